What follows belongs to an exercise in optimizing a design on an open flow for small area and a short achievable clock period; a production flow would make more cautious choices.
At most, simulation tests tie the RTL to the original design; equivalence was not proved.
The runs stand in the order in which they began. Some may have run side by side, so a run need not build on the results above it, and the first need not be the original design.
Not every run is shown, and edits may drop behaviour that the tests do not exercise.
For runs 1 to 10, 12, 13, 16, 17, 20, 22, 23 and 32 to 34, only the layout was checked, not whether the RTL still works.

### flow/design.v
package st_map_pkg;
	localparam logic [15:0] ST_ID_WORD  = 16'h5253;
	localparam logic [15:0] ST_VER_WORD = 16'h1205;
	localparam logic [7:0] ST_OFF_ID       = 8'h00;
	localparam logic [7:0] ST_OFF_VER      = 8'h02;
	localparam logic [7:0] ST_OFF_CTRL     = 8'h04;
	localparam logic [7:0] ST_OFF_STAT     = 8'h06;
	localparam logic [7:0] ST_OFF_FIFO     = 8'h08;
	localparam logic [7:0] ST_OFF_FSTAT    = 8'h0c;
	localparam logic [7:0] ST_OFF_RCNT     = 8'h0e;
	localparam logic [7:0] ST_OFF_SS_CMD   = 8'h10;
	localparam logic [7:0] ST_OFF_SS_DATA  = 8'h12;
	localparam logic [7:0] ST_OFF_SS_CTRL  = 8'h14;
	localparam logic [7:0] ST_OFF_CR1      = 8'h18;
	localparam logic [7:0] ST_OFF_CR2      = 8'h1a;
	localparam logic [7:0] ST_OFF_CR3      = 8'h1c;
	localparam logic [7:0] ST_OFF_CR4      = 8'h1e;
	localparam logic [7:0] ST_OFF_RESP1    = 8'h20;
	localparam logic [7:0] ST_OFF_RESP2    = 8'h22;
	localparam logic [7:0] ST_OFF_RESP3    = 8'h24;
	localparam logic [7:0] ST_OFF_RESP4    = 8'h26;
	localparam logic [7:0] ST_OFF_HIRQ     = 8'h28;
	localparam logic [7:0] ST_OFF_MASK     = 8'h2a;
	localparam logic [7:0] ST_OFF_HIRQ_CLR = 8'h2c;
	localparam int CTRL_CDC_EN   = 0;
	localparam int CTRL_CMD_EN   = 1;
	localparam int CTRL_FIFO_EN  = 2;
	localparam int CTRL_FIFO_RST = 8;
	localparam int CTRL_FIFO_DIR = 9;
	typedef enum logic [3:0] {
		ST_OP_NONE, ST_OP_READ, ST_OP_CTRL_WR, ST_OP_IRQ_ACK,
		ST_OP_FIFO_WR, ST_OP_FIFO_RD, ST_OP_RCNT_CLR, ST_OP_CMD_CLR,
		ST_OP_DATA_WR, ST_OP_RESP_WR, ST_OP_HIRQ_SET, ST_OP_HIRQ_CLR
	} st_op_e;
endpackage
package ss_map_pkg;
	localparam logic [2:0] SS_RGN_CDC = 3'b000;
	localparam logic [2:0] SS_RGN_REG = 3'b111;
	localparam logic [3:0] SS_CDC_FIFO = 4'd0;
	localparam logic [3:0] SS_CDC_HIRQ = 4'd2;
	localparam logic [3:0] SS_CDC_MASK = 4'd3;
	localparam logic [3:0] SS_CDC_CR1  = 4'd6;
	localparam logic [3:0] SS_CDC_CR2  = 4'd7;
	localparam logic [3:0] SS_CDC_CR3  = 4'd8;
	localparam logic [3:0] SS_CDC_CR4  = 4'd9;
	localparam logic [4:0] SS_REG_ID    = 5'd0;
	localparam logic [4:0] SS_REG_VER   = 5'd1;
	localparam logic [3:0] SS_REG_CTRL  = 4'd1;
	localparam logic [3:0] SS_REG_FSTAT = 4'd2;
	localparam logic [3:0] SS_REG_CMD   = 4'd4;
	localparam logic [3:0] SS_REG_DATA  = 4'd5;
	localparam logic [3:0] SS_REG_FIFO  = 4'd6;
	localparam logic [15:0] SS_CTRL_RESET = 16'h0100;
	typedef enum logic [3:0] {
		SS_OP_NONE, SS_OP_READ, SS_OP_CTRL_WR, SS_OP_HIRQ_AND, SS_OP_MASK_WR,
		SS_OP_CR_WR, SS_OP_CMD_WR, SS_OP_DATA_WR, SS_OP_FIFO_WR, SS_OP_FIFO_RD
	} ss_op_e;
endpackage
import st_map_pkg::*;
import ss_map_pkg::*;
module ss_bridge_top #(
	parameter int FIFO_AW = 6
) (
	input  logic        mclk,
	input  logic        ST_ALE,
	input  logic        st_req,
	input  logic        st_we,
	input  logic [7:0]  st_addr,
	input  logic [15:0] st_wdata,
	output logic [15:0] st_rdata,
	output logic        st_rvalid,
	output logic        st_irq,
	input  logic        ss_req,
	input  logic        ss_we,
	input  logic        ss_cs2,
	input  logic [14:1] ss_addr,
	input  logic [15:0] ss_wdata,
	output logic [15:0] ss_rdata,
	output logic        ss_rvalid,
	output logic        ss_irq
);
	localparam int DEPTH = 1 << FIFO_AW;
	logic       st_rd, st_wr, st_ok;
	logic [4:0] st_w;
	logic       st_ctrl_we, st_ack, st_fifo_wr, st_fifo_rd, st_rcnt_clr;
	logic       st_cmd_clr, st_data_we, st_resp_we, st_hirq_set, st_hirq_clr;
	assign st_rd = st_req & ~st_we;
	assign st_wr = st_req & st_we;
	assign st_ok = (st_addr[7:6] == 2'b00) & ~st_addr[0];
	assign st_w  = st_addr[5:1];
	assign st_ctrl_we  = st_wr & (st_addr == ST_OFF_CTRL);
	assign st_ack      = st_wr & (st_addr == ST_OFF_STAT);
	assign st_fifo_wr  = st_wr & (st_addr == ST_OFF_FIFO);
	assign st_fifo_rd  = st_rd & (st_addr == ST_OFF_FIFO);
	assign st_rcnt_clr = st_wr & (st_addr == ST_OFF_RCNT);
	assign st_cmd_clr  = st_wr & (st_addr == ST_OFF_SS_CMD);
	assign st_data_we  = st_wr & (st_addr == ST_OFF_SS_DATA);
	assign st_resp_we  = st_wr & st_ok & (st_w[4:2] == 3'b100);
	assign st_hirq_set = st_wr & (st_addr == ST_OFF_HIRQ);
	assign st_hirq_clr = st_wr & (st_addr == ST_OFF_HIRQ_CLR);
	logic       ss_hit, ss_rd, ss_wr, rgn_cdc, rgn_reg, ss_fifo_off;
	logic [3:0] woff;
	logic [1:0] ss_idx;
	logic       ss_fifo_rd, ss_fifo_wr, ss_hirq_and, ss_mask_we, ss_cr_we;
	logic       ss_ctrl_we, ss_cmd_we, ss_data_we;
	assign ss_hit  = ss_req & ss_cs2;
	assign ss_rd   = ss_hit & ~ss_we;
	assign ss_wr   = ss_hit & ss_we;
	assign rgn_cdc = (ss_addr[14:12] == SS_RGN_CDC);
	assign rgn_reg = (ss_addr[14:12] == SS_RGN_REG);
	assign woff    = ss_addr[5:2];
	assign ss_idx  = {woff[3], woff[0]};
	assign ss_fifo_off = (rgn_cdc & (woff == SS_CDC_FIFO)) | (rgn_reg & (woff == SS_REG_FIFO));
	assign ss_fifo_rd  = ss_rd & ss_fifo_off;
	assign ss_fifo_wr  = ss_wr & ss_fifo_off;
	assign ss_hirq_and = ss_wr & rgn_cdc & (woff == SS_CDC_HIRQ);
	assign ss_mask_we  = ss_wr & rgn_cdc & (woff == SS_CDC_MASK);
	assign ss_cr_we    = ss_wr & rgn_cdc & (woff >= SS_CDC_CR1) & (woff <= SS_CDC_CR4);
	assign ss_ctrl_we  = ss_wr & rgn_reg & (woff == SS_REG_CTRL);
	assign ss_cmd_we   = ss_wr & rgn_reg & (woff == SS_REG_CMD);
	assign ss_data_we  = ss_wr & rgn_reg & (woff == SS_REG_DATA);
	logic [15:0]      st_ctrl, ss_ctrl, ss_cmd, ss_data, hirq, hirq_mask, rcnt;
	logic [15:0]      st_ctrl_n, hirq_n, hirq_mask_n;
	logic [3:0][15:0] cr, resp;
	logic             flag_cdc, flag_cmd, flag_fifo;
	logic             flag_cdc_n, flag_cmd_n, flag_fifo_n;
	logic             fifo_empty_d;
	logic [15:0]        mem [DEPTH];
	logic [FIFO_AW-1:0] wr_ptr, rd_ptr;
	logic [FIFO_AW:0]   cnt;
	logic               fifo_empty, fifo_full;
	logic               fifo_dir, fifo_clr;
	logic               push, pop, wr_en, rd_en;
	logic [15:0]        wr_word;
	logic [15:0]        fifo_head;
	assign fifo_dir  = st_ctrl[CTRL_FIFO_DIR];
	assign fifo_clr  = st_ctrl[CTRL_FIFO_RST];
	assign fifo_full = cnt[FIFO_AW];
	assign st_ctrl_n   = st_ctrl_we ? st_wdata : st_ctrl;
	assign hirq_mask_n = ss_mask_we ? ss_wdata : hirq_mask;
	always_comb
	begin
		if (st_hirq_set)
			hirq_n = hirq | st_wdata;
		else if (st_hirq_clr)
			hirq_n = hirq & ~st_wdata;
		else if (ss_hirq_and)
			hirq_n = hirq & ss_wdata;
		else
			hirq_n = hirq;
	end
	assign flag_cdc_n  = (ss_cr_we & (ss_idx == 2'd3))
		| (flag_cdc & ~(st_ack & st_wdata[CTRL_CDC_EN]));
	assign flag_cmd_n  = ss_cmd_we
		| (flag_cmd & ~(st_ack & st_wdata[CTRL_CMD_EN]));
	assign flag_fifo_n = (fifo_empty & ~fifo_empty_d)
		| (flag_fifo & ~(st_ack & st_wdata[CTRL_FIFO_EN]));
	always_ff @(posedge mclk or posedge ST_ALE)
	begin
		if (ST_ALE)
		begin
			st_ctrl      <= '0;
			ss_ctrl      <= SS_CTRL_RESET;
			ss_cmd       <= '0;
			ss_data      <= '0;
			hirq         <= '0;
			hirq_mask    <= '0;
			rcnt         <= '0;
			flag_cdc     <= 1'b0;
			flag_cmd     <= 1'b0;
			flag_fifo    <= 1'b0;
			fifo_empty_d <= 1'b1;
			st_irq       <= 1'b0;
			ss_irq       <= 1'b0;
		end
		else
		begin
			st_ctrl      <= st_ctrl_n;
			hirq         <= hirq_n;
			hirq_mask    <= hirq_mask_n;
			flag_cdc     <= flag_cdc_n;
			flag_cmd     <= flag_cmd_n;
			flag_fifo    <= flag_fifo_n;
			fifo_empty_d <= fifo_empty;
			st_irq       <= |(st_ctrl_n[2:0] & {flag_fifo_n, flag_cmd_n, flag_cdc_n});
			ss_irq       <= |(hirq_n & hirq_mask_n);
			if (ss_ctrl_we)
				ss_ctrl <= ss_wdata;
			if (st_cmd_clr)
				ss_cmd <= '0;
			else if (ss_cmd_we)
				ss_cmd <= ss_wdata;
			if (ss_data_we)
				ss_data <= ss_wdata;
			else if (st_data_we)
				ss_data <= st_wdata;
			if (st_rcnt_clr)
				rcnt <= '0;
			else if (ss_fifo_rd)
				rcnt <= rcnt + 1'b1;
		end
	end
	always_ff @(posedge mclk)
	begin
		if (ss_cr_we)
			cr[ss_idx] <= ss_wdata;
		if (st_resp_we)
			resp[st_w[1:0]] <= st_wdata;
	end
	assign push    = fifo_dir ? ss_fifo_wr : st_fifo_wr;
	assign pop     = fifo_dir ? st_fifo_rd : ss_fifo_rd;
	assign wr_en   = push & ~fifo_full;
	assign rd_en   = pop & ~fifo_empty;
	assign wr_word = fifo_dir ? {ss_wdata[7:0], ss_wdata[15:8]} : st_wdata;
	always_ff @(posedge mclk)
	begin
		if (wr_en)
			mem[wr_ptr] <= wr_word;
	end
	assign fifo_head = mem[rd_ptr];
	always_ff @(posedge mclk or posedge ST_ALE)
	begin
		if (ST_ALE)
		begin
			wr_ptr     <= '0;
			rd_ptr     <= '0;
			cnt        <= '0;
			fifo_empty <= 1'b1;
		end
		else if (fifo_clr)
		begin
			wr_ptr     <= '0;
			rd_ptr     <= '0;
			cnt        <= '0;
			fifo_empty <= 1'b1;
		end
		else
		begin
			if (wr_en)
				wr_ptr <= wr_ptr + 1'b1;
			if (rd_en)
				rd_ptr <= rd_ptr + 1'b1;
			if (wr_en & ~rd_en)
			begin
				cnt        <= cnt + 1'b1;
				fifo_empty <= 1'b0;
			end
			else if (rd_en & ~wr_en)
			begin
				cnt        <= cnt - 1'b1;
				fifo_empty <= (cnt == 7'd1);
			end
		end
	end
	logic [15:0] fifo_stat, head_sw, st_word, ss_word;
	assign fifo_stat = 16'({fifo_full, cnt[FIFO_AW-1:0]});
	assign head_sw   = {fifo_head[7:0], fifo_head[15:8]};
	always_comb
	begin
		case (st_addr)
			ST_OFF_ID:      st_word = ST_ID_WORD;
			ST_OFF_VER:     st_word = ST_VER_WORD;
			ST_OFF_CTRL:    st_word = st_ctrl;
			ST_OFF_STAT:    st_word = {1'b0, st_irq, 11'd0, flag_fifo, flag_cmd, flag_cdc};
			ST_OFF_FIFO:    st_word = fifo_head;
			ST_OFF_FSTAT:   st_word = fifo_stat;
			ST_OFF_RCNT:    st_word = rcnt;
			ST_OFF_SS_CMD:  st_word = ss_cmd;
			ST_OFF_SS_DATA: st_word = ss_data;
			ST_OFF_SS_CTRL: st_word = ss_ctrl;
			ST_OFF_CR1, ST_OFF_CR2, ST_OFF_CR3, ST_OFF_CR4:
				st_word = cr[st_addr[2:1]];
			ST_OFF_RESP1, ST_OFF_RESP2, ST_OFF_RESP3, ST_OFF_RESP4:
				st_word = resp[st_addr[2:1]];
			ST_OFF_HIRQ:    st_word = hirq;
			ST_OFF_MASK:    st_word = hirq_mask;
			default:        st_word = 16'hffff;
		endcase
	end
	always_comb
	begin
		ss_word = 16'h0000;
		if (rgn_reg)
		begin
			case (woff)
				4'd0:         ss_word = ss_addr[1] ? ST_VER_WORD : ST_ID_WORD;
				SS_REG_CTRL:  ss_word = ss_ctrl;
				SS_REG_FSTAT: ss_word = fifo_stat;
				SS_REG_CMD:   ss_word = ss_cmd;
				SS_REG_DATA:  ss_word = ss_data;
				SS_REG_FIFO:  ss_word = head_sw;
				default:      ss_word = 16'h0000;
			endcase
		end
		else if (rgn_cdc)
		begin
			case (woff)
				SS_CDC_FIFO: ss_word = head_sw;
				SS_CDC_HIRQ: ss_word = hirq;
				SS_CDC_MASK: ss_word = hirq_mask;
				SS_CDC_CR1, SS_CDC_CR2, SS_CDC_CR3, SS_CDC_CR4:
					ss_word = resp[ss_idx];
				default:     ss_word = 16'h0000;
			endcase
		end
	end
	always_ff @(posedge mclk or posedge ST_ALE)
	begin
		if (ST_ALE)
		begin
			st_rvalid <= 1'b0;
			ss_rvalid <= 1'b0;
		end
		else
		begin
			st_rvalid <= st_rd;
			ss_rvalid <= ss_rd;
		end
	end
	always_ff @(posedge mclk)
	begin
		st_rdata <= st_word;
		ss_rdata <= ss_word;
	end
endmodule
### flow/run.sh
#!/bin/bash
# synth_recipe.tcl (not shown) runs the flow's synth.tcl, then flattens the netlist and writes it again
# the make line also repeats each setting of config.mk as NAME=value (left out here)
make -C /OpenROAD-flow-scripts/flow DESIGN_CONFIG=/design/flow/config.mk WORK_HOME=/design/flow/orfs CLKGATE_MAP_FILE= SYNTH_SCRIPT=/design/flow/synth_recipe.tcl finish
### flow/config.mk
export PLATFORM = sky130hd
export DESIGN_NAME = ss_bridge_top
export DESIGN_NICKNAME = ss_bridge_top
export VERILOG_FILES = /design/flow/design.v
export SDC_FILE = /design/flow/constraint.sdc
export NUM_CORES = 4
export LEC_CHECK = 0
export CAP_MARGIN = 20
export CORE_MARGIN = 2
export CORE_UTILIZATION = 40
export SLEW_MARGIN = 20
### flow/constraint.sdc
create_clock -name core_clock -period 4.5 [get_ports {mclk}]
set_input_delay 0.9000 -clock core_clock [delete_from_list [all_inputs] [get_ports {mclk}]]
set_output_delay 0.9000 -clock core_clock [all_outputs]
set_load 0.01 [all_outputs]
==> results of run 1 <==
stage by stage:
stage | cells | hold WS, ns
floorplan | 3534 | 0.373
global placement | 5494 | 0.421
detailed placement | 5494 | 0.422
CTS | 5749 | 0.440
global route | 5749 | 0.442
finish | 5750 | 0.431
synthesized netlist by cell type (35+ instances only):
cell	count
a211oi_1	38
a21oi_1	87
a22oi_1	45
buf_2	60
clkbuf_1	136
dfrtp_1	137
edfxtp_1	1152
inv_1	151
mux2_2	66
mux2i_1	187
mux4_2	236
nand2_1	371
nor2_1	123
nor3_1	38
o21ai_0	203
o221ai_1	35
o22ai_1	48
cell type report:
class                      count  share of cell area [%]
antenna                        1                 0.00386
clock buffer                 191                    6.24
clock inverter                64                   0.644
inverter                     152                   0.887
multi-input combinational   1812                    24.1
sequential                  1324                    59.7
tap                         1876                    3.62
timing repair buffer         330                    4.79
state kept, by name, indices dropped and copies added (netlist names), 6 cells and up:
name / count
cnt: 7
cr: 64
hirq: 16
hirq_mask: 16
mem: 1024
rcnt: 16
rd_ptr: 6
resp: 64
ss_cmd: 16
ss_ctrl: 16
ss_data: 16
ss_rdata: 16
st_ctrl: 16
st_rdata: 16
wr_ptr: 6
per-layer routing:
metal  vias to the layer above  GRT usage (%)  share of wire [%]
met3                       318           3.92                7.7
met2                      1505           34.5                 46
li1                      14300              -                  -
met1                     17200           30.8                 42
met4                         0           9.40                4.4
met5                         -              0                  0
cells by family after synthesis:
group | share of synthesized area (%)
compound gates | 7.21
xor+xnor | 0.313
fa+ha+maj | 0.336
buf+inv | 3.08
flops | 69.3
mux | 14.2
simple gates | 5.63
worst reg2reg max path: stages, from the launching register on:
cell       delay (ns)
dfrtp_4          0.85
inv_1            0.22
nand2_1          0.36
buf_4            0.28
o22ai_1          0.10
a2111oi_0        0.69
nor2_1           0.33
a2111oi_0        0.53
o31ai_1          0.27
worst max-delay path by stage:
| stage | from | end | slack [ns] |
|---|---|---|---|
| after floorplan | st_addr[3] | mem[59][0] | 0.23 |
| after global placement | st_addr[4] | mem[2][0] | 0.27 |
| after CTS | rd_ptr[0] | st_rdata[5] | 0.67 |
| after global routing | rd_ptr[0] | st_rdata[5] | 0.47 |
| after detailed placement | st_addr[4] | mem[26][14] | 0.27 |
| final | rd_ptr[0] | st_rdata[5] | 0.67 |
==> metrics.md, run 1 <==
| Metric | Value |
|---|---|
| Worst EP required | `5.06 ns` |
| Largest cells by area after synthesis | `edfxtp_1, mux4_2, dfrtp_1` |
| Die width | `378 um` |
| Root Buffer | `clkbuf_16` |
| Grt ovf | `0` |
| DRT Wirelength | `159000 um` |
| # resized after CTS | `0` |
| Initial DRC count | `approximately 4.2k` |
| Slew @ Worst Pin | `roughly 1.1 ns` |
| Placed cell areas | `slightly above 60000 um^2` |
| Sink Count | `~1.3k` |
| Area grow syn2layout | `16.0%` |
| DR DRC count | `0` |
| Slowest stage delay, CP | `approximately 0.85 ns` |
| Hold Vio Cnt, Final | `0` |
| Number of buffers created by CTS | `around 140` |
| IO Port Bufs | `90` |
| DP Worst Slack | `roughly 0.27 ns` |
| # Post-CTS Setup Buffers | `0` |
| Post-CTS Hold Buffers | `0` |
| Worst Setup Slack, final | `between 0.6 and 0.7 ns` |
| WP data arrival | `~4.4 ns` |
| Max Cap Viol | `0` |
| Final Util | `between 40 and 50%` |
| CP Launch Type | `register` |
| I/O Pins | `97` |
| Area share of the largest cell type after synthesis | `between 60 and 70%` |
| Initial core utilization | `around two fifths` |
| Warnings from Yosys | `1` |
| Max clock buf depth | `3` |
| Finished Cell Area | `64900 um^2` |
| Cell area after synthesis | `55900 um^2` |
| Per-cell routed wire length | `27.6 um` |
| Worst-skew pair later-pin latency | `0.76 ns` |
| Slew HR | `between 20% and 30%` |
| R2r setup slk | `around 0.67 ns` |
| FF-to-FF path depth | `8` |
| Crit. End Element | `register` |
| Post-synth top area cell | `edfxtp_1` |
| Reg2reg end | `st_rdata[5]` |
| Sequential share of the synthesized area | `69.3%` |
| Synth Flop Type | `edfxtp_1` |
| Tmin final | `about 3.8 ns` |
| Crit-path slowest cell | `dfrtp_4` |
| Via density | `a little under 6` |
| First-pass iteration count of the detailed router | `9` |
| Hold depth | `0` |
| Final setup fails | `0` |
| Synth cell types | `86` |
| Syn Area/Cell | `15.8 um^2` |
| Status | `timing/DRC/antenna clean` |
| Crit path kind | `register to register` |
| Largest net degree at the start of global routing | `65` |
| Global-route wire length before repair | `between 200000 and 250000 um` |
| Antenna Violating Nets Remaining | `0` |
| Worst hold start | `fifo_empty` |
| WP buf/inv | `2` |
| Core Footprint | `approximately 140000 um^2` |
| Setup Total Neg Slack | `0 ns` |
| CTS tree | `built` |
| Most frequent cells in the layout | `edfxtp_1, nand2_1, mux4_2` |
| Post-Syn Instances | `3534` |
| Crit-path most repeated cell | `a2111oi_0` |
| Fmax | `approximately 260 MHz` |
| H-tree Lvls | `4` |
| Multi-input gate area | `~16000 um^2` |
| Hold Path Class | `register to register` |
| Crit-path leading delay family | `compound AO/OA/AOI/OAI gates` |
| Critical Path, Cell by Cell | `inv_1, nand2_1, buf_4, o22ai_1, a2111oi_0, nor2_1, a2111oi_0, o31ai_1` |
| Commonest non-fill, non-tap cell in the layout | `edfxtp_1` |
| Nets@finish | `between 3k and 4k` |
| Synthesized flop and latch total | `1324` |
| Fillers | `around 12k` |
| Vert. Die Dim | `378 um` |
| Worst-path maximum fanout | `30` |
| Max Slew Vio Count | `0` |
| Crit path depth | `8` |
| Clock Pin Slew Worst Setup and Hold Paths | `about 0.06 ns` |
| Post-detail-place hpwl | `approximately 100000 um` |
| Period utilization | `85.1%` |
| Register area | `approximately 39000 um^2` |
| Routability cong. | `just over 0.9` |
| Total number of vias | `roughly 33k` |
| RSZ-0062 raised after global routing | `no` |
| Row count | `between 100 and 150` |
| Vias in the first global route | `~33k` |
| EDFF count, synth | `1152` |
| Gr usage total | `about 22%` |
| RR Startpoint | `rd_ptr[0]` |
| Hold EP | `fifo_empty_d` |
| Initial antenna violation count | `1` |
| Asr flop ratio synth | `10.6%` |
| Clock Skews | `around 0.028 ns` |
| Die Area | `143000 um^2` |
| Share of cells above drive strength 1 | `20.9%` |
Power of run 1 is not shown: the default activity estimate is doubtful for this run.
==> run 2, diff against run 1 <==
--- a/flow/config.mk
+++ b/flow/config.mk
@@ -7,5 +7,6 @@
 export LEC_CHECK = 0
 export CAP_MARGIN = 20
 export CORE_MARGIN = 2
-export CORE_UTILIZATION = 40
+export CORE_UTILIZATION = 60
+export SETUP_SLACK_MARGIN = 2.3
 export SLEW_MARGIN = 20
==> run 2 against run 1 <==
  * Global-route usage rose by 16 points
  * Sequential share of layout area decreased by 4.9 points
  * Critical path type unchanged
  * Die area fell by 33%
  * Count of clock-buffer cells in the layout is 16 lower
  * Sequential cell count is the same
  * Clock skew rose by 0.014 ns
  * Wire length up 19%
  * Hold slack lost 0.015 ns
==> metrics.md, run 2 <==
| Metric | Value |
|---|---|
| Status | `timing/DRC/antenna clean` |
| Max Cap Viol | `0` |
| CTS tree | `built` |
| Share of cells above drive strength 1 | `approximately a third` |
| Initial DRC count | `between 5k and 6k` |
| Count leader, synth | `edfxtp_1` |
| Routability cong. | `between 1 and 1.5` |
| Clock Skews | `about 0.042 ns` |
| Syn Area/Cell | `roughly 16 um^2` |
| Fmax | `around 330 MHz` |
| Grt ovf | `0` |
| Total number of vias | `~37k` |
| First-pass iteration count of the detailed router | `10` |
| Most frequent cells in the layout | `edfxtp_1, nand2_1, buf_4` |
| Crit path kind | `register to register` |
| RR Startpoint | `rd_ptr[0]` |
| Max clock buf depth | `3` |
| Hold Path Class | `register to register` |
| Hold depth | `0` |
| DR DRC count | `0` |
| XOR/XNOR Fraction of Synth Area | `0.313%` |
| Vert. Die Dim | `approximately 310 um` |
| Clock Pin Slew Worst Setup and Hold Paths | `0.06 ns` |
| Area grow syn2layout | `26.4%` |
| Worst-path maximum fanout | `12` |
| Via density | `around 7` |
| Sink Count | `about 1.3k` |
| Vias in the first global route | `about 36k` |
| Final setup fails | `0` |
| IO Port Bufs | `90` |
| Per-cell routed wire length | `around 35 um` |
| Post-CTS Hold Buffers | `0` |
| Die width | `around 310 um` |
| Cell area after synthesis | `between 50000 and 60000 um^2` |
| Sequential share of the synthesized area | `a little under 70%` |
| Global-route wire length before repair | `~260000 um` |
| Period utilization | `between 60% and 70%` |
| Commonest cells in the synthesized netlist | `edfxtp_1, nand2_1, mux4_2` |
| Gr usage total | `roughly two fifths` |
| I/O Pins | `97` |
| Root Buffer | `clkbuf_16` |
| Largest net degree at the start of global routing | `76` |
| Post-detail-place hpwl | `about 100000 um` |
| Area share of the largest cell type after synthesis | `around 62%` |
| Number of buffers created by CTS | `about 140` |
| Reg2reg end | `st_rdata[7]` |
| Post-Syn Instances | `3534` |
| Slew @ Worst Pin | `around 1.1 ns` |
| Initial core utilization | `a little over 60%` |
| H-tree Lvls | `4` |
| Die Area | `between 90000 and 100000 um^2` |
| Fillers | `between 5k and 6k` |
| Hold EP | `fifo_empty_d` |
| Largest Register | `mem` |
| Final Util | `roughly three quarters` |
| Warnings from Yosys | `1` |
| Synthesized flop and latch total | `between 1k and 1.5k` |
| Antenna Violating Nets Remaining | `0` |
| Critical Path, Cell by Cell | `buf_12, buf_16, buf_16, buf_16, buf_4, mux4_2, nand2_1, a21oi_1, a211oi_2, nor2_2, a22oi_2, nand2_1` |
| Post-synth top area cell | `edfxtp_1` |
| Initial antenna violation count | `3` |
| Row count | `about 110` |
| Slew HR | `about 29%` |
| Crit-path most repeated cell | `buf_16` |
| Worst-skew pair later-pin latency | `slightly below 0.8 ns` |
| R2r setup slk | `approximately 1.5 ns` |
| Crit-path slowest cell | `dfrtp_4` |
| Largest family of logic cells by synthesized area | `multiplexers` |
| Worst EP required | `5.14 ns` |
| Simple-gate share of the synthesized area | `5.63%` |
| Commonest non-fill, non-tap cell in the layout | `edfxtp_1` |
| FF-to-FF path depth | `12` |
| Asr flop ratio synth | `roughly a tenth` |
| Adder-cell share of the synthesized area | `0.336%` |
| EDFF count, synth | `around 1.2k` |
| Compound-Gate Fraction of Synth Area | `about 7.2%` |
| Synth Flop Type | `edfxtp_1` |
| Slowest stage delay, CP | `0.53 ns` |
| WP data arrival | `around 3.7 ns` |
| Largest cells by area after synthesis | `edfxtp_1, mux4_2, dfrtp_1` |
| Max Slew Vio Count | `0` |
| Post-synthesis mux area share | `between 10% and 20%` |
| Largest register FFs | `1024` |
| Worst hold start | `fifo_empty` |
| Crit. End Element | `register` |
| Tmin final | `3.03 ns` |
| Synth cell types | `86` |
| Hold Vio Cnt, Final | `0` |
| Core Footprint | `~92000 um^2` |
| Nets@finish | `4133` |
| RSZ-0062 raised after global routing | `yes` |
| CP Launch Type | `register` |
| DRT Wirelength | `~190000 um` |
[run 2: layout make-up]
cell class / instances / area (um^2) / share of cell area [%]
multi-input cells: 1813 / 17700 / 25.0
well taps: 1243 / 1560 / 2.20
repair buffers: 628 / 7530 / 10.7
inverters: 152 / 591 / 0.835
clock buffers: 175 / 3720 / 5.26
clock inverters: 77 / 837 / 1.18
diodes: 2 / 5.00 / 0.00708
flip-flops and latches: 1324 / 38800 / 54.9
[run 2: stage by stage]
step                cells  hold WS, ns  setup WS (ns)  setup TNS [ns]  area (um^2)
finish               5414        0.416           1.47               0        70700
global route         5412        0.420           1.49               0        70700
CTS                  5349        0.413           1.68               0        69400
detailed placement   4870        0.414          0.300               0        59800
global placement     4870        0.412         -0.304          -0.304        59800
floorplan            3534        0.373          0.960               0        56300
[run 2: kinds of logic (layout without fill, tap and decap cells)]
group,count (synthesis),in the layout
buffers and inverters,398,1032
muxes,489,489
DFF,1324,1324
other,0,2
adders and majority gates,15,15
and+or+nand+nor,682,682
xor gates and xnor gates,20,20
AOI/OAI and AO/OA,606,607
[run 2: metal layers]
metal  part of all wire, %  global-route usage, %
met3                    11                   8.23
met5                 0.011                      0
met2                    48                   61.7
met1                    34                   49.0
met4                   7.6                   22.9
[run 2: worst max path at each step]
stage          slack (ns)        from  depth (start not counted)      endpoint
6_report             1.47   rd_ptr[0]                         12   st_rdata[7]
5_1_grt              1.49   rd_ptr[0]                         12   st_rdata[7]
4_1_cts              1.68   rd_ptr[0]                         10  st_rdata[10]
3_5_place_dp         0.30  st_addr[4]                          9     mem[9][4]
3_3_place_gp        -0.30  st_addr[4]                          9  st_rdata[10]
2_1_floorplan        0.96  st_addr[5]                          7    mem[13][0]
[run 2: worst max-delay path: cells and delay by family (launching register included)]
family,cells,cell delay [ns]
buffers and inverters,5,0.77
AOI/OAI and AO/OA,3,0.73
DFF,1,0.53
muxes,1,0.48
and+or+nand+nor,3,0.38
[run 2: timing repair]
action / CTS / global route
setup endpoints to repair: 2250 / 1311
resized for setup: 907 / 167
setup buffers: 165 / 59
pin swaps: 121 / 80
endpoints found under the hold margin: 0 / 0
cloned: 62 / 4
Power of run 2 is not shown: the default activity estimate is doubtful for this run.
==> run 3, diff against run 2 <==
--- a/flow/design.v
+++ b/flow/design.v
@@ -56,6 +56,13 @@
 		SS_OP_CR_WR, SS_OP_CMD_WR, SS_OP_DATA_WR, SS_OP_FIFO_WR, SS_OP_FIFO_RD
 	} ss_op_e;
 endpackage
+module fifo_sel8 (
+	input  logic [7:0] d,
+	input  logic [7:0] s,
+	output logic       y
+);
+	assign y = |(d & s);
+endmodule
 import st_map_pkg::*;
 import ss_map_pkg::*;
 module ss_bridge_top #(
@@ -125,9 +132,8 @@
 	logic             flag_cdc, flag_cmd, flag_fifo;
 	logic             flag_cdc_n, flag_cmd_n, flag_fifo_n;
 	logic             fifo_empty_d;
-	logic [15:0]        mem [DEPTH];
-	logic [FIFO_AW-1:0] wr_ptr, rd_ptr;
-	logic [FIFO_AW:0]   cnt;
+	logic [15:0]        sr [DEPTH];
+	logic [FIFO_AW:0]   m, m_inc, m_dec;
 	logic               fifo_empty, fifo_full;
 	logic               fifo_dir, fifo_clr;
 	logic               push, pop, wr_en, rd_en;
@@ -135,7 +141,10 @@
 	logic [15:0]        fifo_head;
 	assign fifo_dir  = st_ctrl[CTRL_FIFO_DIR];
 	assign fifo_clr  = st_ctrl[CTRL_FIFO_RST];
-	assign fifo_full = cnt[FIFO_AW];
+	assign m_inc      = m + 1'b1;
+	assign m_dec      = m - 1'b1;
+	assign fifo_empty = m[FIFO_AW];
+	assign fifo_full  = (m == FIFO_AW'(DEPTH - 1));
 	assign st_ctrl_n   = st_ctrl_we ? st_wdata : st_ctrl;
 	assign hirq_mask_n = ss_mask_we ? ss_wdata : hirq_mask;
 	always_comb
@@ -215,45 +224,46 @@
 	always_ff @(posedge mclk)
 	begin
 		if (wr_en)
-			mem[wr_ptr] <= wr_word;
+		begin
+			sr[0] <= wr_word;
+			for (int i = 1; i < DEPTH; i++)
+				sr[i] <= sr[i-1];
+		end
 	end
-	assign fifo_head = mem[rd_ptr];
 	always_ff @(posedge mclk or posedge ST_ALE)
 	begin
 		if (ST_ALE)
-		begin
-			wr_ptr     <= '0;
-			rd_ptr     <= '0;
-			cnt        <= '0;
-			fifo_empty <= 1'b1;
-		end
+			m <= '1;
 		else if (fifo_clr)
+			m <= '1;
+		else if (wr_en & ~rd_en)
+			m <= m_inc;
+		else if (rd_en & ~wr_en)
+			m <= m_dec;
+	end
+	logic [7:0] sel_hi, sel_lo;
+	always_comb
+	begin
+		for (int j = 0; j < 8; j++)
 		begin
-			wr_ptr     <= '0;
-			rd_ptr     <= '0;
-			cnt        <= '0;
-			fifo_empty <= 1'b1;
+			sel_hi[j] = (m[5:3] == 3'(j));
+			sel_lo[j] = (m[2:0] == 3'(j));
 		end
-		else
-		begin
-			if (wr_en)
-				wr_ptr <= wr_ptr + 1'b1;
-			if (rd_en)
-				rd_ptr <= rd_ptr + 1'b1;
-			if (wr_en & ~rd_en)
-			begin
-				cnt        <= cnt + 1'b1;
-				fifo_empty <= 1'b0;
-			end
-			else if (rd_en & ~wr_en)
-			begin
-				cnt        <= cnt - 1'b1;
-				fifo_empty <= (cnt == 7'd1);
-			end
+	end
+	for (genvar b = 0; b < 16; b++)
+	begin : g_head
+		logic [7:0] grp;
+		for (genvar j = 0; j < 8; j++)
+		begin : g_grp
+			logic [7:0] d;
+			for (genvar k = 0; k < 8; k++)
+				assign d[k] = sr[8*j+k][b];
+			fifo_sel8 u_lo (.d(d), .s(sel_lo), .y(grp[j]));
 		end
+		fifo_sel8 u_hi (.d(grp), .s(sel_hi), .y(fifo_head[b]));
 	end
 	logic [15:0] fifo_stat, head_sw, st_word, ss_word;
-	assign fifo_stat = 16'({fifo_full, cnt[FIFO_AW-1:0]});
+	assign fifo_stat = 16'(m_inc);
 	assign head_sw   = {fifo_head[7:0], fifo_head[15:8]};
 	always_comb
 	begin
--- a/flow/config.mk
+++ b/flow/config.mk
@@ -8,5 +8,8 @@
 export CAP_MARGIN = 20
 export CORE_MARGIN = 2
 export CORE_UTILIZATION = 60
+export CTS_BUF_LIST = sky130_fd_sc_hd__clkbuf_4 sky130_fd_sc_hd__clkbuf_8
 export SETUP_SLACK_MARGIN = 2.3
 export SLEW_MARGIN = 20
+export SYNTH_HIERARCHICAL = 1
+export SYNTH_MINIMUM_KEEP_SIZE = 0
==> run 3 against run 2 <==
  * Still clean on timing, DRC and antenna
  * Die area down 7.1%
  * Sequential cell count shrank 13
  * Global-route usage rose by 1.3 points
  * Count of clock-buffer cells in the layout grew 107
  * Utilization up 4.9 points
  * Area after synthesis down 7.1%
  * Hold slack better by 0.0073 ns
  * Maximum frequency is 15% lower
  * Non-clock buffer count is 78 higher
  * Register-to-register slack lost 0.55 ns
  * Setup slack got worse by 0.55 ns
  * Critical endpoint is now ss_rdata[4]
  * Largest cell class unchanged
==> metrics.md, run 3 <==
| Metric | Value |
|---|---|
| Vias in the first global route | `38.4k` |
| Row count | `between 100 and 150` |
| Share of cells above drive strength 1 | `between 30% and 40%` |
| Core Footprint | `~85000 um^2` |
| CP Launch Type | `register` |
| GRT busiest layer | `met2` |
| Global-route wire length before repair | `roughly 260000 um` |
| Die Area | `between 80000 and 90000 um^2` |
| Post-synth top area cell | `edfxtp_1` |
| Hold Path Class | `register to register` |
| Cell area after synthesis | `51900 um^2` |
| Clock Skews | `~0.073 ns` |
| Fmax | `about 280 MHz` |
| Max clock buf depth | `3` |
| Initial core utilization | `~60%` |
| Warnings from Yosys | `8` |
| Per-cell routed wire length | `roughly 34 um` |
| Worst EP required | `about 5.2 ns` |
| Total number of vias | `a little under 40k` |
| Count leader, synth | `edfxtp_1` |
| Sink Count | `1311` |
| M2 GR Usage | `around three fifths` |
| Commonest cells in the synthesized netlist | `edfxtp_1, a22oi_1, nand2_1` |
| Slew @ Worst Pin | `1.09 ns` |
| Max Slew Vio Count | `0` |
| Grt ovf | `0` |
| RSZ-0062 raised after global routing | `yes` |
| Initial DRC count | `approximately 6k` |
| Synth cell types | `65` |
| Initial antenna violation count | `11` |
| CTS tree | `built` |
| Crit path kind | `register to register` |
| Fillers | `4225` |
| GR Util met3 | `a little under a tenth` |
| Tmin final | `between 3 and 4 ns` |
| I/O Pins | `between 90 and 100` |
| Worst-path maximum fanout | `6` |
| Largest Register | `sr` |
| Asr flop ratio synth | `~9.7%` |
| Via density | `roughly 7.1` |
| H-tree Lvls | `4` |
| Slew HR | `between 20% and 30%` |
| Largest cells by area after synthesis | `edfxtp_1, a22oi_1, dfrtp_1` |
| Final setup fails | `0` |
| Max Cap Viol | `0` |
| Gr usage total | `about two fifths` |
| DRT Wirelength | `between 150000 and 200000 um` |
| Hold Vio Cnt, Final | `0` |
| WP data arrival | `around 4.3 ns` |
| Period utilization | `between 70% and 80%` |
| IO Port Bufs | `90` |
| DR DRC count | `0` |
| Synth Flop Type | `edfxtp_1` |
| Synthesized flop and latch total | `roughly 1.3k` |
| Clock Pin Slew Worst Setup and Hold Paths | `roughly 0.06 ns` |
| Die width | `just under 300 um` |
| First-pass iteration count of the detailed router | `7` |
| Met1 global-route usage | `between 50% and 60%` |
| Post-Syn Instances | `3358` |
| EDFF count, synth | `about 1.2k` |
| Routability cong. | `~0.97` |
| Sequential share of the synthesized area | `74.0%` |
| Setup Total Neg Slack | `0 ns` |
| Vert. Die Dim | `between 200 and 300 um` |
| Post-detail-place hpwl | `between 90000 and 100000 um` |
| Area share of the largest cell type after synthesis | `between 60% and 70%` |
| Number of buffers created by CTS | `about 200` |
| Commonest non-fill, non-tap cell in the layout | `edfxtp_1` |
| Largest register FFs | `a little over 1k` |
| Status | `timing/DRC/antenna clean` |
| Most frequent cells in the layout | `edfxtp_1, a22oi_1, nand2_1` |
| Largest net degree at the start of global routing | `65` |
| Antenna Violating Nets Remaining | `0` |
| Root Buffer | `clkbuf_8` |
| Worst-skew pair later-pin latency | `~0.9 ns` |
| Crit. End Element | `register` |
| Area grow syn2layout | `34.3%` |
| Syn Area/Cell | `~15 um^2` |
| Nets@finish | `roughly 4.2k` |
[run 3: cell types whose count changed after synthesis, sizes merged, moves of 48 or more]
cell and change:
nand2 -119, mux4 -188, o22ai -48, buf -67, nor2 -87, mux2i -135
a22oi +563, clkbuf -54, nand4 +143
[run 3: through the flow]
| step | hold WS (ns) | setup slack (ns) | area, um^2 | util (%) | instances |
|---|---|---|---|---|---|
| finish | 0.423 | 0.913 | 69800 | 81.7 | 5465 |
| global route | 0.434 | 0.860 | 69800 | 81.7 | 5463 |
| global placement | 0.390 | 0.438 | 55600 | 65.1 | 4641 |
| floorplan | 0.380 | -13.01 | 52000 | - | 3358 |
| CTS | 0.421 | 1.24 | 68100 | 79.7 | 5394 |
| detailed placement | 0.395 | 0.388 | 55600 | 65.1 | 4641 |
[run 3: path summary, 6_finish.rpt]
check | from | end | slack (ns) | cells past startpoint
max | m[0] | ss_rdata[4] | 0.91 | 14
min | m[6] | fifo_empty_d | 0.42 | 0
max reg2reg | m[0] | ss_rdata[4] | 0.91 | 14
min reg2reg | m[6] | fifo_empty_d | 0.42 | 0
max in group asynchronous | ST_ALE | hirq[10] | 3.16 | 3
min in group asynchronous | ST_ALE | ss_ctrl[1] | 0.46 | 2
[run 3: cell type report]
type                            instances  area [um^2]  share of cell area, %
Antenna cell                            8         20.0                 0.0287
Clock buffer                          282         3440                   4.93
Clock inverter                         84          475                  0.682
Inverter                              174          659                  0.945
Multi-Input combinational cell       1756        13900                   19.9
Sequential cell                      1311        38500                   55.2
Tap cell                             1144         1430                   2.05
Timing Repair Buffer                  706        11400                   16.3
[run 3: logic make-up (layout without fill, tap and decap cells)]
| group | Yosys count | count (layout) | synth area share (%) |
|---|---|---|---|
| flops | 1311 | 1311 | 74.0 |
| compound gates | 988 | 988 | 13.4 |
| simple gates | 578 | 586 | 5.62 |
| buf+inv | 299 | 1246 | 2.24 |
| mux | 145 | 145 | 4.06 |
| xor+xnor | 20 | 20 | 0.337 |
| fa+ha+maj | 17 | 17 | 0.410 |
| other cells | 0 | 8 | 0 |
[run 3: repair_timing]
action	in CTS	in global routing
setup buffers	219	46
endpoints found under the setup margin	1358	1226
pin swaps	111	125
cloned	168	17
resized for setup	829	193
hold buffers	0	0
[run 3: worst max-delay path, stage by stage (launching register included)]
cell	delay, ns
dfstp_2	0.57
clkinvlp_4	0.15
ha_4	0.23
and2_4	0.23
buf_4	0.16
buf_12	0.14
buf_12	0.15
a22oi_2	0.15
nand4_1	0.22
a22oi_2	0.26
nand4_1	0.25
buf_4	0.24
a222oi_1	0.34
o21ai_1	0.11
a21o_1	0.22
[run 3: routing by layer]
metal / vias up / share of wire [%]
met1: 19100 / 34
met4: 2 / 6.5
met3: 737 / 13
li1: 15400 / -
met2: 3440 / 46
met5: - / 0.0081
[run 3: modules after synthesis (local to each module, per instance)]
module | area, um^2 | flops+latches | times used
fifo_sel8 | 36.3 | 0 | 144
ss_bridge_top | 46700 | 1311 | 1
Power of run 3 is not shown: the default activity estimate is doubtful for this run.
==> run 4, diff against run 3 <==
--- a/flow/design.v
+++ b/flow/design.v
@@ -241,7 +241,8 @@
 		else if (rd_en & ~wr_en)
 			m <= m_dec;
 	end
-	logic [7:0] sel_hi, sel_lo;
+	logic [7:0]  sel_hi, sel_lo;
+	logic [15:0] fifo_next;
 	always_comb
 	begin
 		for (int j = 0; j < 8; j++)
@@ -251,68 +252,81 @@
 		end
 	end
 	for (genvar b = 0; b < 16; b++)
-	begin : g_head
+	begin : g_next
 		logic [7:0] grp;
 		for (genvar j = 0; j < 8; j++)
 		begin : g_grp
 			logic [7:0] d;
 			for (genvar k = 0; k < 8; k++)
-				assign d[k] = sr[8*j+k][b];
+			begin : g_bit
+				if (8*j+k == 0)
+					assign d[k] = 1'b0;
+				else
+					assign d[k] = sr[8*j+k-1][b];
+			end
 			fifo_sel8 u_lo (.d(d), .s(sel_lo), .y(grp[j]));
 		end
-		fifo_sel8 u_hi (.d(grp), .s(sel_hi), .y(fifo_head[b]));
+		fifo_sel8 u_hi (.d(grp), .s(sel_hi), .y(fifo_next[b]));
+	end
+	always_ff @(posedge mclk)
+	begin
+		if (fifo_empty | (rd_en & (m == '0)))
+			fifo_head <= wr_word;
+		else if (rd_en)
+			fifo_head <= fifo_next;
 	end
 	logic [15:0] fifo_stat, head_sw, st_word, ss_word;
 	assign fifo_stat = 16'(m_inc);
 	assign head_sw   = {fifo_head[7:0], fifo_head[15:8]};
+	logic [31:0] st_sel;
+	logic        st_dflt;
 	always_comb
 	begin
-		case (st_addr)
-			ST_OFF_ID:      st_word = ST_ID_WORD;
-			ST_OFF_VER:     st_word = ST_VER_WORD;
-			ST_OFF_CTRL:    st_word = st_ctrl;
-			ST_OFF_STAT:    st_word = {1'b0, st_irq, 11'd0, flag_fifo, flag_cmd, flag_cdc};
-			ST_OFF_FIFO:    st_word = fifo_head;
-			ST_OFF_FSTAT:   st_word = fifo_stat;
-			ST_OFF_RCNT:    st_word = rcnt;
-			ST_OFF_SS_CMD:  st_word = ss_cmd;
-			ST_OFF_SS_DATA: st_word = ss_data;
-			ST_OFF_SS_CTRL: st_word = ss_ctrl;
-			ST_OFF_CR1, ST_OFF_CR2, ST_OFF_CR3, ST_OFF_CR4:
-				st_word = cr[st_addr[2:1]];
-			ST_OFF_RESP1, ST_OFF_RESP2, ST_OFF_RESP3, ST_OFF_RESP4:
-				st_word = resp[st_addr[2:1]];
-			ST_OFF_HIRQ:    st_word = hirq;
-			ST_OFF_MASK:    st_word = hirq_mask;
-			default:        st_word = 16'hffff;
-		endcase
+		for (int i = 0; i < 32; i++)
+			st_sel[i] = st_ok & (st_w == 5'(i));
 	end
+	assign st_dflt = ~st_ok | st_sel[5] | st_sel[11] | (|st_sel[31:22]);
+	logic [15:0] st_stat;
+	assign st_stat = {1'b0, st_irq, 11'd0, flag_fifo, flag_cmd, flag_cdc};
+	for (genvar b = 0; b < 16; b++)
+	begin : g_st_word
+		logic y0, y1;
+		fifo_sel8 u_regs (
+			.d ({ss_ctrl[b], ss_data[b], ss_cmd[b], rcnt[b], fifo_head[b], st_ctrl[b], hirq[b], hirq_mask[b]}),
+			.s ({st_sel[10], st_sel[9], st_sel[8], st_sel[7], st_sel[4], st_sel[2], st_sel[20], st_sel[21]}),
+			.y (y0)
+		);
+		fifo_sel8 u_mbox (
+			.d ({cr[3][b], cr[2][b], cr[1][b], cr[0][b], resp[3][b], resp[2][b], resp[1][b], resp[0][b]}),
+			.s ({st_sel[15], st_sel[14], st_sel[13], st_sel[12], st_sel[19], st_sel[18], st_sel[17], st_sel[16]}),
+			.y (y1)
+		);
+		assign st_word[b] = y0 | y1 | st_dflt
+			| (st_sel[3] & st_stat[b]) | (st_sel[6] & fifo_stat[b])
+			| (st_sel[0] & ST_ID_WORD[b]) | (st_sel[1] & ST_VER_WORD[b]);
+	end
+	logic [15:0] ss_sel;
 	always_comb
 	begin
-		ss_word = 16'h0000;
-		if (rgn_reg)
-		begin
-			case (woff)
-				4'd0:         ss_word = ss_addr[1] ? ST_VER_WORD : ST_ID_WORD;
-				SS_REG_CTRL:  ss_word = ss_ctrl;
-				SS_REG_FSTAT: ss_word = fifo_stat;
-				SS_REG_CMD:   ss_word = ss_cmd;
-				SS_REG_DATA:  ss_word = ss_data;
-				SS_REG_FIFO:  ss_word = head_sw;
-				default:      ss_word = 16'h0000;
-			endcase
-		end
-		else if (rgn_cdc)
-		begin
-			case (woff)
-				SS_CDC_FIFO: ss_word = head_sw;
-				SS_CDC_HIRQ: ss_word = hirq;
-				SS_CDC_MASK: ss_word = hirq_mask;
-				SS_CDC_CR1, SS_CDC_CR2, SS_CDC_CR3, SS_CDC_CR4:
-					ss_word = resp[ss_idx];
-				default:     ss_word = 16'h0000;
-			endcase
-		end
+		for (int i = 0; i < 16; i++)
+			ss_sel[i] = (woff == 4'(i));
+	end
+	for (genvar b = 0; b < 16; b++)
+	begin : g_ss_word
+		logic y0;
+		fifo_sel8 u_regs (
+			.d ({ss_ctrl[b], ss_cmd[b], ss_data[b], head_sw[b], hirq[b], hirq_mask[b], resp[0][b], resp[1][b]}),
+			.s ({rgn_reg & ss_sel[SS_REG_CTRL], rgn_reg & ss_sel[SS_REG_CMD], rgn_reg & ss_sel[SS_REG_DATA],
+				(rgn_reg & ss_sel[SS_REG_FIFO]) | (rgn_cdc & ss_sel[SS_CDC_FIFO]),
+				rgn_cdc & ss_sel[SS_CDC_HIRQ], rgn_cdc & ss_sel[SS_CDC_MASK],
+				rgn_cdc & ss_sel[SS_CDC_CR1], rgn_cdc & ss_sel[SS_CDC_CR2]}),
+			.y (y0)
+		);
+		assign ss_word[b] = y0
+			| (rgn_cdc & ss_sel[SS_CDC_CR3] & resp[2][b])
+			| (rgn_cdc & ss_sel[SS_CDC_CR4] & resp[3][b])
+			| (rgn_reg & ss_sel[SS_REG_FSTAT] & fifo_stat[b])
+			| (rgn_reg & ss_sel[0] & (ss_addr[1] ? ST_VER_WORD[b] : ST_ID_WORD[b]));
 	end
 	always_ff @(posedge mclk or posedge ST_ALE)
 	begin
--- a/flow/config.mk
+++ b/flow/config.mk
@@ -8,8 +8,6 @@
 export CAP_MARGIN = 20
 export CORE_MARGIN = 2
 export CORE_UTILIZATION = 60
-export CTS_BUF_LIST = sky130_fd_sc_hd__clkbuf_4 sky130_fd_sc_hd__clkbuf_8
-export SETUP_SLACK_MARGIN = 2.3
 export SLEW_MARGIN = 20
 export SYNTH_HIERARCHICAL = 1
 export SYNTH_MINIMUM_KEEP_SIZE = 0
==> run 4 against run 3 <==
  * Final area shrank 15%
  * Setup slack lost 0.037 ns
  * Die area shrank 1.2%
  * Synthesized cell count shrank 0.83%
  * Maximum frequency shrank 1.0%
  * Critical path depth shrank 5
  * Sequential share of layout area grew 9.9 points
  * Critical endpoint is now fifo_head[15]
  * Largest cell class unchanged
==> metrics.md, run 4 <==
| Metric | Value |
|---|---|
| First-pass iteration count of the detailed router | `6` |
| Worst-skew pair later-pin latency | `0.76 ns` |
| Core Footprint | `85000 um^2` |
| Tmin final | `3.62 ns` |
| Max Cap Viol | `0` |
| Root Buffer | `clkbuf_16` |
| Routability cong. | `between 0.9 and 1` |
| I/O Pins | `97` |
| Period utilization | `about four fifths` |
| Gr usage total | `between 30 and 40%` |
| Asr flop ratio synth | `under 10%` |
| WP data arrival | `approximately 4 ns` |
| Area grow syn2layout | `15.1%` |
| Final setup fails | `0` |
| Crit. End Element | `register` |
| DRT Wirelength | `approximately 140000 um` |
| IO Port Bufs | `90` |
| Syn Area/Cell | `15.4 um^2` |
| Via density | `about 6.9` |
| Largest net degree at the start of global routing | `122` |
| Status | `timing/DRC/antenna clean` |
| Slew HR | `23.9%` |
| Die width | `296 um` |
| Warnings from Yosys | `8` |
| Post-detail-place hpwl | `86800 um` |
| Initial DRC count | `about 3.8k` |
| Sink Count | `1311` |
| Largest register FFs | `1008` |
| Commonest non-fill, non-tap cell in the layout | `edfxtp_1` |
| Finished Cell Area | `just under 60000 um^2` |
| Slew @ Worst Pin | `1.14 ns` |
| Vias in the first global route | `33.0k` |
| Routed wl met2 | `between 60000 and 70000 um` |
| Hold_ws | `between 0.4 and 0.5 ns` |
| Area share of the largest cell type after synthesis | `about two thirds` |
| Global-route wire length before repair | `between 200000 and 250000 um` |
| Max Slew Vio Count | `0` |
| Clock Pin Slew Worst Setup and Hold Paths | `roughly 0.06 ns` |
| Setup Total Neg Slack | `0 ns` |
| Commonest cells in the synthesized netlist | `edfxtp_1, a22oi_1, nand2_1` |
| Synth cell types | `between 60 and 70` |
| Post-synth top area cell | `edfxtp_1` |
| Sequential share of the synthesized area | `approximately 75%` |
| Placed cell areas | `approximately 55000 um^2` |
| Fillers | `5599` |
| Vert. Die Dim | `between 200 and 300 um` |
| Hold Path Class | `register to register` |
| CP Launch Type | `register` |
| Share of cells above drive strength 1 | `roughly an eighth` |
| Met3 WL | `approximately 14000 um` |
| Initial antenna violation count | `0` |
| Inserted Diodes | `0` |
| Hold Vio Cnt, Final | `0` |
| Crit path kind | `register to register` |
| Grt ovf | `0` |
| Worst-path maximum fanout | `57` |
| # resized after CTS | `0` |
| EDFF count, synth | `1152` |
| # Post-CTS Setup Buffers | `0` |
| Fmax | `276 MHz` |
| DR DRC count | `0` |
| Largest cells by area after synthesis | `edfxtp_1, a22oi_1, dfrtp_1` |
| Row count | `107` |
| Cell area after synthesis | `51300 um^2` |
| Total number of vias | `~33k` |
| Number of buffers created by CTS | `between 100 and 150` |
| Most frequent cells in the layout | `edfxtp_1, a22oi_1, nand2_1` |
| Synth Flop Type | `edfxtp_1` |
| Nets@finish | `3680` |
| H-tree Lvls | `4` |
| Largest Register | `sr` |
| Clock Skews | `between 0.02 and 0.03 ns` |
| Post-Syn Instances | `about 3.3k` |
| CTS tree | `built` |
| Die Area | `87900 um^2` |
| Per-cell routed wire length | `29.4 um` |
| Worst EP required | `~5 ns` |
| Initial core utilization | `about 60%` |
| Synthesized flop and latch total | `roughly 1.3k` |
| Max clock buf depth | `3` |
| Count leader, synth | `edfxtp_1` |
| Met1 WL | `~57000 um` |
| Highest Signal Layer | `met4` |
| Antenna Violating Nets Remaining | `0` |
| Post-CTS Hold Buffers | `0` |
| RSZ-0062 raised after global routing | `no` |
run 4: logic make-up after synthesis:
| family | synth area share, % |
|---|---|
| flip-flops | 74.9 |
| adder cells (fa/ha/maj) | 0.512 |
| buffers and inverters | 1.73 |
| multiplexers | 2.06 |
| XOR/XNOR | 0.375 |
| AND/OR/NAND/NOR | 6.21 |
| other | 0.00731 |
| AO/OA/AOI/OAI | 14.2 |
run 4: Yosys stat by module, one instance, submodules excluded:
module	cells inside	cell area (um^2)	times used
ss_bridge_top	2370	44400	1
fifo_sel8	5	36.3	192
run 4: area by class of cell:
| cell class | count | area (um^2) | area share (%) |
|---|---|---|---|
| Tap cell | 1144 | 1430 | 2.42 |
| Multi-Input combinational cell | 1805 | 12300 | 20.8 |
| Clock buffer | 173 | 3650 | 6.18 |
| Inverter | 141 | 532 | 0.900 |
| Clock inverter | 73 | 703 | 1.19 |
| Timing Repair Buffer | 205 | 2040 | 3.45 |
| Sequential cell | 1311 | 38400 | 65.1 |
run 4: metal layers:
layer | global-route usage, % | vias to the layer above
li1 | - | 14100
met1 | 46.5 | 17000
met2 | 50.4 | 2022
met3 | 6.42 | 295
met4 | 11.4 | 0
met5 | 0 | -
run 4: path summary, 6_finish.rpt:
check                       start             to  slack [ns]  depth (start not counted)
setup / recovery             m[0]  fifo_head[15]        0.88                          9
max in group asynchronous  ST_ALE   hirq_mask[7]        2.79                          4
hold / removal               m[6]   fifo_empty_d        0.42                          0
setup reg to reg             m[0]  fifo_head[15]        0.88                          9
min in group asynchronous  ST_ALE      ss_rvalid        0.64                          2
hold reg to reg              m[6]   fifo_empty_d        0.42                          0
run 4: critical path: stages (launching register included):
cell	delay, ns
dfstp_2	0.68
inv_1	0.15
ha_1	0.28
and2_4	0.43
buf_4	0.49
a22oi_1	0.23
nand4_1	0.20
a22oi_1	0.26
nand4_1	0.20
mux2_2	0.31
run 4: per-stage QoR:
step / worst slack, ns / std cells / utilization, %
6_report: 0.876 / 4852 / 69.5
5_1_grt: 0.760 / 4852 / 69.5
4_1_cts: 0.946 / 4852 / 69.5
3_5_place_dp: 0.544 / 4606 / 64.3
3_3_place_gp: 0.530 / 4606 / 64.3
2_1_floorplan: -13.24 / 3345 / -
Power of run 4 is not shown: the default activity estimate is doubtful for this run.
==> run 5, diff against run 4 <==
--- a/flow/config.mk
+++ b/flow/config.mk
@@ -8,6 +8,7 @@
 export CAP_MARGIN = 20
 export CORE_MARGIN = 2
 export CORE_UTILIZATION = 60
+export SETUP_SLACK_MARGIN = 2.1
 export SLEW_MARGIN = 20
 export SYNTH_HIERARCHICAL = 1
 export SYNTH_MINIMUM_KEEP_SIZE = 0
==> run 5 against run 4 <==
  * Still clean on timing, DRC and antenna
  * Area after synthesis is the same
  * Sequential cell count stayed put
  * Setup slack improved by 0.72 ns
  * Synthesized cell count stayed put
  * Via count grew 7.0%
  * Wire length grew 17%
  * Largest cell class unchanged
  * Highest routed layer unchanged
==> metrics.md, run 5 <==
| Metric | Value |
|---|---|
| Asr flop ratio synth | `9.69%` |
| Commonest non-fill, non-tap cell in the layout | `edfxtp_1` |
| Reg2reg end | `fifo_head[7]` |
| Core Footprint | `between 80000 and 90000 um^2` |
| Synthesized flop and latch total | `about 1.3k` |
| Layout Cells excl Fill | `5049` |
| Sink Count | `~1.3k` |
| Largest net degree at the start of global routing | `between 60 and 70` |
| FF-to-FF path depth | `10` |
| Number of placed cells counting well taps | `4613` |
| Row count | `between 100 and 150` |
| Gr usage total | `between 30 and 40%` |
| Die Area | `87900 um^2` |
| Initial DRC count | `approximately 5.5k` |
| Global-route wire length before repair | `234000 um` |
| Post-detail-place hpwl | `just under 90000 um` |
| DP Worst Slack | `0.593 ns` |
| Tmin final | `between 2 and 3 ns` |
| EDFF count, synth | `between 1k and 1.5k` |
| Final setup fails | `0` |
| Setup Total Neg Slack | `0 ns` |
| Hold Path Class | `register to register` |
| Worst EP required | `4.98 ns` |
| Worst-path maximum fanout | `10` |
| Post-CTS Hold Buffers | `0` |
| DR DRC count | `0` |
| Worst Setup Slack, final | `1.59 ns` |
| Largest register FFs | `between 1k and 1.5k` |
| Area grow syn2layout | `24.7%` |
| Routability cong. | `approximately 1` |
| Max clock buf depth | `3` |
| Crit path kind | `register to register` |
| Antenna Violating Nets Remaining | `0` |
| Fmax | `~340 MHz` |
| Vias in the first global route | `about 35k` |
| Commonest cells in the synthesized netlist | `edfxtp_1, a22oi_1, nand2_1` |
| Die width | `296 um` |
| Synth Flop Type | `edfxtp_1` |
| Area share of the largest cell type after synthesis | `67.4%` |
| Sequential share of the synthesized area | `around 75%` |
| CTS tree | `built` |
| WP data arrival | `between 3 and 4 ns` |
| Slew @ Worst Pin | `1.09 ns` |
| Period utilization | `between 60 and 70%` |
| DRT Wirelength | `approximately 170000 um` |
| Crit. End Element | `register` |
| Most frequent cells in the layout | `edfxtp_1, a22oi_1, nand2_1` |
| Max Cap Viol | `0` |
| Grt ovf | `0` |
| Largest cells by area after synthesis | `edfxtp_1, a22oi_1, dfrtp_1` |
| R2r setup slk | `1.59 ns` |
| Setup crit start | `m[2]` |
| Largest Register | `sr` |
| Vert. Die Dim | `296 um` |
| Clock Skews | `0.0271 ns` |
| Syn Area/Cell | `15.4 um^2` |
| Slew HR | `between 20 and 30%` |
| IO Port Bufs | `90` |
| Hold Vio Cnt, Final | `0` |
| Post-Syn Instances | `~3.3k` |
| Cell area after synthesis | `about 50000 um^2` |
| Total number of vias | `around 36k` |
| Initial antenna violation count | `10` |
| RR Startpoint | `m[2]` |
| Share of cells above drive strength 1 | `20.9%` |
| Worst setup endpoint | `fifo_head[7]` |
| First-pass iteration count of the detailed router | `6` |
| Post-synth top area cell | `edfxtp_1` |
| Worst-skew pair later-pin latency | `between 0.7 and 0.8 ns` |
| Clock Pin Slew Worst Setup and Hold Paths | `roughly 0.07 ns` |
| Count leader, synth | `edfxtp_1` |
| Initial core utilization | `about three fifths` |
| Synth cell types | `66` |
| H-tree Lvls | `4` |
| Nets@finish | `about 3.9k` |
| Number of buffers created by CTS | `around 130` |
| Warnings from Yosys | `8` |
| Root Buffer | `clkbuf_16` |
| Via density | `7.09` |
| RSZ-0062 raised after global routing | `yes` |
| Per-cell routed wire length | `roughly 33 um` |
| CP Launch Type | `register` |
| Status | `timing/DRC/antenna clean` |
| I/O Pins | `between 90 and 100` |
| Max Slew Vio Count | `0` |
-- run 5: cell counts after synthesis --
Identical to the previous run, type by type.
-- run 5: worst min-delay path by stage --
stage          startpoint            to  slack (ns)  cells after the start
4_1_cts              m[6]  fifo_empty_d        0.43                      0
6_report         sr[4][5]      sr[5][5]        0.43                      0
3_3_place_gp         m[6]  fifo_empty_d        0.41                      0
5_1_grt          sr[4][5]      sr[5][5]        0.45                      0
2_1_floorplan        m[6]  fifo_empty_d        0.39                      0
3_5_place_dp         m[6]  fifo_empty_d        0.40                      0
-- run 5: logic make-up (layout without fill, tap and decap cells) --
| kind of cell | after synthesis | in the layout | share of synthesized area [%] |
|---|---|---|---|
| flops | 1311 | 1311 | 74.9 |
| compound gates | 1032 | 1032 | 14.2 |
| mux | 96 | 96 | 2.06 |
| xor+xnor | 22 | 22 | 0.375 |
| fa+ha+maj | 21 | 21 | 0.512 |
| other cells | 1 | 25 | 0.00731 |
| buf+inv | 229 | 770 | 1.73 |
| simple gates | 618 | 628 | 6.21 |
-- run 5: metal layers --
| metal | wire length (um) | vias to the layer above | GRT usage, % |
|---|---|---|---|
| met5 | 0 | - | 0 |
| met4 | 7910 | 0 | 16.4 |
| met3 | 19000 | 476 | 6.98 |
| met2 | 77800 | 2601 | 57.1 |
| met1 | 61600 | 18100 | 51.3 |
| li1 | - | 14600 | - |
-- run 5: area by class of cell --
class                      instances  area [um^2]
sequential                      1311        38400
clock inverter                    67          608
timing repair buffer             392         6010
inverter                         141          544
fill                            5014        21000
clock buffer                     170         3590
multi-input combinational       1815        13400
tap                             1144         1430
antenna                            9         22.5
-- run 5: worst max-delay path, cell delays in order, from the launching register on --
cell and delay (ns):
dfstp_4 0.66, clkinvlp_4 0.13, ha_4 0.26, buf_12 0.17, buf_4 0.14, buf_16 0.16
a22oi_1 0.20, nand4_1 0.16, a22oi_2 0.19, nand4_1 0.24, mux2_2 0.33
-- run 5: timing repair --
item | in CTS | in global routing
setup endpoints to repair | 1382 | 993
gates resized for setup | 374 | 111
pin swaps | 123 | 68
setup buffers | 70 | 26
cloned | 61 | 33
-- run 5: stage by stage --
| step | util [%] | area [um^2] | hold slack, ns |
|---|---|---|---|
| floorplan | - | 51500 | 0.390 |
| global placement | 64.5 | 54800 | 0.405 |
| detailed placement | 64.5 | 54900 | 0.404 |
| CTS | 73.6 | 62500 | 0.429 |
| global route | 75.3 | 64000 | 0.450 |
| finish | 75.3 | 64000 | 0.434 |
-- run 5: modules after synthesis, one instance, submodules excluded --
module,area (um^2),cells inside,flip-flops and latches,copies in the design
fifo_sel8,36.3,5,0,192
ss_bridge_top,44400,2370,1311,1
Power of run 5 is not shown: the default activity estimate is doubtful for this run.
==> run 6, diff against run 5 <==
--- a/flow/design.v
+++ b/flow/design.v
@@ -230,27 +230,38 @@
 				sr[i] <= sr[i-1];
 		end
 	end
-	always_ff @(posedge mclk or posedge ST_ALE)
+	logic [FIFO_AW:0] m_n;
+	always_comb
 	begin
-		if (ST_ALE)
-			m <= '1;
-		else if (fifo_clr)
-			m <= '1;
+		if (fifo_clr)
+			m_n = '1;
 		else if (wr_en & ~rd_en)
-			m <= m_inc;
+			m_n = m_inc;
 		else if (rd_en & ~wr_en)
-			m <= m_dec;
+			m_n = m_dec;
+		else
+			m_n = m;
 	end
-	logic [7:0]  sel_hi, sel_lo;
-	logic [15:0] fifo_next;
-	always_comb
+	logic [7:0] sel_hi, sel_lo;
+	always_ff @(posedge mclk or posedge ST_ALE)
 	begin
-		for (int j = 0; j < 8; j++)
+		if (ST_ALE)
 		begin
-			sel_hi[j] = (m[5:3] == 3'(j));
-			sel_lo[j] = (m[2:0] == 3'(j));
+			m      <= '1;
+			sel_hi <= 8'h80;
+			sel_lo <= 8'h80;
+		end
+		else
+		begin
+			m <= m_n;
+			for (int j = 0; j < 8; j++)
+			begin
+				sel_hi[j] <= (m_n[5:3] == 3'(j));
+				sel_lo[j] <= (m_n[2:0] == 3'(j));
+			end
 		end
 	end
+	logic [15:0] fifo_next;
 	for (genvar b = 0; b < 16; b++)
 	begin : g_next
 		logic [7:0] grp;
==> run 6 against run 5 <==
  * Maximum frequency increased by 14%
  * Synthesized cell count increased by 1.7%
  * Setup slack improved by 0.36 ns
  * Global-route usage decreased by 2.0 points
  * Critical path depth increased by 1
  * Critical path type is now input pin to register
==> metrics.md, run 6 <==
| Metric | Value |
|---|---|
| Largest register FFs | `slightly above 1k` |
| Status | `timing/DRC/antenna clean` |
| Area share of the largest cell type after synthesis | `66.4%` |
| Slew HR | `23.8%` |
| Post-synthesis mux area share | `around 2.1%` |
| Die Area | `slightly below 90000 um^2` |
| Fillers | `roughly 5.2k` |
| I/O Pins | `97` |
| Gr usage total | `a little over a third` |
| Hold_ws | `about 0.44 ns` |
| Clock Pin Slew Worst Setup and Hold Paths | `~0.060 ns` |
| Via density | `around 6.9` |
| Final setup fails | `0` |
| Hold Vio Cnt, Final | `0` |
| Antenna Violating Nets Remaining | `0` |
| Largest cells by area after synthesis | `edfxtp_1, a22oi_1, dfrtp_1` |
| Number of placed cells counting well taps | `roughly 4.7k` |
| DRT Wirelength | `roughly 160000 um` |
| DP Worst Slack | `0.537 ns` |
| Max Cap Viol | `0` |
| Initial antenna violation count | `2` |
| Reg2reg end | `fifo_head[13]` |
| Tmin final | `2.54 ns` |
| Adder-cell share of the synthesized area | `0.408%` |
| Worst Setup Slack, final | `a little under 2 ns` |
| Row count | `108` |
| Fmax | `between 300 and 400 MHz` |
| Max clock buf depth | `3` |
| Post-Syn Instances | `around 3.4k` |
| DR DRC count | `0` |
| First-pass iteration count of the detailed router | `7` |
| Most frequent cells in the layout | `edfxtp_1, a22oi_1, nand2_1` |
| CTS tree | `built` |
| Commonest cells in the synthesized netlist | `edfxtp_1, a22oi_1, nand2_1` |
| Grt ovf | `0` |
| Count leader, synth | `edfxtp_1` |
| Synthesized flop and latch total | `~1.3k` |
| Vias in the first global route | `34.7k` |
| Sequential share of the synthesized area | `between 70% and 80%` |
| Synth cell types | `81` |
| Clock Skews | `roughly 0.026 ns` |
| Slew @ Worst Pin | `roughly 1.1 ns` |
| Largest family of logic cells by synthesized area | `compound AO/OA/AOI/OAI gates` |
| Post-detail-place hpwl | `87400 um` |
| Per-cell routed wire length | `31.1 um` |
| Share of cells above drive strength 1 | `about a fifth` |
| Compound-Gate Fraction of Synth Area | `between 10% and 20%` |
| Crit. End Element | `register` |
| FF-to-FF path depth | `7` |
| H-tree Lvls | `4` |
| Worst setup endpoint | `sel_hi[2]` |
| Largest net degree at the start of global routing | `around 70` |
| Worst EP required | `between 5 and 6 ns` |
| CP Launch Type | `input pin` |
| Post-synth top area cell | `edfxtp_1` |
| Global-route wire length before repair | `229000 um` |
| Die width | `roughly 300 um` |
| WP data arrival | `approximately 3.2 ns` |
| Warnings from Yosys | `8` |
| Setup Total Neg Slack | `0 ns` |
| IO Port Bufs | `90` |
| Routability cong. | `approximately 0.94` |
| Total number of vias | `about 35k` |
| Root Buffer | `clkbuf_16` |
| Sink Count | `around 1.3k` |
| Simple-gate share of the synthesized area | `6.31%` |
| Period utilization | `56.5%` |
| Initial core utilization | `between 60% and 70%` |
| Asr flop ratio synth | `10.8%` |
| Vert. Die Dim | `roughly 300 um` |
| RR Startpoint | `sel_lo[2]` |
| Initial DRC count | `between 4k and 5k` |
| Largest Register | `sr` |
| Synth Flop Type | `edfxtp_1` |
| Area grow syn2layout | `22.9%` |
| Max Slew Vio Count | `0` |
| XOR/XNOR Fraction of Synth Area | `less than 1%` |
| Cell area after synthesis | `52100 um^2` |
| RSZ-0062 raised after global routing | `yes` |
| Setup crit start | `st_addr[7]` |
| Worst-path maximum fanout | `5` |
| Number of buffers created by CTS | `between 100 and 150` |
| R2r setup slk | `around 2.0 ns` |
| Nets@finish | `3916` |
| Crit path kind | `input pin to register` |
| Worst-skew pair later-pin latency | `about 0.75 ns` |
| Core Footprint | `86300 um^2` |
| Syn Area/Cell | `15.4 um^2` |
| Hold Path Class | `register to register` |
| Layout Cells excl Fill | `roughly 5k` |
| EDFF count, synth | `1152` |
| Commonest non-fill, non-tap cell in the layout | `edfxtp_1` |
==> run 6: changes by cell type after synthesis, sizes merged, moves of 6 or more <==
| cell | delta |
|---|---|
| inv | +13 |
| clkbuf | -9 |
| dfrtp | +14 |
| mux2 | -9 |
| or4 | -6 |
| and2 | +6 |
| o211ai | -14 |
| o21ai | +6 |
| a211oi | +13 |
| a21oi | +32 |
| and3 | +6 |
| mux2i | +11 |
==> run 6: critical path, cell delays in order <==
cell,delay (ns)
buf_4,0.14
nor4_4,0.38
buf_4,0.18
nand4_1,0.20
o41a_4,0.19
buf_6,0.13
buf_6,0.11
nor4_4,0.28
o221a_2,0.30
nand3_4,0.13
and3b_1,0.25
==> run 6: modules after synthesis (local to each module, per instance) <==
module / flip-flops and latches / cell area [um^2] / cells / copies in the design
fifo_sel8: 0 / 36.3 / 5 / 192
ss_bridge_top: 1327 / 45100 / 2426 / 1
==> run 6: worst min path at each step <==
stage               startpoint            to  slack (ns)  depth (start not counted)
finish               sr[2][13]     sr[3][13]        0.44                          0
global route        sr[49][15]    sr[50][15]        0.45                          0
CTS                  sr[12][9]     sr[13][9]        0.44                          0
detailed placement   sr[55][3]     sr[56][3]        0.43                          0
global placement    sr[12][14]    sr[13][14]        0.43                          0
floorplan                 m[6]  fifo_empty_d        0.35                          0
==> run 6: final cells by class <==
| cell class | instances | area (um^2) | share of cell area [%] |
|---|---|---|---|
| Sequential cell | 1327 | 38900 | 60.7 |
| Multi-Input combinational cell | 1839 | 13500 | 21.1 |
| Timing Repair Buffer | 378 | 5210 | 8.14 |
| Clock buffer | 192 | 3830 | 5.99 |
| Tap cell | 1155 | 1450 | 2.26 |
| Inverter | 154 | 594 | 0.928 |
| Clock inverter | 59 | 514 | 0.803 |
| Antenna cell | 2 | 5.00 | 0.00782 |
| Timing Repair inverter | 1 | 3.75 | 0.00586 |
==> run 6: timing repair <==
action	CTS	global route
setup endpoints to repair	1382	708
gates cloned	34	18
pin swaps	59	81
setup buffers	110	21
hold buffers	0	0
resized for setup	312	171
==> run 6: per-layer routing <==
metal / wire [um] / track usage (%) / part of all wire (%) / up-vias
met1: 60100 / 47.4 / 38 / 17900
met5: 0 / 0 / 0 / -
met4: 6750 / 14.6 / 4.3 / 0
li1: - / - / - / 14800
met2: 76300 / 55.4 / 48 / 2280
met3: 15500 / 6.86 / 9.8 / 414
==> run 6: cell families (layout without fill, tap and decap cells) <==
group	after synthesis	count (layout)
simple gates	620	622
compound gates	1067	1067
flops	1327	1327
xor+xnor	18	18
other cells	1	18
fa+ha+maj	17	17
buf+inv	238	784
mux	98	99
==> run 6: stage by stage <==
step           utilization [%]  area (um^2)
6_report                  74.1        64000
5_1_grt                   74.1        64000
4_1_cts                   72.7        62700
3_5_place_dp              64.3        55500
3_3_place_gp              64.3        55500
2_1_floorplan                -        52200
Power of run 6 is not shown: the default activity estimate is doubtful for this run.
==> run 7, diff against run 6 <==
--- a/flow/design.v
+++ b/flow/design.v
@@ -254,10 +254,22 @@
 		else
 		begin
 			m <= m_n;
-			for (int j = 0; j < 8; j++)
+			if (fifo_clr)
 			begin
-				sel_hi[j] <= (m_n[5:3] == 3'(j));
-				sel_lo[j] <= (m_n[2:0] == 3'(j));
+				sel_hi <= 8'h80;
+				sel_lo <= 8'h80;
+			end
+			else if (wr_en & ~rd_en)
+			begin
+				sel_lo <= {sel_lo[6:0], sel_lo[7]};
+				if (sel_lo[7])
+					sel_hi <= {sel_hi[6:0], sel_hi[7]};
+			end
+			else if (rd_en & ~wr_en)
+			begin
+				sel_lo <= {sel_lo[0], sel_lo[7:1]};
+				if (sel_lo[0])
+					sel_hi <= {sel_hi[0], sel_hi[7:1]};
 			end
 		end
 	end
--- a/flow/config.mk
+++ b/flow/config.mk
@@ -8,6 +8,8 @@
 export CAP_MARGIN = 20
 export CORE_MARGIN = 2
 export CORE_UTILIZATION = 60
+export CTS_CLUSTER_DIAMETER = 80
+export CTS_CLUSTER_SIZE = 30
 export SETUP_SLACK_MARGIN = 2.1
 export SLEW_MARGIN = 20
 export SYNTH_HIERARCHICAL = 1
==> run 7 against run 6 <==
  * Still clean
  * Area after synthesis about the same
  * Utilization increased by 2.1 points
  * Global-route usage increased by 1.8 points
  * Setup slack worse by 0.23 ns
  * Critical path depth rose by 3
  * Die area is essentially flat
  * Sequential share of layout area down 1.8 points
  * Count of clock-buffer cells in the layout shrank 107
  * First-iteration DRC count rose by 9.4%
  * Clock skew increased by 0.010 ns
  * Synthesized cell count fell by 0.30%
  * Sequential cell count did not move
  * Critical endpoint is now sr[10][15]
  * Largest cell class unchanged
==> metrics.md, run 7 <==
| Metric | Value |
|---|---|
| Post-detail-place hpwl | `88900 um` |
| DP Worst Slack | `~0.42 ns` |
| Period utilization | `61.7%` |
| Clock Pin Slew Worst Setup and Hold Paths | `0.11 ns` |
| Max Slew Vio Count | `0` |
| Grt ovf | `0` |
| Vias in the first global route | `around 37k` |
| Die Area | `approximately 90000 um^2` |
| Area grow syn2layout | `26.5%` |
| Tmin final | `2.78 ns` |
| Synthesized flop and latch total | `1327` |
| Worst hold start | `m[6]` |
| Gr usage total | `roughly 37%` |
| Root Buffer | `clkbuf_16` |
| Area share of the largest cell type after synthesis | `66.4%` |
| Clock Skews | `around 0.036 ns` |
| Post-Syn Instances | `3376` |
| Worst Setup Slack, final | `~1.7 ns` |
| WP data arrival | `3.20 ns` |
| Sink Count | `1327` |
| Hold Path Class | `register to register` |
| Slew HR | `23.9%` |
| CTS tree | `built` |
| Vert. Die Dim | `~300 um` |
| Number of placed cells counting well taps | `roughly 4.7k` |
| Largest register FFs | `between 1k and 1.5k` |
| DR DRC count | `0` |
| Largest cells by area after synthesis | `edfxtp_1, a22oi_1, dfrtp_1` |
| Total number of vias | `37.0k` |
| Reg2reg end | `fifo_head[2]` |
| I/O Pins | `97` |
| Synth Flop Type | `edfxtp_1` |
| CP Launch Type | `input pin` |
| Final setup fails | `0` |
| Setup Total Neg Slack | `0 ns` |
| Hold depth | `0` |
| Count leader, synth | `edfxtp_1` |
| Layout Cells excl Fill | `~5.2k` |
| FF-to-FF path depth | `6` |
| Fmax | `approximately 360 MHz` |
| Per-cell routed wire length | `about 33 um` |
| Max clock buf depth | `3` |
| Most frequent cells in the layout | `edfxtp_1, a22oi_1, nand2_1` |
| Sequential share of the synthesized area | `between 70% and 80%` |
| Antenna Violating Nets Remaining | `0` |
| Slew @ Worst Pin | `approximately 1.1 ns` |
| Warnings from Yosys | `8` |
| Initial DRC count | `5158` |
| Multi-input gate area | `approximately 13000 um^2` |
| Placed cell areas | `approximately 56000 um^2` |
| Hold EP | `fifo_empty_d` |
| Finished Cell Area | `about 66000 um^2` |
| EDFF count, synth | `between 1k and 1.5k` |
| Initial core utilization | `between 60% and 70%` |
| Crit. End Element | `register` |
| Register area | `roughly 40000 um^2` |
| Via density | `7.11` |
| Worst EP required | `4.92 ns` |
| Worst-path maximum fanout | `6` |
| Hold Vio Cnt, Final | `0` |
| Initial antenna violation count | `7` |
| Crit path kind | `input pin to register` |
| Cell area after synthesis | `52100 um^2` |
| Core Footprint | `approximately 86000 um^2` |
| IO Port Bufs | `90` |
| Synth cell types | `between 70 and 80` |
| Max Cap Viol | `0` |
| DRT Wirelength | `171000 um` |
| R2r setup slk | `between 1.5 and 2 ns` |
| Largest net degree at the start of global routing | `71` |
| RR Startpoint | `sel_lo[1]` |
| Largest Register | `sr` |
| H-tree Lvls | `2` |
| Asr flop ratio synth | `10.8%` |
| Row count | `between 100 and 150` |
| RSZ-0062 raised after global routing | `yes` |
| Post-CTS Hold Buffers | `0` |
| Worst-skew pair later-pin latency | `approximately 0.7 ns` |
| Post-synth top area cell | `edfxtp_1` |
| Commonest cells in the synthesized netlist | `edfxtp_1, a22oi_1, nand2_1` |
| Syn Area/Cell | `around 15 um^2` |
| Global-route wire length before repair | `242000 um` |
| Status | `timing/DRC/antenna clean` |
| Share of cells above drive strength 1 | `between 20 and 25%` |
| Routability cong. | `between 0.9 and 1` |
| First-pass iteration count of the detailed router | `6` |
| Fillers | `just under 5k` |
| Commonest non-fill, non-tap cell in the layout | `edfxtp_1` |
| Number of buffers created by CTS | `55` |
| Die width | `299 um` |
| Nets@finish | `around 4k` |
## run 7: cell types whose count changed after synthesis, sizes merged, moves of 7 or more
cell,before,now
o2bb2ai,0,7
nand4,202,194
mux2i,29,38
o21ai,172,143
a211oi,17,4
nor2,45,55
mux2,69,79
o211ai,3,14
## run 7: Yosys stat by module, one instance, submodules excluded
module / area (um^2) / cells inside
ss_bridge_top: 45200 / 2416
fifo_sel8: 36.3 / 5
## run 7: how the worst max path moves through the flow
stage	from	end	slack [ns]	depth (start not counted)
global route	st_addr[6]	sr[45][2]	1.71	14
finish	st_addr[6]	sr[10][15]	1.72	14
detailed placement	ss_addr[2]	sel_hi[1]	0.42	10
CTS	st_addr[6]	ss_irq	1.80	9
global placement	st_addr[0]	ss_irq	0.43	10
floorplan	st_addr[4]	m[0]	-15.57	8
## run 7: critical path, stage by stage
cell and delay [ns]:
buf_6 0.09, or4b_4 0.58, buf_12 0.16, nor3_4 0.16, a22oi_2 0.11, buf_6 0.14
nor2_4 0.18, buf_12 0.18, buf_12 0.12, buf_16 0.13, buf_12 0.11, buf_8 0.09
buf_6 0.10, buf_16 0.10
## run 7: repair_timing
action,in CTS,in global routing
cloned,130,18
pin swaps,45,28
setup endpoints to repair,1324,1086
setup buffers,217,59
resized for setup,488,110
## run 7: logic make-up (layout without fill, tap and decap cells)
logic type,count (synthesis),in the layout,synth area share (%)
other,1,18,0.00719
AND/OR/NAND/NOR,605,606,6.03
buffers and inverters,238,897,1.84
XOR/XNOR,19,19,0.319
multiplexers,117,117,2.44
adder cells (fa/ha/maj),17,17,0.408
flip-flops,1327,1327,74.5
AO/OA/AOI/OAI,1052,1052,14.5
## run 7: area by class of cell
type                    count  share of cell area [%]
flip-flops and latches   1327                    59.0
clock inverters            18                   0.351
repair buffers            643                    15.5
multi-input cells        1827                    19.8
inverters                 151                   0.873
diodes                      2                 0.00759
well taps                1155                    2.19
clock buffers              85                    2.30
## run 7: through the flow
step	hold WS (ns)	util, %
floorplan	0.398	-
global placement	0.428	64.3
detailed placement	0.432	64.3
CTS	0.456	74.6
global route	0.460	76.2
finish	0.441	76.2
## run 7: layer usage
layer  vias to the layer above  global-route usage, %  part of all wire (%)
li1                      15000                      -                     -
met1                     18700                   49.4                    36
met2                      2718                   58.5                    47
met3                       536                   7.34                    11
met4                        12                   15.7                   5.5
met5                         -                      0                 0.044
Power of run 7 is not shown: the default activity estimate is doubtful for this run.
==> run 8, diff against run 7 <==
--- a/flow/design.v
+++ b/flow/design.v
@@ -132,7 +132,9 @@
 	logic             flag_cdc, flag_cmd, flag_fifo;
 	logic             flag_cdc_n, flag_cmd_n, flag_fifo_n;
 	logic             fifo_empty_d;
-	logic [15:0]        sr [DEPTH];
+	logic [15:0]        sr [DEPTH-1];
+	logic [15:0]        stage;
+	logic               push_q;
 	logic [FIFO_AW:0]   m, m_inc, m_dec;
 	logic               fifo_empty, fifo_full;
 	logic               fifo_dir, fifo_clr;
@@ -223,14 +225,16 @@
 	assign wr_word = fifo_dir ? {ss_wdata[7:0], ss_wdata[15:8]} : st_wdata;
 	always_ff @(posedge mclk)
 	begin
-		if (wr_en)
+		stage <= wr_word;
+		if (push_q)
 		begin
-			sr[0] <= wr_word;
-			for (int i = 1; i < DEPTH; i++)
+			sr[0] <= stage;
+			for (int i = 1; i < DEPTH-1; i++)
 				sr[i] <= sr[i-1];
 		end
 	end
-	logic [FIFO_AW:0] m_n;
+	logic [FIFO_AW:0] m_n, m_dec2;
+	assign m_dec2 = m - 2'd2;
 	always_comb
 	begin
 		if (fifo_clr)
@@ -242,34 +246,26 @@
 		else
 			m_n = m;
 	end
-	logic [7:0] sel_hi, sel_lo;
+	logic [FIFO_AW:0] p_n;
+	logic [7:0]       sel_hi, sel_lo;
+	assign p_n = rd_en ? m_dec2 : m_dec;
 	always_ff @(posedge mclk or posedge ST_ALE)
 	begin
 		if (ST_ALE)
 		begin
 			m      <= '1;
+			push_q <= 1'b0;
 			sel_hi <= 8'h80;
-			sel_lo <= 8'h80;
+			sel_lo <= 8'h40;
 		end
 		else
 		begin
-			m <= m_n;
-			if (fifo_clr)
+			m      <= m_n;
+			push_q <= wr_en;
+			for (int j = 0; j < 8; j++)
 			begin
-				sel_hi <= 8'h80;
-				sel_lo <= 8'h80;
-			end
-			else if (wr_en & ~rd_en)
-			begin
-				sel_lo <= {sel_lo[6:0], sel_lo[7]};
-				if (sel_lo[7])
-					sel_hi <= {sel_hi[6:0], sel_hi[7]};
-			end
-			else if (rd_en & ~wr_en)
-			begin
-				sel_lo <= {sel_lo[0], sel_lo[7:1]};
-				if (sel_lo[0])
-					sel_hi <= {sel_hi[0], sel_hi[7:1]};
+				sel_hi[j] <= (p_n[5:3] == 3'(j));
+				sel_lo[j] <= (p_n[2:0] == 3'(j));
 			end
 		end
 	end
@@ -282,10 +278,10 @@
 			logic [7:0] d;
 			for (genvar k = 0; k < 8; k++)
 			begin : g_bit
-				if (8*j+k == 0)
-					assign d[k] = 1'b0;
+				if (8*j+k == DEPTH-1)
+					assign d[k] = stage[b];
 				else
-					assign d[k] = sr[8*j+k-1][b];
+					assign d[k] = sr[8*j+k][b];
 			end
 			fifo_sel8 u_lo (.d(d), .s(sel_lo), .y(grp[j]));
 		end
--- a/flow/config.mk
+++ b/flow/config.mk
@@ -8,8 +8,6 @@
 export CAP_MARGIN = 20
 export CORE_MARGIN = 2
 export CORE_UTILIZATION = 60
-export CTS_CLUSTER_DIAMETER = 80
-export CTS_CLUSTER_SIZE = 30
 export SETUP_SLACK_MARGIN = 2.1
 export SLEW_MARGIN = 20
 export SYNTH_HIERARCHICAL = 1
==> run 8 against run 7 <==
  * Register-to-register slack worse by 0.04 ns
  * Synthesized cell count rose by 2.2%
  * Maximum frequency is 9.5% lower
  * Area after synthesis grew 0.51%
  * Utilization decreased by 5.0 points
  * Die area grew 0.50%
  * Wire length is 11% lower
  * Critical path depth is 5 lower
  * Via count fell by 4.4%
  * Critical path type unchanged
==> metrics.md, run 8 <==
| Metric | Value |
|---|---|
| Status | `timing/DRC/antenna clean` |
| Synthesized flop and latch total | `1344` |
| Largest Register | `sr` |
| Hold EP | `sr[18][10]` |
| Clock Pin Slew Worst Setup and Hold Paths | `roughly 0.06 ns` |
| WP data arrival | `around 3.7 ns` |
| RR Startpoint | `sel_lo[0]` |
| I/O Pins | `97` |
| Count leader, synth | `edfxtp_1` |
| Antenna Violating Nets Remaining | `0` |
| H-tree Lvls | `4` |
| Cell area after synthesis | `52400 um^2` |
| Warnings from Yosys | `8` |
| Crit-path leading delay family | `simple AND/OR/NAND/NOR gates` |
| Crit-path most repeated cell | `a2111o_1` |
| Die Area | `approximately 90000 um^2` |
| Largest net degree at the start of global routing | `between 150 and 200` |
| Post-synth top area cell | `edfxtp_1` |
| Syn Area/Cell | `15.2 um^2` |
| Commonest cells in the synthesized netlist | `edfxtp_1, a22oi_1, nand2_1` |
| Hold depth | `0` |
| Slowest stage delay, CP | `0.59 ns` |
| CP Launch Type | `input pin` |
| FF-to-FF path depth | `6` |
| RSZ-0062 raised after global routing | `yes` |
| Area grow syn2layout | `17.7%` |
| Via density | `between 6 and 7` |
| Critical Path, Cell by Cell | `buf_2, or4b_4, buf_4, or4_1, o21ai_2, a21boi_1, a2111o_1, a2111o_1, or4b_1` |
| Worst-path maximum fanout | `6` |
| Finished Cell Area | `about 60000 um^2` |
| Per-cell routed wire length | `30.2 um` |
| Slew HR | `approximately 29%` |
| Initial core utilization | `about three fifths` |
| Worst Setup Slack, final | `roughly 1.4 ns` |
| Worst hold start | `sr[17][10]` |
| Clock Skews | `0.0336 ns` |
| Worst EP required | `5.12 ns` |
| Post-CTS Hold Buffers | `0` |
| Slew @ Worst Pin | `about 1.1 ns` |
| Die width | `between 200 and 300 um` |
| Reg2reg end | `fifo_head[11]` |
| WP buf/inv | `2` |
| Post-Syn Instances | `between 3k and 4k` |
| Row count | `108` |
| EDFF count, synth | `~1.2k` |
| Crit-path slowest cell | `or4b_4` |
| Sink Count | `about 1.3k` |
| Most frequent cells in the layout | `edfxtp_1, a22oi_1, nand2_1` |
| R2r setup slk | `roughly 1.8 ns` |
| Largest cells by area after synthesis | `edfxtp_1, a22oi_1, dfrtp_1` |
| Fillers | `roughly 5.6k` |
| Nets@finish | `between 3k and 4k` |
| Commonest non-fill, non-tap cell in the layout | `edfxtp_1` |
| Hold Path Class | `register to register` |
| Crit path kind | `input pin to register` |
| Post-detail-place hpwl | `approximately 90000 um` |
| Fmax | `roughly 330 MHz` |
| Core Footprint | `86600 um^2` |
| Final setup fails | `0` |
| CTS tree | `built` |
| Max clock buf depth | `3` |
| Initial antenna violation count | `9` |
| Routability cong. | `between 0.9 and 1` |
| Share of cells above drive strength 1 | `between 10% and 20%` |
| Synth Flop Type | `edfxtp_1` |
| Area share of the largest cell type after synthesis | `roughly 66%` |
| Max Slew Vio Count | `0` |
| Total number of vias | `between 30k and 40k` |
| Grt ovf | `0` |
| First-pass iteration count of the detailed router | `6` |
| DP Worst Slack | `around 0.032 ns` |
| Worst-skew pair later-pin latency | `between 0.7 and 0.8 ns` |
| Vert. Die Dim | `~300 um` |
| Asr flop ratio synth | `10.7%` |
| Number of buffers created by CTS | `between 100 and 150` |
| Max Cap Viol | `0` |
| IO Port Bufs | `90` |
| DRT Wirelength | `about 150000 um` |
| Crit. End Element | `register` |
| Initial DRC count | `4869` |
| Synth cell types | `66` |
| Tmin final | `approximately 3.1 ns` |
| Gr usage total | `between 30% and 40%` |
| Placed cell areas | `approximately 56000 um^2` |
| Largest register FFs | `around 1.0k` |
| Period utilization | `approximately 70%` |
| Sequential share of the synthesized area | `around 75%` |
| Vias in the first global route | `34.8k` |
| Hold Vio Cnt, Final | `0` |
| Root Buffer | `clkbuf_16` |
| DR DRC count | `0` |
| Global-route wire length before repair | `between 200000 and 250000 um` |
==> run 8: cell types whose count changed in the layout (fill, tap and decap cells not counted), moves of 38 or more <==
| cell | before | now |
|---|---|---|
| nand2_1 | 217 | 255 |
| buf_6 | 84 | 25 |
| buf_8 | 47 | 2 |
| buf_16 | 147 | 1 |
| clkbuf_16 | 71 | 142 |
| buf_12 | 109 | 34 |
==> run 8: area by class of cell <==
cell class	count	area (um^2)	area share [%]
diodes	1	2.50	0.00406
clock buffers	189	3860	6.26
clock inverters	67	587	0.951
inverters	161	612	0.992
multi-input cells	1856	13000	21.1
flip-flops and latches	1344	39200	63.6
well taps	1155	1450	2.34
repair buffers	301	2950	4.78
==> run 8: cell families (layout without fill, tap and decap cells) <==
logic type / count (synthesis) / after routing / synth area share, %
flops: 1344 / 1344 / 74.8
compound gates: 1069 / 1069 / 14.4
simple gates: 663 / 663 / 6.44
buf+inv: 251 / 718 / 1.82
mux: 81 / 81 / 1.71
xor+xnor: 23 / 23 / 0.385
fa+ha+maj: 20 / 20 / 0.478
other cells: 0 / 1 / 0
==> run 8: metrics by stage <==
step / setup TNS [ns] / hold slack [ns] / util, % / cells
3_3_place_gp: 0 / 0.426 / 64.5 / 4744
6_report: 0 / 0.436 / 71.2 / 5074
2_1_floorplan: -7774.70 / 0.353 / - / 3451
5_1_grt: 0 / 0.444 / 71.2 / 5073
3_5_place_dp: 0 / 0.418 / 64.5 / 4744
4_1_cts: 0 / 0.433 / 70.8 / 5056
==> run 8: worst max path at each step <==
stage / start / to / cells after the start / slack (ns)
6_report: ss_addr[4] / ss_irq / 9 / 1.43
3_5_place_dp: ss_addr[5] / ss_irq / 8 / 0.03
5_1_grt: ss_addr[12] / ss_irq / 8 / 1.39
3_3_place_gp: ss_addr[5] / ss_irq / 8 / 0.05
4_1_cts: ss_addr[12] / ss_irq / 8 / 1.42
2_1_floorplan: push_q / sr[0][0] / 0 / -7.71
==> run 8: layer usage <==
metal,up-vias,routed length (um),track usage (%)
li1,14700,-,-
met1,17900,60700,49.4
met2,2368,69500,50.2
met3,385,17000,7.12
met4,6,5960,13.4
met5,-,40,0
==> run 8: per-module statistics from Yosys, one instance, submodules excluded <==
module         cells inside  copies in the design  cell area (um^2)  flops+latches
fifo_sel8                 5                   192              36.3              0
ss_bridge_top          2491                     1             45400           1344
==> run 8: what timing repair did <==
action / in CTS / in global routing
cloned: 1 / 1
setup endpoints to repair: 345 / 139
pin swaps: 41 / 31
resized for setup: 224 / 56
setup buffers: 55 / 16
Power of run 8 is not shown: the default activity estimate is doubtful for this run.
==> run 9, diff against run 8 <==
--- a/flow/config.mk
+++ b/flow/config.mk
@@ -8,7 +8,8 @@
 export CAP_MARGIN = 20
 export CORE_MARGIN = 2
 export CORE_UTILIZATION = 60
-export SETUP_SLACK_MARGIN = 2.1
+export SETUP_SLACK_MARGIN = 2.2
 export SLEW_MARGIN = 20
 export SYNTH_HIERARCHICAL = 1
 export SYNTH_MINIMUM_KEEP_SIZE = 0
+export TNS_END_PERCENT = 5
==> run 9 against run 8 <==
  * Global-route usage is 0.13 points lower
  * Setup slack worse by 0.0096 ns
  * Via count is 0.88% lower
  * Clock skew is 0.0068 ns lower
  * Maximum frequency is 0.31% lower
  * Final area is 0.37% lower
  * Die area stayed put
  * Hold slack better by 0.0016 ns
  * Area after synthesis stayed put
  * Still clean
  * Non-clock buffer count is 14 lower
  * Critical endpoint unchanged
  * Critical path depth is 1 lower
==> metrics.md, run 9 <==
| Metric | Value |
|---|---|
| Status | `timing/DRC/antenna clean` |
| First-pass iteration count of the detailed router | `8` |
| Area grow syn2layout | `17.3%` |
| Row count | `~110` |
| WP data arrival | `between 3 and 4 ns` |
| CTS tree | `built` |
| Commonest non-fill, non-tap cell in the layout | `edfxtp_1` |
| Grt ovf | `0` |
| Hold Vio Cnt, Final | `0` |
| Root Buffer | `clkbuf_16` |
| H-tree Lvls | `4` |
| Critical Path, Cell by Cell | `buf_6, or3_4, or4_4, buf_12, mux2_4, a2111o_1, a2111o_1, or4b_1` |
| DR DRC count | `0` |
| Synth cell types | `66` |
| Crit path depth | `8` |
| Crit-path most repeated cell | `a2111o_1` |
| FF-to-FF path depth | `6` |
| Per-cell routed wire length | `30.1 um` |
| Worst-skew pair later-pin latency | `0.75 ns` |
| Warnings from Yosys | `8` |
| Post-Syn Instances | `~3.5k` |
| Initial antenna violation count | `5` |
| Slowest stage delay, CP | `about 0.6 ns` |
| Fillers | `about 5.6k` |
| Slew @ Worst Pin | `between 1 and 1.5 ns` |
| Global-route wire length before repair | `roughly 220000 um` |
| Number of buffers created by CTS | `136` |
| Placed cell areas | `around 56000 um^2` |
| Period utilization | `between 60% and 70%` |
| Gr usage total | `between 30% and 40%` |
| Vias in the first global route | `~35k` |
| Hold_ws | `between 0.4 and 0.5 ns` |
| Largest cells by area after synthesis | `edfxtp_1, a22oi_1, dfrtp_1` |
| Highest Signal Layer | `met5` |
| Via density | `approximately 6.9` |
| Crit-path leading delay family | `simple AND/OR/NAND/NOR gates` |
| Routability cong. | `around 0.96` |
| Die Area | `roughly 90000 um^2` |
| Count leader, synth | `edfxtp_1` |
| Synth Flop Type | `edfxtp_1` |
| Nets@finish | `3867` |
| Core Footprint | `86600 um^2` |
| I/O Pins | `between 90 and 100` |
| Final Util | `a little under three quarters` |
| Finished Cell Area | `61500 um^2` |
| Max Cap Viol | `0` |
| Met3 WL | `around 16000 um` |
| Hold depth | `0` |
| Max clock buf depth | `3` |
| Max Slew Vio Count | `0` |
| Routed wl met2 | `approximately 71000 um` |
| Antenna Violating Nets Remaining | `0` |
| Sink Count | `roughly 1.3k` |
| Crit-path slowest cell | `or4_4` |
| Final setup fails | `0` |
| Largest Register | `sr` |
| Sequential share of the synthesized area | `between 70 and 80%` |
| Synthesized flop and latch total | `1344` |
| Vert. Die Dim | `between 200 and 300 um` |
| Met1 WL | `between 50000 and 60000 um` |
| Post-detail-place hpwl | `approximately 90000 um` |
| Worst EP required | `roughly 5.1 ns` |
| Commonest cells in the synthesized netlist | `edfxtp_1, a22oi_1, nand2_1` |
| Share of cells above drive strength 1 | `between 10% and 20%` |
| CP Launch Type | `input pin` |
| Clock Pin Slew Worst Setup and Hold Paths | `approximately 0.060 ns` |
| Fmax | `325 MHz` |
| Cell area after synthesis | `52400 um^2` |
| IO Port Bufs | `90` |
| Initial core utilization | `between 60% and 70%` |
| Tmin final | `3.08 ns` |
| Most frequent cells in the layout | `edfxtp_1, a22oi_1, nand2_1` |
| WP buf/inv | `2` |
| Total number of vias | `around 35k` |
| DRT Wirelength | `152000 um` |
| Crit path kind | `input pin to register` |
| EDFF count, synth | `1152` |
| Asr flop ratio synth | `between 10 and 15%` |
| Hold Path Class | `register to register` |
| Post-synth top area cell | `edfxtp_1` |
| Initial DRC count | `4705` |
| Area share of the largest cell type after synthesis | `66.0%` |
| Largest net degree at the start of global routing | `approximately 180` |
| Syn Area/Cell | `15.2 um^2` |
| Die width | `299 um` |
| Crit. End Element | `register` |
| Largest register FFs | `1008` |
| Worst-path maximum fanout | `4` |
| RSZ-0062 raised after global routing | `yes` |
| Clock Skews | `0.0268 ns` |
| Slew HR | `between 15 and 20%` |
-- run 9: cell counts after synthesis --
Identical to the previous run, type by type.
-- run 9: path summary, 6_finish.rpt --
kind / startpoint / to / slack, ns
setup / recovery: ss_addr[13] / ss_irq / 1.42
hold / removal: sr[38][8] / sr[39][8] / 0.44
setup reg to reg: sel_lo[2] / fifo_head[2] / 1.70
hold reg to reg: sr[38][8] / sr[39][8] / 0.44
max in group asynchronous: ST_ALE / ss_data[7] / 2.91
min in group asynchronous: ST_ALE / ss_rvalid / 0.65
-- run 9: layout make-up --
type | instances | area [um^2] | share of cell area [%]
multi-input cells | 1856 | 12900 | 21.0
repair buffers | 287 | 2890 | 4.70
well taps | 1155 | 1450 | 2.35
flip-flops and latches | 1344 | 39200 | 63.8
inverters | 161 | 616 | 1.00
diodes | 5 | 12.5 | 0.0204
clock inverters | 62 | 582 | 0.947
clock buffers | 188 | 3810 | 6.20
-- run 9: modules after synthesis (local to each module, per instance) --
module / cell area, um^2 / cells inside / flip-flops and latches / times used
ss_bridge_top: 45400 / 2491 / 1344 / 1
fifo_sel8: 36.3 / 5 / 0 / 192
-- run 9: layer usage --
layer	GRT usage, %	up-vias
met5	0	-
met4	15.3	8
met3	7.63	406
met2	51.2	2160
met1	46.9	17800
li1	-	14700
-- run 9: worst register-to-register path: cells and delay by family (launching register included) --
kind | cells | cell delay, ns
compound gates | 2 | 0.54
buf+inv | 1 | 0.42
mux | 1 | 0.37
flops | 1 | 0.74
simple gates | 2 | 0.49
-- run 9: what timing repair did --
| action | CTS | global route |
|---|---|---|
| hold buffers | 0 | 0 |
| pin swaps | 31 | 28 |
| endpoints found under the setup margin | 444 | 409 |
| gates resized for setup | 146 | 97 |
| gates cloned | 0 | 4 |
| setup buffers | 38 | 23 |
-- run 9: kinds of logic after synthesis --
logic type	after synthesis	synth area share (%)
buffers and inverters	251	1.82
AOI/OAI and AO/OA	1069	14.4
xor gates and xnor gates	23	0.385
and+or+nand+nor	663	6.44
DFF	1344	74.8
adders and majority gates	20	0.478
muxes	81	1.71
-- run 9: metrics by stage --
step                      worst slack, ns  setup TNS (ns)  instances
after floorplan                     -7.71        -7961.70       3451
final                                1.42               0       5058
after detailed placement            0.100               0       4738
after global placement             0.0974               0       4738
after CTS                            1.47               0       5026
after global routing                 1.43               0       5053
Power of run 9 is not shown: the default activity estimate is doubtful for this run.
==> run 10, diff against run 9 <==
--- a/flow/config.mk
+++ b/flow/config.mk
@@ -12,4 +12,4 @@
 export SLEW_MARGIN = 20
 export SYNTH_HIERARCHICAL = 1
 export SYNTH_MINIMUM_KEEP_SIZE = 0
-export TNS_END_PERCENT = 5
+export TNS_END_PERCENT = 20
==> run 10 against run 9 <==
  * Highest routed layer unchanged
  * Utilization is 0.99 points higher
  * First-iteration DRC count is 2.1% higher
  * Still clean
  * Largest cell class unchanged
  * Count of clock-buffer cells in the layout is the same
==> metrics.md, run 10 <==
| Metric | Value |
|---|---|
| Status | `timing/DRC/antenna clean` |
| Fillers | `approximately 5.5k` |
| RSZ-0062 raised after global routing | `yes` |
| Nets@finish | `between 3k and 4k` |
| Largest cells by area after synthesis | `edfxtp_1, a22oi_1, dfrtp_1` |
| Fmax | `~320 MHz` |
| EDFF count, synth | `between 1k and 1.5k` |
| Total number of vias | `35.5k` |
| Vert. Die Dim | `roughly 300 um` |
| Sink Count | `1344` |
| Max clock buf depth | `3` |
| WP data arrival | `3.69 ns` |
| Most frequent cells in the layout | `edfxtp_1, a22oi_1, nand2_1` |
| Multi-input gate area | `13200 um^2` |
| IO Port Bufs | `90` |
| Post-Syn Instances | `3451` |
| Die Area | `about 90000 um^2` |
| Per-cell routed wire length | `around 30 um` |
| Syn Area/Cell | `around 15 um^2` |
| Period utilization | `roughly two thirds` |
| I/O Pins | `97` |
| R2r setup slk | `approximately 1.8 ns` |
| Inserted Diodes | `0` |
| Tmin final | `3.08 ns` |
| Worst EP required | `slightly above 5 ns` |
| Slew HR | `between 15 and 20%` |
| Routability cong. | `between 0.9 and 1` |
| Synth Flop Type | `edfxtp_1` |
| Worst-path maximum fanout | `4` |
| Hold Vio Cnt, Final | `0` |
| Finished Cell Area | `between 60000 and 70000 um^2` |
| Worst Setup Slack, final | `1.42 ns` |
| Largest Register | `sr` |
| Crit path kind | `input pin to register` |
| Post-detail-place hpwl | `between 90000 and 100000 um` |
| Core Footprint | `about 87000 um^2` |
| Die width | `between 200 and 300 um` |
| Asr flop ratio synth | `10.7%` |
| Sequential share of the synthesized area | `between 70% and 80%` |
| Via density | `approximately 7` |
| Placed cell areas | `~56000 um^2` |
| Row count | `between 100 and 150` |
| Largest register FFs | `1008` |
| Number of buffers created by CTS | `roughly 140` |
| Cell area after synthesis | `approximately 52000 um^2` |
| Post-synth top area cell | `edfxtp_1` |
| Synthesized flop and latch total | `roughly 1.3k` |
| Crit. End Element | `register` |
| DR DRC count | `0` |
| Grt ovf | `0` |
| Gr usage total | `34.4%` |
| Synth cell types | `66` |
| Clock Pin Slew Worst Setup and Hold Paths | `approximately 0.060 ns` |
| DP Worst Slack | `0.100 ns` |
| Clock Skews | `~0.029 ns` |
| Register area | `~40000 um^2` |
| Area grow syn2layout | `18.9%` |
| Post-CTS Hold Buffers | `0` |
| CTS tree | `built` |
| Initial core utilization | `between 60% and 70%` |
| Max Slew Vio Count | `0` |
| Slew @ Worst Pin | `1.23 ns` |
| Count leader, synth | `edfxtp_1` |
| Max Cap Viol | `0` |
| Worst-skew pair later-pin latency | `approximately 0.75 ns` |
| H-tree Lvls | `4` |
| Initial DRC count | `about 4.8k` |
| DRT Wirelength | `around 160000 um` |
| CP Launch Type | `input pin` |
| First-pass iteration count of the detailed router | `6` |
| Commonest cells in the synthesized netlist | `edfxtp_1, a22oi_1, nand2_1` |
| Global-route wire length before repair | `227000 um` |
| Root Buffer | `clkbuf_16` |
| Warnings from Yosys | `8` |
| Vias in the first global route | `around 35k` |
| Final Util | `between 70% and 80%` |
| Final setup fails | `0` |
| Commonest non-fill, non-tap cell in the layout | `edfxtp_1` |
| Hold Path Class | `register to register` |
| Area share of the largest cell type after synthesis | `66.0%` |
| Antenna Violating Nets Remaining | `0` |
| Initial antenna violation count | `4` |
| Share of cells above drive strength 1 | `approximately 17%` |
| Largest net degree at the start of global routing | `between 150 and 200` |
## run 10: changes by cell type in the layout (fill, tap and decap cells not counted), moves of 8 or more
cell             delta
dlymetal6s2s_1     +12
clkdlybuf4s50_1    -13
buf_4              +15
and2_4              +9
buf_12              +8
nor3_1              -9
## run 10: critical path, cell delays in order
cell	delay, ns
buf_6	0.09
or3_4	0.41
or4_4	0.60
buf_12	0.17
mux2_4	0.30
a2111o_1	0.46
a2111o_1	0.29
or4b_1	0.47
## run 10: layout make-up
| cell class | instances | share of cell area [%] |
|---|---|---|
| clock buffer | 188 | 6.11 |
| multi-input combinational | 1856 | 21.2 |
| inverter | 161 | 0.984 |
| tap | 1155 | 2.32 |
| timing repair buffer | 321 | 5.48 |
| clock inverter | 62 | 0.934 |
| sequential | 1344 | 62.9 |
## run 10: metal layers
layer / wire, um / part of all wire [%] / GRT usage, % / vias to the layer above
li1: - / - / - / 14800
met1: 60600 / 39 / 48.1 / 17900
met2: 71200 / 46 / 52.0 / 2335
met3: 16000 / 10 / 7.58 / 447
met4: 7320 / 4.7 / 16.3 / 4
met5: 27 / 0.017 / 0 / -
## run 10: cells by family after synthesis
family,count (synthesis),share of synthesized area (%)
multiplexers,81,1.71
XOR/XNOR,23,0.385
adder cells (fa/ha/maj),20,0.478
AO/OA/AOI/OAI,1069,14.4
buffers and inverters,251,1.82
AND/OR/NAND/NOR,663,6.44
flip-flops,1344,74.8
## run 10: Yosys stat by module, one instance, submodules excluded
| module | cells inside | copies in the design | flip-flops and latches |
|---|---|---|---|
| ss_bridge_top | 2491 | 1 | 1344 |
| fifo_sel8 | 5 | 192 | 0 |
## run 10: timing repair
action	4_1_cts	5_1_grt
pin swaps	66	28
gates resized for setup	272	71
setup buffers	83	12
cloned	3	0
endpoints found under the setup margin	444	291
## run 10: worst paths after layout
path | startpoint | end | cells after the start
max in group asynchronous | ST_ALE | ss_data[7] | 3
min in group asynchronous | ST_ALE | ss_rvalid | 2
worst max-delay path | ss_addr[13] | ss_irq | 8
worst max register to register | m[0] | m[1] | 8
worst min-delay path | sr[58][8] | sr[59][8] | 0
worst min register to register | sr[58][8] | sr[59][8] | 0
## run 10: stage by stage
| step | hold WS (ns) | std cells | setup TNS (ns) |
|---|---|---|---|
| CTS | 0.436 | 5074 | 0 |
| global route | 0.446 | 5087 | 0 |
| floorplan | 0.353 | 3451 | -7961.70 |
| detailed placement | 0.422 | 4738 | 0 |
| global placement | 0.422 | 4738 | 0 |
| finish | 0.438 | 5087 | 0 |
Power of run 10 is not shown: the default activity estimate is doubtful for this run.
==> run 11, diff against run 10 <==
--- a/flow/design.v
+++ b/flow/design.v
@@ -63,6 +63,13 @@
 );
 	assign y = |(d & s);
 endmodule
+module irq_any16 (
+	input  logic [15:0] a,
+	input  logic [15:0] b,
+	output logic        y
+);
+	assign y = |(a & b);
+endmodule
 import st_map_pkg::*;
 import ss_map_pkg::*;
 module ss_bridge_top #(
@@ -160,6 +167,30 @@
 		else
 			hirq_n = hirq;
 	end
+	logic [15:0] h_set, h_clr, h_and;
+	logic        i_set_m, i_clr_m, i_and_m, i_hold_m, i_set_w, i_clr_w, i_hold_w;
+	logic        ss_irq_n;
+	assign h_set = hirq | st_wdata;
+	assign h_clr = hirq & ~st_wdata;
+	assign h_and = hirq & ss_wdata;
+	irq_any16 u_i_set_m  (.a(h_set), .b(hirq_mask), .y(i_set_m));
+	irq_any16 u_i_clr_m  (.a(h_clr), .b(hirq_mask), .y(i_clr_m));
+	irq_any16 u_i_and_m  (.a(h_and), .b(hirq_mask), .y(i_and_m));
+	irq_any16 u_i_hold_m (.a(hirq),  .b(hirq_mask), .y(i_hold_m));
+	irq_any16 u_i_set_w  (.a(h_set), .b(ss_wdata),  .y(i_set_w));
+	irq_any16 u_i_clr_w  (.a(h_clr), .b(ss_wdata),  .y(i_clr_w));
+	irq_any16 u_i_hold_w (.a(hirq),  .b(ss_wdata),  .y(i_hold_w));
+	always_comb
+	begin
+		if (st_hirq_set)
+			ss_irq_n = ss_mask_we ? i_set_w : i_set_m;
+		else if (st_hirq_clr)
+			ss_irq_n = ss_mask_we ? i_clr_w : i_clr_m;
+		else if (ss_hirq_and)
+			ss_irq_n = i_and_m;
+		else
+			ss_irq_n = ss_mask_we ? i_hold_w : i_hold_m;
+	end
 	assign flag_cdc_n  = (ss_cr_we & (ss_idx == 2'd3))
 		| (flag_cdc & ~(st_ack & st_wdata[CTRL_CDC_EN]));
 	assign flag_cmd_n  = ss_cmd_we
@@ -194,7 +225,7 @@
 			flag_fifo    <= flag_fifo_n;
 			fifo_empty_d <= fifo_empty;
 			st_irq       <= |(st_ctrl_n[2:0] & {flag_fifo_n, flag_cmd_n, flag_cdc_n});
-			ss_irq       <= |(hirq_n & hirq_mask_n);
+			ss_irq       <= ss_irq_n;
 			if (ss_ctrl_we)
 				ss_ctrl <= ss_wdata;
 			if (st_cmd_clr)
==> run 11 against run 10 <==
  * Sequential share of layout area down 1.4 points
  * Setup slack better by 0.54 ns
  * Clock skew down 0.0066 ns
  * Utilization up 0.32 points
==> metrics.md, run 11 <==
| Metric | Value |
|---|---|
| First-pass iteration count of the detailed router | `8` |
| Commonest non-fill, non-tap cell in the layout | `edfxtp_1` |
| Largest cells by area after synthesis | `edfxtp_1, a22oi_1, dfrtp_1` |
| Slew HR | `11.1%` |
| Sink Count | `roughly 1.3k` |
| Initial antenna violation count | `15` |
| Clock Pin Slew Worst Setup and Hold Paths | `roughly 0.060 ns` |
| Count leader, synth | `edfxtp_1` |
| Die Area | `slightly above 90000 um^2` |
| Hold Path Class | `register to register` |
| Synth cell types | `about 70` |
| Area share of the largest cell type after synthesis | `between 60% and 70%` |
| FF-to-FF path depth | `7` |
| Most frequent cells in the layout | `edfxtp_1, a22oi_1, nand2_1` |
| Global-route wire length before repair | `between 200000 and 250000 um` |
| Tmin final | `2.55 ns` |
| Post-detail-place hpwl | `between 90000 and 100000 um` |
| Per-cell routed wire length | `roughly 33 um` |
| EDFF count, synth | `1152` |
| Post-Syn Instances | `approximately 3.5k` |
| Hold EP | `sr[58][3]` |
| RSZ-0062 raised after global routing | `yes` |
| Synth Flop Type | `edfxtp_1` |
| DR DRC count | `0` |
| Share of cells above drive strength 1 | `18.1%` |
| Slew @ Worst Pin | `roughly 1.3 ns` |
| Max clock buf depth | `3` |
| Crit. End Element | `register` |
| Vias in the first global route | `around 37k` |
| Worst-skew pair later-pin latency | `0.76 ns` |
| Total number of vias | `37.0k` |
| IO Port Bufs | `90` |
| CTS tree | `built` |
| Final Util | `between 70 and 80%` |
| Area grow syn2layout | `19.5%` |
| Worst-path maximum fanout | `16` |
| DP Worst Slack | `about 0.53 ns` |
| Grt ovf | `0` |
| Vert. Die Dim | `a little over 300 um` |
| Fmax | `just under 400 MHz` |
| Via density | `approximately 7.1` |
| CP Launch Type | `input pin` |
| Post-CTS Hold Buffers | `0` |
| Hold depth | `0` |
| RR Startpoint | `sel_lo[2]` |
| R2r setup slk | `1.96 ns` |
| Core Footprint | `88200 um^2` |
| Nets@finish | `~4.0k` |
| Sequential share of the synthesized area | `about 73%` |
| Crit path kind | `input pin to register` |
| Row count | `~110` |
| Max Cap Viol | `0` |
| Gr usage total | `a little under two fifths` |
| H-tree Lvls | `4` |
| Clock Skews | `approximately 0.022 ns` |
| Routability cong. | `between 1 and 1.5` |
| Syn Area/Cell | `around 15 um^2` |
| Cell area after synthesis | `roughly 53000 um^2` |
| Initial core utilization | `60.5%` |
| Final setup fails | `0` |
| Antenna Violating Nets Remaining | `0` |
| Largest register FFs | `1008` |
| Reg2reg end | `fifo_head[14]` |
| Max Slew Vio Count | `0` |
| Status | `timing/DRC/antenna clean` |
| WP data arrival | `roughly 3.2 ns` |
| Register area | `slightly below 40000 um^2` |
| DRT Wirelength | `approximately 170000 um` |
| Hold Vio Cnt, Final | `0` |
| Fillers | `5489` |
| I/O Pins | `97` |
| Worst hold start | `sr[57][3]` |
| Asr flop ratio synth | `between 10 and 15%` |
| Worst EP required | `5.12 ns` |
| Worst Setup Slack, final | `1.95 ns` |
| Post-synth top area cell | `edfxtp_1` |
| Largest Register | `sr` |
| Die width | `slightly above 300 um` |
| Largest net degree at the start of global routing | `roughly 140` |
| Root Buffer | `clkbuf_16` |
| Initial DRC count | `slightly below 6k` |
| Multi-input gate area | `approximately 14000 um^2` |
| Synthesized flop and latch total | `approximately 1.3k` |
| Warnings from Yosys | `8` |
| Hold_ws | `roughly 0.43 ns` |
| Period utilization | `a little under three fifths` |
| Number of buffers created by CTS | `136` |
| Commonest cells in the synthesized netlist | `edfxtp_1, a22oi_1, nand2_1` |
run 11: logic make-up (layout without fill, tap and decap cells):
logic type / after synthesis / in the layout / synth area share [%]
AND/OR/NAND/NOR: 686 / 686 / 6.76
other: 0 / 8 / 0
buffers and inverters: 238 / 713 / 1.70
adder cells (fa/ha/maj): 19 / 19 / 0.446
multiplexers: 101 / 101 / 2.09
AO/OA/AOI/OAI: 1120 / 1121 / 15.2
flip-flops: 1344 / 1344 / 73.4
XOR/XNOR: 23 / 23 / 0.403
run 11: modules after synthesis, one instance, submodules excluded:
| module | times used | cells inside | area, um^2 |
|---|---|---|---|
| ss_bridge_top | 1 | 2508 | 45700 |
| irq_any16 | 7 | 9 | 101 |
| fifo_sel8 | 192 | 5 | 36.3 |
run 11: timing repair:
action,CTS,global route
gates resized for setup,266,17
pin swaps,88,4
cloned,23,0
endpoints found under the setup margin,369,234
setup buffers,95,0
run 11: layout make-up:
type,instances,share of cell area (%)
Sequential cell,1344,61.5
Multi-Input combinational cell,1950,22.0
Timing Repair Buffer,323,6.24
Clock buffer,170,5.70
Tap cell,1165,2.29
Clock inverter,75,1.36
Inverter,145,0.867
Antenna cell,8,0.0314
run 11: through the flow:
stage | area [um^2] | setup TNS (ns) | std cells
after floorplan | 53400 | -8031.73 | 3531
after global placement | 56600 | 0 | 4809
after detailed placement | 56600 | 0 | 4809
after CTS | 63700 | 0 | 5172
after global routing | 63700 | 0 | 5173
final | 63800 | 0 | 5180
run 11: how the worst max path moves through the flow:
stage	start	to	slack, ns	depth (start not counted)
finish	st_addr[1]	st_rdata[14]	1.95	9
global route	st_rdata[4]	st_rdata[4]	1.94	1
detailed placement	ss_addr[14]	m[5]	0.53	7
floorplan	push_q	sr[0][0]	-7.71	0
CTS	ss_req	cr[12]	1.94	5
global placement	ss_addr[14]	m[5]	0.56	7
run 11: per-layer routing:
| layer | track usage, % | vias up | routed length (um) | part of all wire (%) |
|---|---|---|---|---|
| li1 | - | 15200 | - | - |
| met1 | 51.7 | 18500 | 63100 | 37 |
| met2 | 54.6 | 2755 | 75500 | 44 |
| met3 | 11.2 | 474 | 22900 | 13 |
| met4 | 18.0 | 4 | 8800 | 5.2 |
| met5 | 0 | - | 23 | 0.014 |
run 11: critical path: stages:
cell             delay, ns
clkdlybuf4s15_1       0.25
buf_6                 0.17
buf_4                 0.15
ha_2                  0.28
and3_4                0.27
a22oi_1               0.23
nand4_1               0.39
a311oi_1              0.41
nand2_1               0.11
Power of run 11 is not shown: the default activity estimate is doubtful for this run.
==> run 12, diff against run 11 <==
--- a/flow/design.v
+++ b/flow/design.v
@@ -56,6 +56,111 @@
 		SS_OP_CR_WR, SS_OP_CMD_WR, SS_OP_DATA_WR, SS_OP_FIFO_WR, SS_OP_FIFO_RD
 	} ss_op_e;
 endpackage
+import st_map_pkg::*;
+module st_decode (
+	input  logic        st_req,
+	input  logic        st_we,
+	input  logic [7:0]  st_addr,
+	output logic        st_rd,
+	output logic        st_ctrl_we,
+	output logic        st_ack,
+	output logic        st_fifo_wr,
+	output logic        st_fifo_rd,
+	output logic        st_rcnt_clr,
+	output logic        st_cmd_clr,
+	output logic        st_data_we,
+	output logic        st_resp_we,
+	output logic        st_hirq_set,
+	output logic        st_hirq_clr,
+	output logic [31:0] st_sel,
+	output logic        st_dflt
+);
+	logic       st_wr, st_ok;
+	logic [4:0] st_w;
+	assign st_rd = st_req & ~st_we;
+	assign st_wr = st_req & st_we;
+	assign st_ok = (st_addr[7:6] == 2'b00) & ~st_addr[0];
+	assign st_w  = st_addr[5:1];
+	assign st_ctrl_we  = st_wr & (st_addr == ST_OFF_CTRL);
+	assign st_ack      = st_wr & (st_addr == ST_OFF_STAT);
+	assign st_fifo_wr  = st_wr & (st_addr == ST_OFF_FIFO);
+	assign st_fifo_rd  = st_rd & (st_addr == ST_OFF_FIFO);
+	assign st_rcnt_clr = st_wr & (st_addr == ST_OFF_RCNT);
+	assign st_cmd_clr  = st_wr & (st_addr == ST_OFF_SS_CMD);
+	assign st_data_we  = st_wr & (st_addr == ST_OFF_SS_DATA);
+	assign st_resp_we  = st_wr & st_ok & (st_w[4:2] == 3'b100);
+	assign st_hirq_set = st_wr & (st_addr == ST_OFF_HIRQ);
+	assign st_hirq_clr = st_wr & (st_addr == ST_OFF_HIRQ_CLR);
+	always_comb
+	begin
+		for (int i = 0; i < 32; i++)
+			st_sel[i] = st_ok & (st_w == 5'(i));
+	end
+	assign st_dflt = ~st_ok | st_sel[5] | st_sel[11] | (|st_sel[31:22]);
+endmodule
+import ss_map_pkg::*;
+module ss_decode (
+	input  logic        ss_req,
+	input  logic        ss_we,
+	input  logic        ss_cs2,
+	input  logic [14:1] ss_addr,
+	output logic        ss_rd,
+	output logic        ss_fifo_rd,
+	output logic        ss_fifo_wr,
+	output logic        ss_hirq_and,
+	output logic        ss_mask_we,
+	output logic        ss_cr_we,
+	output logic [1:0]  ss_idx,
+	output logic        ss_ctrl_we,
+	output logic        ss_cmd_we,
+	output logic        ss_data_we,
+	output logic        rs_ctrl,
+	output logic        rs_fstat,
+	output logic        rs_cmd,
+	output logic        rs_data,
+	output logic        rs_fifo,
+	output logic        rs_hirq,
+	output logic        rs_mask,
+	output logic [3:0]  rs_resp,
+	output logic        rs_id,
+	output logic        rs_ver
+);
+	logic        ss_hit, ss_wr, rgn_cdc, rgn_reg, ss_fifo_off;
+	logic [3:0]  woff;
+	logic [15:0] ss_sel;
+	assign ss_hit  = ss_req & ss_cs2;
+	assign ss_rd   = ss_hit & ~ss_we;
+	assign ss_wr   = ss_hit & ss_we;
+	assign rgn_cdc = (ss_addr[14:12] == SS_RGN_CDC);
+	assign rgn_reg = (ss_addr[14:12] == SS_RGN_REG);
+	assign woff    = ss_addr[5:2];
+	assign ss_idx  = {woff[3], woff[0]};
+	always_comb
+	begin
+		for (int i = 0; i < 16; i++)
+			ss_sel[i] = (woff == 4'(i));
+	end
+	assign ss_fifo_off = (rgn_cdc & ss_sel[SS_CDC_FIFO]) | (rgn_reg & ss_sel[SS_REG_FIFO]);
+	assign ss_fifo_rd  = ss_rd & ss_fifo_off;
+	assign ss_fifo_wr  = ss_wr & ss_fifo_off;
+	assign ss_hirq_and = ss_wr & rgn_cdc & ss_sel[SS_CDC_HIRQ];
+	assign ss_mask_we  = ss_wr & rgn_cdc & ss_sel[SS_CDC_MASK];
+	assign ss_cr_we    = ss_wr & rgn_cdc & (woff >= SS_CDC_CR1) & (woff <= SS_CDC_CR4);
+	assign ss_ctrl_we  = ss_wr & rgn_reg & ss_sel[SS_REG_CTRL];
+	assign ss_cmd_we   = ss_wr & rgn_reg & ss_sel[SS_REG_CMD];
+	assign ss_data_we  = ss_wr & rgn_reg & ss_sel[SS_REG_DATA];
+	assign rs_ctrl  = rgn_reg & ss_sel[SS_REG_CTRL];
+	assign rs_fstat = rgn_reg & ss_sel[SS_REG_FSTAT];
+	assign rs_cmd   = rgn_reg & ss_sel[SS_REG_CMD];
+	assign rs_data  = rgn_reg & ss_sel[SS_REG_DATA];
+	assign rs_fifo  = ss_fifo_off;
+	assign rs_hirq  = rgn_cdc & ss_sel[SS_CDC_HIRQ];
+	assign rs_mask  = rgn_cdc & ss_sel[SS_CDC_MASK];
+	assign rs_resp  = {rgn_cdc & ss_sel[SS_CDC_CR4], rgn_cdc & ss_sel[SS_CDC_CR3],
+		rgn_cdc & ss_sel[SS_CDC_CR2], rgn_cdc & ss_sel[SS_CDC_CR1]};
+	assign rs_id    = rgn_reg & ss_sel[0] & ~ss_addr[1];
+	assign rs_ver   = rgn_reg & ss_sel[0] & ss_addr[1];
+endmodule
 module fifo_sel8 (
 	input  logic [7:0] d,
 	input  logic [7:0] s,
@@ -94,45 +199,18 @@
 	output logic        ss_irq
 );
 	localparam int DEPTH = 1 << FIFO_AW;
-	logic       st_rd, st_wr, st_ok;
-	logic [4:0] st_w;
-	logic       st_ctrl_we, st_ack, st_fifo_wr, st_fifo_rd, st_rcnt_clr;
-	logic       st_cmd_clr, st_data_we, st_resp_we, st_hirq_set, st_hirq_clr;
-	assign st_rd = st_req & ~st_we;
-	assign st_wr = st_req & st_we;
-	assign st_ok = (st_addr[7:6] == 2'b00) & ~st_addr[0];
-	assign st_w  = st_addr[5:1];
-	assign st_ctrl_we  = st_wr & (st_addr == ST_OFF_CTRL);
-	assign st_ack      = st_wr & (st_addr == ST_OFF_STAT);
-	assign st_fifo_wr  = st_wr & (st_addr == ST_OFF_FIFO);
-	assign st_fifo_rd  = st_rd & (st_addr == ST_OFF_FIFO);
-	assign st_rcnt_clr = st_wr & (st_addr == ST_OFF_RCNT);
-	assign st_cmd_clr  = st_wr & (st_addr == ST_OFF_SS_CMD);
-	assign st_data_we  = st_wr & (st_addr == ST_OFF_SS_DATA);
-	assign st_resp_we  = st_wr & st_ok & (st_w[4:2] == 3'b100);
-	assign st_hirq_set = st_wr & (st_addr == ST_OFF_HIRQ);
-	assign st_hirq_clr = st_wr & (st_addr == ST_OFF_HIRQ_CLR);
-	logic       ss_hit, ss_rd, ss_wr, rgn_cdc, rgn_reg, ss_fifo_off;
-	logic [3:0] woff;
-	logic [1:0] ss_idx;
-	logic       ss_fifo_rd, ss_fifo_wr, ss_hirq_and, ss_mask_we, ss_cr_we;
-	logic       ss_ctrl_we, ss_cmd_we, ss_data_we;
-	assign ss_hit  = ss_req & ss_cs2;
-	assign ss_rd   = ss_hit & ~ss_we;
-	assign ss_wr   = ss_hit & ss_we;
-	assign rgn_cdc = (ss_addr[14:12] == SS_RGN_CDC);
-	assign rgn_reg = (ss_addr[14:12] == SS_RGN_REG);
-	assign woff    = ss_addr[5:2];
-	assign ss_idx  = {woff[3], woff[0]};
-	assign ss_fifo_off = (rgn_cdc & (woff == SS_CDC_FIFO)) | (rgn_reg & (woff == SS_REG_FIFO));
-	assign ss_fifo_rd  = ss_rd & ss_fifo_off;
-	assign ss_fifo_wr  = ss_wr & ss_fifo_off;
-	assign ss_hirq_and = ss_wr & rgn_cdc & (woff == SS_CDC_HIRQ);
-	assign ss_mask_we  = ss_wr & rgn_cdc & (woff == SS_CDC_MASK);
-	assign ss_cr_we    = ss_wr & rgn_cdc & (woff >= SS_CDC_CR1) & (woff <= SS_CDC_CR4);
-	assign ss_ctrl_we  = ss_wr & rgn_reg & (woff == SS_REG_CTRL);
-	assign ss_cmd_we   = ss_wr & rgn_reg & (woff == SS_REG_CMD);
-	assign ss_data_we  = ss_wr & rgn_reg & (woff == SS_REG_DATA);
+	logic        st_rd, st_ctrl_we, st_ack, st_fifo_wr, st_fifo_rd, st_rcnt_clr;
+	logic        st_cmd_clr, st_data_we, st_resp_we, st_hirq_set, st_hirq_clr;
+	logic [31:0] st_sel;
+	logic        st_dflt;
+	logic        ss_rd, ss_fifo_rd, ss_fifo_wr, ss_hirq_and, ss_mask_we, ss_cr_we;
+	logic [1:0]  ss_idx;
+	logic        ss_ctrl_we, ss_cmd_we, ss_data_we;
+	logic        rs_ctrl, rs_fstat, rs_cmd, rs_data, rs_fifo, rs_hirq, rs_mask;
+	logic [3:0]  rs_resp;
+	logic        rs_id, rs_ver;
+	st_decode st_decode_inst (.*);
+	ss_decode ss_decode_inst (.*);
 	logic [15:0]      st_ctrl, ss_ctrl, ss_cmd, ss_data, hirq, hirq_mask, rcnt;
 	logic [15:0]      st_ctrl_n, hirq_n, hirq_mask_n;
 	logic [3:0][15:0] cr, resp;
@@ -247,7 +325,7 @@
 		if (ss_cr_we)
 			cr[ss_idx] <= ss_wdata;
 		if (st_resp_we)
-			resp[st_w[1:0]] <= st_wdata;
+			resp[st_addr[2:1]] <= st_wdata;
 	end
 	assign push    = fifo_dir ? ss_fifo_wr : st_fifo_wr;
 	assign pop     = fifo_dir ? st_fifo_rd : ss_fifo_rd;
@@ -328,14 +406,6 @@
 	logic [15:0] fifo_stat, head_sw, st_word, ss_word;
 	assign fifo_stat = 16'(m_inc);
 	assign head_sw   = {fifo_head[7:0], fifo_head[15:8]};
-	logic [31:0] st_sel;
-	logic        st_dflt;
-	always_comb
-	begin
-		for (int i = 0; i < 32; i++)
-			st_sel[i] = st_ok & (st_w == 5'(i));
-	end
-	assign st_dflt = ~st_ok | st_sel[5] | st_sel[11] | (|st_sel[31:22]);
 	logic [15:0] st_stat;
 	assign st_stat = {1'b0, st_irq, 11'd0, flag_fifo, flag_cmd, flag_cdc};
 	for (genvar b = 0; b < 16; b++)
@@ -355,28 +425,16 @@
 			| (st_sel[3] & st_stat[b]) | (st_sel[6] & fifo_stat[b])
 			| (st_sel[0] & ST_ID_WORD[b]) | (st_sel[1] & ST_VER_WORD[b]);
 	end
-	logic [15:0] ss_sel;
-	always_comb
-	begin
-		for (int i = 0; i < 16; i++)
-			ss_sel[i] = (woff == 4'(i));
-	end
 	for (genvar b = 0; b < 16; b++)
 	begin : g_ss_word
 		logic y0;
 		fifo_sel8 u_regs (
 			.d ({ss_ctrl[b], ss_cmd[b], ss_data[b], head_sw[b], hirq[b], hirq_mask[b], resp[0][b], resp[1][b]}),
-			.s ({rgn_reg & ss_sel[SS_REG_CTRL], rgn_reg & ss_sel[SS_REG_CMD], rgn_reg & ss_sel[SS_REG_DATA],
-				(rgn_reg & ss_sel[SS_REG_FIFO]) | (rgn_cdc & ss_sel[SS_CDC_FIFO]),
-				rgn_cdc & ss_sel[SS_CDC_HIRQ], rgn_cdc & ss_sel[SS_CDC_MASK],
-				rgn_cdc & ss_sel[SS_CDC_CR1], rgn_cdc & ss_sel[SS_CDC_CR2]}),
+			.s ({rs_ctrl, rs_cmd, rs_data, rs_fifo, rs_hirq, rs_mask, rs_resp[0], rs_resp[1]}),
 			.y (y0)
 		);
-		assign ss_word[b] = y0
-			| (rgn_cdc & ss_sel[SS_CDC_CR3] & resp[2][b])
-			| (rgn_cdc & ss_sel[SS_CDC_CR4] & resp[3][b])
-			| (rgn_reg & ss_sel[SS_REG_FSTAT] & fifo_stat[b])
-			| (rgn_reg & ss_sel[0] & (ss_addr[1] ? ST_VER_WORD[b] : ST_ID_WORD[b]));
+		assign ss_word[b] = y0 | (rs_resp[2] & resp[2][b]) | (rs_resp[3] & resp[3][b])
+			| (rs_fstat & fifo_stat[b]) | (rs_id & ST_ID_WORD[b]) | (rs_ver & ST_VER_WORD[b]);
 	end
 	always_ff @(posedge mclk or posedge ST_ALE)
 	begin
==> flow/flow/run.sh (new file) <==
#!/bin/bash
# Standard layout (standard synthesis included) with two changes: the port
# buffers are buf_4 cells, and the resizer may change a cell's footprint.
set -euo pipefail
export BUFFER_PORTS_ARGS="-buffer_cell sky130_fd_sc_hd__buf_4"
bash standard.sh MATCH_CELL_FOOTPRINT=0 finish > standard_flow.log 2>&1
==> flow/standard.sh (new file) <==
#!/bin/bash
# synth_recipe.tcl (not shown) runs the flow's synth.tcl, then flattens the netlist and writes it again
# the make line also repeats each setting of config.mk as NAME=value (left out here)
make -C /OpenROAD-flow-scripts/flow DESIGN_CONFIG=/design/flow/config.mk WORK_HOME=/design/flow/orfs CLKGATE_MAP_FILE= SYNTH_SCRIPT=/design/flow/synth_recipe.tcl "${@:-finish}"
removed: flow/run.sh
==> run 12 against run 11 <==
  * Area after synthesis grew 0.44%
  * Still clean on timing, DRC and antenna
  * First-iteration DRC count shrank 13%
  * Critical path type is now register to register
  * Critical path depth shrank 2
  * Critical endpoint is now fifo_head[2]
==> metrics.md, run 12 <==
| Metric | Value |
|---|---|
| H-tree Lvls | `4` |
| Status | `timing/DRC/antenna clean` |
| Die Area | `91700 um^2` |
| Post-Syn Instances | `between 3k and 4k` |
| Critical Path, Cell by Cell | `buf_6, buf_12, a22oi_2, nand4_1, a22oi_1, nand4_1, mux2_4` |
| Crit-path most repeated cell | `nand4_1` |
| Commonest non-fill, non-tap cell in the layout | `edfxtp_1` |
| Largest net degree at the start of global routing | `between 100 and 150` |
| Global-route wire length before repair | `about 230000 um` |
| Fmax | `401 MHz` |
| Sink Count | `1344` |
| Die width | `303 um` |
| Row count | `~110` |
| Via density | `7.06` |
| Total number of vias | `~36k` |
| Gr usage total | `roughly 35%` |
| Initial antenna violation count | `4` |
| Fillers | `just under 6k` |
| Max Cap Viol | `0` |
| Syn Area/Cell | `15.3 um^2` |
| Vias in the first global route | `~35k` |
| WP data arrival | `between 2 and 3 ns` |
| Largest register FFs | `1008` |
| Slowest stage delay, CP | `roughly 0.58 ns` |
| Period utilization | `between 50% and 60%` |
| Slew HR | `between 20% and 30%` |
| Final setup fails | `0` |
| Core Footprint | `between 80000 and 90000 um^2` |
| Clock Skews | `approximately 0.026 ns` |
| DR DRC count | `0` |
| Initial core utilization | `roughly three fifths` |
| CTS tree | `built` |
| Routability cong. | `~0.93` |
| CP Launch Type | `register` |
| Post-detail-place hpwl | `about 90000 um` |
| Area grow syn2layout | `16.2%` |
| Largest Register | `sr` |
| Nets@finish | `3865` |
| DRT Wirelength | `around 160000 um` |
| RR Startpoint | `sel_lo[2]` |
| Multi-input gate area | `13900 um^2` |
| Setup Total Neg Slack | `0 ns` |
| First-pass iteration count of the detailed router | `6` |
| Max clock buf depth | `3` |
| Max Slew Vio Count | `0` |
| Warnings from Yosys | `10` |
| Slew @ Worst Pin | `1.09 ns` |
| Root Buffer | `clkbuf_16` |
| Post-CTS Hold Buffers | `0` |
| Hold Path Class | `input pin to async pin` |
| Per-cell routed wire length | `~31 um` |
| Crit path kind | `register to register` |
| Setup crit start | `sel_lo[2]` |
| I/O Pins | `97` |
| Register area | `just under 40000 um^2` |
| Worst EP required | `approximately 5 ns` |
| RSZ-0062 raised after global routing | `yes` |
| Vert. Die Dim | `approximately 300 um` |
| Crit-path slowest cell | `dfrtp_4` |
| Cell area after synthesis | `~54000 um^2` |
| Grt ovf | `0` |
| Hold Vio Cnt, Final | `0` |
| Share of cells above drive strength 1 | `between 10% and 20%` |
| Worst-path maximum fanout | `21` |
| Initial DRC count | `roughly 5.1k` |
| Most frequent cells in the layout | `edfxtp_1, a22oi_1, nand4_1` |
| Tmin final | `about 2.5 ns` |
| Number of buffers created by CTS | `135` |
| IO Port Bufs | `90` |
| Worst-skew pair later-pin latency | `0.74 ns` |
| Antenna Violating Nets Remaining | `0` |
| Clock Pin Slew Worst Setup and Hold Paths | `0.06 ns` |
| Crit. End Element | `register` |
-- run 12: per-stage QoR --
step	hold WS, ns	cells	util (%)	setup slack (ns)	cell area (um^2)
3_3_place_gp	0.427	4734	63.6	1.03	56300
2_1_floorplan	0.400	3498	-	-7.71	53600
6_report	0.327	5057	70.4	2.00	62300
3_5_place_dp	0.421	4735	63.6	1.00	56300
5_1_grt	0.341	5054	70.3	1.98	62300
4_1_cts	0.323	5044	70.0	2.09	61900
-- run 12: routing by layer --
layer,vias up,track usage (%),share of wire (%)
met5,-,0,0.026
met2,2354,52.2,46
met3,378,7.52,11
met1,18100,49.7,39
met4,6,13.4,4.0
li1,14900,-,-
-- run 12: area by class of cell --
| class | instances | area share [%] |
|---|---|---|
| inverters | 143 | 0.876 |
| repair buffers | 259 | 4.67 |
| flip-flops and latches | 1344 | 63.0 |
| diodes | 3 | 0.0121 |
| clock inverters | 59 | 0.940 |
| well taps | 1165 | 2.34 |
| multi-input cells | 1904 | 22.3 |
| clock buffers | 180 | 5.93 |
-- run 12: worst paths after layout --
check | end | depth (start not counted) | slack, ns
min in group core_clock | ss_rvalid | 2 | 0.37
worst max-delay path | fifo_head[2] | 7 | 2.00
max in group asynchronous | sel_lo[6] | 3 | 3.32
worst min-delay path | ss_data[10] | 2 | 0.33
worst min register to register | sr[29][1] | 0 | 0.43
worst max register to register | fifo_head[2] | 7 | 2.00
-- run 12: worst max-delay path, delay by kind of cell (launching register included) --
kind / cells / cell delay, ns
buffers and inverters: 2 / 0.35
AND/OR/NAND/NOR: 2 / 0.49
multiplexers: 1 / 0.42
flip-flops: 1 / 0.58
AO/OA/AOI/OAI: 2 / 0.38
-- run 12: repair_timing --
item / in CTS / in global routing
setup buffers: 54 / 8
endpoints found under the setup margin: 59 / 93
gates cloned: 16 / 2
pin swaps: 31 / 19
resized for setup: 68 / 41
Power of run 12 is not shown: the default activity estimate is doubtful for this run.
==> run 13, diff against run 12 <==
--- a/flow/config.mk
+++ b/flow/config.mk
@@ -8,7 +8,7 @@
 export CAP_MARGIN = 20
 export CORE_MARGIN = 2
 export CORE_UTILIZATION = 60
-export SETUP_SLACK_MARGIN = 2.2
+export SETUP_SLACK_MARGIN = 2.4
 export SLEW_MARGIN = 20
 export SYNTH_HIERARCHICAL = 1
 export SYNTH_MINIMUM_KEEP_SIZE = 0
==> run 13 against run 12 <==
  * Wire length grew 3.7%
  * Final area grew 3.0%
  * Cell count up 1.6%
  * Hold slack gained 0.0010 ns
  * Via count is 2.3% higher
  * Synthesized cell count unchanged
  * Register-to-register slack about the same
  * Utilization grew 2.1 points
  * Count of clock-buffer cells in the layout unchanged
  * First-iteration DRC count up 1.6%
  * Sequential cell count unchanged
  * Largest cell class unchanged
  * Setup slack gained 0.0063 ns
  * Still clean
==> metrics.md, run 13 <==
| Metric | Value |
|---|---|
| Worst-skew pair later-pin latency | `around 0.75 ns` |
| Antenna Violating Nets Remaining | `0` |
| Initial core utilization | `between 60% and 70%` |
| Slew @ Worst Pin | `approximately 1.1 ns` |
| Clock Pin Slew Worst Setup and Hold Paths | `0.06 ns` |
| Tmin final | `between 2 and 2.5 ns` |
| Largest net degree at the start of global routing | `around 140` |
| DR DRC count | `0` |
| Final Util | `approximately 72%` |
| Grt ovf | `0` |
| Initial DRC count | `slightly above 5k` |
| Clock Skews | `~0.03 ns` |
| H-tree Lvls | `4` |
| Gr usage total | `between 30% and 40%` |
| DP Worst Slack | `about 1 ns` |
| Syn Area/Cell | `roughly 15 um^2` |
| Max clock buf depth | `3` |
| Max Slew Vio Count | `0` |
| Period utilization | `55.3%` |
| Area grow syn2layout | `19.7%` |
| Warnings from Yosys | `10` |
| WP data arrival | `between 2 and 3 ns` |
| Total number of vias | `around 37k` |
| Placed cell areas | `56300 um^2` |
| Core Footprint | `roughly 89000 um^2` |
| Commonest non-fill, non-tap cell in the layout | `edfxtp_1` |
| Number of buffers created by CTS | `roughly 140` |
| CP Launch Type | `register` |
| Vias in the first global route | `roughly 35k` |
| Max Cap Viol | `0` |
| Slowest stage delay, CP | `around 0.6 ns` |
| Routability cong. | `around 0.9` |
| Final setup fails | `0` |
| Crit. End Element | `register` |
| Hold Vio Cnt, Final | `0` |
| Root Buffer | `clkbuf_16` |
| Finished Cell Area | `about 64000 um^2` |
| Nets@finish | `about 4k` |
| Layout Cells excl Fill | `5136` |
| Row count | `roughly 110` |
| Worst Setup Slack, final | `2.01 ns` |
| Largest Register | `sr` |
| Post-Syn Instances | `3498` |
| IO Port Bufs | `90` |
| CTS tree | `built` |
| Crit-path slowest cell | `dfrtp_4` |
| Status | `timing/DRC/antenna clean` |
| Per-cell routed wire length | `32.1 um` |
| Most frequent cells in the layout | `edfxtp_1, a22oi_1, nand4_1` |
| DRT Wirelength | `between 150000 and 200000 um` |
| Crit path kind | `register to register` |
| Sink Count | `approximately 1.3k` |
| I/O Pins | `97` |
| Die width | `~300 um` |
| Vert. Die Dim | `303 um` |
| Largest register FFs | `1008` |
| Cell area after synthesis | `approximately 54000 um^2` |
| RSZ-0062 raised after global routing | `yes` |
| Critical Path, Cell by Cell | `buf_16, a22oi_1, nand4_1, a22oi_2, nand4_1, mux2_4` |
| Die Area | `about 92000 um^2` |
| Global-route wire length before repair | `232000 um` |
| Crit-path most repeated cell | `nand4_1` |
| Hold Path Class | `input pin to async pin` |
| Number of placed cells counting well taps | `4735` |
| Slew HR | `between 20% and 30%` |
| Fmax | `approximately 400 MHz` |
| Via density | `between 7 and 8` |
| Worst EP required | `~5 ns` |
| Share of cells above drive strength 1 | `between 20 and 25%` |
| Post-detail-place hpwl | `about 90000 um` |
| Worst-path maximum fanout | `11` |
| First-pass iteration count of the detailed router | `6` |
| Initial antenna violation count | `5` |
## run 13: cell type report
| cell class | instances | area, um^2 |
|---|---|---|
| Antenna cell | 5 | 12.5 |
| Clock buffer | 180 | 3690 |
| Clock inverter | 59 | 586 |
| Fill cell | 5541 | 24400 |
| Inverter | 143 | 553 |
| Multi-Input combinational cell | 1904 | 14700 |
| Sequential cell | 1344 | 39200 |
| Tap cell | 1165 | 1460 |
| Timing Repair Buffer | 336 | 3950 |
## run 13: through the flow
step | hold WS (ns) | setup TNS [ns]
6_report | 0.328 | 0
5_1_grt | 0.352 | 0
4_1_cts | 0.323 | 0
3_5_place_dp | 0.421 | 0
3_3_place_gp | 0.427 | 0
2_1_floorplan | 0.400 | -7955.19
## run 13: final timing paths
kind	slack (ns)	end	cells past startpoint	startpoint
max in group asynchronous	3.33	m[0]	3	ST_ALE
max	2.01	fifo_head[2]	6	sel_lo[0]
max reg2reg	2.01	fifo_head[2]	6	sel_lo[0]
min in group core_clock	0.36	ss_rvalid	2	ss_we
min	0.33	ss_cmd[15]	2	ST_ALE
min reg2reg	0.43	sr[29][1]	0	sr[28][1]
## run 13: worst max-delay path: cells and delay by family (launching register included)
family	cells	cell delay [ns]
and+or+nand+nor	2	0.55
muxes	1	0.42
buffers and inverters	1	0.21
AOI/OAI and AO/OA	2	0.45
DFF	1	0.60
## run 13: routing by layer
metal	share of wire (%)	GRT usage, %	vias up
met5	0.075	0	-
met4	4.6	13.9	8
met3	11	7.33	453
met2	46	51.9	2467
met1	39	49.6	18500
li1	-	-	15100
## run 13: timing repair
action,CTS,global route
gates resized for setup,120,215
pin swaps,63,124
setup endpoints to repair,381,743
gates cloned,13,16
hold buffers,0,0
setup buffers,65,63
Power of run 13 is not shown: the default activity estimate is doubtful for this run.
==> run 14, diff against run 13 <==
==> flow/design.v: back to that of run 11 <==
--- a/flow/config.mk
+++ b/flow/config.mk
@@ -8,7 +8,7 @@
 export CAP_MARGIN = 20
 export CORE_MARGIN = 2
 export CORE_UTILIZATION = 60
-export SETUP_SLACK_MARGIN = 2.4
+export SETUP_SLACK_MARGIN = 2.2
 export SLEW_MARGIN = 20
 export SYNTH_HIERARCHICAL = 1
 export SYNTH_MINIMUM_KEEP_SIZE = 0
==> run 14 against run 13 <==
  * Still clean on timing, DRC and antenna
  * Sequential cell count unchanged
  * Die area down 0.44%
  * Critical path depth rose by 2
  * Maximum frequency grew 4.5%
  * Utilization fell by 1.4 points
  * Cell count fell by 0.19%
  * Register-to-register slack better by 0.12 ns
  * Global-route usage increased by 0.90 points
  * Critical endpoint is now st_rdata[0]
==> metrics.md, run 14 <==
| Metric | Value |
|---|---|
| Largest register FFs | `approximately 1.0k` |
| Nets@finish | `3919` |
| Global-route wire length before repair | `between 200000 and 250000 um` |
| H-tree Lvls | `4` |
| Post-detail-place hpwl | `92800 um` |
| DR DRC count | `0` |
| Synth cell types | `71` |
| First-pass iteration count of the detailed router | `8` |
| Count leader, synth | `edfxtp_1` |
| CTS tree | `built` |
| Post-synth top area cell | `edfxtp_1` |
| Largest family of logic cells by synthesized area | `compound AO/OA/AOI/OAI gates` |
| Row count | `109` |
| Worst EP required | `approximately 5.1 ns` |
| Die width | `slightly above 300 um` |
| Root Buffer | `clkbuf_16` |
| Post-Syn Instances | `about 3.5k` |
| Hold Vio Cnt, Final | `0` |
| R2r setup slk | `between 2 and 2.5 ns` |
| Status | `timing/DRC/antenna clean` |
| Initial antenna violation count | `8` |
| Clock Pin Slew Worst Setup and Hold Paths | `0.06 ns` |
| Multi-input gate area | `14000 um^2` |
| Area grow syn2layout | `17.5%` |
| Initial core utilization | `between 60 and 70%` |
| Reg2reg end | `fifo_head[8]` |
| Slew HR | `about 22%` |
| Period utilization | `between 50% and 60%` |
| Max Cap Viol | `0` |
| Fmax | `420 MHz` |
| Tmin final | `approximately 2.4 ns` |
| Hold_ws | `between 0.2 and 0.3 ns` |
| Fillers | `5683` |
| FF-to-FF path depth | `7` |
| Die Area | `~90000 um^2` |
| XOR/XNOR Fraction of Synth Area | `less than 1%` |
| DRT Wirelength | `roughly 160000 um` |
| Synthesized flop and latch total | `around 1.3k` |
| Number of placed cells counting well taps | `4775` |
| Total number of vias | `36.6k` |
| CP Launch Type | `input pin` |
| Commonest cells in the synthesized netlist | `edfxtp_1, a22oi_1, nand2_1` |
| Synth Flop Type | `edfxtp_1` |
| Setup Total Neg Slack | `0 ns` |
| Crit path kind | `input pin to register` |
| Syn Area/Cell | `around 15 um^2` |
| Sink Count | `roughly 1.3k` |
| Grt ovf | `0` |
| Asr flop ratio synth | `between 10% and 20%` |
| Per-cell routed wire length | `between 30 and 40 um` |
| Most frequent cells in the layout | `edfxtp_1, a22oi_1, nand2_1` |
| Max clock buf depth | `3` |
| Commonest non-fill, non-tap cell in the layout | `edfxtp_1` |
| Worst-path maximum fanout | `12` |
| Number of buffers created by CTS | `roughly 140` |
| Crit. End Element | `register` |
| IO Port Bufs | `90` |
| Final setup fails | `0` |
| Core Footprint | `~90000 um^2` |
| Post-synthesis mux area share | `under 10%` |
| Hold Path Class | `input pin to async pin` |
| Post-CTS Hold Buffers | `0` |
| Layout Cells excl Fill | `5126` |
| Gr usage total | `35.4%` |
| Vias in the first global route | `35.6k` |
| RR Startpoint | `sel_lo[3]` |
| EDFF count, synth | `1152` |
| Warnings from Yosys | `8` |
| RSZ-0062 raised after global routing | `yes` |
| Register area | `39200 um^2` |
| Compound-Gate Fraction of Synth Area | `~15%` |
| Simple-gate share of the synthesized area | `slightly below 7%` |
| Sequential share of the synthesized area | `roughly 73%` |
| Area share of the largest cell type after synthesis | `between 60% and 70%` |
| Adder-cell share of the synthesized area | `less than 1%` |
| Slew @ Worst Pin | `1.17 ns` |
| I/O Pins | `97` |
| WP data arrival | `3.01 ns` |
| Largest Register | `sr` |
| Routability cong. | `0.980` |
| Final Util | `between 70% and 80%` |
| Worst-skew pair later-pin latency | `roughly 0.77 ns` |
| Share of cells above drive strength 1 | `18.9%` |
| Largest net degree at the start of global routing | `between 100 and 150` |
| Largest cells by area after synthesis | `edfxtp_1, a22oi_1, dfrtp_1` |
| Cell area after synthesis | `~53000 um^2` |
| Via density | `between 7 and 8` |
| Clock Skews | `~0.031 ns` |
| Vert. Die Dim | `just over 300 um` |
| Antenna Violating Nets Remaining | `0` |
| Initial DRC count | `approximately 5.6k` |
| Max Slew Vio Count | `0` |
-- run 14: cell count changes in the layout (fill, tap and decap cells not counted), sizes merged, moves of 6 or more --
cell | before | now
buf | 316 | 245
and2 | 16 | 31
mux2i | 44 | 19
nand2 | 183 | 238
a22oi | 790 | 770
inv | 141 | 150
nor2 | 96 | 42
or4 | 3 | 10
a22o | 45 | 29
a21oi | 12 | 64
and3 | 3 | 9
o21ai | 160 | 183
-- run 14: logic make-up (layout without fill, tap and decap cells) --
| group | after synthesis | in the layout |
|---|---|---|
| xor gates and xnor gates | 23 | 23 |
| and+or+nand+nor | 686 | 687 |
| buffers and inverters | 238 | 659 |
| muxes | 101 | 101 |
| DFF | 1344 | 1344 |
| AOI/OAI and AO/OA | 1120 | 1120 |
| other | 0 | 8 |
| adders and majority gates | 19 | 19 |
-- run 14: through the flow --
stage | worst slack [ns] | area [um^2]
CTS | 2.03 | 61800
finish | 2.12 | 62700
global placement | 0.775 | 56100
global route | 2.10 | 62700
detailed placement | 0.754 | 56100
floorplan | -7.71 | 53400
-- run 14: modules after synthesis (local to each module, per instance) --
| module | times used | area (um^2) | cells |
|---|---|---|---|
| irq_any16 | 7 | 101 | 9 |
| fifo_sel8 | 192 | 36.3 | 5 |
| ss_bridge_top | 1 | 45700 | 2508 |
-- run 14: layout make-up --
type / instances / share of cell area, %
tap: 1165 / 2.32
multi-input combinational: 1950 / 22.3
antenna: 8 / 0.0319
sequential: 1344 / 62.6
clock buffer: 187 / 6.02
clock inverter: 67 / 1.12
timing repair buffer: 260 / 4.74
inverter: 145 / 0.888
-- run 14: worst max path at each step --
stage                           start             to  slack, ns  cells past startpoint
after floorplan                push_q       sr[0][0]      -7.71                      0
after global placement     ss_addr[3]      sel_hi[4]       0.78                      8
after detailed placement   ss_addr[3]      sel_hi[4]       0.75                      8
after CTS                 ss_addr[14]           m[5]       2.03                      8
after global routing        sel_lo[5]  fifo_head[12]       2.10                      7
final                      st_addr[1]    st_rdata[0]       2.12                      8
-- run 14: per-layer routing --
layer,track usage [%],vias to the layer above,part of all wire [%]
li1,-,15100,-
met1,50.4,18400,38
met4,15.1,14,4.6
met5,0,-,0.10
met2,51.1,2610,44
met3,10.6,460,13
-- run 14: repair_timing --
item	CTS	global route
setup endpoints to repair	155	378
setup buffers	47	25
gates resized for setup	87	126
pin swaps	27	52
gates cloned	10	7
-- run 14: worst max-delay path: stages --
cell        delay (ns)
buf_6             0.15
clkinvlp_4        0.16
ha_2              0.32
o31ai_1           0.21
and3_1            0.21
o221ai_2          0.27
nand2b_1          0.28
or4_1             0.50
Power of run 14 is not shown: the default activity estimate is doubtful for this run.
==> run 15, diff against run 14 <==
--- a/flow/design.v
+++ b/flow/design.v
@@ -56,6 +56,111 @@
 		SS_OP_CR_WR, SS_OP_CMD_WR, SS_OP_DATA_WR, SS_OP_FIFO_WR, SS_OP_FIFO_RD
 	} ss_op_e;
 endpackage
+import st_map_pkg::*;
+module st_decode (
+	input  logic        st_req,
+	input  logic        st_we,
+	input  logic [7:0]  st_addr,
+	output logic        st_rd,
+	output logic        st_ctrl_we,
+	output logic        st_ack,
+	output logic        st_fifo_wr,
+	output logic        st_fifo_rd,
+	output logic        st_rcnt_clr,
+	output logic        st_cmd_clr,
+	output logic        st_data_we,
+	output logic        st_resp_we,
+	output logic        st_hirq_set,
+	output logic        st_hirq_clr,
+	output logic [31:0] st_sel,
+	output logic        st_dflt
+);
+	logic       st_wr, st_ok;
+	logic [4:0] st_w;
+	assign st_rd = st_req & ~st_we;
+	assign st_wr = st_req & st_we;
+	assign st_ok = (st_addr[7:6] == 2'b00) & ~st_addr[0];
+	assign st_w  = st_addr[5:1];
+	assign st_ctrl_we  = st_wr & (st_addr == ST_OFF_CTRL);
+	assign st_ack      = st_wr & (st_addr == ST_OFF_STAT);
+	assign st_fifo_wr  = st_wr & (st_addr == ST_OFF_FIFO);
+	assign st_fifo_rd  = st_rd & (st_addr == ST_OFF_FIFO);
+	assign st_rcnt_clr = st_wr & (st_addr == ST_OFF_RCNT);
+	assign st_cmd_clr  = st_wr & (st_addr == ST_OFF_SS_CMD);
+	assign st_data_we  = st_wr & (st_addr == ST_OFF_SS_DATA);
+	assign st_resp_we  = st_wr & st_ok & (st_w[4:2] == 3'b100);
+	assign st_hirq_set = st_wr & (st_addr == ST_OFF_HIRQ);
+	assign st_hirq_clr = st_wr & (st_addr == ST_OFF_HIRQ_CLR);
+	always_comb
+	begin
+		for (int i = 0; i < 32; i++)
+			st_sel[i] = st_ok & (st_w == 5'(i));
+	end
+	assign st_dflt = ~st_ok | st_sel[5] | st_sel[11] | (|st_sel[31:22]);
+endmodule
+import ss_map_pkg::*;
+module ss_decode (
+	input  logic        ss_req,
+	input  logic        ss_we,
+	input  logic        ss_cs2,
+	input  logic [14:1] ss_addr,
+	output logic        ss_rd,
+	output logic        ss_fifo_rd,
+	output logic        ss_fifo_wr,
+	output logic        ss_hirq_and,
+	output logic        ss_mask_we,
+	output logic        ss_cr_we,
+	output logic [1:0]  ss_idx,
+	output logic        ss_ctrl_we,
+	output logic        ss_cmd_we,
+	output logic        ss_data_we,
+	output logic        rs_ctrl,
+	output logic        rs_fstat,
+	output logic        rs_cmd,
+	output logic        rs_data,
+	output logic        rs_fifo,
+	output logic        rs_hirq,
+	output logic        rs_mask,
+	output logic [3:0]  rs_resp,
+	output logic        rs_id,
+	output logic        rs_ver
+);
+	logic        ss_hit, ss_wr, rgn_cdc, rgn_reg, ss_fifo_off;
+	logic [3:0]  woff;
+	logic [15:0] ss_sel;
+	assign ss_hit  = ss_req & ss_cs2;
+	assign ss_rd   = ss_hit & ~ss_we;
+	assign ss_wr   = ss_hit & ss_we;
+	assign rgn_cdc = (ss_addr[14:12] == SS_RGN_CDC);
+	assign rgn_reg = (ss_addr[14:12] == SS_RGN_REG);
+	assign woff    = ss_addr[5:2];
+	assign ss_idx  = {woff[3], woff[0]};
+	always_comb
+	begin
+		for (int i = 0; i < 16; i++)
+			ss_sel[i] = (woff == 4'(i));
+	end
+	assign ss_fifo_off = (rgn_cdc & ss_sel[SS_CDC_FIFO]) | (rgn_reg & ss_sel[SS_REG_FIFO]);
+	assign ss_fifo_rd  = ss_rd & ss_fifo_off;
+	assign ss_fifo_wr  = ss_wr & ss_fifo_off;
+	assign ss_hirq_and = ss_wr & rgn_cdc & ss_sel[SS_CDC_HIRQ];
+	assign ss_mask_we  = ss_wr & rgn_cdc & ss_sel[SS_CDC_MASK];
+	assign ss_cr_we    = ss_wr & rgn_cdc & (woff >= SS_CDC_CR1) & (woff <= SS_CDC_CR4);
+	assign ss_ctrl_we  = ss_wr & rgn_reg & ss_sel[SS_REG_CTRL];
+	assign ss_cmd_we   = ss_wr & rgn_reg & ss_sel[SS_REG_CMD];
+	assign ss_data_we  = ss_wr & rgn_reg & ss_sel[SS_REG_DATA];
+	assign rs_ctrl  = rgn_reg & ss_sel[SS_REG_CTRL];
+	assign rs_fstat = rgn_reg & ss_sel[SS_REG_FSTAT];
+	assign rs_cmd   = rgn_reg & ss_sel[SS_REG_CMD];
+	assign rs_data  = rgn_reg & ss_sel[SS_REG_DATA];
+	assign rs_fifo  = ss_fifo_off;
+	assign rs_hirq  = rgn_cdc & ss_sel[SS_CDC_HIRQ];
+	assign rs_mask  = rgn_cdc & ss_sel[SS_CDC_MASK];
+	assign rs_resp  = {rgn_cdc & ss_sel[SS_CDC_CR4], rgn_cdc & ss_sel[SS_CDC_CR3],
+		rgn_cdc & ss_sel[SS_CDC_CR2], rgn_cdc & ss_sel[SS_CDC_CR1]};
+	assign rs_id    = rgn_reg & ss_sel[0] & ~ss_addr[1];
+	assign rs_ver   = rgn_reg & ss_sel[0] & ss_addr[1];
+endmodule
 module fifo_sel8 (
 	input  logic [7:0] d,
 	input  logic [7:0] s,
@@ -94,45 +199,18 @@
 	output logic        ss_irq
 );
 	localparam int DEPTH = 1 << FIFO_AW;
-	logic       st_rd, st_wr, st_ok;
-	logic [4:0] st_w;
-	logic       st_ctrl_we, st_ack, st_fifo_wr, st_fifo_rd, st_rcnt_clr;
-	logic       st_cmd_clr, st_data_we, st_resp_we, st_hirq_set, st_hirq_clr;
-	assign st_rd = st_req & ~st_we;
-	assign st_wr = st_req & st_we;
-	assign st_ok = (st_addr[7:6] == 2'b00) & ~st_addr[0];
-	assign st_w  = st_addr[5:1];
-	assign st_ctrl_we  = st_wr & (st_addr == ST_OFF_CTRL);
-	assign st_ack      = st_wr & (st_addr == ST_OFF_STAT);
-	assign st_fifo_wr  = st_wr & (st_addr == ST_OFF_FIFO);
-	assign st_fifo_rd  = st_rd & (st_addr == ST_OFF_FIFO);
-	assign st_rcnt_clr = st_wr & (st_addr == ST_OFF_RCNT);
-	assign st_cmd_clr  = st_wr & (st_addr == ST_OFF_SS_CMD);
-	assign st_data_we  = st_wr & (st_addr == ST_OFF_SS_DATA);
-	assign st_resp_we  = st_wr & st_ok & (st_w[4:2] == 3'b100);
-	assign st_hirq_set = st_wr & (st_addr == ST_OFF_HIRQ);
-	assign st_hirq_clr = st_wr & (st_addr == ST_OFF_HIRQ_CLR);
-	logic       ss_hit, ss_rd, ss_wr, rgn_cdc, rgn_reg, ss_fifo_off;
-	logic [3:0] woff;
-	logic [1:0] ss_idx;
-	logic       ss_fifo_rd, ss_fifo_wr, ss_hirq_and, ss_mask_we, ss_cr_we;
-	logic       ss_ctrl_we, ss_cmd_we, ss_data_we;
-	assign ss_hit  = ss_req & ss_cs2;
-	assign ss_rd   = ss_hit & ~ss_we;
-	assign ss_wr   = ss_hit & ss_we;
-	assign rgn_cdc = (ss_addr[14:12] == SS_RGN_CDC);
-	assign rgn_reg = (ss_addr[14:12] == SS_RGN_REG);
-	assign woff    = ss_addr[5:2];
-	assign ss_idx  = {woff[3], woff[0]};
-	assign ss_fifo_off = (rgn_cdc & (woff == SS_CDC_FIFO)) | (rgn_reg & (woff == SS_REG_FIFO));
-	assign ss_fifo_rd  = ss_rd & ss_fifo_off;
-	assign ss_fifo_wr  = ss_wr & ss_fifo_off;
-	assign ss_hirq_and = ss_wr & rgn_cdc & (woff == SS_CDC_HIRQ);
-	assign ss_mask_we  = ss_wr & rgn_cdc & (woff == SS_CDC_MASK);
-	assign ss_cr_we    = ss_wr & rgn_cdc & (woff >= SS_CDC_CR1) & (woff <= SS_CDC_CR4);
-	assign ss_ctrl_we  = ss_wr & rgn_reg & (woff == SS_REG_CTRL);
-	assign ss_cmd_we   = ss_wr & rgn_reg & (woff == SS_REG_CMD);
-	assign ss_data_we  = ss_wr & rgn_reg & (woff == SS_REG_DATA);
+	logic        st_rd, st_ctrl_we, st_ack, st_fifo_wr, st_fifo_rd, st_rcnt_clr;
+	logic        st_cmd_clr, st_data_we, st_resp_we, st_hirq_set, st_hirq_clr;
+	logic [31:0] st_sel;
+	logic        st_dflt;
+	logic        ss_rd, ss_fifo_rd, ss_fifo_wr, ss_hirq_and, ss_mask_we, ss_cr_we;
+	logic [1:0]  ss_idx;
+	logic        ss_ctrl_we, ss_cmd_we, ss_data_we;
+	logic        rs_ctrl, rs_fstat, rs_cmd, rs_data, rs_fifo, rs_hirq, rs_mask;
+	logic [3:0]  rs_resp;
+	logic        rs_id, rs_ver;
+	st_decode st_decode_inst (.*);
+	ss_decode ss_decode_inst (.*);
 	logic [15:0]      st_ctrl, ss_ctrl, ss_cmd, ss_data, hirq, hirq_mask, rcnt;
 	logic [15:0]      st_ctrl_n, hirq_n, hirq_mask_n;
 	logic [3:0][15:0] cr, resp;
@@ -247,7 +325,7 @@
 		if (ss_cr_we)
 			cr[ss_idx] <= ss_wdata;
 		if (st_resp_we)
-			resp[st_w[1:0]] <= st_wdata;
+			resp[st_addr[2:1]] <= st_wdata;
 	end
 	assign push    = fifo_dir ? ss_fifo_wr : st_fifo_wr;
 	assign pop     = fifo_dir ? st_fifo_rd : ss_fifo_rd;
@@ -328,16 +406,9 @@
 	logic [15:0] fifo_stat, head_sw, st_word, ss_word;
 	assign fifo_stat = 16'(m_inc);
 	assign head_sw   = {fifo_head[7:0], fifo_head[15:8]};
-	logic [31:0] st_sel;
-	logic        st_dflt;
-	always_comb
-	begin
-		for (int i = 0; i < 32; i++)
-			st_sel[i] = st_ok & (st_w == 5'(i));
-	end
-	assign st_dflt = ~st_ok | st_sel[5] | st_sel[11] | (|st_sel[31:22]);
 	logic [15:0] st_stat;
-	assign st_stat = {1'b0, st_irq, 11'd0, flag_fifo, flag_cmd, flag_cdc};
+	assign st_stat = {1'b0, |(st_ctrl[2:0] & {flag_fifo, flag_cmd, flag_cdc}), 11'd0,
+		flag_fifo, flag_cmd, flag_cdc};
 	for (genvar b = 0; b < 16; b++)
 	begin : g_st_word
 		logic y0, y1;
@@ -355,28 +426,16 @@
 			| (st_sel[3] & st_stat[b]) | (st_sel[6] & fifo_stat[b])
 			| (st_sel[0] & ST_ID_WORD[b]) | (st_sel[1] & ST_VER_WORD[b]);
 	end
-	logic [15:0] ss_sel;
-	always_comb
-	begin
-		for (int i = 0; i < 16; i++)
-			ss_sel[i] = (woff == 4'(i));
-	end
 	for (genvar b = 0; b < 16; b++)
 	begin : g_ss_word
 		logic y0;
 		fifo_sel8 u_regs (
 			.d ({ss_ctrl[b], ss_cmd[b], ss_data[b], head_sw[b], hirq[b], hirq_mask[b], resp[0][b], resp[1][b]}),
-			.s ({rgn_reg & ss_sel[SS_REG_CTRL], rgn_reg & ss_sel[SS_REG_CMD], rgn_reg & ss_sel[SS_REG_DATA],
-				(rgn_reg & ss_sel[SS_REG_FIFO]) | (rgn_cdc & ss_sel[SS_CDC_FIFO]),
-				rgn_cdc & ss_sel[SS_CDC_HIRQ], rgn_cdc & ss_sel[SS_CDC_MASK],
-				rgn_cdc & ss_sel[SS_CDC_CR1], rgn_cdc & ss_sel[SS_CDC_CR2]}),
+			.s ({rs_ctrl, rs_cmd, rs_data, rs_fifo, rs_hirq, rs_mask, rs_resp[0], rs_resp[1]}),
 			.y (y0)
 		);
-		assign ss_word[b] = y0
-			| (rgn_cdc & ss_sel[SS_CDC_CR3] & resp[2][b])
-			| (rgn_cdc & ss_sel[SS_CDC_CR4] & resp[3][b])
-			| (rgn_reg & ss_sel[SS_REG_FSTAT] & fifo_stat[b])
-			| (rgn_reg & ss_sel[0] & (ss_addr[1] ? ST_VER_WORD[b] : ST_ID_WORD[b]));
+		assign ss_word[b] = y0 | (rs_resp[2] & resp[2][b]) | (rs_resp[3] & resp[3][b])
+			| (rs_fstat & fifo_stat[b]) | (rs_id & ST_ID_WORD[b]) | (rs_ver & ST_VER_WORD[b]);
 	end
 	always_ff @(posedge mclk or posedge ST_ALE)
 	begin
--- a/flow/config.mk
+++ b/flow/config.mk
@@ -8,6 +8,8 @@
 export CAP_MARGIN = 20
 export CORE_MARGIN = 2
 export CORE_UTILIZATION = 60
+export CTS_CLUSTER_DIAMETER = 70
+export CTS_CLUSTER_SIZE = 25
 export SETUP_SLACK_MARGIN = 2.2
 export SLEW_MARGIN = 20
 export SYNTH_HIERARCHICAL = 1
==> run 15 against run 14 <==
  * Still clean
  * Non-clock buffer count grew 4
  * Cell count decreased by 3.4%
  * Global-route usage shrank 2.3 points
  * First-iteration DRC count decreased by 3.0%
  * Final area decreased by 3.6%
  * Clock skew is 0.0037 ns lower
  * Setup slack worse by 0.16 ns
==> metrics.md, run 15 <==
| Metric | Value |
|---|---|
| Clock Pin Slew Worst Setup and Hold Paths | `roughly 0.10 ns` |
| Sink Count | `approximately 1.3k` |
| Total number of vias | `around 35k` |
| Worst-path maximum fanout | `80` |
| Initial antenna violation count | `9` |
| Warnings from Yosys | `10` |
| DRT Wirelength | `around 160000 um` |
| Post-CTS Hold Buffers | `0` |
| Antenna Violating Nets Remaining | `0` |
| Worst EP required | `roughly 4.9 ns` |
| Hold Vio Cnt, Final | `0` |
| Hold Path Class | `input pin to async pin` |
| Period utilization | `56.5%` |
| Nets@finish | `3812` |
| Multi-input gate area | `approximately 14000 um^2` |
| Die Area | `approximately 92000 um^2` |
| Per-cell routed wire length | `~32 um` |
| Fmax | `393 MHz` |
| Post-detail-place hpwl | `87600 um` |
| Final Util | `about two thirds` |
| Initial core utilization | `about 61%` |
| Max Cap Viol | `0` |
| Row count | `about 110` |
| RSZ-0062 raised after global routing | `yes` |
| Final setup fails | `0` |
| CTS tree | `built` |
| Root Buffer | `clkbuf_16` |
| Crit. End Element | `register` |
| DP Worst Slack | `just over 0.9 ns` |
| Share of cells above drive strength 1 | `~17%` |
| H-tree Lvls | `3` |
| Core Footprint | `88500 um^2` |
| Max clock buf depth | `3` |
| Commonest non-fill, non-tap cell in the layout | `edfxtp_1` |
| DR DRC count | `0` |
| IO Port Bufs | `90` |
| First-pass iteration count of the detailed router | `6` |
| Via density | `roughly 7` |
| Routability cong. | `around 0.94` |
| Gr usage total | `33.1%` |
| Die width | `303 um` |
| I/O Pins | `97` |
| Max Slew Vio Count | `0` |
| Initial DRC count | `about 5.4k` |
| Most frequent cells in the layout | `edfxtp_1, a22oi_1, nand4_1` |
| Tmin final | `~2.5 ns` |
| Clock Skews | `between 0.02 and 0.03 ns` |
| Global-route wire length before repair | `223000 um` |
| Cell area after synthesis | `roughly 54000 um^2` |
| Number of buffers created by CTS | `71` |
| Post-Syn Instances | `~3.5k` |
| Vert. Die Dim | `303 um` |
| Status | `timing/DRC/antenna clean` |
| Largest Register | `sr` |
| Register area | `between 30000 and 40000 um^2` |
| Crit path kind | `register to register` |
| Slew HR | `about a quarter` |
| Largest net degree at the start of global routing | `177` |
| CP Launch Type | `register` |
| Grt ovf | `0` |
| WP data arrival | `2.97 ns` |
| Largest register FFs | `1008` |
| Worst Setup Slack, final | `slightly below 2 ns` |
| Slew @ Worst Pin | `about 1.1 ns` |
| Syn Area/Cell | `roughly 15 um^2` |
| Worst-skew pair later-pin latency | `0.66 ns` |
| FF-to-FF path depth | `6` |
| Fillers | `approximately 6k` |
| Vias in the first global route | `roughly 34k` |
| Area grow syn2layout | `12.7%` |
run 15: worst max-delay path, cell delays in order (launching register included):
cell	delay, ns
dfrtp_4	0.56
buf_12	0.22
a22oi_1	0.31
nand4_1	0.16
a22oi_2	0.22
nand4_1	0.27
mux2_4	0.34
run 15: stage by stage:
stage | setup TNS [ns] | cell area, um^2 | cells | hold WS (ns)
after floorplan | -7955.19 | 53700 | 3505 | 0.352
after global placement | 0 | 56300 | 4729 | 0.424
after detailed placement | 0 | 56300 | 4730 | 0.421
after CTS | 0 | 59400 | 4904 | 0.400
after global routing | 0 | 60500 | 4951 | 0.408
final | 0 | 60500 | 4953 | 0.396
run 15: timing repair:
action,in CTS,in global routing
resized for setup,24,120
setup buffers,40,35
gates cloned,10,11
pin swaps,9,61
endpoints found under the setup margin,67,220
run 15: cell type report:
class,count,area share [%]
diodes,3,0.0124
well taps,1165,2.41
multi-input cells,1904,23.3
inverters,149,0.946
clock inverters,18,0.331
flip-flops and latches,1344,64.9
repair buffers,264,4.83
clock buffers,106,3.33
run 15: metal layers:
| metal | GRT usage [%] | wire (um) |
|---|---|---|
| met1 | 47.8 | 61600 |
| met5 | 0 | 48 |
| met4 | 13.4 | 6330 |
| met3 | 8.77 | 17700 |
| met2 | 48.4 | 71200 |
run 15: worst paths after layout:
check | startpoint | slack (ns) | end
min in group core_clock | ss_we | 0.42 | ss_rvalid
hold / removal | ST_ALE | 0.40 | hirq_mask[10]
hold reg to reg | stage[2] | 0.43 | sr[0][2]
setup / recovery | sel_lo[5] | 1.96 | fifo_head[15]
max in group asynchronous | ST_ALE | 3.16 | m[1]
setup reg to reg | sel_lo[5] | 1.96 | fifo_head[15]
Power of run 15 is not shown: the default activity estimate is doubtful for this run.
==> run 16, diff against run 15 <==
--- a/flow/design.v
+++ b/flow/design.v
@@ -175,6 +175,15 @@
 );
 	assign y = |(a & b);
 endmodule
+module rd_sel #(
+	parameter int N = 8
+) (
+	input  logic [N-1:0] d,
+	input  logic [N-1:0] s,
+	output logic         y
+);
+	assign y = |(d & s);
+endmodule
 import st_map_pkg::*;
 import ss_map_pkg::*;
 module ss_bridge_top #(
@@ -223,7 +232,7 @@
 	logic [FIFO_AW:0]   m, m_inc, m_dec;
 	logic               fifo_empty, fifo_full;
 	logic               fifo_dir, fifo_clr;
-	logic               push, pop, wr_en, rd_en;
+	logic               wr_en, rd_en;
 	logic [15:0]        wr_word;
 	logic [15:0]        fifo_head;
 	assign fifo_dir  = st_ctrl[CTRL_FIFO_DIR];
@@ -327,10 +336,13 @@
 		if (st_resp_we)
 			resp[st_addr[2:1]] <= st_wdata;
 	end
-	assign push    = fifo_dir ? ss_fifo_wr : st_fifo_wr;
-	assign pop     = fifo_dir ? st_fifo_rd : ss_fifo_rd;
-	assign wr_en   = push & ~fifo_full;
-	assign rd_en   = pop & ~fifo_empty;
+	logic push_st_ok, push_ss_ok, pop_st_ok, pop_ss_ok;
+	assign push_st_ok = ~fifo_dir & ~fifo_full;
+	assign push_ss_ok = fifo_dir & ~fifo_full;
+	assign pop_st_ok  = fifo_dir & ~fifo_empty;
+	assign pop_ss_ok  = ~fifo_dir & ~fifo_empty;
+	assign wr_en   = (st_fifo_wr & push_st_ok) | (ss_fifo_wr & push_ss_ok);
+	assign rd_en   = (st_fifo_rd & pop_st_ok) | (ss_fifo_rd & pop_ss_ok);
 	assign wr_word = fifo_dir ? {ss_wdata[7:0], ss_wdata[15:8]} : st_wdata;
 	always_ff @(posedge mclk)
 	begin
@@ -348,16 +360,22 @@
 	begin
 		if (fifo_clr)
 			m_n = '1;
-		else if (wr_en & ~rd_en)
-			m_n = m_inc;
-		else if (rd_en & ~wr_en)
-			m_n = m_dec;
+		else if (wr_en)
+			m_n = rd_en ? m : m_inc;
 		else
-			m_n = m;
+			m_n = rd_en ? m_dec : m;
+	end
+	logic [7:0] sel_hi, sel_lo, oh1_hi, oh1_lo, oh2_hi, oh2_lo;
+	always_comb
+	begin
+		for (int j = 0; j < 8; j++)
+		begin
+			oh1_hi[j] = (m_dec[5:3] == 3'(j));
+			oh1_lo[j] = (m_dec[2:0] == 3'(j));
+			oh2_hi[j] = (m_dec2[5:3] == 3'(j));
+			oh2_lo[j] = (m_dec2[2:0] == 3'(j));
+		end
 	end
-	logic [FIFO_AW:0] p_n;
-	logic [7:0]       sel_hi, sel_lo;
-	assign p_n = rd_en ? m_dec2 : m_dec;
 	always_ff @(posedge mclk or posedge ST_ALE)
 	begin
 		if (ST_ALE)
@@ -371,11 +389,8 @@
 		begin
 			m      <= m_n;
 			push_q <= wr_en;
-			for (int j = 0; j < 8; j++)
-			begin
-				sel_hi[j] <= (p_n[5:3] == 3'(j));
-				sel_lo[j] <= (p_n[2:0] == 3'(j));
-			end
+			sel_hi <= rd_en ? oh2_hi : oh1_hi;
+			sel_lo <= rd_en ? oh2_lo : oh1_lo;
 		end
 	end
 	logic [15:0] fifo_next;
@@ -396,12 +411,12 @@
 		end
 		fifo_sel8 u_hi (.d(grp), .s(sel_hi), .y(fifo_next[b]));
 	end
+	logic [15:0] head_pop, head_stay;
+	assign head_pop  = (m == '0) ? wr_word : fifo_next;
+	assign head_stay = fifo_empty ? wr_word : fifo_head;
 	always_ff @(posedge mclk)
 	begin
-		if (fifo_empty | (rd_en & (m == '0)))
-			fifo_head <= wr_word;
-		else if (rd_en)
-			fifo_head <= fifo_next;
+		fifo_head <= rd_en ? head_pop : head_stay;
 	end
 	logic [15:0] fifo_stat, head_sw, st_word, ss_word;
 	assign fifo_stat = 16'(m_inc);
@@ -411,31 +426,25 @@
 		flag_fifo, flag_cmd, flag_cdc};
 	for (genvar b = 0; b < 16; b++)
 	begin : g_st_word
-		logic y0, y1;
-		fifo_sel8 u_regs (
-			.d ({ss_ctrl[b], ss_data[b], ss_cmd[b], rcnt[b], fifo_head[b], st_ctrl[b], hirq[b], hirq_mask[b]}),
-			.s ({st_sel[10], st_sel[9], st_sel[8], st_sel[7], st_sel[4], st_sel[2], st_sel[20], st_sel[21]}),
-			.y (y0)
-		);
-		fifo_sel8 u_mbox (
-			.d ({cr[3][b], cr[2][b], cr[1][b], cr[0][b], resp[3][b], resp[2][b], resp[1][b], resp[0][b]}),
-			.s ({st_sel[15], st_sel[14], st_sel[13], st_sel[12], st_sel[19], st_sel[18], st_sel[17], st_sel[16]}),
-			.y (y1)
+		rd_sel #(.N(21)) u_sel (
+			.d ({ss_ctrl[b], ss_data[b], ss_cmd[b], rcnt[b], fifo_head[b], st_ctrl[b], hirq[b], hirq_mask[b],
+				cr[3][b], cr[2][b], cr[1][b], cr[0][b], resp[3][b], resp[2][b], resp[1][b], resp[0][b],
+				st_stat[b], fifo_stat[b], ST_ID_WORD[b], ST_VER_WORD[b], 1'b1}),
+			.s ({st_sel[10], st_sel[9], st_sel[8], st_sel[7], st_sel[4], st_sel[2], st_sel[20], st_sel[21],
+				st_sel[15], st_sel[14], st_sel[13], st_sel[12], st_sel[19], st_sel[18], st_sel[17], st_sel[16],
+				st_sel[3], st_sel[6], st_sel[0], st_sel[1], st_dflt}),
+			.y (st_word[b])
 		);
-		assign st_word[b] = y0 | y1 | st_dflt
-			| (st_sel[3] & st_stat[b]) | (st_sel[6] & fifo_stat[b])
-			| (st_sel[0] & ST_ID_WORD[b]) | (st_sel[1] & ST_VER_WORD[b]);
 	end
 	for (genvar b = 0; b < 16; b++)
 	begin : g_ss_word
-		logic y0;
-		fifo_sel8 u_regs (
-			.d ({ss_ctrl[b], ss_cmd[b], ss_data[b], head_sw[b], hirq[b], hirq_mask[b], resp[0][b], resp[1][b]}),
-			.s ({rs_ctrl, rs_cmd, rs_data, rs_fifo, rs_hirq, rs_mask, rs_resp[0], rs_resp[1]}),
-			.y (y0)
+		rd_sel #(.N(13)) u_sel (
+			.d ({ss_ctrl[b], ss_cmd[b], ss_data[b], head_sw[b], hirq[b], hirq_mask[b],
+				resp[0][b], resp[1][b], resp[2][b], resp[3][b], fifo_stat[b], ST_ID_WORD[b], ST_VER_WORD[b]}),
+			.s ({rs_ctrl, rs_cmd, rs_data, rs_fifo, rs_hirq, rs_mask,
+				rs_resp[0], rs_resp[1], rs_resp[2], rs_resp[3], rs_fstat, rs_id, rs_ver}),
+			.y (ss_word[b])
 		);
-		assign ss_word[b] = y0 | (rs_resp[2] & resp[2][b]) | (rs_resp[3] & resp[3][b])
-			| (rs_fstat & fifo_stat[b]) | (rs_id & ST_ID_WORD[b]) | (rs_ver & ST_VER_WORD[b]);
 	end
 	always_ff @(posedge mclk or posedge ST_ALE)
 	begin
==> run 16 against run 15 <==
  * Final area increased by 1.2%
  * Hold slack got worse by 0.074 ns
  * Wire length increased by 5.9%
  * Cell count increased by 3.8%
  * Count of clock-buffer cells in the layout decreased by 2
  * Sequential cell count unchanged
  * Sequential share of layout area decreased by 0.74 points
  * Non-clock buffer count increased by 7
  * First-iteration DRC count increased by 7.3%
  * Clock skew increased by 0.0056 ns
  * Critical endpoint is now st_rdata[0]
  * Highest routed layer unchanged
==> metrics.md, run 16 <==
| Metric | Value |
|---|---|
| Number of buffers created by CTS | `between 70 and 80` |
| Largest Register | `sr` |
| Total number of vias | `approximately 37k` |
| Register area | `just under 40000 um^2` |
| Max Cap Viol | `0` |
| Slew @ Worst Pin | `approximately 1.3 ns` |
| Period utilization | `around 58%` |
| Status | `timing/DRC/antenna clean` |
| Crit path kind | `input pin to register` |
| Largest register FFs | `between 1k and 1.5k` |
| Post-CTS Hold Buffers | `0` |
| Via density | `approximately 7.1` |
| Max Slew Vio Count | `0` |
| Number of placed cells counting well taps | `~4.9k` |
| Antenna Violating Nets Remaining | `0` |
| Die width | `between 300 and 400 um` |
| H-tree Lvls | `3` |
| Initial antenna violation count | `21` |
| Crit. End Element | `register` |
| Post-detail-place hpwl | `about 95000 um` |
| CTS tree | `built` |
| I/O Pins | `97` |
| Fmax | `approximately 380 MHz` |
| Vert. Die Dim | `around 300 um` |
| Max clock buf depth | `3` |
| WP data arrival | `around 3.2 ns` |
| Hold Vio Cnt, Final | `0` |
| Routability cong. | `slightly below 1` |
| Syn Area/Cell | `around 15 um^2` |
| Final setup fails | `0` |
| Worst-path maximum fanout | `16` |
| Layout Cells excl Fill | `between 5k and 6k` |
| Most frequent cells in the layout | `edfxtp_1, a22oi_1, buf_4` |
| Die Area | `roughly 90000 um^2` |
| DR DRC count | `0` |
| Worst EP required | `5.12 ns` |
| Row count | `between 100 and 150` |
| Hold Path Class | `input pin to async pin` |
| Global-route wire length before repair | `242000 um` |
| Clock Pin Slew Worst Setup and Hold Paths | `approximately 0.090 ns` |
| Area grow syn2layout | `13.0%` |
| Share of cells above drive strength 1 | `between 10% and 20%` |
| CP Launch Type | `input pin` |
| Slew HR | `between 10% and 20%` |
| IO Port Bufs | `90` |
| RSZ-0062 raised after global routing | `yes` |
| Warnings from Yosys | `10` |
| First-pass iteration count of the detailed router | `10` |
| Gr usage total | `35.4%` |
| Fillers | `roughly 6.2k` |
| Per-cell routed wire length | `around 32 um` |
| Clock Skews | `approximately 0.033 ns` |
| Core Footprint | `around 90000 um^2` |
| Nets@finish | `3978` |
| Largest net degree at the start of global routing | `around 150` |
| Vias in the first global route | `35.7k` |
| Sink Count | `1344` |
| Worst-skew pair later-pin latency | `0.70 ns` |
| Root Buffer | `clkbuf_16` |
| Initial DRC count | `5794` |
| Post-Syn Instances | `approximately 3.5k` |
| Grt ovf | `0` |
| R2r setup slk | `about 2.0 ns` |
| Tmin final | `about 2.6 ns` |
| Commonest non-fill, non-tap cell in the layout | `edfxtp_1` |
| DRT Wirelength | `roughly 170000 um` |
| Initial core utilization | `about three fifths` |
| Multi-input gate area | `roughly 15000 um^2` |
| Cell area after synthesis | `about 54000 um^2` |
-- run 16: worst paths after layout --
path / from / end / depth (start not counted)
worst max register to register: sel_lo[7] / fifo_head[7] / 6
worst min-delay path: ST_ALE / st_ctrl[13] / 2
max in group asynchronous: ST_ALE / rcnt[8] / 3
min in group core_clock: sr[6][4] / sr[7][4] / 0
worst min register to register: sr[6][4] / sr[7][4] / 0
worst max-delay path: st_addr[6] / st_rdata[0] / 8
-- run 16: final cells by class --
class | count | area share (%)
sequential | 1344 | 64.1
multi-input combinational | 2069 | 24.3
timing repair buffer | 271 | 4.48
clock buffer | 104 | 3.19
tap | 1176 | 2.41
inverter | 143 | 0.898
clock inverter | 26 | 0.589
antenna | 8 | 0.0327
-- run 16: worst max-delay path: stages --
cell	delay, ns
buf_6	0.11
nor4b_4	0.26
buf_4	0.15
nand2_1	0.12
nor2_2	0.98
a222oi_1	0.36
nand3_1	0.18
or3_1	0.14
-- run 16: repair_timing --
item / 4_1_cts / 5_1_grt
resized for setup: 72 / 23
pin swaps: 24 / 19
setup buffers: 60 / 41
setup endpoints to repair: 216 / 264
gates cloned: 1 / 1
-- run 16: through the flow --
step | TNS (ns) | util [%] | setup slack [ns] | area [um^2] | hold WS [ns]
floorplan | -7956.42 | - | -7.71 | 54500 | 0.374
global placement | 0 | 63.7 | 0.781 | 57200 | 0.422
detailed placement | 0 | 63.7 | 0.736 | 57200 | 0.423
CTS | 0 | 67.5 | 1.91 | 60600 | 0.336
global route | 0 | 68.1 | 1.87 | 61200 | 0.357
finish | 0 | 68.2 | 1.90 | 61200 | 0.322
-- run 16: routing by layer --
metal | global-route usage (%) | up-vias | part of all wire (%)
met5 | 0.207 | - | 0.085
met4 | 13.9 | 24 | 4.6
met3 | 10.2 | 491 | 14
met2 | 51.3 | 2589 | 43
met1 | 51.2 | 18500 | 38
li1 | - | 15200 | -
Power of run 16 is not shown: the default activity estimate is doubtful for this run.
==> run 17, diff against run 16 <==
--- a/flow/config.mk
+++ b/flow/config.mk
@@ -10,7 +10,7 @@
 export CORE_UTILIZATION = 60
 export CTS_CLUSTER_DIAMETER = 70
 export CTS_CLUSTER_SIZE = 25
-export SETUP_SLACK_MARGIN = 2.2
+export SETUP_SLACK_MARGIN = 2.3
 export SLEW_MARGIN = 20
 export SYNTH_HIERARCHICAL = 1
 export SYNTH_MINIMUM_KEEP_SIZE = 0
==> run 17 against run 16 <==
  * Still clean
  * Count of clock-buffer cells in the layout unchanged
  * Register-to-register slack better by 0.02 ns
  * Cell count up 0.62%
  * Sequential cell count unchanged
  * Critical path depth up 2
  * Utilization up 0.51 points
  * Sequential share of layout area down 0.48 points
  * Hold slack better by 0.0011 ns
  * First-iteration DRC count up 4.1%
  * Via count up 0.99%
  * Area after synthesis unchanged
  * Non-clock buffer count up 32
  * Critical endpoint is now fifo_head[14]
==> metrics.md, run 17 <==
| Metric | Value |
|---|---|
| Max Cap Viol | `0` |
| IO Port Bufs | `90` |
| Most frequent cells in the layout | `edfxtp_1, a22oi_1, buf_4` |
| Slowest stage delay, CP | `between 0.3 and 0.4 ns` |
| Hold Path Class | `input pin to async pin` |
| Slew @ Worst Pin | `just over 1 ns` |
| Vias in the first global route | `about 36k` |
| RSZ-0062 raised after global routing | `yes` |
| Sink Count | `roughly 1.3k` |
| Max clock buf depth | `3` |
| Status | `timing/DRC/antenna clean` |
| WP buf/inv | `3` |
| Per-cell routed wire length | `between 30 and 40 um` |
| Period utilization | `between 50% and 60%` |
| Area grow syn2layout | `13.8%` |
| Nets@finish | `roughly 4.0k` |
| Core Footprint | `between 80000 and 90000 um^2` |
| Crit-path slowest cell | `nor4_4` |
| Global-route wire length before repair | `about 240000 um` |
| Hold Vio Cnt, Final | `0` |
| Largest net degree at the start of global routing | `roughly 150` |
| Routability cong. | `roughly 0.97` |
| First-pass iteration count of the detailed router | `10` |
| Worst-skew pair later-pin latency | `slightly below 0.7 ns` |
| Initial core utilization | `60.3%` |
| I/O Pins | `slightly below 100` |
| Share of cells above drive strength 1 | `between 10% and 20%` |
| Antenna Violating Nets Remaining | `0` |
| Fmax | `between 300 and 400 MHz` |
| Worst Setup Slack, final | `1.89 ns` |
| Fillers | `a little over 6k` |
| Syn Area/Cell | `15.3 um^2` |
| Die Area | `92600 um^2` |
| Hold_ws | `approximately 0.32 ns` |
| WP data arrival | `around 3.0 ns` |
| Max Slew Vio Count | `0` |
| Worst-path maximum fanout | `8` |
| Crit-path leading delay family | `simple AND/OR/NAND/NOR gates` |
| Largest Register | `sr` |
| Number of buffers created by CTS | `roughly 70` |
| Worst EP required | `a little under 5 ns` |
| Multi-input gate area | `around 15000 um^2` |
| Register area | `between 30000 and 40000 um^2` |
| Cell area after synthesis | `between 50000 and 60000 um^2` |
| Root Buffer | `clkbuf_16` |
| Crit path depth | `10` |
| Slew HR | `between 30% and 40%` |
| Tmin final | `about 2.6 ns` |
| Row count | `110` |
| FF-to-FF path depth | `7` |
| Grt ovf | `0` |
| Initial antenna violation count | `19` |
| Crit. End Element | `register` |
| Final setup fails | `0` |
| Total number of vias | `between 30k and 40k` |
| Post-detail-place hpwl | `between 90000 and 100000 um` |
| Clock Skews | `slightly below 0.03 ns` |
| Warnings from Yosys | `10` |
| DR DRC count | `0` |
| Post-Syn Instances | `3549` |
| Via density | `7.17` |
| CP Launch Type | `input pin` |
| Gr usage total | `between 30% and 40%` |
| Initial DRC count | `just over 6k` |
| CTS tree | `built` |
| Largest register FFs | `between 1k and 1.5k` |
| Clock Pin Slew Worst Setup and Hold Paths | `~0.090 ns` |
| Commonest non-fill, non-tap cell in the layout | `edfxtp_1` |
| Critical Path, Cell by Cell | `buf_8, nor3_4, a32oi_4, nor4_4, buf_6, mux2_4, nand2_8, nor2_4, clkbuf_16, mux2_4` |
| Die width | `between 300 and 400 um` |
| Setup Total Neg Slack | `0 ns` |
| DRT Wirelength | `168000 um` |
| Crit-path most repeated cell | `mux2_4` |
| Crit path kind | `input pin to register` |
| DP Worst Slack | `~0.74 ns` |
| H-tree Lvls | `3` |
| Vert. Die Dim | `between 300 and 400 um` |
[run 17: cell type report]
class	count	area share, %
diodes	7	0.0284
multi-input cells	2070	24.4
clock buffers	104	3.17
inverters	143	0.897
repair buffers	303	4.92
clock inverters	26	0.585
flip-flops and latches	1344	63.6
well taps	1176	2.39
[run 17: per-stage QoR]
stage	cell area (um^2)	std cells	util (%)
global placement	57200	4900	63.7
detailed placement	57200	4900	63.7
CTS	60500	5091	67.4
floorplan	54500	3657	-
global route	61600	5168	68.7
finish	61600	5173	68.7
[run 17: timing repair]
item	in CTS	in global routing
setup buffers	60	73
cloned	1	2
gates resized for setup	60	73
setup endpoints to repair	258	293
hold buffers	0	0
pin swaps	18	38
[run 17: path summary, 6_finish.rpt]
kind / slack [ns] / end / start
worst min register to register: 0.44 / sr[13][4] / sr[12][4]
worst min-delay path: 0.32 / st_ctrl[13] / ST_ALE
min in group core_clock: 0.44 / sr[13][4] / sr[12][4]
max in group asynchronous: 3.14 / rcnt[8] / ST_ALE
worst max register to register: 2.02 / fifo_head[14] / m[1]
worst max-delay path: 1.89 / fifo_head[14] / ss_addr[12]
[run 17: worst register-to-register path, delay by kind of cell, from the launching register on]
family	cells	cell delay, ns
flip-flops	1	0.65
AND/OR/NAND/NOR	3	0.61
buffers and inverters	2	0.39
multiplexers	1	0.32
adder cells (fa/ha/maj)	1	0.26
[run 17: per-layer routing]
layer	vias to the layer above	global-route usage (%)	wire length, um
li1	15200	-	-
met1	18600	51.1	64400
met2	2747	51.3	72900
met3	473	10.2	22900
met4	24	13.2	7290
met5	-	0.207	144
Power of run 17 is not shown: the default activity estimate is doubtful for this run.
==> run 18, diff against run 17 <==
==> flow/design.v: back to that of run 15 <==
--- a/flow/config.mk
+++ b/flow/config.mk
@@ -8,10 +8,8 @@
 export CAP_MARGIN = 20
 export CORE_MARGIN = 2
 export CORE_UTILIZATION = 60
-export CTS_CLUSTER_DIAMETER = 70
-export CTS_CLUSTER_SIZE = 25
-export SETUP_SLACK_MARGIN = 2.3
-export SLEW_MARGIN = 20
+export SETUP_SLACK_MARGIN = 2.2
+export SLEW_MARGIN = 50
 export SYNTH_HIERARCHICAL = 1
 export SYNTH_MINIMUM_KEEP_SIZE = 0
 export TNS_END_PERCENT = 20
==> run 18 against run 17 <==
  * Sequential share of layout area decreased by 1.4 points
  * Area after synthesis is 0.89% lower
  * Largest cell class unchanged
  * Register-to-register slack gained 0.04 ns
  * Via count decreased by 2.8%
  * Critical path depth fell by 3
  * Maximum frequency is 7.3% higher
  * Sequential cell count unchanged
  * Wire length fell by 3.3%
  * First-iteration DRC count down 10%
  * Final area up 2.3%
  * Clock skew rose by 0.0047 ns
  * Highest routed layer unchanged
  * Still clean on timing, DRC and antenna
==> metrics.md, run 18 <==
| Metric | Value |
|---|---|
| First-pass iteration count of the detailed router | `8` |
| Via density | `between 7 and 8` |
| Routability cong. | `between 0.9 and 1` |
| RR Startpoint | `sel_lo[4]` |
| Total number of vias | `about 36k` |
| Root Buffer | `clkbuf_16` |
| Share of cells above drive strength 1 | `19.1%` |
| Slew @ Worst Pin | `roughly 0.74 ns` |
| Post-Syn Instances | `approximately 3.5k` |
| Final setup fails | `0` |
| Gr usage total | `35.2%` |
| Warnings from Yosys | `10` |
| Critical Path, Cell by Cell | `buf_4, clkbuf_16, a22oi_1, nand4_1, a22oi_1, nand4_1, mux2_2` |
| Crit-path slowest cell | `dfrtp_4` |
| Antenna Violating Nets Remaining | `0` |
| DR DRC count | `0` |
| Crit path kind | `register to register` |
| Area grow syn2layout | `17.5%` |
| Nets@finish | `approximately 4k` |
| Worst EP required | `roughly 5.0 ns` |
| Initial antenna violation count | `11` |
| Slew HR | `about half` |
| Post-detail-place hpwl | `~88000 um` |
| Sink Count | `~1.3k` |
| DRT Wirelength | `around 160000 um` |
| Post-CTS Hold Buffers | `0` |
| Row count | `approximately 110` |
| Clock Pin Slew Worst Setup and Hold Paths | `roughly 0.060 ns` |
| Largest Register | `sr` |
| Global-route wire length before repair | `between 200000 and 250000 um` |
| Hold Vio Cnt, Final | `0` |
| Max Slew Vio Count | `0` |
| CTS tree | `built` |
| Fillers | `5737` |
| Fmax | `around 410 MHz` |
| I/O Pins | `between 90 and 100` |
| Syn Area/Cell | `between 15 and 20 um^2` |
| Worst-path maximum fanout | `23` |
| Grt ovf | `0` |
| WP data arrival | `~3 ns` |
| Number of placed cells counting well taps | `~4.7k` |
| Slowest stage delay, CP | `0.59 ns` |
| Multi-input gate area | `around 14000 um^2` |
| Cell area after synthesis | `roughly 54000 um^2` |
| Final Util | `between 70% and 80%` |
| Vias in the first global route | `between 30k and 40k` |
| Largest net degree at the start of global routing | `approximately 160` |
| Commonest non-fill, non-tap cell in the layout | `edfxtp_1` |
| Die Area | `a little over 90000 um^2` |
| Register area | `39200 um^2` |
| Setup crit start | `sel_lo[4]` |
| Largest register FFs | `1008` |
| Core Footprint | `slightly below 90000 um^2` |
| Max Cap Viol | `0` |
| H-tree Lvls | `4` |
| Number of buffers created by CTS | `about 140` |
| Max clock buf depth | `3` |
| Per-cell routed wire length | `31.9 um` |
| Tmin final | `about 2.4 ns` |
| CP Launch Type | `register` |
| Most frequent cells in the layout | `edfxtp_1, a22oi_1, nand4_1` |
| Layout Cells excl Fill | `5087` |
| Hold Path Class | `input pin to async pin` |
| Die width | `roughly 300 um` |
| Period utilization | `approximately 54%` |
| Clock Skews | `0.0335 ns` |
| Worst-skew pair later-pin latency | `0.75 ns` |
| Status | `timing/DRC/antenna clean` |
| Vert. Die Dim | `303 um` |
| Initial DRC count | `5419` |
| Initial core utilization | `60.6%` |
| Crit. End Element | `register` |
| RSZ-0062 raised after global routing | `yes` |
| IO Port Bufs | `90` |
[run 18: worst paths after layout]
path | to | slack [ns] | cells after the start
worst max-delay path | fifo_head[3] | 2.06 | 7
worst min-delay path | st_ctrl[7] | 0.09 | 2
worst max register to register | fifo_head[3] | 2.06 | 7
worst min register to register | sr[0][2] | 0.43 | 0
max in group asynchronous | m[2] | 3.37 | 4
min in group core_clock | ss_rvalid | 0.35 | 2
[run 18: through the flow]
step | TNS (ns) | area (um^2) | hold slack, ns | setup WS [ns]
2_1_floorplan | -7955.19 | 53700 | 0.352 | -7.71
3_3_place_gp | 0 | 56300 | 0.424 | 0.991
3_5_place_dp | 0 | 56500 | 0.421 | 1.07
4_1_cts | 0 | 62500 | 0.253 | 2.02
5_1_grt | 0 | 63000 | 0.0864 | 1.96
6_report | 0 | 63000 | 0.0933 | 2.06
[run 18: worst max-delay path, delay by kind of cell (launching register included)]
kind            cells  cell delay (ns)
compound gates      2             0.38
buf+inv             2             0.43
flops               1             0.59
mux                 1             0.36
simple gates        2             0.42
[run 18: cell type report]
class / instances / share of cell area, %
clock buffer: 188 / 6.10
tap: 1165 / 2.31
multi-input combinational: 1904 / 22.3
timing repair buffer: 271 / 5.17
sequential: 1344 / 62.2
clock inverter: 62 / 0.988
inverter: 149 / 0.905
antenna: 4 / 0.0159
[run 18: routing by layer]
metal / track usage (%) / up-vias / wire, um
li1: - / 15000 / -
met1: 50.2 / 18300 / 62100
met2: 51.3 / 2367 / 72800
met3: 10.3 / 394 / 20200
met4: 14.3 / 12 / 6950
met5: 0 / - / 86
[run 18: repair_timing]
item | in CTS | in global routing
setup endpoints to repair | 36 | 62
setup buffers | 49 | 11
gates resized for setup | 77 | 62
pin swaps | 37 | 46
cloned | 31 | 3
Power of run 18 is not shown: the default activity estimate is doubtful for this run.
==> run 19, diff against run 18 <==
--- a/flow/config.mk
+++ b/flow/config.mk
@@ -8,6 +8,8 @@
 export CAP_MARGIN = 20
 export CORE_MARGIN = 2
 export CORE_UTILIZATION = 60
+export CTS_CLUSTER_DIAMETER = 70
+export CTS_CLUSTER_SIZE = 25
 export SETUP_SLACK_MARGIN = 2.2
 export SLEW_MARGIN = 50
 export SYNTH_HIERARCHICAL = 1
==> run 19 against run 18 <==
  * Still clean
  * Register-to-register slack about the same
  * Setup slack got worse by 0.0037 ns
  * Critical path depth unchanged
  * Count of clock-buffer cells in the layout decreased by 94
  * Clock skew decreased by 0.0035 ns
  * Area after synthesis unchanged
  * Hold slack improved by 0.23 ns
  * First-iteration DRC count decreased by 4.8%
  * Critical endpoint is now fifo_head[6]
==> metrics.md, run 19 <==
| Metric | Value |
|---|---|
| Die width | `303 um` |
| Routability cong. | `0.941` |
| Die Area | `91800 um^2` |
| Initial DRC count | `~5.2k` |
| Nets@finish | `3819` |
| Crit path kind | `register to register` |
| Largest Register | `sr` |
| Worst Setup Slack, final | `around 2.1 ns` |
| RR Startpoint | `sel_lo[3]` |
| Max Slew Vio Count | `0` |
| Gr usage total | `roughly a third` |
| Number of placed cells counting well taps | `roughly 4.7k` |
| Worst EP required | `4.92 ns` |
| IO Port Bufs | `90` |
| Most frequent cells in the layout | `edfxtp_1, a22oi_1, nand4_1` |
| Fillers | `~6k` |
| Slew @ Worst Pin | `between 0.7 and 0.8 ns` |
| Layout Cells excl Fill | `just under 5k` |
| Worst-path maximum fanout | `5` |
| Vert. Die Dim | `303 um` |
| Vias in the first global route | `between 30k and 40k` |
| Share of cells above drive strength 1 | `between 10% and 20%` |
| Max clock buf depth | `3` |
| Finished Cell Area | `between 60000 and 70000 um^2` |
| Sink Count | `about 1.3k` |
| Placed cell areas | `56500 um^2` |
| Post-detail-place hpwl | `slightly below 90000 um` |
| Root Buffer | `clkbuf_16` |
| Worst setup endpoint | `fifo_head[6]` |
| WP data arrival | `around 2.9 ns` |
| Setup Total Neg Slack | `0 ns` |
| DRT Wirelength | `approximately 160000 um` |
| First-pass iteration count of the detailed router | `10` |
| Setup crit start | `sel_lo[3]` |
| Max Cap Viol | `0` |
| Grt ovf | `0` |
| Row count | `around 110` |
| Hold Vio Cnt, Final | `0` |
| Cell area after synthesis | `about 54000 um^2` |
| Crit. End Element | `register` |
| Total number of vias | `35.3k` |
| DP Worst Slack | `1.07 ns` |
| Clock Pin Slew Worst Setup and Hold Paths | `roughly 0.10 ns` |
| R2r setup slk | `between 2 and 2.5 ns` |
| Post-Syn Instances | `between 3k and 4k` |
| Reg2reg end | `fifo_head[6]` |
| I/O Pins | `97` |
| Per-cell routed wire length | `between 30 and 40 um` |
| Initial core utilization | `60.6%` |
| Period utilization | `between 50% and 60%` |
| Status | `timing/DRC/antenna clean` |
| Tmin final | `~2.4 ns` |
| Final setup fails | `0` |
| Global-route wire length before repair | `225000 um` |
| Slew HR | `just under 50%` |
| Hold Path Class | `input pin to async pin` |
| Fmax | `approximately 410 MHz` |
| Area grow syn2layout | `13.2%` |
| Syn Area/Cell | `~15 um^2` |
| Commonest non-fill, non-tap cell in the layout | `edfxtp_1` |
| Multi-input gate area | `between 10000 and 15000 um^2` |
| Clock Skews | `about 0.030 ns` |
| Worst-skew pair later-pin latency | `~0.67 ns` |
| Largest register FFs | `between 1k and 1.5k` |
| CP Launch Type | `register` |
| H-tree Lvls | `3` |
| DR DRC count | `0` |
| RSZ-0062 raised after global routing | `yes` |
| Warnings from Yosys | `10` |
| FF-to-FF path depth | `7` |
| Initial antenna violation count | `8` |
| Via density | `~7.1` |
| Register area | `slightly below 40000 um^2` |
| Number of buffers created by CTS | `70` |
| CTS tree | `built` |
| Core Footprint | `between 80000 and 90000 um^2` |
| Antenna Violating Nets Remaining | `0` |
| Largest net degree at the start of global routing | `~160` |
## run 19: worst min path at each step
stage | cells after the start | slack (ns) | from | to
floorplan | 0 | 0.35 | m[6] | fifo_empty_d
global placement | 0 | 0.42 | stage[2] | sr[0][2]
detailed placement | 0 | 0.42 | stage[2] | sr[0][2]
CTS | 2 | 0.34 | ST_ALE | st_ctrl[7]
global route | 2 | 0.35 | ST_ALE | hirq_mask[10]
finish | 2 | 0.33 | ST_ALE | hirq_mask[10]
## run 19: critical path, cell delays in order (launching register included)
cell and delay (ns):
dfrtp_4 0.52, buf_6 0.19, buf_4 0.16, a22oi_1 0.16
nand4_1 0.19, a22oi_2 0.21, nand4_1 0.37, mux2_4 0.40
## run 19: what timing repair did
item                       4_1_cts  5_1_grt
gates cloned                    10       22
pin swaps                       12       61
gates resized for setup         42      101
setup buffers                   40       23
setup endpoints to repair       44       85
hold buffers                     0        0
## run 19: layout make-up
cell class              instances  area share [%]
clock buffers                  94            3.14
repair buffers                272            5.23
well taps                    1165            2.40
multi-input cells            1904            23.2
flip-flops and latches       1344            64.6
clock inverters                25           0.474
inverters                     149           0.940
diodes                          7          0.0289
## run 19: layer usage
layer	track usage, %	vias to the layer above	part of all wire [%]	wire [um]
li1	-	14800	-	-
met1	48.8	18000	39	62200
met2	49.0	2241	45	72400
met3	7.60	324	12	19100
met4	12.2	10	3.9	6170
met5	0	-	0.13	212
## run 19: per-stage QoR
| step | util, % | hold slack [ns] |
|---|---|---|
| 6_report | 68.6 | 0.328 |
| 5_1_grt | 68.6 | 0.352 |
| 4_1_cts | 67.2 | 0.335 |
| 3_5_place_dp | 63.8 | 0.421 |
| 3_3_place_gp | 63.6 | 0.424 |
| 2_1_floorplan | - | 0.352 |
Power of run 19 is not shown: the default activity estimate is doubtful for this run.
==> run 20, diff against run 19 <==
--- a/flow/design.v
+++ b/flow/design.v
@@ -175,6 +175,15 @@
 );
 	assign y = |(a & b);
 endmodule
+module rd_sel #(
+	parameter int N = 8
+) (
+	input  logic [N-1:0] d,
+	input  logic [N-1:0] s,
+	output logic         y
+);
+	assign y = |(d & s);
+endmodule
 import st_map_pkg::*;
 import ss_map_pkg::*;
 module ss_bridge_top #(
@@ -357,15 +366,32 @@
 	end
 	logic [FIFO_AW:0] p_n;
 	logic [7:0]       sel_hi, sel_lo;
-	assign p_n = rd_en ? m_dec2 : m_dec;
+	logic             sel_w, sel_w_n;
+	logic             z_m, z_inc, z_dec;
+	assign p_n   = rd_en ? m_dec2 : m_dec;
+	assign z_m   = m[FIFO_AW] | (m == '0);
+	assign z_inc = (m_inc == '0);
+	assign z_dec = (m == FIFO_AW'(1)) | (m == '0);
+	always_comb
+	begin
+		if (fifo_clr)
+			sel_w_n = 1'b1;
+		else if (wr_en & ~rd_en)
+			sel_w_n = z_inc;
+		else if (rd_en & ~wr_en)
+			sel_w_n = z_dec;
+		else
+			sel_w_n = z_m;
+	end
 	always_ff @(posedge mclk or posedge ST_ALE)
 	begin
 		if (ST_ALE)
 		begin
 			m      <= '1;
 			push_q <= 1'b0;
-			sel_hi <= 8'h80;
+			sel_hi <= 8'h00;
 			sel_lo <= 8'h40;
+			sel_w  <= 1'b1;
 		end
 		else
 		begin
@@ -373,9 +399,10 @@
 			push_q <= wr_en;
 			for (int j = 0; j < 8; j++)
 			begin
-				sel_hi[j] <= (p_n[5:3] == 3'(j));
+				sel_hi[j] <= (p_n[5:3] == 3'(j)) & ~sel_w_n;
 				sel_lo[j] <= (p_n[2:0] == 3'(j));
 			end
+			sel_w <= sel_w_n;
 		end
 	end
 	logic [15:0] fifo_next;
@@ -394,13 +421,11 @@
 			end
 			fifo_sel8 u_lo (.d(d), .s(sel_lo), .y(grp[j]));
 		end
-		fifo_sel8 u_hi (.d(grp), .s(sel_hi), .y(fifo_next[b]));
+		rd_sel #(.N(9)) u_hi (.d({wr_word[b], grp}), .s({sel_w, sel_hi}), .y(fifo_next[b]));
 	end
 	always_ff @(posedge mclk)
 	begin
-		if (fifo_empty | (rd_en & (m == '0)))
-			fifo_head <= wr_word;
-		else if (rd_en)
+		if (fifo_empty | rd_en)
 			fifo_head <= fifo_next;
 	end
 	logic [15:0] fifo_stat, head_sw, st_word, ss_word;
==> run 20 against run 19 <==
  * Synthesized cell count is 0.91% lower
  * Critical path depth increased by 2
  * Via count about the same
  * Utilization shrank 0.97 points
  * Critical endpoint is now sel_hi[0]
  * Largest cell class unchanged
  * Highest routed layer unchanged
==> metrics.md, run 20 <==
| Metric | Value |
|---|---|
| Crit-path most repeated cell | `nor4_2` |
| Layout Cells excl Fill | `between 4k and 5k` |
| Core Footprint | `88400 um^2` |
| Final setup fails | `0` |
| I/O Pins | `97` |
| Crit-path slowest cell | `a221o_2` |
| Tmin final | `between 2 and 3 ns` |
| Hold Path Class | `input pin to async pin` |
| Share of cells above drive strength 1 | `~15%` |
| First-pass iteration count of the detailed router | `6` |
| Slew HR | `around 52%` |
| Per-cell routed wire length | `31.7 um` |
| Hold Vio Cnt, Final | `0` |
| RSZ-0062 raised after global routing | `yes` |
| Warnings from Yosys | `10` |
| Syn Area/Cell | `around 15 um^2` |
| Number of buffers created by CTS | `69` |
| Status | `timing/DRC/antenna clean` |
| Critical Path, Cell by Cell | `buf_8, and3_4, a32oi_4, nor4_2, buf_4, mux2_4, a221o_1, a221o_2, nor4_2` |
| Crit-path leading delay family | `compound AO/OA/AOI/OAI gates` |
| Via density | `~7.2` |
| Die width | `a little over 300 um` |
| FF-to-FF path depth | `4` |
| Largest Register | `sr` |
| Period utilization | `between 50% and 60%` |
| Initial antenna violation count | `10` |
| CTS tree | `built` |
| Cell area after synthesis | `about 53000 um^2` |
| Number of placed cells counting well taps | `~4.7k` |
| Total number of vias | `about 35k` |
| Crit. End Element | `register` |
| Worst EP required | `~5 ns` |
| Clock Skews | `just under 0.03 ns` |
| Worst-skew pair later-pin latency | `between 0.6 and 0.7 ns` |
| Largest net degree at the start of global routing | `between 100 and 150` |
| Area grow syn2layout | `11.8%` |
| Clock Pin Slew Worst Setup and Hold Paths | `0.09 ns` |
| Sink Count | `1345` |
| Routability cong. | `about 0.96` |
| Gr usage total | `approximately 34%` |
| WP data arrival | `~3.2 ns` |
| Crit path depth | `9` |
| Initial DRC count | `around 4.8k` |
| Max Cap Viol | `0` |
| Slew @ Worst Pin | `around 0.72 ns` |
| Commonest non-fill, non-tap cell in the layout | `edfxtp_1` |
| Die Area | `roughly 92000 um^2` |
| Vias in the first global route | `around 34k` |
| Antenna Violating Nets Remaining | `0` |
| Vert. Die Dim | `approximately 300 um` |
| Max clock buf depth | `3` |
| Row count | `between 100 and 150` |
| Global-route wire length before repair | `228000 um` |
| Largest register FFs | `~1.0k` |
| Post-detail-place hpwl | `just over 90000 um` |
| H-tree Lvls | `3` |
| WP buf/inv | `2` |
| Slowest stage delay, CP | `~0.46 ns` |
| DR DRC count | `0` |
| Crit path kind | `input pin to register` |
| CP Launch Type | `input pin` |
| IO Port Bufs | `90` |
| Initial core utilization | `around three fifths` |
| Root Buffer | `clkbuf_16` |
| DRT Wirelength | `156000 um` |
| R2r setup slk | `just over 2 ns` |
| Most frequent cells in the layout | `edfxtp_1, a22oi_1, nand4_1` |
| Nets@finish | `about 3.8k` |
| Fmax | `~380 MHz` |
| Grt ovf | `0` |
| Max Slew Vio Count | `0` |
| Worst-path maximum fanout | `7` |
| Post-Syn Instances | `between 3k and 4k` |
run 20: changes by cell type in the layout (fill, tap and decap cells not counted), moves of 15 or more:
cell	previous run	this run
a22oi_2	67	0
nand4_1	207	189
a222oi_1	2	18
a22o_1	45	61
a221oi_2	29	44
a22oi_1	722	737
run 20: routing by layer:
metal | GRT usage (%) | vias up | wire, um | part of all wire, %
li1 | - | 14600 | - | -
met1 | 48.4 | 18000 | 60600 | 39
met4 | 14.5 | 2 | 7000 | 4.5
met3 | 6.57 | 354 | 16800 | 11
met2 | 51.6 | 2326 | 71500 | 46
met5 | 0 | - | 13 | 0.0083
run 20: worst paths after layout:
kind / endpoint / start
max in group asynchronous: m[0] / ST_ALE
worst max register to register: sel_hi[0] / m[6]
worst min register to register: sr[0][11] / stage[11]
worst min-delay path: ss_ctrl[9] / ST_ALE
min in group core_clock: ss_rvalid / ss_we
worst max-delay path: sel_hi[0] / ss_addr[14]
run 20: through the flow:
stage / TNS [ns] / util, % / worst slack, ns / instance area [um^2] / hold slack, ns
6_report: 0 / 67.6 / 1.85 / 59800 / 0.169
5_1_grt: 0 / 67.6 / 1.84 / 59800 / 0.170
4_1_cts: 0 / 67.2 / 1.93 / 59400 / 0.305
3_5_place_dp: 0 / 63.9 / 0.971 / 56400 / 0.419
3_3_place_gp: 0 / 63.6 / 0.995 / 56200 / 0.428
2_1_floorplan: -7960.47 / - / -7.71 / 53500 / 0.354
run 20: worst reg2reg max path, delay by kind of cell (launching register included):
family,cells,cell delay (ns)
AOI/OAI and AO/OA,2,0.96
DFF,1,0.67
buffers and inverters,1,0.43
and+or+nand+nor,1,0.31
run 20: final cells by class:
cell class / count / area, um^2
Sequential cell: 1345 / 39300
Fill cell: 6062 / 28600
Multi-Input combinational cell: 1883 / 13700
Timing Repair Buffer: 250 / 2670
Clock buffer: 103 / 1930
Tap cell: 1165 / 1460
Inverter: 143 / 544
Clock inverter: 22 / 223
Antenna cell: 6 / 15.0
run 20: timing repair:
action,4_1_cts,5_1_grt
hold buffers,0,0
setup endpoints to repair,138,79
setup buffers,35,10
resized for setup,39,34
pin swaps,14,20
gates cloned,12,0
Power of run 20 is not shown: the default activity estimate is doubtful for this run.
==> run 21, diff against run 20 <==
--- a/flow/design.v
+++ b/flow/design.v
@@ -175,15 +175,6 @@
 );
 	assign y = |(a & b);
 endmodule
-module rd_sel #(
-	parameter int N = 8
-) (
-	input  logic [N-1:0] d,
-	input  logic [N-1:0] s,
-	output logic         y
-);
-	assign y = |(d & s);
-endmodule
 import st_map_pkg::*;
 import ss_map_pkg::*;
 module ss_bridge_top #(
@@ -366,32 +357,15 @@
 	end
 	logic [FIFO_AW:0] p_n;
 	logic [7:0]       sel_hi, sel_lo;
-	logic             sel_w, sel_w_n;
-	logic             z_m, z_inc, z_dec;
-	assign p_n   = rd_en ? m_dec2 : m_dec;
-	assign z_m   = m[FIFO_AW] | (m == '0);
-	assign z_inc = (m_inc == '0);
-	assign z_dec = (m == FIFO_AW'(1)) | (m == '0);
-	always_comb
-	begin
-		if (fifo_clr)
-			sel_w_n = 1'b1;
-		else if (wr_en & ~rd_en)
-			sel_w_n = z_inc;
-		else if (rd_en & ~wr_en)
-			sel_w_n = z_dec;
-		else
-			sel_w_n = z_m;
-	end
+	assign p_n = rd_en ? m_dec2 : m_dec;
 	always_ff @(posedge mclk or posedge ST_ALE)
 	begin
 		if (ST_ALE)
 		begin
 			m      <= '1;
 			push_q <= 1'b0;
-			sel_hi <= 8'h00;
+			sel_hi <= 8'h80;
 			sel_lo <= 8'h40;
-			sel_w  <= 1'b1;
 		end
 		else
 		begin
@@ -399,10 +373,9 @@
 			push_q <= wr_en;
 			for (int j = 0; j < 8; j++)
 			begin
-				sel_hi[j] <= (p_n[5:3] == 3'(j)) & ~sel_w_n;
+				sel_hi[j] <= (p_n[5:3] == 3'(j));
 				sel_lo[j] <= (p_n[2:0] == 3'(j));
 			end
-			sel_w <= sel_w_n;
 		end
 	end
 	logic [15:0] fifo_next;
@@ -421,11 +394,13 @@
 			end
 			fifo_sel8 u_lo (.d(d), .s(sel_lo), .y(grp[j]));
 		end
-		rd_sel #(.N(9)) u_hi (.d({wr_word[b], grp}), .s({sel_w, sel_hi}), .y(fifo_next[b]));
+		fifo_sel8 u_hi (.d(grp), .s(sel_hi), .y(fifo_next[b]));
 	end
 	always_ff @(posedge mclk)
 	begin
-		if (fifo_empty | rd_en)
+		if (fifo_empty | (rd_en & (m == '0)))
+			fifo_head <= wr_word;
+		else if (rd_en)
 			fifo_head <= fifo_next;
 	end
 	logic [15:0] fifo_stat, head_sw, st_word, ss_word;
--- a/flow/config.mk
+++ b/flow/config.mk
@@ -7,7 +7,7 @@
 export LEC_CHECK = 0
 export CAP_MARGIN = 20
 export CORE_MARGIN = 2
-export CORE_UTILIZATION = 60
+export CORE_UTILIZATION = 65
 export CTS_CLUSTER_DIAMETER = 70
 export CTS_CLUSTER_SIZE = 25
 export SETUP_SLACK_MARGIN = 2.2
==> run 21 against run 20 <==
  * Highest routed layer unchanged
  * Register-to-register slack improved by 0.02 ns
  * Critical endpoint is now fifo_head[7]
  * Hold slack better by 0.064 ns
  * Critical path type is now register to register
  * Global-route usage rose by 1.5 points
  * Largest cell class unchanged
  * Maximum frequency is 8.5% higher
==> metrics.md, run 21 <==
| Metric | Value |
|---|---|
| Grt ovf | `0` |
| Max Cap Viol | `0` |
| Period utilization | `between 50% and 60%` |
| Area grow syn2layout | `12.5%` |
| Gr usage total | `35.4%` |
| Global-route wire length before repair | `about 220000 um` |
| Fmax | `approximately 410 MHz` |
| Status | `timing/DRC/antenna clean` |
| Nets@finish | `between 3k and 4k` |
| CP Launch Type | `register` |
| Post-detail-place hpwl | `91400 um` |
| Slew HR | `slightly above 50%` |
| H-tree Lvls | `3` |
| Worst-skew pair later-pin latency | `about 0.66 ns` |
| Hold Vio Cnt, Final | `0` |
| Core Footprint | `roughly 82000 um^2` |
| Max clock buf depth | `3` |
| Antenna Violating Nets Remaining | `0` |
| DR DRC count | `0` |
| RR Startpoint | `sel_lo[3]` |
| Die width | `291 um` |
| Root Buffer | `clkbuf_16` |
| Worst Setup Slack, final | `between 2 and 2.5 ns` |
| Reg2reg end | `fifo_head[7]` |
| Largest register FFs | `about 1k` |
| Routability cong. | `around 0.95` |
| Initial antenna violation count | `4` |
| Row count | `between 100 and 150` |
| Most frequent cells in the layout | `edfxtp_1, a22oi_1, nand4_1` |
| Total number of vias | `35.5k` |
| RSZ-0062 raised after global routing | `yes` |
| CTS tree | `built` |
| Hold Path Class | `input pin to async pin` |
| Fillers | `approximately 5.0k` |
| WP data arrival | `between 2 and 3 ns` |
| M2 GR Usage | `54.3%` |
| I/O Pins | `just under 100` |
| First-pass iteration count of the detailed router | `7` |
| Register area | `39200 um^2` |
| Per-cell routed wire length | `~31 um` |
| FF-to-FF path depth | `8` |
| Tmin final | `2.44 ns` |
| Initial core utilization | `around 66%` |
| Warnings from Yosys | `10` |
| Syn Area/Cell | `~15 um^2` |
| Multi-input gate area | `between 10000 and 15000 um^2` |
| DP Worst Slack | `1.08 ns` |
| Share of cells above drive strength 1 | `between 10% and 20%` |
| Finished Cell Area | `about 60000 um^2` |
| Worst-path maximum fanout | `8` |
| Clock Skews | `0.0355 ns` |
| Sink Count | `1344` |
| Setup Total Neg Slack | `0 ns` |
| Largest Register | `sr` |
| GRT busiest layer | `met2` |
| Initial DRC count | `between 5k and 6k` |
| Commonest non-fill, non-tap cell in the layout | `edfxtp_1` |
| Placed cell areas | `~57000 um^2` |
| Hold_ws | `0.234 ns` |
| Die Area | `between 80000 and 90000 um^2` |
| Worst EP required | `~4.9 ns` |
| Crit. End Element | `register` |
| Vert. Die Dim | `between 200 and 300 um` |
| GR Util met3 | `a little under 8%` |
| Number of buffers created by CTS | `67` |
| Slew @ Worst Pin | `approximately 0.72 ns` |
| Cell area after synthesis | `~54000 um^2` |
| Post-Syn Instances | `between 3k and 4k` |
| Met1 global-route usage | `between 40% and 50%` |
| R2r setup slk | `2.06 ns` |
| Vias in the first global route | `34.8k` |
| Via density | `7.29` |
| Crit path kind | `register to register` |
| DRT Wirelength | `153000 um` |
| Final setup fails | `0` |
| Largest net degree at the start of global routing | `between 100 and 150` |
| IO Port Bufs | `90` |
| Clock Pin Slew Worst Setup and Hold Paths | `about 0.10 ns` |
| Max Slew Vio Count | `0` |
==> run 21: per-layer routing <==
layer | routed length (um) | vias to the layer above
met4 | 7340 | 8
met2 | 70600 | 2418
li1 | - | 14800
met3 | 17100 | 418
met1 | 57500 | 17900
met5 | 55 | -
==> run 21: how the worst max path moves through the flow <==
stage                           start       endpoint  slack (ns)
after CTS                 ss_addr[12]  fifo_head[12]        2.07
final                       sel_lo[3]   fifo_head[7]        2.06
after global routing        sel_lo[1]   fifo_head[3]        2.01
after detailed placement   ss_addr[4]  fifo_head[11]        1.08
after global placement     ss_addr[4]   fifo_head[7]        1.02
after floorplan                push_q       sr[0][0]       -7.71
==> run 21: through the flow <==
stage,std cells,util (%)
after floorplan,3505,-
after global placement,4647,68.7
after detailed placement,4665,69.1
after CTS,4843,72.9
after global routing,4862,73.7
final,4864,73.8
==> run 21: critical path, cell delays in order, from the launching register on <==
cell     delay (ns)
dfrtp_4        0.51
buf_12         0.17
buf_16         0.16
buf_16         0.17
a22oi_2        0.14
nand4_1        0.21
a22oi_2        0.24
nand4_1        0.24
mux2_4         0.32
==> run 21: final cells by class <==
| class | count | area share [%] |
|---|---|---|
| antenna | 2 | 0.00829 |
| clock inverter | 18 | 0.427 |
| timing repair buffer | 278 | 5.08 |
| clock buffer | 99 | 3.06 |
| multi-input combinational | 1904 | 23.3 |
| inverter | 149 | 0.953 |
| tap | 1070 | 2.22 |
| sequential | 1344 | 65.0 |
==> run 21: repair_timing <==
| action | in CTS | in global routing |
|---|---|---|
| hold buffers | 0 | 0 |
| setup buffers | 49 | 15 |
| resized for setup | 60 | 84 |
| setup endpoints to repair | 62 | 71 |
| gates cloned | 12 | 3 |
| pin swaps | 21 | 55 |
Power of run 21 is not shown: the default activity estimate is doubtful for this run.
==> run 22, diff against run 21 <==
--- a/flow/design.v
+++ b/flow/design.v
@@ -175,6 +175,15 @@
 );
 	assign y = |(a & b);
 endmodule
+module rd_sel #(
+	parameter int N = 8
+) (
+	input  logic [N-1:0] d,
+	input  logic [N-1:0] s,
+	output logic         y
+);
+	assign y = |(d & s);
+endmodule
 import st_map_pkg::*;
 import ss_map_pkg::*;
 module ss_bridge_top #(
@@ -223,7 +232,7 @@
 	logic [FIFO_AW:0]   m, m_inc, m_dec;
 	logic               fifo_empty, fifo_full;
 	logic               fifo_dir, fifo_clr;
-	logic               push, pop, wr_en, rd_en;
+	logic               wr_en, rd_en;
 	logic [15:0]        wr_word;
 	logic [15:0]        fifo_head;
 	assign fifo_dir  = st_ctrl[CTRL_FIFO_DIR];
@@ -327,10 +336,13 @@
 		if (st_resp_we)
 			resp[st_addr[2:1]] <= st_wdata;
 	end
-	assign push    = fifo_dir ? ss_fifo_wr : st_fifo_wr;
-	assign pop     = fifo_dir ? st_fifo_rd : ss_fifo_rd;
-	assign wr_en   = push & ~fifo_full;
-	assign rd_en   = pop & ~fifo_empty;
+	logic push_st_ok, push_ss_ok, pop_st_ok, pop_ss_ok;
+	assign push_st_ok = ~fifo_dir & ~fifo_full;
+	assign push_ss_ok = fifo_dir & ~fifo_full;
+	assign pop_st_ok  = fifo_dir & ~fifo_empty;
+	assign pop_ss_ok  = ~fifo_dir & ~fifo_empty;
+	assign wr_en   = (st_fifo_wr & push_st_ok) | (ss_fifo_wr & push_ss_ok);
+	assign rd_en   = (st_fifo_rd & pop_st_ok) | (ss_fifo_rd & pop_ss_ok);
 	assign wr_word = fifo_dir ? {ss_wdata[7:0], ss_wdata[15:8]} : st_wdata;
 	always_ff @(posedge mclk)
 	begin
@@ -348,34 +360,78 @@
 	begin
 		if (fifo_clr)
 			m_n = '1;
-		else if (wr_en & ~rd_en)
-			m_n = m_inc;
-		else if (rd_en & ~wr_en)
-			m_n = m_dec;
 		else
-			m_n = m;
+			case ({wr_en, rd_en})
+				2'b10:   m_n = m_inc;
+				2'b01:   m_n = m_dec;
+				default: m_n = m;
+			endcase
 	end
-	logic [FIFO_AW:0] p_n;
 	logic [7:0]       sel_hi, sel_lo;
-	assign p_n = rd_en ? m_dec2 : m_dec;
+	logic             sel_w, sel_w_n;
+	logic             z_m, z_inc, z_dec;
+	assign z_m   = m[FIFO_AW] | (m == '0);
+	assign z_inc = (m_inc == '0);
+	assign z_dec = (m == FIFO_AW'(1)) | (m == '0);
+	logic [7:0] oh1_hi, oh1_lo, oh2_hi, oh2_lo, sel_hi_n, sel_lo_n;
+	always_comb
+	begin
+		for (int j = 0; j < 8; j++)
+		begin
+			oh1_hi[j] = (m_dec[5:3] == 3'(j));
+			oh1_lo[j] = (m_dec[2:0] == 3'(j));
+			oh2_hi[j] = (m_dec2[5:3] == 3'(j));
+			oh2_lo[j] = (m_dec2[2:0] == 3'(j));
+		end
+		case ({wr_en, rd_en})
+			2'b10:
+			begin
+				sel_w_n  = z_inc;
+				sel_hi_n = oh1_hi & ~{8{z_inc}};
+				sel_lo_n = oh1_lo;
+			end
+			2'b01:
+			begin
+				sel_w_n  = z_dec;
+				sel_hi_n = oh2_hi & ~{8{z_dec}};
+				sel_lo_n = oh2_lo;
+			end
+			2'b11:
+			begin
+				sel_w_n  = z_m;
+				sel_hi_n = oh2_hi & ~{8{z_m}};
+				sel_lo_n = oh2_lo;
+			end
+			default:
+			begin
+				sel_w_n  = z_m;
+				sel_hi_n = oh1_hi & ~{8{z_m}};
+				sel_lo_n = oh1_lo;
+			end
+		endcase
+		if (fifo_clr)
+		begin
+			sel_w_n  = 1'b1;
+			sel_hi_n = 8'h00;
+		end
+	end
 	always_ff @(posedge mclk or posedge ST_ALE)
 	begin
 		if (ST_ALE)
 		begin
 			m      <= '1;
 			push_q <= 1'b0;
-			sel_hi <= 8'h80;
+			sel_hi <= 8'h00;
 			sel_lo <= 8'h40;
+			sel_w  <= 1'b1;
 		end
 		else
 		begin
 			m      <= m_n;
 			push_q <= wr_en;
-			for (int j = 0; j < 8; j++)
-			begin
-				sel_hi[j] <= (p_n[5:3] == 3'(j));
-				sel_lo[j] <= (p_n[2:0] == 3'(j));
-			end
+			sel_hi <= sel_hi_n;
+			sel_lo <= sel_lo_n;
+			sel_w  <= sel_w_n;
 		end
 	end
 	logic [15:0] fifo_next;
@@ -394,13 +450,11 @@
 			end
 			fifo_sel8 u_lo (.d(d), .s(sel_lo), .y(grp[j]));
 		end
-		fifo_sel8 u_hi (.d(grp), .s(sel_hi), .y(fifo_next[b]));
+		rd_sel #(.N(9)) u_hi (.d({wr_word[b], grp}), .s({sel_w, sel_hi}), .y(fifo_next[b]));
 	end
 	always_ff @(posedge mclk)
 	begin
-		if (fifo_empty | (rd_en & (m == '0)))
-			fifo_head <= wr_word;
-		else if (rd_en)
+		if (fifo_empty | rd_en)
 			fifo_head <= fifo_next;
 	end
 	logic [15:0] fifo_stat, head_sw, st_word, ss_word;
@@ -411,7 +465,7 @@
 		flag_fifo, flag_cmd, flag_cdc};
 	for (genvar b = 0; b < 16; b++)
 	begin : g_st_word
-		logic y0, y1;
+		logic y0, y1, y2;
 		fifo_sel8 u_regs (
 			.d ({ss_ctrl[b], ss_data[b], ss_cmd[b], rcnt[b], fifo_head[b], st_ctrl[b], hirq[b], hirq_mask[b]}),
 			.s ({st_sel[10], st_sel[9], st_sel[8], st_sel[7], st_sel[4], st_sel[2], st_sel[20], st_sel[21]}),
@@ -422,20 +476,27 @@
 			.s ({st_sel[15], st_sel[14], st_sel[13], st_sel[12], st_sel[19], st_sel[18], st_sel[17], st_sel[16]}),
 			.y (y1)
 		);
-		assign st_word[b] = y0 | y1 | st_dflt
-			| (st_sel[3] & st_stat[b]) | (st_sel[6] & fifo_stat[b])
-			| (st_sel[0] & ST_ID_WORD[b]) | (st_sel[1] & ST_VER_WORD[b]);
+		fifo_sel8 u_misc (
+			.d ({st_stat[b], fifo_stat[b], ST_ID_WORD[b], ST_VER_WORD[b], 1'b1, 3'b000}),
+			.s ({st_sel[3], st_sel[6], st_sel[0], st_sel[1], st_dflt, 3'b000}),
+			.y (y2)
+		);
+		assign st_word[b] = y0 | y1 | y2;
 	end
 	for (genvar b = 0; b < 16; b++)
 	begin : g_ss_word
-		logic y0;
+		logic y0, y1;
 		fifo_sel8 u_regs (
 			.d ({ss_ctrl[b], ss_cmd[b], ss_data[b], head_sw[b], hirq[b], hirq_mask[b], resp[0][b], resp[1][b]}),
 			.s ({rs_ctrl, rs_cmd, rs_data, rs_fifo, rs_hirq, rs_mask, rs_resp[0], rs_resp[1]}),
 			.y (y0)
 		);
-		assign ss_word[b] = y0 | (rs_resp[2] & resp[2][b]) | (rs_resp[3] & resp[3][b])
-			| (rs_fstat & fifo_stat[b]) | (rs_id & ST_ID_WORD[b]) | (rs_ver & ST_VER_WORD[b]);
+		fifo_sel8 u_misc (
+			.d ({resp[2][b], resp[3][b], fifo_stat[b], ST_ID_WORD[b], ST_VER_WORD[b], 3'b000}),
+			.s ({rs_resp[2], rs_resp[3], rs_fstat, rs_id, rs_ver, 3'b000}),
+			.y (y1)
+		);
+		assign ss_word[b] = y0 | y1;
 	end
 	always_ff @(posedge mclk or posedge ST_ALE)
 	begin
--- a/flow/config.mk
+++ b/flow/config.mk
@@ -7,7 +7,7 @@
 export LEC_CHECK = 0
 export CAP_MARGIN = 20
 export CORE_MARGIN = 2
-export CORE_UTILIZATION = 65
+export CORE_UTILIZATION = 60
 export CTS_CLUSTER_DIAMETER = 70
 export CTS_CLUSTER_SIZE = 25
 export SETUP_SLACK_MARGIN = 2.2
==> run 22 against run 21 <==
  * Still clean on timing, DRC and antenna
  * Via count grew 5.5%
  * Cell count grew 12%
  * Die area grew 10%
  * Register-to-register slack lost 0.02 ns
  * Wire length grew 6.9%
  * Setup slack lost 0.061 ns
  * Hold slack gained 0.019 ns
  * Count of clock-buffer cells in the layout grew 2
  * Clock skew shrank 0.00071 ns
  * Utilization shrank 4.2 points
  * Non-clock buffer count grew 1
  * First-iteration DRC count grew 13%
  * Critical path type is now input pin to register
  * Critical endpoint is now m[6]
==> metrics.md, run 22 <==
| Metric | Value |
|---|---|
| Gr usage total | `34.4%` |
| Number of placed cells counting well taps | `between 5k and 6k` |
| R2r setup slk | `around 2.0 ns` |
| Per-cell routed wire length | `around 30 um` |
| I/O Pins | `a little under 100` |
| Worst Setup Slack, final | `around 2 ns` |
| WP buf/inv | `3` |
| Routability cong. | `0.942` |
| WP data arrival | `~3.1 ns` |
| Largest net degree at the start of global routing | `~150` |
| Die Area | `around 94000 um^2` |
| DR DRC count | `0` |
| Sink Count | `around 1.3k` |
| Setup Total Neg Slack | `0 ns` |
| Crit-path leading delay family | `compound AO/OA/AOI/OAI gates` |
| Final setup fails | `0` |
| Largest register FFs | `1008` |
| Global-route wire length before repair | `238000 um` |
| Reg2reg end | `m[5]` |
| FF-to-FF path depth | `10` |
| Area grow syn2layout | `14.6%` |
| Worst setup endpoint | `m[6]` |
| Largest Register | `sr` |
| Cell area after synthesis | `around 55000 um^2` |
| Die width | `just over 300 um` |
| Post-detail-place hpwl | `slightly below 100000 um` |
| Status | `timing/DRC/antenna clean` |
| Fmax | `between 300 and 400 MHz` |
| Hold Vio Cnt, Final | `0` |
| Period utilization | `55.6%` |
| First-pass iteration count of the detailed router | `6` |
| Grt ovf | `0` |
| Via density | `6.89` |
| Nets@finish | `around 4.3k` |
| Crit path depth | `12` |
| Max Slew Vio Count | `0` |
| Vias in the first global route | `between 30k and 40k` |
| Syn Area/Cell | `between 15 and 20 um^2` |
| IO Port Bufs | `90` |
| CTS tree | `built` |
| Layout Cells excl Fill | `between 5k and 6k` |
| Hold Path Class | `input pin to async pin` |
| Warnings from Yosys | `10` |
| RSZ-0062 raised after global routing | `yes` |
| Initial core utilization | `between 60 and 70%` |
| Most frequent cells in the layout | `edfxtp_1, a22oi_1, conb_1` |
| Post-Syn Instances | `about 3.6k` |
| Max Cap Viol | `0` |
| Setup crit start | `st_addr[6]` |
| Number of buffers created by CTS | `74` |
| Slew HR | `between 50% and 60%` |
| Share of cells above drive strength 1 | `approximately 15%` |
| Crit-path slowest cell | `a2111o_1` |
| Vert. Die Dim | `a little over 300 um` |
| Commonest non-fill, non-tap cell in the layout | `edfxtp_1` |
| Row count | `between 100 and 150` |
| Max clock buf depth | `3` |
| Worst-path maximum fanout | `6` |
| Worst EP required | `5.11 ns` |
| DRT Wirelength | `about 160000 um` |
| Hold_ws | `between 0.2 and 0.3 ns` |
| RR Startpoint | `m[1]` |
| Crit path kind | `input pin to register` |
| Total number of vias | `~37k` |
| Post-CTS Hold Buffers | `0` |
| Slew @ Worst Pin | `roughly 0.74 ns` |
| Root Buffer | `clkbuf_16` |
| Initial antenna violation count | `14` |
| CP Launch Type | `input pin` |
| Clock Pin Slew Worst Setup and Hold Paths | `0.09 ns` |
| H-tree Lvls | `3` |
| Slowest stage delay, CP | `a little under 0.4 ns` |
| DP Worst Slack | `0.590 ns` |
| Clock Skews | `approximately 0.035 ns` |
| Core Footprint | `about 90000 um^2` |
| Initial DRC count | `5652` |
| Worst-skew pair later-pin latency | `approximately 0.69 ns` |
| Critical Path, Cell by Cell | `buf_8, nor4b_4, nand2b_1, buf_4, nor3_2, mux2_4, a21boi_4, inv_1, ha_4, a21boi_1, o21a_1, a2111o_1` |
| Tmin final | `around 2.5 ns` |
| Crit. End Element | `register` |
| Antenna Violating Nets Remaining | `0` |
## run 22: changes by cell type in the layout (fill, tap and decap cells not counted), moves of 15 or more
cell      previous run  this run
nand4_1            207       222
buf_4              191       210
a222oi_1             2        18
conb_1               0       302
a22oi_2             50         2
a22o_1              45        61
a221oi_2            28        44
a22oi_1            739       862
## run 22: per-layer routing
| layer | routed length [um] | global-route usage (%) | up-vias | share of wire, % |
|---|---|---|---|---|
| met5 | 49 | 0 | - | 0.030 |
| met4 | 6390 | 14.2 | 8 | 3.9 |
| met3 | 19600 | 7.58 | 367 | 12 |
| met2 | 73300 | 51.8 | 2492 | 45 |
| met1 | 63700 | 49.3 | 18800 | 39 |
| li1 | - | - | 15800 | - |
## run 22: worst min path at each step
stage,startpoint,end,cells past startpoint
2_1_floorplan,m[6],fifo_empty_d,0
3_3_place_gp,stage[6],sr[0][6],0
3_5_place_dp,stage[6],sr[0][6],0
4_1_cts,ST_ALE,hirq[13],2
5_1_grt,ST_ALE,sel_lo[2],2
6_report,ST_ALE,sel_lo[2],2
## run 22: metrics by stage
step                cell area [um^2]  util, %
floorplan                      55800        -
global placement               58600     65.1
detailed placement             58900     65.4
CTS                            62400     69.2
global route                   62700     69.5
finish                         62700     69.5
## run 22: cell type report
class,count,area (um^2)
Timing Repair Buffer,279,2900
Multi-Input combinational cell,2340,16100
Clock buffer,101,2010
Fill cell,6066,27500
Inverter,150,579
Sequential cell,1345,39200
Clock inverter,30,369
Tap cell,1176,1470
Antenna cell,11,27.5
## run 22: worst reg2reg max path, cell delays in order, from the launching register on
cell	delay, ns
dfstp_2	0.64
ha_2	0.27
nand3_1	0.17
nor2_4	0.22
a21boi_4	0.10
inv_1	0.13
ha_4	0.18
and4b_1	0.23
a32oi_1	0.21
xnor2_1	0.16
nand2_1	0.08
## run 22: timing repair
item,in CTS,in global routing
setup buffers,43,11
gates cloned,14,0
setup endpoints to repair,97,138
pin swaps,20,18
gates resized for setup,63,25
Power of run 22 is not shown: the default activity estimate is doubtful for this run.
==> run 23, diff against run 22 <==
--- a/flow/design.v
+++ b/flow/design.v
@@ -465,7 +465,7 @@
 		flag_fifo, flag_cmd, flag_cdc};
 	for (genvar b = 0; b < 16; b++)
 	begin : g_st_word
-		logic y0, y1, y2;
+		logic y0, y1;
 		fifo_sel8 u_regs (
 			.d ({ss_ctrl[b], ss_data[b], ss_cmd[b], rcnt[b], fifo_head[b], st_ctrl[b], hirq[b], hirq_mask[b]}),
 			.s ({st_sel[10], st_sel[9], st_sel[8], st_sel[7], st_sel[4], st_sel[2], st_sel[20], st_sel[21]}),
@@ -476,27 +476,20 @@
 			.s ({st_sel[15], st_sel[14], st_sel[13], st_sel[12], st_sel[19], st_sel[18], st_sel[17], st_sel[16]}),
 			.y (y1)
 		);
-		fifo_sel8 u_misc (
-			.d ({st_stat[b], fifo_stat[b], ST_ID_WORD[b], ST_VER_WORD[b], 1'b1, 3'b000}),
-			.s ({st_sel[3], st_sel[6], st_sel[0], st_sel[1], st_dflt, 3'b000}),
-			.y (y2)
-		);
-		assign st_word[b] = y0 | y1 | y2;
+		assign st_word[b] = y0 | y1 | st_dflt
+			| (st_sel[3] & st_stat[b]) | (st_sel[6] & fifo_stat[b])
+			| (st_sel[0] & ST_ID_WORD[b]) | (st_sel[1] & ST_VER_WORD[b]);
 	end
 	for (genvar b = 0; b < 16; b++)
 	begin : g_ss_word
-		logic y0, y1;
+		logic y0;
 		fifo_sel8 u_regs (
 			.d ({ss_ctrl[b], ss_cmd[b], ss_data[b], head_sw[b], hirq[b], hirq_mask[b], resp[0][b], resp[1][b]}),
 			.s ({rs_ctrl, rs_cmd, rs_data, rs_fifo, rs_hirq, rs_mask, rs_resp[0], rs_resp[1]}),
 			.y (y0)
 		);
-		fifo_sel8 u_misc (
-			.d ({resp[2][b], resp[3][b], fifo_stat[b], ST_ID_WORD[b], ST_VER_WORD[b], 3'b000}),
-			.s ({rs_resp[2], rs_resp[3], rs_fstat, rs_id, rs_ver, 3'b000}),
-			.y (y1)
-		);
-		assign ss_word[b] = y0 | y1;
+		assign ss_word[b] = y0 | (rs_resp[2] & resp[2][b]) | (rs_resp[3] & resp[3][b])
+			| (rs_fstat & fifo_stat[b]) | (rs_id & ST_ID_WORD[b]) | (rs_ver & ST_VER_WORD[b]);
 	end
 	always_ff @(posedge mclk or posedge ST_ALE)
 	begin
--- a/flow/config.mk
+++ b/flow/config.mk
@@ -7,7 +7,7 @@
 export LEC_CHECK = 0
 export CAP_MARGIN = 20
 export CORE_MARGIN = 2
-export CORE_UTILIZATION = 60
+export CORE_UTILIZATION = 65
 export CTS_CLUSTER_DIAMETER = 70
 export CTS_CLUSTER_SIZE = 25
 export SETUP_SLACK_MARGIN = 2.2
==> run 23 against run 22 <==
  * Still clean on timing, DRC and antenna
  * Hold slack gained 0.075 ns
  * Area after synthesis shrank 2.0%
  * Wire length shrank 4.9%
  * Clock skew shrank 0.00061 ns
==> metrics.md, run 23 <==
| Metric | Value |
|---|---|
| Post-CTS Hold Buffers | `0` |
| H-tree Lvls | `3` |
| Worst-skew pair later-pin latency | `0.66 ns` |
| Initial antenna violation count | `11` |
| Hold_ws | `around 0.33 ns` |
| DR DRC count | `0` |
| Largest register FFs | `1008` |
| DP Worst Slack | `about 0.84 ns` |
| Die Area | `around 85000 um^2` |
| Hold Path Class | `input pin to async pin` |
| Syn Area/Cell | `around 15 um^2` |
| Per-cell routed wire length | `~32 um` |
| Hold Vio Cnt, Final | `0` |
| Largest Register | `sr` |
| Slew HR | `between 40 and 50%` |
| Worst EP required | `5.07 ns` |
| Final Util | `between 70% and 80%` |
| WP data arrival | `3.23 ns` |
| Tmin final | `approximately 2.7 ns` |
| RR Startpoint | `m[0]` |
| Via density | `about 7.4` |
| Crit. End Element | `register` |
| Gr usage total | `between 30% and 40%` |
| Die width | `around 290 um` |
| Max Slew Vio Count | `0` |
| Fmax | `~380 MHz` |
| Worst Setup Slack, final | `around 1.8 ns` |
| Global-route wire length before repair | `226000 um` |
| RSZ-0062 raised after global routing | `yes` |
| Number of buffers created by CTS | `68` |
| Clock Skews | `roughly 0.034 ns` |
| CP Launch Type | `input pin` |
| Routed wl met2 | `between 70000 and 80000 um` |
| Period utilization | `about 60%` |
| Met3 WL | `between 15000 and 20000 um` |
| Final setup fails | `0` |
| Row count | `105` |
| Max clock buf depth | `3` |
| Post-Syn Instances | `3494` |
| Max Cap Viol | `0` |
| Cell area after synthesis | `around 54000 um^2` |
| Share of cells above drive strength 1 | `about 16%` |
| DRT Wirelength | `about 160000 um` |
| Vias in the first global route | `about 35k` |
| Total number of vias | `between 30k and 40k` |
| Highest Signal Layer | `met5` |
| Setup Total Neg Slack | `0 ns` |
| Vert. Die Dim | `just under 300 um` |
| Initial DRC count | `about 5.2k` |
| Post-detail-place hpwl | `92900 um` |
| Initial core utilization | `65.5%` |
| Nets@finish | `between 3k and 4k` |
| Slew @ Worst Pin | `around 0.79 ns` |
| Met1 WL | `between 50000 and 60000 um` |
| Worst setup endpoint | `sel_hi[3]` |
| First-pass iteration count of the detailed router | `8` |
| Clock Pin Slew Worst Setup and Hold Paths | `0.10 ns` |
| Status | `timing/DRC/antenna clean` |
| Setup crit start | `st_addr[5]` |
| FF-to-FF path depth | `9` |
| Grt ovf | `0` |
| Fillers | `just over 5k` |
| Sink Count | `1345` |
| CTS tree | `built` |
| Area grow syn2layout | `11.7%` |
| Most frequent cells in the layout | `edfxtp_1, a22oi_1, nand2_1, buf_4, nand4_1` |
| Crit path kind | `input pin to register` |
| Root Buffer | `clkbuf_16` |
| Commonest non-fill, non-tap cell in the layout | `edfxtp_1` |
| Routability cong. | `~0.95` |
| R2r setup slk | `1.92 ns` |
| IO Port Bufs | `90` |
| I/O Pins | `97` |
| Largest net degree at the start of global routing | `134` |
| Warnings from Yosys | `10` |
| Reg2reg end | `sel_hi[3]` |
| Core Footprint | `just over 80000 um^2` |
| Worst-path maximum fanout | `4` |
| Antenna Violating Nets Remaining | `0` |
## run 23: metrics by stage
stage,cells,area [um^2]
global placement,4638,56200
floorplan,3494,53600
global route,4846,59900
detailed placement,4649,56400
finish,4852,59900
CTS,4814,59400
## run 23: timing repair
action,in CTS,in global routing
endpoints found under the setup margin,122,200
gates cloned,7,0
pin swaps,30,29
setup buffers,34,27
gates resized for setup,62,53
## run 23: area by class of cell
cell class	instances	area, um^2	share of cell area (%)
sequential	1345	39300	65.6
multi-input combinational	1901	13900	23.3
inverter	143	556	0.928
antenna	10	25.0	0.0418
tap	1070	1340	2.24
timing repair buffer	259	2610	4.36
clock inverter	19	273	0.455
clock buffer	105	1880	3.14
## run 23: critical path, cell delays in order
cell      delay (ns)
buf_12          0.11
nor4b_4         0.34
nand2b_1        0.19
nor4_4          0.22
mux2i_4         0.15
or2_4           0.29
inv_8           0.06
ha_4            0.12
nor2b_1         0.04
o211ai_1        0.20
nand3b_1        0.20
buf_4           0.19
o32ai_2         0.23
## run 23: how the worst min path moves through the flow
stage	from	end	slack, ns	cells past startpoint
finish	ST_ALE	rcnt[11]	0.33	2
floorplan	m[6]	fifo_empty_d	0.36	0
detailed placement	stage[8]	sr[0][8]	0.42	0
global route	ST_ALE	rcnt[9]	0.37	2
global placement	stage[4]	sr[0][4]	0.42	0
CTS	ST_ALE	hirq_mask[14]	0.34	2
## run 23: layer usage
metal | track usage [%] | up-vias
met3 | 6.57 | 449
met4 | 18.4 | 8
met2 | 54.7 | 2596
li1 | - | 14700
met5 | 0 | -
met1 | 50.8 | 17900
Power of run 23 is not shown: the default activity estimate is doubtful for this run.
==> run 24, diff against run 23 <==
==> flow/design.v: back to that of run 15 <==
--- a/flow/config.mk
+++ b/flow/config.mk
@@ -7,9 +7,10 @@
 export LEC_CHECK = 0
 export CAP_MARGIN = 20
 export CORE_MARGIN = 2
-export CORE_UTILIZATION = 65
-export CTS_CLUSTER_DIAMETER = 70
-export CTS_CLUSTER_SIZE = 25
+export CORE_UTILIZATION = 60
+export CTS_BUF_LIST = sky130_fd_sc_hd__clkbuf_8
+export CTS_CLUSTER_DIAMETER = 50
+export CTS_CLUSTER_SIZE = 16
 export SETUP_SLACK_MARGIN = 2.2
 export SLEW_MARGIN = 50
 export SYNTH_HIERARCHICAL = 1
==> run 24 against run 23 <==
  * Area after synthesis about the same
  * Sequential cell count decreased by 1
  * Critical path depth down 7
  * Count of clock-buffer cells in the layout increased by 39
  * Sequential share of layout area down 1.4 points
  * Highest routed layer unchanged
==> metrics.md, run 24 <==
| Metric | Value |
|---|---|
| Largest net degree at the start of global routing | `roughly 160` |
| Routed wl met2 | `a little over 70000 um` |
| Number of buffers created by CTS | `136` |
| Critical Path, Cell by Cell | `buf_12, a22oi_1, nand4_1, a22oi_1, nand4_1, mux2_2` |
| Clock Pin Slew Worst Setup and Hold Paths | `0.09 ns` |
| Share of cells above drive strength 1 | `19.1%` |
| Via density | `7.06` |
| CTS tree | `built` |
| Nets@finish | `3872` |
| Max clock buf depth | `3` |
| Die Area | `91800 um^2` |
| Core Footprint | `88500 um^2` |
| Crit. End Element | `register` |
| Sink Count | `about 1.3k` |
| Worst EP required | `between 5 and 6 ns` |
| Period utilization | `between 50% and 60%` |
| WP buf/inv | `1` |
| Largest register FFs | `between 1k and 1.5k` |
| Met3 WL | `between 15000 and 20000 um` |
| Most frequent cells in the layout | `edfxtp_1, a22oi_1, nand4_1` |
| Largest Register | `sr` |
| Post-detail-place hpwl | `88200 um` |
| Syn Area/Cell | `15.3 um^2` |
| CP Launch Type | `register` |
| Initial DRC count | `roughly 5.4k` |
| Initial antenna violation count | `12` |
| Hold Path Class | `input pin to register` |
| Vert. Die Dim | `approximately 300 um` |
| Met1 WL | `approximately 62000 um` |
| Setup Total Neg Slack | `0 ns` |
| Die width | `slightly above 300 um` |
| Initial core utilization | `60.6%` |
| Crit-path slowest cell | `dfrtp_4` |
| Tmin final | `between 2 and 3 ns` |
| Total number of vias | `between 30k and 40k` |
| Status | `timing/DRC/antenna clean` |
| Antenna Violating Nets Remaining | `0` |
| Worst-skew pair later-pin latency | `between 0.8 and 0.9 ns` |
| Gr usage total | `34.6%` |
| First-pass iteration count of the detailed router | `6` |
| I/O Pins | `97` |
| H-tree Lvls | `4` |
| Crit path kind | `register to register` |
| IO Port Bufs | `90` |
| Slew @ Worst Pin | `0.726 ns` |
| Final setup fails | `0` |
| Post-Syn Instances | `about 3.5k` |
| Vias in the first global route | `around 35k` |
| Per-cell routed wire length | `31.4 um` |
| Max Slew Vio Count | `0` |
| Clock Skews | `0.0368 ns` |
| Slew HR | `51.6%` |
| Row count | `109` |
| R2r setup slk | `a little under 2 ns` |
| Global-route wire length before repair | `roughly 230000 um` |
| DR DRC count | `0` |
| Hold Vio Cnt, Final | `0` |
| Warnings from Yosys | `10` |
| Cell area after synthesis | `between 50000 and 60000 um^2` |
| Area grow syn2layout | `14.0%` |
| Root Buffer | `clkbuf_8` |
| Crit-path leading delay family | `compound AO/OA/AOI/OAI gates` |
| Slowest stage delay, CP | `between 0.5 and 0.6 ns` |
| Highest Signal Layer | `met5` |
| WP data arrival | `~3.1 ns` |
| Max Cap Viol | `0` |
| RSZ-0062 raised after global routing | `yes` |
| Commonest non-fill, non-tap cell in the layout | `edfxtp_1` |
| Worst-path maximum fanout | `80` |
| Fmax | `a little under 400 MHz` |
| Grt ovf | `0` |
| DRT Wirelength | `around 160000 um` |
| Routability cong. | `around 0.94` |
==> run 24: path summary, 6_finish.rpt <==
path,startpoint,endpoint,depth (start not counted)
max,sel_lo[5],fifo_head[10],6
min,ss_we,ss_rvalid,2
max reg2reg,sel_lo[5],fifo_head[10],6
min reg2reg,sr[26][13],sr[27][13],0
max in group asynchronous,ST_ALE,m[2],5
min in group asynchronous,ST_ALE,ss_ctrl[5],3
==> run 24: per-stage QoR <==
step                      hold WS [ns]  utilization [%]  cell area, um^2  instances  setup slack [ns]
after global placement           0.424             63.6            56300       4729             0.991
final                            0.278             69.1            61200       5079              1.93
after floorplan                  0.352                -            53700       3505             -7.71
after global routing             0.238             69.1            61200       5077              1.99
after CTS                        0.141             68.5            60700       5057              2.05
after detailed placement         0.421             63.8            56500       4735              1.07
==> run 24: worst register-to-register path, cell delays in order, from the launching register on <==
cell,delay (ns)
dfrtp_4,0.56
buf_12,0.21
a22oi_1,0.52
nand4_1,0.16
a22oi_1,0.28
nand4_1,0.27
mux2_2,0.34
==> run 24: repair_timing <==
item	CTS	global route
gates cloned	22	5
hold buffers	0	1
hold endpoints to repair	0	20
endpoints found under the setup margin	32	37
pin swaps	12	35
setup buffers	49	5
gates resized for setup	38	50
==> run 24: layer usage <==
layer	track usage, %	up-vias
li1	-	15000
met1	50.1	18200
met2	50.7	2406
met3	9.07	340
met4	13.4	8
met5	0	-
==> run 24: final cells by class <==
cell class                      count  area (um^2)
Sequential cell                  1344        39200
Fill cell                        5970        27300
Multi-Input combinational cell   1904        13900
Timing Repair Buffer              259         2940
Clock buffer                      144         1980
Tap cell                         1165         1460
Clock inverter                    107         1120
Inverter                          149          571
Antenna cell                        7         17.5
Power of run 24 is not shown: the default activity estimate is doubtful for this run.
==> run 25, diff against run 24 <==
--- a/flow/config.mk
+++ b/flow/config.mk
@@ -8,9 +8,9 @@
 export CAP_MARGIN = 20
 export CORE_MARGIN = 2
 export CORE_UTILIZATION = 60
-export CTS_BUF_LIST = sky130_fd_sc_hd__clkbuf_8
-export CTS_CLUSTER_DIAMETER = 50
-export CTS_CLUSTER_SIZE = 16
+export CTS_BUF_LIST = sky130_fd_sc_hd__clkbuf_8 sky130_fd_sc_hd__clkbuf_16
+export CTS_CLUSTER_DIAMETER = 70
+export CTS_CLUSTER_SIZE = 25
 export SETUP_SLACK_MARGIN = 2.2
 export SLEW_MARGIN = 50
 export SYNTH_HIERARCHICAL = 1
==> run 25 against run 24 <==
  * Register-to-register slack better by 0.13 ns
  * Hold slack better by 0.039 ns
  * Wire length down 0.17%
  * Area after synthesis unchanged
  * Sequential cell count unchanged
  * Utilization down 0.61 points
  * Maximum frequency up 5.3%
  * Still clean
  * Synthesized cell count unchanged
  * Final area down 0.89%
==> metrics.md, run 25 <==
| Metric | Value |
|---|---|
| Tmin final | `2.44 ns` |
| CP Launch Type | `register` |
| Vias in the first global route | `approximately 34k` |
| Gr usage total | `roughly a third` |
| Hold Path Class | `input pin to async pin` |
| Nets@finish | `3817` |
| Number of buffers created by CTS | `70` |
| Die Area | `91800 um^2` |
| Clock Pin Slew Worst Setup and Hold Paths | `approximately 0.10 ns` |
| Syn Area/Cell | `approximately 15 um^2` |
| DR DRC count | `0` |
| Share of cells above drive strength 1 | `between 10% and 20%` |
| H-tree Lvls | `3` |
| IO Port Bufs | `90` |
| Vert. Die Dim | `between 300 and 400 um` |
| I/O Pins | `97` |
| WP data arrival | `2.86 ns` |
| Clock Skews | `a little under 0.03 ns` |
| Status | `timing/DRC/antenna clean` |
| Core Footprint | `just under 90000 um^2` |
| Setup Total Neg Slack | `0 ns` |
| Initial core utilization | `60.6%` |
| Multi-input gate area | `14000 um^2` |
| Sink Count | `around 1.3k` |
| RSZ-0062 raised after global routing | `yes` |
| Via density | `about 7` |
| Per-cell routed wire length | `roughly 32 um` |
| Grt ovf | `0` |
| Global-route wire length before repair | `around 220000 um` |
| Slowest stage delay, CP | `0.53 ns` |
| Initial DRC count | `approximately 5.3k` |
| Worst-skew pair later-pin latency | `between 0.6 and 0.7 ns` |
| Final setup fails | `0` |
| Max Slew Vio Count | `0` |
| Period utilization | `54.3%` |
| Root Buffer | `clkbuf_16` |
| Crit. End Element | `register` |
| CTS tree | `built` |
| WP buf/inv | `2` |
| Commonest non-fill, non-tap cell in the layout | `edfxtp_1` |
| Post-CTS Hold Buffers | `0` |
| Post-Syn Instances | `~3.5k` |
| Most frequent cells in the layout | `edfxtp_1, a22oi_1, nand4_1` |
| Worst EP required | `~5 ns` |
| DRT Wirelength | `~160000 um` |
| Register area | `~40000 um^2` |
| Hold Vio Cnt, Final | `0` |
| Crit-path leading delay family | `flip-flops` |
| Total number of vias | `~35k` |
| Max clock buf depth | `3` |
| Antenna Violating Nets Remaining | `0` |
| Area grow syn2layout | `13.0%` |
| Largest register FFs | `around 1.0k` |
| Warnings from Yosys | `10` |
| Row count | `109` |
| Worst-path maximum fanout | `7` |
| Crit path kind | `register to register` |
| First-pass iteration count of the detailed router | `6` |
| Initial antenna violation count | `7` |
| Routability cong. | `approximately 0.94` |
| Die width | `about 300 um` |
| Slew @ Worst Pin | `approximately 0.74 ns` |
| Fillers | `about 6k` |
| Largest net degree at the start of global routing | `approximately 160` |
| Crit-path slowest cell | `dfrtp_4` |
| Largest Register | `sr` |
| Post-detail-place hpwl | `88200 um` |
| Cell area after synthesis | `about 54000 um^2` |
| Fmax | `409 MHz` |
| Critical Path, Cell by Cell | `buf_12, buf_4, a22oi_2, nand4_1, a22oi_2, nand4_1, mux2_4` |
| Max Cap Viol | `0` |
| Slew HR | `between 50% and 60%` |
## run 25: timing repair
action | in CTS | in global routing
setup buffers | 40 | 22
gates resized for setup | 42 | 94
setup endpoints to repair | 44 | 85
gates cloned | 10 | 21
pin swaps | 12 | 54
## run 25: cell type report
cell class	instances	share of cell area [%]
Clock buffer	73	3.01
Sequential cell	1344	64.7
Multi-Input combinational cell	1904	23.2
Timing Repair Buffer	270	5.18
Clock inverter	46	0.605
Inverter	149	0.941
Antenna cell	4	0.0165
Tap cell	1165	2.40
## run 25: per-layer routing
metal | up-vias | global-route usage (%) | share of wire [%]
met5 | - | 0 | 0.033
met1 | 18000 | 48.8 | 39
met4 | 8 | 12.2 | 3.6
met3 | 301 | 7.60 | 12
li1 | 14800 | - | -
met2 | 2374 | 49.0 | 46
## run 25: stage by stage
step,cell area [um^2],hold slack [ns],setup slack [ns],util [%],cells
after floorplan,53700,0.352,-7.71,-,3505
after global placement,56300,0.424,0.991,63.6,4729
after detailed placement,56500,0.421,1.07,63.8,4735
after CTS,59500,0.335,1.94,67.2,4904
after global routing,60600,0.352,2.03,68.5,4953
final,60600,0.317,2.06,68.5,4955
## run 25: worst paths after layout
| check | startpoint | endpoint | slack [ns] | cells past startpoint |
|---|---|---|---|---|
| max in group asynchronous | ST_ALE | m[2] | 3.29 | 3 |
| min in group core_clock | ss_we | ss_rvalid | 0.42 | 2 |
| worst max register to register | sel_lo[2] | fifo_head[6] | 2.06 | 7 |
| worst min register to register | sr[13][9] | sr[14][9] | 0.44 | 0 |
| worst max-delay path | sel_lo[2] | fifo_head[6] | 2.06 | 7 |
| worst min-delay path | ST_ALE | hirq_mask[10] | 0.32 | 2 |
Power of run 25 is not shown: the default activity estimate is doubtful for this run.
==> run 26, diff against run 25 <==
--- a/flow/config.mk
+++ b/flow/config.mk
@@ -8,10 +8,9 @@
 export CAP_MARGIN = 20
 export CORE_MARGIN = 2
 export CORE_UTILIZATION = 60
-export CTS_BUF_LIST = sky130_fd_sc_hd__clkbuf_8 sky130_fd_sc_hd__clkbuf_16
 export CTS_CLUSTER_DIAMETER = 70
 export CTS_CLUSTER_SIZE = 25
-export SETUP_SLACK_MARGIN = 2.2
+export SETUP_SLACK_MARGIN = 2.05
 export SLEW_MARGIN = 50
 export SYNTH_HIERARCHICAL = 1
 export SYNTH_MINIMUM_KEEP_SIZE = 0
==> run 26 against run 25 <==
  * Largest cell class unchanged
  * Non-clock buffer count decreased by 22
  * Critical path depth stayed put
  * Maximum frequency fell by 2.7%
  * Utilization decreased by 0.87 points
  * Sequential cell count stayed put
  * Still clean
  * Register-to-register slack got worse by 0.07 ns
==> metrics.md, run 26 <==
| Metric | Value |
|---|---|
| Grt ovf | `0` |
| Area grow syn2layout | `11.6%` |
| Largest Register | `sr` |
| Largest net degree at the start of global routing | `159` |
| Crit. End Element | `register` |
| Initial DRC count | `slightly above 5k` |
| Nets@finish | `3795` |
| DR DRC count | `0` |
| Hold Path Class | `input pin to async pin` |
| Layout Cells excl Fill | `4934` |
| Vias in the first global route | `roughly 34k` |
| Fillers | `6101` |
| Antenna Violating Nets Remaining | `0` |
| Total number of vias | `around 35k` |
| Multi-input gate area | `~14000 um^2` |
| Post-CTS Hold Buffers | `0` |
| Met1 global-route usage | `between 40% and 50%` |
| Gr usage total | `about a third` |
| Commonest non-fill, non-tap cell in the layout | `edfxtp_1` |
| Worst-skew pair later-pin latency | `approximately 0.67 ns` |
| Max Slew Vio Count | `0` |
| Sink Count | `roughly 1.3k` |
| Root Buffer | `clkbuf_16` |
| Vert. Die Dim | `303 um` |
| Worst-path maximum fanout | `between 60 and 70` |
| Max Cap Viol | `0` |
| Global-route wire length before repair | `approximately 220000 um` |
| Hold Vio Cnt, Final | `0` |
| WP data arrival | `around 3 ns` |
| DRT Wirelength | `~150000 um` |
| Via density | `7.08` |
| Post-Syn Instances | `around 3.5k` |
| Tmin final | `approximately 2.5 ns` |
| Post-detail-place hpwl | `88200 um` |
| Warnings from Yosys | `10` |
| Slew @ Worst Pin | `just over 0.7 ns` |
| Number of buffers created by CTS | `70` |
| Clock Skews | `between 0.02 and 0.03 ns` |
| Share of cells above drive strength 1 | `between 10% and 20%` |
| Die width | `303 um` |
| Number of placed cells counting well taps | `4735` |
| Die Area | `91800 um^2` |
| Period utilization | `55.8%` |
| I/O Pins | `between 90 and 100` |
| Initial core utilization | `about three fifths` |
| Syn Area/Cell | `between 15 and 20 um^2` |
| Worst EP required | `a little under 5 ns` |
| Max clock buf depth | `3` |
| Clock Pin Slew Worst Setup and Hold Paths | `~0.1 ns` |
| CP Launch Type | `register` |
| Finished Cell Area | `approximately 60000 um^2` |
| Fmax | `between 300 and 400 MHz` |
| H-tree Lvls | `3` |
| M2 GR Usage | `between 40% and 50%` |
| Cell area after synthesis | `53700 um^2` |
| First-pass iteration count of the detailed router | `7` |
| Row count | `between 100 and 150` |
| Final setup fails | `0` |
| IO Port Bufs | `90` |
| Core Footprint | `between 80000 and 90000 um^2` |
| Per-cell routed wire length | `approximately 31 um` |
| Largest register FFs | `about 1.0k` |
| Placed cell areas | `56500 um^2` |
| CTS tree | `built` |
| Initial antenna violation count | `11` |
| Register area | `about 39000 um^2` |
| Most frequent cells in the layout | `edfxtp_1, a22oi_1, nand4_1` |
| Slew HR | `a little over half` |
| Final Util | `67.6%` |
| GR Util met3 | `under 10%` |
| RSZ-0062 raised after global routing | `yes` |
| GRT busiest layer | `met2` |
| Routability cong. | `roughly 0.94` |
| Crit path kind | `register to register` |
| Status | `timing/DRC/antenna clean` |
run 26: path summary, 6_finish.rpt:
path	startpoint	to	slack [ns]	cells after the start
min in group core_clock	ss_we	ss_rvalid	0.42	2
setup / recovery	sel_lo[1]	fifo_head[9]	1.99	7
setup reg to reg	sel_lo[1]	fifo_head[9]	1.99	7
hold / removal	ST_ALE	ss_cmd[5]	0.15	2
max in group asynchronous	ST_ALE	m[1]	3.28	4
hold reg to reg	sr[40][14]	sr[41][14]	0.44	0
run 26: critical path: stages, from the launching register on:
cell and delay [ns]:
dfrtp_4 0.56, buf_12 0.21, buf_12 0.30, a22oi_1 0.17
nand4_1 0.15, a22oi_1 0.22, nand4_1 0.17, mux2_2 0.30
run 26: metrics by stage:
stage | TNS [ns] | setup WS (ns) | hold WS (ns)
final | 0 | 1.99 | 0.154
after global routing | 0 | 1.95 | 0.144
after CTS | 0 | 1.94 | 0.335
after detailed placement | 0 | 1.07 | 0.421
after global placement | 0 | 0.991 | 0.424
after floorplan | -7955.19 | -7.71 | 0.352
run 26: final cells by class:
cell class | count | share of cell area (%)
Sequential cell | 1344 | 65.5
Multi-Input combinational cell | 1904 | 22.9
Timing Repair Buffer | 248 | 4.53
Clock buffer | 94 | 3.18
Tap cell | 1165 | 2.43
Inverter | 149 | 0.953
Clock inverter | 25 | 0.481
Antenna cell | 5 | 0.0209
run 26: per-layer routing:
layer / routed length [um] / vias up
met3: 16800 / 349
met2: 70300 / 2105
met4: 6130 / 12
li1: - / 14700
met5: 79 / -
met1: 60700 / 17700
run 26: what timing repair did:
item,4_1_cts,5_1_grt
gates resized for setup,19,24
pin swaps,7,12
cloned,7,6
setup endpoints to repair,33,29
setup buffers,28,29
Power of run 26 is not shown: the default activity estimate is doubtful for this run.
==> run 27, diff against run 26 <==
--- a/flow/config.mk
+++ b/flow/config.mk
@@ -10,7 +10,7 @@
 export CORE_UTILIZATION = 60
 export CTS_CLUSTER_DIAMETER = 70
 export CTS_CLUSTER_SIZE = 25
-export SETUP_SLACK_MARGIN = 2.05
+export SETUP_SLACK_MARGIN = 2.3
 export SLEW_MARGIN = 50
 export SYNTH_HIERARCHICAL = 1
 export SYNTH_MINIMUM_KEEP_SIZE = 0
==> run 27 against run 26 <==
  * Final area up 2.7%
  * Maximum frequency up 2.8%
  * Wire length up 4.4%
  * Hold slack worse by 0.0052 ns
  * Register-to-register slack better by 0.07 ns
  * First-iteration DRC count up 5.8%
  * Count of clock-buffer cells in the layout unchanged
  * Critical path depth unchanged
  * Sequential share of layout area down 1.7 points
  * Synthesized cell count unchanged
==> metrics.md, run 27 <==
| Metric | Value |
|---|---|
| I/O Pins | `between 90 and 100` |
| Vias in the first global route | `34.2k` |
| Die width | `about 300 um` |
| Hold Path Class | `input pin to async pin` |
| Number of buffers created by CTS | `70` |
| Most frequent cells in the layout | `edfxtp_1, a22oi_1, nand4_1` |
| Fmax | `410 MHz` |
| Gr usage total | `~34%` |
| Post-CTS Hold Buffers | `0` |
| DRT Wirelength | `between 150000 and 200000 um` |
| Worst-skew pair later-pin latency | `around 0.67 ns` |
| Area grow syn2layout | `14.6%` |
| Commonest non-fill, non-tap cell in the layout | `edfxtp_1` |
| Root Buffer | `clkbuf_16` |
| Final setup fails | `0` |
| Clock Pin Slew Worst Setup and Hold Paths | `~0.1 ns` |
| CTS tree | `built` |
| Max clock buf depth | `3` |
| Worst-path maximum fanout | `6` |
| R2r setup slk | `roughly 2.1 ns` |
| Hold Vio Cnt, Final | `0` |
| Largest register FFs | `approximately 1.0k` |
| Post-Syn Instances | `approximately 3.5k` |
| Clock Skews | `roughly 0.032 ns` |
| Crit. End Element | `register` |
| Sink Count | `~1.3k` |
| Via density | `about 7` |
| Setup Total Neg Slack | `0 ns` |
| Grt ovf | `0` |
| DR DRC count | `0` |
| Global-route wire length before repair | `between 200000 and 250000 um` |
| Total number of vias | `~36k` |
| Initial core utilization | `around three fifths` |
| Die Area | `slightly above 90000 um^2` |
| Initial DRC count | `roughly 5.5k` |
| Fillers | `5891` |
| Max Cap Viol | `0` |
| Setup crit start | `sel_lo[3]` |
| RSZ-0062 raised after global routing | `yes` |
| Max Slew Vio Count | `0` |
| IO Port Bufs | `90` |
| CP Launch Type | `register` |
| Warnings from Yosys | `10` |
| Post-detail-place hpwl | `88200 um` |
| Period utilization | `a little over half` |
| Cell area after synthesis | `53700 um^2` |
| Worst EP required | `4.92 ns` |
| First-pass iteration count of the detailed router | `7` |
| Syn Area/Cell | `between 15 and 20 um^2` |
| RR Startpoint | `sel_lo[3]` |
| Slew HR | `a little under half` |
| WP data arrival | `2.86 ns` |
| Nets@finish | `around 3.9k` |
| Slew @ Worst Pin | `between 0.8 and 0.9 ns` |
| Per-cell routed wire length | `32.2 um` |
| Reg2reg end | `fifo_head[6]` |
| Tmin final | `~2.4 ns` |
| Share of cells above drive strength 1 | `approximately a fifth` |
| FF-to-FF path depth | `7` |
| Core Footprint | `between 80000 and 90000 um^2` |
| Vert. Die Dim | `between 300 and 400 um` |
| Row count | `about 110` |
| Largest Register | `sr` |
| Largest net degree at the start of global routing | `about 160` |
| Initial antenna violation count | `8` |
| Antenna Violating Nets Remaining | `0` |
| Routability cong. | `roughly 0.94` |
| Status | `timing/DRC/antenna clean` |
| H-tree Lvls | `3` |
| Crit path kind | `register to register` |
==> run 27: changes by cell type in the layout (fill, tap and decap cells not counted), moves of 4 or more <==
cell	before	now
mux2_4	4	20
clkbuf_16	84	94
a22oi_1	780	684
buf_8	2	12
buf_4	184	195
mux2_2	79	65
buf_12	26	32
a211oi_1	9	5
a22oi_2	9	105
buf_6	10	31
==> run 27: critical path: stages, from the launching register on <==
cell and delay, ns:
dfrtp_4 0.59, buf_12 0.18, buf_4 0.14, a22oi_1 0.16
nand4_1 0.19, a22oi_2 0.20, nand4_1 0.35, mux2_4 0.39
==> run 27: cell type report <==
cell class | count | area, um^2 | share of cell area, %
diodes | 5 | 12.5 | 0.0203
clock buffers | 94 | 1910 | 3.10
clock inverters | 25 | 288 | 0.468
inverters | 149 | 571 | 0.928
multi-input cells | 1904 | 14400 | 23.5
flip-flops and latches | 1344 | 39200 | 63.8
well taps | 1165 | 1460 | 2.37
repair buffers | 307 | 3600 | 5.85
==> run 27: metal layers <==
metal | wire (um) | GRT usage [%]
met1 | 62800 | 49.6
met5 | 60 | 0
met2 | 72800 | 49.8
met4 | 6160 | 12.1
met3 | 18800 | 7.22
==> run 27: how the worst max path moves through the flow <==
stage               endpoint  cells past startpoint
2_1_floorplan       sr[0][0]                      0
5_1_grt         fifo_head[6]                      7
4_1_cts         fifo_head[6]                      7
3_3_place_gp   fifo_head[15]                      8
6_report        fifo_head[6]                      7
3_5_place_dp    fifo_head[5]                      9
==> run 27: what timing repair did <==
action | in CTS | in global routing
setup endpoints to repair | 101 | 186
cloned | 16 | 14
pin swaps | 32 | 103
gates resized for setup | 73 | 175
setup buffers | 56 | 43
==> run 27: per-stage QoR <==
stage / setup WS, ns / std cells / hold slack, ns / area (um^2) / utilization [%]
after floorplan: -7.71 / 3505 / 0.352 / 53700 / -
after global placement: 0.991 / 4729 / 0.424 / 56300 / 63.6
after detailed placement: 1.07 / 4735 / 0.421 / 56500 / 63.8
after CTS: 2.06 / 4926 / 0.335 / 59900 / 67.7
after global routing: 2.03 / 4990 / 0.144 / 61500 / 69.5
final: 2.06 / 4993 / 0.148 / 61500 / 69.5
Power of run 27 is not shown: the default activity estimate is doubtful for this run.
==> run 28, diff against run 27 <==
--- a/flow/config.mk
+++ b/flow/config.mk
@@ -10,8 +10,8 @@
 export CORE_UTILIZATION = 60
 export CTS_CLUSTER_DIAMETER = 70
 export CTS_CLUSTER_SIZE = 25
-export SETUP_SLACK_MARGIN = 2.3
-export SLEW_MARGIN = 50
+export SETUP_SLACK_MARGIN = 2.2
+export SLEW_MARGIN = 70
 export SYNTH_HIERARCHICAL = 1
 export SYNTH_MINIMUM_KEEP_SIZE = 0
 export TNS_END_PERCENT = 20
==> run 28 against run 27 <==
  * Cell count is 0.32% lower
  * Register-to-register slack got worse by 0.29 ns
  * Final area down 0.22%
  * Count of clock-buffer cells in the layout increased by 6
  * Maximum frequency is 11% lower
  * Synthesized cell count unchanged
  * Hold slack gained 0.067 ns
  * Global-route usage down 0.39 points
  * Utilization down 0.15 points
  * Critical path depth increased by 4
  * Die area unchanged
==> metrics.md, run 28 <==
| Metric | Value |
|---|---|
| Status | `timing/DRC/antenna clean` |
| Worst-path maximum fanout | `7` |
| Row count | `around 110` |
| Post-detail-place hpwl | `94400 um` |
| Global-route wire length before repair | `226000 um` |
| CP Launch Type | `register` |
| Vias in the first global route | `around 35k` |
| Routability cong. | `around 0.94` |
| Clock Skews | `between 0.02 and 0.03 ns` |
| RSZ-0062 raised after global routing | `yes` |
| DR DRC count | `0` |
| CTS tree | `built` |
| Initial DRC count | `between 5k and 6k` |
| Slew @ Worst Pin | `approximately 0.48 ns` |
| Via density | `7.08` |
| Worst-skew pair later-pin latency | `approximately 0.67 ns` |
| Max clock buf depth | `3` |
| Largest net degree at the start of global routing | `85` |
| Gr usage total | `between 30% and 40%` |
| Grt ovf | `0` |
| Crit. End Element | `register` |
| Max Slew Vio Count | `0` |
| Fmax | `around 370 MHz` |
| Post-Syn Instances | `~3.5k` |
| First-pass iteration count of the detailed router | `9` |
| DRT Wirelength | `153000 um` |
| Most frequent cells in the layout | `edfxtp_1, a22oi_1, nand4_1` |
| Total number of vias | `between 30k and 40k` |
| Antenna Violating Nets Remaining | `0` |
| Die Area | `approximately 90000 um^2` |
| DP Worst Slack | `0.916 ns` |
| Worst Setup Slack, final | `roughly 1.8 ns` |
| Per-cell routed wire length | `roughly 30 um` |
| Sink Count | `roughly 1.3k` |
| Fillers | `5856` |
| Clock Pin Slew Worst Setup and Hold Paths | `approximately 0.1 ns` |
| Worst EP required | `4.91 ns` |
| Largest register FFs | `between 1k and 1.5k` |
| Warnings from Yosys | `10` |
| Final setup fails | `0` |
| Period utilization | `about three fifths` |
| Nets@finish | `between 3k and 4k` |
| Number of buffers created by CTS | `70` |
| Vert. Die Dim | `303 um` |
| IO Port Bufs | `90` |
| Cell area after synthesis | `roughly 54000 um^2` |
| Hold Path Class | `input pin to async pin` |
| H-tree Lvls | `3` |
| Syn Area/Cell | `around 15 um^2` |
| Slew HR | `just under 70%` |
| Core Footprint | `88500 um^2` |
| Largest Register | `sr` |
| Share of cells above drive strength 1 | `between 10% and 20%` |
| Die width | `303 um` |
| Max Cap Viol | `0` |
| Root Buffer | `clkbuf_16` |
| Area grow syn2layout | `14.4%` |
| Tmin final | `around 2.7 ns` |
| WP data arrival | `roughly 3.1 ns` |
| Crit path kind | `register to register` |
| Initial antenna violation count | `11` |
| I/O Pins | `97` |
| Commonest non-fill, non-tap cell in the layout | `edfxtp_1` |
| Initial core utilization | `a little over 60%` |
| Hold Vio Cnt, Final | `0` |
==> run 28: routing by layer <==
metal | GRT usage (%) | share of wire, %
met1 | 48.3 | 40
met2 | 49.4 | 45
met3 | 8.44 | 12
met4 | 11.2 | 3.8
met5 | 0 | 0.056
==> run 28: worst paths after layout <==
path                       cells after the start        from             to  slack, ns
max reg2reg                                   11   sel_lo[2]  fifo_head[10]       1.76
min                                            2      ST_ALE     ss_cmd[13]       0.21
max in group asynchronous                      3      ST_ALE           m[0]       3.54
min reg2reg                                    0  sr[40][14]     sr[41][14]       0.45
max                                           11   sel_lo[2]  fifo_head[10]       1.76
min in group core_clock                        2       ss_we      ss_rvalid       0.43
==> run 28: cell type report <==
cell class | instances | area (um^2) | share of cell area, %
flip-flops and latches | 1344 | 39200 | 63.9
multi-input cells | 1904 | 14000 | 22.9
repair buffers | 290 | 3830 | 6.25
clock buffers | 100 | 1950 | 3.18
well taps | 1165 | 1460 | 2.38
inverters | 149 | 589 | 0.960
clock inverters | 21 | 258 | 0.420
diodes | 4 | 10.0 | 0.0163
==> run 28: timing repair <==
item / in CTS / in global routing
endpoints found under the setup margin: 36 / 72
pin swaps: 32 / 35
cloned: 21 / 0
resized for setup: 45 / 52
setup buffers: 34 / 6
hold endpoints to repair: 0 / 0
hold buffers: 0 / 0
==> run 28: per-stage QoR <==
step	util (%)	TNS [ns]	area, um^2	instances	hold WS, ns
floorplan	-	-7955.19	53700	3505	0.352
global placement	63.6	0	56300	4729	0.424
detailed placement	65.2	0	57700	4786	0.430
CTS	68.8	0	60900	4962	0.241
global route	69.3	0	61400	4974	0.210
finish	69.3	0	61400	4977	0.215
==> run 28: critical path, stage by stage (launching register included) <==
cell and delay [ns]:
dfrtp_4 0.52, buf_16 0.16, buf_16 0.13, buf_16 0.14, buf_16 0.15, buf_16 0.16
buf_16 0.16, a22oi_2 0.15, nand4_1 0.12, a22oi_2 0.18, nand4_1 0.26, mux2_4 0.33
Power of run 28 is not shown: the default activity estimate is doubtful for this run.
==> run 29, diff against run 28 <==
--- a/flow/config.mk
+++ b/flow/config.mk
@@ -10,8 +10,9 @@
 export CORE_UTILIZATION = 60
 export CTS_CLUSTER_DIAMETER = 70
 export CTS_CLUSTER_SIZE = 25
+export PLACE_DENSITY = 0.72
 export SETUP_SLACK_MARGIN = 2.2
-export SLEW_MARGIN = 70
+export SLEW_MARGIN = 50
 export SYNTH_HIERARCHICAL = 1
 export SYNTH_MINIMUM_KEEP_SIZE = 0
 export TNS_END_PERCENT = 20
==> run 29 against run 28 <==
  * Hold slack improved by 0.049 ns
  * Area after synthesis unchanged
  * Sequential cell count unchanged
  * Utilization decreased by 1.5 points
  * Wire length increased by 2.0%
  * Final area decreased by 2.2%
  * Still clean
  * Via count increased by 0.47%
  * Clock skew increased by 0.0096 ns
  * Sequential share of layout area increased by 1.4 points
  * Global-route usage increased by 0.055 points
  * Setup slack improved by 0.29 ns
  * Cell count decreased by 0.60%
==> metrics.md, run 29 <==
| Metric | Value |
|---|---|
| Status | `timing/DRC/antenna clean` |
| Core Footprint | `about 90000 um^2` |
| Die width | `303 um` |
| Routability cong. | `roughly 0.95` |
| I/O Pins | `97` |
| CTS tree | `built` |
| Slowest stage delay, CP | `between 0.6 and 0.7 ns` |
| Gr usage total | `between 30% and 40%` |
| Largest register FFs | `just over 1k` |
| H-tree Lvls | `3` |
| Final setup fails | `0` |
| Crit path kind | `register to register` |
| Total number of vias | `approximately 35k` |
| Number of buffers created by CTS | `70` |
| Slew @ Worst Pin | `roughly 0.73 ns` |
| Max Cap Viol | `0` |
| Commonest non-fill, non-tap cell in the layout | `edfxtp_1` |
| Sink Count | `1344` |
| Placed cell areas | `around 57000 um^2` |
| IO Port Bufs | `90` |
| WP data arrival | `2.87 ns` |
| Hold Path Class | `input pin to async pin` |
| Row count | `roughly 110` |
| Fmax | `~410 MHz` |
| RR Startpoint | `sel_lo[7]` |
| Share of cells above drive strength 1 | `between 10% and 20%` |
| Max clock buf depth | `3` |
| Setup Total Neg Slack | `0 ns` |
| Die Area | `~90000 um^2` |
| Root Buffer | `clkbuf_16` |
| Worst EP required | `roughly 4.9 ns` |
| Crit. End Element | `register` |
| Initial DRC count | `between 5k and 6k` |
| Fillers | `roughly 6k` |
| DR DRC count | `0` |
| Post-Syn Instances | `between 3k and 4k` |
| Grt ovf | `0` |
| Finished Cell Area | `around 60000 um^2` |
| Via density | `around 7` |
| FF-to-FF path depth | `7` |
| Clock Skews | `0.0380 ns` |
| Global-route wire length before repair | `around 220000 um` |
| Clock Pin Slew Worst Setup and Hold Paths | `0.11 ns` |
| Post-detail-place hpwl | `between 90000 and 100000 um` |
| Initial antenna violation count | `5` |
| CP Launch Type | `register` |
| Syn Area/Cell | `about 15 um^2` |
| R2r setup slk | `a little over 2 ns` |
| Max Slew Vio Count | `0` |
| Vert. Die Dim | `303 um` |
| Largest net degree at the start of global routing | `~150` |
| Worst-skew pair later-pin latency | `0.67 ns` |
| Most frequent cells in the layout | `edfxtp_1, a22oi_1, nand4_1` |
| Nets@finish | `between 3k and 4k` |
| DRT Wirelength | `156000 um` |
| Tmin final | `2.45 ns` |
| RSZ-0062 raised after global routing | `yes` |
| Critical Path, Cell by Cell | `buf_6, buf_4, a22oi_1, nand4_1, a22oi_1, nand4_1, mux2_2` |
| Area grow syn2layout | `11.9%` |
| Initial core utilization | `between 60 and 70%` |
| Cell area after synthesis | `53700 um^2` |
| Reg2reg end | `fifo_head[4]` |
| First-pass iteration count of the detailed router | `8` |
| Per-cell routed wire length | `31.6 um` |
| Vias in the first global route | `around 34k` |
| Antenna Violating Nets Remaining | `0` |
| Warnings from Yosys | `10` |
| Worst-path maximum fanout | `6` |
| Hold Vio Cnt, Final | `0` |
| Largest Register | `sr` |
| Period utilization | `a little over half` |
| Crit-path slowest cell | `dfrtp_4` |
| Slew HR | `slightly above 50%` |
[run 29: worst max-delay path, delay by kind of cell, from the launching register on]
family / cells / cell delay (ns)
and+or+nand+nor: 2 / 0.46
buffers and inverters: 2 / 0.38
muxes: 1 / 0.35
AOI/OAI and AO/OA: 2 / 0.38
DFF: 1 / 0.62
[run 29: timing repair]
action / in CTS / in global routing
setup endpoints to repair: 71 / 99
setup buffers: 29 / 25
pin swaps: 19 / 26
hold buffers: 0 / 0
gates cloned: 6 / 4
gates resized for setup: 42 / 43
[run 29: routing by layer]
| metal | up-vias | wire (um) | GRT usage (%) |
|---|---|---|---|
| li1 | 14700 | - | - |
| met1 | 17900 | 59600 | 46.7 |
| met2 | 2305 | 72200 | 51.2 |
| met3 | 412 | 17400 | 7.62 |
| met4 | 8 | 6940 | 12.8 |
| met5 | - | 51 | 0 |
[run 29: stage by stage]
step | setup WS, ns | std cells | hold slack, ns | utilization, %
6_report | 2.05 | 4947 | 0.264 | 67.8
4_1_cts | 2.05 | 4911 | 0.364 | 67.1
2_1_floorplan | -7.71 | 3505 | 0.352 | -
3_3_place_gp | 1.08 | 4737 | 0.421 | 63.6
3_5_place_dp | 1.03 | 4749 | 0.421 | 63.9
5_1_grt | 2.04 | 4943 | 0.278 | 67.8
[run 29: how the worst max path moves through the flow]
| stage | start | end | slack [ns] |
|---|---|---|---|
| floorplan | push_q | sr[0][0] | -7.71 |
| global placement | st_addr[2] | st_rdata[9] | 1.08 |
| detailed placement | ss_addr[5] | sel_hi[5] | 1.03 |
| CTS | st_addr[6] | sel_hi[1] | 2.05 |
| global route | sel_lo[4] | fifo_head[12] | 2.04 |
| finish | sel_lo[7] | fifo_head[4] | 2.05 |
[run 29: layout make-up]
type	count	area, um^2	area share (%)
diodes	4	10.0	0.0167
clock buffers	107	1980	3.30
clock inverters	20	221	0.369
inverters	149	576	0.959
multi-input cells	1904	13900	23.1
flip-flops and latches	1344	39200	65.4
well taps	1165	1460	2.43
repair buffers	254	2680	4.46
Power of run 29 is not shown: the default activity estimate is doubtful for this run.
==> run 30, diff against run 29 <==
--- a/flow/config.mk
+++ b/flow/config.mk
@@ -7,7 +7,7 @@
 export LEC_CHECK = 0
 export CAP_MARGIN = 20
 export CORE_MARGIN = 2
-export CORE_UTILIZATION = 60
+export CORE_UTILIZATION = 65
 export CTS_CLUSTER_DIAMETER = 70
 export CTS_CLUSTER_SIZE = 25
 export PLACE_DENSITY = 0.72
==> run 30 against run 29 <==
  * Critical path depth down 1
  * Non-clock buffer count is 10 higher
  * Setup slack got worse by 0.084 ns
  * Cell count is 2.0% lower
  * Sequential cell count is the same
  * Count of clock-buffer cells in the layout fell by 5
==> metrics.md, run 30 <==
| Metric | Value |
|---|---|
| Final Util | `73.4%` |
| Setup Total Neg Slack | `0 ns` |
| Fillers | `4982` |
| Row count | `between 100 and 150` |
| Post-CTS Hold Buffers | `0` |
| Vert. Die Dim | `291 um` |
| Post-Syn Instances | `~3.5k` |
| Clock Pin Slew Worst Setup and Hold Paths | `about 0.090 ns` |
| DR DRC count | `0` |
| RR Startpoint | `sel_lo[2]` |
| Max Slew Vio Count | `0` |
| Reg2reg end | `fifo_head[14]` |
| Slew @ Worst Pin | `0.718 ns` |
| Per-cell routed wire length | `around 31 um` |
| Post-detail-place hpwl | `89800 um` |
| Largest net degree at the start of global routing | `approximately 120` |
| Commonest non-fill, non-tap cell in the layout | `edfxtp_1` |
| Worst-path maximum fanout | `76` |
| Cell area after synthesis | `about 54000 um^2` |
| Via density | `roughly 7.3` |
| Area grow syn2layout | `12.0%` |
| Antenna Violating Nets Remaining | `0` |
| Final setup fails | `0` |
| Initial DRC count | `~5.1k` |
| CP Launch Type | `register` |
| Root Buffer | `clkbuf_16` |
| Crit path kind | `register to register` |
| Period utilization | `a little under three fifths` |
| Gr usage total | `between 30% and 40%` |
| Sink Count | `between 1k and 1.5k` |
| Worst EP required | `4.91 ns` |
| Total number of vias | `roughly 35k` |
| RSZ-0062 raised after global routing | `yes` |
| Worst Setup Slack, final | `~2.0 ns` |
| FF-to-FF path depth | `6` |
| Number of buffers created by CTS | `67` |
| Status | `timing/DRC/antenna clean` |
| Die Area | `between 80000 and 90000 um^2` |
| WP data arrival | `~2.9 ns` |
| R2r setup slk | `between 1.5 and 2 ns` |
| Largest Register | `sr` |
| Nets@finish | `~3.8k` |
| Tmin final | `about 2.5 ns` |
| Worst-skew pair later-pin latency | `between 0.6 and 0.7 ns` |
| Vias in the first global route | `34.6k` |
| Syn Area/Cell | `roughly 15 um^2` |
| CTS tree | `built` |
| Hold Vio Cnt, Final | `0` |
| Die width | `between 200 and 300 um` |
| Most frequent cells in the layout | `edfxtp_1, a22oi_1, nand4_1` |
| Fmax | `~400 MHz` |
| First-pass iteration count of the detailed router | `6` |
| Layout Cells excl Fill | `4849` |
| IO Port Bufs | `90` |
| Hold Path Class | `input pin to async pin` |
| I/O Pins | `just under 100` |
| H-tree Lvls | `3` |
| Initial antenna violation count | `6` |
| Max Cap Viol | `0` |
| Max clock buf depth | `3` |
| DP Worst Slack | `roughly 1.1 ns` |
| Crit. End Element | `register` |
| DRT Wirelength | `roughly 150000 um` |
| Clock Skews | `between 0.02 and 0.03 ns` |
| Slew HR | `between 50 and 60%` |
| Global-route wire length before repair | `approximately 220000 um` |
| Initial core utilization | `65.6%` |
| Number of placed cells counting well taps | `about 4.7k` |
| Grt ovf | `0` |
| Largest register FFs | `approximately 1k` |
| Core Footprint | `slightly above 80000 um^2` |
| Share of cells above drive strength 1 | `around 16%` |
| Routability cong. | `around 0.94` |
| Warnings from Yosys | `10` |
-- run 30: worst max path at each step --
| stage | from | slack, ns | to | cells after the start |
|---|---|---|---|---|
| after floorplan | push_q | -7.71 | sr[0][0] | 0 |
| after global placement | ss_addr[4] | 1.03 | fifo_head[5] | 8 |
| after detailed placement | st_addr[2] | 1.09 | st_rdata[2] | 7 |
| after CTS | ss_addr[12] | 2.05 | fifo_head[13] | 10 |
| after global routing | sel_lo[4] | 2.02 | fifo_head[14] | 7 |
| final | sel_lo[2] | 1.97 | fifo_head[14] | 6 |
-- run 30: critical path: stages, from the launching register on --
cell and delay, ns:
dfrtp_4 0.58, buf_12 0.25, a22oi_1 0.24, nand4_1 0.17, a22oi_1 0.25, nand4_1 0.34
mux2_4 0.37
-- run 30: what timing repair did --
item                                    CTS  global route
gates cloned                              9             4
endpoints found under the hold margin     0             0
setup buffers                            45            14
pin swaps                                28            45
resized for setup                        47            68
endpoints found under the setup margin   85           110
-- run 30: layout make-up --
type / instances / area [um^2] / area share (%)
timing repair buffer: 264 / 2950 / 4.91
inverter: 149 / 574 / 0.956
antenna: 3 / 7.51 / 0.0125
multi-input combinational: 1904 / 13900 / 23.2
clock inverter: 13 / 165 / 0.275
tap: 1070 / 1340 / 2.23
sequential: 1344 / 39200 / 65.3
clock buffer: 102 / 1890 / 3.15
-- run 30: through the flow --
step / hold WS [ns] / instance area, um^2
6_report: 0.265 / 60100
2_1_floorplan: 0.352 / 53700
5_1_grt: 0.309 / 60100
3_3_place_gp: 0.423 / 56200
3_5_place_dp: 0.424 / 56400
4_1_cts: 0.300 / 59500
-- run 30: routing by layer --
metal	vias up	GRT usage (%)	part of all wire (%)
met5	-	0.567	0.089
met4	12	13.5	4.2
met3	393	8.02	12
met2	2436	53.2	46
met1	17700	49.9	38
li1	14800	-	-
Power of run 30 is not shown: the default activity estimate is doubtful for this run.
==> run 31, diff against run 30 <==
--- a/flow/config.mk
+++ b/flow/config.mk
@@ -7,10 +7,10 @@
 export LEC_CHECK = 0
 export CAP_MARGIN = 20
 export CORE_MARGIN = 2
-export CORE_UTILIZATION = 65
+export CORE_UTILIZATION = 60
 export CTS_CLUSTER_DIAMETER = 70
 export CTS_CLUSTER_SIZE = 25
-export PLACE_DENSITY = 0.72
+export PLACE_DENSITY = 0.8
 export SETUP_SLACK_MARGIN = 2.2
 export SLEW_MARGIN = 50
 export SYNTH_HIERARCHICAL = 1
==> run 31 against run 30 <==
  * Critical path type unchanged
  * Non-clock buffer count increased by 2
  * Wire length decreased by 2.3%
  * Still clean
  * Count of clock-buffer cells in the layout is 3 higher
  * Sequential share of layout area grew 0.14 points
  * Maximum frequency increased by 3.4%
==> metrics.md, run 31 <==
| Metric | Value |
|---|---|
| Status | `timing/DRC/antenna clean` |
| First-pass iteration count of the detailed router | `9` |
| DRT Wirelength | `148000 um` |
| Via density | `about 7` |
| Vert. Die Dim | `slightly above 300 um` |
| Worst-skew pair later-pin latency | `0.67 ns` |
| Worst-path maximum fanout | `10` |
| Grt ovf | `0` |
| Initial DRC count | `~5.7k` |
| Tmin final | `2.45 ns` |
| Final setup fails | `0` |
| Largest net degree at the start of global routing | `about 120` |
| Register area | `~40000 um^2` |
| Max Cap Viol | `0` |
| RSZ-0062 raised after global routing | `yes` |
| Antenna Violating Nets Remaining | `0` |
| Initial core utilization | `between 60% and 70%` |
| Worst Setup Slack, final | `approximately 2.1 ns` |
| Multi-input gate area | `between 10000 and 15000 um^2` |
| Syn Area/Cell | `roughly 15 um^2` |
| Slew HR | `between 40% and 50%` |
| Root Buffer | `clkbuf_16` |
| Max Slew Vio Count | `0` |
| Hold Vio Cnt, Final | `0` |
| Fillers | `5657` |
| Share of cells above drive strength 1 | `~15%` |
| WP data arrival | `around 2.9 ns` |
| Largest register FFs | `a little over 1k` |
| DP Worst Slack | `around 1 ns` |
| Clock Skews | `approximately 0.033 ns` |
| I/O Pins | `97` |
| Commonest non-fill, non-tap cell in the layout | `edfxtp_1` |
| Most frequent cells in the layout | `edfxtp_1, a22oi_1, nand4_1` |
| Number of buffers created by CTS | `66` |
| CTS tree | `built` |
| H-tree Lvls | `3` |
| IO Port Bufs | `90` |
| Clock Pin Slew Worst Setup and Hold Paths | `approximately 0.090 ns` |
| Initial antenna violation count | `9` |
| Slew @ Worst Pin | `~0.80 ns` |
| Global-route wire length before repair | `217000 um` |
| Period utilization | `a little over half` |
| Die width | `303 um` |
| Placed cell areas | `about 57000 um^2` |
| Routability cong. | `1.00` |
| Largest Register | `sr` |
| Per-cell routed wire length | `roughly 30 um` |
| Area grow syn2layout | `11.7%` |
| Vias in the first global route | `between 30k and 40k` |
| Sink Count | `around 1.3k` |
| Layout Cells excl Fill | `just under 5k` |
| Post-Syn Instances | `between 3k and 4k` |
| DR DRC count | `0` |
| Gr usage total | `31.6%` |
| Number of placed cells counting well taps | `roughly 4.8k` |
| Crit. End Element | `register` |
| Post-detail-place hpwl | `just under 90000 um` |
| Worst EP required | `just under 5 ns` |
| CP Launch Type | `register` |
| Warnings from Yosys | `10` |
| Crit path kind | `register to register` |
| Core Footprint | `about 89000 um^2` |
| Die Area | `91800 um^2` |
| Row count | `approximately 110` |
| Nets@finish | `3809` |
| Cell area after synthesis | `53700 um^2` |
| Total number of vias | `35.5k` |
| Hold Path Class | `input pin to async pin` |
| Hold_ws | `between 0.2 and 0.3 ns` |
| Max clock buf depth | `3` |
| Finished Cell Area | `59900 um^2` |
| Fmax | `approximately 410 MHz` |
==> run 31: layer usage <==
layer / GRT usage [%] / up-vias / routed length (um)
met5: 0 / - / 80
met4: 15.8 / 12 / 8050
met3: 8.16 / 549 / 19400
met2: 47.3 / 2630 / 66600
met1: 43.5 / 17600 / 53400
li1: - / 14800 / -
==> run 31: path summary, 6_finish.rpt <==
check	cells after the start	startpoint	end	slack [ns]
min	2	ST_ALE	st_ctrl[15]	0.25
max in group asynchronous	3	ST_ALE	fifo_empty_d	3.33
max	7	sel_lo[3]	fifo_head[3]	2.05
min reg2reg	0	stage[5]	sr[0][5]	0.43
min in group core_clock	0	stage[5]	sr[0][5]	0.43
max reg2reg	7	sel_lo[3]	fifo_head[3]	2.05
==> run 31: worst max-delay path, stage by stage (launching register included) <==
cell and delay (ns):
dfrtp_4 0.63, buf_4 0.24, buf_8 0.17, a22oi_1 0.26, nand4_1 0.15, a22oi_1 0.26, nand4_1 0.20, mux2_4 0.29
==> run 31: layout make-up <==
class / count / area share, %
Antenna cell: 8 / 0.0334
Clock buffer: 105 / 3.04
Clock inverter: 15 / 0.445
Inverter: 149 / 0.960
Multi-Input combinational cell: 1904 / 23.1
Sequential cell: 1344 / 65.4
Tap cell: 1165 / 2.43
Timing Repair Buffer: 266 / 4.60
==> run 31: stage by stage <==
stage	TNS, ns	utilization [%]
detailed placement	0	63.9
floorplan	-7955.19	-
global placement	0	63.7
CTS	0	67.3
finish	0	67.7
global route	0	67.7
==> run 31: repair_timing <==
action                                  CTS  global route
gates cloned                              6             2
hold endpoints to repair                  0             0
setup buffers                            44            21
pin swaps                                15            18
hold buffers                              0             0
gates resized for setup                  57            30
endpoints found under the setup margin   78            76
Power of run 31 is not shown: the default activity estimate is doubtful for this run.
==> run 32, diff against run 31 <==
--- a/flow/design.v
+++ b/flow/design.v
@@ -168,13 +168,6 @@
 );
 	assign y = |(d & s);
 endmodule
-module irq_any16 (
-	input  logic [15:0] a,
-	input  logic [15:0] b,
-	output logic        y
-);
-	assign y = |(a & b);
-endmodule
 import st_map_pkg::*;
 import ss_map_pkg::*;
 module ss_bridge_top #(
@@ -245,30 +238,6 @@
 		else
 			hirq_n = hirq;
 	end
-	logic [15:0] h_set, h_clr, h_and;
-	logic        i_set_m, i_clr_m, i_and_m, i_hold_m, i_set_w, i_clr_w, i_hold_w;
-	logic        ss_irq_n;
-	assign h_set = hirq | st_wdata;
-	assign h_clr = hirq & ~st_wdata;
-	assign h_and = hirq & ss_wdata;
-	irq_any16 u_i_set_m  (.a(h_set), .b(hirq_mask), .y(i_set_m));
-	irq_any16 u_i_clr_m  (.a(h_clr), .b(hirq_mask), .y(i_clr_m));
-	irq_any16 u_i_and_m  (.a(h_and), .b(hirq_mask), .y(i_and_m));
-	irq_any16 u_i_hold_m (.a(hirq),  .b(hirq_mask), .y(i_hold_m));
-	irq_any16 u_i_set_w  (.a(h_set), .b(ss_wdata),  .y(i_set_w));
-	irq_any16 u_i_clr_w  (.a(h_clr), .b(ss_wdata),  .y(i_clr_w));
-	irq_any16 u_i_hold_w (.a(hirq),  .b(ss_wdata),  .y(i_hold_w));
-	always_comb
-	begin
-		if (st_hirq_set)
-			ss_irq_n = ss_mask_we ? i_set_w : i_set_m;
-		else if (st_hirq_clr)
-			ss_irq_n = ss_mask_we ? i_clr_w : i_clr_m;
-		else if (ss_hirq_and)
-			ss_irq_n = i_and_m;
-		else
-			ss_irq_n = ss_mask_we ? i_hold_w : i_hold_m;
-	end
 	assign flag_cdc_n  = (ss_cr_we & (ss_idx == 2'd3))
 		| (flag_cdc & ~(st_ack & st_wdata[CTRL_CDC_EN]));
 	assign flag_cmd_n  = ss_cmd_we
@@ -303,7 +272,7 @@
 			flag_fifo    <= flag_fifo_n;
 			fifo_empty_d <= fifo_empty;
 			st_irq       <= |(st_ctrl_n[2:0] & {flag_fifo_n, flag_cmd_n, flag_cdc_n});
-			ss_irq       <= ss_irq_n;
+			ss_irq       <= |(hirq_n & hirq_mask_n);
 			if (ss_ctrl_we)
 				ss_ctrl <= ss_wdata;
 			if (st_cmd_clr)
==> run 32 against run 31 <==
  * Via count shrank 3.9%
  * Synthesized cell count shrank 3.8%
  * Critical path depth grew 3
  * Critical endpoint is now m[5]
  * Cell count decreased by 2.8%
  * Hold slack improved by 0.026 ns
  * Sequential cell count is the same
  * Highest routed layer unchanged
==> metrics.md, run 32 <==
| Metric | Value |
|---|---|
| Largest register FFs | `around 1k` |
| Row count | `between 100 and 150` |
| Initial core utilization | `between 60% and 70%` |
| Largest net degree at the start of global routing | `approximately 130` |
| Root Buffer | `clkbuf_16` |
| Max clock buf depth | `3` |
| RSZ-0062 raised after global routing | `yes` |
| Highest Signal Layer | `met5` |
| Initial DRC count | `between 5k and 6k` |
| CP Launch Type | `input pin` |
| I/O Pins | `between 90 and 100` |
| Finished Cell Area | `about 59000 um^2` |
| Largest Register | `sr` |
| Max Slew Vio Count | `0` |
| Die width | `approximately 300 um` |
| Post-detail-place hpwl | `85300 um` |
| Worst-path maximum fanout | `9` |
| Total number of vias | `between 30k and 40k` |
| Crit. End Element | `register` |
| Global-route wire length before repair | `209000 um` |
| Nets@finish | `between 3k and 4k` |
| H-tree Lvls | `3` |
| Final setup fails | `0` |
| Via density | `~7.1` |
| Number of buffers created by CTS | `between 60 and 70` |
| Hold Path Class | `input pin to async pin` |
| Post-Syn Instances | `3372` |
| R2r setup slk | `2.01 ns` |
| Per-cell routed wire length | `29.6 um` |
| Worst-skew pair later-pin latency | `about 0.66 ns` |
| First-pass iteration count of the detailed router | `7` |
| Warnings from Yosys | `10` |
| Slew @ Worst Pin | `0.781 ns` |
| Fmax | `around 390 MHz` |
| DP Worst Slack | `~0.95 ns` |
| WP data arrival | `roughly 3.1 ns` |
| Placed cell areas | `approximately 55000 um^2` |
| Fillers | `around 5.6k` |
| Syn Area/Cell | `roughly 16 um^2` |
| Met3 WL | `20100 um` |
| Crit path kind | `input pin to register` |
| Clock Skews | `0.0344 ns` |
| Core Footprint | `roughly 87000 um^2` |
| Post-CTS Hold Buffers | `0` |
| Final Util | `about two thirds` |
| Grt ovf | `0` |
| Met1 WL | `between 50000 and 60000 um` |
| Hold Vio Cnt, Final | `0` |
| Worst Setup Slack, final | `1.95 ns` |
| Routed wl met2 | `around 64000 um` |
| Cell area after synthesis | `between 50000 and 60000 um^2` |
| Slew HR | `47.9%` |
| Gr usage total | `a little under a third` |
| IO Port Bufs | `90` |
| Worst EP required | `5.07 ns` |
| Routability cong. | `roughly 0.99` |
| Area grow syn2layout | `12.3%` |
| Status | `timing/DRC/antenna clean` |
| Antenna Violating Nets Remaining | `0` |
| Clock Pin Slew Worst Setup and Hold Paths | `0.10 ns` |
| Sink Count | `~1.3k` |
| Initial antenna violation count | `11` |
| Period utilization | `between 50% and 60%` |
| Share of cells above drive strength 1 | `15.0%` |
| CTS tree | `built` |
| Tmin final | `roughly 2.5 ns` |
| Vert. Die Dim | `approximately 300 um` |
| Die Area | `roughly 90000 um^2` |
| Commonest non-fill, non-tap cell in the layout | `edfxtp_1` |
| Vias in the first global route | `around 33k` |
| Most frequent cells in the layout | `edfxtp_1, a22oi_1, nand4_1` |
| Max Cap Viol | `0` |
| DR DRC count | `0` |
| DRT Wirelength | `142000 um` |
[run 32: worst max-delay path, cell delays in order]
cell and delay [ns]:
buf_6 0.10, nor3_4 0.23, buf_6 0.14, a32oi_4 0.06
buf_4 0.16, nor3_2 0.26, mux2i_2 0.20, a41o_2 0.38
mux2_4 0.34, a2111o_1 0.36
[run 32: cell type report]
class / count / area, um^2 / share of cell area (%)
Clock buffer: 108 / 1930 / 3.28
Tap cell: 1155 / 1450 / 2.46
Timing Repair Buffer: 263 / 2650 / 4.50
Antenna cell: 9 / 22.5 / 0.0383
Multi-Input combinational cell: 1778 / 12800 / 21.7
Sequential cell: 1344 / 39200 / 66.7
Inverter: 145 / 554 / 0.943
Clock inverter: 16 / 206 / 0.351
[run 32: per-stage QoR]
step / TNS [ns] / instances / hold slack (ns)
6_report: 0 / 4818 / 0.279
5_1_grt: 0 / 4809 / 0.311
4_1_cts: 0 / 4777 / 0.371
3_5_place_dp: 0 / 4618 / 0.424
3_3_place_gp: 0 / 4605 / 0.423
2_1_floorplan: -7955.19 / 3372 / 0.352
[run 32: worst paths after layout]
kind,startpoint,end,cells after the start
worst max-delay path,ss_addr[12],m[5],10
worst min-delay path,ST_ALE,ss_rvalid,2
worst max register to register,sel_lo[1],fifo_head[8],8
worst min register to register,sr[12][10],sr[13][10],0
max in group asynchronous,ST_ALE,ss_ctrl[8],3
min in group core_clock,ss_we,ss_rvalid,2
[run 32: timing repair]
action	CTS	global route
resized for setup	74	60
endpoints found under the setup margin	90	96
setup buffers	31	31
cloned	4	0
pin swaps	16	30
[run 32: per-layer routing]
| layer | global-route usage (%) | vias up |
|---|---|---|
| li1 | - | 14200 |
| met5 | 0 | - |
| met2 | 45.8 | 2626 |
| met4 | 11.6 | 8 |
| met1 | 44.8 | 16900 |
| met3 | 8.41 | 379 |
Power of run 32 is not shown: the default activity estimate is doubtful for this run.
==> run 33, diff against run 32 <==
--- a/flow/config.mk
+++ b/flow/config.mk
@@ -10,7 +10,7 @@
 export CORE_UTILIZATION = 60
 export CTS_CLUSTER_DIAMETER = 70
 export CTS_CLUSTER_SIZE = 25
-export PLACE_DENSITY = 0.8
+export PLACE_DENSITY = 0.72
 export SETUP_SLACK_MARGIN = 2.2
 export SLEW_MARGIN = 50
 export SYNTH_HIERARCHICAL = 1
==> run 33 against run 32 <==
  * Hold slack improved by 0.017 ns
  * Cell count decreased by 0.15%
  * Register-to-register slack barely moved
  * Via count decreased by 0.88%
  * Setup slack worse by 0.012 ns
  * Critical path depth unchanged
  * Synthesized cell count is the same
  * Die area did not move
  * Highest routed layer unchanged
  * Maximum frequency decreased by 0.48%
  * Clock skew is 0.0035 ns lower
  * Utilization rose by 0.32 points
==> metrics.md, run 33 <==
| Metric | Value |
|---|---|
| Largest register FFs | `roughly 1k` |
| Tmin final | `2.56 ns` |
| Placed cell areas | `55400 um^2` |
| Per-cell routed wire length | `between 30 and 40 um` |
| Fmax | `just under 400 MHz` |
| Commonest non-fill, non-tap cell in the layout | `edfxtp_1` |
| Warnings from Yosys | `10` |
| Hold_ws | `just under 0.3 ns` |
| Syn Area/Cell | `15.5 um^2` |
| Max Slew Vio Count | `0` |
| RSZ-0062 raised after global routing | `yes` |
| Max Cap Viol | `0` |
| Slew HR | `~49%` |
| Cell area after synthesis | `roughly 52000 um^2` |
| Hold Path Class | `input pin to async pin` |
| Vert. Die Dim | `~300 um` |
| Most frequent cells in the layout | `edfxtp_1, a22oi_1, nand4_1` |
| Worst-skew pair later-pin latency | `~0.67 ns` |
| Crit-path most repeated cell | `buf_12` |
| Hold Vio Cnt, Final | `0` |
| Max clock buf depth | `3` |
| DP Worst Slack | `approximately 0.81 ns` |
| Antenna Violating Nets Remaining | `0` |
| DR DRC count | `0` |
| GRT busiest layer | `met1` |
| Core Footprint | `between 80000 and 90000 um^2` |
| Die width | `299 um` |
| Global-route wire length before repair | `between 200000 and 250000 um` |
| First-pass iteration count of the detailed router | `6` |
| Critical Path, Cell by Cell | `buf_12, nor4b_4, nand2b_1, nor4_4, mux2i_4, inv_2, a31oi_4, buf_12, clkbuf_16, mux2_4` |
| Initial antenna violation count | `3` |
| Finished Cell Area | `slightly below 60000 um^2` |
| Worst EP required | `4.92 ns` |
| IO Port Bufs | `90` |
| Vias in the first global route | `~33k` |
| I/O Pins | `97` |
| Number of buffers created by CTS | `72` |
| Crit-path leading delay family | `simple AND/OR/NAND/NOR gates` |
| Largest Register | `sr` |
| Share of cells above drive strength 1 | `between 10 and 15%` |
| Period utilization | `around 57%` |
| Post-detail-place hpwl | `roughly 89000 um` |
| Clock Pin Slew Worst Setup and Hold Paths | `0.09 ns` |
| Final Util | `around 68%` |
| Sink Count | `around 1.3k` |
| Status | `timing/DRC/antenna clean` |
| Initial DRC count | `about 5.2k` |
| Worst Setup Slack, final | `approximately 1.9 ns` |
| Slew @ Worst Pin | `0.764 ns` |
| GR Util met3 | `6.62%` |
| Initial core utilization | `60.4%` |
| Area grow syn2layout | `12.8%` |
| Root Buffer | `clkbuf_16` |
| M2 GR Usage | `48.6%` |
| Worst-path maximum fanout | `8` |
| Crit. End Element | `register` |
| Routability cong. | `0.964` |
| Met1 global-route usage | `approximately 50%` |
| Clock Skews | `between 0.03 and 0.04 ns` |
| Post-Syn Instances | `between 3k and 4k` |
| Crit-path slowest cell | `nor4_4` |
| WP data arrival | `just under 3 ns` |
| DRT Wirelength | `roughly 150000 um` |
| Gr usage total | `32.5%` |
| Fillers | `roughly 5.7k` |
| CP Launch Type | `input pin` |
| Nets@finish | `3673` |
| CTS tree | `built` |
| Grt ovf | `0` |
| H-tree Lvls | `3` |
| Largest net degree at the start of global routing | `~130` |
| Row count | `approximately 110` |
| Die Area | `between 80000 and 90000 um^2` |
| Total number of vias | `between 30k and 40k` |
| Final setup fails | `0` |
| Crit path kind | `input pin to register` |
| Slowest stage delay, CP | `0.44 ns` |
| WP buf/inv | `4` |
| Via density | `7.03` |
## run 33: final cells by class
| cell class | count | area [um^2] | area share, % |
|---|---|---|---|
| timing repair buffer | 255 | 2870 | 4.85 |
| antenna | 4 | 10.0 | 0.0169 |
| multi-input combinational | 1778 | 12700 | 21.5 |
| sequential | 1344 | 39200 | 66.4 |
| inverter | 145 | 557 | 0.943 |
| tap | 1155 | 1450 | 2.45 |
| clock inverter | 31 | 365 | 0.619 |
| clock buffer | 99 | 1930 | 3.27 |
## run 33: worst paths after layout
| path | start | end | slack [ns] | cells after the start |
|---|---|---|---|---|
| setup / recovery | st_addr[7] | fifo_head[12] | 1.94 | 10 |
| hold / removal | ST_ALE | ss_rvalid | 0.30 | 2 |
| setup reg to reg | sel_lo[0] | fifo_head[12] | 2.01 | 8 |
| hold reg to reg | stage[8] | sr[0][8] | 0.44 | 0 |
| max in group asynchronous | ST_ALE | rcnt[1] | 3.43 | 3 |
| min in group core_clock | stage[8] | sr[0][8] | 0.44 | 0 |
## run 33: timing repair
item	in CTS	in global routing
hold buffers	0	0
endpoints found under the setup margin	57	104
setup buffers	45	1
gates resized for setup	92	20
cloned	13	0
pin swaps	38	10
## run 33: layer usage
| metal | up-vias | routed length [um] |
|---|---|---|
| li1 | 14200 | - |
| met1 | 17000 | 58100 |
| met2 | 2304 | 66400 |
| met3 | 304 | 17200 |
| met4 | 4 | 5040 |
| met5 | - | 30 |
## run 33: through the flow
| step | setup TNS, ns | instances |
|---|---|---|
| after global placement | 0 | 4602 |
| after global routing | 0 | 4807 |
| after floorplan | -7955.19 | 3372 |
| final | 0 | 4811 |
| after detailed placement | 0 | 4615 |
| after CTS | 0 | 4803 |
Power of run 33 is not shown: the default activity estimate is doubtful for this run.
==> run 34, diff against run 33 <==
--- a/flow/config.mk
+++ b/flow/config.mk
@@ -10,7 +10,6 @@
 export CORE_UTILIZATION = 60
 export CTS_CLUSTER_DIAMETER = 70
 export CTS_CLUSTER_SIZE = 25
-export PLACE_DENSITY = 0.72
 export SETUP_SLACK_MARGIN = 2.2
 export SLEW_MARGIN = 50
 export SYNTH_HIERARCHICAL = 1
==> run 34 against run 33 <==
  * Still clean on timing, DRC and antenna
  * Non-clock buffer count rose by 16
  * Count of clock-buffer cells in the layout is 5 higher
  * Sequential share of layout area is 0.060 points lower
  * Register-to-register slack about the same
  * Critical path depth increased by 2
  * Area after synthesis unchanged
==> metrics.md, run 34 <==
| Metric | Value |
|---|---|
| Warnings from Yosys | `10` |
| Antenna Violating Nets Remaining | `0` |
| R2r setup slk | `between 2 and 2.5 ns` |
| Syn Area/Cell | `approximately 16 um^2` |
| Share of cells above drive strength 1 | `approximately 16%` |
| Final Util | `approximately 70%` |
| CTS tree | `built` |
| Die Area | `~90000 um^2` |
| Post-detail-place hpwl | `around 90000 um` |
| Tmin final | `about 2.5 ns` |
| Root Buffer | `clkbuf_16` |
| RR Startpoint | `sel_lo[0]` |
| Slew HR | `48.3%` |
| Grt ovf | `0` |
| Status | `timing/DRC/antenna clean` |
| Most frequent cells in the layout | `edfxtp_1, a22oi_1, nand4_1` |
| DRT Wirelength | `151000 um` |
| Hold_ws | `~0.27 ns` |
| IO Port Bufs | `90` |
| RSZ-0062 raised after global routing | `yes` |
| Max Cap Viol | `0` |
| Hold Vio Cnt, Final | `0` |
| H-tree Lvls | `3` |
| Largest net degree at the start of global routing | `130` |
| Slowest stage delay, CP | `~0.28 ns` |
| Crit path kind | `input pin to register` |
| Global-route wire length before repair | `between 200000 and 250000 um` |
| First-pass iteration count of the detailed router | `6` |
| CP Launch Type | `input pin` |
| Slew @ Worst Pin | `0.772 ns` |
| Routability cong. | `around 1.0` |
| Worst-skew pair later-pin latency | `between 0.6 and 0.7 ns` |
| Per-cell routed wire length | `31.2 um` |
| Area grow syn2layout | `13.0%` |
| Clock Skews | `roughly 0.030 ns` |
| Gr usage total | `between 30% and 40%` |
| Initial DRC count | `5360` |
| Largest Register | `sr` |
| Crit-path most repeated cell | `buf_4` |
| Cell area after synthesis | `about 52000 um^2` |
| WP data arrival | `a little over 3 ns` |
| Die width | `299 um` |
| Total number of vias | `about 34k` |
| Clock Pin Slew Worst Setup and Hold Paths | `0.10 ns` |
| Worst EP required | `slightly above 5 ns` |
| Sink Count | `1344` |
| Crit-path slowest cell | `a221o_1` |
| Hold Path Class | `input pin to async pin` |
| Max clock buf depth | `3` |
| Commonest non-fill, non-tap cell in the layout | `edfxtp_1` |
| Row count | `roughly 110` |
| Final setup fails | `0` |
| Largest register FFs | `a little over 1k` |
| Initial core utilization | `just over 60%` |
| Max Slew Vio Count | `0` |
| Core Footprint | `86600 um^2` |
| Worst-path maximum fanout | `9` |
| Period utilization | `56.6%` |
| Crit. End Element | `register` |
| Setup crit start | `ss_addr[13]` |
| Initial antenna violation count | `12` |
| Nets@finish | `around 3.7k` |
| Fmax | `393 MHz` |
| Via density | `slightly above 7` |
| I/O Pins | `97` |
| Post-Syn Instances | `about 3.4k` |
| Fillers | `~5.8k` |
| Vias in the first global route | `roughly 33k` |
| Vert. Die Dim | `between 200 and 300 um` |
| Number of buffers created by CTS | `68` |
| DR DRC count | `0` |
| Critical Path, Cell by Cell | `buf_6, nor3_4, buf_4, nand3b_1, buf_4, nor4_4, nor2b_4, buf_12, a221oi_1, a22o_1, a221o_1, nand4b_1` |
## run 34: area by class of cell
class	instances	area (um^2)	share of cell area, %
sequential	1344	39200	66.3
multi-input combinational	1778	12900	21.8
clock inverter	21	283	0.478
tap	1155	1450	2.44
clock buffer	104	1890	3.19
antenna	2	5.00	0.00846
inverter	145	557	0.941
timing repair buffer	271	2860	4.83
## run 34: layer usage
metal / part of all wire [%] / track usage (%) / vias up / wire length [um]
met3: 12 / 7.93 / 347 / 17800
met1: 40 / 49.2 / 17300 / 59800
met2: 45 / 49.0 / 2258 / 67600
met5: 0.060 / 0 / - / 91
li1: - / - / 14200 / -
met4: 3.5 / 11.0 / 14 / 5230
## run 34: what timing repair did
item                       CTS  global route
setup buffers               55            13
setup endpoints to repair  141           102
gates resized for setup    103            38
hold buffers                 0             0
pin swaps                   49            30
hold endpoints to repair     0             0
cloned                       9             1
## run 34: per-stage QoR
step / instance area, um^2 / cells / setup TNS (ns) / worst slack (ns)
floorplan: 52400 / 3372 / -7955.19 / -7.71
CTS: 58800 / 4801 / 0 / 1.99
finish: 59200 / 4820 / 0 / 1.95
global route: 59100 / 4818 / 0 / 1.93
detailed placement: 55400 / 4612 / 0 / 0.774
global placement: 55100 / 4602 / 0 / 0.493
## run 34: path summary, 6_finish.rpt
check                                     to  cells past startpoint
min in group core_clock            ss_rvalid                      2
worst min register to register     sr[13][5]                      0
max in group asynchronous         st_ctrl[8]                      3
worst min-delay path               st_rvalid                      2
worst max-delay path                  ss_irq                     12
worst max register to register  fifo_head[5]                      8
## run 34: worst max-delay path: cells and delay by family
kind	cells	cell delay (ns)
AND/OR/NAND/NOR	5	1.01
AO/OA/AOI/OAI	3	0.60
buffers and inverters	4	0.57
Power of run 34 is not shown: the default activity estimate is doubtful for this run.
==> run 35, diff against run 34 <==
--- a/flow/design.v
+++ b/flow/design.v
@@ -168,6 +168,13 @@
 );
 	assign y = |(d & s);
 endmodule
+module irq_any16 (
+	input  logic [15:0] a,
+	input  logic [15:0] b,
+	output logic        y
+);
+	assign y = |(a & b);
+endmodule
 import st_map_pkg::*;
 import ss_map_pkg::*;
 module ss_bridge_top #(
@@ -238,6 +245,30 @@
 		else
 			hirq_n = hirq;
 	end
+	logic [15:0] h_set, h_clr, h_and;
+	logic        i_set_m, i_clr_m, i_and_m, i_hold_m, i_set_w, i_clr_w, i_hold_w;
+	logic        ss_irq_n;
+	assign h_set = hirq | st_wdata;
+	assign h_clr = hirq & ~st_wdata;
+	assign h_and = hirq & ss_wdata;
+	irq_any16 u_i_set_m  (.a(h_set), .b(hirq_mask), .y(i_set_m));
+	irq_any16 u_i_clr_m  (.a(h_clr), .b(hirq_mask), .y(i_clr_m));
+	irq_any16 u_i_and_m  (.a(h_and), .b(hirq_mask), .y(i_and_m));
+	irq_any16 u_i_hold_m (.a(hirq),  .b(hirq_mask), .y(i_hold_m));
+	irq_any16 u_i_set_w  (.a(h_set), .b(ss_wdata),  .y(i_set_w));
+	irq_any16 u_i_clr_w  (.a(h_clr), .b(ss_wdata),  .y(i_clr_w));
+	irq_any16 u_i_hold_w (.a(hirq),  .b(ss_wdata),  .y(i_hold_w));
+	always_comb
+	begin
+		if (st_hirq_set)
+			ss_irq_n = ss_mask_we ? i_set_w : i_set_m;
+		else if (st_hirq_clr)
+			ss_irq_n = ss_mask_we ? i_clr_w : i_clr_m;
+		else if (ss_hirq_and)
+			ss_irq_n = i_and_m;
+		else
+			ss_irq_n = ss_mask_we ? i_hold_w : i_hold_m;
+	end
 	assign flag_cdc_n  = (ss_cr_we & (ss_idx == 2'd3))
 		| (flag_cdc & ~(st_ack & st_wdata[CTRL_CDC_EN]));
 	assign flag_cmd_n  = ss_cmd_we
@@ -272,7 +303,7 @@
 			flag_fifo    <= flag_fifo_n;
 			fifo_empty_d <= fifo_empty;
 			st_irq       <= |(st_ctrl_n[2:0] & {flag_fifo_n, flag_cmd_n, flag_cdc_n});
-			ss_irq       <= |(hirq_n & hirq_mask_n);
+			ss_irq       <= ss_irq_n;
 			if (ss_ctrl_we)
 				ss_ctrl <= ss_wdata;
 			if (st_cmd_clr)
--- a/flow/config.mk
+++ b/flow/config.mk
@@ -10,8 +10,9 @@
 export CORE_UTILIZATION = 60
 export CTS_CLUSTER_DIAMETER = 70
 export CTS_CLUSTER_SIZE = 25
+export PLACE_DENSITY = 0.8
 export SETUP_SLACK_MARGIN = 2.2
 export SLEW_MARGIN = 50
 export SYNTH_HIERARCHICAL = 1
 export SYNTH_MINIMUM_KEEP_SIZE = 0
-export TNS_END_PERCENT = 20
+export TNS_END_PERCENT = 40
==> run 35 against run 34 <==
  * Still clean
  * Wire length is 1.4% lower
  * Maximum frequency decreased by 0.88%
  * Critical path depth is 3 lower
  * Hold slack lost 0.020 ns
  * Final area up 1.5%
==> metrics.md, run 35 <==
| Metric | Value |
|---|---|
| Crit-path leading delay family | `simple AND/OR/NAND/NOR gates` |
| Syn Area/Cell | `approximately 15 um^2` |
| Worst EP required | `4.91 ns` |
| Hold Vio Cnt, Final | `0` |
| Post-detail-place hpwl | `approximately 87000 um` |
| Max Cap Viol | `0` |
| Cell area after synthesis | `about 54000 um^2` |
| Largest net degree at the start of global routing | `121` |
| CP Launch Type | `input pin` |
| Nets@finish | `around 3.8k` |
| Vert. Die Dim | `approximately 300 um` |
| Register area | `about 39000 um^2` |
| Slew HR | `48.0%` |
| Sink Count | `~1.3k` |
| Core Footprint | `88500 um^2` |
| Max clock buf depth | `3` |
| Worst-path maximum fanout | `5` |
| Slowest stage delay, CP | `around 0.41 ns` |
| Crit. End Element | `register` |
| Commonest non-fill, non-tap cell in the layout | `edfxtp_1` |
| FF-to-FF path depth | `7` |
| Post-Syn Instances | `3505` |
| Via density | `between 7 and 8` |
| IO Port Bufs | `90` |
| Root Buffer | `clkbuf_16` |
| R2r setup slk | `approximately 2.0 ns` |
| Status | `timing/DRC/antenna clean` |
| Crit path kind | `input pin to register` |
| Initial DRC count | `between 5k and 6k` |
| DR DRC count | `0` |
| Area grow syn2layout | `11.9%` |
| Multi-input gate area | `14000 um^2` |
| Global-route wire length before repair | `around 220000 um` |
| Warnings from Yosys | `10` |
| Number of buffers created by CTS | `66` |
| Most frequent cells in the layout | `edfxtp_1, a22oi_1, nand4_1` |
| Crit path depth | `9` |
| CTS tree | `built` |
| Initial antenna violation count | `10` |
| Critical Path, Cell by Cell | `buf_12, nor4b_4, nand2b_4, nor4_4, mux2_4, a31oi_4, buf_12, clkbuf_16, mux2_4` |
| First-pass iteration count of the detailed router | `10` |
| Clock Skews | `~0.03 ns` |
| Largest Register | `sr` |
| Finished Cell Area | `60000 um^2` |
| Final setup fails | `0` |
| Per-cell routed wire length | `29.9 um` |
| Tmin final | `around 2.6 ns` |
| Die Area | `between 90000 and 100000 um^2` |
| Vias in the first global route | `roughly 34k` |
| Initial core utilization | `60.6%` |
| Grt ovf | `0` |
| Largest register FFs | `about 1.0k` |
| Clock Pin Slew Worst Setup and Hold Paths | `roughly 0.090 ns` |
| Fmax | `a little under 400 MHz` |
| Worst-skew pair later-pin latency | `around 0.67 ns` |
| Fillers | `5642` |
| Period utilization | `57.1%` |
| Slew @ Worst Pin | `0.779 ns` |
| Max Slew Vio Count | `0` |
| Row count | `~110` |
| Placed cell areas | `approximately 57000 um^2` |
| I/O Pins | `a little under 100` |
| Crit-path slowest cell | `nor4b_4` |
| Antenna Violating Nets Remaining | `0` |
| Routability cong. | `1.00` |
| Setup Total Neg Slack | `0 ns` |
| Die width | `~300 um` |
| Share of cells above drive strength 1 | `roughly 16%` |
| WP buf/inv | `3` |
| H-tree Lvls | `3` |
| Total number of vias | `roughly 36k` |
| RSZ-0062 raised after global routing | `yes` |
| Hold Path Class | `input pin to async pin` |
| Gr usage total | `a little under a third` |
| WP data arrival | `2.98 ns` |
| DRT Wirelength | `148000 um` |
## run 35: final timing paths
check / startpoint / to
worst min register to register: stage[6] / sr[0][6]
worst max-delay path: st_addr[7] / fifo_head[3]
min in group core_clock: stage[6] / sr[0][6]
worst min-delay path: ST_ALE / st_ctrl[15]
max in group asynchronous: ST_ALE / fifo_empty_d
worst max register to register: sel_lo[0] / fifo_head[15]
## run 35: routing by layer
layer	GRT usage [%]	share of wire [%]
met1	43.7	36
met2	47.6	45
met3	8.17	13
met4	15.6	5.6
met5	0	0.12
## run 35: stage by stage
step                      worst slack (ns)  instances  utilization [%]  hold slack (ns)
after global routing                  1.93       4943             67.8            0.294
after floorplan                      -7.71       3505                -            0.352
after CTS                             2.06       4933             67.4            0.371
after global placement                1.00       4747             63.7            0.418
final                                 1.93       4956             67.8            0.247
after detailed placement             0.987       4754             63.9            0.418
## run 35: cell type report
type                       count  share of cell area [%]
sequential                  1344                    65.3
clock buffer                 105                    3.03
tap                         1165                    2.43
antenna                       13                  0.0542
timing repair buffer         261                    4.53
inverter                     149                   0.959
clock inverter                15                   0.444
multi-input combinational   1904                    23.2
## run 35: what timing repair did
action | CTS | global route
gates cloned | 6 | 1
endpoints found under the setup margin | 78 | 96
gates resized for setup | 76 | 46
hold buffers | 0 | 0
pin swaps | 23 | 18
setup buffers | 53 | 7
Power of run 35 is not shown: the default activity estimate is doubtful for this run.
==> run 36, diff against run 35 <==
--- a/flow/config.mk
+++ b/flow/config.mk
@@ -8,11 +8,11 @@
 export CAP_MARGIN = 20
 export CORE_MARGIN = 2
 export CORE_UTILIZATION = 60
-export CTS_CLUSTER_DIAMETER = 70
-export CTS_CLUSTER_SIZE = 25
+export CTS_CLUSTER_DIAMETER = 75
+export CTS_CLUSTER_SIZE = 28
 export PLACE_DENSITY = 0.8
 export SETUP_SLACK_MARGIN = 2.2
 export SLEW_MARGIN = 50
 export SYNTH_HIERARCHICAL = 1
 export SYNTH_MINIMUM_KEEP_SIZE = 0
-export TNS_END_PERCENT = 40
+export TNS_END_PERCENT = 20
==> run 36 against run 35 <==
  * Cell count is 0.46% lower
  * Via count is 1.2% lower
  * Register-to-register slack better by 0.08 ns
  * Largest cell class unchanged
  * Die area stayed put
  * Setup slack better by 0.15 ns
  * Final area is 0.85% lower
  * Clock skew is 0.0033 ns lower
  * First-iteration DRC count is 5.4% lower
  * Sequential cell count stayed put
  * Global-route usage is 0.38 points lower
==> metrics.md, run 36 <==
| Metric | Value |
|---|---|
| Status | `timing/DRC/antenna clean` |
| Sink Count | `around 1.3k` |
| Post-CTS Hold Buffers | `0` |
| Total number of vias | `35.3k` |
| Fmax | `413 MHz` |
| M2 GR Usage | `a little under half` |
| GRT busiest layer | `met2` |
| Crit-path slowest cell | `dfrtp_4` |
| Warnings from Yosys | `10` |
| Setup crit start | `sel_lo[0]` |
| Initial DRC count | `roughly 5.6k` |
| Met1 global-route usage | `a little over two fifths` |
| Global-route wire length before repair | `approximately 220000 um` |
| Layout Cells excl Fill | `about 4.9k` |
| First-pass iteration count of the detailed router | `12` |
| Vias in the first global route | `between 30k and 40k` |
| Grt ovf | `0` |
| Cell area after synthesis | `roughly 54000 um^2` |
| Hold Path Class | `input pin to async pin` |
| Via density | `7.17` |
| Period utilization | `between 50% and 60%` |
| Area grow syn2layout | `10.9%` |
| Crit-path most repeated cell | `nand4_1` |
| Max clock buf depth | `3` |
| Nets@finish | `approximately 3.8k` |
| I/O Pins | `between 90 and 100` |
| Crit. End Element | `register` |
| Max Cap Viol | `0` |
| Largest register FFs | `a little over 1k` |
| Clock Pin Slew Worst Setup and Hold Paths | `roughly 0.11 ns` |
| Post-Syn Instances | `between 3k and 4k` |
| DRT Wirelength | `between 100000 and 150000 um` |
| FF-to-FF path depth | `7` |
| Core Footprint | `88500 um^2` |
| Largest net degree at the start of global routing | `121` |
| CP Launch Type | `register` |
| Final setup fails | `0` |
| Critical Path, Cell by Cell | `buf_12, buf_16, a22oi_1, nand4_1, a22oi_2, nand4_1, mux2_4` |
| Per-cell routed wire length | `29.5 um` |
| H-tree Lvls | `2` |
| Syn Area/Cell | `~15 um^2` |
| Die width | `just over 300 um` |
| Share of cells above drive strength 1 | `15.1%` |
| WP data arrival | `between 2 and 3 ns` |
| Crit path kind | `register to register` |
| Reg2reg end | `fifo_head[15]` |
| Initial core utilization | `between 60% and 70%` |
| GR Util met3 | `around 8%` |
| Row count | `about 110` |
| Vert. Die Dim | `303 um` |
| DR DRC count | `0` |
| Tmin final | `2.42 ns` |
| Antenna Violating Nets Remaining | `0` |
| Routability cong. | `approximately 1` |
| Clock Skews | `0.0264 ns` |
| Slowest stage delay, CP | `about 0.56 ns` |
| R2r setup slk | `about 2.1 ns` |
| Most frequent cells in the layout | `edfxtp_1, a22oi_1, nand4_1` |
| Number of buffers created by CTS | `57` |
| Number of placed cells counting well taps | `around 4.8k` |
| Largest Register | `sr` |
| Hold Vio Cnt, Final | `0` |
| Worst-skew pair later-pin latency | `~0.69 ns` |
| Worst EP required | `between 4 and 5 ns` |
| Gr usage total | `a little under a third` |
| Commonest non-fill, non-tap cell in the layout | `edfxtp_1` |
| RR Startpoint | `sel_lo[0]` |
| Max Slew Vio Count | `0` |
| Slew @ Worst Pin | `about 0.8 ns` |
| CTS tree | `built` |
| Slew HR | `about 46%` |
| Worst-path maximum fanout | `30` |
| Post-detail-place hpwl | `approximately 90000 um` |
| Root Buffer | `clkbuf_16` |
| IO Port Bufs | `90` |
| Final Util | `between 60% and 70%` |
| Initial antenna violation count | `10` |
| RSZ-0062 raised after global routing | `yes` |
| Die Area | `approximately 92000 um^2` |
[run 36: worst max-delay path, delay by kind of cell, from the launching register on]
family,cells,cell delay (ns)
flops,1,0.56
simple gates,2,0.42
buf+inv,2,0.41
compound gates,2,0.39
mux,1,0.33
[run 36: final cells by class]
type	instances	area [um^2]
sequential	1344	39200
timing repair buffer	260	2590
clock inverter	13	195
inverter	149	578
tap	1165	1460
clock buffer	93	1600
fill	5702	29000
multi-input combinational	1904	13900
antenna	5	12.5
[run 36: timing repair]
action / 4_1_cts / 5_1_grt
setup endpoints to repair: 76 / 64
hold endpoints to repair: 0 / 0
pin swaps: 23 / 12
cloned: 7 / 0
resized for setup: 55 / 22
setup buffers: 44 / 16
[run 36: metal layers]
layer | wire length [um] | vias up | share of wire [%]
met5 | 138 | - | 0.095
met4 | 7260 | 20 | 5.0
met1 | 52500 | 17500 | 36
met3 | 19900 | 513 | 14
met2 | 65900 | 2594 | 45
li1 | - | 14700 | -
[run 36: how the worst max path moves through the flow]
stage / to / cells after the start / slack [ns]
final: fifo_head[15] / 7 / 2.08
after global routing: fifo_head[15] / 7 / 2.01
after CTS: cr[13] / 7 / 1.88
after detailed placement: fifo_head[15] / 9 / 0.99
after global placement: fifo_head[5] / 8 / 1.00
after floorplan: sr[0][0] / 0 / -7.71
[run 36: stage by stage]
step	setup slack, ns	setup TNS, ns	hold slack, ns	area (um^2)
3_5_place_dp	0.987	0	0.418	56500
3_3_place_gp	1.00	0	0.418	56400
4_1_cts	1.88	0	0.338	59200
6_report	2.08	0	0.227	59500
5_1_grt	2.01	0	0.265	59500
2_1_floorplan	-7.71	-7955.19	0.352	53700
Power of run 36 is not shown: the default activity estimate is doubtful for this run.

## afterwards: timing with drivers on the ports
In the flow no input, the clock included, has a driving cell. The finished layouts below were timed again as built, in two steps. Step 1 sets driving cells, clkbuf_16 on the clock port and buf_2 on the other inputs (assumed; they add their load-dependent delay and slew). Step 2 also shifts input and output timing later by t, the mid clock arrival at the registers, as if the neighbouring blocks saw the same clock. Three values: no drivers, after step 1, after step 2; two values: the first two.
run	t, ns	slack for setup (ns)	latest minus earliest clock arrival (ns)
run 1	0.828	0.671 / 0.671 / 0.218	0.032 / 0.031
run 2	0.831	1.465 / 1.465 / 0.806	0.044 / 0.044
run 3	0.955	0.913 / 0.913 / 0.913	0.073 / 0.073
run 4	0.819	0.876 / 0.876 / 0.450	0.029 / 0.030
run 5	0.803	1.592 / 1.592 / 1.171	0.032 / 0.032
run 6	0.808	1.956 / 2.006 / 1.198	0.027 / 0.028
run 7	0.746	1.722 / 1.762 / 1.016	0.046 / 0.046
run 8	0.808	1.430 / 1.470 / 0.662	0.035 / 0.034
run 9	0.812	1.420 / 1.457 / 0.645	0.027 / 0.028
run 10	0.816	1.416 / 1.458 / 0.642	0.030 / 0.030
run 11	0.819	1.952 / 1.905 / 1.168	0.029 / 0.029
run 12	0.805	2.005 / 2.005 / 1.269	0.028 / 0.028
run 13	0.806	2.011 / 2.011 / 1.467	0.033 / 0.033
run 14	0.830	2.118 / 2.134 / 1.318	0.038 / 0.038
run 15	0.724	1.956 / 1.956 / 1.342	0.034 / 0.033
run 16	0.750	1.901 / 1.878 / 1.129	0.041 / 0.041
run 17	0.746	1.887 / 1.921 / 1.175	0.038 / 0.038
run 18	0.808	2.064 / 2.064 / 1.360	0.034 / 0.035
run 19	0.727	2.060 / 2.060 / 1.380	0.034 / 0.034
run 20	0.732	1.851 / 1.873 / 1.141	0.039 / 0.040
run 21	0.712	2.058 / 2.058 / 1.393	0.045 / 0.044
run 22	0.748	1.997 / 2.016 / 1.268	0.038 / 0.038
run 23	0.714	1.835 / 1.857 / 1.143	0.047 / 0.047
run 24	0.877	1.929 / 1.929 / 1.264	0.038 / 0.038
run 25	0.725	2.057 / 2.057 / 1.390	0.036 / 0.036
run 26	0.722	1.989 / 1.989 / 1.368	0.033 / 0.033
run 27	0.728	2.059 / 2.059 / 1.390	0.037 / 0.037
run 28	0.720	1.764 / 1.764 / 1.141	0.033 / 0.032
run 29	0.722	2.052 / 2.052 / 1.395	0.043 / 0.043
run 30	0.706	1.969 / 1.969 / 1.368	0.027 / 0.027
run 31	0.721	2.052 / 2.052 / 1.372	0.038 / 0.038
run 32	0.714	1.952 / 1.980 / 1.266	0.039 / 0.039
run 33	0.732	1.940 / 1.960 / 1.227	0.040 / 0.039
run 34	0.734	1.953 / 1.992 / 1.259	0.035 / 0.035
run 35	0.724	1.930 / 1.952 / 1.229	0.037 / 0.037
run 36	0.746	2.077 / 2.077 / 1.381	0.033 / 0.033
After both steps setup and hold are still met in every run listed. The setup slack of run 14, which loses most, moves by +0.016 ns with the drivers and by -0.800 ns with both steps.
